This is an optimization exercise on Yosys and OpenROAD, whose aim is small area, a short achievable clock period and few clock cycles, not a production implementation.
Where RTL was checked, it was by simulation tests only, not by an equivalence proof against the original.
The runs stand in the order in which they began. Some may have run side by side, so a run need not build on the results above it, and the first need not be the original design.
Some runs may be left out. An edit can pass the tests and still lose a function that they never use.
Function not checked in runs 9, 10, 13, 14, 17, 19 to 21, 24 and 26: the RTL went through the layout flow alone.
The clock port is modelled as an ideal driver; clocking choices that lean on that would not hold on a real chip.
Power is estimated from default activity; no workload was simulated.

`flow/config.mk`:
```
export PLATFORM = sky130hd
export DESIGN_NAME = dither_spi_top
export DESIGN_NICKNAME = dither_spi_top
export VERILOG_FILES = /design/flow/design.v
export SDC_FILE = /design/flow/constraint.sdc
export NUM_CORES = 4
export LEC_CHECK = 0
export CAP_MARGIN = 20
export CORE_MARGIN = 2
export CORE_UTILIZATION = 40
export SLEW_MARGIN = 20
export SYNTH_MEMORY_MAX_BITS = 4096
```
`flow/constraint.sdc`:
```
create_clock -name core_clock -period 10.0 [get_ports {SPI_CLK}]
set_input_delay 2.0000 -clock core_clock [delete_from_list [all_inputs] [get_ports {SPI_CLK}]]
set_output_delay 2.0000 -clock core_clock [all_outputs]
set_load 0.01 [all_outputs]
```
`flow/design.v`:
```
`default_nettype none
package dither_pkg;
    localparam int MAX_DIM   = 16;
    localparam int ADDR_W    = $clog2(MAX_DIM * MAX_DIM);
    localparam int PIXEL_W   = 8;
    localparam int BIT_CNT_W = 3;
    localparam int DIM_W     = $clog2(MAX_DIM + 1);
    typedef logic [PIXEL_W-1:0] pixel_t;
    typedef logic [ADDR_W-1:0]  addr_t;
    typedef struct packed {
        logic [DIM_W-1:0] width;
        logic [DIM_W-1:0] height;
        logic [ADDR_W:0]  pixel_count;
    } frame_dims_t;
    typedef struct packed {
        logic   en;
        addr_t  addr;
        pixel_t data;
    } mem_wr_t;
    typedef struct packed {
        logic  en;
        addr_t addr;
    } mem_rd_t;
    typedef enum logic [1:0] {
        PH_LOAD,
        PH_PROCESS,
        PH_READOUT
    } phase_t;
    localparam logic [3:0] WEIGHT_E  = 4'd7;
    localparam logic [3:0] WEIGHT_SW = 4'd3;
    localparam logic [3:0] WEIGHT_S  = 4'd5;
    localparam logic [3:0] WEIGHT_SE = 4'd1;
    localparam pixel_t THRESHOLD = 8'd128;
endpackage
`default_nettype wire
`timescale 1ns/1ps
`default_nettype none
module spi_pixel_rx (
    input  logic                    SPI_CLK,
    input  logic                    rst,
    input  logic                    SPI_CS,
    input  logic                    SPI_MOSI,
    input  dither_pkg::phase_t      phase,
    output dither_pkg::mem_wr_t     rx_wr,
    output dither_pkg::frame_dims_t dims,
    output logic                    load_done
);
    typedef enum logic [1:0] {
        RX_WIDTH,
        RX_HEIGHT,
        RX_PIXELS
    } rx_stage_t;
    rx_stage_t            stage;
    logic [dither_pkg::BIT_CNT_W-1:0] bit_cnt;
    logic [dither_pkg::PIXEL_W-2:0]   shift_reg;
    dither_pkg::addr_t                wr_addr;
    logic                 bit_take;
    logic                 byte_end;
    dither_pkg::pixel_t               rx_byte;
    logic [2*dither_pkg::DIM_W-1:0]   area;
    logic                 last_pixel;
    assign bit_take = !SPI_CS && (phase == dither_pkg::PH_LOAD);
    assign byte_end = bit_take && (bit_cnt == '1);
    assign rx_byte = {shift_reg, SPI_MOSI};
    assign area = dims.width * rx_byte[dither_pkg::DIM_W-1:0];
    assign last_pixel = ({1'b0, wr_addr} == dims.pixel_count - 1'b1);
    always_ff @(posedge SPI_CLK) begin
        if (bit_take) begin
            shift_reg <= rx_byte[dither_pkg::PIXEL_W-2:0];
        end
    end
    always_ff @(posedge SPI_CLK or posedge rst) begin
        if (rst) begin
            stage     <= RX_WIDTH;
            bit_cnt   <= '0;
            wr_addr   <= '0;
            rx_wr     <= '0;
            dims      <= '0;
            load_done <= 1'b0;
        end else begin
            rx_wr.en  <= 1'b0;
            load_done <= 1'b0;
            if (bit_take) begin
                bit_cnt <= bit_cnt + 1'b1;
            end
            if (byte_end) begin
                case (stage)
                    RX_WIDTH: begin
                        dims.width <= rx_byte[dither_pkg::DIM_W-1:0];
                        stage      <= RX_HEIGHT;
                    end
                    RX_HEIGHT: begin
                        dims.height      <= rx_byte[dither_pkg::DIM_W-1:0];
                        dims.pixel_count <= area[dither_pkg::ADDR_W:0];
                        wr_addr          <= '0;
                        stage            <= RX_PIXELS;
                    end
                    default: begin
                        rx_wr.en   <= 1'b1;
                        rx_wr.addr <= wr_addr;
                        rx_wr.data <= rx_byte;
                        wr_addr    <= wr_addr + 1'b1;
                        if (last_pixel) begin
                            load_done <= 1'b1;
                            stage     <= RX_WIDTH;
                        end
                    end
                endcase
            end
        end
    end
endmodule
`default_nettype wire
`timescale 1ns/1ps
`default_nettype none
module frame_buffer (
    input  logic                SPI_CLK,
    input  logic                rst,
    input  dither_pkg::mem_wr_t rx_wr,
    input  dither_pkg::mem_wr_t eng_wr,
    input  dither_pkg::mem_rd_t eng_rd,
    input  dither_pkg::mem_rd_t tx_rd,
    input  logic                load_done,
    input  logic                process_done,
    input  logic                readout_done,
    output dither_pkg::pixel_t  rd_data,
    output dither_pkg::phase_t  phase,
    output logic                frame_ready
);
    dither_pkg::pixel_t  mem [dither_pkg::MAX_DIM*dither_pkg::MAX_DIM];
    dither_pkg::phase_t  phase_next;
    dither_pkg::mem_wr_t wr_req;
    dither_pkg::mem_rd_t rd_req;
    always_comb begin
        phase_next = phase;
        case (phase)
            dither_pkg::PH_LOAD: begin
                if (load_done) begin
                    phase_next = dither_pkg::PH_PROCESS;
                end
            end
            dither_pkg::PH_PROCESS: begin
                if (process_done) begin
                    phase_next = dither_pkg::PH_READOUT;
                end
            end
            dither_pkg::PH_READOUT: begin
                if (readout_done) begin
                    phase_next = dither_pkg::PH_LOAD;
                end
            end
            default: phase_next = dither_pkg::PH_LOAD;
        endcase
    end
    always_ff @(posedge SPI_CLK or posedge rst) begin
        if (rst) begin
            phase       <= dither_pkg::PH_LOAD;
            frame_ready <= 1'b0;
        end else begin
            phase       <= phase_next;
            frame_ready <= (phase_next == dither_pkg::PH_READOUT);
        end
    end
    always_comb begin
        wr_req = '0;
        rd_req = '0;
        case (phase)
            dither_pkg::PH_LOAD: begin
                wr_req = rx_wr;
            end
            dither_pkg::PH_PROCESS: begin
                wr_req = eng_wr;
                rd_req = eng_rd;
            end
            dither_pkg::PH_READOUT: begin
                rd_req = tx_rd;
            end
            default: begin
                wr_req = '0;
                rd_req = '0;
            end
        endcase
    end
    always_ff @(posedge SPI_CLK) begin
        if (wr_req.en) begin
            mem[wr_req.addr] <= wr_req.data;
        end
        if (rd_req.en) begin
            rd_data <= mem[rd_req.addr];
        end
    end
endmodule
`default_nettype wire
`timescale 1ns/1ps
`default_nettype none
module dither_engine (
    input  logic                    SPI_CLK,
    input  logic                    rst,
    input  dither_pkg::phase_t      phase,
    input  dither_pkg::frame_dims_t dims,
    input  dither_pkg::pixel_t      rd_data,
    output dither_pkg::mem_wr_t     eng_wr,
    output dither_pkg::mem_rd_t     eng_rd,
    output logic                    process_done
);
    typedef enum logic [2:0] {
        S_IDLE,
        S_FETCH,
        S_QUANT,
        S_EAST,
        S_SWEST,
        S_SOUTH,
        S_SEAST,
        S_DONE
    } eng_state_t;
    eng_state_t       state;
    dither_pkg::addr_t            idx;
    logic [dither_pkg::DIM_W-1:0] col;
    logic [dither_pkg::DIM_W-1:0] row;
    dither_pkg::pixel_t           err;
    dither_pkg::pixel_t           quant;
    logic             first_col;
    logic             last_col;
    logic             last_row;
    logic             last_pix;
    logic             e_ok;
    logic             sw_ok;
    logic             s_ok;
    logic             se_ok;
    dither_pkg::addr_t            addr_e;
    dither_pkg::addr_t            addr_sw;
    dither_pkg::addr_t            addr_s;
    dither_pkg::addr_t            addr_se;
    logic [3:0]       weight;
    logic [11:0]      spread;
    dither_pkg::pixel_t           updated;
    assign quant = (rd_data >= dither_pkg::THRESHOLD) ? {dither_pkg::PIXEL_W{1'b1}} : '0;
    assign first_col = (col == '0);
    assign last_col  = (col == dims.width - 1'b1);
    assign last_row  = (row == dims.height - 1'b1);
    assign last_pix  = ({1'b0, idx} == dims.pixel_count - 1'b1);
    assign e_ok  = !last_col;
    assign sw_ok = !last_row && !first_col;
    assign s_ok  = !last_row;
    assign se_ok = !last_row && !last_col;
    assign addr_e  = idx + 1'b1;
    assign addr_s  = idx + dither_pkg::addr_t'(dims.width);
    assign addr_sw = addr_s - 1'b1;
    assign addr_se = addr_s + 1'b1;
    always_comb begin
        case (state)
            S_EAST:  weight = dither_pkg::WEIGHT_E;
            S_SWEST: weight = dither_pkg::WEIGHT_SW;
            S_SOUTH: weight = dither_pkg::WEIGHT_S;
            default: weight = dither_pkg::WEIGHT_SE;
        endcase
    end
    assign spread  = 12'(err) * 12'(weight);
    assign updated = rd_data + spread[11:4];
    always_comb begin
        eng_wr = '0;
        eng_rd = '0;
        case (state)
            S_FETCH: begin
                eng_rd.en   = 1'b1;
                eng_rd.addr = idx;
            end
            S_QUANT: begin
                eng_wr.en   = 1'b1;
                eng_wr.addr = idx;
                eng_wr.data = quant;
                eng_rd.en   = e_ok;
                eng_rd.addr = addr_e;
            end
            S_EAST: begin
                eng_wr.en   = e_ok;
                eng_wr.addr = addr_e;
                eng_wr.data = updated;
                eng_rd.en   = sw_ok;
                eng_rd.addr = addr_sw;
            end
            S_SWEST: begin
                eng_wr.en   = sw_ok;
                eng_wr.addr = addr_sw;
                eng_wr.data = updated;
                eng_rd.en   = s_ok;
                eng_rd.addr = addr_s;
            end
            S_SOUTH: begin
                eng_wr.en   = s_ok;
                eng_wr.addr = addr_s;
                eng_wr.data = updated;
                eng_rd.en   = se_ok;
                eng_rd.addr = addr_se;
            end
            S_SEAST: begin
                eng_wr.en   = se_ok;
                eng_wr.addr = addr_se;
                eng_wr.data = updated;
                eng_rd.en   = 1'b1;
                eng_rd.addr = last_pix ? '0 : addr_e;
            end
            default: begin
                eng_wr = '0;
                eng_rd = '0;
            end
        endcase
    end
    always_ff @(posedge SPI_CLK or posedge rst) begin
        if (rst) begin
            state <= S_IDLE;
            idx   <= '0;
            col   <= '0;
            row   <= '0;
        end else begin
            case (state)
                S_IDLE: begin
                    idx <= '0;
                    col <= '0;
                    row <= '0;
                    if (phase == dither_pkg::PH_PROCESS) begin
                        state <= S_FETCH;
                    end
                end
                S_FETCH: state <= S_QUANT;
                S_QUANT: state <= S_EAST;
                S_EAST:  state <= S_SWEST;
                S_SWEST: state <= S_SOUTH;
                S_SOUTH: state <= S_SEAST;
                S_SEAST: begin
                    if (last_pix) begin
                        state <= S_DONE;
                    end else begin
                        state <= S_QUANT;
                        idx   <= idx + 1'b1;
                        if (last_col) begin
                            col <= '0;
                            row <= row + 1'b1;
                        end else begin
                            col <= col + 1'b1;
                        end
                    end
                end
                default: state <= S_IDLE;
            endcase
        end
    end
    always_ff @(posedge SPI_CLK) begin
        if (state == S_QUANT) begin
            err <= rd_data - quant;
        end
    end
    assign process_done = (state == S_DONE);
endmodule
`default_nettype wire
`timescale 1ns/1ps
`default_nettype none
module spi_pixel_tx (
    input  logic                    SPI_CLK,
    input  logic                    rst,
    input  logic                    SPI_CS,
    input  dither_pkg::phase_t      phase,
    input  dither_pkg::frame_dims_t dims,
    input  dither_pkg::pixel_t      rd_data,
    output dither_pkg::mem_rd_t     tx_rd,
    output logic                    SPI_MISO,
    output logic                    readout_done
);
    dither_pkg::pixel_t               shift_reg;
    logic [dither_pkg::BIT_CNT_W-1:0] bit_cnt;
    logic [dither_pkg::ADDR_W:0]      byte_cnt;
    logic [dither_pkg::ADDR_W:0]      next_byte;
    logic                 last_byte;
    logic                 shift_en;
    assign next_byte = byte_cnt + 1'b1;
    assign last_byte = (next_byte == dims.pixel_count);
    assign shift_en = (phase == dither_pkg::PH_READOUT) && !SPI_CS && !readout_done;
    always_comb begin
        tx_rd.en   = (bit_cnt == dither_pkg::BIT_CNT_W'(dither_pkg::PIXEL_W - 2)) && !last_byte;
        tx_rd.addr = next_byte[dither_pkg::ADDR_W-1:0];
    end
    always_ff @(posedge SPI_CLK or posedge rst) begin
        if (rst) begin
            bit_cnt      <= '0;
            byte_cnt     <= '0;
            readout_done <= 1'b0;
        end else begin
            readout_done <= 1'b0;
            if (phase != dither_pkg::PH_READOUT) begin
                bit_cnt  <= '0;
                byte_cnt <= '0;
            end else if (shift_en) begin
                bit_cnt <= bit_cnt + 1'b1;
                if (bit_cnt == '1) begin
                    byte_cnt <= next_byte;
                    if (last_byte) begin
                        readout_done <= 1'b1;
                    end
                end
            end
        end
    end
    always_ff @(posedge SPI_CLK) begin
        if (phase != dither_pkg::PH_READOUT) begin
            shift_reg <= rd_data;
        end else if (shift_en) begin
            if (bit_cnt == '1) begin
                shift_reg <= rd_data;
            end else begin
                shift_reg <= {shift_reg[dither_pkg::PIXEL_W-2:0], 1'b0};
            end
        end
    end
    assign SPI_MISO = (phase == dither_pkg::PH_READOUT) && shift_reg[dither_pkg::PIXEL_W-1];
endmodule
`default_nettype wire
`timescale 1ns/1ps
`default_nettype none
module dither_spi_top (
    input  logic SPI_CLK,
    input  logic rst,
    input  logic SPI_CS,
    input  logic SPI_MOSI,
    output logic SPI_MISO,
    output logic frame_ready
);
    dither_pkg::mem_wr_t     rx_wr;
    dither_pkg::mem_wr_t     eng_wr;
    dither_pkg::mem_rd_t     eng_rd;
    dither_pkg::mem_rd_t     tx_rd;
    dither_pkg::frame_dims_t dims;
    dither_pkg::phase_t      phase;
    dither_pkg::pixel_t      rd_data;
    logic        load_done;
    logic        process_done;
    logic        readout_done;
    spi_pixel_rx u_rx (
        .SPI_CLK   (SPI_CLK),
        .rst       (rst),
        .SPI_CS    (SPI_CS),
        .SPI_MOSI  (SPI_MOSI),
        .phase     (phase),
        .rx_wr     (rx_wr),
        .dims      (dims),
        .load_done (load_done)
    );
    frame_buffer u_buf (
        .SPI_CLK      (SPI_CLK),
        .rst          (rst),
        .rx_wr        (rx_wr),
        .eng_wr       (eng_wr),
        .eng_rd       (eng_rd),
        .tx_rd        (tx_rd),
        .load_done    (load_done),
        .process_done (process_done),
        .readout_done (readout_done),
        .rd_data      (rd_data),
        .phase        (phase),
        .frame_ready  (frame_ready)
    );
    dither_engine u_eng (
        .SPI_CLK      (SPI_CLK),
        .rst          (rst),
        .phase        (phase),
        .dims         (dims),
        .rd_data      (rd_data),
        .eng_wr       (eng_wr),
        .eng_rd       (eng_rd),
        .process_done (process_done)
    );
    spi_pixel_tx u_tx (
        .SPI_CLK      (SPI_CLK),
        .rst          (rst),
        .SPI_CS       (SPI_CS),
        .phase        (phase),
        .dims         (dims),
        .rd_data      (rd_data),
        .tx_rd        (tx_rd),
        .SPI_MISO     (SPI_MISO),
        .readout_done (readout_done)
    );
endmodule
`default_nettype wire
```
`flow/run.sh`:
```
#!/bin/bash
# synth_recipe.tcl (not shown) runs the flow's synth.tcl, then flattens the netlist and writes it again
# the make line also repeats each setting of config.mk as NAME=value (left out here)
make -C /OpenROAD-flow-scripts/flow DESIGN_CONFIG=/design/flow/config.mk WORK_HOME=/design/flow/orfs CLKGATE_MAP_FILE= SYNTH_SCRIPT=/design/flow/synth_recipe.tcl finish
```
==> run_results.csv, run 1 <==
group,metric,value,unit
run_status,status,"no timing/DRC/antenna violations",
layout,top_register,"u_buf.mem",
layout,nets,6875,
critical_path,rrSetupSlack,2570,ps
power_and_ir_drop,leakage,0.0325,uW
layout,largest_registers,"u_buf.mem (2048), u_rx.dims (19), u_rx.rx_wr (17)",
floorplanning,pin_count,6,
critical_path,crit_slowest_cell,"a21boi_4",
critical_path,r2r_cells,17,
floorplanning,dieArea,0.233,mm2
critical_path,max_stage_delay,780,ps
layout,area_delta_synth_final,11.3,%
layout,n_fill_cell,20188,
global_route,grt_pass1_vias,57830,
critical_path,rr_startpoint,"u_eng.idx[0]",
clocking,clk_pin_slew,60,ps
yosys,ys_types,105,
power_and_ir_drop,seqPwrFrac,0.498,
yosys,syn_avg_cell_area,13.2,um2
placed_design,gp_congestion,0.903,
clocking,htreeDepth,4,
power_and_ir_drop,switching_power,6390,uW
clocking,cts_buffers,219,
power_and_ir_drop,swShare,0.280,
drt,drtAntennaViolNets,0,
global_route,grt_antenna_before_repair,10,
floorplanning,dieWidth,482,um
critical_path,crit_path_end_kind,"flop",
power_and_ir_drop,p_per_area,224,mW/mm2
drt,viasPerCell,6.14,
floorplanning,start_util,0.402,
drt,drt-total-wl,300000,um
timing,final_hold_viol_count,0,
critical_path,crit_chain,"ha_1 > fa_1 > ha_1 > mux2_2 > a22oi_1 > a2bb2oi_1 > a32oi_1 > a21boi_4 > buf_4 > nor2_4 > buf_4 > nand2_1 > o32ai_1 > a2111oi_0 > o21ai_0 > a311oi_1 > o22ai_1",
clocking,clock_latency,900,ps
timing,post-route-min-period,7430,ps
clocking,clock-sinks,2166,
clocking,postCtsHoldBufs,0,
clocking,cts_tree,"done",
power_and_ir_drop,power_frac_comb,0.150,
layout,largest_register_ffs,2048,
critical_path,critical_path_class,"reg -> reg",
yosys,synthTopCellsByArea,"edfxtp_1 68%, nand2_1 3.9%, dfrtp_1 2.4%",
yosys,ys_async_sr_fraction,0.0402,
hold_path,hold_class,"reg -> reg",
clocking,post-cts-setup-buffer-count,0,
timing,fin_skew,58.3,ps
yosys,synth-edff-count,2079,
critical_path,crit_end,"u_buf.rd_data[4]",
global_route,grt_max_degree,157,
drt,via_count,61269,
yosys,syn_inst,6910,
critical_path,start_kind,"flop",
floorplanning,design.core.area,0.227,mm2
yosys,synth_area_leader_cell,"edfxtp_1",
clocking,cts_buffer_depth,3,
critical_path,critPathLaunch,"u_eng.idx[0]",
global_route,gr-total-overflow,0,
drt,wl_per_cell,30.0,um
timing,drv_slew,0,
critical_path,cp.arrival,8030,ps
layout,drive_gt1_frac,0.0765,
yosys,netlist_area,0.0915,mm2
yosys,ys_ff_latch,2166,
drt,drtPass1Iterations,6,
drt,drc,0,
timing,rsz0062_at_grt,"no",
clocking,cts_root_buf,"clkbuf_16",
power_and_ir_drop,clockPowerShare,0.352,
global_route,grtUsageTotal,0.253,
yosys,yosys_warnings,4,
floorplanning,dieHeight,482,um
timing,finalCritPeriodShare,0.743,
yosys,synthFlopType,"edfxtp_1",
placed_design,hpwl,177000,um
critical_path,rr_endpoint,"u_buf.rd_data[4]",
critical_path,required,10600,ps
yosys,synth_top_cell_area_share,0.682,
clocking,cts_resized,0,
yosys,syn_nets,6998,
timing,final-setup-viol-count,0,
placed_design,port_buffers,5,
yosys,ys_seq_area_frac,0.706,
floorplanning,rows,175,
critical_path,cp_max_fo,25,
timing,slew_headroom,0.162,
timing,hold_slack,441,ps
drt,dr.first_iter.drc_count,8852,
power_and_ir_drop,ir_drop,0.000192,V
global_route,grt_pass1_wl,429000,um
run,cap_violations,0,
power_and_ir_drop,internal_power,16500,uW
timing,worst_slew_pin_slew,1250,ps
timing,finalSetupTns,0,ps
timing,max_freq,135,MHz
## worst min path at each step
stage,start,to,cells after the start
2_1_floorplan,u_rx.shift_reg[6],u_rx.rx_wr[7],2
3_3_place_gp,u_rx.shift_reg[6],u_rx.rx_wr[7],2
3_5_place_dp,u_rx.shift_reg[6],u_rx.rx_wr[7],2
4_1_cts,u_rx.shift_reg[6],u_rx.rx_wr[7],2
5_1_grt,u_rx.shift_reg[6],u_rx.rx_wr[7],2
6_report,u_rx.shift_reg[6],u_rx.rx_wr[7],2
## worst max-delay path: cells and delay by family, from the launching register on
family          cells  cell delay [ps]
compound gates      9             3460
fa+ha+maj           3             1230
buf+inv             2              890
simple gates        2              730
flops               1              520
mux                 1              280
## power groups by stage
stage | registers (uW) | clock network, uW | logic, uW
global placement | 11600 | 0 | 3360
floorplan | 11700 | 0 | 2050
CTS | 11400 | 8100 | 3430
detailed placement | 11600 | 0 | 3420
finish | 11400 | 8040 | 3430
global route | 11400 | 8440 | 3730
## final cells by class
class	count	area, um2	area share
timing repair buffer	144	1440	0.0141
tap	3009	3760	0.0370
clock inverter	136	1250	0.0123
clock buffer	265	5670	0.0557
inverter	86	332	0.00326
antenna	5	12.5	0.000123
multi-input combinational	4170	24800	0.243
sequential	2166	64600	0.634
## placed cells by master (no fill, tap or decap), types with 26 or more instances in the layout
cell type     n
clkinv_2     34
or3_1       295
nand2b_1     29
nor4_1       51
mux2i_1     197
o22ai_1     171
a21oi_1     254
clkbuf_16   220
buf_4       109
and3_1       27
clkinv_1     65
a311oi_1     26
buf_12       27
dfrtp_1      87
nor2_1      431
nor3_1      134
a32oi_1      62
nand2_1     949
clkbuf_1     46
a31oi_1      68
o221ai_1     48
o21ai_0     410
ha_1         66
and2_1       30
xor2_1       44
o211ai_1    132
nand3_1     225
nand4_1      45
inv_1        83
xnor2_1      65
edfxtp_1   2079
## routing by layer
layer  vias up  part of all wire  routed length, um  track usage
met4         6             0.043              12900        0.102
met3       603              0.11              32500       0.0594
met5         -           0.00015                 46            0
met2      3575              0.45             135000        0.386
met1     30995              0.40             119000        0.349
li1      26090                 -                  -            -
## synthesized netlist by cell type, drive strengths merged (17+ instances only)
master	instances
nand4	45
o221ai	49
a22oi	23
nand2b	29
ha	67
nor2	445
o31ai	19
nand3	226
mux2i	197
dfrtp	87
a32oi	63
clkbuf	263
a311oi	26
and2	32
a31oi	69
a21oi	257
xor2	44
and3	28
fa	17
o22ai	172
nor3	135
edfxtp	2079
buf	225
xnor2	65
mux2	19
o32ai	22
inv	85
or3	295
nand2	961
nor4	52
a211oi	24
o211ai	133
o21ai	415
## through the flow
step                instances  worst slack [ps]  cell area [um2]   util  power (uW)
finish                   9981              2570           102000  0.448       22900
global route             9977              2290           102000  0.448       23600
CTS                      9973              2730           102000  0.448       22900
detailed placement       9572              2720            94900  0.417       15000
global placement         9572              2850            94900  0.417       14900
floorplan                6910              1260            91500      -       13800
## kinds of logic after synthesis
group,share of synthesized area
DFF,0.706
buffers and inverters,0.0270
AOI/OAI and AO/OA,0.102
adders and majority gates,0.0129
xor gates and xnor gates,0.0107
and+or+nand+nor,0.116
muxes,0.0256
Testbench counts, summed over its fixed seeds: cycles 288,185.
==> inputs of run 2 (changes only) <==
==> flow/design.v (replaced) <==
`timescale 1ns/1ps
`default_nettype none
module dsp_seg #(
    parameter int L = 1,
    parameter int W = 1
) (
    input  logic         clk,
    input  logic         en,
    input  logic         sel,
    input  logic [W-1:0] din,
    output logic [W-1:0] dout
);
    logic [W-1:0] st [L];
    always_ff @(posedge clk) begin
        if (en) begin
            st[0] <= din;
            for (int k = 1; k < L; k++) st[k] <= st[k-1];
        end
    end
    assign dout = sel ? st[L-1] : din;
endmodule
module dither_spi_top (
    input  logic SPI_CLK,
    input  logic rst,
    input  logic SPI_CS,
    input  logic SPI_MOSI,
    output logic SPI_MISO,
    output logic frame_ready
);
    localparam logic [1:0] ST_W = 2'd0, ST_H = 2'd1, ST_PIX = 2'd2, ST_OUT = 2'd3;
    logic       cs_q, mosi_q;
    logic [1:0] stg;
    logic [2:0] bc;           
    logic [6:0] sr;           
    logic [3:0] wm1, hm1;     
    logic [8:0] npix;         
    logic [3:0] col, row;
    logic       p1, p2, lastp, rs, adv_q, fr, mo;
    logic [7:0] pre;          
    logic [7:0] e;            
    logic       nq;           
    logic [6:0] t1;           
    logic [3:0] t2;           
    logic [7:0] s0;           
    logic       bit_take, byte_done, is_last, last_pix;
    logic [7:0] byte_in, v, e_n;
    assign bit_take  = !cs_q && (stg != ST_OUT);
    assign byte_done = bit_take && (bc == 3'd7);
    assign byte_in   = {sr, mosi_q};
    assign is_last   = (col == wm1) && (row == hm1);
    always_ff @(posedge SPI_CLK) begin
        cs_q   <= SPI_CS;
        mosi_q <= SPI_MOSI;
        if (bit_take) sr <= byte_in[6:0];
    end
    always_ff @(posedge SPI_CLK or posedge rst) begin
        if (rst) begin
            stg   <= ST_W;
            bc    <= '0;
            p1    <= 1'b0;
            p2    <= 1'b0;
            lastp <= 1'b0;
            rs    <= 1'b0;
            adv_q <= 1'b0;
            fr    <= 1'b0;
        end else begin
            if (fr ? !SPI_CS : bit_take) bc <= bc + 3'd1;
            p1    <= (stg == ST_PIX) && byte_done;
            p2    <= p1;
            if (p1) lastp <= is_last;
            rs    <= p1 && is_last;
            adv_q <= fr && !SPI_CS && (bc == 3'd7);
            if (rs) fr <= 1'b1;
            else if (fr && !SPI_CS && (bc == 3'd7) && is_last) fr <= 1'b0;
            case (stg)
                ST_W:   if (byte_done) stg <= ST_H;
                ST_H:   if (byte_done) stg <= ST_PIX;
                ST_PIX: if (byte_done && is_last) stg <= ST_OUT;
                default: if (adv_q && !fr) stg <= ST_W;
            endcase
        end
    end
    always_ff @(posedge SPI_CLK) begin
        case (stg)
            ST_W: begin
                npix <= '0;
                if (byte_done) wm1 <= byte_in[3:0] - 4'd1;
            end
            ST_H: begin
                if (bit_take) npix <= {npix[7:0], 1'b0} + {5'd0, mosi_q ? wm1 : 4'd0} + {8'd0, mosi_q};
                if (byte_done) hm1 <= byte_in[3:0] - 4'd1;
            end
            default: ;
        endcase
        if (stg == ST_W || stg == ST_H || rs) begin
            col <= '0;
            row <= '0;
        end else if (p1 || adv_q) begin
            if (col == wm1) begin
                col <= '0;
                row <= row + 4'd1;
            end else begin
                col <= col + 4'd1;
            end
        end
    end
    assign v   = byte_in + pre;
    assign e_n = v + {7'd0, v[7]};
    logic       last_row, first_col, last_col;
    assign last_row  = (row == hm1);
    assign first_col = (col == 4'd0);
    assign last_col  = (col == wm1);
    logic [10:0] e7, e5, e3;
    assign e7 = {e, 2'b00} + {1'b0, e, 1'b0} + {3'b000, e};
    assign e5 = {e, 2'b00} + {3'b000, e};
    assign e3 = {2'b00, e, 1'b0} + {3'b000, e};
    logic [6:0] ca;    
    logic [5:0] cb;    
    logic [6:0] cd;    
    logic [3:0] cf;    
    assign ca = e7[10:4];
    assign cb = last_row || first_col ? 6'd0 : e3[9:4];
    assign cd = last_row ? 7'd0 : e5[10:4];
    assign cf = last_row || last_col ? 4'd0 : e[7:4];
    logic [7:0] dl_out, lb;
    logic       w1;
    logic [3:0] m, r;
    assign w1 = (wm1 == 4'd0);
    assign m  = wm1 - 4'd1;
    assign r  = (m >= 4'd7) ? m - 4'd7 : m;
    always_ff @(posedge SPI_CLK) begin
        if (stg == ST_W || stg == ST_H) begin
            pre <= '0;
            t2  <= '0;
        end else begin
            if (byte_done) begin
                e  <= e_n;
                nq <= v[7];
            end
            if (p1) begin
                t1 <= {3'd0, t2} + cd;
                t2 <= cf;
                s0 <= {1'b0, t1} + {2'b0, cb};
            end
            if (p2) begin
                pre <= (first_col ? 8'd0 : {1'b0, ca}) + (row == 4'd0 ? 8'd0 : lb);
            end
        end
    end
    logic [7:0] d1, d2, d4;
    dsp_seg #(.L(1), .W(8)) u_l1 (.clk(SPI_CLK), .en(p1), .sel(r[0]),        .din(s0), .dout(d1));
    dsp_seg #(.L(2), .W(8)) u_l2 (.clk(SPI_CLK), .en(p1), .sel(r[1]),        .din(d1), .dout(d2));
    dsp_seg #(.L(4), .W(8)) u_l4 (.clk(SPI_CLK), .en(p1), .sel(r[2]),        .din(d2), .dout(d4));
    dsp_seg #(.L(7), .W(8)) u_l7 (.clk(SPI_CLK), .en(p1), .sel(m >= 4'd7),   .din(d4), .dout(dl_out));
    assign lb = w1 ? {1'b0, t1} : dl_out;
    logic       ch_en;
    logic [8:0] cs;
    logic [7:0] ssel;
    assign ch_en = p1 || rs || adv_q;
    assign ssel  = npix[7:0] | {8{npix[8]}};
    dsp_seg #(.L(128), .W(1)) u_r128 (.clk(SPI_CLK), .en(ch_en), .sel(ssel[7]), .din(nq),    .dout(cs[0]));
    dsp_seg #(.L(64),  .W(1)) u_r64  (.clk(SPI_CLK), .en(ch_en), .sel(ssel[6]), .din(cs[0]), .dout(cs[1]));
    dsp_seg #(.L(32),  .W(1)) u_r32  (.clk(SPI_CLK), .en(ch_en), .sel(ssel[5]), .din(cs[1]), .dout(cs[2]));
    dsp_seg #(.L(16),  .W(1)) u_r16  (.clk(SPI_CLK), .en(ch_en), .sel(ssel[4]), .din(cs[2]), .dout(cs[3]));
    dsp_seg #(.L(8),   .W(1)) u_r8   (.clk(SPI_CLK), .en(ch_en), .sel(ssel[3]), .din(cs[3]), .dout(cs[4]));
    dsp_seg #(.L(4),   .W(1)) u_r4   (.clk(SPI_CLK), .en(ch_en), .sel(ssel[2]), .din(cs[4]), .dout(cs[5]));
    dsp_seg #(.L(2),   .W(1)) u_r2   (.clk(SPI_CLK), .en(ch_en), .sel(ssel[1]), .din(cs[5]), .dout(cs[6]));
    dsp_seg #(.L(1),   .W(1)) u_r1   (.clk(SPI_CLK), .en(ch_en), .sel(ssel[0]), .din(cs[6]), .dout(cs[7]));
    dsp_seg #(.L(1),   .W(1)) u_rx   (.clk(SPI_CLK), .en(ch_en), .sel(npix[8]), .din(cs[7]), .dout(cs[8]));
    always_ff @(posedge SPI_CLK) begin
        if (rs || (fr && !SPI_CS && (bc == 3'd7))) mo <= cs[8];
    end
    assign SPI_MISO    = mo;
    assign frame_ready = fr;
endmodule
`default_nettype wire
==> run_results.csv, run 2 <==
group,metric,value,unit
run_status,status,"no timing/DRC/antenna violations",
clocking,cts_tree,"done",
timing,max_freq,182,MHz
yosys,yosys_warnings,25,
global_route,grtUsageTotal,0.129,
yosys,synth_area_leader_cell,"edfxtp_1",
hold_path,hold_class,"reg -> reg",
layout,nets,1158,
floorplanning,pin_count,6,
placed_design,hpwl,17000,um
hold_path,hold_start,"u_r128.st[16]",
layout,antenna-diode-count,0,
global_route,grt_max_degree,207,
power_and_ir_drop,swShare,0.238,
critical_path,cp_max_fo,25,
critical_path,rr_endpoint,"pre[7]",
yosys,ys_ff_latch,449,
global_route,grt_antenna_before_repair,0,
critical_path,rrSetupSlack,4490,ps
clocking,post-cts-setup-buffer-count,0,
critical_path,r2r_cells,16,
timing,final_hold_viol_count,0,
yosys,syn_nets,1124,
clocking,cts_buffer_depth,3,
floorplanning,rows,76,
yosys,netlist_area,0.0175,mm2
timing,worst_slew_pin_slew,1140,ps
yosys,synthFlopType,"edfxtp_1",
critical_path,cp.arrival,6000,ps
hold_path,holdPathEnd,"u_r128.st[17]",
critical_path,start_kind,"flop",
layout,layout_commonest_cell,"edfxtp_1",
power_and_ir_drop,internal_power,3400,uW
clocking,htreeDepth,2,
yosys,ys_async_sr_fraction,0.0223,
layout,area_delta_synth_final,13.2,%
timing,final-setup-viol-count,0,
layout,top_register,"u_r128.st",
yosys,synth-edff-count,417,
clocking,clk_pin_slew,60,ps
drt,drtAntennaViolNets,0,
timing,finalCritPeriodShare,0.551,
drt,wl_per_cell,16.6,um
power_and_ir_drop,leakage,0.00680,uW
drt,via_count,8287,
drt,drt-total-wl,28300,um
yosys,syn_inst,1046,
run,cap_violations,0,
global_route,grt_pass1_vias,8048,
timing,drv_slew,0,
floorplanning,dieWidth,213,um
floorplanning,dieArea,0.0454,mm2
yosys,syn_avg_cell_area,16.7,um2
power_and_ir_drop,switching_power,1060,uW
floorplanning,start_util,0.406,
global_route,gr-total-overflow,0,
power_and_ir_drop,power_frac_comb,0.099,
clocking,clock_latency,580,ps
timing,post-route-min-period,5510,ps
power_and_ir_drop,p_per_area,226,mW/mm2
yosys,synthTopCellsByArea,"edfxtp_1 72%, ha_1 4.4%, dfxtp_1 2.5%",
yosys,yosysMostFrequentCell,"edfxtp_1",
drt,dr.first_iter.drc_count,716,
layout,largest_register_ffs,128,
clocking,cts_resized,0,
clocking,cts_buffers,47,
placed_design,gp_congestion,0.830,
critical_path,crit_path_end_kind,"flop",
yosys,ys_seq_area_frac,0.755,
power_and_ir_drop,ir_drop,0.000133,V
drt,viasPerCell,4.87,
yosys,ys_types,65,
yosys,synth_commonest_cells,"417 x edfxtp_1, 66 x nor2_1, 62 x ha_1, 51 x nand2_1, 45 x xnor2_1",
global_route,grt_pass1_wl,45000,um
power_and_ir_drop,clockPowerShare,0.395,
layout,largest_registers,"u_r128.st (128), u_r64.st (64), u_l7.st (56)",
floorplanning,design.core.area,0.0431,mm2
critical_path,required,10500,ps
drt,drtPass1Iterations,5,
critical_path,critical_path_class,"reg -> reg",
clocking,cts_root_buf,"clkbuf_16",
layout,post-route-cell-area,0.0198,mm2
layout,final_cell_mix,"417 x edfxtp_1, 66 x nor2_1, 62 x ha_1",
critical_path,rr_startpoint,"wm1[0]",
placed_design,port_buffers,5,
timing,fin_skew,19.2,ps
timing,rsz0062_at_grt,"no",
clocking,postCtsHoldBufs,0,
layout,drive_gt1_frac,0.108,
clocking,clock-sinks,449,
placed_design,placed_cell_area,0.0182,mm2
yosys,synth_top_cell_area_share,0.716,
power_and_ir_drop,seqPwrFrac,0.507,
drt,drc,0,
timing,finalSetupTns,0,ps
hold_path,hold_depth,0,
floorplanning,dieHeight,213,um
timing,slew_headroom,0.243,
run 2: cell families after synthesis:
group / synth area share
buffers and inverters: 0.0147
adder cells (fa/ha/maj): 0.0581
AO/OA/AOI/OAI: 0.0574
flip-flops: 0.755
XOR/XNOR: 0.0325
multiplexers: 0.0225
AND/OR/NAND/NOR: 0.0593
run 2: area by class of cell:
| type | count | area [um2] |
|---|---|---|
| Fill cell | 3675 | 23300 |
| Sequential cell | 449 | 13200 |
| Multi-Input combinational cell | 534 | 4030 |
| Clock buffer | 56 | 1240 |
| Tap cell | 585 | 732 |
| Clock inverter | 29 | 342 |
| Inverter | 41 | 154 |
| Timing Repair Buffer | 7 | 77.6 |
run 2: stage by stage:
step / hold WS, ps / power, uW / std cells / util / setup slack [ps]
finish: 412 / 4470 / 1701 / 0.459 / 4490
global route: 412 / 4680 / 1701 / 0.459 / 4100
CTS: 410 / 4540 / 1701 / 0.459 / 4580
detailed placement: 405 / 2750 / 1616 / 0.423 / 4600
global placement: 400 / 2730 / 1616 / 0.423 / 4760
floorplan: 400 / 2620 / 1046 / - / 896
run 2: critical path, stage by stage, from the launching register on:
cell	delay [ps]
edfxtp_1	910
inv_1	310
ha_1	410
o21bai_1	190
o21ai_0	200
a21oi_1	110
a21oi_2	680
nor3_1	290
a221o_1	410
ha_1	280
a21o_1	180
a21oi_1	220
o21bai_1	110
a2111oi_0	480
o311ai_0	230
a311o_1	330
o211ai_2	70
run 2: per-layer routing:
metal	up-vias	global-route usage	share of wire	routed length, um
met1	4116	0.192	0.50	14200
met4	0	0.0461	0.021	590
met2	123	0.187	0.44	12300
met3	47	0.0260	0.040	1120
li1	4001	-	-	-
met5	-	0	0	0
run 2: worst max path at each step:
stage               startpoint    endpoint  slack (ps)  cells after the start
floorplan                   p1  u_r1.st[0]         900                      2
global placement        wm1[0]      pre[7]        4760                     16
detailed placement      wm1[0]      pre[7]        4600                     16
CTS                     wm1[0]      pre[7]        4580                     16
global route            wm1[0]      pre[7]        4100                     16
finish                  wm1[0]      pre[7]        4490                     16
run 2: power by group through the flow:
stage | clock network (uW) | registers (uW) | logic [uW]
after floorplan | 0 | 2280 | 340
after CTS | 1830 | 2260 | 448
final | 1760 | 2260 | 440
after global placement | 0 | 2300 | 434
after detailed placement | 0 | 2300 | 446
after global routing | 1900 | 2280 | 499
Testbench counts for the RTL of run 2, summed over its fixed seeds: cycles 219,792.
==> inputs of run 3 (changes only) <==
--- a/flow/design.v
+++ b/flow/design.v
@@ -34,7 +34,8 @@
     logic [6:0] sr;           
     logic [3:0] wm1, hm1;     
-    logic [8:0] npix;         
     logic [3:0] col, row;
-    logic       p1, p2, lastp, rs, adv_q, fr, mo;
+    logic       p1, p2, lastp, rs, rdy, adv_q, fr, mo;
+    logic       wr_pend, rd_pend, wr_now;
+    assign rs = rdy && !wr_pend;
     logic [7:0] pre;          
     logic [7:0] e;            
@@ -61,5 +62,5 @@
             p2    <= 1'b0;
             lastp <= 1'b0;
-            rs    <= 1'b0;
+            rdy   <= 1'b0;
             adv_q <= 1'b0;
             fr    <= 1'b0;
@@ -69,5 +70,6 @@
             p2    <= p1;
             if (p1) lastp <= is_last;
-            rs    <= p1 && is_last;
+            if (p1 && is_last) rdy <= 1'b1;
+            else if (rs) rdy <= 1'b0;
             adv_q <= fr && !SPI_CS && (bc == 3'd7);
             if (rs) fr <= 1'b1;
@@ -83,12 +85,6 @@
     always_ff @(posedge SPI_CLK) begin
         case (stg)
-            ST_W: begin
-                npix <= '0;
-                if (byte_done) wm1 <= byte_in[3:0] - 4'd1;
-            end
-            ST_H: begin
-                if (bit_take) npix <= {npix[7:0], 1'b0} + {5'd0, mosi_q ? wm1 : 4'd0} + {8'd0, mosi_q};
-                if (byte_done) hm1 <= byte_in[3:0] - 4'd1;
-            end
+            ST_W: if (byte_done) wm1 <= byte_in[3:0] - 4'd1;
+            ST_H: if (byte_done) hm1 <= byte_in[3:0] - 4'd1;
             default: ;
         endcase
@@ -154,20 +150,51 @@
     dsp_seg #(.L(7), .W(8)) u_l7 (.clk(SPI_CLK), .en(p1), .sel(m >= 4'd7),   .din(d4), .dout(dl_out));
     assign lb = w1 ? {1'b0, t1} : dl_out;
-    logic       ch_en;
-    logic [8:0] cs;
-    logic [7:0] ssel;
-    assign ch_en = p1 || rs || adv_q;
-    assign ssel  = npix[7:0] | {8{npix[8]}};
-    dsp_seg #(.L(128), .W(1)) u_r128 (.clk(SPI_CLK), .en(ch_en), .sel(ssel[7]), .din(nq),    .dout(cs[0]));
-    dsp_seg #(.L(64),  .W(1)) u_r64  (.clk(SPI_CLK), .en(ch_en), .sel(ssel[6]), .din(cs[0]), .dout(cs[1]));
-    dsp_seg #(.L(32),  .W(1)) u_r32  (.clk(SPI_CLK), .en(ch_en), .sel(ssel[5]), .din(cs[1]), .dout(cs[2]));
-    dsp_seg #(.L(16),  .W(1)) u_r16  (.clk(SPI_CLK), .en(ch_en), .sel(ssel[4]), .din(cs[2]), .dout(cs[3]));
-    dsp_seg #(.L(8),   .W(1)) u_r8   (.clk(SPI_CLK), .en(ch_en), .sel(ssel[3]), .din(cs[3]), .dout(cs[4]));
-    dsp_seg #(.L(4),   .W(1)) u_r4   (.clk(SPI_CLK), .en(ch_en), .sel(ssel[2]), .din(cs[4]), .dout(cs[5]));
-    dsp_seg #(.L(2),   .W(1)) u_r2   (.clk(SPI_CLK), .en(ch_en), .sel(ssel[1]), .din(cs[5]), .dout(cs[6]));
-    dsp_seg #(.L(1),   .W(1)) u_r1   (.clk(SPI_CLK), .en(ch_en), .sel(ssel[0]), .din(cs[6]), .dout(cs[7]));
-    dsp_seg #(.L(1),   .W(1)) u_rx   (.clk(SPI_CLK), .en(ch_en), .sel(npix[8]), .din(cs[7]), .dout(cs[8]));
-    always_ff @(posedge SPI_CLK) begin
-        if (rs || (fr && !SPI_CS && (bc == 3'd7))) mo <= cs[8];
+    logic [255:0] ring;
+    logic [7:0]   wp, rp;        
+    logic         rd_now, nx, rbit, adv;
+    logic [1:0]   fc;
+    logic [31:0]  wsel;
+    assign wr_now = wr_pend && (wp[2:0] == 3'd0);
+    assign rd_now = fr && rd_pend && (rp[2:0] == 3'd1);
+    assign adv    = fr && !SPI_CS && (bc == 3'd7);
+    always_comb begin
+        wsel = '0;
+        wsel[wp[7:3]] = wr_now;
+    end
+    always_ff @(posedge SPI_CLK) begin
+        for (int q = 0; q < 32; q++) begin
+            ring[8*q] <= wsel[q] ? nq : ring[(8*q+255) % 256];
+            for (int k = 1; k < 8; k++) ring[8*q+k] <= ring[8*q+k-1];
+        end
+    end
+    always_comb begin
+        rbit = 1'b0;
+        for (int j = 0; j < 32; j++) if (rp[7:3] == j[4:0]) rbit = ring[8*j];
+    end
+    always_ff @(posedge SPI_CLK) begin
+        if (stg == ST_W || stg == ST_H) begin
+            wp      <= 8'd0;
+            rp      <= 8'd1;
+            wr_pend <= 1'b0;
+            rd_pend <= 1'b0;
+            fc      <= 2'd0;
+        end else begin
+            wp <= wp + (wr_now ? 8'd2 : 8'd1);
+            if (byte_done) wr_pend <= 1'b1;
+            else if (wr_now) wr_pend <= 1'b0;
+            if (p1) begin
+                if (fc == 2'd0) mo <= nq;
+                if (fc == 2'd1) nx <= nq;
+                if (fc != 2'd2) fc <= fc + 2'd1;
+            end
+            rp <= rp + (adv ? 8'd2 : 8'd1);
+            if (adv) begin
+                mo      <= rd_now ? rbit : nx;
+                rd_pend <= 1'b1;
+            end else if (rd_now) begin
+                nx      <= rbit;
+                rd_pend <= 1'b0;
+            end
+        end
     end
     assign SPI_MISO    = mo;
==> run_results.csv, run 3 <==
group,metric,value,unit
critical_path,cp_max_fo,18,
drt,wl_per_cell,15.8,um
global_route,grt_max_degree,71,
clocking,cts_buffers,44,
layout,layout_commonest_cell,"dfxtp_1",
clocking,cts_root_buf,"clkbuf_16",
global_route,grt_antenna_before_repair,0,
timing,rsz0062_at_grt,"no",
yosys,ys_async_sr_fraction,0.0217,
clocking,post-cts-setup-buffer-count,0,
clocking,clock-sinks,461,
floorplanning,design.core.area,0.0400,mm2
timing,finalCritPeriodShare,0.439,
drt,drtAntennaViolNets,0,
layout,fin_cells,1801,
placed_design,numPlacedInstances,1720,
floorplanning,dieWidth,206,um
layout,nets,1327,
floorplanning,rows,73,
power_and_ir_drop,ir_drop,0.000156,V
yosys,yosysMostFrequentCell,"dfxtp_1",
critical_path,required,10390,ps
yosys,ys_ff_latch,461,
drt,viasPerCell,4.86,
yosys,syn_avg_cell_area,13.4,um2
layout,top_register,"ring",
floorplanning,start_util,0.407,
power_and_ir_drop,power.total,4140,uW
drt,drtPass1Iterations,5,
yosys,synth_top_cell_area_share,0.366,
yosys,synthTopCellsByArea,"dfxtp_1 37%, edfxtp_1 28%, ha_1 5.2%",
timing,worst_slew_pin_slew,951,ps
yosys,ys_seq_area_frac,0.663,
clocking,htreeDepth,2,
yosys,syn_inst,1215,
layout,largest_registers,"ring (256), u_l7.st (56), u_l4.st (32)",
placed_design,gp_congestion,0.819,
yosys,synth_area_leader_cell,"dfxtp_1",
critical_path,rrSetupSlack,5610,ps
floorplanning,dieHeight,206,um
placed_design,pre_cts_slack,5590,ps
placed_design,port_buffers,5,
yosys,syn_nets,1300,
drt,drt-total-wl,28500,um
critical_path,cp.arrival,4780,ps
layout,antenna-diode-count,0,
timing,hold_slack,323,ps
yosys,synthFlopType,"dfxtp_1",
timing,fin_ws,5610,ps
timing,fin_skew,27.4,ps
floorplanning,pin_count,6,
clocking,cts_resized,0,
layout,drive_gt1_frac,0.107,
floorplanning,dieArea,0.0424,mm2
global_route,grt_pass1_vias,8731,
clocking,cts_buffer_depth,3,
yosys,yosys_warnings,9,
yosys,synth-edff-count,153,
clocking,clk_pin_slew,60,ps
timing,max_freq,228,MHz
power_and_ir_drop,p_per_area,225,mW/mm2
timing,final_hold_viol_count,0,
timing,post-route-min-period,4390,ps
run_status,status,"no timing/DRC/antenna violations",
critical_path,crit_path_end_kind,"flop",
clocking,cts_tree,"done",
hold_path,hold_class,"reg -> reg",
drt,via_count,8755,
timing,finalSetupTns,0,ps
yosys,synth_commonest_cells,"298 x dfxtp_1, 153 x edfxtp_1, 85 x nor2_1, 82 x nand2_1, 68 x ha_1",
layout,largest_register_ffs,256,
layout,final_cell_mix,"298 x dfxtp_1, 153 x edfxtp_1, 85 x nor2_1",
timing,drv_slew,0,
drt,dr.first_iter.drc_count,559,
yosys,netlist_area,0.0163,mm2
timing,slew_headroom,0.364,
clocking,postCtsHoldBufs,0,
timing,final-setup-viol-count,0,
run,cap_violations,0,
placed_design,hpwl,19400,um
drt,drc,0,
global_route,grtUsageTotal,0.139,
critical_path,start_kind,"flop",
global_route,gr-total-overflow,0,
power_and_ir_drop,leakage,0.00694,uW
yosys,ys_types,72,
clocking,clock_latency,560,ps
layout,area_delta_synth_final,12.8,%
global_route,grt_pass1_wl,46100,um
critical_path,critical_path_class,"reg -> reg",
## run 3: cell count changes after synthesis, moves of 8 or more
cell / previous run / this run
mux2i_1: 18 / 39
nand2_1: 51 / 82
a32o_1: 0 / 8
nor3_1: 5 / 18
edfxtp_1: 417 / 153
mux2_2: 19 / 41
nand2b_1: 4 / 13
and2_1: 15 / 4
mux2_1: 0 / 9
inv_1: 41 / 53
nor2_1: 66 / 85
dfxtp_1: 22 / 298
## run 3: through the flow
| step | utilization | instance area, um2 |
|---|---|---|
| after global placement | 0.422 | 16900 |
| after global routing | 0.459 | 18400 |
| after CTS | 0.459 | 18400 |
| after detailed placement | 0.422 | 16900 |
| after floorplan | - | 16300 |
| final | 0.459 | 18400 |
## run 3: path summary, 6_finish.rpt
path	start	to	cells past startpoint
max	wm1[0]	pre[6]	17
max in group asynchronous	rst	p1	2
min in group asynchronous	rst	bc[2]	2
max reg2reg	wm1[0]	pre[6]	17
min reg2reg	ring[221]	ring[222]	0
min	ring[221]	ring[222]	0
## run 3: per-layer routing
layer  global-route usage  share of wire
met2                0.225           0.46
met5                    0              0
met4               0.0492          0.027
met1                0.187           0.48
met3               0.0263          0.038
## run 3: area by class of cell
class / count / area [um2]
Fill cell: 3577 / 21600
Inverter: 53 / 199
Sequential cell: 461 / 10800
Clock buffer: 60 / 1210
Tap cell: 525 / 657
Multi-Input combinational cell: 671 / 5130
Timing Repair Buffer: 11 / 103
Clock inverter: 20 / 259
## run 3: cell families after synthesis
kind of cell / count (synthesis) / share of synthesized area
AOI/OAI and AO/OA: 150 / 0.0666
xor gates and xnor gates: 70 / 0.0381
adders and majority gates: 81 / 0.0682
buffers and inverters: 83 / 0.0217
DFF: 461 / 0.663
muxes: 90 / 0.0599
and+or+nand+nor: 280 / 0.0821
## run 3: critical path, stage by stage, from the launching register on
cell,delay [ps]
edfxtp_1,830
inv_1,100
ha_1,280
o31ai_4,330
or2_4,370
nor2_8,100
mux2i_1,260
o221ai_2,150
a31o_1,250
ha_1,200
fa_1,410
a21o_1,170
a21oi_1,220
o21bai_1,90
a21oi_1,190
xnor2_1,80
mux2i_1,130
nor2_1,50
## run 3: report_power, final
part | internal, uW | leakage, uW | total (uW) | switching [uW]
Combinational | 161 | 0.00232 | 414 | 253
Clock | 965 | 0.000712 | 1660 | 692
Sequential | 2020 | 0.00391 | 2070 | 50.8
Testbench counts for the RTL of run 3, summed over its fixed seeds: cycles 219,899.
==> inputs of run 4 (changes only) <==
==> flow/design.v (replaced) <==
`timescale 1ns/1ps
`default_nettype none
module dsp_seg #(
    parameter int L = 1,
    parameter int W = 1
) (
    input  logic         clk,
    input  logic         en,
    input  logic         sel,
    input  logic [W-1:0] din,
    output logic [W-1:0] dout
);
    logic [W-1:0] st [L];
    always_ff @(posedge clk) begin
        if (en) begin
            st[0] <= din;
            for (int k = 1; k < L; k++) st[k] <= st[k-1];
        end
    end
    assign dout = sel ? st[L-1] : din;
endmodule
module dither_spi_top (
    input  logic SPI_CLK,
    input  logic rst,
    input  logic SPI_CS,
    input  logic SPI_MOSI,
    output logic SPI_MISO,
    output logic frame_ready
);
    localparam logic [1:0] ST_W = 2'd0, ST_H = 2'd1, ST_PIX = 2'd2, ST_OUT = 2'd3;
    logic       cs_q, mosi_q;
    logic [1:0] stg;
    logic [2:0] bc;           
    logic [6:0] sr;           
    logic [3:0] wm1, hm1;     
    logic [3:0] col, row;     
    logic       p1, p2, rdy, adv_q, fr, mo, tiny;
    logic [7:0] pre;          
    logic [7:0] v;            
    logic [6:0] t1;           
    logic [3:0] t2;           
    logic [7:0] s0;           
    logic       sel1, sel2, sel4, sel7, w1;
    logic       wr_pend, rd_pend, wr_now, rd_now, b1, b2, rbit;
    logic [7:0] wp, rp;       
    logic [1:0] fc;           
    logic       bit_take, byte_done, is_last, adv, start, bc7;
    logic [7:0] byte_in;
    assign bit_take  = !cs_q && (stg != ST_OUT);
    assign byte_done = bit_take && (bc == 3'd7);
    assign byte_in   = {sr, mosi_q};
    assign is_last   = (col == wm1) && (row == hm1);
    assign bc7       = cs_q ? (bc == 3'd7) : (bc == 3'd6);
    assign adv       = fr && !SPI_CS && bc7;
    assign start     = ((stg == ST_PIX) && byte_done && is_last && !tiny) || (rdy && !wr_pend);
    always_ff @(posedge SPI_CLK) begin
        cs_q   <= SPI_CS;
        mosi_q <= SPI_MOSI;
        if (bit_take) sr <= byte_in[6:0];
    end
    always_ff @(posedge SPI_CLK or posedge rst) begin
        if (rst) begin
            stg   <= ST_W;
            bc    <= '0;
            p1    <= 1'b0;
            p2    <= 1'b0;
            rdy   <= 1'b0;
            adv_q <= 1'b0;
            fr    <= 1'b0;
        end else begin
            if (stg == ST_OUT && adv_q && !fr) bc <= '0;
            else if (stg != ST_OUT ? bit_take : (fr && !cs_q)) bc <= bc + 3'd1;
            p1    <= (stg == ST_PIX) && byte_done;
            p2    <= p1;
            if ((stg == ST_PIX) && byte_done && is_last && tiny) rdy <= 1'b1;
            else if (!wr_pend) rdy <= 1'b0;
            adv_q <= adv;
            if (start) fr <= 1'b1;
            else if (adv && is_last) fr <= 1'b0;
            case (stg)
                ST_W:   if (byte_done) stg <= ST_H;
                ST_H:   if (byte_done) stg <= ST_PIX;
                ST_PIX: if (byte_done && is_last) stg <= ST_OUT;
                default: if (adv_q && !fr) stg <= ST_W;
            endcase
        end
    end
    logic [3:0] m;
    assign m = wm1 - 4'd1;
    always_ff @(posedge SPI_CLK) begin
        case (stg)
            ST_W: if (byte_done) wm1 <= byte_in[3:0] - 4'd1;
            ST_H: begin
                if (byte_done) hm1 <= byte_in[3:0] - 4'd1;
                w1   <= (wm1 == 4'd0);
                sel7 <= (m >= 4'd7) && (wm1 != 4'd0);
                {sel4, sel2, sel1} <= (m >= 4'd7) ? 3'(m - 4'd7) : m[2:0];
            end
            default: ;
        endcase
        tiny <= ((hm1 == 4'd0) && (wm1 <= 4'd3)) || ((wm1 == 4'd0) && (hm1 <= 4'd3)) ||
                 ((wm1 == 4'd1) && (hm1 == 4'd1));
        if (stg == ST_W || stg == ST_H || start) begin
            col <= '0;
            row <= '0;
        end else if ((p1 && stg == ST_PIX) || adv_q) begin
            if (col == wm1) begin
                col <= '0;
                row <= row + 4'd1;
            end else begin
                col <= col + 4'd1;
            end
        end
    end
    logic       n, v255, ga, g3, g5, gf;
    logic [10:0] sum7, sum5;
    logic [11:0] sum3;
    logic [8:0]  vi;
    assign n    = v[7];
    assign v255 = &v;
    assign ga = !v255 && (col != wm1);
    assign g5 = !v255 && (row != hm1);
    assign g3 = !v255 && (row != hm1) && (col != 4'd0);
    assign gf = !v255 && (row != hm1) && (col != wm1);
    assign sum7 = ({v, 2'b00} & {10{ga}}) + ({1'b0, v, 1'b0} & {10{ga}}) + ({2'b00, v} & {10{ga}}) +
                  {7'd0, ga && n, ga && n, ga && n};
    assign sum5 = {t2, 4'b0000} + ({v, 2'b00} & {10{g5}}) + ({2'b00, v} & {10{g5}}) +
                  {8'd0, g5 && n, 1'b0, g5 && n};
    assign sum3 = {1'b0, t1, 4'b0000} + ({2'b00, v, 1'b0} & {11{g3}}) + ({3'b000, v} & {11{g3}}) +
                  {10'd0, g3 && n, g3 && n};
    assign vi   = {1'b0, v} + {8'd0, n};
    logic [7:0] dl_out, lb;
    always_ff @(posedge SPI_CLK) begin
        if (stg == ST_W || stg == ST_H) begin
            pre <= '0;
            t2  <= '0;
        end else begin
            if (byte_done) v <= byte_in + pre;
            if (p1) begin
                t1  <= sum5[10:4];
                t2  <= gf ? vi[7:4] : 4'd0;
                s0  <= sum3[11:4];
                pre <= {1'b0, sum7[10:4]};
            end
            if (p2 && row != 4'd0) pre <= pre + lb;
        end
    end
    logic [7:0] d1, d2, d4;
    dsp_seg #(.L(1), .W(8)) u_l1 (.clk(SPI_CLK), .en(p1), .sel(sel1), .din(s0), .dout(d1));
    dsp_seg #(.L(2), .W(8)) u_l2 (.clk(SPI_CLK), .en(p1), .sel(sel2), .din(d1), .dout(d2));
    dsp_seg #(.L(4), .W(8)) u_l4 (.clk(SPI_CLK), .en(p1), .sel(sel4), .din(d2), .dout(d4));
    dsp_seg #(.L(7), .W(8)) u_l7 (.clk(SPI_CLK), .en(p1), .sel(sel7), .din(d4), .dout(dl_out));
    assign lb = w1 ? {1'b0, t1} : dl_out;
    logic [255:0] ring;
    logic [31:0]  wsel;
    assign wr_now = wr_pend && (wp[2:0] == 3'd0);
    assign rd_now = fr && rd_pend && (rp[2:0] == 3'd1);
    always_comb begin
        wsel = '0;
        wsel[wp[7:3]] = wr_now;
    end
    always_ff @(posedge SPI_CLK) begin
        for (int q = 0; q < 32; q++) begin
            ring[8*q] <= wsel[q] ? n : ring[(8*q+255) % 256];
            for (int k = 1; k < 8; k++) ring[8*q+k] <= ring[8*q+k-1];
        end
    end
    always_comb begin
        rbit = 1'b0;
        for (int j = 0; j < 32; j++) if (rp[7:3] == j[4:0]) rbit = ring[8*j];
    end
    always_ff @(posedge SPI_CLK) begin
        if (stg == ST_W || stg == ST_H) begin
            wp      <= 8'd0;
            rp      <= 8'd2;
            wr_pend <= 1'b0;
            rd_pend <= 1'b0;
            fc      <= 2'd0;
        end else begin
            wp <= wp + (wr_now ? 8'd2 : 8'd1);
            if (byte_done) wr_pend <= 1'b1;
            else if (wr_now) wr_pend <= 1'b0;
            if (p1 && fc != 2'd3) fc <= fc + 2'd1;
            rp <= rp + (adv_q ? 8'd2 : 8'd1);
            if (adv_q) begin
                b1      <= rd_now ? rbit : b2;
                rd_pend <= 1'b1;
            end else if (rd_now) begin
                b2      <= rbit;
                rd_pend <= 1'b0;
            end else if (p1 && fc == 2'd1) begin
                b1 <= n;
            end else if (p1 && fc == 2'd2) begin
                b2 <= n;
            end
        end
        if (adv) mo <= b1;
        else if (p1 && fc == 2'd0 && stg != ST_W && stg != ST_H) mo <= n;
    end
    assign SPI_MISO    = mo;
    assign frame_ready = fr;
endmodule
`default_nettype wire
==> run_results.csv, run 4 <==
group,metric,value,unit
floorplanning,dieHeight,207,um
timing,finalCritPeriodShare,0.433,
critical_path,start_kind,"flop",
yosys,syn_nets,1331,
placed_design,gp_congestion,0.841,
yosys,yosys_warnings,9,
timing,slew_headroom,0.233,
global_route,grt_antenna_before_repair,0,
drt,drtPass1Iterations,5,
critical_path,crit_chain,"xnor2_1 > nand4_1 > and3_1 > fa_1 > fa_1 > ha_1 > nor3_1 > o31ai_4 > a221o_1 > a211oi_2 > o21ai_1 > and3_1",
yosys,netlist_area,0.0166,mm2
critical_path,cp.depth,12,
run,cap_violations,0,
clocking,post-cts-setup-buffer-count,0,
critical_path,required,10470,ps
timing,rsz0062_at_grt,"no",
critical_path,rrSetupSlack,5670,ps
yosys,syn_inst,1233,
clocking,clock_latency,580,ps
global_route,grt_max_degree,69,
clocking,cts_resized,0,
yosys,synthTopCellsByArea,"dfxtp_1 36%, edfxtp_1 29%, ha_1 5.4%",
critical_path,crit_slowest_cell,"nand4_1",
critical_path,path_buf_inv,0,
critical_path,path_delay_family,"simple AND/OR/NAND/NOR gates",
timing,max_freq,231,MHz
layout,largest_register_ffs,256,
timing,worst_slew_pin_slew,1140,ps
layout,final_cell_mix,"299 x dfxtp_1, 158 x edfxtp_1, 101 x nand2_1",
floorplanning,start_util,0.406,
power_and_ir_drop,power_frac_comb,0.092,
timing,fin_skew,23.9,ps
yosys,ys_ff_latch,467,
floorplanning,rows,74,
hold_path,hold_class,"reg -> reg",
layout,largest_registers,"ring (256), u_l7.st (56), u_l4.st (32)",
critical_path,cp_max_fo,15,
critical_path,r2r_cells,12,
drt,via_count,8812,
yosys,synth_top_cell_area_share,0.361,
critical_path,rr_endpoint,"pre[5]",
timing,final-setup-viol-count,0,
power_and_ir_drop,internal_power,3130,uW
power_and_ir_drop,seqPwrFrac,0.502,
placed_design,pre_cts_slack,5660,ps
clocking,clock-sinks,467,
power_and_ir_drop,switching_power,1000,uW
floorplanning,dieArea,0.0430,mm2
power_and_ir_drop,p_per_area,222,mW/mm2
global_route,grt_pass1_wl,46800,um
yosys,ys_seq_area_frac,0.663,
timing,drv_slew,0,
floorplanning,dieWidth,207,um
timing,fin_ws,5670,ps
layout,nets,1354,
placed_design,port_buffers,5,
power_and_ir_drop,ir_drop,0.000164,V
critical_path,critical_path_class,"reg -> reg",
floorplanning,design.core.area,0.0408,mm2
layout,layout_commonest_cell,"dfxtp_1",
yosys,synth_area_leader_cell,"dfxtp_1",
global_route,gr-total-overflow,0,
timing,final_hold_viol_count,0,
yosys,synth-edff-count,158,
clocking,htreeDepth,2,
layout,multiInputGateArea,0.00517,mm2
drt,viasPerCell,4.83,
timing,post-route-min-period,4330,ps
critical_path,cp.arrival,4800,ps
layout,area_delta_synth_final,12.6,%
layout,n_fill_cell,3592,
clocking,cts_root_buf,"clkbuf_16",
drt,dr.first_iter.drc_count,388,
drt,wl_per_cell,15.7,um
critical_path,critPathLaunch,"wm1[2]",
floorplanning,pin_count,6,
clocking,clk_pin_slew,70,ps
yosys,ys_async_sr_fraction,0.0214,
placed_design,hpwl,19400,um
layout,antenna-diode-count,0,
layout,ff_latch_area,0.0110,mm2
yosys,synthFlopType,"dfxtp_1",
critical_path,rr_startpoint,"wm1[2]",
timing,finalSetupTns,0,ps
layout,drive_gt1_frac,0.108,
global_route,grtUsageTotal,0.135,
drt,drc,0,
power_and_ir_drop,leakage,0.00709,uW
yosys,synth_commonest_cells,"299 x dfxtp_1, 158 x edfxtp_1, 101 x nand2_1, 71 x ha_1, 65 x nor2_1",
yosys,yosysMostFrequentCell,"dfxtp_1",
critical_path,crit_path_end_kind,"flop",
layout,finalCoreUtilization,0.457,
critical_path,max_stage_delay,560,ps
clocking,cts_tree,"done",
global_route,grt_pass1_vias,8838,
power_and_ir_drop,clockPowerShare,0.406,
drt,drtAntennaViolNets,0,
run_status,status,"no timing/DRC/antenna violations",
power_and_ir_drop,swShare,0.243,
yosys,syn_avg_cell_area,13.4,um2
layout,top_register,"ring",
clocking,cts_buffers,45,
drt,drt-total-wl,28700,um
clocking,cts_buffer_depth,3,
clocking,postCtsHoldBufs,0,
yosys,ys_types,86,
critical_path,crit_end,"pre[5]",
run 4: cell count changes after synthesis, sizes merged, moves of 8 or more:
cell | previous run | this run
a31o | 10 | 2
and3 | 10 | 19
fa | 13 | 23
mux2i | 39 | 10
nand2 | 82 | 101
nor2 | 88 | 65
o21ai | 17 | 38
xnor2 | 50 | 38
run 4: worst min path at each step:
| stage | to | cells after the start | slack (ps) | startpoint |
|---|---|---|---|---|
| CTS | ring[62] | 0 | 320 | ring[61] |
| floorplan | ring[100] | 0 | 310 | ring[99] |
| finish | ring[62] | 0 | 310 | ring[61] |
| global placement | ring[197] | 0 | 310 | ring[196] |
| detailed placement | ring[183] | 0 | 310 | ring[182] |
| global route | ring[62] | 0 | 310 | ring[61] |
run 4: metrics by stage:
stage	cell area, um2	cells	hold slack (ps)	power, uW
6_report	18600	1825	310	4140
3_3_place_gp	17100	1741	310	2490
5_1_grt	18600	1825	315	4320
4_1_cts	18600	1825	317	4190
2_1_floorplan	16600	1233	310	2400
3_5_place_dp	17100	1741	312	2500
run 4: logic make-up after synthesis:
family          count (synthesis)  synth area share
flops                         467             0.663
simple gates                  293            0.0882
compound gates                161            0.0660
fa+ha+maj                      94            0.0815
buf+inv                        93            0.0246
mux                            67            0.0459
xor+xnor                       58            0.0307
run 4: worst register-to-register path, stage by stage, from the launching register on:
cell and delay [ps]:
edfxtp_1 520, xnor2_1 250, nand4_1 560, and3_1 570
fa_1 490, fa_1 390, ha_1 210, nor3_1 280
o31ai_4 140, a221o_1 350, a211oi_2 230, o21ai_1 70
and3_1 180
run 4: metal layers:
layer	vias up	wire length, um	part of all wire	track usage
li1	4360	-	-	-
met1	4280	13400	0.47	0.176
met2	120	13400	0.47	0.220
met3	52	995	0.035	0.0277
met4	0	861	0.030	0.0574
met5	-	0	0	0
run 4: power by group through the flow:
| stage | clock network (uW) | logic, uW | registers, uW |
|---|---|---|---|
| 3_3_place_gp | 0 | 377 | 2110 |
| 6_report | 1680 | 382 | 2070 |
| 2_1_floorplan | 0 | 310 | 2090 |
| 5_1_grt | 1810 | 434 | 2080 |
| 3_5_place_dp | 0 | 382 | 2120 |
| 4_1_cts | 1730 | 388 | 2070 |
run 4: area by class of cell:
type,instances,area share
sequential,467,0.589
multi-input combinational,673,0.277
clock buffer,59,0.0676
tap,532,0.0357
clock inverter,25,0.0140
inverter,60,0.0121
timing repair buffer,9,0.00429
Testbench counts for the RTL of run 4, summed over its fixed seeds: cycles 219,664.
==> inputs of run 5 (changes only) <==
--- a/flow/design.v
+++ b/flow/design.v
@@ -35,5 +35,6 @@
     logic [3:0] wm1, hm1;     
     logic [3:0] col, row;     
-    logic       p1, p2, rdy, adv_q, fr, mo, tiny;
+    logic       p1, p2, p3, p4, rdy, adv_q, fr, mo, tiny, nq;
+    logic       f_lc, f_fc, f_lr, f_r0, f_last;    
     logic [7:0] pre;          
     logic [7:0] v;            
@@ -50,5 +51,5 @@
     assign byte_done = bit_take && (bc == 3'd7);
     assign byte_in   = {sr, mosi_q};
-    assign is_last   = (col == wm1) && (row == hm1);
+    assign is_last   = f_last;
     assign bc7       = cs_q ? (bc == 3'd7) : (bc == 3'd6);
     assign adv       = fr && !SPI_CS && bc7;
@@ -65,4 +66,6 @@
             p1    <= 1'b0;
             p2    <= 1'b0;
+            p3    <= 1'b0;
+            p4    <= 1'b0;
             rdy   <= 1'b0;
             adv_q <= 1'b0;
@@ -73,5 +76,7 @@
             p1    <= (stg == ST_PIX) && byte_done;
             p2    <= p1;
-            if ((stg == ST_PIX) && byte_done && is_last && tiny) rdy <= 1'b1;
+            p3    <= p2;
+            p4    <= p3;
+            if (p1 && stg == ST_OUT && tiny) rdy <= 1'b1;
             else if (!wr_pend) rdy <= 1'b0;
             adv_q <= adv;
@@ -104,5 +109,5 @@
             col <= '0;
             row <= '0;
-        end else if ((p1 && stg == ST_PIX) || adv_q) begin
+        end else if ((p3 && stg == ST_PIX) || adv_q) begin
             if (col == wm1) begin
                 col <= '0;
@@ -113,21 +118,22 @@
         end
     end
-    logic       n, v255, ga, g3, g5, gf;
+    always_ff @(posedge SPI_CLK) begin
+        f_lc   <= (col == wm1);
+        f_fc   <= (col == 4'd0);
+        f_lr   <= (row == hm1);
+        f_r0   <= (row == 4'd0);
+        f_last <= (col == wm1) && (row == hm1);
+    end
+    logic       n, ga, g3, g5, gf;
     logic [10:0] sum7, sum5;
     logic [11:0] sum3;
-    logic [8:0]  vi;
-    assign n    = v[7];
-    assign v255 = &v;
-    assign ga = !v255 && (col != wm1);
-    assign g5 = !v255 && (row != hm1);
-    assign g3 = !v255 && (row != hm1) && (col != 4'd0);
-    assign gf = !v255 && (row != hm1) && (col != wm1);
-    assign sum7 = ({v, 2'b00} & {10{ga}}) + ({1'b0, v, 1'b0} & {10{ga}}) + ({2'b00, v} & {10{ga}}) +
-                  {7'd0, ga && n, ga && n, ga && n};
-    assign sum5 = {t2, 4'b0000} + ({v, 2'b00} & {10{g5}}) + ({2'b00, v} & {10{g5}}) +
-                  {8'd0, g5 && n, 1'b0, g5 && n};
-    assign sum3 = {1'b0, t1, 4'b0000} + ({2'b00, v, 1'b0} & {11{g3}}) + ({3'b000, v} & {11{g3}}) +
-                  {10'd0, g3 && n, g3 && n};
-    assign vi   = {1'b0, v} + {8'd0, n};
+    assign n  = v[7];
+    assign ga = !f_lc;
+    assign g5 = !f_lr;
+    assign g3 = !f_lr && !f_fc;
+    assign gf = !f_lr && !f_lc;
+    assign sum7 = ({v, 2'b00} & {10{ga}}) + ({1'b0, v, 1'b0} & {10{ga}}) + ({2'b00, v} & {10{ga}});
+    assign sum5 = {t2, 4'b0000} + ({v, 2'b00} & {10{g5}}) + ({2'b00, v} & {10{g5}});
+    assign sum3 = {1'b0, t1, 4'b0000} + ({2'b00, v, 1'b0} & {11{g3}}) + ({3'b000, v} & {11{g3}});
     logic [7:0] dl_out, lb;
     always_ff @(posedge SPI_CLK) begin
@@ -138,17 +144,23 @@
             if (byte_done) v <= byte_in + pre;
             if (p1) begin
-                t1  <= sum5[10:4];
-                t2  <= gf ? vi[7:4] : 4'd0;
+                v  <= v + {7'd0, n};    
+                nq <= n;
+            end
+            if (p2) begin
                 s0  <= sum3[11:4];
                 pre <= {1'b0, sum7[10:4]};
             end
-            if (p2 && row != 4'd0) pre <= pre + lb;
+            if (p3) begin
+                t1 <= sum5[10:4];
+                t2 <= gf ? v[7:4] : 4'd0;
+            end
+            if (p4 && !(f_r0 && !f_lc)) pre <= pre + lb;
         end
     end
     logic [7:0] d1, d2, d4;
-    dsp_seg #(.L(1), .W(8)) u_l1 (.clk(SPI_CLK), .en(p1), .sel(sel1), .din(s0), .dout(d1));
-    dsp_seg #(.L(2), .W(8)) u_l2 (.clk(SPI_CLK), .en(p1), .sel(sel2), .din(d1), .dout(d2));
-    dsp_seg #(.L(4), .W(8)) u_l4 (.clk(SPI_CLK), .en(p1), .sel(sel4), .din(d2), .dout(d4));
-    dsp_seg #(.L(7), .W(8)) u_l7 (.clk(SPI_CLK), .en(p1), .sel(sel7), .din(d4), .dout(dl_out));
+    dsp_seg #(.L(1), .W(8)) u_l1 (.clk(SPI_CLK), .en(p2), .sel(sel1), .din(s0), .dout(d1));
+    dsp_seg #(.L(2), .W(8)) u_l2 (.clk(SPI_CLK), .en(p2), .sel(sel2), .din(d1), .dout(d2));
+    dsp_seg #(.L(4), .W(8)) u_l4 (.clk(SPI_CLK), .en(p2), .sel(sel4), .din(d2), .dout(d4));
+    dsp_seg #(.L(7), .W(8)) u_l7 (.clk(SPI_CLK), .en(p2), .sel(sel7), .din(d4), .dout(dl_out));
     assign lb = w1 ? {1'b0, t1} : dl_out;
     logic [255:0] ring;
@@ -162,5 +174,5 @@
     always_ff @(posedge SPI_CLK) begin
         for (int q = 0; q < 32; q++) begin
-            ring[8*q] <= wsel[q] ? n : ring[(8*q+255) % 256];
+            ring[8*q] <= wsel[q] ? nq : ring[(8*q+255) % 256];
             for (int k = 1; k < 8; k++) ring[8*q+k] <= ring[8*q+k-1];
         end
@@ -179,5 +191,5 @@
         end else begin
             wp <= wp + (wr_now ? 8'd2 : 8'd1);
-            if (byte_done) wr_pend <= 1'b1;
+            if (p1) wr_pend <= 1'b1;
             else if (wr_now) wr_pend <= 1'b0;
             if (p1 && fc != 2'd3) fc <= fc + 2'd1;
==> run_results.csv, run 5 <==
group,metric,value,unit
drt,highest_layer,"met4",
floorplanning,dieWidth,207,um
power_and_ir_drop,p_per_area,234,mW/mm2
timing,finalSetupTns,0,ps
layout,layout_commonest_cell,"dfxtp_1",
floorplanning,dieArea,0.0430,mm2
drt,via_count,8661,
yosys,ys_ff_latch,475,
global_route,gr-total-overflow,0,
yosys,ys_seq_area_frac,0.675,
critical_path,path_delay_family,"buffers and inverters",
clocking,cts_root_buf,"clkbuf_16",
timing,finalCritPeriodShare,0.368,
yosys,syn_avg_cell_area,13.5,um2
clocking,cts_buffers,48,
placed_design,gp_congestion,0.819,
clocking,clock-sinks,475,
yosys,synthTopCellsByArea,"dfxtp_1 37%, edfxtp_1 29%, ha_1 5.0%",
clocking,clk_pin_slew,60,ps
yosys,synth_commonest_cells,"304 x dfxtp_1, 159 x edfxtp_1, 80 x nor2_1, 78 x nand2_1, 66 x ha_1",
timing,drv_slew,0,
layout,top_register,"ring",
power_and_ir_drop,leakage,0.00715,uW
yosys,syn_inst,1225,
layout,largest_registers,"ring (256), u_l7.st (56), u_l4.st (32)",
yosys,ys_types,71,
yosys,synth_top_cell_area_share,0.368,
timing,max_freq,272,MHz
hold_path,hold_class,"reg -> reg",
layout,area_delta_synth_final,13.6,%
global_route,grt_antenna_before_repair,0,
drt,met1_length,14100,um
clocking,cts_resized,0,
yosys,yosysMostFrequentCell,"dfxtp_1",
timing,post-route-min-period,3680,ps
layout,final_cell_mix,"304 x dfxtp_1, 159 x edfxtp_1, 80 x nor2_1",
layout,fin_cells,1818,
global_route,grt_pass1_vias,8601,
layout,n_fill_cell,3596,
critical_path,cp_max_fo,6,
global_route,grt_max_degree,75,
drt,drtPass1Iterations,4,
yosys,syn_nets,1315,
layout,nets,1340,
placed_design,numPlacedInstances,1732,
yosys,synth_area_leader_cell,"dfxtp_1",
critical_path,max_stage_delay,590,ps
floorplanning,pin_count,6,
drt,drc,0,
timing,worst_slew_pin_slew,1020,ps
yosys,ys_async_sr_fraction,0.0253,
critical_path,required,8000,ps
drt,wl_met2,12500,um
layout,largest_register_ffs,256,
timing,final_hold_viol_count,0,
yosys,synth-edff-count,159,
clocking,cts_tree,"done",
placed_design,port_buffers,5,
floorplanning,dieHeight,207,um
global_route,grt_pass1_wl,46000,um
layout,drive_gt1_frac,0.118,
drt,dr.first_iter.drc_count,504,
layout,ff_latch_area,0.0112,mm2
drt,dr_wl_met3,1140,um
run_status,status,"no timing/DRC/antenna violations",
timing,fin_skew,77.1,ps
timing,rsz0062_at_grt,"no",
yosys,netlist_area,0.0165,mm2
yosys,yosys_warnings,9,
critical_path,start_kind,"flop",
global_route,grtUsageTotal,0.134,
clocking,post-cts-setup-buffer-count,0,
power_and_ir_drop,ir_drop,0.000192,V
clocking,cts_buffer_depth,3,
critical_path,crit_slowest_cell,"clkdlybuf4s50_1",
critical_path,critical_path_class,"reg -> out",
drt,drt-total-wl,28400,um
clocking,htreeDepth,2,
yosys,synthFlopType,"dfxtp_1",
floorplanning,design.core.area,0.0408,mm2
timing,hold_slack,267,ps
floorplanning,rows,74,
timing,final-setup-viol-count,0,
clocking,postCtsHoldBufs,0,
clocking,clock_latency,600,ps
layout,antenna-diode-count,0,
drt,drtAntennaViolNets,0,
placed_design,hpwl,18800,um
critical_path,crit_chain,"clkdlybuf4s50_1",
critical_path,crit_path_end_kind,"output port",
drt,wl_per_cell,15.6,um
timing,slew_headroom,0.323,
layout,multiInputGateArea,0.00504,mm2
run,cap_violations,0,
floorplanning,start_util,0.405,
drt,viasPerCell,4.76,
critical_path,path_buf_inv,1,
critical_path,cp.arrival,1680,ps
## run 5: changes by cell type in the layout (fill, tap and decap cells not counted), moves of 6 or more
cell      before  now
xor2_1        20   28
inv_1         53   46
nor2b_1       14   36
mux2_1        26    4
xnor2_1       38   30
nor2_1        65   80
nand2_1      101   78
mux2_2        28   50
and3_1        19    7
nand2b_1      12   22
a211oi_1       2    8
nor3b_1        2    8
## run 5: worst paths after layout
kind,from,to,slack (ps),depth (start not counted)
max reg2reg,sel1,pre[6],6400,13
max,fr,frame_ready,6320,1
max in group asynchronous,rst,p2,7850,2
min,ring[198],ring[199],270,0
min in group asynchronous,rst,fr,1740,2
min reg2reg,ring[198],ring[199],270,0
## run 5: cell type report
| cell class | instances | share of cell area |
|---|---|---|
| clock buffers | 57 | 0.0684 |
| clock inverters | 29 | 0.0203 |
| inverters | 48 | 0.00959 |
| multi-input cells | 669 | 0.268 |
| flip-flops and latches | 475 | 0.594 |
| well taps | 532 | 0.0354 |
| repair buffers | 8 | 0.00386 |
## run 5: where the power goes
part | switching [uW] | leakage, uW | total, uW | internal (uW)
Combinational | 252 | 0.00229 | 418 | 166
Clock | 740 | 0.000821 | 1850 | 1110
Sequential | 67.2 | 0.00404 | 2130 | 2060
Total | 1060 | 0.00715 | 4400 | 3340
## run 5: cells by family after synthesis
| group | after synthesis | share of synthesized area |
|---|---|---|
| xor gates and xnor gates | 58 | 0.0307 |
| DFF | 475 | 0.675 |
| buffers and inverters | 81 | 0.0205 |
| muxes | 72 | 0.0511 |
| adders and majority gates | 86 | 0.0741 |
| and+or+nand+nor | 309 | 0.0934 |
| AOI/OAI and AO/OA | 144 | 0.0554 |
## run 5: metal layers
metal,up-vias,GRT usage
met5,-,0
met4,0,0.0502
met3,48,0.0265
met2,121,0.205
met1,4185,0.187
li1,4307,-
## run 5: through the flow
step / instance area, um2 / total power, uW / setup WS (ps) / util
CTS: 18800 / 4460 / 6290 / 0.460
global route: 18800 / 4600 / 5990 / 0.460
global placement: 17100 / 2580 / 6550 / 0.419
finish: 18800 / 4400 / 6320 / 0.460
floorplan: 16500 / 2480 / 6120 / -
detailed placement: 17100 / 2600 / 6420 / 0.419
Testbench counts for the RTL of run 5, summed over its fixed seeds: cycles 219,664.
==> inputs of run 6 (changes only) <==
==> flow/flow/run.sh (new file) <==
#!/bin/bash
bash standard.sh SETUP_SLACK_MARGIN=7 TNS_END_PERCENT=0 \
    BUFFER_PORTS_ARGS="-buffer_cell sky130_fd_sc_hd__buf_4" finish > standard.log 2>&1
==> flow/standard.sh (new file) <==
#!/bin/bash
# synth_recipe.tcl (not shown) runs the flow's synth.tcl, then flattens the netlist and writes it again
# the make line also repeats each setting of config.mk as NAME=value (left out here)
make -C /OpenROAD-flow-scripts/flow DESIGN_CONFIG=/design/flow/config.mk WORK_HOME=/design/flow/orfs CLKGATE_MAP_FILE= SYNTH_SCRIPT=/design/flow/synth_recipe.tcl "${@:-finish}"
removed: flow/run.sh
==> run_results.csv, run 6 <==
group,metric,value,unit
run_status,status,"no timing/DRC/antenna violations",
timing,max_freq,311,MHz
global_route,gr-total-overflow,0,
layout,top_register,"ring",
layout,layout_commonest_cell,"dfxtp_1",
critical_path,crit_path_end_kind,"flop",
critical_path,max_stage_delay,420,ps
drt,drt-total-wl,28600,um
yosys,syn_inst,1225,
critical_path,cp.arrival,3680,ps
global_route,grt_pass1_wl,46200,um
yosys,synth_commonest_cells,"304 x dfxtp_1, 159 x edfxtp_1, 80 x nor2_1, 78 x nand2_1, 66 x ha_1",
power_and_ir_drop,power_frac_comb,0.100,
floorplanning,design.core.area,0.0408,mm2
drt,drc,0,
clocking,clock-sinks,475,
drt,via_count,8732,
critical_path,rrSetupSlack,6790,ps
yosys,synth-edff-count,159,
layout,antenna-diode-count,0,
yosys,synthFlopType,"dfxtp_1",
drt,wl_per_cell,15.6,um
critical_path,required,10470,ps
clocking,htreeDepth,2,
critical_path,cp_max_fo,6,
power_and_ir_drop,switching_power,1070,uW
floorplanning,dieHeight,207,um
timing,drv_slew,0,
critical_path,rr_startpoint,"sel1",
power_and_ir_drop,ir_drop,0.000154,V
floorplanning,pin_count,6,
global_route,grt_max_degree,85,
timing,rsz0062_at_grt,"yes",
placed_design,pre_cts_slack,6400,ps
hold_path,hold_start,"ring[179]",
power_and_ir_drop,clockPowerShare,0.419,
global_route,grt_pass1_vias,8653,
yosys,ys_async_sr_fraction,0.0253,
power_and_ir_drop,swShare,0.241,
power_and_ir_drop,internal_power,3360,uW
clocking,cts_buffers,48,
placed_design,numPlacedInstances,1732,
run,cap_violations,0,
yosys,ys_ff_latch,475,
drt,dr.first_iter.drc_count,424,
critical_path,r2r_cells,16,
critical_path,rr_endpoint,"pre[6]",
clocking,cts_tree,"done",
timing,worst_slew_pin_slew,1040,ps
yosys,synthTopCellsByArea,"dfxtp_1 37%, edfxtp_1 29%, ha_1 5.0%",
floorplanning,dieArea,0.0430,mm2
power_and_ir_drop,p_per_area,233,mW/mm2
placed_design,hpwl,18800,um
critical_path,start_kind,"flop",
critical_path,crit_chain,"buf_6 > mux2_4 > mux2_4 > mux2_4 > mux2i_1 > o21ai_1 > ha_2 > inv_2 > fa_2 > nor2b_1 > o21ai_1 > nand2b_1 > a21o_1 > a21oi_2 > xor2_1 > a2111oi_1",
hold_path,hold_depth,0,
layout,n_fill_cell,3586,
floorplanning,rows,74,
yosys,netlist_area,0.0165,mm2
clocking,postCtsHoldBufs,0,
timing,fin_skew,56.8,ps
clocking,clk_pin_slew,60,ps
placed_design,port_buffers,5,
timing,slew_headroom,0.297,
critical_path,critPathMostFrequentCell,"mux2_4",
timing,final_hold_viol_count,0,
yosys,synth_top_cell_area_share,0.368,
clocking,clock_latency,590,ps
layout,drive_gt1_frac,0.148,
clocking,cts_buffer_depth,3,
global_route,grt_antenna_before_repair,0,
yosys,yosys_warnings,9,
hold_path,holdPathEnd,"ring[180]",
yosys,syn_avg_cell_area,13.5,um2
critical_path,critical_path_class,"reg -> reg",
drt,viasPerCell,4.77,
floorplanning,start_util,0.405,
layout,largest_register_ffs,256,
global_route,grtUsageTotal,0.134,
drt,drtAntennaViolNets,0,
placed_design,gp_congestion,0.838,
timing,finalCritPeriodShare,0.321,
layout,largest_registers,"ring (256), u_l7.st (56), u_l4.st (32)",
hold_path,hold_class,"reg -> reg",
timing,fin_ws,6790,ps
timing,finalSetupTns,0,ps
power_and_ir_drop,leakage,0.00726,uW
clocking,cts_root_buf,"clkbuf_16",
layout,area_delta_synth_final,14.9,%
floorplanning,dieWidth,207,um
drt,drtPass1Iterations,5,
yosys,yosysMostFrequentCell,"dfxtp_1",
yosys,ys_types,71,
yosys,syn_nets,1315,
yosys,synth_area_leader_cell,"dfxtp_1",
power_and_ir_drop,seqPwrFrac,0.481,
timing,final-setup-viol-count,0,
layout,fin_cells,1832,
layout,nets,1352,
yosys,ys_seq_area_frac,0.675,
critical_path,crit_slowest_cell,"edfxtp_1",
layout,final_cell_mix,"304 x dfxtp_1, 159 x edfxtp_1, 80 x nor2_1",
timing,post-route-min-period,3210,ps
==> run 6: cell families after synthesis <==
group           Yosys count  share of synthesized area
compound gates          144                     0.0554
fa+ha+maj                86                     0.0741
xor+xnor                 58                     0.0307
flops                   475                      0.675
buf+inv                  81                     0.0205
simple gates            309                     0.0934
mux                      72                     0.0511
==> run 6: critical path, delay by kind of cell, from the launching register on <==
family | cells | cell delay [ps]
AOI/OAI and AO/OA | 5 | 860
xor gates and xnor gates | 1 | 80
and+or+nand+nor | 2 | 130
DFF | 1 | 420
buffers and inverters | 2 | 210
muxes | 4 | 1010
adders and majority gates | 2 | 400
==> run 6: how the worst max path moves through the flow <==
stage | start | end | slack, ps | cells past startpoint
after global routing | sel1 | pre[6] | 6530 | 16
after floorplan | sel1 | pre[7] | 6840 | 15
final | sel1 | pre[6] | 6790 | 16
after detailed placement | sel1 | pre[7] | 6400 | 14
after global placement | sel1 | pre[7] | 6500 | 14
after CTS | sel1 | pre[7] | 6730 | 13
==> run 6: stage by stage <==
stage	total power [uW]	utilization	cell area [um2]	hold WS, ps
2_1_floorplan	2480	-	16500	310
3_5_place_dp	2590	0.419	17100	312
4_1_cts	4480	0.464	18900	326
5_1_grt	4620	0.465	19000	329
6_report	4430	0.465	19000	324
3_3_place_gp	2580	0.419	17100	310
==> run 6: final cells by class <==
| class | count | area, um2 | share of cell area |
|---|---|---|---|
| multi-input combinational | 669 | 5140 | 0.270 |
| sequential | 475 | 11200 | 0.588 |
| clock buffer | 62 | 1380 | 0.0726 |
| tap | 532 | 666 | 0.0350 |
| inverter | 48 | 180 | 0.00948 |
| clock inverter | 26 | 310 | 0.0163 |
| timing repair buffer | 20 | 161 | 0.00850 |
==> run 6: routing by layer <==
metal  track usage  vias up  part of all wire
met5             0        -                 0
met4        0.0520        0             0.026
met3        0.0321       53             0.042
met2         0.203      134              0.44
met1         0.188     4200              0.50
li1              -     4345                 -
==> run 6: power groups by stage <==
stage	Sequential, uW	Combinational [uW]	Clock (uW)
after floorplan	2140	338	0
after global placement	2170	413	0
after detailed placement	2170	420	0
after CTS	2130	446	1910
after global routing	2140	507	1970
final	2130	445	1850
==> run 6: timing repair <==
action                                  CTS  global route
setup buffers                             9             2
endpoints found under the setup margin   11            15
gates resized for setup                  22             7
hold endpoints to repair                  0             0
pin swaps                                12             9
==> inputs of run 7 (changes only) <==
--- a/flow/config.mk
+++ b/flow/config.mk
@@ -9,4 +9,7 @@
 export CORE_MARGIN = 2
 export CORE_UTILIZATION = 40
+export CTS_BUF_LIST = sky130_fd_sc_hd__clkbuf_8
+export CTS_CLUSTER_DIAMETER = 60
+export CTS_CLUSTER_SIZE = 20
 export SLEW_MARGIN = 20
 export SYNTH_MEMORY_MAX_BITS = 4096
==> run_results.csv, run 7 <==
group,metric,value,unit
yosys,synthFlopType,"dfxtp_1",
clocking,clk_pin_slew,120,ps
layout,fin_cells,1801,
timing,post-route-min-period,3400,ps
clocking,cts_buffers,36,
drt,via_count,8677,
yosys,syn_avg_cell_area,13.5,um2
placed_design,numPlacedInstances,1732,
floorplanning,rows,74,
layout,top_register,"ring",
placed_design,gp_congestion,0.838,
yosys,synth_compound_area_frac,0.0554,
drt,drc,0,
global_route,grt_pass1_vias,8533,
global_route,grt_pass1_wl,45800,um
timing,final_hold_viol_count,0,
drt,drtAntennaViolNets,0,
yosys,synth_comb_area_leader,"simple AND/OR/NAND/NOR gates",
critical_path,start_kind,"flop",
yosys,synth_fa_ha_area_frac,0.0741,
yosys,yosysMostFrequentCell,"dfxtp_1",
global_route,grt_antenna_before_repair,0,
layout,ff_latch_area,0.0112,mm2
power_and_ir_drop,leakage,0.00679,uW
global_route,gr-total-overflow,0,
floorplanning,design.core.area,0.0408,mm2
floorplanning,dieArea,0.0430,mm2
timing,finalCritPeriodShare,0.340,
timing,final-setup-viol-count,0,
drt,drt-total-wl,28400,um
layout,layout_commonest_cell,"dfxtp_1",
clocking,cts_tree,"done",
hold_path,hold_class,"reg -> reg",
layout,final_cell_mix,"304 x dfxtp_1, 159 x edfxtp_1, 79 x nor2_1",
timing,finalSetupTns,0,ps
layout,n_fill_cell,3695,
placed_design,port_buffers,5,
yosys,syn_nets,1315,
clocking,htreeDepth,2,
timing,slew_headroom,0.304,
critical_path,cp.arrival,3960,ps
timing,drv_slew,0,
yosys,syn_inst,1225,
yosys,synthTopCellsByArea,"dfxtp_1 37%, edfxtp_1 29%, ha_1 5.0%",
placed_design,hpwl,18800,um
layout,largest_register_ffs,256,
global_route,grtUsageTotal,0.134,
timing,fin_skew,52.5,ps
yosys,synth-edff-count,159,
clocking,postCtsHoldBufs,0,
critical_path,cp_max_fo,6,
drt,dr.first_iter.drc_count,504,
critical_path,r2r_cells,14,
hold_path,hold_depth,0,
run_status,status,"no timing/DRC/antenna violations",
timing,rsz0062_at_grt,"yes",
yosys,muxShareOfSynthArea,0.0511,
layout,nets,1339,
clocking,clock_latency,650,ps
critical_path,critical_path_class,"reg -> reg",
run,cap_violations,0,
critical_path,required,10560,ps
layout,antenna-diode-count,0,
floorplanning,dieHeight,207,um
yosys,synth-simple-area-share,0.0934,
timing,worst_slew_pin_slew,1040,ps
timing,hold_slack,307,ps
yosys,ys_seq_area_frac,0.675,
yosys,synth_commonest_cells,"304 x dfxtp_1, 159 x edfxtp_1, 80 x nor2_1, 78 x nand2_1, 66 x ha_1",
drt,viasPerCell,4.82,
clocking,clock-sinks,475,
yosys,ys_async_sr_fraction,0.0253,
layout,drive_gt1_frac,0.132,
power_and_ir_drop,ir_drop,0.000161,V
yosys,ys_ff_latch,475,
layout,multiInputGateArea,0.00513,mm2
timing,max_freq,294,MHz
yosys,synth_area_leader_cell,"dfxtp_1",
critical_path,crit_path_end_kind,"flop",
clocking,cts_buffer_depth,3,
yosys,synth_xor_xnor_area_share,0.0307,
drt,wl_per_cell,15.8,um
yosys,netlist_area,0.0165,mm2
global_route,grt_max_degree,85,
floorplanning,start_util,0.405,
power_and_ir_drop,p_per_area,202,mW/mm2
layout,area_delta_synth_final,9.06,%
clocking,cts_root_buf,"clkbuf_8",
yosys,synth_top_cell_area_share,0.368,
floorplanning,dieWidth,207,um
drt,drtPass1Iterations,5,
yosys,yosys_warnings,9,
yosys,ys_types,71,
layout,largest_registers,"ring (256), u_l7.st (56), u_l4.st (32)",
floorplanning,pin_count,6,
run 7: cell counts after synthesis:
No cell type changed its count.
run 7: timing repair:
action	CTS	global route
setup buffers	8	3
setup endpoints to repair	11	15
pin swaps	4	14
resized for setup	13	16
gates cloned	0	0
run 7: metrics by stage:
stage          total power [uW]  setup slack (ps)   util  area [um2]
2_1_floorplan              2480              6840      -       16500
3_3_place_gp               2580              6500  0.419       17100
3_5_place_dp               2590              6400  0.419       17100
4_1_cts                    3680              6690  0.440       17900
5_1_grt                    3830              6440  0.442       18000
6_report                   3640              6600  0.442       18000
run 7: cell type report:
cell class	instances	area share
timing repair buffer	19	0.00832
clock buffer	36	0.0275
inverter	48	0.00999
multi-input combinational	669	0.285
sequential	475	0.619
tap	532	0.0369
clock inverter	22	0.0138
run 7: report_power, final:
group	switching, uW	internal (uW)
sequential	63.4	2060
combinational	266	181
clock	668	404
total	997	2650
run 7: cell families (layout without fill, tap and decap cells):
kind of cell / after synthesis / count (layout)
and+or+nand+nor: 309 / 309
xor gates and xnor gates: 58 / 58
DFF: 475 / 475
muxes: 72 / 72
adders and majority gates: 86 / 86
buffers and inverters: 81 / 125
AOI/OAI and AO/OA: 144 / 144
run 7: critical path, stage by stage, from the launching register on:
cell      delay [ps]
edfxtp_1         440
buf_6            160
mux2_4           300
mux2_2           270
mux2_2           270
mux2i_1          170
o21ai_1          110
ha_2             210
buf_4            130
a21oi_2          150
o211ai_1         140
o41ai_2          360
xnor2_1          130
or3_1            360
a21oi_2          120
run 7: path summary, 6_finish.rpt:
path,start,end,slack (ps)
min in group asynchronous,rst,bc[2],1420
setup / recovery,sel1,pre[7],6600
setup reg to reg,sel1,pre[7],6600
hold / removal,ring[66],ring[67],310
hold reg to reg,ring[66],ring[67],310
max in group asynchronous,rst,p2,8150
run 7: per-layer routing:
metal  global-route usage  part of all wire
met4               0.0534             0.026
met2                0.201              0.44
met5                    0                 0
met1                0.188              0.49
met3               0.0304             0.043
==> inputs of run 8 (changes only) <==
==> flow/run.sh (new file) <==
#!/bin/bash
# synth_recipe.tcl (not shown) runs the flow's synth.tcl, then flattens the netlist and writes it again
# the make line also repeats each setting of config.mk as NAME=value (left out here)
make -C /OpenROAD-flow-scripts/flow DESIGN_CONFIG=/design/flow/config.mk WORK_HOME=/design/flow/orfs CLKGATE_MAP_FILE= SYNTH_SCRIPT=/design/flow/synth_recipe.tcl finish
--- a/flow/config.mk
+++ b/flow/config.mk
@@ -9,7 +9,7 @@
 export CORE_MARGIN = 2
 export CORE_UTILIZATION = 40
-export CTS_BUF_LIST = sky130_fd_sc_hd__clkbuf_8
-export CTS_CLUSTER_DIAMETER = 60
-export CTS_CLUSTER_SIZE = 20
+export CTS_BUF_LIST = sky130_fd_sc_hd__clkbuf_8 sky130_fd_sc_hd__clkbuf_16
+export CTS_CLUSTER_DIAMETER = 80
+export CTS_CLUSTER_SIZE = 30
 export SLEW_MARGIN = 20
 export SYNTH_MEMORY_MAX_BITS = 4096
removed: flow/flow/run.sh
removed: flow/standard.sh
==> run_results.csv, run 8 <==
group,metric,value,unit
yosys,ys_ff_latch,475,
yosys,synthTopCellsByArea,"dfxtp_1 37%, edfxtp_1 29%, ha_1 5.0%",
critical_path,cp.arrival,1650,ps
layout,ff_latch_area,0.0112,mm2
layout,nets,1315,
drt,drtAntennaViolNets,0,
drt,wl_per_cell,15.6,um
drt,via_count,8450,
yosys,netlist_area,0.0165,mm2
global_route,grt_pass1_vias,8271,
global_route,grt_antenna_before_repair,0,
timing,post-route-min-period,3650,ps
yosys,synth_commonest_cells,"304 x dfxtp_1, 159 x edfxtp_1, 80 x nor2_1, 78 x nand2_1, 66 x ha_1",
timing,slew_headroom,0.311,
layout,n_fill_cell,3650,
timing,final-setup-viol-count,0,
drt,drc,0,
critical_path,cp_max_fo,6,
yosys,syn_inst,1225,
yosys,synth-edff-count,159,
layout,top_register,"ring",
floorplanning,design.core.area,0.0408,mm2
placed_design,hpwl,18800,um
clocking,post-cts-setup-buffer-count,0,
clocking,cts_buffer_depth,3,
global_route,grt_pass1_wl,44500,um
layout,area_delta_synth_final,8.15,%
power_and_ir_drop,p_per_area,203,mW/mm2
drt,drt-total-wl,27600,um
floorplanning,dieHeight,207,um
floorplanning,dieWidth,207,um
floorplanning,rows,74,
critical_path,max_stage_delay,590,ps
timing,max_freq,274,MHz
critical_path,crit_path_end_kind,"output port",
floorplanning,pin_count,6,
timing,rsz0062_at_grt,"no",
clocking,clock_latency,580,ps
critical_path,path_delay_family,"buffers and inverters",
drt,viasPerCell,4.78,
placed_design,gp_congestion,0.819,
critical_path,critical_path_class,"reg -> out",
layout,post-route-cell-area,0.0179,mm2
layout,largest_registers,"ring (256), u_l7.st (56), u_l4.st (32)",
clocking,cts_resized,0,
yosys,synth_area_leader_cell,"dfxtp_1",
clocking,cts_root_buf,"clkbuf_16",
run_status,status,"no timing/DRC/antenna violations",
timing,worst_slew_pin_slew,1030,ps
placed_design,placed_cell_area,0.0171,mm2
global_route,grtUsageTotal,0.128,
timing,finalSetupTns,0,ps
hold_path,hold_class,"reg -> reg",
floorplanning,dieArea,0.0430,mm2
critical_path,crit_slowest_cell,"clkdlybuf4s50_1",
run,cap_violations,0,
power_and_ir_drop,leakage,0.00671,uW
layout,final_cell_mix,"304 x dfxtp_1, 159 x edfxtp_1, 80 x nor2_1",
yosys,syn_avg_cell_area,13.5,um2
global_route,grt_max_degree,75,
yosys,synth_top_cell_area_share,0.368,
clocking,cts_buffers,23,
timing,finalCritPeriodShare,0.365,
yosys,ys_async_sr_fraction,0.0253,
placed_design,port_buffers,5,
yosys,synthFlopType,"dfxtp_1",
critical_path,start_kind,"flop",
yosys,yosysMostFrequentCell,"dfxtp_1",
drt,drtPass1Iterations,5,
timing,drv_slew,0,
clocking,htreeDepth,1,
clocking,postCtsHoldBufs,0,
yosys,yosys_warnings,9,
drt,dr.first_iter.drc_count,472,
yosys,ys_seq_area_frac,0.675,
layout,multiInputGateArea,0.00504,mm2
timing,final_hold_viol_count,0,
clocking,cts_tree,"done",
timing,fin_skew,34.1,ps
critical_path,path_buf_inv,1,
clocking,clock-sinks,475,
yosys,ys_types,71,
layout,largest_register_ffs,256,
global_route,gr-total-overflow,0,
floorplanning,start_util,0.405,
clocking,clk_pin_slew,100,ps
critical_path,crit_chain,"clkdlybuf4s50_1",
layout,drive_gt1_frac,0.0898,
critical_path,required,8000,ps
yosys,syn_nets,1315,
layout,layout_commonest_cell,"dfxtp_1",
power_and_ir_drop,ir_drop,0.000156,V
layout,antenna-diode-count,0,
[run 8: per-stage QoR]
step / utilization / hold slack (ps) / cells / worst slack [ps] / total power [uW]
floorplan: - / 310 / 1225 / 6120 / 2480
global placement: 0.419 / 310 / 1732 / 6550 / 2580
detailed placement: 0.419 / 312 / 1732 / 6420 / 2600
CTS: 0.438 / 312 / 1768 / 6300 / 3690
global route: 0.438 / 324 / 1768 / 5970 / 3810
finish: 0.438 / 318 / 1768 / 6350 / 3640
[run 8: logic make-up (layout without fill, tap and decap cells)]
group,count (synthesis),count (layout),synth area share
AO/OA/AOI/OAI,144,144,0.0554
AND/OR/NAND/NOR,309,309,0.0934
buffers and inverters,81,92,0.0205
flip-flops,475,475,0.675
adder cells (fa/ha/maj),86,86,0.0741
XOR/XNOR,58,58,0.0307
multiplexers,72,72,0.0511
[run 8: final cells by class]
class                      count  area share
tap                          532      0.0372
timing repair buffer           8     0.00406
multi-input combinational    669       0.282
clock buffer                  24      0.0329
clock inverter                12     0.00979
inverter                      48      0.0101
sequential                   475       0.624
[run 8: final timing paths]
check | startpoint | end | slack, ps | depth (start not counted)
worst max-delay path | fr | frame_ready | 6350 | 1
worst min-delay path | ring[46] | ring[47] | 320 | 0
worst max register to register | sel1 | pre[6] | 6380 | 13
worst min register to register | ring[46] | ring[47] | 320 | 0
max in group asynchronous | rst | p2 | 7840 | 2
min in group asynchronous | rst | stg[0] | 1750 | 2
[run 8: where the power goes]
part / internal, uW / switching (uW)
clock network: 461 / 630
logic: 166 / 253
registers: 2060 / 67.1
total: 2690 / 950
[run 8: per-layer routing]
metal,GRT usage,vias to the layer above,share of wire
met4,0.0330,0,0.023
met5,0,-,0
met2,0.201,91,0.44
li1,-,4231,-
met1,0.184,4090,0.50
met3,0.0201,38,0.035
==> inputs of run 9 (changes only) <==
--- a/flow/design.v
+++ b/flow/design.v
@@ -9,5 +9,6 @@
     input  logic         sel,
     input  logic [W-1:0] din,
-    output logic [W-1:0] dout
+    output logic [W-1:0] dout,
+    output logic [W-1:0] last
 );
     logic [W-1:0] st [L];
@@ -18,4 +19,5 @@
         end
     end
+    assign last = st[L-1];
     assign dout = sel ? st[L-1] : din;
 endmodule
@@ -35,5 +37,5 @@
     logic [3:0] wm1, hm1;     
     logic [3:0] col, row;     
-    logic       p1, p2, p3, p4, rdy, adv_q, fr, mo, tiny, nq;
+    logic       p1, p2, p3, p4, p5, p6, rdy, adv_q, fr, mo, tiny, nq;
     logic       f_lc, f_fc, f_lr, f_r0, f_last;    
     logic [7:0] pre;          
@@ -42,5 +44,6 @@
     logic [3:0] t2;           
     logic [7:0] s0;           
-    logic       sel1, sel2, sel4, sel7, w1;
+    logic       sel1, sel2, sel4, sel7;
+    logic [5:0] oh;           
     logic       wr_pend, rd_pend, wr_now, rd_now, b1, b2, rbit;
     logic [7:0] wp, rp;       
@@ -68,4 +71,6 @@
             p3    <= 1'b0;
             p4    <= 1'b0;
+            p5    <= 1'b0;
+            p6    <= 1'b0;
             rdy   <= 1'b0;
             adv_q <= 1'b0;
@@ -78,4 +83,6 @@
             p3    <= p2;
             p4    <= p3;
+            p5    <= p4;
+            p6    <= p5;
             if (p1 && stg == ST_OUT && tiny) rdy <= 1'b1;
             else if (!wr_pend) rdy <= 1'b0;
@@ -98,7 +105,12 @@
             ST_H: begin
                 if (byte_done) hm1 <= byte_in[3:0] - 4'd1;
-                w1   <= (wm1 == 4'd0);
                 sel7 <= (m >= 4'd7) && (wm1 != 4'd0);
                 {sel4, sel2, sel1} <= (m >= 4'd7) ? 3'(m - 4'd7) : m[2:0];
+                oh[0] <= (wm1 == 4'd0);
+                oh[1] <= (wm1 == 4'd1);
+                oh[2] <= (m >= 4'd1) && (m <= 4'd6) && (m[2:0] == 3'd1);
+                oh[3] <= (m >= 4'd1) && (m <= 4'd6) && (m[2:1] == 2'b01);
+                oh[4] <= (m >= 4'd1) && (m <= 4'd6) && m[2];
+                oh[5] <= (m >= 4'd7) && (wm1 != 4'd0);
             end
             default: ;
@@ -109,5 +121,5 @@
             col <= '0;
             row <= '0;
-        end else if ((p3 && stg == ST_PIX) || adv_q) begin
+        end else if ((p5 && stg == ST_PIX) || adv_q) begin
             if (col == wm1) begin
                 col <= '0;
@@ -126,6 +138,7 @@
     end
     logic       n, ga, g3, g5, gf;
-    logic [10:0] sum7, sum5;
-    logic [11:0] sum3;
+    logic [10:0] e7;
+    logic [9:0]  e3;
+    logic [10:0] e5;
     assign n  = v[7];
     assign ga = !f_lc;
@@ -133,8 +146,8 @@
     assign g3 = !f_lr && !f_fc;
     assign gf = !f_lr && !f_lc;
-    assign sum7 = ({v, 2'b00} & {10{ga}}) + ({1'b0, v, 1'b0} & {10{ga}}) + ({2'b00, v} & {10{ga}});
-    assign sum5 = {t2, 4'b0000} + ({v, 2'b00} & {10{g5}}) + ({2'b00, v} & {10{g5}});
-    assign sum3 = {1'b0, t1, 4'b0000} + ({2'b00, v, 1'b0} & {11{g3}}) + ({3'b000, v} & {11{g3}});
-    logic [7:0] dl_out, lb;
+    assign e7 = {v, 3'b000} - {3'b000, v};
+    assign e3 = {1'b0, v, 1'b0} + {2'b00, v};
+    assign e5 = {1'b0, v, 2'b00} + {3'b000, v};
+    logic [7:0] lb, q1, q2, q4, q7, d1, d2, d4, d7;
     always_ff @(posedge SPI_CLK) begin
         if (stg == ST_W || stg == ST_H) begin
@@ -148,20 +161,22 @@
             end
             if (p2) begin
-                s0  <= sum3[11:4];
-                pre <= {1'b0, sum7[10:4]};
-            end
-            if (p3) begin
-                t1 <= sum5[10:4];
+                s0  <= g3 ? {2'b00, e3[9:4]} : 8'd0;
+                pre <= ga ? {1'b0, e7[10:4]} : 8'd0;
+            end
+            if (p3) s0 <= s0 + {1'b0, t1};
+            if (p4) t1 <= g5 ? e5[10:4] : 7'd0;
+            if (p5) begin
+                t1 <= t1 + {3'd0, t2};
                 t2 <= gf ? v[7:4] : 4'd0;
             end
-            if (p4 && !(f_r0 && !f_lc)) pre <= pre + lb;
-        end
-    end
-    logic [7:0] d1, d2, d4;
-    dsp_seg #(.L(1), .W(8)) u_l1 (.clk(SPI_CLK), .en(p2), .sel(sel1), .din(s0), .dout(d1));
-    dsp_seg #(.L(2), .W(8)) u_l2 (.clk(SPI_CLK), .en(p2), .sel(sel2), .din(d1), .dout(d2));
-    dsp_seg #(.L(4), .W(8)) u_l4 (.clk(SPI_CLK), .en(p2), .sel(sel4), .din(d2), .dout(d4));
-    dsp_seg #(.L(7), .W(8)) u_l7 (.clk(SPI_CLK), .en(p2), .sel(sel7), .din(d4), .dout(dl_out));
-    assign lb = w1 ? {1'b0, t1} : dl_out;
+            if (p6 && !(f_r0 && !f_lc)) pre <= pre + lb;
+        end
+    end
+    dsp_seg #(.L(1), .W(8)) u_l1 (.clk(SPI_CLK), .en(p2), .sel(sel1), .din(s0), .dout(d1), .last(q1));
+    dsp_seg #(.L(2), .W(8)) u_l2 (.clk(SPI_CLK), .en(p2), .sel(sel2), .din(d1), .dout(d2), .last(q2));
+    dsp_seg #(.L(4), .W(8)) u_l4 (.clk(SPI_CLK), .en(p2), .sel(sel4), .din(d2), .dout(d4), .last(q4));
+    dsp_seg #(.L(7), .W(8)) u_l7 (.clk(SPI_CLK), .en(p2), .sel(sel7), .din(d4), .dout(d7), .last(q7));
+    assign lb = ({8{oh[0]}} & {1'b0, t1}) | ({8{oh[1]}} & s0) | ({8{oh[2]}} & q1) |
+                ({8{oh[3]}} & q2) | ({8{oh[4]}} & q4) | ({8{oh[5]}} & q7);
     logic [255:0] ring;
     logic [31:0]  wsel;
==> flow/flow/run.sh (new file) <==
#!/bin/bash
bash standard.sh SETUP_SLACK_MARGIN=7 TNS_END_PERCENT=0 \
    BUFFER_PORTS_ARGS="-buffer_cell sky130_fd_sc_hd__buf_4" finish > standard.log 2>&1
==> flow/standard.sh (new file) <==
#!/bin/bash
# synth_recipe.tcl (not shown) runs the flow's synth.tcl, then flattens the netlist and writes it again
# the make line also repeats each setting of config.mk as NAME=value (left out here)
make -C /OpenROAD-flow-scripts/flow DESIGN_CONFIG=/design/flow/config.mk WORK_HOME=/design/flow/orfs CLKGATE_MAP_FILE= SYNTH_SCRIPT=/design/flow/synth_recipe.tcl "${@:-finish}"
--- a/flow/config.mk
+++ b/flow/config.mk
@@ -9,7 +9,7 @@
 export CORE_MARGIN = 2
 export CORE_UTILIZATION = 40
-export CTS_BUF_LIST = sky130_fd_sc_hd__clkbuf_8 sky130_fd_sc_hd__clkbuf_16
-export CTS_CLUSTER_DIAMETER = 80
-export CTS_CLUSTER_SIZE = 30
+export CTS_BUF_LIST = sky130_fd_sc_hd__clkbuf_8
+export CTS_CLUSTER_DIAMETER = 60
+export CTS_CLUSTER_SIZE = 20
 export SLEW_MARGIN = 20
 export SYNTH_MEMORY_MAX_BITS = 4096
removed: flow/run.sh
==> run_results.csv, run 9 <==
group,metric,value,unit
run_status,status,"no timing/DRC/antenna violations",
floorplanning,design.core.area,0.0419,mm2
clocking,htreeDepth,1,
critical_path,crit_chain,"buf_6",
layout,drive_gt1_frac,0.0936,
layout,largest_register_ffs,256,
yosys,synth_commonest_cells,"304 x dfxtp_1, 163 x edfxtp_1, 92 x nand2_1, 81 x nor2_1, 74 x ha_1",
clocking,cts_buffers,31,
placed_design,pre_cts_slack,7010,ps
yosys,netlist_area,0.0169,mm2
drt,drc,0,
floorplanning,pin_count,6,
yosys,yosys_warnings,9,
critical_path,crit_path_end_kind,"output port",
power_and_ir_drop,ir_drop,0.000136,V
drt,drt-total-wl,30100,um
critical_path,path_delay_family,"flip-flops",
yosys,syn_inst,1297,
layout,n_fill_cell,3901,
placed_design,port_buffers,5,
critical_path,cp_max_fo,2,
critical_path,path_buf_inv,1,
critical_path,critical_path_class,"reg -> out",
yosys,synth_area_leader_cell,"dfxtp_1",
timing,max_freq,312,MHz
timing,drv_slew,0,
timing,finalCritPeriodShare,0.321,
yosys,ys_async_sr_fraction,0.0291,
yosys,ys_ff_latch,481,
clocking,cts_root_buf,"clkbuf_8",
drt,dr.first_iter.drc_count,566,
global_route,grtUsageTotal,0.137,
floorplanning,dieWidth,210,um
clocking,cts_buffer_depth,3,
layout,nets,1384,
clocking,clock_latency,650,ps
drt,drtAntennaViolNets,0,
power_and_ir_drop,p_per_area,197,mW/mm2
hold_path,hold_class,"reg -> reg",
power_and_ir_drop,power.total,3560,uW
timing,slew_headroom,0.337,
run,cap_violations,0,
timing,post-route-min-period,3210,ps
yosys,synth_top_cell_area_share,0.360,
global_route,grt_pass1_wl,48100,um
timing,hold_slack,307,ps
power_and_ir_drop,leakage,0.00679,uW
global_route,grt_max_degree,72,
yosys,synthFlopType,"dfxtp_1",
placed_design,hpwl,20800,um
drt,viasPerCell,4.93,
clocking,cts_tree,"done",
layout,area_delta_synth_final,6.78,%
floorplanning,dieArea,0.0439,mm2
layout,layout_commonest_cell,"dfxtp_1",
critical_path,required,8000,ps
drt,drtPass1Iterations,5,
yosys,syn_avg_cell_area,13.0,um2
critical_path,cp.arrival,1210,ps
floorplanning,rows,75,
timing,fin_skew,43.8,ps
yosys,synth-edff-count,163,
critical_path,max_stage_delay,440,ps
layout,top_register,"ring",
global_route,grt_pass1_vias,9039,
drt,wl_per_cell,16.3,um
global_route,gr-total-overflow,0,
timing,worst_slew_pin_slew,994,ps
timing,final-setup-viol-count,0,
timing,final_hold_viol_count,0,
critical_path,start_kind,"flop",
layout,final_cell_mix,"304 x dfxtp_1, 163 x edfxtp_1, 92 x nand2_1",
clocking,clock-sinks,481,
clocking,clk_pin_slew,110,ps
critical_path,crit_slowest_cell,"dfrtp_2",
clocking,postCtsHoldBufs,0,
placed_design,gp_congestion,0.811,
yosys,ys_seq_area_frac,0.670,
yosys,syn_nets,1381,
layout,largest_registers,"ring (256), u_l7.st (56), u_l4.st (32)",
yosys,yosysMostFrequentCell,"dfxtp_1",
global_route,grt_antenna_before_repair,1,
drt,via_count,9138,
yosys,ys_types,72,
timing,finalSetupTns,0,ps
yosys,synthTopCellsByArea,"dfxtp_1 36%, edfxtp_1 29%, ha_1 5.5%",
floorplanning,dieHeight,210,um
timing,fin_ws,6790,ps
floorplanning,start_util,0.404,
timing,rsz0062_at_grt,"yes",
## run 9: changes by cell type in the layout (fill, tap and decap cells not counted), moves of 13 or more
cell       previous run  this run
a22oi_1               0        25
clkbuf_16            23         0
clkbuf_8              1        33
fa_1                 20         6
inv_1                48        63
nand2_1              78        92
nor2b_1              36        23
## run 9: cells by family after synthesis
| logic type | after synthesis | share of synthesized area |
|---|---|---|
| multiplexers | 67 | 0.0442 |
| adder cells (fa/ha/maj) | 80 | 0.0618 |
| XOR/XNOR | 74 | 0.0383 |
| AND/OR/NAND/NOR | 306 | 0.0866 |
| AO/OA/AOI/OAI | 192 | 0.0760 |
| buffers and inverters | 97 | 0.0232 |
| flip-flops | 481 | 0.670 |
## run 9: metal layers
metal	up-vias	GRT usage	part of all wire
li1	4536	-	-
met1	4417	0.189	0.48
met2	138	0.224	0.46
met3	47	0.0218	0.037
met4	0	0.0416	0.026
met5	-	0	0
## run 9: final cells by class
| class | count | area (um2) | area share |
|---|---|---|---|
| Clock inverter | 14 | 114 | 0.00630 |
| Antenna cell | 1 | 2.50 | 0.000139 |
| Inverter | 59 | 221 | 0.0123 |
| Sequential cell | 481 | 11300 | 0.628 |
| Tap cell | 539 | 674 | 0.0373 |
| Clock buffer | 33 | 454 | 0.0251 |
| Multi-Input combinational cell | 719 | 5190 | 0.287 |
| Timing Repair Buffer | 8 | 67.6 | 0.00374 |
## run 9: path summary, 6_finish.rpt
check                           startpoint          end  slack (ps)  depth (start not counted)
worst max-delay path                    fr  frame_ready        6790                          1
worst min-delay path             ring[225]    ring[226]         310                          0
worst max register to register       oh[4]       pre[7]        7290                         10
worst min register to register   ring[225]    ring[226]         310                          0
max in group asynchronous              rst           p2        8200                          2
min in group asynchronous              rst       stg[0]        1390                          2
## run 9: stage by stage
step / area [um2] / utilization / cells
finish: 18100 / 0.432 / 1854
detailed placement: 17500 / 0.418 / 1805
global route: 18100 / 0.432 / 1854
CTS: 18100 / 0.431 / 1853
global placement: 17500 / 0.418 / 1805
floorplan: 16900 / - / 1297
## run 9: where the power goes
part           internal, uW  switching (uW)
Clock                   318             590
Sequential             2110            91.7
Combinational           180             268
## run 9: what timing repair did
item,CTS,global route
resized for setup,3,0
setup buffers,1,0
endpoints found under the setup margin,2,2
endpoints found under the hold margin,0,0
==> inputs of run 10 (changes only) <==
--- a/flow/config.mk
+++ b/flow/config.mk
@@ -9,7 +9,4 @@
 export CORE_MARGIN = 2
 export CORE_UTILIZATION = 40
-export CTS_BUF_LIST = sky130_fd_sc_hd__clkbuf_8
-export CTS_CLUSTER_DIAMETER = 60
-export CTS_CLUSTER_SIZE = 20
 export SLEW_MARGIN = 20
 export SYNTH_MEMORY_MAX_BITS = 4096
==> run_results.csv, run 10 <==
group,metric,value,unit
run_status,status,"no timing/DRC/antenna violations",
timing,finalCritPeriodShare,0.310,
yosys,netlist_area,0.0169,mm2
clocking,cts_tree,"done",
layout,antenna-diode-count,0,
global_route,grt_max_degree,72,
yosys,synth_area_leader_cell,"dfxtp_1",
power_and_ir_drop,ir_drop,0.000147,V
clocking,clock-sinks,481,
timing,finalSetupTns,0,ps
timing,slew_headroom,0.326,
run,cap_violations,0,
timing,fin_skew,20.3,ps
timing,worst_slew_pin_slew,1010,ps
layout,largest_registers,"ring (256), u_l7.st (56), u_l4.st (32)",
yosys,ys_types,72,
clocking,clock_latency,570,ps
layout,area_delta_synth_final,12.7,%
floorplanning,dieArea,0.0439,mm2
power_and_ir_drop,leakage,0.00727,uW
clocking,cts_buffers,47,
critical_path,path_delay_family,"flip-flops",
critical_path,cp.arrival,1100,ps
drt,dr.first_iter.drc_count,520,
drt,viasPerCell,4.94,
global_route,grt_pass1_vias,9353,
yosys,synth-edff-count,163,
global_route,grt_pass1_wl,49200,um
floorplanning,dieWidth,210,um
critical_path,path_buf_inv,1,
drt,drtAntennaViolNets,0,
layout,top_register,"ring",
hold_path,hold_class,"reg -> reg",
yosys,yosysMostFrequentCell,"dfxtp_1",
timing,post-route-min-period,3100,ps
critical_path,max_stage_delay,420,ps
timing,rsz0062_at_grt,"yes",
critical_path,crit_chain,"buf_6",
timing,final-setup-viol-count,0,
clocking,cts_buffer_depth,3,
layout,layout_commonest_cell,"dfxtp_1",
floorplanning,pin_count,6,
timing,drv_slew,0,
drt,drtPass1Iterations,6,
layout,n_fill_cell,3809,
critical_path,crit_slowest_cell,"dfrtp_2",
power_and_ir_drop,power.total,4430,uW
critical_path,start_kind,"flop",
yosys,syn_nets,1381,
placed_design,port_buffers,5,
drt,drc,0,
placed_design,hpwl,20800,um
placed_design,gp_congestion,0.811,
critical_path,required,8000,ps
global_route,grt_antenna_before_repair,0,
yosys,syn_inst,1297,
clocking,cts_root_buf,"clkbuf_16",
yosys,synth_commonest_cells,"304 x dfxtp_1, 163 x edfxtp_1, 92 x nand2_1, 81 x nor2_1, 74 x ha_1",
layout,final_cell_mix,"304 x dfxtp_1, 163 x edfxtp_1, 92 x nand2_1",
yosys,synthTopCellsByArea,"dfxtp_1 36%, edfxtp_1 29%, ha_1 5.5%",
yosys,syn_avg_cell_area,13.0,um2
clocking,htreeDepth,2,
floorplanning,rows,75,
drt,via_count,9340,
layout,nets,1400,
global_route,grtUsageTotal,0.142,
layout,drive_gt1_frac,0.118,
yosys,ys_ff_latch,481,
critical_path,critical_path_class,"reg -> out",
floorplanning,dieHeight,210,um
critical_path,cp_max_fo,2,
timing,max_freq,322,MHz
layout,finalCoreUtilization,0.456,
floorplanning,design.core.area,0.0419,mm2
clocking,postCtsHoldBufs,0,
floorplanning,start_util,0.404,
yosys,synthFlopType,"dfxtp_1",
clocking,clk_pin_slew,60,ps
layout,largest_register_ffs,256,
power_and_ir_drop,p_per_area,232,mW/mm2
yosys,synth_top_cell_area_share,0.360,
yosys,yosys_warnings,9,
critical_path,crit_path_end_kind,"output port",
yosys,ys_async_sr_fraction,0.0291,
global_route,gr-total-overflow,0,
timing,final_hold_viol_count,0,
drt,wl_per_cell,16.4,um
yosys,ys_seq_area_frac,0.670,
drt,drt-total-wl,31000,um
## run 10: cell counts after synthesis
No cell type changed its count.
## run 10: worst paths after layout
kind                          start     endpoint  slack (ps)  depth (start not counted)
setup reg to reg              oh[1]       pre[7]        7310                         10
hold reg to reg            ring[45]     ring[46]         320                          0
min in group asynchronous       rst       stg[1]        1490                          2
hold / removal             ring[45]     ring[46]         320                          0
max in group asynchronous       rst           p2        8090                          2
setup / recovery                 fr  frame_ready        6900                          1
## run 10: cell type report
| cell class | count | area (um2) | share of cell area |
|---|---|---|---|
| clock inverters | 26 | 279 | 0.0146 |
| multi-input cells | 719 | 5190 | 0.272 |
| well taps | 539 | 674 | 0.0354 |
| clock buffers | 58 | 1300 | 0.0680 |
| inverters | 59 | 221 | 0.0116 |
| repair buffers | 8 | 67.6 | 0.00354 |
| flip-flops and latches | 481 | 11300 | 0.595 |
## run 10: cell families after synthesis
family / count (synthesis) / synth area share
AO/OA/AOI/OAI: 192 / 0.0760
XOR/XNOR: 74 / 0.0383
flip-flops: 481 / 0.670
buffers and inverters: 97 / 0.0232
multiplexers: 67 / 0.0442
adder cells (fa/ha/maj): 80 / 0.0618
AND/OR/NAND/NOR: 306 / 0.0866
## run 10: through the flow
step | hold slack, ps | instance area (um2) | std cells | worst slack [ps]
finish | 318 | 19100 | 1890 | 6900
global route | 324 | 19100 | 1890 | 6850
CTS | 322 | 19100 | 1890 | 6850
detailed placement | 312 | 17500 | 1805 | 7010
global placement | 310 | 17500 | 1805 | 7030
floorplan | 310 | 16900 | 1297 | 7090
## run 10: report_power, final
group | internal, uW | switching [uW]
Clock | 1050 | 727
Sequential | 2110 | 93.3
Combinational | 180 | 268
Total | 3350 | 1090
## run 10: layer usage
layer | vias to the layer above | track usage | wire [um]
met2 | 176 | 0.228 | 14000
met3 | 66 | 0.0260 | 1320
li1 | 4595 | - | -
met4 | 0 | 0.0560 | 886
met5 | - | 0 | 0
met1 | 4503 | 0.192 | 14700
## run 10: what timing repair did
item / in CTS / in global routing
gates resized for setup: 3 / 0
endpoints found under the setup margin: 2 / 2
setup buffers: 1 / 0
pin swaps: 0 / 0
endpoints found under the hold margin: 0 / 0
cloned: 0 / 0
==> inputs of run 11 (changes only) <==
--- a/flow/design.v
+++ b/flow/design.v
@@ -44,6 +44,5 @@
     logic [3:0] t2;           
     logic [7:0] s0;           
-    logic       sel1, sel2, sel4, sel7;
-    logic [5:0] oh;           
+    logic       w1, w2;       
     logic       wr_pend, rd_pend, wr_now, rd_now, b1, b2, rbit;
     logic [7:0] wp, rp;       
@@ -98,6 +97,4 @@
         end
     end
-    logic [3:0] m;
-    assign m = wm1 - 4'd1;
     always_ff @(posedge SPI_CLK) begin
         case (stg)
@@ -105,12 +102,6 @@
             ST_H: begin
                 if (byte_done) hm1 <= byte_in[3:0] - 4'd1;
-                sel7 <= (m >= 4'd7) && (wm1 != 4'd0);
-                {sel4, sel2, sel1} <= (m >= 4'd7) ? 3'(m - 4'd7) : m[2:0];
-                oh[0] <= (wm1 == 4'd0);
-                oh[1] <= (wm1 == 4'd1);
-                oh[2] <= (m >= 4'd1) && (m <= 4'd6) && (m[2:0] == 3'd1);
-                oh[3] <= (m >= 4'd1) && (m <= 4'd6) && (m[2:1] == 2'b01);
-                oh[4] <= (m >= 4'd1) && (m <= 4'd6) && m[2];
-                oh[5] <= (m >= 4'd7) && (wm1 != 4'd0);
+                w1 <= (wm1 == 4'd0);
+                w2 <= (wm1 == 4'd1);
             end
             default: ;
@@ -149,5 +140,37 @@
     assign e3 = {1'b0, v, 1'b0} + {2'b00, v};
     assign e5 = {1'b0, v, 2'b00} + {3'b000, v};
-    logic [7:0] lb, q1, q2, q4, q7, d1, d2, d4, d7;
+    logic [7:0]  lr [16];
+    logic [3:0]  lwp, lrp;       
+    logic        lw_pend, lr_pend, lw_now, lr_now, acc;
+    logic [7:0]  lb, lrd;
+    assign lw_now = lw_pend && (lwp[1:0] == 2'd0);
+    assign lr_now = lr_pend && (lrp[1:0] == 2'd1);
+    always_comb begin
+        lrd = lr[0];
+        for (int j = 1; j < 4; j++) if (lrp[3:2] == j[1:0]) lrd = lr[4*j];
+    end
+    always_ff @(posedge SPI_CLK) begin
+        for (int q = 0; q < 4; q++) begin
+            lr[4*q] <= (lw_now && lwp[3:2] == q[1:0]) ? s0 : lr[(4*q+15) % 16];
+            for (int k = 1; k < 4; k++) lr[4*q+k] <= lr[4*q+k-1];
+        end
+    end
+    assign lb  = w1 ? {1'b0, t1} : w2 ? s0 : lrd;
+    assign acc = (w1 || w2) ? p6 : lr_now;
+    always_ff @(posedge SPI_CLK) begin
+        if (stg == ST_W || stg == ST_H) begin
+            lrp     <= 4'd1;
+            lwp     <= wm1;
+            lw_pend <= 1'b0;
+            lr_pend <= 1'b0;
+        end else begin
+            lwp <= lwp + (lw_now ? 4'd2 : 4'd1);
+            lrp <= lrp + (lr_now ? 4'd2 : 4'd1);
+            if (p3) lw_pend <= 1'b1;
+            else if (lw_now) lw_pend <= 1'b0;
+            if (p2) lr_pend <= 1'b1;
+            else if (lr_now) lr_pend <= 1'b0;
+        end
+    end
     always_ff @(posedge SPI_CLK) begin
         if (stg == ST_W || stg == ST_H) begin
@@ -170,13 +193,7 @@
                 t2 <= gf ? v[7:4] : 4'd0;
             end
-            if (p6 && !(f_r0 && !f_lc)) pre <= pre + lb;
-        end
-    end
-    dsp_seg #(.L(1), .W(8)) u_l1 (.clk(SPI_CLK), .en(p2), .sel(sel1), .din(s0), .dout(d1), .last(q1));
-    dsp_seg #(.L(2), .W(8)) u_l2 (.clk(SPI_CLK), .en(p2), .sel(sel2), .din(d1), .dout(d2), .last(q2));
-    dsp_seg #(.L(4), .W(8)) u_l4 (.clk(SPI_CLK), .en(p2), .sel(sel4), .din(d2), .dout(d4), .last(q4));
-    dsp_seg #(.L(7), .W(8)) u_l7 (.clk(SPI_CLK), .en(p2), .sel(sel7), .din(d4), .dout(d7), .last(q7));
-    assign lb = ({8{oh[0]}} & {1'b0, t1}) | ({8{oh[1]}} & s0) | ({8{oh[2]}} & q1) |
-                ({8{oh[3]}} & q2) | ({8{oh[4]}} & q4) | ({8{oh[5]}} & q7);
+            if (acc && !(f_r0 && !f_lc)) pre <= pre + lb;
+        end
+    end
     logic [255:0] ring;
     logic [31:0]  wsel;
--- a/flow/config.mk
+++ b/flow/config.mk
@@ -8,5 +8,5 @@
 export CAP_MARGIN = 20
 export CORE_MARGIN = 2
-export CORE_UTILIZATION = 40
+export CORE_UTILIZATION = 65
 export SLEW_MARGIN = 20
 export SYNTH_MEMORY_MAX_BITS = 4096
==> run_results.csv, run 11 <==
group,metric,value,unit
critical_path,crit_path_end_kind,"output port",
clocking,clock_latency,550,ps
hold_path,hold_start,"lr[5][4]",
timing,fin_ws,6930,ps
drt,dr.first_iter.drc_count,498,
yosys,yosys_warnings,2,
power_and_ir_drop,power_frac_comb,0.124,
critical_path,max_stage_delay,420,ps
floorplanning,pin_count,6,
yosys,synth_compound_area_frac,0.0712,
layout,fin_cells,1708,
timing,worst_slew_pin_slew,992,ps
yosys,netlist_area,0.0164,mm2
clocking,clk_pin_slew,60,ps
yosys,ys_async_sr_fraction,0.0280,
run,cap_violations,0,
clocking,postCtsHoldBufs,0,
clocking,cts_buffers,45,
critical_path,cp.arrival,1070,ps
layout,final_cell_mix,"441 x dfxtp_1, 107 x nand2_1, 76 x ha_1",
drt,drc,0,
clocking,cts_tree,"done",
global_route,gr-total-overflow,0,
critical_path,critPathLaunch,"fr",
timing,finalSetupTns,0,ps
drt,via_count,9220,
layout,drive_gt1_frac,0.132,
power_and_ir_drop,leakage,0.00744,uW
global_route,grt_pass1_vias,9477,
yosys,synthTopCellsByArea,"dfxtp_1 54%, edfxtp_1 8.1%, ha_1 5.8%",
layout,nets,1428,
critical_path,crit_chain,"buf_6",
placed_design,gp_congestion,0.840,
power_and_ir_drop,power.total,4600,uW
timing,drv_slew,0,
timing,final-setup-viol-count,0,
timing,fin_skew,20.4,ps
power_and_ir_drop,internal_power,3410,uW
global_route,grtUsageTotal,0.243,
yosys,yosysMostFrequentCell,"dfxtp_1",
yosys,synth_commonest_cells,"442 x dfxtp_1, 107 x nand2_1, 76 x ha_1, 68 x nor2_1, 61 x inv_1",
layout,largest_registers,"ring (256), lr (128)",
yosys,syn_inst,1321,
layout,largest_register_ffs,256,
clocking,clock-sinks,500,
hold_path,hold_class,"reg -> reg",
yosys,muxShareOfSynthArea,0.0696,
yosys,synth_top_cell_area_share,0.541,
layout,layout_commonest_cell,"dfxtp_1",
yosys,synth_area_leader_cell,"dfxtp_1",
timing,post-route-min-period,3070,ps
yosys,synthFlopType,"dfxtp_1",
floorplanning,start_util,0.656,
critical_path,crit_slowest_cell,"dfrtp_2",
drt,drtAntennaViolNets,0,
drt,drtPass1Iterations,5,
critical_path,path_delay_family,"flip-flops",
timing,slew_headroom,0.337,
timing,final_hold_viol_count,0,
critical_path,cp_max_fo,2,
yosys,synth_fa_ha_area_frac,0.0654,
placed_design,numPlacedInstances,1624,
placed_design,pre_cts_slack,6770,ps
critical_path,rrSetupSlack,7100,ps
placed_design,port_buffers,5,
layout,post-route-cell-area,0.0183,mm2
layout,area_delta_synth_final,11.7,%
layout,n_fill_cell,1692,
yosys,syn_nets,1407,
yosys,ys_ff_latch,500,
floorplanning,dieHeight,163,um
floorplanning,dieWidth,163,um
yosys,syn_avg_cell_area,12.4,um2
power_and_ir_drop,swShare,0.257,
critical_path,start_kind,"flop",
yosys,synth-edff-count,44,
drt,wl_per_cell,18.1,um
power_and_ir_drop,switching_power,1180,uW
placed_design,hpwl,20600,um
floorplanning,rows,58,
power_and_ir_drop,p_per_area,251,mW/mm2
power_and_ir_drop,ir_drop,0.000174,V
yosys,synth_xor_xnor_area_share,0.0375,
floorplanning,dieArea,0.0265,mm2
drt,drt-total-wl,30900,um
timing,rsz0062_at_grt,"yes",
global_route,grt_max_degree,33,
placed_design,placed_cell_area,0.0167,mm2
run_status,status,"no timing/DRC/antenna violations",
power_and_ir_drop,seqPwrFrac,0.492,
global_route,grt_antenna_before_repair,0,
clocking,cts_buffer_depth,3,
global_route,grt_pass1_wl,49600,um
critical_path,critical_path_class,"reg -> out",
critical_path,rr_startpoint,"lrp[2]",
layout,antenna-diode-count,0,
yosys,synth_comb_area_leader,"simple AND/OR/NAND/NOR gates",
yosys,ys_types,80,
power_and_ir_drop,clockPowerShare,0.385,
layout,top_register,"ring",
timing,finalCritPeriodShare,0.307,
critical_path,path_buf_inv,1,
yosys,synth-simple-area-share,0.0898,
clocking,cts_root_buf,"clkbuf_16",
clocking,htreeDepth,2,
yosys,ys_seq_area_frac,0.643,
timing,max_freq,325,MHz
critical_path,required,8000,ps
floorplanning,design.core.area,0.0250,mm2
drt,viasPerCell,5.40,
[run 11: cell count changes in the layout (fill, tap and decap cells not counted), moves of 13 or more]
| cell | previous run | this run |
|---|---|---|
| a22oi_1 | 25 | 1 |
| dfxtp_1 | 304 | 441 |
| edfxtp_1 | 163 | 44 |
| mux2i_1 | 6 | 19 |
| nand2_1 | 92 | 107 |
| nor2_1 | 81 | 68 |
| nor3_1 | 25 | 12 |
| o21ai_0 | 31 | 46 |
[run 11: stage by stage]
step           hold slack [ps]   util
2_1_floorplan              310      -
3_3_place_gp               309  0.669
3_5_place_dp               312  0.669
4_1_cts                    317  0.732
5_1_grt                    322  0.733
6_report                   308  0.733
[run 11: cells by family (layout without fill, tap and decap cells)]
kind of cell             count (synthesis)  count (layout)
AO/OA/AOI/OAI                          178             178
XOR/XNOR                                70              70
adder cells (fa/ha/maj)                 82              82
buffers and inverters                   99             156
flip-flops                             500             500
multiplexers                            93              93
AND/OR/NAND/NOR                        299             299
[run 11: power groups by stage]
stage | sequential [uW] | combinational (uW) | clock [uW]
3_3_place_gp | 2300 | 550 | 0
2_1_floorplan | 2230 | 477 | 0
5_1_grt | 2270 | 642 | 1870
4_1_cts | 2260 | 570 | 1800
6_report | 2260 | 568 | 1770
3_5_place_dp | 2300 | 562 | 0
[run 11: what timing repair did]
action	CTS	global route
setup buffers	1	0
endpoints found under the setup margin	5	6
gates resized for setup	3	3
[run 11: area by class of cell]
cell class,count,area (um2),share of cell area
multi-input combinational,722,5470,0.299
sequential,500,10500,0.576
tap,330,413,0.0226
clock inverter,18,244,0.0133
inverter,64,240,0.0131
timing repair buffer,9,71.3,0.00390
clock buffer,65,1320,0.0724
[run 11: worst paths after layout]
| path | to | cells after the start |
|---|---|---|
| max in group asynchronous | fr | 2 |
| min reg2reg | lr[6][4] | 0 |
| min | lr[6][4] | 0 |
| max reg2reg | pre[6] | 11 |
| max | frame_ready | 1 |
| min in group asynchronous | p6 | 2 |
[run 11: routing by layer]
metal / part of all wire / track usage / routed length (um) / up-vias
met5: 0 / 0 / 0 / -
met4: 0.040 / 0.104 / 1220 / 0
li1: - / - / - / 4581
met3: 0.031 / 0.0374 / 967 / 78
met2: 0.49 / 0.421 / 15100 / 150
met1: 0.44 / 0.303 / 13600 / 4411
Testbench counts for the RTL of run 11, summed over its fixed seeds: cycles 219,664.
==> inputs of run 12 (changes only) <==
--- a/flow/config.mk
+++ b/flow/config.mk
@@ -9,4 +9,7 @@
 export CORE_MARGIN = 2
 export CORE_UTILIZATION = 65
+export CTS_BUF_LIST = sky130_fd_sc_hd__clkbuf_8
+export CTS_CLUSTER_DIAMETER = 60
+export CTS_CLUSTER_SIZE = 20
 export SLEW_MARGIN = 20
 export SYNTH_MEMORY_MAX_BITS = 4096
==> run_results.csv, run 12 <==
group,metric,value,unit
floorplanning,rows,58,
run_status,status,"no timing/DRC/antenna violations",
floorplanning,dieHeight,163,um
power_and_ir_drop,power_frac_comb,0.151,
drt,drtAntennaViolNets,0,
yosys,ys_seq_area_frac,0.643,
critical_path,rr_startpoint,"lrp[3]",
critical_path,crit_slowest_cell,"dfrtp_2",
yosys,synthTopCellsByArea,"dfxtp_1 54%, edfxtp_1 8.1%, ha_1 5.8%",
timing,final-setup-viol-count,0,
yosys,ys_types,80,
yosys,synth_area_leader_cell,"dfxtp_1",
yosys,syn_nets,1407,
drt,drtPass1Iterations,5,
timing,finalCritPeriodShare,0.309,
placed_design,hpwl,20600,um
layout,largest_registers,"ring (256), lr (128)",
drt,viasPerCell,5.35,
critical_path,cp_max_fo,2,
power_and_ir_drop,swShare,0.279,
clocking,cts_buffers,34,
floorplanning,start_util,0.656,
global_route,grt_pass1_vias,9035,
run,cap_violations,0,
layout,nets,1421,
clocking,cts_buffer_depth,3,
power_and_ir_drop,clockPowerShare,0.252,
power_and_ir_drop,p_per_area,218,mW/mm2
yosys,synth_top_cell_area_share,0.541,
floorplanning,dieArea,0.0265,mm2
global_route,grt_pass1_wl,46800,um
critical_path,start_kind,"flop",
critical_path,critPathLaunch,"fr",
layout,drive_gt1_frac,0.117,
critical_path,required,8000,ps
power_and_ir_drop,power.total,3780,uW
critical_path,path_delay_family,"flip-flops",
layout,area_delta_synth_final,5.99,%
clocking,clock-sinks,500,
power_and_ir_drop,ir_drop,0.000187,V
clocking,htreeDepth,2,
yosys,ys_async_sr_fraction,0.0280,
clocking,cts_tree,"done",
global_route,grt_antenna_before_repair,0,
yosys,netlist_area,0.0164,mm2
critical_path,cp.arrival,1090,ps
yosys,yosysMostFrequentCell,"dfxtp_1",
critical_path,path_buf_inv,1,
critical_path,max_stage_delay,430,ps
power_and_ir_drop,leakage,0.00701,uW
yosys,yosys_warnings,2,
timing,fin_skew,30.5,ps
layout,final_cell_mix,"441 x dfxtp_1, 107 x nand2_1, 76 x ha_1",
yosys,synthFlopType,"dfxtp_1",
placed_design,gp_congestion,0.840,
floorplanning,design.core.area,0.0250,mm2
layout,top_register,"ring",
yosys,ys_ff_latch,500,
critical_path,critical_path_class,"reg -> out",
layout,layout_commonest_cell,"dfxtp_1",
clocking,clk_pin_slew,110,ps
yosys,synth-edff-count,44,
timing,max_freq,324,MHz
drt,wl_per_cell,17.4,um
power_and_ir_drop,seqPwrFrac,0.596,
drt,dr.first_iter.drc_count,415,
global_route,grtUsageTotal,0.227,
timing,final_hold_viol_count,0,
hold_path,hold_class,"reg -> reg",
global_route,grt_max_degree,33,
hold_path,hold_start,"ring[45]",
critical_path,crit_chain,"buf_6",
power_and_ir_drop,switching_power,1060,uW
floorplanning,dieWidth,163,um
critical_path,crit_path_end_kind,"output port",
placed_design,port_buffers,5,
clocking,cts_root_buf,"clkbuf_8",
timing,post-route-min-period,3090,ps
timing,finalSetupTns,0,ps
timing,drv_slew,0,
clocking,clock_latency,560,ps
layout,antenna-diode-count,0,
drt,via_count,8964,
timing,worst_slew_pin_slew,990,ps
drt,drc,0,
floorplanning,pin_count,6,
drt,drt-total-wl,29100,um
yosys,syn_inst,1321,
yosys,synth_commonest_cells,"442 x dfxtp_1, 107 x nand2_1, 76 x ha_1, 68 x nor2_1, 61 x inv_1",
timing,slew_headroom,0.340,
global_route,gr-total-overflow,0,
layout,largest_register_ffs,256,
timing,rsz0062_at_grt,"yes",
power_and_ir_drop,internal_power,2720,uW
yosys,syn_avg_cell_area,12.4,um2
[run 12: changes by cell type in the layout (fill, tap and decap cells not counted), sizes merged]
cell / delta
clkbuf: -30
clkinv: -7
inv: +7
buf: +4
bufinv: -4
clkinvlp: -1
[run 12: worst paths after layout]
check | endpoint | slack [ps] | depth (start not counted)
worst max-delay path | frame_ready | 6910 | 1
min in group asynchronous | p6 | 1510 | 2
max in group asynchronous | fr | 8020 | 2
worst min-delay path | ring[46] | 310 | 0
worst max register to register | pre[6] | 7070 | 11
worst min register to register | ring[46] | 310 | 0
[run 12: per-layer routing]
| metal | up-vias | part of all wire | track usage |
|---|---|---|---|
| li1 | 4539 | - | - |
| met5 | - | 0 | 0 |
| met4 | 0 | 0.036 | 0.0881 |
| met3 | 67 | 0.031 | 0.0367 |
| met2 | 128 | 0.48 | 0.392 |
| met1 | 4230 | 0.45 | 0.287 |
[run 12: through the flow]
step | hold slack (ps) | std cells | util | instance area [um2] | setup slack (ps)
after floorplan | 310 | 1321 | - | 16400 | 7250
after global placement | 309 | 1624 | 0.669 | 16700 | 6830
after detailed placement | 312 | 1624 | 0.669 | 16700 | 6770
after CTS | 310 | 1673 | 0.693 | 17300 | 6880
after global routing | 316 | 1677 | 0.695 | 17300 | 6870
final | 306 | 1677 | 0.695 | 17300 | 6910
[run 12: worst reg2reg max path, stage by stage, from the launching register on]
cell,delay (ps)
dfxtp_1,590
mux4_2,360
mux2i_1,140
o21ai_0,110
ha_1,240
fa_1,400
a21o_1,170
a21oi_1,250
o21bai_1,110
a21oi_1,190
xor2_1,190
a211oi_2,80
[run 12: power groups by stage]
stage	clock, uW	combinational (uW)	sequential (uW)
floorplan	0	477	2230
global placement	0	550	2300
detailed placement	0	562	2300
CTS	987	567	2260
global route	1050	650	2270
finish	954	573	2250
[run 12: area by class of cell]
class | count | area [um2]
Sequential cell | 500 | 10500
Fill cell | 1837 | 7620
Multi-Input combinational cell | 722 | 5470
Clock buffer | 35 | 482
Tap cell | 330 | 413
Inverter | 64 | 240
Clock inverter | 13 | 120
Timing Repair Buffer | 13 | 101
[run 12: cell families after synthesis]
family                   share of synthesized area
adder cells (fa/ha/maj)                     0.0654
flip-flops                                   0.643
XOR/XNOR                                    0.0375
buffers and inverters                       0.0238
multiplexers                                0.0696
AND/OR/NAND/NOR                             0.0898
AO/OA/AOI/OAI                               0.0712
[run 12: timing repair]
action | in CTS | in global routing
setup endpoints to repair | 5 | 6
pin swaps | 0 | 0
hold buffers | 0 | 0
gates resized for setup | 3 | 2
setup buffers | 1 | 4
==> inputs of run 13 (changes only) <==
--- a/flow/design.v
+++ b/flow/design.v
@@ -38,4 +38,5 @@
     logic [3:0] col, row;     
     logic       p1, p2, p3, p4, p5, p6, rdy, adv_q, fr, mo, tiny, nq;
+    logic       fr_o, mo_o, fr_n, mo_n;    
     logic       f_lc, f_fc, f_lr, f_r0, f_last;    
     logic [7:0] pre;          
@@ -87,6 +88,5 @@
             else if (!wr_pend) rdy <= 1'b0;
             adv_q <= adv;
-            if (start) fr <= 1'b1;
-            else if (adv && is_last) fr <= 1'b0;
+            fr    <= fr_n;
             case (stg)
                 ST_W:   if (byte_done) stg <= ST_H;
@@ -239,9 +239,12 @@
             end
         end
-        if (adv) mo <= b1;
-        else if (p1 && fc == 2'd0 && stg != ST_W && stg != ST_H) mo <= n;
-    end
-    assign SPI_MISO    = mo;
-    assign frame_ready = fr;
+        mo   <= mo_n;
+        mo_o <= (stg == ST_W || stg == ST_H) ? 1'b0 : mo_n;
+        fr_o <= fr_n && !rst;
+    end
+    assign fr_n = start ? 1'b1 : (adv && is_last) ? 1'b0 : fr;
+    assign mo_n = adv ? b1 : (p1 && fc == 2'd0 && stg != ST_W && stg != ST_H) ? n : mo;
+    assign SPI_MISO    = mo_o;
+    assign frame_ready = fr_o;
 endmodule
 `default_nettype wire
==> run_results.csv, run 13 <==
group,metric,value,unit
critical_path,max_stage_delay,340,ps
layout,final_cell_mix,"443 x dfxtp_1, 114 x nand2_1, 76 x ha_1",
critical_path,path_delay_family,"flip-flops",
yosys,syn_avg_cell_area,12.3,um2
layout,n_fill_cell,1870,
drt,viasPerCell,5.39,
layout,largest_register_ffs,256,
critical_path,rr_endpoint,"pre[6]",
floorplanning,dieArea,0.0269,mm2
floorplanning,pin_count,6,
timing,slew_headroom,0.315,
yosys,yosys_warnings,2,
timing,hold_slack,334,ps
critical_path,rrSetupSlack,7080,ps
placed_design,gp_congestion,0.821,
timing,final-setup-viol-count,0,
layout,fin_cells,1699,
run_status,status,"no timing/DRC/antenna violations",
clocking,htreeDepth,1,
global_route,gr-total-overflow,0,
yosys,ys_ff_latch,502,
clocking,clk_pin_slew,110,ps
critical_path,start_kind,"flop",
layout,finalCoreUtilization,0.698,
timing,fin_skew,31.0,ps
critical_path,cp.depth,1,
power_and_ir_drop,power.total,3570,uW
critical_path,critical_path_class,"reg -> out",
timing,rsz0062_at_grt,"yes",
drt,wl_per_cell,17.3,um
timing,worst_slew_pin_slew,1020,ps
floorplanning,start_util,0.662,
yosys,ys_async_sr_fraction,0.0279,
yosys,ys_seq_area_frac,0.635,
critical_path,cp.arrival,1070,ps
timing,post-route-min-period,3070,ps
yosys,synth-edff-count,43,
hold_path,hold_start,"ring[138]",
floorplanning,rows,58,
floorplanning,design.core.area,0.0251,mm2
power_and_ir_drop,leakage,0.00705,uW
yosys,synthTopCellsByArea,"dfxtp_1 54%, edfxtp_1 7.8%, ha_1 5.7%",
floorplanning,dieWidth,164,um
drt,via_count,9166,
clocking,clock_latency,630,ps
yosys,yosysMostFrequentCell,"dfxtp_1",
critical_path,required,8000,ps
critical_path,cp_max_fo,1,
yosys,synth_commonest_cells,"445 x dfxtp_1, 114 x nand2_1, 76 x ha_1, 74 x nor2_1, 58 x inv_1",
yosys,synth_area_leader_cell,"dfxtp_1",
clocking,cts_tree,"done",
layout,drive_gt1_frac,0.109,
power_and_ir_drop,p_per_area,204,mW/mm2
run,cap_violations,0,
timing,max_freq,326,MHz
hold_path,holdPathEnd,"ring[139]",
critical_path,r2r_cells,11,
layout,layout_commonest_cell,"dfxtp_1",
placed_design,hpwl,20600,um
timing,drv_slew,0,
clocking,cts_buffers,31,
critical_path,crit_chain,"buf_6",
drt,drt-total-wl,29400,um
timing,final_hold_viol_count,0,
floorplanning,dieHeight,164,um
yosys,syn_inst,1353,
global_route,grt_max_degree,40,
hold_path,hold_class,"reg -> reg",
clocking,cts_root_buf,"clkbuf_8",
yosys,netlist_area,0.0166,mm2
clocking,cts_buffer_depth,3,
critical_path,crit_slowest_cell,"dfxtp_2",
layout,multiInputGateArea,0.00567,mm2
yosys,synthFlopType,"dfxtp_1",
global_route,grt_pass1_vias,9252,
layout,top_register,"ring",
global_route,grt_pass1_wl,48100,um
timing,finalCritPeriodShare,0.307,
power_and_ir_drop,ir_drop,0.000170,V
layout,antenna-diode-count,0,
layout,largest_registers,"ring (256), lr (128)",
global_route,grtUsageTotal,0.227,
placed_design,numPlacedInstances,1653,
placed_design,port_buffers,5,
drt,dr.first_iter.drc_count,570,
layout,nets,1446,
critical_path,path_buf_inv,1,
clocking,clock-sinks,502,
critical_path,rr_startpoint,"lrp[2]",
yosys,ys_types,85,
global_route,grt_antenna_before_repair,0,
yosys,synth_top_cell_area_share,0.536,
layout,ff_latch_area,0.0106,mm2
yosys,syn_nets,1439,
hold_path,hold_depth,0,
drt,drc,0,
layout,area_delta_synth_final,5.47,%
drt,drtAntennaViolNets,0,
critical_path,crit_path_end_kind,"output port",
timing,finalSetupTns,0,ps
drt,drtPass1Iterations,5,
run 13: changes by cell type after synthesis, moves of 5 or more:
cell	delta
and2_1	+6
nand2_1	+7
mux4_2	-5
clkbuf_1	-5
o21ai_0	+11
mux2_2	-12
mux2_4	+15
nor2_1	+6
run 13: metal layers:
metal | track usage | vias to the layer above | routed length, um
li1 | - | 4626 | -
met1 | 0.300 | 4371 | 13400
met2 | 0.390 | 111 | 14200
met3 | 0.0285 | 58 | 785
met4 | 0.0770 | 0 | 1030
met5 | 0 | - | 0
run 13: worst max path at each step:
stage | start | end | slack, ps
3_3_place_gp | lrp[2] | pre[7] | 6770
4_1_cts | fr_o | frame_ready | 6870
3_5_place_dp | lrp[2] | pre[6] | 6720
5_1_grt | fr_o | frame_ready | 6860
6_report | fr_o | frame_ready | 6930
2_1_floorplan | lrp[2] | pre[7] | 7260
run 13: kinds of logic after synthesis:
family	synth area share
AOI/OAI and AO/OA	0.0730
xor gates and xnor gates	0.0385
adders and majority gates	0.0645
buffers and inverters	0.0242
DFF	0.635
muxes	0.0694
and+or+nand+nor	0.0956
run 13: cell type report:
class                      count  share of cell area
clock buffer                  33              0.0259
clock inverter                 9             0.00614
inverter                      61              0.0131
multi-input combinational    753               0.324
sequential                   502               0.602
tap                          330              0.0236
timing repair buffer          11             0.00535
run 13: stage by stage:
stage | instance area [um2] | setup WS (ps)
after floorplan | 16600 | 7260
final | 17500 | 6930
after CTS | 17500 | 6870
after global routing | 17500 | 6860
after detailed placement | 16900 | 6720
after global placement | 16900 | 6770
run 13: timing repair:
action	CTS	global route
setup buffers	0	3
resized for setup	3	2
hold buffers	0	0
setup endpoints to repair	5	5
run 13: where the power goes:
group / switching (uW) / leakage, uW / internal (uW)
Sequential: 78.8 / 0.00417 / 2110
Combinational: 267 / 0.00259 / 182
Clock: 599 / 0.000296 / 338
Total: 944 / 0.00705 / 2630
==> inputs of run 14 (changes only) <==
--- a/flow/config.mk
+++ b/flow/config.mk
@@ -9,7 +9,7 @@
 export CORE_MARGIN = 2
 export CORE_UTILIZATION = 65
-export CTS_BUF_LIST = sky130_fd_sc_hd__clkbuf_8
-export CTS_CLUSTER_DIAMETER = 60
-export CTS_CLUSTER_SIZE = 20
+export CTS_BUF_LIST = sky130_fd_sc_hd__clkbuf_16
+export CTS_CLUSTER_DIAMETER = 100
+export CTS_CLUSTER_SIZE = 24
 export SLEW_MARGIN = 20
 export SYNTH_MEMORY_MAX_BITS = 4096
==> run_results.csv, run 14 <==
group,metric,value,unit
timing,finalCritPeriodShare,0.299,
critical_path,path_delay_family,"flip-flops",
critical_path,path_buf_inv,1,
timing,rsz0062_at_grt,"yes",
yosys,ys_seq_area_frac,0.635,
layout,fin_cells,1694,
timing,fin_skew,21.2,ps
yosys,synth-edff-count,43,
yosys,yosys_warnings,2,
clocking,htreeDepth,1,
layout,top_register,"ring",
hold_path,hold_start,"lr[5][0]",
layout,drive_gt1_frac,0.108,
timing,final-setup-viol-count,0,
power_and_ir_drop,switching_power,935,uW
clocking,clock_latency,550,ps
clocking,postCtsHoldBufs,0,
placed_design,placed_cell_area,0.0169,mm2
layout,antenna-diode-count,0,
global_route,grt_pass1_vias,9323,
layout,largest_register_ffs,256,
floorplanning,rows,58,
floorplanning,start_util,0.662,
power_and_ir_drop,p_per_area,208,mW/mm2
placed_design,numPlacedInstances,1653,
yosys,syn_nets,1439,
layout,nets,1445,
critical_path,required,8000,ps
drt,via_count,9300,
timing,slew_headroom,0.325,
yosys,synth_commonest_cells,"445 x dfxtp_1, 114 x nand2_1, 76 x ha_1, 74 x nor2_1, 58 x inv_1",
yosys,yosysMostFrequentCell,"dfxtp_1",
critical_path,crit_chain,"buf_6",
drt,drtAntennaViolNets,0,
floorplanning,dieWidth,164,um
critical_path,max_stage_delay,330,ps
run,cap_violations,0,
power_and_ir_drop,seqPwrFrac,0.596,
layout,final_cell_mix,"442 x dfxtp_1, 114 x nand2_1, 75 x ha_1",
power_and_ir_drop,leakage,0.00711,uW
hold_path,hold_class,"reg -> reg",
power_and_ir_drop,internal_power,2730,uW
timing,drv_slew,0,
power_and_ir_drop,power_frac_comb,0.125,
clocking,cts_tree,"done",
critical_path,rr_startpoint,"lrp[2]",
power_and_ir_drop,ir_drop,0.000243,V
power_and_ir_drop,clockPowerShare,0.278,
critical_path,crit_slowest_cell,"dfxtp_2",
clocking,cts_buffers,24,
drt,drtPass1Iterations,7,
global_route,grt_antenna_before_repair,0,
layout,post-route-cell-area,0.0177,mm2
global_route,grt_max_degree,40,
drt,dr.first_iter.drc_count,645,
global_route,gr-total-overflow,0,
timing,fin_ws,7010,ps
yosys,syn_avg_cell_area,12.3,um2
critical_path,rrSetupSlack,7080,ps
timing,hold_slack,319,ps
yosys,ys_ff_latch,502,
yosys,netlist_area,0.0166,mm2
yosys,syn_inst,1353,
yosys,synth_top_cell_area_share,0.536,
placed_design,port_buffers,5,
critical_path,critical_path_class,"reg -> out",
drt,drc,0,
layout,largest_registers,"ring (256), lr (128)",
layout,layout_commonest_cell,"dfxtp_1",
clocking,cts_root_buf,"clkbuf_16",
critical_path,cp_max_fo,1,
run_status,status,"no timing/DRC/antenna violations",
drt,viasPerCell,5.49,
drt,wl_per_cell,17.7,um
yosys,synthTopCellsByArea,"dfxtp_1 54%, edfxtp_1 7.8%, ha_1 5.7%",
global_route,grt_pass1_wl,48400,um
placed_design,hpwl,20600,um
floorplanning,pin_count,6,
floorplanning,dieHeight,164,um
critical_path,cp.arrival,990,ps
power_and_ir_drop,swShare,0.255,
yosys,ys_async_sr_fraction,0.0279,
floorplanning,dieArea,0.0269,mm2
timing,post-route-min-period,2990,ps
critical_path,critPathLaunch,"fr_o",
yosys,ys_types,85,
clocking,clk_pin_slew,90,ps
yosys,synthFlopType,"dfxtp_1",
placed_design,gp_congestion,0.821,
global_route,grtUsageTotal,0.229,
floorplanning,design.core.area,0.0251,mm2
timing,worst_slew_pin_slew,1010,ps
timing,final_hold_viol_count,0,
clocking,clock-sinks,502,
timing,max_freq,334,MHz
clocking,cts_buffer_depth,3,
drt,drt-total-wl,30000,um
critical_path,crit_path_end_kind,"output port",
timing,finalSetupTns,0,ps
placed_design,pre_cts_slack,6720,ps
yosys,synth_area_leader_cell,"dfxtp_1",
critical_path,start_kind,"flop",
layout,area_delta_synth_final,6.24,%
==> run 14: what timing repair did <==
action	4_1_cts	5_1_grt
setup buffers	0	9
gates cloned	0	0
resized for setup	5	7
pin swaps	0	3
endpoints found under the setup margin	5	4
==> run 14: worst paths after layout <==
| kind | end | cells after the start |
|---|---|---|
| worst max-delay path | frame_ready | 1 |
| worst min-delay path | lr[6][0] | 0 |
| worst max register to register | pre[7] | 13 |
| worst min register to register | lr[6][0] | 0 |
| max in group asynchronous | stg[1] | 2 |
| min in group asynchronous | adv_q | 2 |
==> run 14: cell families (layout without fill, tap and decap cells) <==
group	count (synthesis)	in the layout	share of synthesized area
flops	502	502	0.635
simple gates	320	320	0.0956
compound gates	188	188	0.0730
buf+inv	98	109	0.0242
mux	90	90	0.0694
fa+ha+maj	82	82	0.0645
xor+xnor	73	73	0.0385
==> run 14: through the flow <==
step	util	total power, uW
finish	0.703	3670
global route	0.703	3840
CTS	0.700	3680
detailed placement	0.673	2680
global placement	0.673	2670
floorplan	-	2560
==> run 14: power by group through the flow <==
| stage | sequential (uW) | combinational (uW) | clock, uW |
|---|---|---|---|
| after detailed placement | 2240 | 443 | 0 |
| after global routing | 2200 | 525 | 1120 |
| after floorplan | 2190 | 364 | 0 |
| after global placement | 2230 | 433 | 0 |
| final | 2190 | 460 | 1020 |
| after CTS | 2190 | 445 | 1050 |
==> run 14: layout make-up <==
cell class | instances | area [um2]
Clock buffer | 24 | 601
Clock inverter | 7 | 38.8
Fill cell | 1845 | 7460
Inverter | 61 | 230
Multi-Input combinational cell | 753 | 5680
Sequential cell | 502 | 10600
Tap cell | 330 | 413
Timing Repair Buffer | 17 | 136
==> run 14: layer usage <==
layer | GRT usage | up-vias | routed length [um]
met5 | 0 | - | 0
met4 | 0.0770 | 0 | 1020
met3 | 0.0253 | 61 | 787
met2 | 0.395 | 144 | 14500
met1 | 0.304 | 4468 | 13600
li1 | - | 4627 | -
==> inputs of run 15 (changes only) <==
--- a/flow/design.v
+++ b/flow/design.v
@@ -38,5 +38,4 @@
     logic [3:0] col, row;     
     logic       p1, p2, p3, p4, p5, p6, rdy, adv_q, fr, mo, tiny, nq;
-    logic       fr_o, mo_o, fr_n, mo_n;    
     logic       f_lc, f_fc, f_lr, f_r0, f_last;    
     logic [7:0] pre;          
@@ -88,5 +87,6 @@
             else if (!wr_pend) rdy <= 1'b0;
             adv_q <= adv;
-            fr    <= fr_n;
+            if (start) fr <= 1'b1;
+            else if (adv && is_last) fr <= 1'b0;
             case (stg)
                 ST_W:   if (byte_done) stg <= ST_H;
@@ -239,12 +239,9 @@
             end
         end
-        mo   <= mo_n;
-        mo_o <= (stg == ST_W || stg == ST_H) ? 1'b0 : mo_n;
-        fr_o <= fr_n && !rst;
-    end
-    assign fr_n = start ? 1'b1 : (adv && is_last) ? 1'b0 : fr;
-    assign mo_n = adv ? b1 : (p1 && fc == 2'd0 && stg != ST_W && stg != ST_H) ? n : mo;
-    assign SPI_MISO    = mo_o;
-    assign frame_ready = fr_o;
+        if (adv) mo <= b1;
+        else if (p1 && fc == 2'd0 && stg != ST_W && stg != ST_H) mo <= n;
+    end
+    assign SPI_MISO    = mo;
+    assign frame_ready = fr;
 endmodule
 `default_nettype wire
--- a/flow/config.mk
+++ b/flow/config.mk
@@ -6,10 +6,11 @@
 export NUM_CORES = 4
 export LEC_CHECK = 0
+export ABC_AREA = 1
 export CAP_MARGIN = 20
 export CORE_MARGIN = 2
 export CORE_UTILIZATION = 65
-export CTS_BUF_LIST = sky130_fd_sc_hd__clkbuf_16
-export CTS_CLUSTER_DIAMETER = 100
-export CTS_CLUSTER_SIZE = 24
+export CTS_BUF_LIST = sky130_fd_sc_hd__clkbuf_8
+export CTS_CLUSTER_DIAMETER = 60
+export CTS_CLUSTER_SIZE = 20
 export SLEW_MARGIN = 20
 export SYNTH_MEMORY_MAX_BITS = 4096
==> run_results.csv, run 15 <==
group,metric,value,unit
run_status,status,"no timing/DRC/antenna violations",
clocking,clk_pin_slew,110,ps
clocking,cts_tree,"done",
global_route,grt_max_degree,33,
yosys,synthFlopType,"dfxtp_1",
yosys,synthTopCellsByArea,"dfxtp_1 55%, edfxtp_1 8.2%, ha_1 5.9%",
clocking,clock_latency,560,ps
hold_path,hold_depth,0,
yosys,synth-edff-count,44,
timing,finalCritPeriodShare,0.316,
critical_path,max_stage_delay,370,ps
floorplanning,pin_count,6,
yosys,syn_avg_cell_area,10.4,um2
critical_path,rr_startpoint,"lrp[3]",
timing,worst_slew_pin_slew,982,ps
timing,drv_slew,0,
yosys,ys_async_sr_fraction,0.0280,
critical_path,required,10500,ps
hold_path,hold_start,"ring[185]",
floorplanning,start_util,0.662,
yosys,syn_nets,1627,
global_route,gr-total-overflow,0,
power_and_ir_drop,leakage,0.00714,uW
placed_design,hpwl,21800,um
power_and_ir_drop,ir_drop,0.000177,V
yosys,netlist_area,0.0161,mm2
floorplanning,dieArea,0.0260,mm2
layout,largest_register_ffs,256,
yosys,ys_ff_latch,500,
hold_path,hold_class,"reg -> reg",
global_route,grt_antenna_before_repair,1,
timing,rsz0062_at_grt,"yes",
global_route,grt_pass1_vias,9539,
clocking,clock-sinks,500,
yosys,ys_seq_area_frac,0.653,
drt,drtPass1Iterations,7,
yosys,syn_inst,1541,
layout,antenna-diode-count,0,
drt,drt-total-wl,30900,um
floorplanning,dieHeight,161,um
drt,wl_per_cell,16.2,um
clocking,postCtsHoldBufs,0,
timing,fin_skew,32.0,ps
yosys,synth_top_cell_area_share,0.550,
critical_path,rrSetupSlack,6840,ps
critical_path,crit_slowest_cell,"dfxtp_2",
placed_design,port_buffers,5,
floorplanning,dieWidth,161,um
run,cap_violations,0,
yosys,ys_types,52,
yosys,yosysMostFrequentCell,"dfxtp_1",
critical_path,r2r_cells,23,
global_route,grtUsageTotal,0.241,
layout,area_delta_synth_final,7.03,%
yosys,yosys_warnings,2,
critical_path,start_kind,"flop",
floorplanning,design.core.area,0.0243,mm2
timing,final_hold_viol_count,0,
global_route,grt_pass1_wl,49500,um
power_and_ir_drop,power.total,3570,uW
clocking,cts_root_buf,"clkbuf_8",
layout,top_register,"ring",
critical_path,rr_endpoint,"pre[7]",
placed_design,gp_congestion,0.927,
critical_path,critPathMostFrequentCell,"nor2_1",
critical_path,critical_path_class,"reg -> reg",
drt,via_count,10172,
drt,drtAntennaViolNets,0,
clocking,cts_buffer_depth,3,
power_and_ir_drop,p_per_area,207,mW/mm2
layout,drive_gt1_frac,0.0663,
layout,final_cell_mix,"440 x dfxtp_1, 211 x nand2_1, 162 x inv_1",
clocking,htreeDepth,2,
timing,post-route-min-period,3160,ps
drt,dr.first_iter.drc_count,953,
timing,finalSetupTns,0,ps
critical_path,cp.arrival,3660,ps
critical_path,crit_path_end_kind,"flop",
hold_path,holdPathEnd,"ring[186]",
layout,nets,1656,
timing,final-setup-viol-count,0,
critical_path,crit_chain,"clkinvlp_4 > nor2_4 > clkinvlp_4 > buf_6 > nand3_1 > o211ai_1 > a31oi_1 > ha_2 > a21oi_2 > nor2_1 > nor2_2 > nor2_1 > nor2_1 > o21ai_1 > inv_1 > nor2_2 > nor2_1 > nor2_1 > nor2_1 > inv_1 > or2_4 > nand3_2 > a21oi_2",
layout,layout_commonest_cell,"dfxtp_1",
critical_path,cp_max_fo,5,
timing,slew_headroom,0.344,
timing,max_freq,316,MHz
drt,drc,0,
floorplanning,rows,57,
yosys,synth_area_leader_cell,"dfxtp_1",
layout,largest_registers,"ring (256), lr (128)",
yosys,synth_commonest_cells,"442 x dfxtp_1, 212 x nand2_1, 161 x inv_1, 131 x nor2_1, 118 x o21ai_0",
drt,viasPerCell,5.33,
clocking,cts_buffers,34,
-- run 15: what timing repair did --
action	in CTS	in global routing
pin swaps	0	13
setup buffers	1	9
setup endpoints to repair	4	9
resized for setup	5	17
-- run 15: final cells by class --
class	count	area, um2
Sequential cell	500	10500
Fill cell	1788	7090
Multi-Input combinational cell	847	4890
Inverter	169	642
Clock buffer	34	468
Tap cell	324	405
Clock inverter	15	160
Timing Repair Buffer	18	146
-- run 15: where the power goes --
group	internal [uW]	switching [uW]
Clock	364	617
Sequential	2090	64.3
Combinational	151	277
Total	2610	958
-- run 15: worst max-delay path, delay by kind of cell (launching register included) --
kind                     cells  cell delay (ps)
AO/OA/AOI/OAI                5              740
adder cells (fa/ha/maj)      1              250
buffers and inverters        5              600
flip-flops                   1              370
AND/OR/NAND/NOR             12             1140
-- run 15: worst max-delay path by stage --
| stage | start | to | slack, ps |
|---|---|---|---|
| after floorplan | SPI_CS | fr | 7130 |
| after global placement | lrp[2] | pre[7] | 6880 |
| after CTS | mo | SPI_MISO | 6860 |
| final | lrp[3] | pre[7] | 6840 |
| after global routing | lrp[3] | pre[7] | 6560 |
| after detailed placement | lrp[3] | pre[7] | 6820 |
-- run 15: stage by stage --
| step | worst slack (ps) | hold slack, ps | instances | utilization | area, um2 |
|---|---|---|---|---|---|
| floorplan | 7130 | 310 | 1541 | - | 16100 |
| global placement | 6880 | 309 | 1848 | 0.677 | 16500 |
| detailed placement | 6820 | 312 | 1848 | 0.677 | 16500 |
| CTS | 6860 | 312 | 1898 | 0.704 | 17100 |
| global route | 6560 | 319 | 1907 | 0.709 | 17200 |
| finish | 6840 | 309 | 1907 | 0.709 | 17200 |
-- run 15: routing by layer --
layer | vias to the layer above | track usage | routed length [um]
met4 | 0 | 0.0605 | 655
met2 | 303 | 0.344 | 12600
met1 | 4676 | 0.385 | 15800
li1 | 5138 | - | -
met3 | 55 | 0.0336 | 1860
met5 | - | 0 | 0
-- run 15: kinds of logic (layout without fill, tap and decap cells) --
logic type | count (synthesis) | after routing | share of synthesized area
flops | 500 | 500 | 0.653
simple gates | 470 | 470 | 0.125
compound gates | 270 | 270 | 0.0951
buf+inv | 194 | 236 | 0.0456
fa+ha+maj | 82 | 82 | 0.0665
xor+xnor | 25 | 25 | 0.0141
Testbench counts for the RTL of run 15, summed over its fixed seeds: cycles 219,664.
==> inputs of run 16 (changes only) <==
==> flow/flow/run.sh (replaced) <==
#!/bin/bash
bash standard.sh SETUP_SLACK_MARGIN=7 TNS_END_PERCENT=0 \
    BUFFER_PORTS_ARGS="-buffer_cell sky130_fd_sc_hd__buf_4" \
    CTS_ARGS="-sink_clustering_enable -repair_clock_nets -buf_list sky130_fd_sc_hd__clkbuf_8 -sink_clustering_size 20 -sink_clustering_max_diameter 60 -root_buf sky130_fd_sc_hd__clkbuf_16" \
    finish > standard.log 2>&1
--- a/flow/config.mk
+++ b/flow/config.mk
@@ -6,5 +6,4 @@
 export NUM_CORES = 4
 export LEC_CHECK = 0
-export ABC_AREA = 1
 export CAP_MARGIN = 20
 export CORE_MARGIN = 2
==> run_results.csv, run 16 <==
group,metric,value,unit
critical_path,start_kind,"flop",
yosys,synthTopCellsByArea,"dfxtp_1 54%, edfxtp_1 8.1%, ha_1 5.8%",
drt,via_count,8987,
clocking,cts_buffers,34,
floorplanning,start_util,0.656,
global_route,grt_max_degree,33,
layout,largest_register_ffs,256,
floorplanning,dieHeight,163,um
layout,fin_cells,1677,
floorplanning,dieArea,0.0265,mm2
timing,rsz0062_at_grt,"yes",
layout,layout_commonest_cell,"dfxtp_1",
layout,drive_gt1_frac,0.118,
timing,drv_slew,0,
critical_path,path_buf_inv,1,
yosys,syn_inst,1321,
timing,final-setup-viol-count,0,
layout,antenna-diode-count,0,
critical_path,cp_max_fo,2,
global_route,grt_antenna_before_repair,0,
clocking,htreeDepth,2,
drt,dr.first_iter.drc_count,431,
drt,drt-total-wl,29200,um
clocking,clk_pin_slew,110,ps
yosys,netlist_area,0.0164,mm2
global_route,grt_pass1_wl,46900,um
yosys,ys_async_sr_fraction,0.0280,
timing,finalCritPeriodShare,0.305,
layout,largest_registers,"ring (256), lr (128)",
global_route,grtUsageTotal,0.228,
layout,post-route-cell-area,0.0174,mm2
power_and_ir_drop,leakage,0.00704,uW
timing,finalSetupTns,0,ps
placed_design,port_buffers,5,
yosys,ys_types,80,
yosys,yosys_warnings,2,
layout,nets,1421,
timing,post-route-min-period,3050,ps
clocking,cts_tree,"done",
layout,top_register,"ring",
global_route,grt_pass1_vias,9043,
floorplanning,rows,58,
yosys,ys_ff_latch,500,
layout,area_delta_synth_final,6.34,%
hold_path,hold_class,"reg -> reg",
critical_path,cp.arrival,1050,ps
critical_path,crit_chain,"buf_6",
critical_path,required,8000,ps
clocking,clock-sinks,500,
drt,drtAntennaViolNets,0,
yosys,synth_top_cell_area_share,0.541,
yosys,synthFlopType,"dfxtp_1",
yosys,syn_nets,1407,
critical_path,crit_slowest_cell,"dfrtp_2",
critical_path,max_stage_delay,430,ps
drt,viasPerCell,5.36,
global_route,gr-total-overflow,0,
floorplanning,dieWidth,163,um
clocking,cts_buffer_depth,3,
yosys,synth-edff-count,44,
placed_design,placed_cell_area,0.0167,mm2
placed_design,numPlacedInstances,1624,
placed_design,hpwl,20600,um
yosys,syn_avg_cell_area,12.4,um2
drt,wl_per_cell,17.4,um
clocking,cts_root_buf,"clkbuf_16",
yosys,synth_area_leader_cell,"dfxtp_1",
clocking,clock_latency,520,ps
critical_path,critical_path_class,"reg -> out",
clocking,postCtsHoldBufs,0,
yosys,ys_seq_area_frac,0.643,
floorplanning,design.core.area,0.0250,mm2
power_and_ir_drop,ir_drop,0.000188,V
yosys,yosysMostFrequentCell,"dfxtp_1",
timing,slew_headroom,0.329,
floorplanning,pin_count,6,
layout,n_fill_cell,1823,
layout,final_cell_mix,"440 x dfxtp_1, 107 x nand2_1, 76 x ha_1",
critical_path,path_delay_family,"flip-flops",
power_and_ir_drop,p_per_area,220,mW/mm2
placed_design,gp_congestion,0.840,
drt,drtPass1Iterations,5,
yosys,synth_commonest_cells,"442 x dfxtp_1, 107 x nand2_1, 76 x ha_1, 68 x nor2_1, 61 x inv_1",
drt,drc,0,
timing,worst_slew_pin_slew,1010,ps
timing,fin_skew,21.6,ps
critical_path,crit_path_end_kind,"output port",
run_status,status,"no timing/DRC/antenna violations",
timing,final_hold_viol_count,0,
timing,max_freq,328,MHz
run,cap_violations,0,
run 16: cell types whose count changed in the layout (fill, tap and decap cells not counted), moves of 16 or more:
cell     previous run  this run
a21oi_1            78        50
inv_1             162        63
mux2i_1             0        19
nand2_1           211       107
mux2_2              0        60
xnor2_1             5        38
o21ai_0           117        46
nor2_1            127        68
nand3_1            52        22
nand4_1            25         9
run 16: per-layer routing:
metal	share of wire	GRT usage	vias up	wire (um)
li1	-	-	4535	-
met5	0	0	-	0
met4	0.038	0.0913	0	1110
met1	0.45	0.289	4254	13200
met3	0.029	0.0341	72	852
met2	0.48	0.394	126	14000
run 16: final timing paths:
check,cells after the start,from,endpoint,slack [ps]
worst max-delay path,1,fr,frame_ready,6950
max in group asynchronous,2,rst,fr,7990
worst min-delay path,0,ring[45],ring[46],320
min in group asynchronous,2,rst,p6,1560
worst max register to register,11,lrp[2],pre[6],7100
worst min register to register,0,ring[45],ring[46],320
run 16: cells by family after synthesis:
kind of cell,Yosys count,share of synthesized area
fa+ha+maj,82,0.0654
xor+xnor,70,0.0375
simple gates,299,0.0898
buf+inv,99,0.0238
flops,500,0.643
compound gates,178,0.0712
mux,93,0.0696
run 16: timing repair:
item                                    in CTS  in global routing
endpoints found under the setup margin       5                  6
setup buffers                                1                  4
resized for setup                            3                  3
run 16: where the power goes:
| group | switching, uW | internal [uW] |
|---|---|---|
| Combinational | 326 | 246 |
| Clock | 619 | 389 |
| Sequential | 120 | 2140 |
| Total | 1070 | 2770 |
run 16: area by class of cell:
class / instances / area [um2] / area share
Inverter: 64 / 240 / 0.0138
Sequential cell: 500 / 10500 / 0.605
Timing Repair Buffer: 13 / 101 / 0.00582
Multi-Input combinational cell: 722 / 5470 / 0.314
Clock inverter: 13 / 120 / 0.00690
Tap cell: 330 / 413 / 0.0237
Clock buffer: 35 / 538 / 0.0309
run 16: metrics by stage:
| stage | total power, uW | worst slack (ps) | hold slack (ps) | utilization |
|---|---|---|---|---|
| CTS | 3860 | 6930 | 316 | 0.696 |
| global placement | 2850 | 6830 | 309 | 0.669 |
| detailed placement | 2860 | 6770 | 312 | 0.669 |
| global route | 4030 | 6910 | 324 | 0.697 |
| finish | 3840 | 6950 | 316 | 0.697 |
| floorplan | 2710 | 7250 | 310 | - |
==> inputs of run 17 (changes only) <==
--- a/flow/design.v
+++ b/flow/design.v
@@ -35,7 +35,8 @@
     logic [2:0] bc;           
     logic [6:0] sr;           
-    logic [3:0] wm1, hm1;     
+    logic [3:0] wd, hd;       
     logic [3:0] col, row;     
     logic       p1, p2, p3, p4, p5, p6, rdy, adv_q, fr, mo, tiny, nq;
+    logic       fr_o, mo_o, fr_n, mo_n;    
     logic       f_lc, f_fc, f_lr, f_r0, f_last;    
     logic [7:0] pre;          
@@ -87,6 +88,5 @@
             else if (!wr_pend) rdy <= 1'b0;
             adv_q <= adv;
-            if (start) fr <= 1'b1;
-            else if (adv && is_last) fr <= 1'b0;
+            fr    <= fr_n;
             case (stg)
                 ST_W:   if (byte_done) stg <= ST_H;
@@ -99,20 +99,20 @@
     always_ff @(posedge SPI_CLK) begin
         case (stg)
-            ST_W: if (byte_done) wm1 <= byte_in[3:0] - 4'd1;
+            ST_W: if (byte_done) wd <= byte_in[3:0];
             ST_H: begin
-                if (byte_done) hm1 <= byte_in[3:0] - 4'd1;
-                w1 <= (wm1 == 4'd0);
-                w2 <= (wm1 == 4'd1);
+                if (byte_done) hd <= byte_in[3:0];
+                w1 <= (wd == 4'd1);
+                w2 <= (wd == 4'd2);
             end
             default: ;
         endcase
-        tiny <= ((hm1 == 4'd0) && (wm1 <= 4'd3)) || ((wm1 == 4'd0) && (hm1 <= 4'd3)) ||
-                 ((wm1 == 4'd1) && (hm1 == 4'd1));
+        tiny <= ((hd == 4'd1) && (wd != 4'd0) && (wd <= 4'd4)) ||
+                ((wd == 4'd1) && (hd != 4'd0) && (hd <= 4'd4)) || ((wd == 4'd2) && (hd == 4'd2));
         if (stg == ST_W || stg == ST_H || start) begin
-            col <= '0;
-            row <= '0;
+            col <= 4'd1;
+            row <= 4'd1;
         end else if ((p5 && stg == ST_PIX) || adv_q) begin
-            if (col == wm1) begin
-                col <= '0;
+            if (col == wd) begin
+                col <= 4'd1;
                 row <= row + 4'd1;
             end else begin
@@ -122,9 +122,9 @@
     end
     always_ff @(posedge SPI_CLK) begin
-        f_lc   <= (col == wm1);
-        f_fc   <= (col == 4'd0);
-        f_lr   <= (row == hm1);
-        f_r0   <= (row == 4'd0);
-        f_last <= (col == wm1) && (row == hm1);
+        f_lc   <= (col == wd);
+        f_fc   <= (col == 4'd1);
+        f_lr   <= (row == hd);
+        f_r0   <= (row == 4'd1);
+        f_last <= (col == wd) && (row == hd);
     end
     logic       n, ga, g3, g5, gf;
@@ -142,6 +142,7 @@
     logic [7:0]  lr [16];
     logic [3:0]  lwp, lrp;       
-    logic        lw_pend, lr_pend, lw_now, lr_now, acc;
-    logic [7:0]  lb, lrd;
+    logic        lw_pend, lr_pend, lw_now, lr_now;
+    logic [7:0]  lb, lrd, lbq;
+    logic        cap, acc_q;
     assign lw_now = lw_pend && (lwp[1:0] == 2'd0);
     assign lr_now = lr_pend && (lrp[1:0] == 2'd1);
@@ -157,12 +158,17 @@
     end
     assign lb  = w1 ? {1'b0, t1} : w2 ? s0 : lrd;
-    assign acc = (w1 || w2) ? p6 : lr_now;
+    assign cap = (w1 || w2) ? p6 : lr_now;
+    always_ff @(posedge SPI_CLK) begin
+        if (cap) lbq <= lb;
+    end
     always_ff @(posedge SPI_CLK) begin
         if (stg == ST_W || stg == ST_H) begin
-            lrp     <= 4'd1;
-            lwp     <= wm1;
+            lrp     <= 4'd2;
+            lwp     <= wd;
             lw_pend <= 1'b0;
             lr_pend <= 1'b0;
-        end else begin
+            acc_q   <= 1'b0;
+        end else begin
+            acc_q <= cap && !(f_r0 && !f_lc);
             lwp <= lwp + (lw_now ? 4'd2 : 4'd1);
             lrp <= lrp + (lr_now ? 4'd2 : 4'd1);
@@ -193,10 +199,9 @@
                 t2 <= gf ? v[7:4] : 4'd0;
             end
-            if (acc && !(f_r0 && !f_lc)) pre <= pre + lb;
+            if (acc_q) pre <= pre + lbq;
         end
     end
     logic [255:0] ring;
     logic [31:0]  wsel;
-    assign wr_now = wr_pend && (wp[2:0] == 3'd0);
     assign rd_now = fr && rd_pend && (rp[2:0] == 3'd1);
     always_comb begin
@@ -219,4 +224,5 @@
             rp      <= 8'd2;
             wr_pend <= 1'b0;
+            wr_now  <= 1'b0;
             rd_pend <= 1'b0;
             fc      <= 2'd0;
@@ -225,4 +231,5 @@
             if (p1) wr_pend <= 1'b1;
             else if (wr_now) wr_pend <= 1'b0;
+            wr_now <= (wp[2:0] == 3'd7) && (p1 || wr_pend);
             if (p1 && fc != 2'd3) fc <= fc + 2'd1;
             rp <= rp + (adv_q ? 8'd2 : 8'd1);
@@ -239,9 +246,12 @@
             end
         end
-        if (adv) mo <= b1;
-        else if (p1 && fc == 2'd0 && stg != ST_W && stg != ST_H) mo <= n;
-    end
-    assign SPI_MISO    = mo;
-    assign frame_ready = fr;
+        mo   <= mo_n;
+        mo_o <= (stg == ST_W || stg == ST_H) ? 1'b0 : mo_n;
+        fr_o <= fr_n && !rst;
+    end
+    assign fr_n = start ? 1'b1 : (adv && is_last) ? 1'b0 : fr;
+    assign mo_n = adv ? b1 : (p1 && fc == 2'd0 && stg != ST_W && stg != ST_H) ? n : mo;
+    assign SPI_MISO    = mo_o;
+    assign frame_ready = fr_o;
 endmodule
 `default_nettype wire
==> flow/flow/run.sh (replaced) <==
#!/bin/bash
bash standard.sh SETUP_SLACK_MARGIN=7 TNS_END_PERCENT=0 \
    BUFFER_PORTS_ARGS="-buffer_cell sky130_fd_sc_hd__buf_4" finish > standard.log 2>&1
--- a/flow/config.mk
+++ b/flow/config.mk
@@ -9,7 +9,7 @@
 export CORE_MARGIN = 2
 export CORE_UTILIZATION = 65
-export CTS_BUF_LIST = sky130_fd_sc_hd__clkbuf_8
-export CTS_CLUSTER_DIAMETER = 60
-export CTS_CLUSTER_SIZE = 20
+export CTS_BUF_LIST = sky130_fd_sc_hd__clkbuf_16
+export CTS_CLUSTER_DIAMETER = 100
+export CTS_CLUSTER_SIZE = 24
 export SLEW_MARGIN = 20
 export SYNTH_MEMORY_MAX_BITS = 4096
==> run_results.csv, run 17 <==
group,metric,value,unit
critical_path,required,8000,ps
layout,layout_commonest_cell,"dfxtp_1",
yosys,ys_ff_latch,512,
critical_path,crit_slowest_cell,"dfxtp_2",
clocking,cts_root_buf,"clkbuf_16",
yosys,netlist_area,0.0167,mm2
critical_path,rr_endpoint,"pre[6]",
drt,drtAntennaViolNets,0,
global_route,gr-total-overflow,0,
yosys,synth-edff-count,51,
layout,n_fill_cell,1756,
yosys,ys_types,70,
timing,post-route-min-period,2980,ps
timing,fin_ws,7020,ps
clocking,postCtsHoldBufs,0,
layout,area_delta_synth_final,5.87,%
timing,slew_headroom,0.281,
floorplanning,rows,58,
yosys,yosysMostFrequentCell,"dfxtp_1",
critical_path,rr_startpoint,"v[7]",
hold_path,hold_depth,0,
layout,nets,1427,
critical_path,cp.arrival,980,ps
global_route,grt_use_met1,0.284,
yosys,yosys_warnings,2,
timing,worst_slew_pin_slew,1070,ps
drt,via_count,9167,
yosys,synthFlopType,"dfxtp_1",
yosys,synth_top_cell_area_share,0.536,
global_route,grt_pass1_vias,9076,
timing,max_freq,335,MHz
floorplanning,dieWidth,164,um
layout,top_register,"ring",
run,cap_violations,0,
layout,drive_gt1_frac,0.0956,
layout,final_cell_mix,"445 x dfxtp_1, 108 x nand2_1, 75 x nor2_1",
power_and_ir_drop,leakage,0.00701,uW
power_and_ir_drop,clockPowerShare,0.296,
drt,dr.first_iter.drc_count,617,
layout,largest_registers,"ring (256), lr (128)",
critical_path,rrSetupSlack,7290,ps
critical_path,crit_chain,"buf_6",
timing,finalCritPeriodShare,0.298,
clocking,clock-sinks,512,
critical_path,path_delay_family,"flip-flops",
floorplanning,dieHeight,164,um
floorplanning,pin_count,6,
clocking,cts_tree,"done",
drt,drt-total-wl,29200,um
critical_path,max_stage_delay,330,ps
drt,drc,0,
drt,viasPerCell,5.46,
layout,multiInputGateArea,0.00547,mm2
critical_path,crit_path_end_kind,"output port",
placed_design,port_buffers,5,
clocking,clock_latency,560,ps
power_and_ir_drop,seqPwrFrac,0.618,
yosys,synth_commonest_cells,"447 x dfxtp_1, 108 x nand2_1, 75 x nor2_1, 74 x ha_1, 67 x mux2_2",
global_route,grtUsageTotal,0.221,
drt,drtPass1Iterations,5,
clocking,cts_buffer_depth,3,
power_and_ir_drop,ir_drop,0.000196,V
critical_path,start_kind,"flop",
hold_path,holdPathEnd,"ring[174]",
run_status,status,"no timing/DRC/antenna violations",
floorplanning,design.core.area,0.0252,mm2
power_and_ir_drop,switching_power,850,uW
yosys,syn_avg_cell_area,12.4,um2
global_route,grt_pass1_wl,46700,um
placed_design,pre_cts_slack,6960,ps
yosys,synthTopCellsByArea,"dfxtp_1 54%, edfxtp_1 9.2%, ha_1 5.6%",
global_route,grt_util_met2,0.381,
clocking,htreeDepth,1,
hold_path,hold_start,"ring[173]",
power_and_ir_drop,internal_power,2710,uW
timing,rsz0062_at_grt,"yes",
power_and_ir_drop,power_frac_comb,0.086,
critical_path,r2r_cells,8,
power_and_ir_drop,power.total,3560,uW
layout,post-route-cell-area,0.0177,mm2
timing,finalSetupTns,0,ps
yosys,syn_nets,1432,
timing,fin_skew,19.4,ps
yosys,synth_area_leader_cell,"dfxtp_1",
power_and_ir_drop,swShare,0.239,
hold_path,hold_class,"reg -> reg",
critical_path,cp_max_fo,1,
layout,antenna-diode-count,0,
global_route,gr-usage-met3,0.0283,
floorplanning,start_util,0.662,
clocking,clk_pin_slew,90,ps
critical_path,path_buf_inv,1,
critical_path,critical_path_class,"reg -> out",
yosys,syn_inst,1348,
placed_design,gp_congestion,0.858,
yosys,ys_async_sr_fraction,0.0273,
global_route,grt-busiest-layer,"met2",
drt,wl_per_cell,17.4,um
timing,final_hold_viol_count,0,
global_route,grt_antenna_before_repair,0,
clocking,post-cts-setup-buffer-count,0,
power_and_ir_drop,p_per_area,202,mW/mm2
placed_design,placed_cell_area,0.0170,mm2
placed_design,hpwl,20000,um
timing,final-setup-viol-count,0,
layout,ff_latch_area,0.0108,mm2
yosys,ys_seq_area_frac,0.649,
global_route,grt_max_degree,49,
floorplanning,dieArea,0.0270,mm2
clocking,cts_buffers,25,
timing,drv_slew,0,
layout,largest_register_ffs,256,
==> run 17: cell count changes after synthesis, sizes merged, moves of 6 or more <==
| cell | previous run | this run |
|---|---|---|
| and2 | 4 | 11 |
| edfxtp | 44 | 51 |
| nand2b | 9 | 15 |
| a21o | 7 | 13 |
| xor2 | 32 | 38 |
| nor3 | 17 | 24 |
| inv | 62 | 54 |
| nor2 | 69 | 75 |
==> run 17: final cells by class <==
type	count	area share
timing repair buffer	7	0.00340
multi-input combinational	741	0.310
clock inverter	8	0.00255
sequential	512	0.613
clock buffer	25	0.0354
tap	330	0.0234
inverter	56	0.0119
==> run 17: logic make-up after synthesis <==
group                    count (synthesis)  synth area share
AND/OR/NAND/NOR                        312            0.0903
multiplexers                            94            0.0682
buffers and inverters                   95            0.0226
XOR/XNOR                                76            0.0399
adder cells (fa/ha/maj)                 80            0.0627
AO/OA/AOI/OAI                          179            0.0670
flip-flops                             512             0.649
==> run 17: metal layers <==
metal / wire length [um] / vias to the layer above
met5: 0 / -
met4: 1170 / 0
met3: 791 / 64
met2: 13900 / 145
met1: 13400 / 4392
li1: - / 4566
==> run 17: how the worst max path moves through the flow <==
stage	start	to	slack, ps	cells past startpoint
after floorplan	SPI_CS	fr_o	7220	4
after global placement	SPI_CS	fr_o	7030	5
after detailed placement	SPI_CS	fr_o	6960	5
after CTS	fr_o	frame_ready	6990	1
after global routing	mo_o	SPI_MISO	6990	1
final	fr_o	frame_ready	7020	1
==> run 17: metrics by stage <==
step / instances / hold WS, ps / utilization
6_report: 1679 / 324 / 0.701
2_1_floorplan: 1348 / 310 / -
5_1_grt: 1679 / 333 / 0.701
3_5_place_dp: 1646 / 312 / 0.674
4_1_cts: 1679 / 329 / 0.701
3_3_place_gp: 1646 / 310 / 0.674
==> run 17: power groups by stage <==
stage | clock [uW] | combinational, uW | sequential, uW
2_1_floorplan | 0 | 262 | 2210
3_5_place_dp | 0 | 311 | 2250
6_report | 1050 | 308 | 2200
3_3_place_gp | 0 | 301 | 2250
5_1_grt | 1140 | 355 | 2210
4_1_cts | 1070 | 313 | 2200
==> run 17: repair_timing <==
item	4_1_cts	5_1_grt
gates resized for setup	3	1
gates cloned	0	0
endpoints found under the setup margin	2	2
==> inputs of run 18 (changes only) <==
==> flow/design.v: back to that of run 11 <==
==> flow/flow/run.sh (replaced) <==
#!/bin/bash
bash standard.sh SETUP_SLACK_MARGIN=7 TNS_END_PERCENT=0 \
    BUFFER_PORTS_ARGS="-buffer_cell sky130_fd_sc_hd__buf_4" \
    CTS_ARGS="-sink_clustering_enable -repair_clock_nets -buf_list sky130_fd_sc_hd__clkbuf_8 -sink_clustering_size 20 -sink_clustering_max_diameter 60 -root_buf sky130_fd_sc_hd__clkbuf_16" \
    finish > standard.log 2>&1
--- a/flow/config.mk
+++ b/flow/config.mk
@@ -8,8 +8,9 @@
 export CAP_MARGIN = 20
 export CORE_MARGIN = 2
-export CORE_UTILIZATION = 65
-export CTS_BUF_LIST = sky130_fd_sc_hd__clkbuf_16
-export CTS_CLUSTER_DIAMETER = 100
-export CTS_CLUSTER_SIZE = 24
+export CORE_UTILIZATION = 78
+export CTS_BUF_LIST = sky130_fd_sc_hd__clkbuf_8
+export CTS_CLUSTER_DIAMETER = 60
+export CTS_CLUSTER_SIZE = 20
+export PLACE_DENSITY = 0.82
 export SLEW_MARGIN = 20
 export SYNTH_MEMORY_MAX_BITS = 4096
==> run_results.csv, run 18 <==
group,metric,value,unit
run_status,status,"no timing/DRC/antenna violations",
layout,top_register,"ring",
global_route,grt_pass1_wl,50800,um
critical_path,crit_path_end_kind,"output port",
timing,finalSetupTns,0,ps
timing,drv_slew,0,
floorplanning,design.core.area,0.0204,mm2
placed_design,hpwl,21700,um
timing,final-setup-viol-count,0,
power_and_ir_drop,leakage,0.00698,uW
floorplanning,dieArea,0.0222,mm2
timing,fin_ws,6880,ps
yosys,syn_avg_cell_area,12.4,um2
drt,viasPerCell,5.85,
critical_path,critical_path_class,"reg -> out",
run,cap_violations,0,
yosys,yosys_warnings,2,
yosys,synth_commonest_cells,"442 x dfxtp_1, 107 x nand2_1, 76 x ha_1, 68 x nor2_1, 61 x inv_1",
critical_path,required,8000,ps
layout,nets,1413,
yosys,synth-edff-count,44,
timing,slew_headroom,0.282,
layout,largest_register_ffs,256,
timing,fin_skew,25.9,ps
yosys,ys_types,80,
global_route,gr-total-overflow,0,
layout,area_delta_synth_final,5.18,%
yosys,ys_seq_area_frac,0.643,
layout,layout_commonest_cell,"dfxtp_1",
critical_path,start_kind,"flop",
clocking,cts_root_buf,"clkbuf_16",
layout,drive_gt1_frac,0.109,
yosys,synth_area_leader_cell,"dfxtp_1",
critical_path,crit_chain,"buf_6",
yosys,synthTopCellsByArea,"dfxtp_1 54%, edfxtp_1 8.1%, ha_1 5.8%",
clocking,htreeDepth,1,
yosys,syn_inst,1321,
global_route,grtUsageTotal,0.296,
hold_path,hold_class,"reg -> reg",
timing,rsz0062_at_grt,"yes",
drt,dr.first_iter.drc_count,549,
timing,post-route-min-period,3120,ps
yosys,synthFlopType,"dfxtp_1",
timing,max_freq,320,MHz
floorplanning,dieHeight,149,um
placed_design,gp_congestion,0.937,
global_route,grt_antenna_before_repair,0,
clocking,clk_pin_slew,120,ps
power_and_ir_drop,p_per_area,221,mW/mm2
yosys,netlist_area,0.0164,mm2
critical_path,max_stage_delay,450,ps
drt,drtPass1Iterations,5,
floorplanning,pin_count,6,
layout,final_cell_mix,"441 x dfxtp_1, 107 x nand2_1, 76 x ha_1",
critical_path,crit_slowest_cell,"dfrtp_2",
clocking,clock_latency,540,ps
yosys,syn_nets,1407,
floorplanning,dieWidth,149,um
yosys,ys_async_sr_fraction,0.0280,
drt,drc,0,
critical_path,cp.depth,1,
drt,via_count,9394,
critical_path,r2r_cells,10,
drt,wl_per_cell,19.8,um
timing,final_hold_viol_count,0,
critical_path,cp_max_fo,2,
global_route,grt_pass1_vias,9533,
placed_design,pre_cts_slack,6730,ps
critical_path,cp.arrival,1120,ps
timing,worst_slew_pin_slew,1080,ps
yosys,synth_top_cell_area_share,0.541,
hold_path,hold_depth,0,
drt,drt-total-wl,31700,um
floorplanning,rows,52,
critical_path,path_delay_family,"flip-flops",
global_route,grt_max_degree,33,
power_and_ir_drop,ir_drop,0.000220,V
timing,finalCritPeriodShare,0.312,
layout,antenna-diode-count,0,
layout,largest_registers,"ring (256), lr (128)",
clocking,cts_buffers,31,
clocking,cts_tree,"done",
clocking,cts_buffer_depth,3,
drt,drtAntennaViolNets,0,
floorplanning,start_util,0.801,
yosys,yosysMostFrequentCell,"dfxtp_1",
placed_design,port_buffers,5,
clocking,clock-sinks,500,
yosys,ys_ff_latch,500,
critical_path,path_buf_inv,1,
## run 18: timing repair
action / 4_1_cts / 5_1_grt
setup endpoints to repair: 5 / 7
cloned: 0 / 0
hold buffers: 0 / 0
setup buffers: 1 / 0
resized for setup: 3 / 2
## run 18: metal layers
| metal | vias to the layer above | GRT usage | part of all wire |
|---|---|---|---|
| li1 | 4525 | - | - |
| met1 | 4492 | 0.381 | 0.42 |
| met2 | 286 | 0.519 | 0.50 |
| met3 | 91 | 0.0333 | 0.045 |
| met4 | 0 | 0.113 | 0.038 |
| met5 | - | 0 | 0 |
## run 18: cell type report
class                   count  area (um2)
flip-flops and latches    500       10500
clock buffers              31         460
well taps                 270         338
clock inverters            11         119
repair buffers              8        71.3
inverters                  64         240
multi-input cells         722        5460
fillers                  1047        3210
## run 18: path summary, 6_finish.rpt
kind                                 from          end  slack (ps)
worst max register to register     lrp[2]       pre[7]        7060
min in group asynchronous             rst        bc[1]        1500
max in group asynchronous             rst           fr        8100
worst min-delay path            ring[189]    ring[190]         320
worst min register to register  ring[189]    ring[190]         320
worst max-delay path                   fr  frame_ready        6880
## run 18: kinds of logic after synthesis
logic type,synth area share
flip-flops,0.643
AND/OR/NAND/NOR,0.0898
AO/OA/AOI/OAI,0.0712
buffers and inverters,0.0238
multiplexers,0.0696
adder cells (fa/ha/maj),0.0654
XOR/XNOR,0.0375
## run 18: stage by stage
stage	instance area, um2	std cells	total power [uW]	hold slack (ps)	utilization
after floorplan	16400	1321	2710	310	-
after global placement	16600	1562	2830	310	0.813
after detailed placement	16600	1562	2870	312	0.813
after CTS	17200	1605	3800	316	0.842
after global routing	17200	1606	3960	305	0.843
final	17200	1606	3800	322	0.843
## run 18: power breakdown
part,internal [uW],total (uW),switching (uW)
sequential,2140,2260,129
combinational,241,572,330
clock,357,962,605
Testbench counts for the RTL of run 18, summed over its fixed seeds: cycles 219,664.
==> inputs of run 19 (changes only) <==
--- a/flow/design.v
+++ b/flow/design.v
@@ -35,7 +35,8 @@
     logic [2:0] bc;           
     logic [6:0] sr;           
-    logic [3:0] wm1, hm1;     
+    logic [3:0] wd, hd;       
     logic [3:0] col, row;     
-    logic       p1, p2, p3, p4, p5, p6, rdy, adv_q, fr, mo, tiny, nq;
+    logic       p1, p2, p3, p4, p5, p6, rdy, adv_q, fr, mo, nq;
+    logic       fr_o, mo_o, fr_n, mo_n;    
     logic       f_lc, f_fc, f_lr, f_r0, f_last;    
     logic [7:0] pre;          
@@ -56,6 +57,13 @@
     assign bc7       = cs_q ? (bc == 3'd7) : (bc == 3'd6);
     assign adv       = fr && !SPI_CS && bc7;
-    assign start     = ((stg == ST_PIX) && byte_done && is_last && !tiny) || (rdy && !wr_pend);
-    always_ff @(posedge SPI_CLK) begin
+    assign start     = rdy && !wr_pend;
+    always_ff @(posedge SPI_CLK) begin
+        p1     <= (stg == ST_PIX) && byte_done;
+        p2     <= p1;
+        p3     <= p2;
+        p4     <= p3;
+        p5     <= p4;
+        p6     <= p5;
+        adv_q  <= adv;
         cs_q   <= SPI_CS;
         mosi_q <= SPI_MOSI;
@@ -66,27 +74,12 @@
             stg   <= ST_W;
             bc    <= '0;
-            p1    <= 1'b0;
-            p2    <= 1'b0;
-            p3    <= 1'b0;
-            p4    <= 1'b0;
-            p5    <= 1'b0;
-            p6    <= 1'b0;
             rdy   <= 1'b0;
-            adv_q <= 1'b0;
             fr    <= 1'b0;
         end else begin
             if (stg == ST_OUT && adv_q && !fr) bc <= '0;
             else if (stg != ST_OUT ? bit_take : (fr && !cs_q)) bc <= bc + 3'd1;
-            p1    <= (stg == ST_PIX) && byte_done;
-            p2    <= p1;
-            p3    <= p2;
-            p4    <= p3;
-            p5    <= p4;
-            p6    <= p5;
-            if (p1 && stg == ST_OUT && tiny) rdy <= 1'b1;
+            if (p1 && stg == ST_OUT) rdy <= 1'b1;
             else if (!wr_pend) rdy <= 1'b0;
-            adv_q <= adv;
-            if (start) fr <= 1'b1;
-            else if (adv && is_last) fr <= 1'b0;
+            fr    <= fr_n;
             case (stg)
                 ST_W:   if (byte_done) stg <= ST_H;
@@ -99,20 +92,18 @@
     always_ff @(posedge SPI_CLK) begin
         case (stg)
-            ST_W: if (byte_done) wm1 <= byte_in[3:0] - 4'd1;
+            ST_W: if (byte_done) wd <= byte_in[3:0];
             ST_H: begin
-                if (byte_done) hm1 <= byte_in[3:0] - 4'd1;
-                w1 <= (wm1 == 4'd0);
-                w2 <= (wm1 == 4'd1);
+                if (byte_done) hd <= byte_in[3:0];
+                w1 <= (wd == 4'd1);
+                w2 <= (wd == 4'd2);
             end
             default: ;
         endcase
-        tiny <= ((hm1 == 4'd0) && (wm1 <= 4'd3)) || ((wm1 == 4'd0) && (hm1 <= 4'd3)) ||
-                 ((wm1 == 4'd1) && (hm1 == 4'd1));
         if (stg == ST_W || stg == ST_H || start) begin
-            col <= '0;
-            row <= '0;
+            col <= 4'd1;
+            row <= 4'd1;
         end else if ((p5 && stg == ST_PIX) || adv_q) begin
-            if (col == wm1) begin
-                col <= '0;
+            if (col == wd) begin
+                col <= 4'd1;
                 row <= row + 4'd1;
             end else begin
@@ -122,9 +113,9 @@
     end
     always_ff @(posedge SPI_CLK) begin
-        f_lc   <= (col == wm1);
-        f_fc   <= (col == 4'd0);
-        f_lr   <= (row == hm1);
-        f_r0   <= (row == 4'd0);
-        f_last <= (col == wm1) && (row == hm1);
+        f_lc   <= (col == wd);
+        f_fc   <= (col == 4'd1);
+        f_lr   <= (row == hd);
+        f_r0   <= (row == 4'd1);
+        f_last <= (col == wd) && (row == hd);
     end
     logic       n, ga, g3, g5, gf;
@@ -140,10 +131,18 @@
     assign e3 = {1'b0, v, 1'b0} + {2'b00, v};
     assign e5 = {1'b0, v, 2'b00} + {3'b000, v};
-    logic [7:0]  lr [16];
+    logic [7:0]  lr [15];
     logic [3:0]  lwp, lrp;       
-    logic        lw_pend, lr_pend, lw_now, lr_now, acc;
+    logic        lw_pend, lr_pend, lw_now, lr_now;
     logic [7:0]  lb, lrd;
+    logic        acc;
     assign lw_now = lw_pend && (lwp[1:0] == 2'd0);
     assign lr_now = lr_pend && (lrp[1:0] == 2'd1);
+    function automatic logic [3:0] md15(input logic [3:0] p, input logic two);
+        logic [4:0] q, r;
+        q = {1'b0, p} + (two ? 5'd2 : 5'd1);
+        r = q - 5'd15;
+        if (q >= 5'd15) md15 = r[3:0];
+        else md15 = q[3:0];
+    endfunction
     always_comb begin
         lrd = lr[0];
@@ -152,6 +151,6 @@
     always_ff @(posedge SPI_CLK) begin
         for (int q = 0; q < 4; q++) begin
-            lr[4*q] <= (lw_now && lwp[3:2] == q[1:0]) ? s0 : lr[(4*q+15) % 16];
-            for (int k = 1; k < 4; k++) lr[4*q+k] <= lr[4*q+k-1];
+            lr[4*q] <= (lw_now && lwp[3:2] == q[1:0]) ? s0 : lr[(4*q+14) % 15];
+            for (int k = 1; k < 4; k++) if (4*q+k < 15) lr[4*q+k] <= lr[4*q+k-1];
         end
     end
@@ -160,11 +159,11 @@
     always_ff @(posedge SPI_CLK) begin
         if (stg == ST_W || stg == ST_H) begin
-            lrp     <= 4'd1;
-            lwp     <= wm1;
+            lrp     <= 4'd2;
+            lwp     <= (wd == 4'd0) ? 4'd1 : (wd == 4'd15) ? 4'd0 : wd;    
             lw_pend <= 1'b0;
             lr_pend <= 1'b0;
         end else begin
-            lwp <= lwp + (lw_now ? 4'd2 : 4'd1);
-            lrp <= lrp + (lr_now ? 4'd2 : 4'd1);
+            lwp <= md15(lwp, lw_now);
+            lrp <= md15(lrp, lr_now);
             if (p3) lw_pend <= 1'b1;
             else if (lw_now) lw_pend <= 1'b0;
@@ -198,5 +197,4 @@
     logic [255:0] ring;
     logic [31:0]  wsel;
-    assign wr_now = wr_pend && (wp[2:0] == 3'd0);
     assign rd_now = fr && rd_pend && (rp[2:0] == 3'd1);
     always_comb begin
@@ -219,4 +217,5 @@
             rp      <= 8'd2;
             wr_pend <= 1'b0;
+            wr_now  <= 1'b0;
             rd_pend <= 1'b0;
             fc      <= 2'd0;
@@ -225,4 +224,5 @@
             if (p1) wr_pend <= 1'b1;
             else if (wr_now) wr_pend <= 1'b0;
+            wr_now <= (wp[2:0] == 3'd7) && (p1 || wr_pend);
             if (p1 && fc != 2'd3) fc <= fc + 2'd1;
             rp <= rp + (adv_q ? 8'd2 : 8'd1);
@@ -239,9 +239,12 @@
             end
         end
-        if (adv) mo <= b1;
-        else if (p1 && fc == 2'd0 && stg != ST_W && stg != ST_H) mo <= n;
-    end
-    assign SPI_MISO    = mo;
-    assign frame_ready = fr;
+        mo   <= mo_n;
+        mo_o <= (stg == ST_W || stg == ST_H) ? 1'b0 : mo_n;
+        fr_o <= fr_n && !rst;
+    end
+    assign fr_n = start ? 1'b1 : (adv && is_last) ? 1'b0 : fr;
+    assign mo_n = adv ? b1 : (p1 && fc == 2'd0 && stg != ST_W && stg != ST_H) ? n : mo;
+    assign SPI_MISO    = mo_o;
+    assign frame_ready = fr_o;
 endmodule
 `default_nettype wire
--- a/flow/config.mk
+++ b/flow/config.mk
@@ -8,9 +8,8 @@
 export CAP_MARGIN = 20
 export CORE_MARGIN = 2
-export CORE_UTILIZATION = 78
+export CORE_UTILIZATION = 65
 export CTS_BUF_LIST = sky130_fd_sc_hd__clkbuf_8
 export CTS_CLUSTER_DIAMETER = 60
 export CTS_CLUSTER_SIZE = 20
-export PLACE_DENSITY = 0.82
 export SLEW_MARGIN = 20
 export SYNTH_MEMORY_MAX_BITS = 4096
==> run_results.csv, run 19 <==
group,metric,value,unit
drt,drt-total-wl,29800,um
placed_design,gp_congestion,0.825,
drt,viasPerCell,5.45,
yosys,ys_types,73,
timing,final-setup-viol-count,0,
critical_path,start_kind,"flop",
layout,finalCoreUtilization,0.695,
power_and_ir_drop,internal_power,2650,uW
layout,drive_gt1_frac,0.109,
drt,drc,0,
yosys,synthTopCellsByArea,"dfxtp_1 54%, edfxtp_1 7.8%, ha_1 5.8%",
timing,finalSetupTns,0,ps
timing,worst_slew_pin_slew,1030,ps
yosys,yosys_warnings,2,
yosys,synth-edff-count,43,
drt,via_count,9367,
global_route,grt_antenna_before_repair,0,
timing,fin_skew,27.3,ps
clocking,cts_root_buf,"clkbuf_16",
layout,largest_register_ffs,256,
timing,slew_headroom,0.313,
timing,drv_slew,0,
timing,rsz0062_at_grt,"yes",
drt,dr.first_iter.drc_count,650,
global_route,gr-total-overflow,0,
global_route,grt_pass1_vias,9226,
critical_path,rrSetupSlack,6950,ps
layout,top_register,"ring",
placed_design,port_buffers,5,
yosys,syn_nets,1461,
floorplanning,rows,58,
placed_design,hpwl,21200,um
clocking,cts_tree,"done",
drt,drtPass1Iterations,7,
critical_path,r2r_cells,11,
power_and_ir_drop,seqPwrFrac,0.598,
global_route,grt_pass1_wl,48000,um
layout,antenna-diode-count,0,
clocking,htreeDepth,1,
critical_path,crit_path_end_kind,"flop",
layout,area_delta_synth_final,5.63,%
power_and_ir_drop,swShare,0.276,
yosys,synth_area_leader_cell,"dfxtp_1",
clocking,postCtsHoldBufs,0,
yosys,netlist_area,0.0165,mm2
power_and_ir_drop,switching_power,1010,uW
floorplanning,dieArea,0.0266,mm2
timing,finalCritPeriodShare,0.305,
global_route,grt_max_degree,44,
power_and_ir_drop,p_per_area,210,mW/mm2
clocking,cts_buffers,31,
run,cap_violations,0,
timing,final_hold_viol_count,0,
floorplanning,pin_count,6,
yosys,synth_top_cell_area_share,0.540,
run_status,status,"no timing/DRC/antenna violations",
yosys,synth_commonest_cells,"444 x dfxtp_1, 107 x nand2_1, 86 x nor2_1, 76 x ha_1, 66 x mux2_2",
yosys,ys_async_sr_fraction,0.0142,
clocking,clock-sinks,494,
critical_path,cp.arrival,3520,ps
layout,largest_registers,"ring (256), lr (120)",
yosys,syn_inst,1375,
yosys,syn_avg_cell_area,12.0,um2
critical_path,rr_endpoint,"pre[7]",
critical_path,crit_end,"pre[7]",
timing,max_freq,327,MHz
critical_path,critical_path_class,"reg -> reg",
floorplanning,start_util,0.658,
power_and_ir_drop,clockPowerShare,0.252,
hold_path,hold_class,"reg -> reg",
critical_path,required,10470,ps
yosys,synthFlopType,"dfxtp_1",
timing,fin_ws,6950,ps
yosys,ys_seq_area_frac,0.629,
layout,n_fill_cell,1842,
critical_path,cp_max_fo,6,
yosys,yosysMostFrequentCell,"dfxtp_1",
global_route,grtUsageTotal,0.230,
power_and_ir_drop,power_frac_comb,0.150,
critical_path,rr_startpoint,"lrp[2]",
yosys,ys_ff_latch,494,
layout,final_cell_mix,"441 x dfxtp_1, 107 x nand2_1, 86 x nor2_1",
timing,post-route-min-period,3050,ps
clocking,clk_pin_slew,120,ps
clocking,clock_latency,560,ps
floorplanning,dieHeight,163,um
drt,drtAntennaViolNets,0,
drt,wl_per_cell,17.3,um
placed_design,pre_cts_slack,6440,ps
floorplanning,design.core.area,0.0250,mm2
critical_path,critPathLaunch,"lrp[2]",
power_and_ir_drop,power.total,3660,uW
power_and_ir_drop,leakage,0.00697,uW
layout,nets,1463,
floorplanning,dieWidth,163,um
layout,layout_commonest_cell,"dfxtp_1",
clocking,cts_buffer_depth,3,
power_and_ir_drop,ir_drop,0.000186,V
-- run 19: worst min-delay path by stage --
stage,from,end,cells past startpoint
final,ring[246],ring[247],0
after global routing,ring[36],ring[37],0
after CTS,ring[246],ring[247],0
after detailed placement,ring[137],ring[138],0
after global placement,ring[237],ring[238],0
after floorplan,lr[9][0],lr[10][0],0
-- run 19: routing by layer --
layer	GRT usage	vias to the layer above	share of wire	routed length, um
met3	0.0320	65	0.031	928
met1	0.301	4462	0.46	13700
li1	-	4682	-	-
met4	0.0945	0	0.039	1160
met2	0.386	158	0.47	14000
met5	0	-	0	0
-- run 19: cell type report --
type | count | area [um2] | area share
clock buffers | 31 | 460 | 0.0265
multi-input cells | 774 | 5690 | 0.327
clock inverters | 13 | 106 | 0.00611
flip-flops and latches | 494 | 10400 | 0.596
well taps | 330 | 413 | 0.0237
inverters | 62 | 233 | 0.0134
repair buffers | 14 | 129 | 0.00741
-- run 19: per-stage QoR --
stage | cells | area (um2) | hold slack [ps]
5_1_grt | 1718 | 17400 | 329
2_1_floorplan | 1375 | 16500 | 310
6_report | 1718 | 17400 | 319
3_5_place_dp | 1668 | 16700 | 312
3_3_place_gp | 1668 | 16700 | 310
4_1_cts | 1715 | 17400 | 326
-- run 19: kinds of logic after synthesis --
kind of cell               count (synthesis)  synth area share
xor gates and xnor gates                  72            0.0383
and+or+nand+nor                          339            0.0990
muxes                                     93            0.0692
DFF                                      494             0.629
buffers and inverters                    107            0.0264
AOI/OAI and AO/OA                        188            0.0732
adders and majority gates                 82            0.0650
-- run 19: worst max-delay path, stage by stage, from the launching register on --
cell	delay, ps
dfxtp_4	420
buf_4	150
mux4_2	490
mux2i_1	130
o21ai_0	100
ha_1	370
nand3_1	110
o211ai_1	130
o41ai_2	390
mux2_4	340
mux2_4	300
nor2_2	70
-- run 19: power by group through the flow --
stage                     Sequential (uW)  Clock [uW]  Combinational (uW)
final                                2190         923                 549
after global routing                 2200        1020                 619
after CTS                            2190         951                 550
after detailed placement             2240           0                 532
after global placement               2240           0                 517
after floorplan                      2170           0                 460
-- run 19: what timing repair did --
action,4_1_cts,5_1_grt
hold endpoints to repair,0,0
setup buffers,3,2
pin swaps,0,4
setup endpoints to repair,6,7
resized for setup,6,2
==> inputs of run 20 (changes only) <==
==> flow/flow/run.sh (replaced) <==
#!/bin/bash
bash standard.sh SETUP_SLACK_MARGIN=7 TNS_END_PERCENT=0 \
    BUFFER_PORTS_ARGS="-buffer_cell sky130_fd_sc_hd__buf_4" \
    CTS_ARGS="-sink_clustering_enable -repair_clock_nets -buf_list sky130_fd_sc_hd__clkbuf_16 -sink_clustering_size 24 -sink_clustering_max_diameter 100 -root_buf sky130_fd_sc_hd__clkbuf_16" \
    finish > standard.log 2>&1
==> run_results.csv, run 20 <==
group,metric,value,unit
critical_path,rr_endpoint,"pre[7]",
critical_path,rr_startpoint,"lrp[2]",
layout,final_cell_mix,"441 x dfxtp_1, 107 x nand2_1, 86 x nor2_1",
global_route,gr-total-overflow,0,
drt,wl_per_cell,17.7,um
layout,nets,1456,
layout,area_delta_synth_final,6.12,%
timing,finalSetupTns,0,ps
floorplanning,dieHeight,163,um
yosys,ys_seq_area_frac,0.629,
floorplanning,start_util,0.658,
layout,top_register,"ring",
run_status,status,"no timing/DRC/antenna violations",
timing,slew_headroom,0.316,
yosys,netlist_area,0.0165,mm2
yosys,syn_nets,1461,
yosys,synth-edff-count,43,
floorplanning,pin_count,6,
clocking,clock_latency,560,ps
layout,ff_latch_area,0.0104,mm2
timing,post-route-min-period,3020,ps
timing,final-setup-viol-count,0,
clocking,cts_buffer_depth,3,
drt,via_count,9326,
drt,viasPerCell,5.47,
layout,n_fill_cell,1834,
critical_path,rrSetupSlack,6980,ps
placed_design,hpwl,21200,um
power_and_ir_drop,seqPwrFrac,0.583,
timing,final_hold_viol_count,0,
power_and_ir_drop,swShare,0.266,
floorplanning,design.core.area,0.0250,mm2
floorplanning,rows,58,
clocking,clock-sinks,494,
layout,largest_register_ffs,256,
critical_path,start_kind,"flop",
power_and_ir_drop,internal_power,2750,uW
critical_path,cp.arrival,3530,ps
timing,rsz0062_at_grt,"yes",
timing,finalCritPeriodShare,0.302,
power_and_ir_drop,p_per_area,215,mW/mm2
clocking,cts_root_buf,"clkbuf_16",
yosys,yosys_warnings,2,
hold_path,hold_class,"reg -> reg",
yosys,syn_inst,1375,
placed_design,gp_congestion,0.825,
placed_design,port_buffers,5,
yosys,ys_types,73,
floorplanning,dieArea,0.0266,mm2
global_route,grt_max_degree,44,
yosys,syn_avg_cell_area,12.0,um2
critical_path,critical_path_class,"reg -> reg",
timing,worst_slew_pin_slew,1020,ps
critical_path,crit_chain,"mux4_1 > mux2i_1 > o21ai_0 > ha_1 > a21oi_1 > o211ai_1 > o41ai_2 > mux2_4 > mux2_4 > nor2_2",
yosys,synth_top_cell_area_share,0.540,
run,cap_violations,0,
critical_path,critPathMostFrequentCell,"mux2_4",
global_route,grt_antenna_before_repair,0,
hold_path,hold_depth,0,
clocking,htreeDepth,1,
critical_path,required,10500,ps
global_route,grt_pass1_vias,9225,
clocking,clk_pin_slew,100,ps
yosys,synthTopCellsByArea,"dfxtp_1 54%, edfxtp_1 7.8%, ha_1 5.8%",
layout,finalCoreUtilization,0.698,
critical_path,crit_path_end_kind,"flop",
timing,fin_skew,30.4,ps
drt,drc,0,
clocking,cts_tree,"done",
layout,largest_registers,"ring (256), lr (120)",
critical_path,cp_max_fo,6,
layout,multiInputGateArea,0.00569,mm2
power_and_ir_drop,leakage,0.00700,uW
critical_path,r2r_cells,10,
layout,antenna-diode-count,0,
clocking,cts_buffers,24,
critical_path,crit_slowest_cell,"mux4_1",
global_route,grtUsageTotal,0.233,
yosys,yosysMostFrequentCell,"dfxtp_1",
timing,drv_slew,0,
yosys,synthFlopType,"dfxtp_1",
yosys,synth_area_leader_cell,"dfxtp_1",
hold_path,holdPathEnd,"ring[245]",
power_and_ir_drop,clockPowerShare,0.271,
layout,layout_commonest_cell,"dfxtp_1",
critical_path,path_delay_family,"multiplexers",
hold_path,hold_start,"ring[244]",
drt,drtPass1Iterations,4,
timing,max_freq,331,MHz
global_route,grt_pass1_wl,48600,um
critical_path,max_stage_delay,600,ps
power_and_ir_drop,power_frac_comb,0.146,
yosys,ys_async_sr_fraction,0.0142,
power_and_ir_drop,ir_drop,0.000212,V
drt,drt-total-wl,30100,um
floorplanning,dieWidth,163,um
drt,drtAntennaViolNets,0,
yosys,ys_ff_latch,494,
layout,drive_gt1_frac,0.0988,
critical_path,path_buf_inv,0,
drt,dr.first_iter.drc_count,620,
power_and_ir_drop,switching_power,999,uW
yosys,synth_commonest_cells,"444 x dfxtp_1, 107 x nand2_1, 86 x nor2_1, 76 x ha_1, 66 x mux2_2",
## run 20: cell types whose count changed in the layout (fill, tap and decap cells not counted), sizes merged
cell    previous run  this run
inv               72        68
clkinv             3         2
clkbuf            31        24
## run 20: worst max path at each step
stage                     startpoint        to  slack (ps)  cells past startpoint
after floorplan               lrp[2]    pre[7]        7050                     12
after global placement        lrp[2]    pre[7]        6530                     10
after detailed placement      lrp[2]    pre[7]        6440                     10
after CTS                       mo_o  SPI_MISO        6960                      1
after global routing          lrp[2]    pre[7]        6850                     11
final                         lrp[2]    pre[7]        6980                     10
## run 20: logic make-up (layout without fill, tap and decap cells)
kind of cell / Yosys count / in the layout / share of synthesized area
adders and majority gates: 82 / 82 / 0.0650
buffers and inverters: 107 / 108 / 0.0264
AOI/OAI and AO/OA: 188 / 188 / 0.0732
and+or+nand+nor: 339 / 339 / 0.0990
DFF: 494 / 494 / 0.629
xor gates and xnor gates: 72 / 72 / 0.0383
muxes: 93 / 93 / 0.0692
## run 20: layer usage
metal  track usage  routed length (um)
met1         0.309               13900
met2         0.395               14100
met3        0.0287                 962
met4        0.0893                1130
met5             0                   0
## run 20: area by class of cell
class                           instances  share of cell area
Clock buffer                           24              0.0344
Clock inverter                          8             0.00286
Inverter                               62              0.0133
Multi-Input combinational cell        774               0.326
Sequential cell                       494               0.593
Tap cell                              330              0.0236
Timing Repair Buffer                   14             0.00716
## run 20: per-stage QoR
step	cell area [um2]	power, uW	hold WS [ps]	worst slack, ps	std cells
floorplan	16500	2630	310	7050	1375
global placement	16700	2750	310	6530	1668
detailed placement	16700	2770	312	6440	1668
CTS	17400	3780	314	6960	1703
global route	17500	3930	317	6850	1706
finish	17500	3750	313	6980	1706
## run 20: power by group through the flow
| stage | Sequential (uW) | Combinational [uW] | Clock, uW |
|---|---|---|---|
| global placement | 2240 | 517 | 0 |
| finish | 2190 | 548 | 1020 |
| global route | 2200 | 618 | 1110 |
| floorplan | 2170 | 460 | 0 |
| detailed placement | 2240 | 532 | 0 |
| CTS | 2190 | 549 | 1040 |
## run 20: timing repair
action,CTS,global route
pin swaps,0,4
gates resized for setup,4,3
setup buffers,3,2
hold buffers,0,0
setup endpoints to repair,6,7
==> inputs of run 21 (changes only) <==
--- a/flow/design.v
+++ b/flow/design.v
@@ -131,18 +131,11 @@
     assign e3 = {1'b0, v, 1'b0} + {2'b00, v};
     assign e5 = {1'b0, v, 2'b00} + {3'b000, v};
-    logic [7:0]  lr [15];
+    logic [7:0]  lr [16];
     logic [3:0]  lwp, lrp;       
     logic        lw_pend, lr_pend, lw_now, lr_now;
-    logic [7:0]  lb, lrd;
-    logic        acc;
+    logic [7:0]  lb, lrd, lbq;
+    logic        cap, acc_q;
     assign lw_now = lw_pend && (lwp[1:0] == 2'd0);
     assign lr_now = lr_pend && (lrp[1:0] == 2'd1);
-    function automatic logic [3:0] md15(input logic [3:0] p, input logic two);
-        logic [4:0] q, r;
-        q = {1'b0, p} + (two ? 5'd2 : 5'd1);
-        r = q - 5'd15;
-        if (q >= 5'd15) md15 = r[3:0];
-        else md15 = q[3:0];
-    endfunction
     always_comb begin
         lrd = lr[0];
@@ -151,19 +144,23 @@
     always_ff @(posedge SPI_CLK) begin
         for (int q = 0; q < 4; q++) begin
-            lr[4*q] <= (lw_now && lwp[3:2] == q[1:0]) ? s0 : lr[(4*q+14) % 15];
-            for (int k = 1; k < 4; k++) if (4*q+k < 15) lr[4*q+k] <= lr[4*q+k-1];
+            lr[4*q] <= (lw_now && lwp[3:2] == q[1:0]) ? s0 : lr[(4*q+15) % 16];
+            for (int k = 1; k < 4; k++) lr[4*q+k] <= lr[4*q+k-1];
         end
     end
     assign lb  = w1 ? {1'b0, t1} : w2 ? s0 : lrd;
-    assign acc = (w1 || w2) ? p6 : lr_now;
+    assign cap = (w1 || w2) ? p6 : lr_now;
+    always_ff @(posedge SPI_CLK) begin
+        if (cap) lbq <= lb;
+        acc_q <= cap && !(f_r0 && !f_lc) && (stg == ST_PIX || stg == ST_OUT);
+    end
     always_ff @(posedge SPI_CLK) begin
         if (stg == ST_W || stg == ST_H) begin
             lrp     <= 4'd2;
-            lwp     <= (wd == 4'd0) ? 4'd1 : (wd == 4'd15) ? 4'd0 : wd;    
+            lwp     <= wd;
             lw_pend <= 1'b0;
             lr_pend <= 1'b0;
         end else begin
-            lwp <= md15(lwp, lw_now);
-            lrp <= md15(lrp, lr_now);
+            lwp <= lwp + (lw_now ? 4'd2 : 4'd1);
+            lrp <= lrp + (lr_now ? 4'd2 : 4'd1);
             if (p3) lw_pend <= 1'b1;
             else if (lw_now) lw_pend <= 1'b0;
@@ -192,5 +189,5 @@
                 t2 <= gf ? v[7:4] : 4'd0;
             end
-            if (acc && !(f_r0 && !f_lc)) pre <= pre + lb;
+            if (acc_q) pre <= pre + lbq;
         end
     end
==> run_results.csv, run 21 <==
group,metric,value,unit
yosys,synthFlopType,"dfxtp_1",
clocking,htreeDepth,1,
clocking,cts_tree,"done",
power_and_ir_drop,internal_power,2770,uW
yosys,ys_types,60,
critical_path,crit_path_end_kind,"output port",
drt,viasPerCell,5.33,
floorplanning,start_util,0.659,
power_and_ir_drop,seqPwrFrac,0.607,
clocking,postCtsHoldBufs,0,
layout,area_delta_synth_final,6.04,%
yosys,ys_async_sr_fraction,0.0137,
power_and_ir_drop,ir_drop,0.000173,V
global_route,grt_antenna_before_repair,0,
yosys,netlist_area,0.0165,mm2
critical_path,cp_max_fo,1,
global_route,gr-total-overflow,0,
power_and_ir_drop,switching_power,927,uW
power_and_ir_drop,leakage,0.00699,uW
clocking,cts_resized,2,
timing,rsz0062_at_grt,"yes",
yosys,yosys_warnings,2,
floorplanning,design.core.area,0.0250,mm2
critical_path,crit_chain,"buf_6",
timing,max_freq,333,MHz
yosys,synthTopCellsByArea,"dfxtp_1 55%, edfxtp_1 9.3%, ha_1 5.7%",
floorplanning,pin_count,6,
drt,drtPass1Iterations,5,
yosys,syn_inst,1330,
clocking,cts_buffer_depth,3,
floorplanning,dieArea,0.0267,mm2
layout,fin_cells,1665,
power_and_ir_drop,swShare,0.251,
global_route,grt_max_degree,45,
floorplanning,dieWidth,163,um
timing,post-route-min-period,3000,ps
timing,fin_skew,18.7,ps
timing,final_hold_viol_count,0,
critical_path,path_delay_family,"flip-flops",
clocking,clock_latency,570,ps
clocking,cts_root_buf,"clkbuf_16",
critical_path,start_kind,"flop",
layout,nets,1413,
drt,via_count,8880,
power_and_ir_drop,power_frac_comb,0.104,
timing,worst_slew_pin_slew,1050,ps
floorplanning,dieHeight,163,um
run_status,status,"no timing/DRC/antenna violations",
clocking,cts_buffers,25,
timing,finalSetupTns,0,ps
critical_path,max_stage_delay,330,ps
clocking,clock-sinks,511,
placed_design,numPlacedInstances,1631,
drt,drc,0,
timing,final-setup-viol-count,0,
placed_design,gp_congestion,0.871,
yosys,yosysMostFrequentCell,"dfxtp_1",
global_route,grt_pass1_wl,45900,um
timing,finalCritPeriodShare,0.300,
yosys,ys_ff_latch,511,
layout,largest_registers,"ring (256), lr (128)",
layout,top_register,"ring",
hold_path,hold_start,"lr[13][1]",
yosys,synth_top_cell_area_share,0.550,
timing,slew_headroom,0.302,
drt,dr.first_iter.drc_count,533,
global_route,grtUsageTotal,0.220,
yosys,syn_nets,1415,
yosys,ys_seq_area_frac,0.653,
critical_path,cp.arrival,1000,ps
critical_path,required,8000,ps
run,cap_violations,0,
yosys,synth-edff-count,51,
yosys,syn_avg_cell_area,12.4,um2
drt,drtAntennaViolNets,0,
critical_path,critPathLaunch,"fr_o",
clocking,post-cts-setup-buffer-count,0,
drt,drt-total-wl,28400,um
hold_path,hold_class,"reg -> reg",
layout,drive_gt1_frac,0.0929,
critical_path,critical_path_class,"reg -> out",
layout,final_cell_mix,"451 x dfxtp_1, 115 x nand2_1, 82 x nor2_1",
timing,drv_slew,0,
yosys,synth_commonest_cells,"453 x dfxtp_1, 115 x nand2_1, 82 x nor2_1, 75 x ha_1, 65 x mux2_2",
layout,antenna-diode-count,0,
power_and_ir_drop,clockPowerShare,0.289,
critical_path,crit_slowest_cell,"dfxtp_2",
clocking,clk_pin_slew,100,ps
floorplanning,rows,58,
placed_design,hpwl,19400,um
critical_path,path_buf_inv,1,
layout,largest_register_ffs,256,
drt,wl_per_cell,17.0,um
global_route,grt_pass1_vias,8824,
layout,layout_commonest_cell,"dfxtp_1",
placed_design,port_buffers,5,
yosys,synth_area_leader_cell,"dfxtp_1",
power_and_ir_drop,p_per_area,211,mW/mm2
critical_path,rr_startpoint,"rp[3]",
## run 21: changes by cell type after synthesis, sizes merged, moves of 7 or more
cell,before,now
edfxtp,43,51
xnor2,33,41
dfxtp,444,453
nand2,107,115
buf,20,13
nand3,33,24
o21ai,52,44
inv,61,49
## run 21: area by class of cell
cell class                 instances  area [um2]
clock buffer                      25         626
clock inverter                     9        62.6
fill                            1778        7550
inverter                          52         195
multi-input combinational        731        5350
sequential                       511       10800
tap                              330         413
timing repair buffer               7        60.1
## run 21: logic make-up after synthesis
kind of cell	Yosys count	synth area share
AO/OA/AOI/OAI	166	0.0638
XOR/XNOR	78	0.0414
adder cells (fa/ha/maj)	81	0.0642
buffers and inverters	88	0.0220
flip-flops	511	0.653
multiplexers	88	0.0652
AND/OR/NAND/NOR	318	0.0901
## run 21: power by group through the flow
stage	Combinational, uW	Clock [uW]	Sequential [uW]
5_1_grt	438	1170	2260
3_5_place_dp	386	0	2290
6_report	384	1070	2240
2_1_floorplan	336	0	2230
4_1_cts	387	1090	2240
3_3_place_gp	373	0	2290
## run 21: final timing paths
kind	cells past startpoint	slack, ps	to
min in group asynchronous	2	1370	bc[2]
worst max register to register	7	7290	b1
max in group asynchronous	2	8410	fr
worst min-delay path	0	320	lr[14][1]
worst max-delay path	1	7000	frame_ready
worst min register to register	0	320	lr[14][1]
## run 21: through the flow
stage | hold WS (ps) | power [uW] | utilization | cell area [um2] | setup WS, ps
floorplan | 310 | 2570 | - | 16500 | 7290
global placement | 310 | 2660 | 0.671 | 16800 | 7100
detailed placement | 312 | 2680 | 0.671 | 16800 | 7030
CTS | 329 | 3730 | 0.698 | 17500 | 6970
global route | 332 | 3860 | 0.699 | 17500 | 6960
finish | 320 | 3700 | 0.699 | 17500 | 7000
## run 21: metal layers
metal	global-route usage	wire, um
met3	0.0310	786
met4	0.0809	1020
met1	0.283	13000
met2	0.380	13600
met5	0	0
==> inputs of run 22 (changes only) <==
--- a/flow/design.v
+++ b/flow/design.v
@@ -37,5 +37,5 @@
     logic [3:0] wd, hd;       
     logic [3:0] col, row;     
-    logic       p1, p2, p3, p4, p5, p6, rdy, adv_q, fr, mo, nq;
+    logic       p1, p2, p3, p4, p5, p6, rdy, adv_q, fr, mo, nq, few;
     logic       fr_o, mo_o, fr_n, mo_n;    
     logic       f_lc, f_fc, f_lr, f_r0, f_last;    
@@ -46,5 +46,5 @@
     logic [7:0] s0;           
     logic       w1, w2;       
-    logic       wr_pend, rd_pend, wr_now, rd_now, b1, b2, rbit;
+    logic       wr_pend, wr_now, b1, b2, rbit;
     logic [7:0] wp, rp;       
     logic [1:0] fc;           
@@ -57,5 +57,5 @@
     assign bc7       = cs_q ? (bc == 3'd7) : (bc == 3'd6);
     assign adv       = fr && !SPI_CS && bc7;
-    assign start     = rdy && !wr_pend;
+    assign start     = ((stg == ST_PIX) && byte_done && is_last && !few) || (rdy && !wr_pend);
     always_ff @(posedge SPI_CLK) begin
         p1     <= (stg == ST_PIX) && byte_done;
@@ -79,5 +79,5 @@
             if (stg == ST_OUT && adv_q && !fr) bc <= '0;
             else if (stg != ST_OUT ? bit_take : (fr && !cs_q)) bc <= bc + 3'd1;
-            if (p1 && stg == ST_OUT) rdy <= 1'b1;
+            if (p1 && stg == ST_OUT && few) rdy <= 1'b1;
             else if (!wr_pend) rdy <= 1'b0;
             fr    <= fr_n;
@@ -100,4 +100,6 @@
             default: ;
         endcase
+        few <= ((wd == 4'd1) && (hd != 4'd0) && (hd <= 4'd7)) || ((wd == 4'd2) && (hd != 4'd0) && (hd <= 4'd3)) ||
+               ((wd == 4'd3) && (hd != 4'd0) && (hd <= 4'd2)) || ((hd == 4'd1) && (wd != 4'd0) && (wd <= 4'd7));
         if (stg == ST_W || stg == ST_H || start) begin
             col <= 4'd1;
@@ -193,45 +195,67 @@
     end
     logic [255:0] ring;
-    logic [31:0]  wsel;
-    assign rd_now = fr && rd_pend && (rp[2:0] == 3'd1);
+    logic [15:0]  wsel;
+    logic         qa, qb, pa, pb;       
+    logic [1:0]   cnt;                  
+    logic         b3, fetch, rbit_i;
     always_comb begin
         wsel = '0;
-        wsel[wp[7:3]] = wr_now;
-    end
-    always_ff @(posedge SPI_CLK) begin
-        for (int q = 0; q < 32; q++) begin
-            ring[8*q] <= wsel[q] ? nq : ring[(8*q+255) % 256];
-            for (int k = 1; k < 8; k++) ring[8*q+k] <= ring[8*q+k-1];
+        wsel[wp[7:4]] = wr_now;
+    end
+    always_ff @(posedge SPI_CLK) begin
+        for (int q = 0; q < 16; q++) begin
+            ring[16*q] <= wsel[q] ? qa : ring[(16*q+255) % 256];
+            for (int k = 1; k < 16; k++) ring[16*q+k] <= ring[16*q+k-1];
         end
     end
     always_comb begin
         rbit = 1'b0;
-        for (int j = 0; j < 32; j++) if (rp[7:3] == j[4:0]) rbit = ring[8*j];
-    end
-    always_ff @(posedge SPI_CLK) begin
+        for (int j = 0; j < 16; j++) if (rp[7:4] == j[3:0]) rbit = ring[16*j];
+    end
+    assign fetch  = fr && (rp[3:0] == 4'd1) && ((cnt != 2'd3) || adv_q);
+    assign wr_pend = pa;
+    always_ff @(posedge SPI_CLK) begin
+        logic       av, bv, ad, bd;
+        logic [1:0] c;
+        logic       e1, e2, e3;
         if (stg == ST_W || stg == ST_H) begin
             wp      <= 8'd0;
-            rp      <= 8'd2;
-            wr_pend <= 1'b0;
+            rp      <= 8'd253;           
+            pa      <= 1'b0;
+            pb      <= 1'b0;
             wr_now  <= 1'b0;
-            rd_pend <= 1'b0;
             fc      <= 2'd0;
-        end else begin
-            wp <= wp + (wr_now ? 8'd2 : 8'd1);
-            if (p1) wr_pend <= 1'b1;
-            else if (wr_now) wr_pend <= 1'b0;
-            wr_now <= (wp[2:0] == 3'd7) && (p1 || wr_pend);
+            cnt     <= 2'd2;
+        end else begin
+            av = wr_now ? pb : pa;
+            ad = wr_now ? qb : qa;
+            bv = wr_now ? 1'b0 : pb;
+            bd = qb;
+            if (p1) begin
+                if (!av) begin av = 1'b1; ad = n; end
+                else begin bv = 1'b1; bd = n; end
+            end
+            pa <= av; qa <= ad; pb <= bv; qb <= bd;
+            wp <= wr_now ? wp : wp + 8'd1;
+            wr_now <= av && (wr_now || (wp[3:0] == 4'd15));
             if (p1 && fc != 2'd3) fc <= fc + 2'd1;
-            rp <= rp + (adv_q ? 8'd2 : 8'd1);
-            if (adv_q) begin
-                b1      <= rd_now ? rbit : b2;
-                rd_pend <= 1'b1;
-            end else if (rd_now) begin
-                b2      <= rbit;
-                rd_pend <= 1'b0;
-            end else if (p1 && fc == 2'd1) begin
-                b1 <= n;
-            end else if (p1 && fc == 2'd2) begin
-                b2 <= n;
+            if (p1 && fc == 2'd1) b1 <= n;
+            if (p1 && fc == 2'd2) b2 <= n;
+            rp <= fetch ? rp : rp + 8'd1;
+            if (fr) begin
+                e1 = adv_q ? b2 : b1;
+                e2 = adv_q ? b3 : b2;
+                e3 = b3;
+                c  = cnt - {1'b0, adv_q};
+                if (fetch) begin
+                    if (c == 2'd0) e1 = rbit;
+                    else if (c == 2'd1) e2 = rbit;
+                    else e3 = rbit;
+                    c = c + 2'd1;
+                end
+                b1  <= e1;
+                b2  <= e2;
+                b3  <= e3;
+                cnt <= c;
             end
         end
==> run_results.csv, run 22 <==
group,metric,value,unit
power_and_ir_drop,power_frac_comb,0.147,
floorplanning,dieHeight,162,um
yosys,ys_types,80,
power_and_ir_drop,swShare,0.272,
power_and_ir_drop,seqPwrFrac,0.588,
critical_path,critical_path_class,"reg -> out",
floorplanning,dieArea,0.0264,mm2
yosys,yosys_warnings,2,
clocking,cts_tree,"done",
drt,drc,0,
power_and_ir_drop,switching_power,1100,uW
placed_design,pre_cts_slack,6980,ps
critical_path,crit_path_end_kind,"output port",
critical_path,crit_slowest_cell,"dfxtp_1",
yosys,ys_seq_area_frac,0.668,
drt,drt-total-wl,27600,um
yosys,yosysMostFrequentCell,"dfxtp_1",
timing,finalCritPeriodShare,0.299,
drt,viasPerCell,5.39,
layout,area_delta_synth_final,6.53,%
timing,max_freq,334,MHz
yosys,ys_ff_latch,516,
yosys,synth_commonest_cells,"456 x dfxtp_1, 83 x nor2_1, 77 x ha_1, 74 x nand2_1, 55 x inv_1",
yosys,synth_top_cell_area_share,0.559,
floorplanning,start_util,0.667,
clocking,cts_buffers,25,
placed_design,hpwl,19000,um
layout,drive_gt1_frac,0.0905,
yosys,syn_nets,1359,
run_status,status,"no timing/DRC/antenna violations",
timing,worst_slew_pin_slew,1000,ps
layout,nets,1370,
clocking,cts_buffer_depth,3,
layout,layout_commonest_cell,"dfxtp_1",
yosys,synth_area_leader_cell,"dfxtp_1",
critical_path,start_kind,"flop",
global_route,grt_antenna_before_repair,1,
critical_path,crit_chain,"buf_6",
timing,finalSetupTns,0,ps
drt,dr.first_iter.drc_count,583,
yosys,synthTopCellsByArea,"dfxtp_1 56%, edfxtp_1 9.8%, ha_1 5.9%",
critical_path,path_buf_inv,1,
power_and_ir_drop,ir_drop,0.000186,V
drt,drtPass1Iterations,5,
global_route,grtUsageTotal,0.214,
clocking,htreeDepth,1,
layout,final_cell_mix,"456 x dfxtp_1, 83 x nor2_1, 77 x ha_1",
timing,hold_slack,319,ps
yosys,netlist_area,0.0163,mm2
critical_path,max_stage_delay,330,ps
clocking,clock_latency,560,ps
clocking,cts_root_buf,"clkbuf_16",
timing,rsz0062_at_grt,"yes",
yosys,synthFlopType,"dfxtp_1",
timing,final_hold_viol_count,0,
global_route,grt_max_degree,29,
power_and_ir_drop,clockPowerShare,0.265,
layout,post-route-cell-area,0.0174,mm2
clocking,postCtsHoldBufs,0,
drt,drtAntennaViolNets,0,
floorplanning,rows,57,
layout,largest_registers,"ring (256), lr (128)",
floorplanning,pin_count,6,
timing,drv_slew,0,
layout,largest_register_ffs,256,
floorplanning,dieWidth,162,um
timing,fin_ws,7010,ps
power_and_ir_drop,internal_power,2930,uW
timing,post-route-min-period,2990,ps
clocking,clock-sinks,516,
critical_path,required,8000,ps
layout,top_register,"ring",
placed_design,gp_congestion,0.845,
critical_path,cp.arrival,990,ps
global_route,grt_pass1_vias,8410,
critical_path,path_delay_family,"flip-flops",
yosys,syn_inst,1274,
drt,wl_per_cell,17.1,um
hold_path,hold_class,"reg -> reg",
global_route,gr-total-overflow,0,
placed_design,placed_cell_area,0.0166,mm2
placed_design,port_buffers,5,
power_and_ir_drop,leakage,0.00701,uW
timing,fin_skew,15.8,ps
clocking,clk_pin_slew,90,ps
yosys,synth-edff-count,53,
layout,antenna-diode-count,0,
yosys,ys_async_sr_fraction,0.0136,
critical_path,cp_max_fo,1,
run,cap_violations,0,
power_and_ir_drop,p_per_area,232,mW/mm2
yosys,syn_avg_cell_area,12.8,um2
floorplanning,design.core.area,0.0245,mm2
timing,final-setup-viol-count,0,
global_route,grt_pass1_wl,44500,um
timing,slew_headroom,0.332,
drt,via_count,8715,
[run 22: logic make-up after synthesis]
logic type,share of synthesized area
flops,0.668
simple gates,0.0783
compound gates,0.0671
buf+inv,0.0212
mux,0.0620
fa+ha+maj,0.0640
xor+xnor,0.0397
[run 22: metal layers]
metal  part of all wire  global-route usage  wire, um  vias up
li1                   -                   -         -     4334
met1               0.51               0.326     14000     4189
met2               0.43               0.330     12000      151
met3              0.040              0.0267      1100       39
met4              0.021              0.0519       571        2
met5            0.00047                   0        13        -
[run 22: cell type report]
| type | instances | area [um2] |
|---|---|---|
| sequential | 516 | 10900 |
| clock inverter | 10 | 62.6 |
| tap | 324 | 405 |
| fill | 1637 | 7080 |
| multi-input combinational | 671 | 5070 |
| inverter | 59 | 221 |
| clock buffer | 25 | 626 |
| timing repair buffer | 12 | 97.6 |
[run 22: path summary, 6_finish.rpt]
path                                 from          end  slack [ps]  cells after the start
worst max-delay path                 fr_o  frame_ready        7010                      1
worst min-delay path            ring[181]    ring[182]         320                      0
worst max register to register     stg[0]       stg[1]        7140                     10
worst min register to register  ring[181]    ring[182]         320                      0
max in group asynchronous             rst        bc[2]        8370                      2
min in group asynchronous             rst        bc[1]        1380                      2
[run 22: stage by stage]
step | power, uW | instances | util
2_1_floorplan | 2840 | 1274 | -
3_3_place_gp | 2990 | 1577 | 0.681
3_5_place_dp | 3000 | 1577 | 0.681
4_1_cts | 4060 | 1612 | 0.709
5_1_grt | 4220 | 1617 | 0.711
6_report | 4030 | 1617 | 0.711
[run 22: power by group through the flow]
stage / sequential (uW) / clock [uW] / combinational, uW
3_3_place_gp: 2420 / 0 / 573
6_report: 2370 / 1070 / 594
4_1_cts: 2370 / 1090 / 593
5_1_grt: 2390 / 1170 / 665
3_5_place_dp: 2420 / 0 / 585
2_1_floorplan: 2330 / 0 / 510
[run 22: repair_timing]
| action | CTS | global route |
|---|---|---|
| gates resized for setup | 2 | 0 |
| pin swaps | 0 | 0 |
| endpoints found under the setup margin | 3 | 5 |
| setup buffers | 0 | 5 |
Testbench counts for the RTL of run 22, summed over its fixed seeds: cycles 219,664.
==> inputs of run 23 (changes only) <==
==> flow/flow/run.sh (replaced) <==
#!/bin/bash
bash standard.sh SETUP_SLACK_MARGIN=7 TNS_END_PERCENT=0 \
    BUFFER_PORTS_ARGS="-buffer_cell sky130_fd_sc_hd__buf_4" \
    CTS_ARGS="-sink_clustering_enable -repair_clock_nets -buf_list sky130_fd_sc_hd__clkbuf_8 -sink_clustering_size 20 -sink_clustering_max_diameter 60 -root_buf sky130_fd_sc_hd__clkbuf_16" \
    finish > standard.log 2>&1
==> run_results.csv, run 23 <==
group,metric,value,unit
power_and_ir_drop,swShare,0.281,
placed_design,placed_cell_area,0.0166,mm2
clocking,clock-sinks,516,
clocking,htreeDepth,2,
critical_path,crit_path_end_kind,"output port",
drt,wl_per_cell,16.8,um
power_and_ir_drop,leakage,0.00703,uW
layout,layout_commonest_cell,"dfxtp_1",
layout,antenna-diode-count,0,
clocking,clk_pin_slew,110,ps
power_and_ir_drop,clockPowerShare,0.269,
critical_path,r2r_cells,10,
global_route,gr-total-overflow,0,
yosys,ys_seq_area_frac,0.668,
layout,nets,1381,
layout,fin_cells,1635,
power_and_ir_drop,internal_power,2910,uW
clocking,cts_root_buf,"clkbuf_16",
yosys,synth_area_leader_cell,"dfxtp_1",
critical_path,path_buf_inv,1,
power_and_ir_drop,switching_power,1140,uW
yosys,synth_commonest_cells,"456 x dfxtp_1, 83 x nor2_1, 77 x ha_1, 74 x nand2_1, 55 x inv_1",
global_route,grtUsageTotal,0.216,
clocking,cts_tree,"done",
yosys,syn_inst,1274,
yosys,yosysMostFrequentCell,"dfxtp_1",
critical_path,critical_path_class,"reg -> out",
timing,worst_slew_pin_slew,1020,ps
power_and_ir_drop,seqPwrFrac,0.585,
drt,drc,0,
timing,rsz0062_at_grt,"yes",
placed_design,gp_congestion,0.845,
critical_path,crit_chain,"buf_4",
timing,max_freq,339,MHz
yosys,synth_top_cell_area_share,0.559,
hold_path,hold_class,"reg -> reg",
timing,fin_skew,22.4,ps
floorplanning,dieWidth,162,um
drt,via_count,8701,
timing,hold_slack,320,ps
yosys,ys_async_sr_fraction,0.0136,
critical_path,max_stage_delay,310,ps
timing,slew_headroom,0.320,
timing,final_hold_viol_count,0,
yosys,synthFlopType,"dfxtp_1",
critical_path,rr_endpoint,"stg[1]",
layout,top_register,"ring",
critical_path,required,8000,ps
critical_path,cp.arrival,950,ps
timing,post-route-min-period,2950,ps
timing,final-setup-viol-count,0,
power_and_ir_drop,p_per_area,232,mW/mm2
layout,post-route-cell-area,0.0174,mm2
critical_path,crit_slowest_cell,"dfxtp_1",
floorplanning,design.core.area,0.0245,mm2
critical_path,path_delay_family,"flip-flops",
drt,drt-total-wl,27500,um
drt,dr.first_iter.drc_count,552,
critical_path,start_kind,"flop",
timing,finalCritPeriodShare,0.295,
drt,drtPass1Iterations,5,
placed_design,numPlacedInstances,1577,
clocking,cts_resized,0,
power_and_ir_drop,power_frac_comb,0.147,
power_and_ir_drop,ir_drop,0.000191,V
layout,final_cell_mix,"456 x dfxtp_1, 83 x nor2_1, 77 x ha_1",
yosys,yosys_warnings,2,
critical_path,rr_startpoint,"stg[0]",
drt,viasPerCell,5.32,
floorplanning,dieHeight,162,um
global_route,grt_pass1_wl,44300,um
critical_path,cp_max_fo,1,
layout,largest_register_ffs,256,
yosys,netlist_area,0.0163,mm2
layout,area_delta_synth_final,6.86,%
layout,largest_registers,"ring (256), lr (128)",
timing,finalSetupTns,0,ps
yosys,syn_avg_cell_area,12.8,um2
run_status,status,"no timing/DRC/antenna violations",
timing,drv_slew,0,
power_and_ir_drop,power.total,4050,uW
clocking,cts_buffers,36,
placed_design,port_buffers,5,
yosys,synthTopCellsByArea,"dfxtp_1 56%, edfxtp_1 9.8%, ha_1 5.9%",
hold_path,holdPathEnd,"ring[142]",
global_route,grt_antenna_before_repair,1,
global_route,grt_pass1_vias,8457,
yosys,ys_ff_latch,516,
floorplanning,pin_count,6,
placed_design,hpwl,19000,um
drt,drtAntennaViolNets,0,
hold_path,hold_start,"ring[141]",
clocking,clock_latency,520,ps
floorplanning,dieArea,0.0264,mm2
global_route,grt_max_degree,29,
yosys,ys_types,80,
layout,drive_gt1_frac,0.107,
yosys,synth-edff-count,53,
critical_path,rrSetupSlack,7080,ps
hold_path,hold_depth,0,
clocking,cts_buffer_depth,3,
floorplanning,start_util,0.667,
floorplanning,rows,57,
run,cap_violations,0,
yosys,syn_nets,1359,
## run 23: cell type report
cell class / instances / area [um2]
Clock buffer: 40 / 607
Clock inverter: 13 / 141
Fill cell: 1669 / 7030
Inverter: 59 / 221
Multi-Input combinational cell: 671 / 5070
Sequential cell: 516 / 10900
Tap cell: 324 / 405
Timing Repair Buffer: 12 / 90.1
## run 23: worst max path at each step
stage / startpoint / end / slack [ps] / cells past startpoint
finish: fr_o / frame_ready / 7050 / 1
global placement: SPI_CS / fr_o / 7010 / 5
CTS: v[7] / pre[6] / 7000 / 8
detailed placement: SPI_CS / fr_o / 6980 / 5
floorplan: SPI_CS / fr_o / 7210 / 4
global route: stg[0] / stg[1] / 6860 / 10
## run 23: layer usage
layer	vias to the layer above	wire length, um	track usage
met5	-	13	0
met3	45	1110	0.0326
met1	4133	14100	0.325
met4	2	603	0.0648
met2	151	11700	0.325
li1	4370	-	-
## run 23: kinds of logic after synthesis
kind of cell	after synthesis	synth area share
flops	516	0.668
compound gates	172	0.0671
mux	81	0.0620
xor+xnor	74	0.0397
simple gates	263	0.0783
fa+ha+maj	81	0.0640
buf+inv	87	0.0212
## run 23: power by group through the flow
stage	logic (uW)	registers, uW	clock network (uW)
floorplan	510	2330	0
global placement	573	2420	0
detailed placement	585	2420	0
CTS	592	2370	1120
global route	665	2390	1200
finish	594	2370	1090
## run 23: what timing repair did
action                     in CTS  in global routing
setup endpoints to repair       0                  4
setup buffers                   0                  5
hold buffers                    0                  0
hold endpoints to repair        0                  0
## run 23: metrics by stage
| step | worst slack (ps) | util |
|---|---|---|
| after floorplan | 7210 | - |
| after global placement | 7010 | 0.681 |
| after detailed placement | 6980 | 0.681 |
| after CTS | 7000 | 0.711 |
| after global routing | 6860 | 0.713 |
| final | 7050 | 0.713 |
==> inputs of run 24 (changes only) <==
--- a/flow/design.v
+++ b/flow/design.v
@@ -37,5 +37,5 @@
     logic [3:0] wd, hd;       
     logic [3:0] col, row;     
-    logic       p1, p2, p3, p4, p5, p6, rdy, adv_q, fr, mo, nq, few;
+    logic       p1, p2, p3, p4, p5, p6, rdy, adv_q, fr, mo, few;
     logic       fr_o, mo_o, fr_n, mo_n;    
     logic       f_lc, f_fc, f_lr, f_r0, f_last;    
@@ -122,7 +122,5 @@
     end
     logic       n, ga, g3, g5, gf;
-    logic [10:0] e7;
-    logic [9:0]  e3;
-    logic [10:0] e5;
+    logic [10:0] ep, eq, ex;
     assign n  = v[7];
     assign ga = !f_lc;
@@ -130,7 +128,7 @@
     assign g3 = !f_lr && !f_fc;
     assign gf = !f_lr && !f_lc;
-    assign e7 = {v, 3'b000} - {3'b000, v};
-    assign e3 = {1'b0, v, 1'b0} + {2'b00, v};
-    assign e5 = {1'b0, v, 2'b00} + {3'b000, v};
+    assign ep = p2 ? {2'b00, v, 1'b0} : p3 ? {v, 3'b000} : {1'b0, v, 2'b00};
+    assign eq = p3 ? ~{3'b000, v} : {3'b000, v};
+    assign ex = ep + eq + {10'd0, p3};
     logic [7:0]  lr [16];
     logic [3:0]  lwp, lrp;       
@@ -177,14 +175,11 @@
         end else begin
             if (byte_done) v <= byte_in + pre;
-            if (p1) begin
-                v  <= v + {7'd0, n};    
-                nq <= n;
-            end
-            if (p2) begin
-                s0  <= g3 ? {2'b00, e3[9:4]} : 8'd0;
-                pre <= ga ? {1'b0, e7[10:4]} : 8'd0;
-            end
-            if (p3) s0 <= s0 + {1'b0, t1};
-            if (p4) t1 <= g5 ? e5[10:4] : 7'd0;
+            if (p1) v <= v + {7'd0, n};    
+            if (p2) s0 <= g3 ? {2'b00, ex[9:4]} : 8'd0;
+            if (p3) begin
+                s0  <= s0 + {1'b0, t1};
+                pre <= ga ? {1'b0, ex[10:4]} : 8'd0;
+            end
+            if (p4) t1 <= g5 ? ex[10:4] : 7'd0;
             if (p5) begin
                 t1 <= t1 + {3'd0, t2};
==> flow/flow/run.sh (replaced) <==
#!/bin/bash
bash standard.sh SETUP_SLACK_MARGIN=7 TNS_END_PERCENT=0 \
    BUFFER_PORTS_ARGS="-buffer_cell sky130_fd_sc_hd__buf_4" \
    CTS_ARGS="-sink_clustering_enable -repair_clock_nets -buf_list sky130_fd_sc_hd__clkbuf_16 -sink_clustering_size 24 -sink_clustering_max_diameter 100 -root_buf sky130_fd_sc_hd__clkbuf_16" \
    finish > standard.log 2>&1
==> run_results.csv, run 24 <==
group,metric,value,unit
power_and_ir_drop,p_per_area,234,mW/mm2
yosys,syn_nets,1355,
yosys,yosys_warnings,2,
critical_path,crit_path_end_kind,"output port",
drt,dr.first_iter.drc_count,621,
clocking,htreeDepth,1,
drt,drc,0,
floorplanning,pin_count,6,
layout,top_register,"ring",
drt,wl_per_cell,17.2,um
global_route,gr-total-overflow,0,
global_route,grtUsageTotal,0.219,
layout,largest_register_ffs,256,
drt,drtAntennaViolNets,0,
critical_path,path_buf_inv,1,
critical_path,start_kind,"flop",
clocking,cts_buffer_depth,3,
timing,rsz0062_at_grt,"yes",
clocking,cts_root_buf,"clkbuf_16",
timing,slew_headroom,0.391,
clocking,clk_pin_slew,90,ps
critical_path,max_stage_delay,320,ps
layout,drive_gt1_frac,0.0810,
critical_path,crit_chain,"buf_4",
critical_path,required,8000,ps
yosys,synthTopCellsByArea,"dfxtp_1 56%, edfxtp_1 9.8%, ha_1 5.2%",
clocking,cts_tree,"done",
layout,area_delta_synth_final,6.34,%
hold_path,hold_class,"reg -> reg",
timing,final-setup-viol-count,0,
placed_design,gp_congestion,0.840,
timing,post-route-min-period,3020,ps
global_route,grt_antenna_before_repair,0,
critical_path,cp.arrival,1020,ps
layout,final_cell_mix,"454 x dfxtp_1, 80 x nand2_1, 77 x nor2_1",
placed_design,port_buffers,5,
yosys,ys_ff_latch,516,
critical_path,path_delay_family,"flip-flops",
global_route,grt_max_degree,47,
clocking,clock-sinks,516,
yosys,yosysMostFrequentCell,"dfxtp_1",
drt,viasPerCell,5.39,
run,cap_violations,0,
floorplanning,rows,57,
run_status,status,"no timing/DRC/antenna violations",
drt,via_count,8665,
layout,antenna-diode-count,0,
timing,finalSetupTns,0,ps
clocking,cts_buffers,25,
layout,largest_registers,"ring (256), lr (128)",
floorplanning,dieHeight,162,um
global_route,grt_pass1_wl,45500,um
yosys,netlist_area,0.0163,mm2
placed_design,hpwl,18200,um
power_and_ir_drop,ir_drop,0.000181,V
clocking,clock_latency,560,ps
yosys,syn_inst,1280,
timing,fin_skew,14.4,ps
timing,finalCritPeriodShare,0.302,
yosys,ys_types,66,
yosys,syn_avg_cell_area,12.7,um2
placed_design,placed_cell_area,0.0166,mm2
timing,hold_slack,323,ps
critical_path,cp_max_fo,1,
timing,max_freq,331,MHz
layout,layout_commonest_cell,"dfxtp_1",
yosys,ys_seq_area_frac,0.670,
timing,final_hold_viol_count,0,
timing,drv_slew,0,
drt,drtPass1Iterations,5,
clocking,post-cts-setup-buffer-count,0,
floorplanning,dieArea,0.0263,mm2
drt,drt-total-wl,27700,um
layout,post-route-cell-area,0.0173,mm2
yosys,synth_area_leader_cell,"dfxtp_1",
critical_path,critical_path_class,"reg -> out",
yosys,synth-edff-count,53,
critical_path,crit_slowest_cell,"dfxtp_1",
yosys,synthFlopType,"dfxtp_1",
layout,nets,1351,
yosys,synth_top_cell_area_share,0.562,
power_and_ir_drop,leakage,0.00692,uW
floorplanning,dieWidth,162,um
yosys,ys_async_sr_fraction,0.0136,
floorplanning,start_util,0.664,
timing,worst_slew_pin_slew,910,ps
floorplanning,design.core.area,0.0245,mm2
global_route,grt_pass1_vias,8600,
yosys,synth_commonest_cells,"456 x dfxtp_1, 80 x nand2_1, 77 x nor2_1, 67 x ha_1, 53 x edfxtp_1",
[run 24: cell count changes in the layout (fill, tap and decap cells not counted), moves of 7 or more]
cell / previous run / this run
clkbuf_8: 35 / 0
clkbuf_16: 5 / 25
nor3_1: 12 / 29
ha_1: 77 / 67
xnor2_1: 34 / 25
and3_1: 2 / 9
[run 24: report_power, final]
| part | switching [uW] | internal [uW] | total, uW |
|---|---|---|---|
| sequential | 148 | 2220 | 2370 |
| clock | 609 | 459 | 1070 |
| combinational | 351 | 261 | 612 |
| total | 1110 | 2940 | 4050 |
[run 24: metrics by stage]
stage	worst slack, ps	instances	util	total power, uW
detailed placement	6840	1573	0.677	3020
CTS	6960	1608	0.706	4080
finish	6980	1608	0.707	4050
global route	6950	1608	0.707	4250
global placement	6950	1573	0.677	3000
floorplan	7110	1280	-	2850
[run 24: metal layers]
layer  up-vias  routed length (um)  track usage  share of wire
li1       4356                   -            -              -
met1      4141               14100        0.332           0.51
met2       127               11900        0.336           0.43
met3        41                1020       0.0281          0.037
met4         0                 638       0.0583          0.023
met5         -                   0            0              0
[run 24: area by class of cell]
class,count,area [um2]
Clock buffer,25,626
Clock inverter,10,66.3
Fill cell,1687,7180
Inverter,51,191
Multi-Input combinational cell,673,5020
Sequential cell,516,10900
Tap cell,324,405
Timing Repair Buffer,9,80.1
[run 24: final timing paths]
check | startpoint | end | slack (ps) | cells after the start
max | mo_o | SPI_MISO | 6980 | 1
min | ring[230] | ring[231] | 320 | 0
max reg2reg | p3 | t1[6] | 7140 | 10
min reg2reg | ring[230] | ring[231] | 320 | 0
max in group asynchronous | rst | fr | 8410 | 2
min in group asynchronous | rst | bc[1] | 1360 | 2
[run 24: timing repair]
action / CTS / global route
hold buffers: 0 / 0
gates resized for setup: 4 / 3
setup endpoints to repair: 11 / 14
[run 24: cells by family after synthesis]
family          Yosys count  share of synthesized area
fa+ha+maj                71                     0.0565
mux                      91                     0.0701
simple gates            276                     0.0800
xor+xnor                 68                     0.0366
compound gates          167                     0.0649
flops                   516                      0.670
buf+inv                  91                     0.0215
==> inputs of run 25 (changes only) <==
--- a/flow/design.v
+++ b/flow/design.v
@@ -37,5 +37,5 @@
     logic [3:0] wd, hd;       
     logic [3:0] col, row;     
-    logic       p1, p2, p3, p4, p5, p6, rdy, adv_q, fr, mo, few;
+    logic       p1, p2, p3, p4, p5, p6, rdy, adv_q, fr, mo, nq, few;
     logic       fr_o, mo_o, fr_n, mo_n;    
     logic       f_lc, f_fc, f_lr, f_r0, f_last;    
@@ -122,5 +122,7 @@
     end
     logic       n, ga, g3, g5, gf;
-    logic [10:0] ep, eq, ex;
+    logic [10:0] e7;
+    logic [9:0]  e3;
+    logic [10:0] e5;
     assign n  = v[7];
     assign ga = !f_lc;
@@ -128,7 +130,7 @@
     assign g3 = !f_lr && !f_fc;
     assign gf = !f_lr && !f_lc;
-    assign ep = p2 ? {2'b00, v, 1'b0} : p3 ? {v, 3'b000} : {1'b0, v, 2'b00};
-    assign eq = p3 ? ~{3'b000, v} : {3'b000, v};
-    assign ex = ep + eq + {10'd0, p3};
+    assign e7 = {v, 3'b000} - {3'b000, v};
+    assign e3 = {1'b0, v, 1'b0} + {2'b00, v};
+    assign e5 = {1'b0, v, 2'b00} + {3'b000, v};
     logic [7:0]  lr [16];
     logic [3:0]  lwp, lrp;       
@@ -175,11 +177,14 @@
         end else begin
             if (byte_done) v <= byte_in + pre;
-            if (p1) v <= v + {7'd0, n};    
-            if (p2) s0 <= g3 ? {2'b00, ex[9:4]} : 8'd0;
-            if (p3) begin
-                s0  <= s0 + {1'b0, t1};
-                pre <= ga ? {1'b0, ex[10:4]} : 8'd0;
-            end
-            if (p4) t1 <= g5 ? ex[10:4] : 7'd0;
+            if (p1) begin
+                v  <= v + {7'd0, n};    
+                nq <= n;
+            end
+            if (p2) begin
+                s0  <= g3 ? {2'b00, e3[9:4]} : 8'd0;
+                pre <= ga ? {1'b0, e7[10:4]} : 8'd0;
+            end
+            if (p3) s0 <= s0 + {1'b0, t1};
+            if (p4) t1 <= g5 ? e5[10:4] : 7'd0;
             if (p5) begin
                 t1 <= t1 + {3'd0, t2};
==> flow/flow/run.sh (replaced) <==
#!/bin/bash
bash standard.sh SETUP_SLACK_MARGIN=7 TNS_END_PERCENT=0 \
    BUFFER_PORTS_ARGS="-buffer_cell sky130_fd_sc_hd__buf_4" \
    CTS_ARGS="-sink_clustering_enable -repair_clock_nets -buf_list sky130_fd_sc_hd__clkbuf_16 -sink_clustering_size 30 -sink_clustering_max_diameter 80 -root_buf sky130_fd_sc_hd__clkbuf_16" \
    finish > standard.log 2>&1
==> run_results.csv, run 25 <==
group,metric,value,unit
timing,worst_slew_pin_slew,1010,ps
layout,top_register,"ring",
critical_path,critical_path_class,"reg -> out",
critical_path,cp.arrival,980,ps
yosys,synth_commonest_cells,"456 x dfxtp_1, 83 x nor2_1, 77 x ha_1, 74 x nand2_1, 55 x inv_1",
yosys,ys_async_sr_fraction,0.0136,
timing,final_hold_viol_count,0,
drt,viasPerCell,5.34,
yosys,netlist_area,0.0163,mm2
timing,post-route-min-period,2980,ps
drt,drtAntennaViolNets,0,
layout,nets,1362,
layout,final_cell_mix,"456 x dfxtp_1, 83 x nor2_1, 77 x ha_1",
yosys,yosysMostFrequentCell,"dfxtp_1",
power_and_ir_drop,ir_drop,0.000189,V
floorplanning,dieWidth,162,um
critical_path,start_kind,"flop",
layout,antenna-diode-count,0,
global_route,gr-total-overflow,0,
floorplanning,pin_count,6,
placed_design,placed_cell_area,0.0166,mm2
drt,dr.first_iter.drc_count,576,
floorplanning,start_util,0.667,
power_and_ir_drop,leakage,0.00693,uW
clocking,cts_buffers,21,
yosys,yosys_warnings,2,
run,cap_violations,0,
layout,largest_register_ffs,256,
power_and_ir_drop,p_per_area,229,mW/mm2
drt,drtPass1Iterations,5,
drt,drc,0,
global_route,grt_max_degree,32,
clocking,clock_latency,550,ps
timing,drv_slew,0,
critical_path,max_stage_delay,310,ps
timing,rsz0062_at_grt,"yes",
timing,finalCritPeriodShare,0.298,
clocking,cts_buffer_depth,3,
floorplanning,dieArea,0.0264,mm2
floorplanning,dieHeight,162,um
clocking,clk_pin_slew,110,ps
critical_path,crit_slowest_cell,"dfxtp_1",
placed_design,port_buffers,5,
yosys,synth_area_leader_cell,"dfxtp_1",
yosys,syn_nets,1359,
layout,drive_gt1_frac,0.0857,
global_route,grt_pass1_vias,8401,
floorplanning,design.core.area,0.0245,mm2
critical_path,cp_max_fo,1,
layout,largest_registers,"ring (256), lr (128)",
timing,max_freq,335,MHz
yosys,syn_avg_cell_area,12.8,um2
power_and_ir_drop,power.total,3950,uW
critical_path,path_buf_inv,1,
yosys,ys_types,80,
clocking,htreeDepth,1,
drt,via_count,8586,
layout,post-route-cell-area,0.0172,mm2
clocking,clock-sinks,516,
global_route,grt_antenna_before_repair,0,
yosys,synthFlopType,"dfxtp_1",
layout,layout_commonest_cell,"dfxtp_1",
run_status,status,"no timing/DRC/antenna violations",
global_route,grtUsageTotal,0.214,
yosys,synth-edff-count,53,
critical_path,crit_path_end_kind,"output port",
placed_design,gp_congestion,0.845,
critical_path,path_delay_family,"flip-flops",
critical_path,crit_chain,"buf_4",
yosys,ys_seq_area_frac,0.668,
timing,fin_skew,19.7,ps
clocking,cts_root_buf,"clkbuf_16",
layout,area_delta_synth_final,5.66,%
drt,drt-total-wl,27500,um
floorplanning,rows,57,
global_route,grt_pass1_wl,44400,um
yosys,synth_top_cell_area_share,0.559,
yosys,syn_inst,1274,
yosys,ys_ff_latch,516,
critical_path,required,8000,ps
timing,slew_headroom,0.323,
clocking,cts_tree,"done",
timing,final-setup-viol-count,0,
hold_path,hold_class,"reg -> reg",
yosys,synthTopCellsByArea,"dfxtp_1 56%, edfxtp_1 9.8%, ha_1 5.9%",
placed_design,hpwl,19000,um
timing,finalSetupTns,0,ps
drt,wl_per_cell,17.1,um
run 25: cell count changes after synthesis, sizes merged, moves of 6 or more:
cell / previous run / this run
nor3: 29 / 14
clkbuf: 36 / 20
inv: 51 / 58
mux2i: 26 / 20
xnor2: 25 / 34
nor2: 77 / 84
nand2: 80 / 74
ha: 67 / 77
and3: 10 / 3
run 25: worst paths after layout:
check,startpoint,end,slack (ps),cells after the start
worst max-delay path,fr_o,frame_ready,7020,1
worst min-delay path,lr[14][3],lr[15][3],320,0
worst max register to register,stg[0],mo_o,7210,9
worst min register to register,lr[14][3],lr[15][3],320,0
max in group asynchronous,rst,fr,8360,2
min in group asynchronous,rst,stg[0],1390,2
run 25: through the flow:
step                      hold WS (ps)  worst slack (ps)  instances   util
final                              321              7020       1608  0.705
after global placement             310              7010       1577  0.681
after detailed placement           312              6980       1577  0.681
after global routing               328              6970       1608  0.705
after CTS                          325              6980       1608  0.705
after floorplan                    310              7210       1274      -
run 25: cells by family (layout without fill, tap and decap cells):
family / after synthesis / after routing / share of synthesized area
flops: 516 / 516 / 0.668
simple gates: 263 / 263 / 0.0783
compound gates: 172 / 172 / 0.0671
buf+inv: 87 / 97 / 0.0212
fa+ha+maj: 81 / 81 / 0.0640
mux: 81 / 81 / 0.0620
xor+xnor: 74 / 74 / 0.0397
run 25: report_power, final:
group          switching, uW  leakage [uW]  internal, uW
clock network            594      0.000303           392
registers                151       0.00426          2220
logic                    338       0.00237           254
total                   1080       0.00693          2860
run 25: repair_timing:
| action | in CTS | in global routing |
|---|---|---|
| pin swaps | 0 | 0 |
| setup buffers | 1 | 0 |
| gates resized for setup | 0 | 2 |
| hold buffers | 0 | 0 |
| endpoints found under the setup margin | 3 | 4 |
| hold endpoints to repair | 0 | 0 |
run 25: per-layer routing:
| metal | wire length (um) | vias up | GRT usage |
|---|---|---|---|
| li1 | - | 4324 | - |
| met1 | 14100 | 4088 | 0.328 |
| met2 | 11800 | 137 | 0.330 |
| met3 | 1150 | 37 | 0.0267 |
| met4 | 456 | 0 | 0.0438 |
| met5 | 0 | - | 0 |
run 25: cell type report:
type                            count  area, um2
Clock buffer                       21        526
Clock inverter                      9       56.3
Fill cell                        1670       7220
Inverter                           59        223
Multi-Input combinational cell    671       5070
Sequential cell                   516      10900
Tap cell                          324        405
Timing Repair Buffer                8       60.1
Testbench counts for the RTL of run 25, summed over its fixed seeds: cycles 219,664.
==> inputs of run 26 (changes only) <==
--- a/flow/design.v
+++ b/flow/design.v
@@ -37,5 +37,5 @@
     logic [3:0] wd, hd;       
     logic [3:0] col, row;     
-    logic       p1, p2, p3, p4, p5, p6, rdy, adv_q, fr, mo, nq, few;
+    logic       p1, p2, p3, p4, p5, p6, rdy, adv_q, fr, mo, few;
     logic       fr_o, mo_o, fr_n, mo_n;    
     logic       f_lc, f_fc, f_lr, f_r0, f_last;    
@@ -122,7 +122,5 @@
     end
     logic       n, ga, g3, g5, gf;
-    logic [10:0] e7;
-    logic [9:0]  e3;
-    logic [10:0] e5;
+    logic [10:0] ep, eq, ex;
     assign n  = v[7];
     assign ga = !f_lc;
@@ -130,7 +128,7 @@
     assign g3 = !f_lr && !f_fc;
     assign gf = !f_lr && !f_lc;
-    assign e7 = {v, 3'b000} - {3'b000, v};
-    assign e3 = {1'b0, v, 1'b0} + {2'b00, v};
-    assign e5 = {1'b0, v, 2'b00} + {3'b000, v};
+    assign ep = p2 ? {2'b00, v, 1'b0} : p3 ? {v, 3'b000} : {1'b0, v, 2'b00};
+    assign eq = p3 ? ~{3'b000, v} : {3'b000, v};
+    assign ex = ep + eq + {10'd0, p3};
     logic [7:0]  lr [16];
     logic [3:0]  lwp, lrp;       
@@ -177,14 +175,11 @@
         end else begin
             if (byte_done) v <= byte_in + pre;
-            if (p1) begin
-                v  <= v + {7'd0, n};    
-                nq <= n;
-            end
-            if (p2) begin
-                s0  <= g3 ? {2'b00, e3[9:4]} : 8'd0;
-                pre <= ga ? {1'b0, e7[10:4]} : 8'd0;
-            end
-            if (p3) s0 <= s0 + {1'b0, t1};
-            if (p4) t1 <= g5 ? e5[10:4] : 7'd0;
+            if (p1) v <= v + {7'd0, n};    
+            if (p2) s0 <= g3 ? {2'b00, ex[9:4]} : 8'd0;
+            if (p3) begin
+                s0  <= s0 + {1'b0, t1};
+                pre <= ga ? {1'b0, ex[10:4]} : 8'd0;
+            end
+            if (p4) t1 <= g5 ? ex[10:4] : 7'd0;
             if (p5) begin
                 t1 <= t1 + {3'd0, t2};
==> run_results.csv, run 26 <==
group,metric,value,unit
placed_design,numPlacedInstances,1573,
global_route,grt_antenna_before_repair,0,
critical_path,critical_path_class,"reg -> out",
yosys,ys_types,66,
clocking,clock-sinks,516,
run,cap_violations,0,
timing,finalCritPeriodShare,0.302,
timing,final_hold_viol_count,0,
timing,post-route-min-period,3020,ps
critical_path,start_kind,"flop",
yosys,synth_top_cell_area_share,0.562,
yosys,synthTopCellsByArea,"dfxtp_1 56%, edfxtp_1 9.8%, ha_1 5.2%",
timing,slew_headroom,0.362,
clocking,clk_pin_slew,110,ps
yosys,yosys_warnings,2,
critical_path,crit_path_end_kind,"output port",
floorplanning,design.core.area,0.0245,mm2
floorplanning,rows,57,
layout,drive_gt1_frac,0.0813,
drt,viasPerCell,5.40,
global_route,grt_pass1_wl,44400,um
power_and_ir_drop,p_per_area,232,mW/mm2
clocking,postCtsHoldBufs,0,
critical_path,max_stage_delay,350,ps
yosys,synth-edff-count,53,
layout,nets,1348,
clocking,cts_root_buf,"clkbuf_16",
clocking,post-cts-setup-buffer-count,0,
critical_path,path_delay_family,"flip-flops",
run_status,status,"no timing/DRC/antenna violations",
timing,max_freq,331,MHz
layout,largest_register_ffs,256,
timing,rsz0062_at_grt,"yes",
placed_design,hpwl,18200,um
floorplanning,dieArea,0.0263,mm2
timing,fin_skew,32.5,ps
yosys,netlist_area,0.0163,mm2
power_and_ir_drop,leakage,0.00688,uW
drt,drt-total-wl,26900,um
global_route,gr-total-overflow,0,
yosys,synth_commonest_cells,"456 x dfxtp_1, 80 x nand2_1, 77 x nor2_1, 67 x ha_1, 53 x edfxtp_1",
critical_path,required,8000,ps
timing,drv_slew,0,
critical_path,cp.arrival,1020,ps
drt,wl_per_cell,16.8,um
critical_path,crit_chain,"buf_4",
clocking,cts_tree,"done",
yosys,yosysMostFrequentCell,"dfxtp_1",
placed_design,port_buffers,5,
yosys,synthFlopType,"dfxtp_1",
floorplanning,pin_count,6,
clocking,clock_latency,550,ps
layout,antenna-diode-count,0,
timing,finalSetupTns,0,ps
global_route,grt_pass1_vias,8438,
floorplanning,start_util,0.664,
layout,largest_registers,"ring (256), lr (128)",
drt,drtPass1Iterations,4,
drt,drtAntennaViolNets,0,
power_and_ir_drop,ir_drop,0.000185,V
drt,via_count,8652,
yosys,ys_async_sr_fraction,0.0136,
layout,top_register,"ring",
drt,dr.first_iter.drc_count,591,
critical_path,cp_max_fo,1,
global_route,grtUsageTotal,0.213,
layout,final_cell_mix,"454 x dfxtp_1, 80 x nand2_1, 77 x nor2_1",
clocking,cts_buffers,22,
yosys,syn_nets,1355,
layout,area_delta_synth_final,6.06,%
clocking,htreeDepth,1,
floorplanning,dieWidth,162,um
floorplanning,dieHeight,162,um
yosys,ys_seq_area_frac,0.670,
timing,final-setup-viol-count,0,
critical_path,path_buf_inv,1,
placed_design,gp_congestion,0.840,
drt,drc,0,
layout,layout_commonest_cell,"dfxtp_1",
yosys,syn_avg_cell_area,12.7,um2
yosys,syn_inst,1280,
clocking,cts_buffer_depth,3,
yosys,synth_area_leader_cell,"dfxtp_1",
global_route,grt_max_degree,47,
layout,fin_cells,1603,
critical_path,crit_slowest_cell,"dfxtp_1",
timing,worst_slew_pin_slew,953,ps
hold_path,hold_class,"reg -> reg",
yosys,ys_ff_latch,516,
[run 26: changes by cell type in the layout (fill, tap and decap cells not counted), moves of 7 or more]
cell     change
ha_1        -10
xnor2_1      -9
and3_1       +7
nor3_1      +17
[run 26: stage by stage]
| step | total power (uW) | util | area (um2) | worst slack, ps | hold WS, ps |
|---|---|---|---|---|---|
| after CTS | 4030 | 0.704 | 17200 | 6870 | 314 |
| after floorplan | 2850 | - | 16300 | 7110 | 310 |
| final | 4000 | 0.705 | 17200 | 6980 | 308 |
| after global placement | 3000 | 0.677 | 16600 | 6950 | 310 |
| after global routing | 4210 | 0.705 | 17200 | 6950 | 306 |
| after detailed placement | 3020 | 0.677 | 16600 | 6840 | 312 |
[run 26: timing repair]
action / 4_1_cts / 5_1_grt
gates resized for setup: 1 / 6
endpoints found under the setup margin: 9 / 22
endpoints found under the hold margin: 0 / 0
[run 26: layout make-up]
type | instances | area (um2)
Fill cell | 1713 | 7230
Multi-Input combinational cell | 673 | 5020
Clock inverter | 8 | 95.1
Timing Repair Buffer | 9 | 80.1
Sequential cell | 516 | 10900
Inverter | 51 | 191
Clock buffer | 22 | 551
Tap cell | 324 | 405
[run 26: logic make-up after synthesis]
kind of cell | share of synthesized area
AO/OA/AOI/OAI | 0.0649
multiplexers | 0.0701
XOR/XNOR | 0.0366
flip-flops | 0.670
adder cells (fa/ha/maj) | 0.0565
AND/OR/NAND/NOR | 0.0800
buffers and inverters | 0.0215
[run 26: path summary, 6_finish.rpt]
check | startpoint | end | slack, ps | cells past startpoint
max | mo_o | SPI_MISO | 6980 | 1
min | ring[163] | ring[164] | 310 | 0
max reg2reg | p3 | t1[6] | 7200 | 10
min reg2reg | ring[163] | ring[164] | 310 | 0
max in group asynchronous | rst | bc[0] | 8390 | 2
min in group asynchronous | rst | stg[1] | 1370 | 2
[run 26: routing by layer]
| layer | share of wire | wire length, um | vias to the layer above | global-route usage |
|---|---|---|---|---|
| li1 | - | - | 4357 | - |
| met1 | 0.52 | 13900 | 4129 | 0.331 |
| met2 | 0.42 | 11300 | 124 | 0.318 |
| met3 | 0.040 | 1070 | 42 | 0.0266 |
| met4 | 0.024 | 650 | 0 | 0.0575 |
| met5 | 0 | 0 | - | 0 |
[run 26: power breakdown]
part	total, uW	switching (uW)	internal [uW]
Combinational	609	348	261
Clock	1030	609	417
Sequential	2370	146	2220
Total	4000	1100	2900
==> inputs of run 27 (changes only) <==
--- a/flow/design.v
+++ b/flow/design.v
@@ -37,5 +37,5 @@
     logic [3:0] wd, hd;       
     logic [3:0] col, row;     
-    logic       p1, p2, p3, p4, p5, p6, rdy, adv_q, fr, mo, few;
+    logic       p1, p2, p3, p4, p5, p6, rdy, adv_q, fr, mo, nq, few;
     logic       fr_o, mo_o, fr_n, mo_n;    
     logic       f_lc, f_fc, f_lr, f_r0, f_last;    
@@ -122,5 +122,7 @@
     end
     logic       n, ga, g3, g5, gf;
-    logic [10:0] ep, eq, ex;
+    logic [10:0] e7;
+    logic [9:0]  e3;
+    logic [10:0] e5;
     assign n  = v[7];
     assign ga = !f_lc;
@@ -128,18 +130,14 @@
     assign g3 = !f_lr && !f_fc;
     assign gf = !f_lr && !f_lc;
-    assign ep = p2 ? {2'b00, v, 1'b0} : p3 ? {v, 3'b000} : {1'b0, v, 2'b00};
-    assign eq = p3 ? ~{3'b000, v} : {3'b000, v};
-    assign ex = ep + eq + {10'd0, p3};
+    assign e7 = {v, 3'b000} - {3'b000, v};
+    assign e3 = {1'b0, v, 1'b0} + {2'b00, v};
+    assign e5 = {1'b0, v, 2'b00} + {3'b000, v};
     logic [7:0]  lr [16];
     logic [3:0]  lwp, lrp;       
-    logic        lw_pend, lr_pend, lw_now, lr_now;
-    logic [7:0]  lb, lrd, lbq;
-    logic        cap, acc_q;
+    logic        lw_pend, lr_pend, lw_now, lr_now, acc;
+    logic [3:0]  rsel;           
+    logic [7:0]  lb;
     assign lw_now = lw_pend && (lwp[1:0] == 2'd0);
-    assign lr_now = lr_pend && (lrp[1:0] == 2'd1);
-    always_comb begin
-        lrd = lr[0];
-        for (int j = 1; j < 4; j++) if (lrp[3:2] == j[1:0]) lrd = lr[4*j];
-    end
+    assign lr_now = |rsel;
     always_ff @(posedge SPI_CLK) begin
         for (int q = 0; q < 4; q++) begin
@@ -148,10 +146,7 @@
         end
     end
-    assign lb  = w1 ? {1'b0, t1} : w2 ? s0 : lrd;
-    assign cap = (w1 || w2) ? p6 : lr_now;
-    always_ff @(posedge SPI_CLK) begin
-        if (cap) lbq <= lb;
-        acc_q <= cap && !(f_r0 && !f_lc) && (stg == ST_PIX || stg == ST_OUT);
-    end
+    assign lb  = ({8{rsel[0]}} & lr[0]) | ({8{rsel[1]}} & lr[4]) | ({8{rsel[2]}} & lr[8]) |
+                 ({8{rsel[3]}} & lr[12]) | ({8{p6 && w1}} & {1'b0, t1}) | ({8{p6 && w2}} & s0);
+    assign acc = lr_now || (p6 && (w1 || w2));
     always_ff @(posedge SPI_CLK) begin
         if (stg == ST_W || stg == ST_H) begin
@@ -160,5 +155,8 @@
             lw_pend <= 1'b0;
             lr_pend <= 1'b0;
-        end else begin
+            rsel    <= 4'd0;
+        end else begin
+            for (int j = 0; j < 4; j++)
+                rsel[j] <= (p2 || lr_pend) && !w1 && !w2 && (lrp[1:0] == 2'd0) && (lrp[3:2] == j[1:0]);
             lwp <= lwp + (lw_now ? 4'd2 : 4'd1);
             lrp <= lrp + (lr_now ? 4'd2 : 4'd1);
@@ -175,16 +173,19 @@
         end else begin
             if (byte_done) v <= byte_in + pre;
-            if (p1) v <= v + {7'd0, n};    
-            if (p2) s0 <= g3 ? {2'b00, ex[9:4]} : 8'd0;
-            if (p3) begin
-                s0  <= s0 + {1'b0, t1};
-                pre <= ga ? {1'b0, ex[10:4]} : 8'd0;
-            end
-            if (p4) t1 <= g5 ? ex[10:4] : 7'd0;
+            if (p1) begin
+                v  <= v + {7'd0, n};    
+                nq <= n;
+            end
+            if (p2) begin
+                s0  <= g3 ? {2'b00, e3[9:4]} : 8'd0;
+                pre <= ga ? {1'b0, e7[10:4]} : 8'd0;
+            end
+            if (p3) s0 <= s0 + {1'b0, t1};
+            if (p4) t1 <= g5 ? e5[10:4] : 7'd0;
             if (p5) begin
                 t1 <= t1 + {3'd0, t2};
                 t2 <= gf ? v[7:4] : 4'd0;
             end
-            if (acc_q) pre <= pre + lbq;
+            if (acc && !(f_r0 && !f_lc)) pre <= pre + lb;
         end
     end
==> run_results.csv, run 27 <==
group,metric,value,unit
run_status,status,"no timing/DRC/antenna violations",
timing,worst_slew_pin_slew,1010,ps
power_and_ir_drop,switching_power,924,uW
yosys,syn_inst,1264,
timing,max_freq,335,MHz
drt,drtAntennaViolNets,0,
critical_path,cp_max_fo,1,
critical_path,rrSetupSlack,7310,ps
power_and_ir_drop,swShare,0.254,
critical_path,path_delay_family,"flip-flops",
global_route,grt_pass1_wl,43600,um
timing,fin_ws,7010,ps
floorplanning,dieArea,0.0259,mm2
critical_path,path_buf_inv,1,
yosys,netlist_area,0.0160,mm2
yosys,syn_nets,1348,
floorplanning,dieHeight,161,um
power_and_ir_drop,ir_drop,0.000169,V
drt,via_count,8531,
drt,drc,0,
placed_design,pre_cts_slack,6970,ps
clocking,cts_buffer_depth,3,
global_route,grtUsageTotal,0.211,
power_and_ir_drop,clockPowerShare,0.271,
power_and_ir_drop,seqPwrFrac,0.619,
clocking,clk_pin_slew,110,ps
yosys,synth_top_cell_area_share,0.574,
timing,drv_slew,0,
layout,finalCoreUtilization,0.699,
floorplanning,pin_count,6,
placed_design,port_buffers,5,
drt,drtPass1Iterations,5,
drt,viasPerCell,5.36,
layout,antenna-diode-count,0,
clocking,cts_buffers,21,
layout,area_delta_synth_final,5.81,%
timing,rsz0062_at_grt,"yes",
critical_path,critical_path_class,"reg -> out",
timing,post-route-min-period,2990,ps
critical_path,start_kind,"flop",
floorplanning,start_util,0.660,
clocking,postCtsHoldBufs,0,
timing,slew_headroom,0.323,
global_route,gr-total-overflow,0,
power_and_ir_drop,p_per_area,215,mW/mm2
layout,multiInputGateArea,0.00495,mm2
critical_path,crit_slowest_cell,"dfxtp_2",
critical_path,cp.arrival,990,ps
clocking,cts_tree,"done",
timing,final-setup-viol-count,0,
power_and_ir_drop,power_frac_comb,0.110,
drt,dr.first_iter.drc_count,625,
yosys,synthFlopType,"dfxtp_1",
yosys,synth-edff-count,45,
drt,drt-total-wl,27000,um
placed_design,gp_congestion,0.839,
placed_design,hpwl,18500,um
critical_path,crit_chain,"buf_6",
floorplanning,design.core.area,0.0242,mm2
timing,finalCritPeriodShare,0.299,
global_route,grt_max_degree,47,
global_route,grt_pass1_vias,8430,
yosys,syn_avg_cell_area,12.7,um2
timing,fin_skew,16.3,ps
clocking,htreeDepth,1,
yosys,ys_async_sr_fraction,0.0137,
yosys,ys_ff_latch,511,
timing,finalSetupTns,0,ps
yosys,synth_commonest_cells,"459 x dfxtp_1, 75 x ha_1, 73 x nand2_1, 68 x nor2_1, 54 x inv_1",
run,cap_violations,0,
timing,hold_slack,320,ps
clocking,cts_root_buf,"clkbuf_16",
layout,largest_registers,"ring (256), lr (128)",
critical_path,max_stage_delay,330,ps
yosys,ys_types,62,
floorplanning,rows,57,
layout,final_cell_mix,"458 x dfxtp_1, 75 x ha_1, 73 x nand2_1",
layout,n_fill_cell,1724,
drt,wl_per_cell,16.9,um
layout,ff_latch_area,0.0107,mm2
power_and_ir_drop,internal_power,2710,uW
layout,top_register,"ring",
clocking,clock-sinks,511,
yosys,synthTopCellsByArea,"dfxtp_1 57%, edfxtp_1 8.4%, ha_1 5.9%",
yosys,synth_area_leader_cell,"dfxtp_1",
floorplanning,dieWidth,161,um
clocking,clock_latency,550,ps
yosys,yosysMostFrequentCell,"dfxtp_1",
timing,final_hold_viol_count,0,
global_route,grt_antenna_before_repair,0,
layout,nets,1347,
power_and_ir_drop,leakage,0.00681,uW
yosys,ys_seq_area_frac,0.669,
layout,largest_register_ffs,256,
yosys,yosys_warnings,2,
layout,layout_commonest_cell,"dfxtp_1",
critical_path,required,8000,ps
layout,drive_gt1_frac,0.0788,
hold_path,hold_class,"reg -> reg",
critical_path,crit_path_end_kind,"output port",
## run 27: worst paths after layout
check                         start       end  cells after the start
max reg2reg                      w2    pre[6]                     11
min in group asynchronous       rst     bc[1]                      2
max                            mo_o  SPI_MISO                      1
min reg2reg                lr[6][3]  lr[7][3]                      0
max in group asynchronous       rst     bc[0]                      2
min                        lr[6][3]  lr[7][3]                      0
## run 27: area by class of cell
type,instances,area share
clock buffer,21,0.0310
timing repair buffer,9,0.00443
sequential,511,0.633
clock inverter,8,0.00347
multi-input combinational,665,0.292
tap,324,0.0239
inverter,55,0.0122
## run 27: per-stage QoR
step	std cells	cell area [um2]	power, uW
6_report	1593	16900	3640
5_1_grt	1593	16900	3800
4_1_cts	1590	16900	3670
3_5_place_dp	1561	16300	2690
3_3_place_gp	1561	16300	2680
2_1_floorplan	1264	16000	2580
## run 27: cell families after synthesis
logic type,synth area share
AOI/OAI and AO/OA,0.0683
DFF,0.669
adders and majority gates,0.0649
and+or+nand+nor,0.0840
muxes,0.0489
xor gates and xnor gates,0.0432
buffers and inverters,0.0213
## run 27: layer usage
metal / wire length (um) / up-vias / part of all wire / GRT usage
li1: - / 4311 / - / -
met1: 12900 / 4077 / 0.48 / 0.291
met2: 12700 / 104 / 0.47 / 0.359
met3: 717 / 39 / 0.027 / 0.0225
met4: 716 / 0 / 0.027 / 0.0584
met5: 0 / - / 0 / 0
## run 27: timing repair
action                     in CTS  in global routing
setup endpoints to repair       2                  3
cloned                          0                  0
setup buffers                   0                  3
resized for setup               3                  0
pin swaps                       0                  0
## run 27: power by group through the flow
stage	registers (uW)	clock network [uW]	logic [uW]
final	2250	987	400
after global routing	2270	1080	452
after CTS	2250	1010	401
after detailed placement	2300	0	397
after global placement	2290	0	389
after floorplan	2250	0	336
Testbench counts for the RTL of run 27, summed over its fixed seeds: cycles 219,664.
==> inputs of run 28 (changes only) <==
--- a/flow/config.mk
+++ b/flow/config.mk
@@ -8,5 +8,5 @@
 export CAP_MARGIN = 20
 export CORE_MARGIN = 2
-export CORE_UTILIZATION = 65
+export CORE_UTILIZATION = 75
 export CTS_BUF_LIST = sky130_fd_sc_hd__clkbuf_8
 export CTS_CLUSTER_DIAMETER = 60
==> run_results.csv, run 28 <==
group,metric,value,unit
run_status,status,"no timing/DRC/antenna violations",
floorplanning,rows,53,
timing,rsz0062_at_grt,"yes",
timing,final_hold_viol_count,0,
yosys,ys_types,62,
clocking,clock_latency,540,ps
floorplanning,pin_count,6,
floorplanning,dieArea,0.0225,mm2
global_route,gr-total-overflow,0,
power_and_ir_drop,leakage,0.00680,uW
critical_path,cp.arrival,990,ps
layout,nets,1346,
global_route,grt_pass1_wl,47300,um
global_route,grt_max_degree,47,
power_and_ir_drop,switching_power,943,uW
run,cap_violations,0,
drt,drtAntennaViolNets,0,
critical_path,start_kind,"flop",
yosys,syn_nets,1348,
yosys,netlist_area,0.0160,mm2
timing,worst_slew_pin_slew,1020,ps
timing,finalCritPeriodShare,0.299,
timing,max_freq,335,MHz
yosys,ys_async_sr_fraction,0.0137,
critical_path,cp_max_fo,1,
layout,top_register,"ring",
yosys,yosys_warnings,2,
yosys,syn_inst,1264,
floorplanning,start_util,0.764,
power_and_ir_drop,seqPwrFrac,0.616,
power_and_ir_drop,clockPowerShare,0.269,
power_and_ir_drop,ir_drop,0.000221,V
critical_path,crit_slowest_cell,"dfxtp_2",
clocking,cts_tree,"done",
layout,layout_commonest_cell,"dfxtp_1",
clocking,cts_buffers,21,
drt,wl_per_cell,19.6,um
power_and_ir_drop,power_frac_comb,0.115,
drt,drtPass1Iterations,5,
timing,drv_slew,0,
power_and_ir_drop,p_per_area,217,mW/mm2
drt,via_count,8893,
global_route,grt_antenna_before_repair,0,
yosys,synth_top_cell_area_share,0.574,
yosys,yosysMostFrequentCell,"dfxtp_1",
timing,post-route-min-period,2990,ps
floorplanning,dieWidth,150,um
clocking,htreeDepth,1,
clocking,cts_buffer_depth,3,
placed_design,gp_congestion,0.895,
timing,fin_skew,22.9,ps
critical_path,path_delay_family,"flip-flops",
yosys,ys_ff_latch,511,
timing,final-setup-viol-count,0,
critical_path,required,8000,ps
layout,area_delta_synth_final,5.34,%
global_route,grt_pass1_vias,8962,
critical_path,crit_chain,"buf_6",
timing,slew_headroom,0.317,
clocking,clock-sinks,511,
yosys,ys_seq_area_frac,0.669,
floorplanning,dieHeight,150,um
hold_path,hold_class,"reg -> reg",
power_and_ir_drop,swShare,0.258,
yosys,synth_commonest_cells,"459 x dfxtp_1, 75 x ha_1, 73 x nand2_1, 68 x nor2_1, 54 x inv_1",
critical_path,path_buf_inv,1,
layout,drive_gt1_frac,0.0780,
yosys,synthTopCellsByArea,"dfxtp_1 57%, edfxtp_1 8.4%, ha_1 5.9%",
layout,finalCoreUtilization,0.805,
clocking,cts_root_buf,"clkbuf_16",
yosys,syn_avg_cell_area,12.7,um2
yosys,synth_area_leader_cell,"dfxtp_1",
global_route,grtUsageTotal,0.273,
critical_path,crit_path_end_kind,"output port",
layout,largest_registers,"ring (256), lr (128)",
power_and_ir_drop,internal_power,2710,uW
drt,drt-total-wl,30200,um
placed_design,port_buffers,5,
layout,n_fill_cell,1181,
layout,largest_register_ffs,256,
drt,drc,0,
critical_path,max_stage_delay,340,ps
clocking,clk_pin_slew,110,ps
placed_design,hpwl,20200,um
yosys,synth-edff-count,45,
layout,final_cell_mix,"458 x dfxtp_1, 75 x ha_1, 73 x nand2_1",
timing,finalSetupTns,0,ps
yosys,synthFlopType,"dfxtp_1",
drt,dr.first_iter.drc_count,560,
layout,antenna-diode-count,0,
drt,viasPerCell,5.76,
layout,multiInputGateArea,0.00495,mm2
critical_path,critical_path_class,"reg -> out",
layout,ff_latch_area,0.0107,mm2
floorplanning,design.core.area,0.0210,mm2
==> run 28: final timing paths <==
check                               start   endpoint  slack, ps  depth (start not counted)
worst max-delay path                 mo_o   SPI_MISO       7010                          1
worst min-delay path            ring[146]  ring[147]        320                          0
worst max register to register       v[6]      s0[4]       7190                          8
worst min register to register  ring[146]  ring[147]        320                          0
max in group asynchronous             rst         fr       8370                          2
min in group asynchronous             rst     stg[0]       1390                          2
==> run 28: timing repair <==
action,CTS,global route
gates resized for setup,2,0
hold buffers,0,0
setup buffers,0,2
endpoints found under the setup margin,2,3
==> run 28: cell families (layout without fill, tap and decap cells) <==
logic type                 after synthesis  in the layout  synth area share
buffers and inverters                   88             93            0.0213
AOI/OAI and AO/OA                      166            166            0.0683
and+or+nand+nor                        273            273            0.0840
DFF                                    511            511             0.669
muxes                                   67             67            0.0489
xor gates and xnor gates                79             79            0.0432
adders and majority gates               80             80            0.0649
==> run 28: per-stage QoR <==
step,worst slack (ps),hold WS (ps),instance area (um2),cells,total power (uW)
2_1_floorplan,7220,310,16000,1264,2580
3_3_place_gp,7060,310,16300,1512,2680
3_5_place_dp,7030,312,16300,1512,2700
4_1_cts,6990,321,16800,1542,3660
5_1_grt,6970,327,16900,1544,3800
6_report,7010,319,16900,1544,3660
==> run 28: area by class of cell <==
cell class / count / area share
repair buffers: 8 / 0.00378
clock buffers: 21 / 0.0312
inverters: 55 / 0.0122
well taps: 275 / 0.0204
multi-input cells: 665 / 0.294
flip-flops and latches: 511 / 0.636
clock inverters: 9 / 0.00326
==> run 28: power by group through the flow <==
| stage | Sequential, uW | Combinational (uW) | Clock [uW] |
|---|---|---|---|
| finish | 2250 | 419 | 983 |
| global route | 2260 | 468 | 1060 |
| CTS | 2250 | 417 | 994 |
| detailed placement | 2300 | 406 | 0 |
| global placement | 2290 | 390 | 0 |
| floorplan | 2250 | 336 | 0 |
==> run 28: per-layer routing <==
metal / GRT usage / wire, um / vias up
li1: - / - / 4296
met1: 0.361 / 13400 / 4309
met2: 0.467 / 14600 / 216
met3: 0.0373 / 1220 / 72
met4: 0.0896 / 931 / 0
met5: 0 / 0 / -
==> inputs of run 29 (changes only) <==
==> flow/config.mk (replaced) <==
export PLATFORM = sky130hd
export DESIGN_NAME = dither_spi_top
export DESIGN_NICKNAME = dither_spi_top
export VERILOG_FILES = /design/flow/design.v
export SDC_FILE = /design/flow/constraint.sdc
export NUM_CORES = 4
export LEC_CHECK = 0
export ABC_AREA = 1
export CAP_MARGIN = 20
export CORE_MARGIN = 2
export CORE_UTILIZATION = 65
export SLEW_MARGIN = 20
export SYNTH_MEMORY_MAX_BITS = 4096
==> run_results.csv, run 29 <==
group,metric,value,unit
run_status,status,"no timing/DRC/antenna violations",
yosys,synth-simple-area-share,0.126,
critical_path,start_kind,"flop",
hold_path,hold_class,"reg -> reg",
yosys,ys_types,59,
power_and_ir_drop,power.total,3730,uW
placed_design,gp_congestion,0.881,
floorplanning,design.core.area,0.0245,mm2
floorplanning,rows,57,
timing,fin_skew,10.6,ps
floorplanning,dieArea,0.0263,mm2
global_route,grt_pass1_wl,46600,um
timing,finalCritPeriodShare,0.299,
layout,nets,1609,
drt,dr.first_iter.drc_count,679,
clocking,clock_latency,540,ps
floorplanning,dieWidth,162,um
placed_design,port_buffers,5,
placed_design,hpwl,20200,um
timing,final-setup-viol-count,0,
layout,top_register,"ring",
placed_design,placed_cell_area,0.0166,mm2
yosys,syn_inst,1520,
yosys,synth-edff-count,45,
timing,final_hold_viol_count,0,
yosys,netlist_area,0.0163,mm2
drt,wl_per_cell,15.6,um
clocking,post-cts-setup-buffer-count,0,
yosys,synth_commonest_cells,"459 x dfxtp_1, 233 x nand2_1, 142 x inv_1, 94 x a21oi_1, 92 x nor2_1",
drt,drtAntennaViolNets,0,
layout,n_fill_cell,1824,
global_route,grt_antenna_before_repair,0,
layout,drive_gt1_frac,0.0601,
timing,post-route-min-period,2990,ps
yosys,yosysMostFrequentCell,"dfxtp_1",
critical_path,cp.arrival,990,ps
yosys,syn_avg_cell_area,10.7,um2
yosys,yosys_warnings,2,
critical_path,max_stage_delay,340,ps
yosys,synth_comb_area_leader,"simple AND/OR/NAND/NOR gates",
layout,antenna-diode-count,0,
power_and_ir_drop,ir_drop,0.000170,V
critical_path,crit_chain,"buf_6",
yosys,synth_area_leader_cell,"dfxtp_1",
power_and_ir_drop,p_per_area,216,mW/mm2
critical_path,critical_path_class,"reg -> out",
drt,drt-total-wl,29000,um
drt,drtPass1Iterations,5,
layout,post-route-cell-area,0.0173,mm2
global_route,grtUsageTotal,0.222,
layout,largest_register_ffs,256,
drt,drc,0,
timing,worst_slew_pin_slew,869,ps
power_and_ir_drop,leakage,0.00731,uW
floorplanning,dieHeight,162,um
drt,via_count,9882,
yosys,synthTopCellsByArea,"dfxtp_1 57%, edfxtp_1 8.3%, ha_1 5.8%",
critical_path,path_buf_inv,1,
yosys,ys_async_sr_fraction,0.0137,
global_route,grt_pass1_vias,9093,
timing,slew_headroom,0.421,
floorplanning,start_util,0.665,
timing,finalSetupTns,0,ps
layout,layout_commonest_cell,"dfxtp_1",
timing,hold_slack,325,ps
yosys,ys_seq_area_frac,0.659,
timing,rsz0062_at_grt,"yes",
timing,max_freq,335,MHz
global_route,gr-total-overflow,0,
critical_path,cp_max_fo,1,
yosys,muxShareOfSynthArea,0,
critical_path,required,8000,ps
timing,fin_ws,7010,ps
yosys,synthFlopType,"dfxtp_1",
layout,final_cell_mix,"457 x dfxtp_1, 233 x nand2_1, 144 x inv_1",
global_route,grt_max_degree,32,
timing,drv_slew,0,
yosys,synth_xor_xnor_area_share,0.0139,
clocking,cts_tree,"done",
yosys,synth_compound_area_frac,0.0928,
critical_path,crit_slowest_cell,"dfxtp_2",
clocking,cts_resized,4,
layout,area_delta_synth_final,6.17,%
clocking,postCtsHoldBufs,0,
layout,largest_registers,"ring (256), lr (128)",
run,cap_violations,0,
yosys,ys_ff_latch,511,
clocking,clk_pin_slew,100,ps
clocking,cts_root_buf,"clkbuf_16",
clocking,clock-sinks,511,
floorplanning,pin_count,6,
clocking,cts_buffer_depth,3,
yosys,synth_fa_ha_area_frac,0.0639,
clocking,cts_buffers,22,
yosys,synth_top_cell_area_share,0.565,
critical_path,path_delay_family,"flip-flops",
placed_design,pre_cts_slack,6980,ps
drt,viasPerCell,5.33,
yosys,syn_nets,1604,
critical_path,crit_path_end_kind,"output port",
clocking,htreeDepth,1,
[run 29: changes by cell type after synthesis, moves of 31 or more]
cell,before,now
nand2_1,73,233
inv_1,54,142
o21ai_0,31,89
a21oi_1,41,94
mux2_2,49,0
xnor2_1,38,7
[run 29: final timing paths]
check	from	to	slack, ps	depth (start not counted)
max in group asynchronous	rst	rdy	8380	2
worst min register to register	ring[7]	ring[8]	320	0
min in group asynchronous	rst	bc[1]	1400	2
worst max-delay path	fr_o	frame_ready	7010	1
worst max register to register	stg[0]	s0[2]	7270	7
worst min-delay path	ring[7]	ring[8]	320	0
[run 29: area by class of cell]
| type | count | area (um2) | share of cell area |
|---|---|---|---|
| clock buffer | 23 | 576 | 0.0333 |
| clock inverter | 7 | 95.1 | 0.00551 |
| inverter | 156 | 586 | 0.0339 |
| multi-input combinational | 827 | 4820 | 0.279 |
| sequential | 511 | 10700 | 0.621 |
| tap | 324 | 405 | 0.0235 |
| timing repair buffer | 7 | 60.1 | 0.00348 |
[run 29: layer usage]
metal  wire length (um)  vias up  global-route usage
met5                  0        -                   0
met4                545        0              0.0467
met3               1300       34              0.0245
met2              12500      197               0.340
met1              14600     4632               0.343
li1                   -     5019                   -
[run 29: kinds of logic after synthesis]
kind of cell / Yosys count
and+or+nand+nor: 459
DFF: 511
AOI/OAI and AO/OA: 263
adders and majority gates: 80
buffers and inverters: 182
xor gates and xnor gates: 25
[run 29: stage by stage]
| step | util | std cells |
|---|---|---|
| after detailed placement | 0.678 | 1825 |
| after global placement | 0.678 | 1825 |
| after CTS | 0.706 | 1855 |
| final | 0.706 | 1855 |
| after global routing | 0.706 | 1855 |
| after floorplan | - | 1520 |
[run 29: worst reg2reg max path, cell delays in order (launching register included)]
cell,delay (ps)
dfrtp_1,440
inv_1,100
ha_1,260
nor2_2,90
buf_4,310
inv_2,140
buf_4,280
a21oi_1,740
[run 29: where the power goes]
| group | internal (uW) | total, uW | switching [uW] |
|---|---|---|---|
| Sequential | 2160 | 2240 | 79.2 |
| Combinational | 155 | 449 | 294 |
| Clock | 435 | 1050 | 610 |
==> inputs of run 30 (changes only) <==
==> flow/flow/run.sh (replaced) <==
#!/bin/bash
set -euo pipefail
VARS=(SETUP_SLACK_MARGIN=7 TNS_END_PERCENT=0
      BUFFER_PORTS_ARGS="-buffer_cell sky130_fd_sc_hd__buf_4"
      CTS_ARGS="-sink_clustering_enable -repair_clock_nets -buf_list sky130_fd_sc_hd__clkbuf_16 -sink_clustering_size 30 -sink_clustering_max_diameter 80 -root_buf sky130_fd_sc_hd__clkbuf_16")
bash standard.sh "${VARS[@]}" cts > standard_cts.log 2>&1
ODB=orfs/results/sky130hd/dither_spi_top/base/4_cts.odb openroad -exit flow/unroot.tcl > unroot.log 2>&1
bash standard.sh "${VARS[@]}" finish > standard.log 2>&1
==> flow/flow/unroot.tcl (new file) <==
read_db $::env(ODB)
set block [ord::get_db_block]
set inst [$block findInst clkbuf_0_SPI_CLK]
if {$inst == "NULL"} {
  puts "unroot: no root buffer, layout left as it is"
  exit 0
}
set a [$inst findITerm A]
set x [$inst findITerm X]
set in_net [$a getNet]
set out_net [$x getNet]
set loads {}
foreach it [$out_net getITerms] {
  if {[[$it getInst] getName] ne [$inst getName]} { lappend loads $it }
}
puts "unroot: root buffer drives [llength $loads] pins, port net [$in_net getName] has [llength [$in_net getITerms]] pins"
if {[llength $loads] + [llength [$in_net getITerms]] - 1 > 4 || [llength [$out_net getBTerms]] > 0} {
  puts "unroot: too many loads, layout left as it is"
  exit 0
}
foreach it $loads {
  $it disconnect
  $it connect $in_net
}
$a disconnect
$x disconnect
odb::dbInst_destroy $inst
odb::dbNet_destroy $out_net
puts "unroot: port net [$in_net getName] now has [llength [$in_net getITerms]] pins"
write_db $::env(ODB)
--- a/flow/config.mk
+++ b/flow/config.mk
@@ -6,8 +6,10 @@
 export NUM_CORES = 4
 export LEC_CHECK = 0
-export ABC_AREA = 1
 export CAP_MARGIN = 20
 export CORE_MARGIN = 2
 export CORE_UTILIZATION = 65
+export CTS_BUF_LIST = sky130_fd_sc_hd__clkbuf_8
+export CTS_CLUSTER_DIAMETER = 60
+export CTS_CLUSTER_SIZE = 20
 export SLEW_MARGIN = 20
 export SYNTH_MEMORY_MAX_BITS = 4096
==> run_results.csv, run 30 <==
group,metric,value,unit
run_status,status,"no timing/DRC/antenna violations",
global_route,grt_max_degree,47,
yosys,synth_top_cell_area_share,0.574,
critical_path,crit_slowest_cell,"dfxtp_2",
yosys,syn_inst,1264,
clocking,clock-sinks,511,
layout,layout_commonest_cell,"dfxtp_1",
clocking,cts_tree,"done",
timing,worst_slew_pin_slew,1010,ps
yosys,ys_async_sr_fraction,0.0137,
layout,post-route-cell-area,0.0169,mm2
critical_path,start_kind,"flop",
timing,final_hold_viol_count,0,
drt,wl_per_cell,17.0,um
critical_path,crit_chain,"buf_6",
hold_path,holdPathEnd,"lr[7][3]",
timing,finalCritPeriodShare,0.286,
yosys,netlist_area,0.0160,mm2
yosys,synth_area_leader_cell,"dfxtp_1",
yosys,synthTopCellsByArea,"dfxtp_1 57%, edfxtp_1 8.4%, ha_1 5.9%",
critical_path,critical_path_class,"reg -> out",
drt,drt-total-wl,27100,um
placed_design,hpwl,18500,um
critical_path,rr_startpoint,"w2",
hold_path,hold_start,"lr[6][3]",
critical_path,max_stage_delay,330,ps
yosys,yosysMostFrequentCell,"dfxtp_1",
critical_path,rr_endpoint,"pre[6]",
clocking,cts_root_buf,"clkbuf_16",
placed_design,gp_congestion,0.839,
yosys,syn_nets,1348,
global_route,gr-total-overflow,0,
critical_path,cp.arrival,860,ps
critical_path,path_delay_family,"flip-flops",
timing,post-route-min-period,2860,ps
run,cap_violations,0,
timing,rsz0062_at_grt,"no",
layout,antenna-diode-count,0,
global_route,grt_pass1_wl,43600,um
yosys,ys_seq_area_frac,0.669,
timing,hold_slack,320,ps
yosys,synth_commonest_cells,"459 x dfxtp_1, 75 x ha_1, 73 x nand2_1, 68 x nor2_1, 54 x inv_1",
timing,fin_ws,7140,ps
drt,dr.first_iter.drc_count,587,
global_route,grtUsageTotal,0.211,
power_and_ir_drop,p_per_area,214,mW/mm2
layout,largest_registers,"ring (256), lr (128)",
yosys,ys_ff_latch,511,
floorplanning,pin_count,6,
layout,final_cell_mix,"458 x dfxtp_1, 75 x ha_1, 73 x nand2_1",
global_route,grt_pass1_vias,8418,
layout,nets,1346,
hold_path,hold_class,"reg -> reg",
floorplanning,design.core.area,0.0242,mm2
critical_path,r2r_cells,11,
drt,drtPass1Iterations,5,
global_route,grt_antenna_before_repair,0,
power_and_ir_drop,ir_drop,0.000169,V
power_and_ir_drop,leakage,0.00679,uW
layout,top_register,"ring",
clocking,clk_pin_slew,110,ps
timing,finalSetupTns,0,ps
hold_path,hold_depth,0,
drt,viasPerCell,5.36,
floorplanning,dieWidth,161,um
critical_path,rrSetupSlack,7300,ps
timing,slew_headroom,0.323,
drt,drtAntennaViolNets,0,
clocking,cts_buffers,21,
critical_path,required,8000,ps
yosys,yosys_warnings,2,
yosys,synthFlopType,"dfxtp_1",
floorplanning,start_util,0.660,
critical_path,cp.depth,1,
floorplanning,dieHeight,161,um
clocking,clock_latency,420,ps
timing,drv_slew,0,
placed_design,placed_cell_area,0.0163,mm2
placed_design,port_buffers,5,
drt,drc,0,
critical_path,path_buf_inv,1,
critical_path,crit_path_end_kind,"output port",
layout,largest_register_ffs,256,
floorplanning,dieArea,0.0259,mm2
drt,via_count,8540,
floorplanning,rows,57,
layout,drive_gt1_frac,0.0781,
clocking,cts_buffer_depth,3,
yosys,synth-edff-count,45,
layout,area_delta_synth_final,5.66,%
critical_path,cp_max_fo,1,
yosys,ys_types,62,
timing,max_freq,350,MHz
timing,fin_skew,15.6,ps
placed_design,pre_cts_slack,6970,ps
timing,final-setup-viol-count,0,
clocking,htreeDepth,1,
yosys,syn_avg_cell_area,12.7,um2
## run 30: cell count changes after synthesis, sizes merged, moves of 25 or more
cell / change
a21oi: -56
inv: -102
nand2: -165
nor2: -33
xnor2: +30
mux2: +49
o21ai: -65
nand3: -25
## run 30: area by class of cell
type	instances	area, um2
well taps	324	405
flip-flops and latches	511	10700
repair buffers	9	75.1
clock inverters	8	58.8
clock buffers	20	500
fillers	1727	7330
inverters	55	206
multi-input cells	665	4950
## run 30: report_power, final
| part | internal (uW) | switching (uW) | leakage [uW] |
|---|---|---|---|
| Clock | 376 | 590 | 0.000291 |
| Combinational | 166 | 235 | 0.00229 |
| Sequential | 2150 | 96.3 | 0.00421 |
| Total | 2690 | 921 | 0.00679 |
## run 30: metal layers
metal,vias to the layer above,GRT usage,share of wire
li1,4311,-,-
met1,4085,0.291,0.48
met2,106,0.359,0.47
met3,38,0.0217,0.029
met4,0,0.0584,0.027
met5,-,0,0
## run 30: metrics by stage
step / cells / utilization / total power, uW
finish: 1592 / 0.698 / 3620
global route: 1592 / 0.698 / 3770
CTS: 1590 / 0.698 / 3670
detailed placement: 1561 / 0.673 / 2690
global placement: 1561 / 0.673 / 2680
floorplan: 1264 / - / 2580
## run 30: how the worst max path moves through the flow
| stage | endpoint | slack, ps | startpoint |
|---|---|---|---|
| final | SPI_MISO | 7140 | mo_o |
| after global routing | frame_ready | 7100 | fr_o |
| after CTS | SPI_MISO | 6980 | mo_o |
| after detailed placement | fr_o | 6970 | SPI_CS |
| after global placement | fr_o | 7030 | SPI_CS |
| after floorplan | fr_o | 7220 | SPI_CS |
## run 30: kinds of logic (layout without fill, tap and decap cells)
group | count (synthesis) | after routing | share of synthesized area
DFF | 511 | 511 | 0.669
and+or+nand+nor | 273 | 273 | 0.0840
AOI/OAI and AO/OA | 166 | 166 | 0.0683
buffers and inverters | 88 | 92 | 0.0213
adders and majority gates | 80 | 80 | 0.0649
xor gates and xnor gates | 79 | 79 | 0.0432
muxes | 67 | 67 | 0.0489
## run 30: what timing repair did
item / 4_1_cts / 5_1_grt
setup buffers: 0 / 3
hold buffers: 0 / 0
resized for setup: 3 / 0
setup endpoints to repair: 2 / 1
==> inputs of run 31 (changes only) <==
--- a/flow/flow/run.sh
+++ b/flow/flow/run.sh
@@ -6,3 +6,4 @@
 bash standard.sh "${VARS[@]}" cts > standard_cts.log 2>&1
 ODB=orfs/results/sky130hd/dither_spi_top/base/4_cts.odb openroad -exit flow/unroot.tcl > unroot.log 2>&1
+ODB=orfs/results/sky130hd/dither_spi_top/base/4_cts.odb openroad -exit flow/split.tcl > split.log 2>&1
 bash standard.sh "${VARS[@]}" finish > standard.log 2>&1
==> flow/flow/split.tcl (new file) <==
read_db $::env(ODB)
set block [ord::get_db_block]
set port_net [$block findNet SPI_CLK]
set master [[ord::get_db] findMaster sky130_fd_sc_hd__clkbuf_16]
set firsts {}
foreach it [$port_net getITerms] { lappend firsts [$it getInst] }
if {[llength $firsts] != 2} {
  puts "split: port drives [llength $firsts] pins, layout left as it is"
  exit 0
}
set n 0
foreach b $firsts {
  set out [[$b findITerm X] getNet]
  set loads {}
  foreach it [$out getITerms] {
    if {[[$it getInst] getName] ne [$b getName]} { lappend loads $it }
  }
  if {[llength $loads] < 4} { continue }
  # split along the wider side of the loads' spread
  set xs {}; set ys {}
  foreach it $loads { lassign [[$it getInst] getLocation] x y; lappend xs $x; lappend ys $y }
  set dx [expr {[tcl::mathfunc::max {*}$xs] - [tcl::mathfunc::min {*}$xs]}]
  set dy [expr {[tcl::mathfunc::max {*}$ys] - [tcl::mathfunc::min {*}$ys]}]
  set keyed {}
  foreach it $loads x $xs y $ys { lappend keyed [list [expr {$dx >= $dy ? $x : $y}] $it $x $y] }
  set keyed [lsort -integer -index 0 $keyed]
  set half [expr {[llength $keyed] / 2}]
  set grp1 [lrange $keyed 0 [expr {$half - 1}]]
  set grp2 [lrange $keyed $half end]
  incr n
  set nn [odb::dbNet_create $block "clknet_split_$n"]
  $nn setSigType CLOCK
  set c [odb::dbInst_create $block $master "clkbuf_split_$n"]
  set sx 0; set sy 0
  foreach k $grp2 { set sx [expr {$sx + [lindex $k 2]}]; set sy [expr {$sy + [lindex $k 3]}] }
  $c setLocation [expr {$sx / [llength $grp2]}] [expr {$sy / [llength $grp2]}]
  $c setPlacementStatus PLACED
  [$c findITerm A] connect $port_net
  [$c findITerm X] connect $nn
  foreach k $grp2 { set it [lindex $k 1]; $it disconnect; $it connect $nn }
  # the original moves to the centre of the half it keeps
  set sx 0; set sy 0
  foreach k $grp1 { set sx [expr {$sx + [lindex $k 2]}]; set sy [expr {$sy + [lindex $k 3]}] }
  $b setLocation [expr {$sx / [llength $grp1]}] [expr {$sy / [llength $grp1]}]
  puts "split: [$b getName] keeps [llength $grp1] loads, clkbuf_split_$n takes [llength $grp2]"
}
global_connect
detailed_placement
check_placement
puts "split: port net now has [llength [$port_net getITerms]] pins"
write_db $::env(ODB)
==> run_results.csv, run 31 <==
group,metric,value,unit
run_status,status,"no timing/DRC/antenna violations",
global_route,grtUsageTotal,0.213,
yosys,synth-simple-area-share,0.0840,
power_and_ir_drop,ir_drop,0.000170,V
clocking,clock_latency,360,ps
power_and_ir_drop,switching_power,916,uW
critical_path,critical_path_class,"reg -> out",
clocking,cts_buffer_depth,3,
critical_path,crit_chain,"buf_6",
critical_path,rr_startpoint,"w2",
critical_path,path_buf_inv,1,
timing,fin_ws,7200,ps
drt,viasPerCell,5.38,
power_and_ir_drop,clockPowerShare,0.274,
layout,final_cell_mix,"458 x dfxtp_1, 75 x ha_1, 73 x nand2_1",
hold_path,holdPathEnd,"ring[142]",
critical_path,cp.depth,1,
timing,drv_slew,0,
yosys,ys_types,62,
floorplanning,design.core.area,0.0242,mm2
critical_path,r2r_cells,11,
yosys,synth_comb_area_leader,"simple AND/OR/NAND/NOR gates",
hold_path,hold_start,"ring[141]",
clocking,cts_tree,"done",
placed_design,gp_congestion,0.839,
timing,finalSetupTns,0,ps
critical_path,cp_max_fo,1,
yosys,ys_seq_area_frac,0.669,
global_route,gr-total-overflow,0,
critical_path,rrSetupSlack,7290,ps
timing,final-setup-viol-count,0,
timing,finalCritPeriodShare,0.280,
power_and_ir_drop,seqPwrFrac,0.616,
placed_design,pre_cts_slack,6970,ps
clocking,postCtsHoldBufs,0,
yosys,syn_inst,1264,
layout,largest_register_ffs,256,
layout,post-route-cell-area,0.0170,mm2
timing,final_hold_viol_count,0,
clocking,htreeDepth,1,
global_route,grt_max_degree,47,
timing,slew_headroom,0.330,
power_and_ir_drop,leakage,0.00682,uW
yosys,synth_compound_area_frac,0.0683,
critical_path,crit_slowest_cell,"dfxtp_2",
layout,drive_gt1_frac,0.0795,
power_and_ir_drop,p_per_area,215,mW/mm2
drt,wl_per_cell,17.0,um
run,cap_violations,0,
power_and_ir_drop,swShare,0.251,
yosys,synth_area_leader_cell,"dfxtp_1",
critical_path,rr_endpoint,"pre[6]",
layout,layout_commonest_cell,"dfxtp_1",
floorplanning,dieHeight,161,um
critical_path,cp.arrival,800,ps
placed_design,numPlacedInstances,1561,
layout,top_register,"ring",
power_and_ir_drop,internal_power,2730,uW
yosys,synth_fa_ha_area_frac,0.0649,
critical_path,crit_path_end_kind,"output port",
layout,largest_registers,"ring (256), lr (128)",
clocking,clock-sinks,511,
drt,drtPass1Iterations,5,
layout,area_delta_synth_final,5.97,%
yosys,ys_async_sr_fraction,0.0137,
yosys,ys_ff_latch,511,
global_route,grt_pass1_wl,43600,um
yosys,muxShareOfSynthArea,0.0489,
timing,max_freq,357,MHz
timing,rsz0062_at_grt,"no",
power_and_ir_drop,power.total,3650,uW
yosys,synthTopCellsByArea,"dfxtp_1 57%, edfxtp_1 8.4%, ha_1 5.9%",
yosys,yosysMostFrequentCell,"dfxtp_1",
yosys,syn_avg_cell_area,12.7,um2
floorplanning,rows,57,
drt,drtAntennaViolNets,0,
critical_path,path_delay_family,"flip-flops",
critical_path,max_stage_delay,330,ps
yosys,synth-edff-count,45,
clocking,cts_root_buf,"clkbuf_16",
critical_path,required,8000,ps
placed_design,port_buffers,5,
timing,worst_slew_pin_slew,1000,ps
yosys,netlist_area,0.0160,mm2
power_and_ir_drop,power_frac_comb,0.110,
layout,nets,1348,
yosys,synth_top_cell_area_share,0.574,
yosys,syn_nets,1348,
drt,drc,0,
clocking,cts_buffers,21,
global_route,grt_antenna_before_repair,0,
drt,drt-total-wl,27200,um
floorplanning,dieWidth,161,um
timing,post-route-min-period,2800,ps
placed_design,placed_cell_area,0.0163,mm2
placed_design,hpwl,18500,um
yosys,synth_commonest_cells,"459 x dfxtp_1, 75 x ha_1, 73 x nand2_1, 68 x nor2_1, 54 x inv_1",
yosys,synthFlopType,"dfxtp_1",
critical_path,start_kind,"flop",
timing,fin_skew,49.1,ps
global_route,grt_pass1_vias,8460,
clocking,clk_pin_slew,110,ps
yosys,yosys_warnings,2,
layout,antenna-diode-count,0,
drt,dr.first_iter.drc_count,649,
hold_path,hold_depth,0,
layout,fin_cells,1594,
floorplanning,start_util,0.660,
yosys,synth_xor_xnor_area_share,0.0432,
hold_path,hold_class,"reg -> reg",
floorplanning,pin_count,6,
drt,via_count,8579,
floorplanning,dieArea,0.0259,mm2
[run 31: how the worst max path moves through the flow]
stage / start / to / slack, ps
2_1_floorplan: SPI_CS / fr_o / 7220
3_3_place_gp: SPI_CS / fr_o / 7030
3_5_place_dp: SPI_CS / fr_o / 6970
4_1_cts: mo_o / SPI_MISO / 6980
5_1_grt: v[6] / s0[4] / 7140
6_report: mo_o / SPI_MISO / 7200
[run 31: what timing repair did]
item	in CTS	in global routing
resized for setup	3	0
setup buffers	0	3
gates cloned	0	0
setup endpoints to repair	2	1
[run 31: cell type report]
| cell class | instances | area [um2] |
|---|---|---|
| Fill cell | 1722 | 7280 |
| Sequential cell | 511 | 10700 |
| Multi-Input combinational cell | 665 | 4950 |
| Clock buffer | 20 | 500 |
| Buffer | 2 | 50.0 |
| Tap cell | 324 | 405 |
| Clock inverter | 8 | 58.8 |
| Inverter | 55 | 206 |
| Timing Repair Buffer | 9 | 75.1 |
[run 31: cells by family after synthesis]
family,Yosys count
fa+ha+maj,80
simple gates,273
mux,67
buf+inv,88
compound gates,166
flops,511
xor+xnor,79
[run 31: power groups by stage]
stage / logic [uW] / registers [uW] / clock network, uW
after floorplan: 336 / 2250 / 0
after global placement: 389 / 2290 / 0
after detailed placement: 397 / 2300 / 0
after CTS: 401 / 2250 / 1010
after global routing: 452 / 2270 / 1090
final: 400 / 2250 / 1000
[run 31: metal layers]
metal	routed length (um)	vias to the layer above	global-route usage	part of all wire
li1	-	4318	-	-
met1	12900	4103	0.291	0.47
met2	12700	116	0.359	0.47
met3	738	42	0.0214	0.027
met4	811	0	0.0731	0.030
met5	0	-	0	0
[run 31: per-stage QoR]
step,utilization,hold slack (ps)
6_report,0.700,292
5_1_grt,0.700,294
4_1_cts,0.698,323
3_5_place_dp,0.673,312
3_3_place_gp,0.673,310
2_1_floorplan,-,310
==> inputs of run 32 (changes only) <==
==> flow/flow/run.sh (replaced) <==
#!/bin/bash
set -euo pipefail
VARS=(SETUP_SLACK_MARGIN=7 TNS_END_PERCENT=0
      BUFFER_PORTS_ARGS="-buffer_cell sky130_fd_sc_hd__buf_4"
      CTS_ARGS="-sink_clustering_enable -repair_clock_nets -buf_list sky130_fd_sc_hd__clkbuf_8 -sink_clustering_size 20 -sink_clustering_max_diameter 60 -root_buf sky130_fd_sc_hd__clkbuf_16")
bash standard.sh "${VARS[@]}" cts > standard_cts.log 2>&1
ODB=orfs/results/sky130hd/dither_spi_top/base/4_cts.odb openroad -exit flow/unroot.tcl > unroot.log 2>&1
ODB=orfs/results/sky130hd/dither_spi_top/base/4_cts.odb openroad -exit flow/split.tcl > split.log 2>&1
bash standard.sh "${VARS[@]}" finish > standard.log 2>&1
==> run_results.csv, run 32 <==
group,metric,value,unit
drt,drc,0,
floorplanning,dieWidth,161,um
global_route,grt_max_degree,47,
placed_design,port_buffers,5,
drt,via_count,8642,
clocking,clock-sinks,511,
clocking,cts_resized,0,
timing,slew_headroom,0.325,
timing,max_freq,357,MHz
drt,drt-total-wl,26800,um
clocking,htreeDepth,2,
yosys,yosysMostFrequentCell,"dfxtp_1",
timing,final_hold_viol_count,0,
layout,largest_registers,"ring (256), lr (128)",
critical_path,start_kind,"flop",
placed_design,hpwl,18500,um
global_route,grt_pass1_vias,8542,
critical_path,max_stage_delay,320,ps
timing,final-setup-viol-count,0,
yosys,ys_async_sr_fraction,0.0137,
yosys,synth_area_leader_cell,"dfxtp_1",
layout,drive_gt1_frac,0.0924,
global_route,gr-total-overflow,0,
timing,fin_skew,24.7,ps
drt,drtAntennaViolNets,0,
yosys,ys_ff_latch,511,
timing,rsz0062_at_grt,"no",
critical_path,critical_path_class,"reg -> out",
layout,antenna-diode-count,0,
yosys,synth_top_cell_area_share,0.574,
timing,finalCritPeriodShare,0.280,
clocking,clock_latency,350,ps
floorplanning,dieArea,0.0259,mm2
yosys,synth_commonest_cells,"459 x dfxtp_1, 75 x ha_1, 73 x nand2_1, 68 x nor2_1, 54 x inv_1",
drt,drtPass1Iterations,5,
clocking,cts_buffers,35,
floorplanning,pin_count,6,
critical_path,critPathLaunch,"mo_o",
yosys,yosys_warnings,2,
drt,dr.first_iter.drc_count,611,
run_status,status,"no timing/DRC/antenna violations",
global_route,grtUsageTotal,0.213,
yosys,syn_nets,1348,
timing,hold_slack,324,ps
layout,largest_register_ffs,256,
critical_path,crit_path_end_kind,"output port",
yosys,ys_seq_area_frac,0.669,
floorplanning,dieHeight,161,um
hold_path,hold_start,"ring[148]",
layout,layout_commonest_cell,"dfxtp_1",
yosys,synth-edff-count,45,
layout,area_delta_synth_final,6.21,%
power_and_ir_drop,leakage,0.00683,uW
yosys,ys_types,62,
critical_path,cp_max_fo,1,
yosys,synthFlopType,"dfxtp_1",
hold_path,hold_class,"reg -> reg",
run,cap_violations,0,
timing,drv_slew,0,
timing,worst_slew_pin_slew,1010,ps
yosys,synthTopCellsByArea,"dfxtp_1 57%, edfxtp_1 8.4%, ha_1 5.9%",
layout,nets,1360,
floorplanning,rows,57,
drt,wl_per_cell,16.6,um
critical_path,path_delay_family,"flip-flops",
critical_path,path_buf_inv,1,
power_and_ir_drop,ir_drop,0.000196,V
layout,top_register,"ring",
clocking,cts_root_buf,"clkbuf_16",
critical_path,required,8000,ps
power_and_ir_drop,p_per_area,214,mW/mm2
clocking,clk_pin_slew,120,ps
critical_path,cp.arrival,800,ps
placed_design,gp_congestion,0.839,
global_route,grt_antenna_before_repair,0,
global_route,grt_pass1_wl,43700,um
drt,viasPerCell,5.36,
floorplanning,start_util,0.660,
clocking,cts_buffer_depth,3,
yosys,syn_avg_cell_area,12.7,um2
yosys,syn_inst,1264,
yosys,netlist_area,0.0160,mm2
floorplanning,design.core.area,0.0242,mm2
critical_path,crit_chain,"buf_4",
layout,final_cell_mix,"459 x dfxtp_1, 75 x ha_1, 73 x nand2_1",
timing,finalSetupTns,0,ps
critical_path,crit_slowest_cell,"dfxtp_1",
timing,post-route-min-period,2800,ps
critical_path,rr_startpoint,"w2",
clocking,cts_tree,"done",
layout,n_fill_cell,1714,
==> run 32: cell counts after synthesis <==
Identical to the previous run, type by type.
==> run 32: power breakdown <==
part	total [uW]	switching (uW)	internal (uW)	leakage, uW
Combinational	400	235	165	0.00229
Clock	990	614	376	0.000331
Sequential	2250	97.0	2150	0.00421
Total	3640	946	2690	0.00683
==> run 32: through the flow <==
| step | instances | setup WS [ps] | cell area [um2] | power, uW | utilization |
|---|---|---|---|---|---|
| 6_report | 1612 | 7200 | 17000 | 3640 | 0.701 |
| 5_1_grt | 1612 | 7110 | 17000 | 3810 | 0.701 |
| 4_1_cts | 1610 | 7000 | 17000 | 3710 | 0.701 |
| 3_5_place_dp | 1561 | 6970 | 16300 | 2690 | 0.673 |
| 3_3_place_gp | 1561 | 7030 | 16300 | 2680 | 0.673 |
| 2_1_floorplan | 1264 | 7220 | 16000 | 2580 | - |
==> run 32: layout make-up <==
class	instances	area (um2)	area share
Inverter	55	206	0.0121
Timing Repair Buffer	9	67.6	0.00397
Tap cell	324	405	0.0238
Clock inverter	14	144	0.00846
Clock buffer	34	513	0.0302
Sequential cell	511	10700	0.630
Multi-Input combinational cell	665	4950	0.291
==> run 32: cells by family (layout without fill, tap and decap cells) <==
kind of cell,after synthesis,count (layout),synth area share
buffers and inverters,88,112,0.0213
AOI/OAI and AO/OA,166,166,0.0683
DFF,511,511,0.669
adders and majority gates,80,80,0.0649
muxes,67,67,0.0489
and+or+nand+nor,273,273,0.0840
xor gates and xnor gates,79,79,0.0432
==> run 32: worst paths after layout <==
| kind | endpoint | slack, ps | depth (start not counted) |
|---|---|---|---|
| max in group asynchronous | bc[0] | 8170 | 2 |
| worst min register to register | ring[149] | 320 | 0 |
| worst max-delay path | SPI_MISO | 7200 | 1 |
| min in group asynchronous | bc[1] | 1580 | 2 |
| worst min-delay path | ring[149] | 320 | 0 |
| worst max register to register | pre[6] | 7320 | 11 |
==> run 32: repair_timing <==
action,4_1_cts,5_1_grt
setup buffers,0,3
endpoints found under the setup margin,0,1
hold buffers,0,0
==> run 32: routing by layer <==
metal / vias to the layer above / global-route usage / part of all wire
li1: 4336 / - / -
met1: 4144 / 0.286 / 0.47
met2: 124 / 0.358 / 0.47
met3: 38 / 0.0307 / 0.035
met4: 0 / 0.0686 / 0.024
met5: - / 0 / 0
==> inputs of run 33 (changes only) <==
==> flow/flow/run.sh (replaced) <==
#!/bin/bash
set -euo pipefail
VARS=(SETUP_SLACK_MARGIN=7 TNS_END_PERCENT=0
      BUFFER_PORTS_ARGS="-buffer_cell sky130_fd_sc_hd__buf_4"
      CTS_ARGS="-sink_clustering_enable -repair_clock_nets -buf_list sky130_fd_sc_hd__clkbuf_16 -sink_clustering_size 24 -sink_clustering_max_diameter 100 -root_buf sky130_fd_sc_hd__clkbuf_16")
bash standard.sh "${VARS[@]}" cts > standard_cts.log 2>&1
ODB=orfs/results/sky130hd/dither_spi_top/base/4_cts.odb openroad -exit flow/unroot.tcl > unroot.log 2>&1
ODB=orfs/results/sky130hd/dither_spi_top/base/4_cts.odb openroad -exit flow/split.tcl > split.log 2>&1
bash standard.sh "${VARS[@]}" finish > standard.log 2>&1
==> run_results.csv, run 33 <==
group,metric,value,unit
yosys,synth-edff-count,45,
layout,drive_gt1_frac,0.0807,
critical_path,start_kind,"flop",
clocking,cts_buffer_depth,3,
power_and_ir_drop,power_frac_comb,0.107,
critical_path,crit_chain,"buf_6",
clocking,clk_pin_slew,100,ps
hold_path,holdPathEnd,"lr[15][1]",
critical_path,cp_max_fo,1,
yosys,ys_types,62,
critical_path,critical_path_class,"reg -> out",
timing,worst_slew_pin_slew,1030,ps
timing,post-route-min-period,2790,ps
placed_design,numPlacedInstances,1561,
timing,finalSetupTns,0,ps
critical_path,crit_slowest_cell,"dfxtp_2",
power_and_ir_drop,seqPwrFrac,0.602,
global_route,grt_pass1_vias,8523,
clocking,cts_tree,"done",
timing,final-setup-viol-count,0,
power_and_ir_drop,clockPowerShare,0.291,
run_status,status,"no timing/DRC/antenna violations",
timing,hold_slack,281,ps
layout,final_cell_mix,"458 x dfxtp_1, 75 x ha_1, 73 x nand2_1",
drt,dr.first_iter.drc_count,573,
drt,wl_per_cell,17.2,um
yosys,ys_seq_area_frac,0.669,
global_route,grtUsageTotal,0.217,
power_and_ir_drop,ir_drop,0.000210,V
floorplanning,dieArea,0.0259,mm2
critical_path,rr_endpoint,"pre[6]",
global_route,grt_pass1_wl,44500,um
critical_path,cp.arrival,790,ps
power_and_ir_drop,internal_power,2800,uW
layout,largest_registers,"ring (256), lr (128)",
drt,drtAntennaViolNets,0,
layout,fin_cells,1600,
critical_path,path_delay_family,"flip-flops",
drt,viasPerCell,5.37,
timing,slew_headroom,0.312,
critical_path,rrSetupSlack,7310,ps
timing,max_freq,359,MHz
floorplanning,dieWidth,161,um
power_and_ir_drop,p_per_area,219,mW/mm2
floorplanning,rows,57,
run,cap_violations,0,
timing,drv_slew,0,
floorplanning,pin_count,6,
yosys,ys_async_sr_fraction,0.0137,
clocking,clock_latency,370,ps
yosys,syn_avg_cell_area,12.7,um2
yosys,synthTopCellsByArea,"dfxtp_1 57%, edfxtp_1 8.4%, ha_1 5.9%",
critical_path,crit_path_end_kind,"output port",
global_route,grt_antenna_before_repair,0,
drt,via_count,8590,
yosys,ys_ff_latch,511,
power_and_ir_drop,swShare,0.250,
hold_path,hold_start,"lr[14][1]",
timing,finalCritPeriodShare,0.279,
clocking,cts_root_buf,"clkbuf_16",
power_and_ir_drop,leakage,0.00689,uW
yosys,netlist_area,0.0160,mm2
critical_path,r2r_cells,11,
critical_path,rr_startpoint,"w2",
hold_path,hold_depth,0,
layout,area_delta_synth_final,6.67,%
layout,layout_commonest_cell,"dfxtp_1",
layout,largest_register_ffs,256,
yosys,synth_commonest_cells,"459 x dfxtp_1, 75 x ha_1, 73 x nand2_1, 68 x nor2_1, 54 x inv_1",
floorplanning,design.core.area,0.0242,mm2
layout,top_register,"ring",
critical_path,max_stage_delay,330,ps
yosys,yosysMostFrequentCell,"dfxtp_1",
global_route,grt_max_degree,47,
yosys,synth_area_leader_cell,"dfxtp_1",
placed_design,port_buffers,5,
timing,rsz0062_at_grt,"no",
yosys,synthFlopType,"dfxtp_1",
layout,antenna-diode-count,0,
drt,drc,0,
yosys,syn_nets,1348,
clocking,cts_buffers,25,
global_route,gr-total-overflow,0,
floorplanning,dieHeight,161,um
placed_design,gp_congestion,0.839,
floorplanning,start_util,0.660,
drt,drtPass1Iterations,5,
timing,final_hold_viol_count,0,
yosys,synth_top_cell_area_share,0.574,
clocking,htreeDepth,1,
placed_design,hpwl,18500,um
critical_path,path_buf_inv,1,
timing,fin_skew,52.2,ps
layout,nets,1352,
critical_path,required,8000,ps
power_and_ir_drop,switching_power,936,uW
hold_path,hold_class,"reg -> reg",
clocking,clock-sinks,511,
yosys,yosys_warnings,2,
drt,drt-total-wl,27500,um
yosys,syn_inst,1264,
-- run 33: area by class of cell --
class | instances | area (um2)
clock buffer | 24 | 601
clock inverter | 10 | 70.1
inverter | 55 | 206
tap | 324 | 405
fill | 1695 | 7170
timing repair buffer | 9 | 75.1
sequential | 511 | 10700
multi-input combinational | 665 | 4950
buffer | 2 | 50.0
-- run 33: kinds of logic (layout without fill, tap and decap cells) --
group / count (synthesis) / in the layout / synth area share
buffers and inverters: 88 / 100 / 0.0213
muxes: 67 / 67 / 0.0489
xor gates and xnor gates: 79 / 79 / 0.0432
adders and majority gates: 80 / 80 / 0.0649
DFF: 511 / 511 / 0.669
AOI/OAI and AO/OA: 166 / 166 / 0.0683
and+or+nand+nor: 273 / 273 / 0.0840
-- run 33: power by group through the flow --
stage	Combinational (uW)	Clock, uW	Sequential, uW
finish	401	1090	2250
floorplan	336	0	2250
global placement	389	0	2290
global route	452	1180	2260
detailed placement	397	0	2300
CTS	402	1100	2250
-- run 33: through the flow --
step / setup slack (ps) / utilization / cell area [um2] / total power (uW)
2_1_floorplan: 7220 / - / 16000 / 2580
3_3_place_gp: 7030 / 0.673 / 16300 / 2680
3_5_place_dp: 6970 / 0.673 / 16300 / 2690
4_1_cts: 6980 / 0.702 / 17000 / 3750
5_1_grt: 7110 / 0.704 / 17100 / 3900
6_report: 7210 / 0.704 / 17100 / 3740
-- run 33: repair_timing --
item,4_1_cts,5_1_grt
setup buffers,0,3
resized for setup,3,0
endpoints found under the setup margin,2,1
hold buffers,0,0
-- run 33: worst max-delay path by stage --
stage / startpoint / end / slack, ps / cells past startpoint
after floorplan: SPI_CS / fr_o / 7220 / 4
after global placement: SPI_CS / fr_o / 7030 / 5
after detailed placement: SPI_CS / fr_o / 6970 / 5
after CTS: mo_o / SPI_MISO / 6980 / 1
after global routing: v[6] / s0[4] / 7110 / 8
final: mo_o / SPI_MISO / 7210 / 1
-- run 33: per-layer routing --
metal	wire length, um	share of wire	global-route usage
met5	0	0	0
met4	571	0.021	0.0625
met3	760	0.028	0.0240
met2	13000	0.47	0.368
met1	13100	0.48	0.296

==> re-timing with driven ports <==
In the flow no input, the clock included, has a driving cell. The finished layouts below were timed again as built, in two steps.
Step 1: set_driving_cell puts a clkbuf_16 on SPI_CLK and a buf_2 on each other input, an assumption about the parent block.
Step 2 times the ports against the registers' clock, not the clock port: input delays grow and output delays shrink by t, the midpoint of the rising clock arrivals with the driver on.
Three values: ideal, step 1, step 2; two values: the first two.
| run | shift t [ns] | slack for setup (ns) | worst data-port slew with drivers (ns) |
|---|---|---|---|
| run 1 | 0.968 | 2.571 / 2.571 / 2.571 | 0.04 |
| run 2 | 0.623 | 4.494 / 4.494 / 4.494 | 0.03 |
| run 3 | 0.593 | 5.613 / 5.613 / 5.613 | 0.03 |
| run 4 | 0.623 | 5.666 / 5.666 / 5.666 | 0.03 |
| run 5 | 0.613 | 6.318 / 6.269 / 6.398 | 0.03 |
| run 6 | 0.611 | 6.786 / 6.737 / 6.786 | 0.05 |
| run 7 | 0.667 | 6.601 / 6.601 / 6.601 | 0.05 |
| run 8 | 0.619 | 6.346 / 6.295 / 6.384 | 0.03 |
| run 9 | 0.677 | 6.794 / 6.744 / 6.970 | 0.04 |
| run 10 | 0.607 | 6.898 / 6.846 / 6.971 | 0.05 |
| run 11 | 0.589 | 6.927 / 6.877 / 7.097 | 0.03 |
| run 12 | 0.585 | 6.911 / 6.867 / 7.067 | 0.03 |
| run 13 | 0.661 | 6.931 / 6.886 / 7.053 | 0.03 |
| run 14 | 0.585 | 7.009 / 6.961 / 7.055 | 0.03 |
| run 15 | 0.587 | 6.839 / 6.839 / 6.839 | 0.03 |
| run 16 | 0.551 | 6.949 / 6.900 / 7.101 | 0.03 |
| run 17 | 0.595 | 7.018 / 6.969 / 6.979 | 0.03 |
| run 18 | 0.582 | 6.877 / 6.828 / 7.056 | 0.04 |
| run 19 | 0.591 | 6.946 / 6.946 / 6.946 | 0.03 |
| run 20 | 0.591 | 6.975 / 6.937 / 6.975 | 0.03 |
| run 21 | 0.604 | 6.997 / 6.949 / 7.011 | 0.03 |
| run 22 | 0.604 | 7.009 / 6.960 / 6.953 | 0.03 |
| run 23 | 0.561 | 7.053 / 7.003 / 6.952 | 0.03 |
| run 24 | 0.609 | 6.981 / 6.929 / 7.026 | 0.03 |
| run 25 | 0.586 | 7.017 / 6.969 / 6.974 | 0.03 |
| run 26 | 0.591 | 6.980 / 6.928 / 7.048 | 0.03 |
| run 27 | 0.587 | 7.014 / 6.965 / 6.970 | 0.03 |
| run 28 | 0.587 | 7.012 / 6.960 / 7.038 | 0.05 |
| run 29 | 0.585 | 7.011 / 6.964 / 6.975 | 0.03 |
| run 30 | 0.474 | 7.141 / 7.077 / 6.963 | 0.03 |
| run 31 | 0.435 | 7.198 / 7.101 / 6.986 | 0.03 |
| run 32 | 0.440 | 7.198 / 7.100 / 6.964 | 0.03 |
| run 33 | 0.445 | 7.213 / 7.113 / 6.969 | 0.03 |
After both steps every run listed still meets setup and hold. For run 33, which loses most, drivers alone change the setup slack by -0.100 ns; drivers and shift together by -0.244 ns.
